This is an optimization exercise on Yosys and OpenROAD, whose aim is small area, a short achievable clock period and few clock cycles per item, not a production implementation. RTL that was checked went through simulation tests only; none was proved equivalent to the original. The runs stand in the order in which they began. Some may have run side by side, so a run need not build on the results above it, and the first need not be the original design. Some runs may be left out. An edit can pass the tests and still lose a function that they never use. For runs 3, 4, 9 to 12, 21, 22 and 26, only the layout was checked, not whether the RTL still works.

## design/flow/design.v

```verilog
package gdn_pkg;
    localparam logic REQ_TO_NUMBER = 1'b0;
    localparam logic REQ_TO_DATE   = 1'b1;
    localparam int NUM_MIN = 306;
    localparam int NUM_MAX = 3652364;
    localparam int DAYS_PER_YEAR = 365;
    localparam int YEAR_MONTH_WRAP = 10;
    localparam int SH25 = 16;
    localparam logic [11:0] REC25 = 12'd2622;
    localparam int NUM_SCALE = 10000;
    localparam int NUM_BIAS = 14780;
    localparam int YEAR_DIV = 3652425;
    localparam int YEAR_SH = 58;
    localparam int REC_SPLIT = 19;
    localparam logic [36:0] YEAR_REC =
        37'(((64'd1 << YEAR_SH) + 64'(YEAR_DIV) - 64'd1) / 64'(YEAR_DIV));
    localparam logic [18:0] YEAR_REC_LO = YEAR_REC[18:0];
    localparam logic [17:0] YEAR_REC_HI = YEAR_REC[36:19];
    localparam int MI_SCALE = 100;
    localparam int MI_BIAS = 52;
    localparam int MI_STEP = 3060;
    localparam int MONTHS = 12;
    function automatic logic [3:0] fwd_month_index(input logic [3:0] month);
        logic [4:0] s;
        s = 5'(month) + 5'd9;
        if (s >= 5'd24)
        begin
            s = s - 5'd24;
        end
        else if (s >= 5'd12)
        begin
            s = s - 5'd12;
        end
        fwd_month_index = s[3:0];
    endfunction
    function automatic logic [8:0] month_offset(input logic [3:0] mi);
        logic [8:0] r;
        case (mi)
            4'd0:    r = 9'd0;
            4'd1:    r = 9'd31;
            4'd2:    r = 9'd61;
            4'd3:    r = 9'd92;
            4'd4:    r = 9'd122;
            4'd5:    r = 9'd153;
            4'd6:    r = 9'd184;
            4'd7:    r = 9'd214;
            4'd8:    r = 9'd245;
            4'd9:    r = 9'd275;
            4'd10:   r = 9'd306;
            4'd11:   r = 9'd337;
            default: r = 9'd0;
        endcase
        month_offset = r;
    endfunction
    function automatic logic [3:0] month_index(input logic [8:0] ddd);
        logic [15:0] t;
        logic [3:0] mi;
        t = 16'(ddd) * 16'(MI_SCALE) + 16'(MI_BIAS);
        mi = 4'd0;
        for (int k = 1; k < MONTHS; k++)
        begin
            if (t >= 16'(MI_STEP * k))
            begin
                mi = mi + 4'd1;
            end
        end
        month_index = mi;
    endfunction
endpackage
module gregorian_day_number_convert_top (
    input  logic         clk,
    input  logic         rst_n,
    input  logic         req_valid,
    output logic         req_ready,
    input  logic         req_type,
    input  logic [13:0]  year_in,
    input  logic [3:0]   month_in,
    input  logic [4:0]   day_in,
    input  logic [21:0]  number_in,
    output logic         rsp_valid,
    input  logic         rsp_ready,
    output logic [21:0]  number_out,
    output logic [13:0]  year_out,
    output logic [3:0]   month_out,
    output logic [4:0]   day_out,
    output logic         range_error
);
    localparam int NSTAGE = 9;
    logic [NSTAGE:1] v_reg;
    logic [NSTAGE:1] en;
    logic        s1_req_reg;
    logic        s1_neg_reg;
    logic [13:0] s1_fy_reg;
    logic [8:0]  s1_mo_reg;
    logic [5:0]  s1_dm_reg;
    logic [21:0] s1_g_reg;
    logic        s1_gbad_reg;
    logic [35:0] s1_n_reg;
    logic        s2_req_reg;
    logic        s2_neg_reg;
    logic [11:0] s2_q4_reg;
    logic [23:0] s2_p25_reg;
    logic [22:0] s2_y365_reg;
    logic [8:0]  s2_mo_reg;
    logic [5:0]  s2_dm_reg;
    logic [21:0] s2_g_reg;
    logic        s2_gbad_reg;
    logic [54:0] s2_pl_reg;
    logic [53:0] s2_ph_reg;
    logic        s3_req_reg;
    logic        s3_neg_reg;
    logic [7:0]  s3_q100_reg;
    logic [23:0] s3_sum_reg;
    logic [13:0] s3_yi_reg;
    logic [21:0] s3_g_reg;
    logic        s3_gbad_reg;
    logic        s4_req_reg;
    logic        s4_ferr_reg;
    logic [21:0] s4_fnum_reg;
    logic [13:0] s4_y_reg;
    logic [11:0] s4_q4_reg;
    logic [23:0] s4_p25_reg;
    logic [22:0] s4_y365_reg;
    logic [21:0] s4_g_reg;
    logic        s4_gbad_reg;
    logic        s5_req_reg;
    logic        s5_ferr_reg;
    logic [21:0] s5_fnum_reg;
    logic [13:0] s5_y_reg;
    logic [7:0]  s5_q100_reg;
    logic [23:0] s5_part_reg;
    logic        s5_leap_reg;
    logic        s5_gbad_reg;
    logic        s6_req_reg;
    logic        s6_ferr_reg;
    logic [21:0] s6_fnum_reg;
    logic [13:0] s6_y_reg;
    logic [11:0] s6_ddd_reg;
    logic        s6_leap_reg;
    logic        s6_gbad_reg;
    logic        s7_req_reg;
    logic        s7_ferr_reg;
    logic [21:0] s7_fnum_reg;
    logic [13:0] s7_y_reg;
    logic [8:0]  s7_ddd_reg;
    logic        s7_gbad_reg;
    logic        s8_req_reg;
    logic        s8_ferr_reg;
    logic [21:0] s8_fnum_reg;
    logic [13:0] s8_y_reg;
    logic [8:0]  s8_ddd_reg;
    logic [3:0]  s8_mi_reg;
    logic        s8_gbad_reg;
    logic [21:0] s9_number_reg;
    logic [13:0] s9_year_reg;
    logic [3:0]  s9_month_reg;
    logic [4:0]  s9_day_reg;
    logic        s9_err_reg;
    logic [3:0]  s1_mi_next;
    logic        s1_wrap_next;
    logic [13:0] s1_fy_next;
    logic [5:0]  s1_dm_next;
    logic        s1_gbad_next;
    logic [23:0] s3_sum_next;
    logic [54:0] s3_prod_next;
    logic [23:0] s4_n_next;
    logic        s4_ferr_next;
    logic [7:0]  s5_q100_next;
    logic        s5_div4_next;
    logic        s5_c100_next;
    logic        s5_leap_next;
    logic [23:0] s6_ddd_next;
    logic [8:0]  s7_ddd_next;
    logic [13:0] s7_y_next;
    logic [8:0]  s9_mo_next;
    logic [8:0]  s9_dd_next;
    logic [3:0]  s9_mm_next;
    logic [13:0] s9_y_next;
    logic        s9_wrap_next;
    always_comb
    begin
        en[NSTAGE] = !v_reg[NSTAGE] || rsp_ready;
        for (int i = NSTAGE - 1; i >= 1; i--)
        begin
            en[i] = !v_reg[i] || en[i + 1];
        end
    end
    assign req_ready = en[1];
    assign rsp_valid = v_reg[NSTAGE];
    assign number_out = s9_number_reg;
    assign year_out = s9_year_reg;
    assign month_out = s9_month_reg;
    assign day_out = s9_day_reg;
    assign range_error = s9_err_reg;
    always_ff @(posedge clk or negedge rst_n)
    begin
        if (!rst_n)
        begin
            v_reg <= '0;
        end
        else
        begin
            if (en[1])
            begin
                v_reg[1] <= req_valid;
            end
            for (int i = 2; i <= NSTAGE; i++)
            begin
                if (en[i])
                begin
                    v_reg[i] <= v_reg[i - 1];
                end
            end
        end
    end
    always_comb
    begin
        s1_mi_next = gdn_pkg::fwd_month_index(month_in);
        s1_wrap_next = (s1_mi_next >= 4'(gdn_pkg::YEAR_MONTH_WRAP));
        s1_fy_next = year_in - 14'(s1_wrap_next);
        s1_dm_next = 6'(day_in) - 6'd1;
        s1_gbad_next = (number_in < 22'(gdn_pkg::NUM_MIN))
                    || (number_in > 22'(gdn_pkg::NUM_MAX));
    end
    always_ff @(posedge clk)
    begin
        if (en[1])
        begin
            s1_req_reg <= req_type;
            s1_neg_reg <= s1_wrap_next && (year_in == 14'd0);
            s1_fy_reg <= s1_fy_next;
            s1_mo_reg <= gdn_pkg::month_offset(s1_mi_next);
            s1_dm_reg <= s1_dm_next;
            s1_g_reg <= number_in;
            s1_gbad_reg <= s1_gbad_next;
            s1_n_reg <= 36'(number_in) * 36'(gdn_pkg::NUM_SCALE)
                      + 36'(gdn_pkg::NUM_BIAS);
        end
    end
    always_ff @(posedge clk)
    begin
        if (en[2])
        begin
            s2_req_reg <= s1_req_reg;
            s2_neg_reg <= s1_neg_reg;
            s2_q4_reg <= s1_fy_reg[13:2];
            s2_p25_reg <= 24'(s1_fy_reg[13:2]) * 24'(gdn_pkg::REC25);
            s2_y365_reg <= 23'(s1_fy_reg) * 23'(gdn_pkg::DAYS_PER_YEAR);
            s2_mo_reg <= s1_mo_reg;
            s2_dm_reg <= s1_dm_reg;
            s2_g_reg <= s1_g_reg;
            s2_gbad_reg <= s1_gbad_reg;
            s2_pl_reg <= 55'(s1_n_reg) * 55'(gdn_pkg::YEAR_REC_LO);
            s2_ph_reg <= 54'(s1_n_reg) * 54'(gdn_pkg::YEAR_REC_HI);
        end
    end
    always_comb
    begin
        s3_sum_next = 24'(s2_y365_reg) + 24'(s2_q4_reg) + 24'(s2_mo_reg)
                    + {{18{s2_dm_reg[5]}}, s2_dm_reg};
        s3_prod_next = 55'(s2_ph_reg) + 55'(s2_pl_reg[54:gdn_pkg::REC_SPLIT]);
    end
    always_ff @(posedge clk)
    begin
        if (en[3])
        begin
            s3_req_reg <= s2_req_reg;
            s3_neg_reg <= s2_neg_reg;
            s3_q100_reg <= s2_p25_reg[23:gdn_pkg::SH25];
            s3_sum_reg <= s3_sum_next;
            s3_yi_reg <= s3_prod_next[gdn_pkg::YEAR_SH - gdn_pkg::REC_SPLIT +: 14];
            s3_g_reg <= s2_g_reg;
            s3_gbad_reg <= s2_gbad_reg;
        end
    end
    always_comb
    begin
        s4_n_next = s3_sum_reg - 24'(s3_q100_reg) + 24'(s3_q100_reg[7:2]);
        s4_ferr_next = s3_neg_reg || s4_n_next[23]
                    || (s4_n_next[22:0] < 23'(gdn_pkg::NUM_MIN))
                    || (s4_n_next[22:0] > 23'(gdn_pkg::NUM_MAX));
    end
    always_ff @(posedge clk)
    begin
        if (en[4])
        begin
            s4_req_reg <= s3_req_reg;
            s4_ferr_reg <= s4_ferr_next;
            s4_fnum_reg <= s4_ferr_next ? 22'd0 : s4_n_next[21:0];
            s4_y_reg <= s3_yi_reg;
            s4_q4_reg <= s3_yi_reg[13:2];
            s4_p25_reg <= 24'(s3_yi_reg[13:2]) * 24'(gdn_pkg::REC25);
            s4_y365_reg <= 23'(s3_yi_reg) * 23'(gdn_pkg::DAYS_PER_YEAR);
            s4_g_reg <= s3_g_reg;
            s4_gbad_reg <= s3_gbad_reg;
        end
    end
    always_comb
    begin
        s5_q100_next = s4_p25_reg[23:gdn_pkg::SH25];
        s5_div4_next = (s4_y_reg[1:0] == 2'd0);
        s5_c100_next = s5_div4_next && (s4_q4_reg == 12'(s5_q100_next) * 12'd25);
        s5_leap_next = s5_div4_next && (!s5_c100_next || (s5_q100_next[1:0] == 2'd0));
    end
    always_ff @(posedge clk)
    begin
        if (en[5])
        begin
            s5_req_reg <= s4_req_reg;
            s5_ferr_reg <= s4_ferr_reg;
            s5_fnum_reg <= s4_fnum_reg;
            s5_y_reg <= s4_y_reg;
            s5_q100_reg <= s5_q100_next;
            s5_part_reg <= 24'(s4_g_reg) - 24'(s4_y365_reg) - 24'(s4_q4_reg);
            s5_leap_reg <= s5_leap_next;
            s5_gbad_reg <= s4_gbad_reg;
        end
    end
    always_comb
    begin
        s6_ddd_next = s5_part_reg + 24'(s5_q100_reg) - 24'(s5_q100_reg[7:2]);
    end
    always_ff @(posedge clk)
    begin
        if (en[6])
        begin
            s6_req_reg <= s5_req_reg;
            s6_ferr_reg <= s5_ferr_reg;
            s6_fnum_reg <= s5_fnum_reg;
            s6_y_reg <= s5_y_reg;
            s6_ddd_reg <= s6_ddd_next[11:0];
            s6_leap_reg <= s5_leap_reg;
            s6_gbad_reg <= s5_gbad_reg;
        end
    end
    always_comb
    begin
        if (s6_ddd_reg[11])
        begin
            s7_ddd_next = s6_ddd_reg[8:0] + 9'(gdn_pkg::DAYS_PER_YEAR) + 9'(s6_leap_reg);
            s7_y_next = s6_y_reg - 14'd1;
        end
        else
        begin
            s7_ddd_next = s6_ddd_reg[8:0];
            s7_y_next = s6_y_reg;
        end
    end
    always_ff @(posedge clk)
    begin
        if (en[7])
        begin
            s7_req_reg <= s6_req_reg;
            s7_ferr_reg <= s6_ferr_reg;
            s7_fnum_reg <= s6_fnum_reg;
            s7_y_reg <= s7_y_next;
            s7_ddd_reg <= s7_ddd_next;
            s7_gbad_reg <= s6_gbad_reg;
        end
    end
    always_ff @(posedge clk)
    begin
        if (en[8])
        begin
            s8_req_reg <= s7_req_reg;
            s8_ferr_reg <= s7_ferr_reg;
            s8_fnum_reg <= s7_fnum_reg;
            s8_y_reg <= s7_y_reg;
            s8_ddd_reg <= s7_ddd_reg;
            s8_mi_reg <= gdn_pkg::month_index(s7_ddd_reg);
            s8_gbad_reg <= s7_gbad_reg;
        end
    end
    always_comb
    begin
        s9_mo_next = gdn_pkg::month_offset(s8_mi_reg);
        s9_dd_next = s8_ddd_reg - s9_mo_next + 9'd1;
        s9_wrap_next = (s8_mi_reg >= 4'(gdn_pkg::YEAR_MONTH_WRAP));
        s9_mm_next = s9_wrap_next ? s8_mi_reg - 4'd9 : s8_mi_reg + 4'd3;
        s9_y_next = s8_y_reg + 14'(s9_wrap_next);
    end
    always_ff @(posedge clk)
    begin
        if (en[9])
        begin
            if (s8_req_reg == gdn_pkg::REQ_TO_NUMBER)
            begin
                s9_number_reg <= s8_fnum_reg;
                s9_year_reg <= 14'd0;
                s9_month_reg <= 4'd0;
                s9_day_reg <= 5'd0;
                s9_err_reg <= s8_ferr_reg;
            end
            else if (s8_gbad_reg)
            begin
                s9_number_reg <= 22'd0;
                s9_year_reg <= 14'd0;
                s9_month_reg <= 4'd0;
                s9_day_reg <= 5'd0;
                s9_err_reg <= 1'b1;
            end
            else
            begin
                s9_number_reg <= 22'd0;
                s9_year_reg <= s9_y_next;
                s9_month_reg <= s9_mm_next;
                s9_day_reg <= s9_dd_next[4:0];
                s9_err_reg <= 1'b0;
            end
        end
    end
endmodule
```

## design/flow/run.sh

```bash
#!/bin/bash
# synth_recipe.tcl (not shown) runs the flow's synth.tcl, then flattens the netlist and writes it again
# the make line also repeats each setting of config.mk as NAME=value (left out here)
make -C /OpenROAD-flow-scripts/flow DESIGN_CONFIG=/design/flow/config.mk WORK_HOME=/design/flow/orfs CLKGATE_MAP_FILE= SYNTH_SCRIPT=/design/flow/synth_recipe.tcl finish
```

## design/flow/config.mk

```make
export PLATFORM = sky130hd
export DESIGN_NAME = gregorian_day_number_convert_top
export DESIGN_NICKNAME = gregorian_day_number_convert_top
export VERILOG_FILES = /design/flow/design.v
export SDC_FILE = /design/flow/constraint.sdc
export NUM_CORES = 4
export LEC_CHECK = 0
export CAP_MARGIN = 20
export CORE_MARGIN = 2
export CORE_UTILIZATION = 40
export SLEW_MARGIN = 20
```

## design/flow/constraint.sdc

```tcl
create_clock -name core_clock -period 9.0 [get_ports {clk}]
set_input_delay 1.8000 -clock core_clock [delete_from_list [all_inputs] [get_ports {clk}]]
set_output_delay 1.8000 -clock core_clock [all_outputs]
set_load 0.01 [all_outputs]
```

==> run_results.csv, run 1 <==
group,metric,value,unit
cells_and_area,area_growth,11.4,%
logic_synthesis,synth_flop_cell,"edfxtp_1",
min_path,min_to,"s7_fnum_reg[20]",
worst_setup_path,cp-end-kind,"flop",
logic_synthesis,synthCells,5027,
timing,fmax,116,MHz
place,dp_hpwl,97.0,mm
cells_and_area,final_common_cell,"inv_1",
worst_setup_path,cpMostUsedCell,"ha_1",
cts,cts.sinks,621,
place,portBuffers,97,
timing,drv_slew,0,
timing,tightest_slew,0.943,ns
worst_setup_path,startpoint_type,"flop",
global_routing,grt_max_degree,95,
floorplanning,initial_core_util,40.2,%
detailed_routing,first_pass_iters,7,
detailed_routing,drc,0,
cts,htreeDepth,3,
place,gp_congestion,0.885,
worst_setup_path,crit_fanout,7,
min_path,hold_path_depth,0,
logic_synthesis,syn_nets,6644,
worst_setup_path,slowest_stage,"fa_1",
worst_setup_path,crit_required,9.56,ns
worst_setup_path,crit_buf_inv,8,
timing,period_needed,8.64,ns
min_path,hold_path.startpoint,"s6_fnum_reg[20]",
worst_setup_path,slowest_delay,0.50,ns
run_status,outcome,"timing/DRC/antenna clean",
detailed_routing,wl_per_cell,16.2,um
floorplanning,num_rows,140,
worst_setup_path,reg2reg_slack,0.36,ns
cells_and_area,drive_above_1_share,5.63,%
cts,numCtsBuffers,74,
cells_and_area,fin_nets,6867,
timing,slew_headroom,36.4,%
floorplanning,core_area,0.145,mm^2
cts,cts_root_buf,"clkbuf_16",
worst_setup_path,arrival,9.20,ns
global_routing,grt.total_usage,16.3,%
global_routing,grt_pass1_wl,193,mm
floorplanning,dieArea,0.149,mm^2
cts,clock_latency,0.65,ns
detailed_routing,drtIter0Drc,1669,
detailed_routing,detail-route-antenna-nets,0,
run,cap_viol_max_count,0,
logic_synthesis,synth_edf_count,607,
detailed_routing,wirelength,117,mm
cts,ctsHoldBuffers,0,
global_routing,grt-ovfl-total,0,
detailed_routing,num_vias,35000,
worst_setup_path,crit_type,"flop to flop",
cts,clkTransAtPathRegs,0.06,ns
timing,setup_viol_count_final,0,
global_routing,grt_antenna_before_repair,6,
cts,cts_buffer_depth,3,
logic_synthesis,avgSynthCellArea,11.6,um^2
worst_setup_path,worst_r2r_endpoint,"s9_mo_next[1]",
worst_setup_path,worstRegToRegCells,43,
logic_synthesis,ys_warn_count,1,
global_routing,grt_pass1_vias,36700,
timing,hold_viol,0,
logic_synthesis,synth-seq-cells,621,
timing,period_share,95.9,%
min_path,holdCritPathClass,"flop to flop",
worst_setup_path,crit_family,"adder cells",
floorplanning,io_pins,98,
logic_synthesis,ys_seq_area_share,31.8,%
logic_synthesis,synth.distinct_cells,88,
cells_and_area,layout_common_cells,"1116 x inv_1, 892 x ha_1, 665 x fa_1, 607 x edfxtp_1, 234 x xnor2_1",
cells_and_area,postLayoutCoreUtil,44.8,%
timing,skew,0.0210,ns
floorplanning,die_x,386,um
floorplanning,fp.dieH,386,um
cts,cts_tree,"done",
logic_synthesis,async_reset_ff_share,1.45,%
worst_setup_path,regToRegStartpoint,"s7_ddd_reg[1]",
detailed_routing,viasPerCell,4.84,
cells_and_area,largest_reg_flops,48,
logic_synthesis,synth_area,0.0584,mm^2
-- timing repair --
item                                    4_1_cts  5_1_grt
setup buffers                                 1       22
pin swaps                                     0       37
resized for setup                             8       75
endpoints found under the hold margin         0        0
endpoints found under the setup margin        4        6
gates cloned                                  0        0
-- through the flow --
stage	setup TNS, ns	cells	setup slack [ns]	area [um^2]	hold WS [ns]
2_1_floorplan	0	5027	0.174	58400	0.400
3_5_place_dp	-0.104	7068	-0.0811	62100	0.405
3_3_place_gp	0	7068	0.164	62100	0.402
4_1_cts	0	7204	0.00633	64600	0.404
6_report	0	7227	0.365	65100	0.414
5_1_grt	-0.119	7226	-0.0674	65100	0.412
-- Yosys cell counts, types with 28 or more instances --
cell      count  area, um^2
inv_1      1121        4210
nand2b_1     43         269
a21o_1       89         668
nor2b_1      54         338
xnor2_1     236        2070
nand2_1     138         518
nor2_1      187         702
fa_1        666       13300
o21a_1       43         323
o21ai_0     126         631
xor2_1       94         823
nor3_1       47         235
a21oi_1     180         901
nand3_1      57         285
ha_1        901       11300
edfxtp_1    607       18200
or3_1        28         175
-- how the worst max path moves through the flow --
stage               cells past startpoint           from  slack (ns)             to
floorplan                              46  s7_ddd_reg[2]        0.17  s9_mo_next[0]
global placement                       45  s7_ddd_reg[4]        0.16  s9_mo_next[1]
detailed placement                     40  s7_ddd_reg[2]       -0.08  s9_mo_next[1]
CTS                                    44  s7_ddd_reg[4]       0.006  s9_mo_next[1]
global route                           46  s7_ddd_reg[4]       -0.07  s9_mo_next[1]
finish                                 43  s7_ddd_reg[1]        0.36  s9_mo_next[1]
-- cells by family after synthesis --
group / share of synthesized area [%]
AOI/OAI and AO/OA: 7.18
adders and majority gates: 42.1
and+or+nand+nor: 6.09
buffers and inverters: 7.39
muxes: 0.238
DFF: 31.8
xor gates and xnor gates: 5.24
-- per-layer routing --
layer | routed length [um] | vias to the layer above | share of wire [%] | GRT usage, %
li1 | - | 17100 | - | -
met1 | 55200 | 17100 | 47 | 22.7
met2 | 53600 | 616 | 46 | 26.1
met3 | 5720 | 152 | 4.9 | 2.98
met4 | 2630 | 2 | 2.2 | 4.18
met5 | 126 | - | 0.11 | 0.617
-- area by class of cell --
class	instances	area [um^2]
multi-input combinational	3260	36000
inverter	1122	4210
antenna	1	2.50
timing repair buffer	171	1540
sequential	621	18600
fill	13400	80300
clock inverter	43	488
tap	1917	2400
clock buffer	92	1920
Testbench counts, summed over its fixed seeds: cycles 12,072, items 12,000.
Power of run 1 is left out: the tool's default activity adds up to more than one toggle a clock period on the data nets, which glitch-free logic cannot reach.
==> inputs of run 2 (changes only) <==
==> design/flow/design.v (replaced) <==
package gdn_pkg;
    localparam int NUM_MIN = 306;
    localparam int NUM_MAX = 3652364;
    function automatic logic [3:0] fwd_month_index(input logic [3:0] month);
        logic [3:0] r;
        case (month)
            4'd0:    r = 4'd9;
            4'd1:    r = 4'd10;
            4'd2:    r = 4'd11;
            4'd13:   r = 4'd10;
            4'd14:   r = 4'd11;
            4'd15:   r = 4'd0;
            default: r = month - 4'd3;
        endcase
        fwd_month_index = r;
    endfunction
    function automatic logic [8:0] month_offset(input logic [3:0] mi);
        logic [8:0] r;
        case (mi)
            4'd0:    r = 9'd0;
            4'd1:    r = 9'd31;
            4'd2:    r = 9'd61;
            4'd3:    r = 9'd92;
            4'd4:    r = 9'd122;
            4'd5:    r = 9'd153;
            4'd6:    r = 9'd184;
            4'd7:    r = 9'd214;
            4'd8:    r = 9'd245;
            4'd9:    r = 9'd275;
            4'd10:   r = 9'd306;
            4'd11:   r = 9'd337;
            default: r = 9'd0;
        endcase
        month_offset = r;
    endfunction
    function automatic logic [3:0] month_index(input logic [8:0] ddd);
        logic [3:0] mi;
        mi = 4'd0;
        for (int k = 1; k < 12; k++)
        begin
            if (ddd >= month_offset(4'(k)))
            begin
                mi = mi + 4'd1;
            end
        end
        month_index = mi;
    endfunction
endpackage
module gdn_fa (input logic a, input logic b, input logic c, output logic s, output logic co);
    assign s = a ^ b ^ c;
    assign co = (a & b) | (a & c) | (b & c);
endmodule
module gdn_ha (input logic a, input logic b, output logic s, output logic co);
    assign s = a ^ b;
    assign co = a & b;
endmodule
module gdn_est (
    input  logic [21:0] n,
    output logic [13:0] est
);
    wire e_w1;
    wire e_w2;
    gdn_ha e_ha3 (.a(n[6]), .b(n[8]), .s(e_w1), .co(e_w2));
    wire e_w4;
    wire e_w5;
    gdn_ha e_ha6 (.a(n[7]), .b(n[9]), .s(e_w4), .co(e_w5));
    wire e_w7;
    wire e_w8;
    gdn_fa e_fa9 (.a(n[8]), .b(n[10]), .c(n[11]), .s(e_w7), .co(e_w8));
    wire e_w10;
    wire e_w11;
    gdn_ha e_ha12 (.a(n[9]), .b(n[11]), .s(e_w10), .co(e_w11));
    wire e_w13;
    wire e_w14;
    gdn_ha e_ha15 (.a(n[10]), .b(n[12]), .s(e_w13), .co(e_w14));
    wire e_w16;
    wire e_w17;
    gdn_ha e_ha18 (.a(n[11]), .b(n[13]), .s(e_w16), .co(e_w17));
    wire e_w19;
    wire e_w20;
    gdn_ha e_ha21 (.a(n[12]), .b(n[14]), .s(e_w19), .co(e_w20));
    wire e_w22;
    wire e_w23;
    gdn_ha e_ha24 (.a(n[13]), .b(n[15]), .s(e_w22), .co(e_w23));
    wire e_w25;
    wire e_w26;
    gdn_fa e_fa27 (.a(e_w1), .b(n[9]), .c(n[11]), .s(e_w25), .co(e_w26));
    wire e_w28;
    wire e_w29;
    gdn_fa e_fa30 (.a(e_w2), .b(e_w4), .c(n[10]), .s(e_w28), .co(e_w29));
    wire e_w31;
    wire e_w32;
    gdn_ha e_ha33 (.a(n[12]), .b(~n[15]), .s(e_w31), .co(e_w32));
    wire e_w34;
    wire e_w35;
    gdn_fa e_fa36 (.a(e_w5), .b(e_w7), .c(n[13]), .s(e_w34), .co(e_w35));
    wire e_w37;
    wire e_w38;
    gdn_fa e_fa39 (.a(~n[16]), .b(~n[19]), .c(1'b1), .s(e_w37), .co(e_w38));
    wire e_w40;
    wire e_w41;
    gdn_fa e_fa42 (.a(e_w8), .b(e_w10), .c(n[12]), .s(e_w40), .co(e_w41));
    wire e_w43;
    wire e_w44;
    gdn_fa e_fa45 (.a(n[14]), .b(~n[17]), .c(~n[20]), .s(e_w43), .co(e_w44));
    wire e_w46;
    wire e_w47;
    gdn_fa e_fa48 (.a(e_w11), .b(e_w13), .c(n[13]), .s(e_w46), .co(e_w47));
    wire e_w49;
    wire e_w50;
    gdn_fa e_fa51 (.a(n[15]), .b(~n[18]), .c(~n[21]), .s(e_w49), .co(e_w50));
    wire e_w52;
    wire e_w53;
    gdn_fa e_fa54 (.a(e_w14), .b(e_w16), .c(n[14]), .s(e_w52), .co(e_w53));
    wire e_w55;
    wire e_w56;
    gdn_fa e_fa57 (.a(n[16]), .b(~n[19]), .c(1'b1), .s(e_w55), .co(e_w56));
    wire e_w58;
    wire e_w59;
    gdn_fa e_fa60 (.a(e_w17), .b(e_w19), .c(n[15]), .s(e_w58), .co(e_w59));
    wire e_w61;
    wire e_w62;
    gdn_fa e_fa63 (.a(n[17]), .b(~n[20]), .c(1'b1), .s(e_w61), .co(e_w62));
    wire e_w64;
    wire e_w65;
    gdn_fa e_fa66 (.a(e_w20), .b(e_w22), .c(n[16]), .s(e_w64), .co(e_w65));
    wire e_w67;
    wire e_w68;
    gdn_fa e_fa69 (.a(n[18]), .b(~n[21]), .c(1'b1), .s(e_w67), .co(e_w68));
    wire e_w70;
    wire e_w71;
    gdn_fa e_fa72 (.a(e_w23), .b(n[14]), .c(n[16]), .s(e_w70), .co(e_w71));
    wire e_w73;
    wire e_w74;
    gdn_ha e_ha75 (.a(n[17]), .b(n[19]), .s(e_w73), .co(e_w74));
    wire e_w76;
    wire e_w77;
    gdn_fa e_fa78 (.a(n[15]), .b(n[17]), .c(n[18]), .s(e_w76), .co(e_w77));
    wire e_w79;
    wire e_w80;
    gdn_ha e_ha81 (.a(n[20]), .b(1'b1), .s(e_w79), .co(e_w80));
    wire e_w82;
    wire e_w83;
    gdn_fa e_fa84 (.a(n[16]), .b(n[18]), .c(n[19]), .s(e_w82), .co(e_w83));
    wire e_w85;
    wire e_w86;
    gdn_ha e_ha87 (.a(n[21]), .b(1'b1), .s(e_w85), .co(e_w86));
    wire e_w88;
    wire e_w89;
    gdn_fa e_fa90 (.a(n[17]), .b(n[19]), .c(n[20]), .s(e_w88), .co(e_w89));
    wire e_w91;
    wire e_w92;
    gdn_ha e_ha93 (.a(n[18]), .b(n[20]), .s(e_w91), .co(e_w92));
    wire e_w94;
    wire e_w95;
    gdn_ha e_ha96 (.a(e_w25), .b(~n[14]), .s(e_w94), .co(e_w95));
    wire e_w97;
    wire e_w98;
    gdn_fa e_fa99 (.a(e_w26), .b(e_w28), .c(e_w31), .s(e_w97), .co(e_w98));
    wire e_w100;
    wire e_w101;
    gdn_fa e_fa102 (.a(e_w29), .b(e_w32), .c(e_w34), .s(e_w100), .co(e_w101));
    wire e_w103;
    wire e_w104;
    gdn_fa e_fa105 (.a(e_w35), .b(e_w38), .c(e_w40), .s(e_w103), .co(e_w104));
    wire e_w106;
    wire e_w107;
    gdn_fa e_fa108 (.a(e_w41), .b(e_w44), .c(e_w46), .s(e_w106), .co(e_w107));
    wire e_w109;
    wire e_w110;
    gdn_fa e_fa111 (.a(e_w47), .b(e_w50), .c(e_w52), .s(e_w109), .co(e_w110));
    wire e_w112;
    wire e_w113;
    gdn_fa e_fa114 (.a(e_w53), .b(e_w56), .c(e_w58), .s(e_w112), .co(e_w113));
    wire e_w115;
    wire e_w116;
    gdn_fa e_fa117 (.a(e_w59), .b(e_w62), .c(e_w64), .s(e_w115), .co(e_w116));
    wire e_w118;
    wire e_w119;
    gdn_fa e_fa120 (.a(e_w65), .b(e_w68), .c(e_w70), .s(e_w118), .co(e_w119));
    wire e_w121;
    wire e_w122;
    gdn_fa e_fa123 (.a(e_w71), .b(e_w74), .c(e_w76), .s(e_w121), .co(e_w122));
    wire e_w124;
    wire e_w125;
    gdn_fa e_fa126 (.a(e_w77), .b(e_w80), .c(e_w82), .s(e_w124), .co(e_w125));
    wire e_w127;
    wire e_w128;
    gdn_fa e_fa129 (.a(e_w83), .b(e_w86), .c(e_w88), .s(e_w127), .co(e_w128));
    wire e_w130;
    wire e_w131;
    gdn_fa e_fa132 (.a(e_w89), .b(e_w91), .c(n[21]), .s(e_w130), .co(e_w131));
    wire e_w133;
    wire e_w134;
    gdn_fa e_fa135 (.a(e_w92), .b(n[19]), .c(n[21]), .s(e_w133), .co(e_w134));
    wire e_w136;
    wire e_w137;
    gdn_ha e_ha138 (.a(e_w94), .b(~n[17]), .s(e_w136), .co(e_w137));
    wire e_w139;
    wire e_w140;
    gdn_fa e_fa141 (.a(e_w95), .b(e_w97), .c(~n[18]), .s(e_w139), .co(e_w140));
    wire e_w142;
    wire e_w143;
    gdn_fa e_fa144 (.a(e_w98), .b(e_w100), .c(e_w37), .s(e_w142), .co(e_w143));
    wire e_w145;
    wire e_w146;
    gdn_fa e_fa147 (.a(e_w101), .b(e_w103), .c(e_w43), .s(e_w145), .co(e_w146));
    wire e_w148;
    wire e_w149;
    gdn_fa e_fa150 (.a(e_w104), .b(e_w106), .c(e_w49), .s(e_w148), .co(e_w149));
    wire e_w151;
    wire e_w152;
    gdn_fa e_fa153 (.a(e_w107), .b(e_w109), .c(e_w55), .s(e_w151), .co(e_w152));
    wire e_w154;
    wire e_w155;
    gdn_fa e_fa156 (.a(e_w110), .b(e_w112), .c(e_w61), .s(e_w154), .co(e_w155));
    wire e_w157;
    wire e_w158;
    gdn_fa e_fa159 (.a(e_w113), .b(e_w115), .c(e_w67), .s(e_w157), .co(e_w158));
    wire e_w160;
    wire e_w161;
    gdn_fa e_fa162 (.a(e_w116), .b(e_w118), .c(e_w73), .s(e_w160), .co(e_w161));
    wire e_w163;
    wire e_w164;
    gdn_fa e_fa165 (.a(e_w119), .b(e_w121), .c(e_w79), .s(e_w163), .co(e_w164));
    wire e_w166;
    wire e_w167;
    gdn_fa e_fa168 (.a(e_w122), .b(e_w124), .c(e_w85), .s(e_w166), .co(e_w167));
    wire e_w169;
    wire e_w170;
    gdn_fa e_fa171 (.a(e_w125), .b(e_w127), .c(1'b1), .s(e_w169), .co(e_w170));
    wire e_w172;
    wire e_w173;
    gdn_fa e_fa174 (.a(e_w128), .b(e_w130), .c(1'b1), .s(e_w172), .co(e_w173));
    wire e_w175;
    wire e_w176;
    gdn_fa e_fa177 (.a(e_w131), .b(e_w133), .c(1'b1), .s(e_w175), .co(e_w176));
    wire e_w178;
    wire e_w179;
    gdn_fa e_fa180 (.a(e_w134), .b(n[20]), .c(1'b1), .s(e_w178), .co(e_w179));
    wire e_w181;
    wire e_w182;
    gdn_ha e_ha183 (.a(n[21]), .b(1'b1), .s(e_w181), .co(e_w182));
    wire [16:0] e_a = {e_w182, e_w179, e_w176, e_w173, e_w170, e_w167, e_w164, e_w161, e_w158, e_w155, e_w152, e_w149, e_w146, e_w143, e_w140, e_w137, e_w136};
    wire [16:0] e_b = {1'b1, e_w181, e_w178, e_w175, e_w172, e_w169, e_w166, e_w163, e_w160, e_w157, e_w154, e_w151, e_w148, e_w145, e_w142, e_w139, 1'b1};
    wire [16:0] e;
    assign e = e_a + e_b;
    assign est = e[16:3];
endmodule
module gdn_q (
    input  logic [13:0] y,
    output logic [6:0] q
);
    wire c_w1;
    wire c_w2;
    gdn_ha c_ha3 (.a(y[2]), .b(y[5]), .s(c_w1), .co(c_w2));
    wire c_w4;
    wire c_w5;
    gdn_ha c_ha6 (.a(y[3]), .b(y[6]), .s(c_w4), .co(c_w5));
    wire c_w7;
    wire c_w8;
    gdn_fa c_fa9 (.a(y[2]), .b(y[4]), .c(y[7]), .s(c_w7), .co(c_w8));
    wire c_w10;
    wire c_w11;
    gdn_fa c_fa12 (.a(y[3]), .b(y[5]), .c(y[8]), .s(c_w10), .co(c_w11));
    wire c_w13;
    wire c_w14;
    gdn_fa c_fa15 (.a(y[4]), .b(y[6]), .c(y[9]), .s(c_w13), .co(c_w14));
    wire c_w16;
    wire c_w17;
    gdn_fa c_fa18 (.a(y[5]), .b(y[7]), .c(y[10]), .s(c_w16), .co(c_w17));
    wire c_w19;
    wire c_w20;
    gdn_fa c_fa21 (.a(y[6]), .b(y[8]), .c(y[11]), .s(c_w19), .co(c_w20));
    wire c_w22;
    wire c_w23;
    gdn_fa c_fa24 (.a(y[7]), .b(y[9]), .c(y[12]), .s(c_w22), .co(c_w23));
    wire c_w25;
    wire c_w26;
    gdn_fa c_fa27 (.a(y[8]), .b(y[10]), .c(y[13]), .s(c_w25), .co(c_w26));
    wire c_w28;
    wire c_w29;
    gdn_ha c_ha30 (.a(y[9]), .b(y[11]), .s(c_w28), .co(c_w29));
    wire c_w31;
    wire c_w32;
    gdn_ha c_ha33 (.a(y[10]), .b(y[12]), .s(c_w31), .co(c_w32));
    wire c_w34;
    wire c_w35;
    gdn_ha c_ha36 (.a(y[11]), .b(y[13]), .s(c_w34), .co(c_w35));
    wire c_w37;
    wire c_w38;
    gdn_ha c_ha39 (.a(c_w1), .b(~y[10]), .s(c_w37), .co(c_w38));
    wire c_w40;
    wire c_w41;
    gdn_fa c_fa42 (.a(c_w2), .b(c_w4), .c(~y[11]), .s(c_w40), .co(c_w41));
    wire c_w43;
    wire c_w44;
    gdn_fa c_fa45 (.a(c_w5), .b(c_w7), .c(~y[12]), .s(c_w43), .co(c_w44));
    wire c_w46;
    wire c_w47;
    gdn_fa c_fa48 (.a(c_w8), .b(c_w10), .c(~y[13]), .s(c_w46), .co(c_w47));
    wire c_w49;
    wire c_w50;
    gdn_fa c_fa51 (.a(c_w11), .b(c_w13), .c(1'b1), .s(c_w49), .co(c_w50));
    wire c_w52;
    wire c_w53;
    gdn_fa c_fa54 (.a(c_w14), .b(c_w16), .c(1'b1), .s(c_w52), .co(c_w53));
    wire c_w55;
    wire c_w56;
    gdn_fa c_fa57 (.a(c_w17), .b(c_w19), .c(1'b1), .s(c_w55), .co(c_w56));
    wire c_w58;
    wire c_w59;
    gdn_fa c_fa60 (.a(c_w20), .b(c_w22), .c(1'b1), .s(c_w58), .co(c_w59));
    wire c_w61;
    wire c_w62;
    gdn_fa c_fa63 (.a(c_w23), .b(c_w25), .c(1'b1), .s(c_w61), .co(c_w62));
    wire c_w64;
    wire c_w65;
    gdn_fa c_fa66 (.a(c_w26), .b(c_w28), .c(1'b1), .s(c_w64), .co(c_w65));
    wire c_w67;
    wire c_w68;
    gdn_fa c_fa69 (.a(c_w29), .b(c_w31), .c(1'b1), .s(c_w67), .co(c_w68));
    wire c_w70;
    wire c_w71;
    gdn_fa c_fa72 (.a(c_w32), .b(c_w34), .c(1'b1), .s(c_w70), .co(c_w71));
    wire c_w73;
    wire c_w74;
    gdn_fa c_fa75 (.a(c_w35), .b(y[12]), .c(1'b1), .s(c_w73), .co(c_w74));
    wire c_w76;
    wire c_w77;
    gdn_ha c_ha78 (.a(y[13]), .b(1'b1), .s(c_w76), .co(c_w77));
    wire [13:0] c_a = {c_w74, c_w71, c_w68, c_w65, c_w62, c_w59, c_w56, c_w53, c_w50, c_w47, c_w44, c_w41, c_w38, c_w37};
    wire [13:0] c_b = {c_w76, c_w73, c_w70, c_w67, c_w64, c_w61, c_w58, c_w55, c_w52, c_w49, c_w46, c_w43, c_w40, 1'b1};
    wire [13:0] c;
    assign c = c_a + c_b;
    assign q = c[13:7];
endmodule
module gdn_z (
    input  logic t,
    input  logic [9:0] a,
    input  logic [13:0] y,
    input  logic [6:0] q,
    output logic [21:0] z
);
    wire z_w1;
    wire z_w2;
    gdn_ha z_ha3 (.a(y[0]), .b(y[1]), .s(z_w1), .co(z_w2));
    wire z_w4;
    wire z_w5;
    gdn_fa z_fa6 (.a(y[1]), .b(y[2]), .c(y[4]), .s(z_w4), .co(z_w5));
    wire z_w7;
    wire z_w8;
    gdn_fa z_fa9 (.a(y[0]), .b(y[2]), .c(y[3]), .s(z_w7), .co(z_w8));
    wire z_w10;
    wire z_w11;
    gdn_fa z_fa12 (.a(y[0]), .b(y[1]), .c(y[3]), .s(z_w10), .co(z_w11));
    wire z_w13;
    wire z_w14;
    gdn_ha z_ha15 (.a(y[4]), .b(y[6]), .s(z_w13), .co(z_w14));
    wire z_w16;
    wire z_w17;
    gdn_fa z_fa18 (.a(y[1]), .b(y[2]), .c(y[4]), .s(z_w16), .co(z_w17));
    wire z_w19;
    wire z_w20;
    gdn_fa z_fa21 (.a(y[5]), .b(y[7]), .c(y[9]), .s(z_w19), .co(z_w20));
    wire z_w22;
    wire z_w23;
    gdn_fa z_fa24 (.a(y[0]), .b(y[2]), .c(y[3]), .s(z_w22), .co(z_w23));
    wire z_w25;
    wire z_w26;
    gdn_fa z_fa27 (.a(y[5]), .b(y[6]), .c(y[8]), .s(z_w25), .co(z_w26));
    wire z_w28;
    wire z_w29;
    gdn_ha z_ha30 (.a(y[10]), .b(a[8]), .s(z_w28), .co(z_w29));
    wire z_w31;
    wire z_w32;
    gdn_fa z_fa33 (.a(y[1]), .b(y[3]), .c(y[4]), .s(z_w31), .co(z_w32));
    wire z_w34;
    wire z_w35;
    gdn_fa z_fa36 (.a(y[6]), .b(y[7]), .c(y[9]), .s(z_w34), .co(z_w35));
    wire z_w37;
    wire z_w38;
    gdn_fa z_fa39 (.a(y[11]), .b(a[9]), .c(1'b1), .s(z_w37), .co(z_w38));
    wire z_w40;
    wire z_w41;
    gdn_fa z_fa42 (.a(y[2]), .b(y[4]), .c(y[5]), .s(z_w40), .co(z_w41));
    wire z_w43;
    wire z_w44;
    gdn_fa z_fa45 (.a(y[7]), .b(y[8]), .c(y[10]), .s(z_w43), .co(z_w44));
    wire z_w46;
    wire z_w47;
    gdn_ha z_ha48 (.a(y[12]), .b(1'b1), .s(z_w46), .co(z_w47));
    wire z_w49;
    wire z_w50;
    gdn_fa z_fa51 (.a(y[3]), .b(y[5]), .c(y[6]), .s(z_w49), .co(z_w50));
    wire z_w52;
    wire z_w53;
    gdn_fa z_fa54 (.a(y[8]), .b(y[9]), .c(y[11]), .s(z_w52), .co(z_w53));
    wire z_w55;
    wire z_w56;
    gdn_ha z_ha57 (.a(y[13]), .b(1'b1), .s(z_w55), .co(z_w56));
    wire z_w58;
    wire z_w59;
    gdn_fa z_fa60 (.a(y[4]), .b(y[6]), .c(y[7]), .s(z_w58), .co(z_w59));
    wire z_w61;
    wire z_w62;
    gdn_fa z_fa63 (.a(y[9]), .b(y[10]), .c(y[12]), .s(z_w61), .co(z_w62));
    wire z_w64;
    wire z_w65;
    gdn_fa z_fa66 (.a(y[5]), .b(y[7]), .c(y[8]), .s(z_w64), .co(z_w65));
    wire z_w67;
    wire z_w68;
    gdn_ha z_ha69 (.a(y[10]), .b(y[11]), .s(z_w67), .co(z_w68));
    wire z_w70;
    wire z_w71;
    gdn_fa z_fa72 (.a(y[6]), .b(y[8]), .c(y[9]), .s(z_w70), .co(z_w71));
    wire z_w73;
    wire z_w74;
    gdn_ha z_ha75 (.a(y[7]), .b(y[9]), .s(z_w73), .co(z_w74));
    wire z_w76;
    wire z_w77;
    gdn_fa z_fa78 (.a(y[0]), .b(y[2]), .c(q[2]), .s(z_w76), .co(z_w77));
    wire z_w79;
    wire z_w80;
    gdn_fa z_fa81 (.a(y[1]), .b(y[3]), .c(q[3]), .s(z_w79), .co(z_w80));
    wire z_w82;
    wire z_w83;
    gdn_fa z_fa84 (.a(y[0]), .b(y[2]), .c(y[4]), .s(z_w82), .co(z_w83));
    wire z_w85;
    wire z_w86;
    gdn_ha z_ha87 (.a(q[4]), .b(~q[2]), .s(z_w85), .co(z_w86));
    wire z_w88;
    wire z_w89;
    gdn_fa z_fa90 (.a(z_w1), .b(y[3]), .c(y[5]), .s(z_w88), .co(z_w89));
    wire z_w91;
    wire z_w92;
    gdn_fa z_fa93 (.a(q[5]), .b(~q[3]), .c(a[3]), .s(z_w91), .co(z_w92));
    wire z_w94;
    wire z_w95;
    gdn_fa z_fa96 (.a(z_w2), .b(z_w4), .c(y[6]), .s(z_w94), .co(z_w95));
    wire z_w97;
    wire z_w98;
    gdn_fa z_fa99 (.a(q[6]), .b(~q[4]), .c(a[4]), .s(z_w97), .co(z_w98));
    wire z_w100;
    wire z_w101;
    gdn_fa z_fa102 (.a(z_w5), .b(z_w7), .c(y[5]), .s(z_w100), .co(z_w101));
    wire z_w103;
    wire z_w104;
    gdn_fa z_fa105 (.a(y[7]), .b(~q[5]), .c(a[5]), .s(z_w103), .co(z_w104));
    wire z_w106;
    wire z_w107;
    gdn_fa z_fa108 (.a(z_w8), .b(z_w10), .c(z_w13), .s(z_w106), .co(z_w107));
    wire z_w109;
    wire z_w110;
    gdn_fa z_fa111 (.a(y[8]), .b(~q[6]), .c(a[6]), .s(z_w109), .co(z_w110));
    wire z_w112;
    wire z_w113;
    gdn_fa z_fa114 (.a(z_w11), .b(z_w14), .c(z_w16), .s(z_w112), .co(z_w113));
    wire z_w115;
    wire z_w116;
    gdn_fa z_fa117 (.a(z_w19), .b(a[7]), .c(1'b1), .s(z_w115), .co(z_w116));
    wire z_w118;
    wire z_w119;
    gdn_fa z_fa120 (.a(z_w17), .b(z_w20), .c(z_w22), .s(z_w118), .co(z_w119));
    wire z_w121;
    wire z_w122;
    gdn_fa z_fa123 (.a(z_w25), .b(z_w28), .c(1'b1), .s(z_w121), .co(z_w122));
    wire z_w124;
    wire z_w125;
    gdn_fa z_fa126 (.a(z_w23), .b(z_w26), .c(z_w29), .s(z_w124), .co(z_w125));
    wire z_w127;
    wire z_w128;
    gdn_fa z_fa129 (.a(z_w31), .b(z_w34), .c(z_w37), .s(z_w127), .co(z_w128));
    wire z_w130;
    wire z_w131;
    gdn_fa z_fa132 (.a(z_w32), .b(z_w35), .c(z_w38), .s(z_w130), .co(z_w131));
    wire z_w133;
    wire z_w134;
    gdn_fa z_fa135 (.a(z_w40), .b(z_w43), .c(z_w46), .s(z_w133), .co(z_w134));
    wire z_w136;
    wire z_w137;
    gdn_fa z_fa138 (.a(z_w41), .b(z_w44), .c(z_w47), .s(z_w136), .co(z_w137));
    wire z_w139;
    wire z_w140;
    gdn_fa z_fa141 (.a(z_w49), .b(z_w52), .c(z_w55), .s(z_w139), .co(z_w140));
    wire z_w142;
    wire z_w143;
    gdn_fa z_fa144 (.a(z_w50), .b(z_w53), .c(z_w56), .s(z_w142), .co(z_w143));
    wire z_w145;
    wire z_w146;
    gdn_fa z_fa147 (.a(z_w58), .b(z_w61), .c(1'b1), .s(z_w145), .co(z_w146));
    wire z_w148;
    wire z_w149;
    gdn_fa z_fa150 (.a(z_w59), .b(z_w62), .c(z_w64), .s(z_w148), .co(z_w149));
    wire z_w151;
    wire z_w152;
    gdn_fa z_fa153 (.a(z_w67), .b(y[13]), .c(1'b1), .s(z_w151), .co(z_w152));
    wire z_w154;
    wire z_w155;
    gdn_fa z_fa156 (.a(z_w65), .b(z_w68), .c(z_w70), .s(z_w154), .co(z_w155));
    wire z_w157;
    wire z_w158;
    gdn_fa z_fa159 (.a(y[11]), .b(y[12]), .c(1'b1), .s(z_w157), .co(z_w158));
    wire z_w160;
    wire z_w161;
    gdn_fa z_fa162 (.a(z_w71), .b(z_w73), .c(y[10]), .s(z_w160), .co(z_w161));
    wire z_w163;
    wire z_w164;
    gdn_fa z_fa165 (.a(y[12]), .b(y[13]), .c(1'b1), .s(z_w163), .co(z_w164));
    wire z_w166;
    wire z_w167;
    gdn_fa z_fa168 (.a(z_w74), .b(y[8]), .c(y[10]), .s(z_w166), .co(z_w167));
    wire z_w169;
    wire z_w170;
    gdn_fa z_fa171 (.a(y[11]), .b(y[13]), .c(1'b1), .s(z_w169), .co(z_w170));
    wire z_w172;
    wire z_w173;
    gdn_fa z_fa174 (.a(y[9]), .b(y[11]), .c(y[12]), .s(z_w172), .co(z_w173));
    wire z_w175;
    wire z_w176;
    gdn_ha z_ha177 (.a(y[10]), .b(y[12]), .s(z_w175), .co(z_w176));
    wire z_w178;
    wire z_w179;
    gdn_ha z_ha180 (.a(z_w76), .b(~q[0]), .s(z_w178), .co(z_w179));
    wire z_w181;
    wire z_w182;
    gdn_fa z_fa183 (.a(z_w77), .b(z_w79), .c(~q[1]), .s(z_w181), .co(z_w182));
    wire z_w184;
    wire z_w185;
    gdn_fa z_fa186 (.a(z_w80), .b(z_w82), .c(z_w85), .s(z_w184), .co(z_w185));
    wire z_w187;
    wire z_w188;
    gdn_fa z_fa189 (.a(z_w83), .b(z_w86), .c(z_w88), .s(z_w187), .co(z_w188));
    wire z_w190;
    wire z_w191;
    gdn_fa z_fa192 (.a(z_w89), .b(z_w92), .c(z_w94), .s(z_w190), .co(z_w191));
    wire z_w193;
    wire z_w194;
    gdn_fa z_fa195 (.a(z_w95), .b(z_w98), .c(z_w100), .s(z_w193), .co(z_w194));
    wire z_w196;
    wire z_w197;
    gdn_fa z_fa198 (.a(z_w101), .b(z_w104), .c(z_w106), .s(z_w196), .co(z_w197));
    wire z_w199;
    wire z_w200;
    gdn_fa z_fa201 (.a(z_w107), .b(z_w110), .c(z_w112), .s(z_w199), .co(z_w200));
    wire z_w202;
    wire z_w203;
    gdn_fa z_fa204 (.a(z_w113), .b(z_w116), .c(z_w118), .s(z_w202), .co(z_w203));
    wire z_w205;
    wire z_w206;
    gdn_fa z_fa207 (.a(z_w119), .b(z_w122), .c(z_w124), .s(z_w205), .co(z_w206));
    wire z_w208;
    wire z_w209;
    gdn_fa z_fa210 (.a(z_w125), .b(z_w128), .c(z_w130), .s(z_w208), .co(z_w209));
    wire z_w211;
    wire z_w212;
    gdn_fa z_fa213 (.a(z_w131), .b(z_w134), .c(z_w136), .s(z_w211), .co(z_w212));
    wire z_w214;
    wire z_w215;
    gdn_fa z_fa216 (.a(z_w137), .b(z_w140), .c(z_w142), .s(z_w214), .co(z_w215));
    wire z_w217;
    wire z_w218;
    gdn_fa z_fa219 (.a(z_w143), .b(z_w146), .c(z_w148), .s(z_w217), .co(z_w218));
    wire z_w220;
    wire z_w221;
    gdn_fa z_fa222 (.a(z_w149), .b(z_w152), .c(z_w154), .s(z_w220), .co(z_w221));
    wire z_w223;
    wire z_w224;
    gdn_fa z_fa225 (.a(z_w155), .b(z_w158), .c(z_w160), .s(z_w223), .co(z_w224));
    wire z_w226;
    wire z_w227;
    gdn_fa z_fa228 (.a(z_w161), .b(z_w164), .c(z_w166), .s(z_w226), .co(z_w227));
    wire z_w229;
    wire z_w230;
    gdn_fa z_fa231 (.a(z_w167), .b(z_w170), .c(z_w172), .s(z_w229), .co(z_w230));
    wire z_w232;
    wire z_w233;
    gdn_fa z_fa234 (.a(z_w173), .b(z_w175), .c(y[13]), .s(z_w232), .co(z_w233));
    wire z_w235;
    wire z_w236;
    gdn_fa z_fa237 (.a(z_w176), .b(y[11]), .c(y[13]), .s(z_w235), .co(z_w236));
    wire z_w238;
    wire z_w239;
    gdn_ha z_ha240 (.a(z_w178), .b(a[0]), .s(z_w238), .co(z_w239));
    wire z_w241;
    wire z_w242;
    gdn_fa z_fa243 (.a(z_w179), .b(z_w181), .c(a[1]), .s(z_w241), .co(z_w242));
    wire z_w244;
    wire z_w245;
    gdn_fa z_fa246 (.a(z_w182), .b(z_w184), .c(a[2]), .s(z_w244), .co(z_w245));
    wire z_w247;
    wire z_w248;
    gdn_fa z_fa249 (.a(z_w185), .b(z_w187), .c(z_w91), .s(z_w247), .co(z_w248));
    wire z_w250;
    wire z_w251;
    gdn_fa z_fa252 (.a(z_w188), .b(z_w190), .c(z_w97), .s(z_w250), .co(z_w251));
    wire z_w253;
    wire z_w254;
    gdn_fa z_fa255 (.a(z_w191), .b(z_w193), .c(z_w103), .s(z_w253), .co(z_w254));
    wire z_w256;
    wire z_w257;
    gdn_fa z_fa258 (.a(z_w194), .b(z_w196), .c(z_w109), .s(z_w256), .co(z_w257));
    wire z_w259;
    wire z_w260;
    gdn_fa z_fa261 (.a(z_w197), .b(z_w199), .c(z_w115), .s(z_w259), .co(z_w260));
    wire z_w262;
    wire z_w263;
    gdn_fa z_fa264 (.a(z_w200), .b(z_w202), .c(z_w121), .s(z_w262), .co(z_w263));
    wire z_w265;
    wire z_w266;
    gdn_fa z_fa267 (.a(z_w203), .b(z_w205), .c(z_w127), .s(z_w265), .co(z_w266));
    wire z_w268;
    wire z_w269;
    gdn_fa z_fa270 (.a(z_w206), .b(z_w208), .c(z_w133), .s(z_w268), .co(z_w269));
    wire z_w271;
    wire z_w272;
    gdn_fa z_fa273 (.a(z_w209), .b(z_w211), .c(z_w139), .s(z_w271), .co(z_w272));
    wire z_w274;
    wire z_w275;
    gdn_fa z_fa276 (.a(z_w212), .b(z_w214), .c(z_w145), .s(z_w274), .co(z_w275));
    wire z_w277;
    wire z_w278;
    gdn_fa z_fa279 (.a(z_w215), .b(z_w217), .c(z_w151), .s(z_w277), .co(z_w278));
    wire z_w280;
    wire z_w281;
    gdn_fa z_fa282 (.a(z_w218), .b(z_w220), .c(z_w157), .s(z_w280), .co(z_w281));
    wire z_w283;
    wire z_w284;
    gdn_fa z_fa285 (.a(z_w221), .b(z_w223), .c(z_w163), .s(z_w283), .co(z_w284));
    wire z_w286;
    wire z_w287;
    gdn_fa z_fa288 (.a(z_w224), .b(z_w226), .c(z_w169), .s(z_w286), .co(z_w287));
    wire z_w289;
    wire z_w290;
    gdn_fa z_fa291 (.a(z_w227), .b(z_w229), .c(1'b1), .s(z_w289), .co(z_w290));
    wire z_w292;
    wire z_w293;
    gdn_fa z_fa294 (.a(z_w230), .b(z_w232), .c(1'b1), .s(z_w292), .co(z_w293));
    wire z_w295;
    wire z_w296;
    gdn_fa z_fa297 (.a(z_w233), .b(z_w235), .c(1'b1), .s(z_w295), .co(z_w296));
    wire z_w298;
    wire z_w299;
    gdn_fa z_fa300 (.a(z_w236), .b(y[12]), .c(1'b1), .s(z_w298), .co(z_w299));
    wire z_w301;
    wire z_w302;
    gdn_ha z_ha303 (.a(y[13]), .b(1'b1), .s(z_w301), .co(z_w302));
    wire [21:0] z_a = {z_w299, z_w296, z_w293, z_w290, z_w287, z_w284, z_w281, z_w278, z_w275, z_w272, z_w269, z_w266, z_w263, z_w260, z_w257, z_w254, z_w251, z_w248, z_w245, z_w242, z_w239, z_w238};
    wire [21:0] z_b = {z_w301, z_w298, z_w295, z_w292, z_w289, z_w286, z_w283, z_w280, z_w277, z_w274, z_w271, z_w268, z_w265, z_w262, z_w259, z_w256, z_w253, z_w250, z_w247, z_w244, z_w241, t};
    assign z = z_a + z_b;
endmodule
module gregorian_day_number_convert_top (
    input  logic         clk,
    input  logic         rst_n,
    input  logic         req_valid,
    output logic         req_ready,
    input  logic         req_type,
    input  logic [13:0]  year_in,
    input  logic [3:0]   month_in,
    input  logic [4:0]   day_in,
    input  logic [21:0]  number_in,
    output logic         rsp_valid,
    input  logic         rsp_ready,
    output logic [21:0]  number_out,
    output logic [13:0]  year_out,
    output logic [3:0]   month_out,
    output logic [4:0]   day_out,
    output logic         range_error
);
    logic        v1_reg, v2_reg;
    logic        en1, en2;
    logic        s1_typ_reg;
    logic        s1_err_reg;
    logic [13:0] s1_y_reg;
    logic [9:0]  s1_a_reg;
    logic        s2_typ_reg;
    logic        s2_err_reg;
    logic        s2_leap_reg;
    logic [1:0]  s2_yh_reg;
    logic [21:0] s2_p_reg;
    assign en2 = !v2_reg || rsp_ready;
    assign en1 = !v1_reg || en2;
    assign req_ready = en1;
    assign rsp_valid = v2_reg;
    always_ff @(posedge clk or negedge rst_n)
    begin
        if (!rst_n)
        begin
            v1_reg <= 1'b0;
            v2_reg <= 1'b0;
        end
        else
        begin
            if (en1)
            begin
                v1_reg <= req_valid;
            end
            if (en2)
            begin
                v2_reg <= v1_reg;
            end
        end
    end
    logic [3:0]  a_mi;
    logic        a_wrap;
    logic [8:0]  a_off;
    logic [13:0] a_yf;
    logic        a_ferr;
    logic [13:0] a_est;
    logic        a_gbad;
    gdn_est u_est (.n(number_in), .est(a_est));
    always_comb
    begin
        a_mi = gdn_pkg::fwd_month_index(month_in);
        a_wrap = (a_mi >= 4'd10);
        a_off = gdn_pkg::month_offset(a_mi) + 9'(day_in);
        a_yf = year_in - 14'(a_wrap);
        a_ferr = (a_wrap && (year_in == 14'd0)) || (a_yf > 14'd9999)
              || ((a_yf == 14'd9999) && (a_off > 9'd306))
              || ((a_yf == 14'd0) && (a_off < 9'd307));
        a_gbad = (number_in < 22'(gdn_pkg::NUM_MIN)) || (number_in > 22'(gdn_pkg::NUM_MAX));
    end
    always_ff @(posedge clk)
    begin
        if (en1)
        begin
            s1_typ_reg <= req_type;
            if (req_type)
            begin
                s1_err_reg <= a_gbad;
                s1_y_reg <= a_est;
                s1_a_reg <= ~number_in[9:0];
            end
            else
            begin
                s1_err_reg <= a_ferr;
                s1_y_reg <= a_yf;
                s1_a_reg <= {1'b0, a_off};
            end
        end
    end
    logic [6:0]  b_q;
    logic [21:0] b_z;
    logic [4:0]  b_rem25;
    logic        b_leap;
    gdn_q u_q (.y(s1_y_reg), .q(b_q));
    gdn_z u_z (.t(s1_typ_reg), .a(s1_a_reg), .y(s1_y_reg), .q(b_q), .z(b_z));
    always_comb
    begin
        b_rem25 = s1_y_reg[6:2] - 5'(b_q) * 5'd25;
        b_leap = (s1_y_reg[1:0] == 2'd0) && ((b_rem25 != 5'd0) || (b_q[1:0] == 2'd0));
    end
    always_ff @(posedge clk)
    begin
        if (en2)
        begin
            s2_typ_reg <= s1_typ_reg;
            s2_err_reg <= s1_err_reg;
            s2_leap_reg <= b_leap;
            s2_yh_reg <= s1_y_reg[13:12];
            s2_p_reg <= s1_typ_reg ? {s1_y_reg[11:0], ~b_z[9:0]} : b_z;
        end
    end
    logic        c_back;
    logic [8:0]  c_d;
    logic [11:1] c_ge;
    logic [3:0]  c_mi;
    logic [8:0]  c_mo;
    logic [4:0]  c_day;
    logic [3:0]  c_month;
    logic [13:0] c_year;
    logic        c_num;
    logic        c_date;
    always_comb
    begin
        c_back = s2_p_reg[9];
        c_d = s2_p_reg[8:0] + (c_back ? 9'd365 + 9'(s2_leap_reg) : 9'd0);
        for (int k = 1; k < 12; k++)
        begin
            c_ge[k] = (c_d >= gdn_pkg::month_offset(4'(k)));
        end
        c_mi[3] = c_ge[8];
        c_mi[2] = c_ge[4] && !c_ge[8];
        c_mi[1] = (c_ge[2] && !c_ge[4]) || (c_ge[6] && !c_ge[8]) || c_ge[10];
        c_mi[0] = (c_ge[1] && !c_ge[2]) || (c_ge[3] && !c_ge[4]) || (c_ge[5] && !c_ge[6])
               || (c_ge[7] && !c_ge[8]) || (c_ge[9] && !c_ge[10]) || c_ge[11];
        c_mo = gdn_pkg::month_offset(c_mi);
        c_day = c_d[4:0] - c_mo[4:0] + 5'd1;
        c_month = c_ge[10] ? c_mi - 4'd9 : c_mi + 4'd3;
        c_year = {s2_yh_reg, s2_p_reg[21:10]} - 14'(c_back) + 14'(c_ge[10]);
        c_num = !s2_typ_reg && !s2_err_reg;
        c_date = s2_typ_reg && !s2_err_reg;
        range_error = s2_err_reg;
        number_out = c_num ? s2_p_reg : 22'd0;
        year_out = c_date ? c_year : 14'd0;
        month_out = c_date ? c_month : 4'd0;
        day_out = c_date ? c_day : 5'd0;
    end
endmodule
==> run_results.csv, run 2 <==
group,metric,value,unit
run_status,outcome,"timing/DRC/antenna clean",
cells_and_area,seqCellArea,0.00164,mm^2
detailed_routing,drc,0,
timing,rsz0062_at_grt,"false",
worst_setup_path,crit_buf_inv,2,
worst_setup_path,crit_fanout,9,
floorplanning,initial_core_util,40.8,%
global_routing,grt-ovfl-total,0,
cells_and_area,fin_nets,1691,
timing,fmax,126,MHz
detailed_routing,wirelength,25.6,mm
global_routing,grt.total_usage,17.2,%
logic_synthesis,synth-seq-cells,55,
floorplanning,num_rows,61,
worst_setup_path,cpMostUsedCell,"ha_1",
global_routing,grt_pass1_wl,42.8,mm
timing,period_share,88.0,%
global_routing,grt_antenna_before_repair,0,
cts,cts_setup_buffers,0,
cells_and_area,antenna_cells,0,
cts,cts_root_buf,"clkbuf_16",
global_routing,grt_pass1_vias,8892,
timing,setup_viol_count_final,0,
global_routing,grt_max_degree,37,
cts,clock_latency,0.31,ns
min_path,holdCritPathClass,"flop to flop",
floorplanning,io_pins,98,
logic_synthesis,synth_simple_gate_area_share,13.5,%
cells_and_area,area_growth,13.7,%
cts,cts.sinks,55,
cells_and_area,layout_common_cells,"242 x inv_1, 166 x ha_1, 126 x fa_1, 97 x clkdlybuf4s50_1, 83 x nor2_1",
place,detailedPlace.worstSlack,1.08,ns
timing,tightest_slew,0.715,ns
detailed_routing,drtIter0Drc,370,
worst_setup_path,crit_family,"compound AO/OA/AOI/OAI gates",
place,dp_hpwl,22.3,mm
logic_synthesis,async_reset_ff_share,3.64,%
timing,hold_viol,0,
logic_synthesis,yosysMostFrequentCell,"inv_1",
logic_synthesis,synth_area,0.0114,mm^2
cells_and_area,fillers,2722,
logic_synthesis,syn_nets,1601,
logic_synthesis,yosys.area.top_type,"fa_1",
logic_synthesis,synth_largest_type_area_fraction,22.1,%
timing,period_needed,7.92,ns
floorplanning,die_x,173,um
logic_synthesis,synthCells,1259,
logic_synthesis,ys_seq_area_share,14.4,%
cells_and_area,largest_reg_flops,22,
cts,numCtsBuffers,5,
worst_setup_path,crit_required,7.20,ns
logic_synthesis,synthTopCellsByCount,"242 x inv_1, 166 x ha_1, 126 x fa_1",
detailed_routing,first_pass_iters,5,
place,gp_congestion,0.871,
logic_synthesis,synth_flop_cell,"edfxtp_1",
cts,cts_resized,0,
worst_setup_path,slowest_stage,"clkdlybuf4s50_1",
floorplanning,fp.dieH,173,um
logic_synthesis,synthXorXnorAreaFrac,8.27,%
logic_synthesis,synth_adder_area_share,40.4,%
timing,slew_headroom,52.3,%
worst_setup_path,startpoint_type,"flop",
cts,ctsHoldBuffers,0,
logic_synthesis,synthTopCellsByArea,"fa_1 22%, ha_1 18%, edfxtp_1 14%, inv_1 8.0%, xnor2_1 5.1%",
cts,cts_tree,"done",
place,portBuffers,97,
logic_synthesis,ys_warn_count,1,
worst_setup_path,arrival,6.12,ns
worst_setup_path,slowest_delay,0.55,ns
run,cap_viol_max_count,0,
cts,clkTransAtPathRegs,0.08,ns
timing,skew,0.00909,ns
floorplanning,dieArea,0.0299,mm^2
logic_synthesis,synth_mux_area_share,1.14,%
detailed_routing,num_vias,8741,
detailed_routing,wl_per_cell,14.8,um
logic_synthesis,synth-compound-area-share,13.7,%
worst_setup_path,cp-end-kind,"output port",
detailed_routing,viasPerCell,5.06,
timing,drv_slew,0,
cts,htreeDepth,2,
logic_synthesis,synth.distinct_cells,75,
logic_synthesis,synth_comb_area_leader,"adder cells",
min_path,hold_path_depth,1,
worst_setup_path,crit_chain,"nor2b_1, ha_1, fa_1, a211o_1, nand2_1, xnor2_2, nand3_1, o311ai_2, a211o_1, nand4_2, inv_1, ha_1, nand4_1, o221ai_1, ha_1, ha_1, a21o_1, a21oi_1, xnor2_1, xnor2_1, xnor2_1, nor2_1, clkdlybuf4s50_1",
detailed_routing,detail-route-antenna-nets,0,
cells_and_area,final_common_cell,"inv_1",
cells_and_area,drive_above_1_share,2.89,%
worst_setup_path,crit_type,"flop to output port",
floorplanning,core_area,0.0279,mm^2
logic_synthesis,synth_edf_count,53,
worst_setup_path,worstRegToRegCells,26,
cells_and_area,multi_input_area,0.00878,mm^2
logic_synthesis,avgSynthCellArea,9.06,um^2
timing,finalWorstSetupSlack,1.08,ns
timing,tns,0,ns
worst_setup_path,path_depth,23,
cts,cts_buffer_depth,2,
## run 2: cells by family after synthesis
family | Yosys count
and+or+nand+nor | 303
adders and majority gates | 293
buffers and inverters | 262
AOI/OAI and AO/OA | 228
xor gates and xnor gates | 106
DFF | 55
muxes | 12
## run 2: through the flow
stage / util [%] / instances / instance area, um^2 / hold WS, ns
5_1_grt: 46.5 / 1728 / 13000 / 0.504
2_1_floorplan: - / 1259 / 11400 / 0.400
4_1_cts: 46.5 / 1728 / 13000 / 0.478
3_3_place_gp: 45.9 / 1720 / 12800 / 0.456
6_report: 46.5 / 1728 / 13000 / 0.474
3_5_place_dp: 45.9 / 1720 / 12800 / 0.459
## run 2: layer usage
layer	track usage, %	vias up	part of all wire, %
met1	22.7	4174	47
met3	2.09	21	2.6
li1	-	4423	-
met2	30.4	123	49
met5	0	-	0
met4	3.60	0	1.7
## run 2: cell type report
class	count	area share, %
Inverter	242	7.00
Sequential cell	55	12.7
Clock buffer	5	0.964
Timing Repair Buffer	103	7.83
Tap cell	378	3.64
Clock inverter	3	0.212
Multi-Input combinational cell	942	67.7
## run 2: path summary, 6_finish.rpt
path,end,startpoint,slack [ns]
min in group asynchronous,v2_reg,rst_n,1.64
worst min register to register,v2_reg,v1_reg,0.47
worst max-delay path,day_out[4],s2_p_reg[9],1.08
max in group asynchronous,v1_reg,rst_n,7.24
worst max register to register,s2_p_reg[20],s1_y_reg[7],1.14
worst min-delay path,v2_reg,v1_reg,0.47
## run 2: worst reg2reg max path: cells and delay by family (launching register included)
kind	cells	cell delay, ns
fa+ha+maj	7	2.98
flops	1	0.81
buf+inv	3	0.13
compound gates	10	2.32
simple gates	4	1.03
xor+xnor	1	0.15
mux	1	0.16
Testbench counts for the RTL of run 2, summed over its fixed seeds: cycles 12,016, items 12,000.
Power of run 2 is left out for the same reason.
--- run 3: outline of the changes from run 2 ---
design/flow/design.v: 799 -> 1026 lines; modules unchanged: 0
  gdn_est: edited, 193 -> 230 lines, not shown
  gdn_q: edited, 88 -> 110 lines
  gdn_z: edited, 314 -> 485 lines, shown in part
  gregorian_day_number_convert_top: edited, 148 -> 153 lines
  removed: gdn_fa, gdn_ha
==> module gdn_q as of run 3 <==
module gdn_q (
    input  logic [13:0] y,
    output logic [6:0] q
);
    wire c_w1;
    wire c_w2;
    assign c_w1 = y[3] ^ y[6];
    assign c_w2 = y[3] & y[6];
    wire c_w3;
    wire c_w4;
    assign c_w3 = y[2] ^ y[4] ^ y[7];
    assign c_w4 = (y[2] & y[4]) | (y[2] & y[7]) | (y[4] & y[7]);
    wire c_w5;
    wire c_w6;
    assign c_w5 = y[3] ^ y[5] ^ y[8];
    assign c_w6 = (y[3] & y[5]) | (y[3] & y[8]) | (y[5] & y[8]);
    wire c_w7;
    wire c_w8;
    assign c_w7 = y[4] ^ y[6];
    assign c_w8 = y[4] & y[6];
    wire c_w9;
    wire c_w10;
    assign c_w9 = y[5] ^ y[7] ^ y[10];
    assign c_w10 = (y[5] & y[7]) | (y[5] & y[10]) | (y[7] & y[10]);
    wire c_w11;
    wire c_w12;
    assign c_w11 = y[6] ^ y[8] ^ y[11];
    assign c_w12 = (y[6] & y[8]) | (y[6] & y[11]) | (y[8] & y[11]);
    wire c_w13;
    wire c_w14;
    assign c_w13 = y[7] ^ y[9] ^ y[12];
    assign c_w14 = (y[7] & y[9]) | (y[7] & y[12]) | (y[9] & y[12]);
    wire c_w15;
    wire c_w16;
    assign c_w15 = y[8] ^ y[10] ^ y[13];
    assign c_w16 = (y[8] & y[10]) | (y[8] & y[13]) | (y[10] & y[13]);
    wire c_w17;
    wire c_w18;
    assign c_w17 = y[9] ^ y[11];
    assign c_w18 = y[9] & y[11];
    wire c_w19;
    wire c_w20;
    assign c_w19 = y[10] ^ y[12];
    assign c_w20 = y[10] & y[12];
    wire c_w21;
    wire c_w22;
    assign c_w21 = y[11] ^ y[13];
    assign c_w22 = y[11] & y[13];
    wire c_w23;
    wire c_w24;
    assign c_w23 = y[2] ^ y[5];
    assign c_w24 = y[2] & y[5];
    wire c_w25;
    wire c_w26;
    assign c_w25 = c_w1 ^ ~y[11] ^ ~y[10];
    assign c_w26 = (c_w1 & ~y[11]) | (c_w1 & ~y[10]) | (~y[11] & ~y[10]);
    wire c_w27;
    wire c_w28;
    assign c_w27 = c_w2 ^ c_w3 ^ ~y[12];
    assign c_w28 = (c_w2 & c_w3) | (c_w2 & ~y[12]) | (c_w3 & ~y[12]);
    wire c_w29;
    wire c_w30;
    assign c_w29 = c_w4 ^ c_w5 ^ ~y[13];
    assign c_w30 = (c_w4 & c_w5) | (c_w4 & ~y[13]) | (c_w5 & ~y[13]);
    wire c_w31;
    wire c_w32;
    assign c_w31 = c_w6 ^ c_w7 ^ ~y[9];
    assign c_w32 = (c_w6 & c_w7) | (c_w6 & ~y[9]) | (c_w7 & ~y[9]);
    wire c_w33;
    wire c_w34;
    assign c_w33 = c_w8 ^ c_w9 ^ ~y[9];
    assign c_w34 = (c_w8 & c_w9) | (c_w8 & ~y[9]) | (c_w9 & ~y[9]);
    wire c_w35;
    wire c_w36;
    assign c_w35 = c_w10 ^ c_w11 ^ ~y[9];
    assign c_w36 = (c_w10 & c_w11) | (c_w10 & ~y[9]) | (c_w11 & ~y[9]);
    wire c_w37;
    wire c_w38;
    assign c_w37 = c_w12 ^ c_w13 ^ ~y[9];
    assign c_w38 = (c_w12 & c_w13) | (c_w12 & ~y[9]) | (c_w13 & ~y[9]);
    wire c_w39;
    wire c_w40;
    assign c_w39 = c_w14 ^ c_w15 ^ ~y[9];
    assign c_w40 = (c_w14 & c_w15) | (c_w14 & ~y[9]) | (c_w15 & ~y[9]);
    wire c_w41;
    wire c_w42;
    assign c_w41 = c_w16 ^ c_w17 ^ ~y[9];
    assign c_w42 = (c_w16 & c_w17) | (c_w16 & ~y[9]) | (c_w17 & ~y[9]);
    wire c_w43;
    wire c_w44;
    assign c_w43 = c_w18 ^ c_w19 ^ ~y[9];
    assign c_w44 = (c_w18 & c_w19) | (c_w18 & ~y[9]) | (c_w19 & ~y[9]);
    wire c_w45;
    wire c_w46;
    assign c_w45 = c_w20 ^ c_w21 ^ ~y[9];
    assign c_w46 = (c_w20 & c_w21) | (c_w20 & ~y[9]) | (c_w21 & ~y[9]);
    wire c_w47;
    wire c_w48;
    assign c_w47 = c_w22 ^ y[12] ^ ~y[9];
    assign c_w48 = (c_w22 & y[12]) | (c_w22 & ~y[9]) | (y[12] & ~y[9]);
    wire c_w49;
    wire c_w50;
    assign c_w49 = y[13] ^ ~y[9];
    assign c_w50 = y[13] & ~y[9];
    wire [13:0] c_a = {c_w48, c_w46, c_w44, c_w42, c_w40, c_w38, c_w36, c_w34, c_w32, c_w30, c_w28, c_w26, c_w24, c_w23};
    wire [13:0] c_b = {c_w49, c_w47, c_w45, c_w43, c_w41, c_w39, c_w37, c_w35, c_w33, c_w31, c_w29, c_w27, c_w25, y[10]};
    wire [13:0] c;
    assign c = c_a + c_b;
    assign q = c[13:7];
endmodule
==> module gdn_z, changes in run 3, first 58 of 748 lines <==
@@ -5,310 +5,481 @@
     input  logic [6:0] q,
     output logic [21:0] z
 );
+    wire u_w1;
+    wire u_w2;
+    assign u_w1 = y[0] ^ y[1];
+    assign u_w2 = y[0] & y[1];
+    wire u_w3;
+    wire u_w4;
+    assign u_w3 = y[1] ^ y[2] ^ y[4];
+    assign u_w4 = (y[1] & y[2]) | (y[1] & y[4]) | (y[2] & y[4]);
+    wire u_w5;
+    wire u_w6;
+    assign u_w5 = y[0] ^ y[2] ^ y[3];
+    assign u_w6 = (y[0] & y[2]) | (y[0] & y[3]) | (y[2] & y[3]);
+    wire u_w7;
+    wire u_w8;
+    assign u_w7 = y[5] ^ y[6] ^ y[8];
+    assign u_w8 = (y[5] & y[6]) | (y[5] & y[8]) | (y[6] & y[8]);
+    wire u_w9;
+    wire u_w10;
+    assign u_w9 = y[1] ^ y[3] ^ y[4];
+    assign u_w10 = (y[1] & y[3]) | (y[1] & y[4]) | (y[3] & y[4]);
+    wire u_w11;
+    wire u_w12;
+    assign u_w11 = y[6] ^ y[7] ^ y[9];
+    assign u_w12 = (y[6] & y[7]) | (y[6] & y[9]) | (y[7] & y[9]);
+    wire u_w13;
+    wire u_w14;
+    assign u_w13 = y[11] ^ a[9];
+    assign u_w14 = y[11] & a[9];
+    wire u_w15;
+    wire u_w16;
+    assign u_w15 = y[2] ^ y[4] ^ y[5];
+    assign u_w16 = (y[2] & y[4]) | (y[2] & y[5]) | (y[4] & y[5]);
+    wire u_w17;
+    wire u_w18;
+    assign u_w17 = y[7] ^ y[8] ^ y[10];
+    assign u_w18 = (y[7] & y[8]) | (y[7] & y[10]) | (y[8] & y[10]);
+    wire u_w19;
+    wire u_w20;
+    assign u_w19 = y[12] ^ ~a[7];
+    assign u_w20 = y[12] & ~a[7];
+    wire u_w21;
+    wire u_w22;
+    assign u_w21 = y[3] ^ y[5] ^ y[6];
+    assign u_w22 = (y[3] & y[5]) | (y[3] & y[6]) | (y[5] & y[6]);
+    wire u_w23;
+    wire u_w24;
+    assign u_w23 = y[8] ^ y[9] ^ y[11];
+    assign u_w24 = (y[8] & y[9]) | (y[8] & y[11]) | (y[9] & y[11]);
+    wire u_w25;
+    wire u_w26;
+    assign u_w25 = y[13] ^ ~a[7];
+    assign u_w26 = y[13] & ~a[7];
+    wire u_w27;
+    wire u_w28;
==> module gregorian_day_number_convert_top, changes in run 3 <==
@@ -16,8 +16,8 @@
     output logic [4:0]   day_out,
     output logic         range_error
 );
-    logic        v1_reg, v2_reg;
-    logic        en1, en2;
+    logic        v1_reg, v2_reg, v3_reg;
+    logic        en;
     logic        s1_typ_reg;
     logic        s1_err_reg;
     logic [13:0] s1_y_reg;
@@ -27,27 +27,26 @@
     logic        s2_leap_reg;
     logic [1:0]  s2_yh_reg;
     logic [21:0] s2_p_reg;
-    assign en2 = !v2_reg || rsp_ready;
-    assign en1 = !v1_reg || en2;
-    assign req_ready = en1;
-    assign rsp_valid = v2_reg;
+    logic        s3_num_reg;
+    logic        s3_date_reg;
+    logic        s3_err_reg;
+    logic [22:0] s3_p_reg;
+    assign en = !v3_reg || rsp_ready;
+    assign req_ready = en;
+    assign rsp_valid = v3_reg;
     always_ff @(posedge clk or negedge rst_n)
     begin
         if (!rst_n)
         begin
             v1_reg <= 1'b0;
             v2_reg <= 1'b0;
+            v3_reg <= 1'b0;
         end
-        else
+        else if (en)
         begin
-            if (en1)
-            begin
-                v1_reg <= req_valid;
-            end
-            if (en2)
-            begin
-                v2_reg <= v1_reg;
-            end
+            v1_reg <= req_valid;
+            v2_reg <= v1_reg;
+            v3_reg <= v2_reg;
         end
     end
     logic [3:0]  a_mi;
@@ -71,7 +70,7 @@
     end
     always_ff @(posedge clk)
     begin
-        if (en1)
+        if (en)
         begin
             s1_typ_reg <= req_type;
             if (req_type)
@@ -101,7 +100,7 @@
     end
     always_ff @(posedge clk)
     begin
-        if (en2)
+        if (en)
         begin
             s2_typ_reg <= s1_typ_reg;
             s2_err_reg <= s1_err_reg;
@@ -118,8 +117,6 @@
     logic [4:0]  c_day;
     logic [3:0]  c_month;
     logic [13:0] c_year;
-    logic        c_num;
-    logic        c_date;
     always_comb
     begin
         c_back = s2_p_reg[9];
@@ -137,12 +134,20 @@
         c_day = c_d[4:0] - c_mo[4:0] + 5'd1;
         c_month = c_ge[10] ? c_mi - 4'd9 : c_mi + 4'd3;
         c_year = {s2_yh_reg, s2_p_reg[21:10]} - 14'(c_back) + 14'(c_ge[10]);
-        c_num = !s2_typ_reg && !s2_err_reg;
-        c_date = s2_typ_reg && !s2_err_reg;
-        range_error = s2_err_reg;
-        number_out = c_num ? s2_p_reg : 22'd0;
-        year_out = c_date ? c_year : 14'd0;
-        month_out = c_date ? c_month : 4'd0;
-        day_out = c_date ? c_day : 5'd0;
     end
+    always_ff @(posedge clk)
+    begin
+        if (en)
+        begin
+            s3_num_reg <= !s2_typ_reg && !s2_err_reg;
+            s3_date_reg <= s2_typ_reg && !s2_err_reg;
+            s3_err_reg <= s2_err_reg;
+            s3_p_reg <= s2_typ_reg ? {c_year, c_month, c_day} : {1'b0, s2_p_reg};
+        end
+    end
+    assign range_error = s3_err_reg;
+    assign number_out = s3_num_reg ? s3_p_reg[21:0] : 22'd0;
+    assign year_out = s3_date_reg ? s3_p_reg[22:9] : 14'd0;
+    assign month_out = s3_date_reg ? s3_p_reg[8:5] : 4'd0;
+    assign day_out = s3_date_reg ? s3_p_reg[4:0] : 5'd0;
 endmodule
--- a/design/flow/config.mk
+++ b/design/flow/config.mk
@@ -8,4 +8,5 @@
 export CAP_MARGIN = 20
 export CORE_MARGIN = 2
 export CORE_UTILIZATION = 40
+export SETUP_SLACK_MARGIN = 3.0
 export SLEW_MARGIN = 20
==> run_results.csv, run 3 <==
group,metric,value,unit
run_status,outcome,"timing/DRC/antenna clean",
logic_synthesis,synth.distinct_cells,90,
cells_and_area,postLayoutCoreUtil,48.7,%
logic_synthesis,synth-seq-cells,82,
cts,cts.sinks,82,
timing,period_share,69.7,%
logic_synthesis,synth_edf_count,79,
run,cap_viol_max_count,0,
detailed_routing,drtIter0Drc,495,
global_routing,grt.total_usage,17.7,%
detailed_routing,wirelength,28.9,mm
worst_setup_path,worst_r2r_endpoint,"s2_p_reg[20]",
logic_synthesis,synth_area,0.0130,mm^2
timing,hold_viol,0,
detailed_routing,num_vias,9573,
detailed_routing,detail-route-antenna-nets,0,
cells_and_area,largest_reg_flops,23,
floorplanning,fp.dieH,184,um
timing,tns,0,ns
logic_synthesis,synthTopCellsByCount,"223 x inv_1, 159 x ha_1, 149 x fa_1",
worst_setup_path,cp-end-kind,"flop",
min_path,hold_path_depth,1,
timing,period_needed,6.27,ns
place,dp_hpwl,23.5,mm
floorplanning,num_rows,65,
cells_and_area,area_growth,19.2,%
timing,rsz0062_at_grt,"true",
worst_setup_path,startpoint_type,"flop",
place,portBuffers,97,
cells_and_area,antenna_cells,0,
cells_and_area,layout_common_cells,"220 x inv_1, 147 x fa_1, 144 x ha_1, 80 x clkdlybuf4s50_1, 79 x edfxtp_1",
logic_synthesis,ys_seq_area_share,18.9,%
floorplanning,die_x,184,um
timing,setup_viol_count_final,0,
min_path,holdCritPathClass,"flop to flop",
floorplanning,dieArea,0.0339,mm^2
cells_and_area,stdcell_count,1871,
global_routing,grt_max_degree,81,
timing,drv_slew,0,
logic_synthesis,yosysMostFrequentCell,"inv_1",
logic_synthesis,async_reset_ff_share,3.66,%
cells_and_area,fin_nets,1822,
logic_synthesis,syn_nets,1700,
logic_synthesis,synth_largest_type_area_fraction,23.0,%
detailed_routing,first_pass_iters,5,
floorplanning,io_pins,98,
cts,clock_latency,0.36,ns
floorplanning,initial_core_util,40.9,%
cts,clkTransAtPathRegs,0.07,ns
worst_setup_path,worstRegToRegCells,24,
detailed_routing,drc,0,
cells_and_area,final_common_cell,"inv_1",
timing,skew,0.00985,ns
logic_synthesis,synthTopCellsByArea,"fa_1 23%, edfxtp_1 18%, ha_1 15%, inv_1 6.5%, xnor2_1 4.6%",
logic_synthesis,yosys.area.top_type,"fa_1",
logic_synthesis,synth_flop_cell,"edfxtp_1",
global_routing,grt-ovfl-total,0,
cts,cts_buffer_depth,2,
min_path,hold_path.startpoint,"v2_reg",
logic_synthesis,ys_warn_count,1,
worst_setup_path,crit_fanout,5,
place,gp_congestion,0.847,
cts,htreeDepth,3,
cells_and_area,drive_above_1_share,11.0,%
timing,slew_headroom,33.6,%
worst_setup_path,regToRegStartpoint,"s1_y_reg[6]",
global_routing,grt_pass1_wl,48.0,mm
worst_setup_path,reg2reg_slack,2.73,ns
logic_synthesis,synthCells,1342,
detailed_routing,viasPerCell,5.12,
cts,cts_tree,"done",
worst_setup_path,arrival,6.37,ns
global_routing,grt_antenna_before_repair,0,
min_path,min_to,"v3_reg",
timing,fmax,160,MHz
cts,cts_root_buf,"clkbuf_16",
detailed_routing,wl_per_cell,15.4,um
logic_synthesis,avgSynthCellArea,9.66,um^2
cts,numCtsBuffers,9,
floorplanning,core_area,0.0317,mm^2
timing,tightest_slew,0.996,ns
place,place_inst,1816,
worst_setup_path,crit_type,"flop to flop",
global_routing,grt_pass1_vias,9785,
worst_setup_path,crit_required,9.10,ns
==> run 3: cell types whose count changed after synthesis, sizes merged, moves of 9 or more <==
cell    change
nor2       -14
inv        -19
a21oi       +9
fa         +23
nor3       -17
and2       +31
o21ai      +12
nand2      +16
edfxtp     +26
==> run 3: layer usage <==
layer,global-route usage [%],vias to the layer above,share of wire (%)
met1,22.7,4558,46
met4,4.32,0,1.7
met2,31.6,193,49
met5,0,-,0
li1,-,4791,-
met3,2.30,31,3.5
==> run 3: stage by stage <==
step | hold slack [ns] | worst slack, ns | area [um^2]
5_1_grt | 0.496 | 2.45 | 15500
3_3_place_gp | 0.442 | 2.13 | 14500
4_1_cts | 0.463 | 2.66 | 15200
6_report | 0.461 | 2.73 | 15500
2_1_floorplan | 0.400 | 2.74 | 13100
3_5_place_dp | 0.448 | 2.03 | 14500
==> run 3: final cells by class <==
type,instances,area (um^2)
clock buffer,10,229
fill,2970,16300
inverter,224,845
clock inverter,6,138
tap,402,503
sequential,82,2450
multi-input combinational,1006,9990
timing repair buffer,141,1300
==> run 3: logic make-up (layout without fill, tap and decap cells) <==
| logic type | count (synthesis) | in the layout | share of synthesized area, % |
|---|---|---|---|
| and+or+nand+nor | 314 | 314 | 12.9 |
| AOI/OAI and AO/OA | 247 | 247 | 12.6 |
| xor gates and xnor gates | 111 | 111 | 7.56 |
| buffers and inverters | 254 | 381 | 7.57 |
| DFF | 82 | 82 | 18.9 |
| muxes | 26 | 26 | 2.12 |
| adders and majority gates | 308 | 308 | 38.4 |
==> run 3: worst max-delay path by stage <==
stage / startpoint / to / slack [ns] / depth (start not counted)
floorplan: s1_y_reg[8] / s2_p_reg[20] / 2.74 / 25
global placement: s1_y_reg[9] / s2_p_reg[20] / 2.13 / 25
detailed placement: s1_y_reg[8] / s2_p_reg[20] / 2.03 / 25
CTS: s1_y_reg[8] / s2_p_reg[20] / 2.66 / 25
global route: s1_y_reg[6] / s2_p_reg[20] / 2.45 / 24
finish: s1_y_reg[6] / s2_p_reg[20] / 2.73 / 24
==> run 3: worst max-delay path, stage by stage, from the launching register on <==
cell and delay, ns:
edfxtp_1 0.49, fa_1 0.57, fa_1 0.46, ha_4 0.31, nand4_1 0.12, o211ai_1 0.31
a31oi_2 0.17, nor2b_2 0.17, o21a_1 0.18, nor2_4 0.06, o21bai_4 0.17, xnor2_2 0.09
fa_1 0.50, inv_1 0.05, fa_1 0.49, inv_1 0.06, ha_4 0.23, o21ai_4 0.14
a211oi_2 0.08, o31ai_4 0.21, nand2_2 0.11, a211o_1 0.30, o31a_1 0.25, nor4bb_1 0.14
or3_1 0.34
==> run 3: repair_timing <==
item | CTS | global route
pin swaps | 24 | 19
hold buffers | 0 | 0
setup endpoints to repair | 24 | 22
gates resized for setup | 36 | 49
setup buffers | 28 | 11
cloned | 0 | 0
Power of run 3 is left out for the same reason.
==> inputs of run 4 (changes only) <==
--- a/design/flow/config.mk
+++ b/design/flow/config.mk
@@ -8,5 +8,4 @@
 export CAP_MARGIN = 20
 export CORE_MARGIN = 2
 export CORE_UTILIZATION = 40
-export SETUP_SLACK_MARGIN = 3.0
 export SLEW_MARGIN = 20
==> run_results.csv, run 4 <==
group,metric,value,unit
global_routing,grt_max_degree,84,
timing,tns,0,ns
timing,slew_headroom,39.2,%
detailed_routing,num_vias,9393,
cells_and_area,final_common_cell,"inv_1",
global_routing,grt_pass1_vias,9504,
detailed_routing,detail-route-antenna-nets,0,
cts,clock_latency,0.35,ns
min_path,holdCritPathClass,"flop to flop",
timing,holdWs,0.460,ns
floorplanning,core_area,0.0317,mm^2
timing,skew,0.00865,ns
worst_setup_path,startpoint_type,"flop",
cts,cts.sinks,82,
cells_and_area,fin_nets,1782,
place,portBuffers,97,
cts,numCtsBuffers,9,
cts,clkTransAtPathRegs,0.06,ns
logic_synthesis,synth.distinct_cells,90,
floorplanning,num_rows,65,
logic_synthesis,synthTopCellsByCount,"223 x inv_1, 159 x ha_1, 149 x fa_1",
timing,fmax,135,MHz
worst_setup_path,crit_type,"flop to flop",
run,cap_viol_max_count,0,
cells_and_area,largest_reg_flops,23,
cts,ctsHoldBuffers,0,
floorplanning,dieArea,0.0339,mm^2
place,place_inst,1814,
logic_synthesis,async_reset_ff_share,3.66,%
timing,tightest_slew,0.904,ns
worst_setup_path,slowest_stage,"edfxtp_1",
logic_synthesis,synth_largest_type_area_fraction,23.0,%
logic_synthesis,ys_seq_area_share,18.9,%
worst_setup_path,crit_buf_inv,3,
logic_synthesis,synthCells,1342,
detailed_routing,viasPerCell,5.13,
global_routing,grt-ovfl-total,0,
logic_synthesis,ys_warn_count,1,
worst_setup_path,crit_required,9.09,ns
cts,cts_setup_buffers,0,
detailed_routing,drc,0,
global_routing,grt_antenna_before_repair,0,
place,gp_congestion,0.890,
run_status,outcome,"timing/DRC/antenna clean",
floorplanning,die_x,184,um
logic_synthesis,synthTopCellsByArea,"fa_1 23%, edfxtp_1 18%, ha_1 15%, inv_1 6.5%, xnor2_1 4.6%",
cts,cts_root_buf,"clkbuf_16",
place,dp_hpwl,23.5,mm
floorplanning,fp.dieH,184,um
logic_synthesis,synth_area,0.0130,mm^2
detailed_routing,wl_met1,13.1,mm
timing,setup_viol_count_final,0,
detailed_routing,wl_met2,13.6,mm
cells_and_area,stdcell_count,1831,
logic_synthesis,synth-seq-cells,82,
worst_setup_path,arrival,7.50,ns
timing,period_share,82.3,%
cells_and_area,layout_common_cells,"223 x inv_1, 159 x ha_1, 149 x fa_1, 97 x clkdlybuf4s50_1, 79 x edfxtp_1",
worst_setup_path,crit_fanout,12,
place,detailedPlace.worstSlack,1.56,ns
global_routing,grt.total_usage,17.3,%
timing,hold_viol,0,
cells_and_area,fillers,3014,
logic_synthesis,yosys.area.top_type,"fa_1",
floorplanning,io_pins,98,
cts,htreeDepth,3,
floorplanning,initial_core_util,40.9,%
detailed_routing,first_pass_iters,4,
detailed_routing,wirelength,27.9,mm
logic_synthesis,syn_nets,1700,
detailed_routing,top_layer_used,"met4",
cts,cts_tree,"done",
timing,period_needed,7.41,ns
worst_setup_path,slowest_delay,0.76,ns
cts,cts_buffer_depth,2,
detailed_routing,wl_met3,800,um
logic_synthesis,avgSynthCellArea,9.66,um^2
timing,finalWorstSetupSlack,1.59,ns
cells_and_area,area_growth,13.5,%
global_routing,grt_pass1_wl,47.0,mm
detailed_routing,wl_per_cell,15.2,um
cells_and_area,drive_above_1_share,4.34,%
worst_setup_path,crit_family,"compound AO/OA/AOI/OAI gates",
logic_synthesis,synth_flop_cell,"edfxtp_1",
cts,cts_resized,0,
logic_synthesis,yosysMostFrequentCell,"inv_1",
timing,rsz0062_at_grt,"false",
timing,drv_slew,0,
worst_setup_path,cp-end-kind,"flop",
detailed_routing,drtIter0Drc,378,
logic_synthesis,synth_edf_count,79,
cells_and_area,antenna_cells,0,
==> run 4: cell families (layout without fill, tap and decap cells) <==
logic type                 after synthesis  in the layout  share of synthesized area (%)
buffers and inverters                  254            341                           7.57
xor gates and xnor gates               111            111                           7.56
AOI/OAI and AO/OA                      247            247                           12.6
adders and majority gates              308            308                           38.4
and+or+nand+nor                        314            314                           12.9
DFF                                     82             82                           18.9
muxes                                   26             26                           2.12
==> run 4: metrics by stage <==
step	area [um^2]	utilization, %
after detailed placement	14300	45.2
final	14700	46.4
after global placement	14300	45.2
after floorplan	13000	-
after global routing	14700	46.4
after CTS	14700	46.3
==> run 4: final timing paths <==
| path | slack, ns | startpoint | to | cells after the start |
|---|---|---|---|---|
| max in group asynchronous | 7.23 | rst_n | v1_reg | 1 |
| max reg2reg | 1.59 | s1_y_reg[9] | s2_p_reg[20] | 25 |
| min reg2reg | 0.46 | v2_reg | v3_reg | 1 |
| min | 0.46 | v2_reg | v3_reg | 1 |
| min in group asynchronous | 1.63 | rst_n | v3_reg | 1 |
| max | 1.59 | s1_y_reg[9] | s2_p_reg[20] | 25 |
==> run 4: cell type report <==
class / count / area (um^2) / area share [%]
Sequential cell: 82 / 2450 / 16.6
Inverter: 224 / 841 / 5.72
Tap cell: 402 / 503 / 3.42
Clock buffer: 10 / 229 / 1.56
Timing Repair Buffer: 101 / 1010 / 6.89
Multi-Input combinational cell: 1006 / 9540 / 64.8
Clock inverter: 6 / 138 / 0.936
==> run 4: metal layers <==
layer / global-route usage (%) / vias to the layer above
li1: - / 4716
met1: 22.7 / 4466
met2: 30.6 / 184
met3: 1.80 / 27
met4: 4.16 / 0
met5: 0 / -
Power of run 4 is left out for the same reason.
==> inputs of run 5 (changes only) <==
==> design/flow/design.v (replaced) <==
package gdn_pkg;
    localparam int NUM_MIN = 306;
    localparam int NUM_MAX = 3652364;
    function automatic logic [3:0] fwd_month_index(input logic [3:0] month);
        logic [3:0] r;
        case (month)
            4'd0:    r = 4'd9;
            4'd1:    r = 4'd10;
            4'd2:    r = 4'd11;
            4'd13:   r = 4'd10;
            4'd14:   r = 4'd11;
            4'd15:   r = 4'd0;
            default: r = month - 4'd3;
        endcase
        fwd_month_index = r;
    endfunction
    function automatic logic [8:0] month_offset(input logic [3:0] mi);
        logic [8:0] r;
        case (mi)
            4'd0:    r = 9'd0;
            4'd1:    r = 9'd31;
            4'd2:    r = 9'd61;
            4'd3:    r = 9'd92;
            4'd4:    r = 9'd122;
            4'd5:    r = 9'd153;
            4'd6:    r = 9'd184;
            4'd7:    r = 9'd214;
            4'd8:    r = 9'd245;
            4'd9:    r = 9'd275;
            4'd10:   r = 9'd306;
            4'd11:   r = 9'd337;
            default: r = 9'd0;
        endcase
        month_offset = r;
    endfunction
    function automatic logic [3:0] month_index(input logic [8:0] ddd);
        logic [3:0] mi;
        mi = 4'd0;
        for (int k = 1; k < 12; k++)
        begin
            if (ddd >= month_offset(4'(k)))
            begin
                mi = mi + 4'd1;
            end
        end
        month_index = mi;
    endfunction
endpackage
module gdn_est (
    input  logic [21:0] n,
    output logic [13:0] est
);
    wire e_w1;
    wire e_w2;
    assign e_w1 = n[7] ^ n[9];
    assign e_w2 = n[7] & n[9];
    wire e_w3;
    wire e_w4;
    assign e_w3 = n[8] ^ n[10];
    assign e_w4 = n[8] & n[10];
    wire e_w5;
    wire e_w6;
    assign e_w5 = n[9] ^ n[11] ^ n[12];
    assign e_w6 = (n[9] & n[11]) | (n[9] & n[12]) | (n[11] & n[12]);
    wire e_w7;
    wire e_w8;
    assign e_w7 = n[10] ^ n[12];
    assign e_w8 = n[10] & n[12];
    wire e_w9;
    wire e_w10;
    assign e_w9 = n[6] ^ n[8] ^ n[9];
    assign e_w10 = (n[6] & n[8]) | (n[6] & n[9]) | (n[8] & n[9]);
    wire e_w11;
    wire e_w12;
    assign e_w11 = e_w1 ^ n[10] ^ n[12];
    assign e_w12 = (e_w1 & n[10]) | (e_w1 & n[12]) | (n[10] & n[12]);
    wire e_w13;
    wire e_w14;
    assign e_w13 = ~n[15] ^ ~n[18];
    assign e_w14 = ~n[15] & ~n[18];
    wire e_w15;
    wire e_w16;
    assign e_w15 = e_w2 ^ e_w3 ^ n[11];
    assign e_w16 = (e_w2 & e_w3) | (e_w2 & n[11]) | (e_w3 & n[11]);
    wire e_w17;
    wire e_w18;
    assign e_w17 = n[13] ^ ~n[16] ^ n[19];
    assign e_w18 = (n[13] & ~n[16]) | (n[13] & n[19]) | (~n[16] & n[19]);
    wire e_w19;
    wire e_w20;
    assign e_w19 = e_w4 ^ e_w5 ^ n[14];
    assign e_w20 = (e_w4 & e_w5) | (e_w4 & n[14]) | (e_w5 & n[14]);
    wire e_w21;
    wire e_w22;
    assign e_w21 = ~n[17] ^ ~n[20] ^ ~n[19];
    assign e_w22 = (~n[17] & ~n[20]) | (~n[17] & ~n[19]) | (~n[20] & ~n[19]);
    wire e_w23;
    wire e_w24;
    assign e_w23 = e_w6 ^ e_w7 ^ n[13];
    assign e_w24 = (e_w6 & e_w7) | (e_w6 & n[13]) | (e_w7 & n[13]);
    wire e_w25;
    wire e_w26;
    assign e_w25 = n[15] ^ ~n[18] ^ ~n[21];
    assign e_w26 = (n[15] & ~n[18]) | (n[15] & ~n[21]) | (~n[18] & ~n[21]);
    wire e_w27;
    wire e_w28;
    assign e_w27 = e_w8 ^ n[11] ^ n[13];
    assign e_w28 = (e_w8 & n[11]) | (e_w8 & n[13]) | (n[11] & n[13]);
    wire e_w29;
    wire e_w30;
    assign e_w29 = n[14] ^ n[16] ^ n[19];
    assign e_w30 = (n[14] & n[16]) | (n[14] & n[19]) | (n[16] & n[19]);
    wire e_w31;
    wire e_w32;
    assign e_w31 = n[12] ^ n[14] ^ n[15];
    assign e_w32 = (n[12] & n[14]) | (n[12] & n[15]) | (n[14] & n[15]);
    wire e_w33;
    wire e_w34;
    assign e_w33 = n[17] ^ ~n[20] ^ n[19];
    assign e_w34 = (n[17] & ~n[20]) | (n[17] & n[19]) | (~n[20] & n[19]);
    wire e_w35;
    wire e_w36;
    assign e_w35 = n[13] ^ n[15] ^ n[16];
    assign e_w36 = (n[13] & n[15]) | (n[13] & n[16]) | (n[15] & n[16]);
    wire e_w37;
    wire e_w38;
    assign e_w37 = n[18] ^ ~n[21] ^ n[19];
    assign e_w38 = (n[18] & ~n[21]) | (n[18] & n[19]) | (~n[21] & n[19]);
    wire e_w39;
    wire e_w40;
    assign e_w39 = n[14] ^ n[16] ^ n[17];
    assign e_w40 = (n[14] & n[16]) | (n[14] & n[17]) | (n[16] & n[17]);
    wire e_w41;
    wire e_w42;
    assign e_w41 = n[19] ^ ~n[19];
    assign e_w42 = n[19] & ~n[19];
    wire e_w43;
    wire e_w44;
    assign e_w43 = n[15] ^ n[17] ^ n[18];
    assign e_w44 = (n[15] & n[17]) | (n[15] & n[18]) | (n[17] & n[18]);
    wire e_w45;
    wire e_w46;
    assign e_w45 = n[16] ^ n[18] ^ n[19];
    assign e_w46 = (n[16] & n[18]) | (n[16] & n[19]) | (n[18] & n[19]);
    wire e_w47;
    wire e_w48;
    assign e_w47 = n[17] ^ n[19];
    assign e_w48 = n[17] & n[19];
    wire e_w49;
    wire e_w50;
    assign e_w49 = n[18] ^ n[20];
    assign e_w50 = n[18] & n[20];
    wire e_w51;
    wire e_w52;
    assign e_w51 = e_w9 ^ n[11];
    assign e_w52 = e_w9 & n[11];
    wire e_w53;
    wire e_w54;
    assign e_w53 = e_w10 ^ e_w11 ^ e_w13;
    assign e_w54 = (e_w10 & e_w11) | (e_w10 & e_w13) | (e_w11 & e_w13);
    wire e_w55;
    wire e_w56;
    assign e_w55 = e_w12 ^ e_w14 ^ e_w15;
    assign e_w56 = (e_w12 & e_w14) | (e_w12 & e_w15) | (e_w14 & e_w15);
    wire e_w57;
    wire e_w58;
    assign e_w57 = e_w16 ^ e_w18 ^ e_w19;
    assign e_w58 = (e_w16 & e_w18) | (e_w16 & e_w19) | (e_w18 & e_w19);
    wire e_w59;
    wire e_w60;
    assign e_w59 = e_w20 ^ e_w22 ^ e_w23;
    assign e_w60 = (e_w20 & e_w22) | (e_w20 & e_w23) | (e_w22 & e_w23);
    wire e_w61;
    wire e_w62;
    assign e_w61 = e_w24 ^ e_w26 ^ e_w27;
    assign e_w62 = (e_w24 & e_w26) | (e_w24 & e_w27) | (e_w26 & e_w27);
    wire e_w63;
    wire e_w64;
    assign e_w63 = e_w28 ^ e_w30 ^ e_w31;
    assign e_w64 = (e_w28 & e_w30) | (e_w28 & e_w31) | (e_w30 & e_w31);
    wire e_w65;
    wire e_w66;
    assign e_w65 = e_w32 ^ e_w34 ^ e_w35;
    assign e_w66 = (e_w32 & e_w34) | (e_w32 & e_w35) | (e_w34 & e_w35);
    wire e_w67;
    wire e_w68;
    assign e_w67 = e_w36 ^ e_w38 ^ e_w39;
    assign e_w68 = (e_w36 & e_w38) | (e_w36 & e_w39) | (e_w38 & e_w39);
    wire e_w69;
    wire e_w70;
    assign e_w69 = e_w40 ^ e_w42 ^ e_w43;
    assign e_w70 = (e_w40 & e_w42) | (e_w40 & e_w43) | (e_w42 & e_w43);
    wire e_w71;
    wire e_w72;
    assign e_w71 = e_w44 ^ e_w45 ^ n[21];
    assign e_w72 = (e_w44 & e_w45) | (e_w44 & n[21]) | (e_w45 & n[21]);
    wire e_w73;
    wire e_w74;
    assign e_w73 = e_w46 ^ e_w47 ^ n[20];
    assign e_w74 = (e_w46 & e_w47) | (e_w46 & n[20]) | (e_w47 & n[20]);
    wire e_w75;
    wire e_w76;
    assign e_w75 = e_w48 ^ e_w49 ^ n[21];
    assign e_w76 = (e_w48 & e_w49) | (e_w48 & n[21]) | (e_w49 & n[21]);
    wire e_w77;
    wire e_w78;
    assign e_w77 = e_w50 ^ n[19] ^ n[21];
    assign e_w78 = (e_w50 & n[19]) | (e_w50 & n[21]) | (n[19] & n[21]);
    wire e_w79;
    wire e_w80;
    assign e_w79 = e_w51 ^ ~n[14];
    assign e_w80 = e_w51 & ~n[14];
    wire e_w81;
    wire e_w82;
    assign e_w81 = e_w52 ^ e_w53 ^ ~n[17];
    assign e_w82 = (e_w52 & e_w53) | (e_w52 & ~n[17]) | (e_w53 & ~n[17]);
    wire e_w83;
    wire e_w84;
    assign e_w83 = e_w54 ^ e_w55 ^ e_w17;
    assign e_w84 = (e_w54 & e_w55) | (e_w54 & e_w17) | (e_w55 & e_w17);
    wire e_w85;
    wire e_w86;
    assign e_w85 = e_w56 ^ e_w57 ^ e_w21;
    assign e_w86 = (e_w56 & e_w57) | (e_w56 & e_w21) | (e_w57 & e_w21);
    wire e_w87;
    wire e_w88;
    assign e_w87 = e_w58 ^ e_w59 ^ e_w25;
    assign e_w88 = (e_w58 & e_w59) | (e_w58 & e_w25) | (e_w59 & e_w25);
    wire e_w89;
    wire e_w90;
    assign e_w89 = e_w60 ^ e_w61 ^ e_w29;
    assign e_w90 = (e_w60 & e_w61) | (e_w60 & e_w29) | (e_w61 & e_w29);
    wire e_w91;
    wire e_w92;
    assign e_w91 = e_w62 ^ e_w63 ^ e_w33;
    assign e_w92 = (e_w62 & e_w63) | (e_w62 & e_w33) | (e_w63 & e_w33);
    wire e_w93;
    wire e_w94;
    assign e_w93 = e_w64 ^ e_w65 ^ e_w37;
    assign e_w94 = (e_w64 & e_w65) | (e_w64 & e_w37) | (e_w65 & e_w37);
    wire e_w95;
    wire e_w96;
    assign e_w95 = e_w66 ^ e_w67 ^ e_w41;
    assign e_w96 = (e_w66 & e_w67) | (e_w66 & e_w41) | (e_w67 & e_w41);
    wire e_w97;
    wire e_w98;
    assign e_w97 = e_w68 ^ e_w69 ^ ~n[20];
    assign e_w98 = (e_w68 & e_w69) | (e_w68 & ~n[20]) | (e_w69 & ~n[20]);
    wire e_w99;
    wire e_w100;
    assign e_w99 = e_w70 ^ e_w71 ^ ~n[20];
    assign e_w100 = (e_w70 & e_w71) | (e_w70 & ~n[20]) | (e_w71 & ~n[20]);
    wire e_w101;
    wire e_w102;
    assign e_w101 = e_w72 ^ e_w73 ^ ~n[20];
    assign e_w102 = (e_w72 & e_w73) | (e_w72 & ~n[20]) | (e_w73 & ~n[20]);
    wire e_w103;
    wire e_w104;
    assign e_w103 = e_w74 ^ e_w75 ^ ~n[20];
    assign e_w104 = (e_w74 & e_w75) | (e_w74 & ~n[20]) | (e_w75 & ~n[20]);
    wire e_w105;
    wire e_w106;
    assign e_w105 = e_w76 ^ e_w77 ^ ~n[20];
    assign e_w106 = (e_w76 & e_w77) | (e_w76 & ~n[20]) | (e_w77 & ~n[20]);
    wire e_w107;
    wire e_w108;
    assign e_w107 = e_w78 ^ n[20] ^ ~n[20];
    assign e_w108 = (e_w78 & n[20]) | (e_w78 & ~n[20]) | (n[20] & ~n[20]);
    wire e_w109;
    wire e_w110;
    assign e_w109 = n[21] ^ ~n[20];
    assign e_w110 = n[21] & ~n[20];
    wire [16:0] e_a = {e_w110, e_w108, e_w106, e_w104, e_w102, e_w100, e_w98, e_w96, e_w94, e_w92, e_w90, e_w88, e_w86, e_w84, e_w82, e_w80, e_w79};
    wire [16:0] e_b = {~n[20], e_w109, e_w107, e_w105, e_w103, e_w101, e_w99, e_w97, e_w95, e_w93, e_w91, e_w89, e_w87, e_w85, e_w83, e_w81, n[17]};
    wire [16:0] e;
    assign e = e_a + e_b;
    assign est = e[16:3];
endmodule
module gdn_q (
    input  logic [13:0] y,
    output logic [6:0] q
);
    wire c_w1;
    wire c_w2;
    assign c_w1 = y[3] ^ y[6];
    assign c_w2 = y[3] & y[6];
    wire c_w3;
    wire c_w4;
    assign c_w3 = y[2] ^ y[4] ^ y[7];
    assign c_w4 = (y[2] & y[4]) | (y[2] & y[7]) | (y[4] & y[7]);
    wire c_w5;
    wire c_w6;
    assign c_w5 = y[3] ^ y[5] ^ y[8];
    assign c_w6 = (y[3] & y[5]) | (y[3] & y[8]) | (y[5] & y[8]);
    wire c_w7;
    wire c_w8;
    assign c_w7 = y[4] ^ y[6];
    assign c_w8 = y[4] & y[6];
    wire c_w9;
    wire c_w10;
    assign c_w9 = y[5] ^ y[7] ^ y[10];
    assign c_w10 = (y[5] & y[7]) | (y[5] & y[10]) | (y[7] & y[10]);
    wire c_w11;
    wire c_w12;
    assign c_w11 = y[6] ^ y[8] ^ y[11];
    assign c_w12 = (y[6] & y[8]) | (y[6] & y[11]) | (y[8] & y[11]);
    wire c_w13;
    wire c_w14;
    assign c_w13 = y[7] ^ y[9] ^ y[12];
    assign c_w14 = (y[7] & y[9]) | (y[7] & y[12]) | (y[9] & y[12]);
    wire c_w15;
    wire c_w16;
    assign c_w15 = y[8] ^ y[10] ^ y[13];
    assign c_w16 = (y[8] & y[10]) | (y[8] & y[13]) | (y[10] & y[13]);
    wire c_w17;
    wire c_w18;
    assign c_w17 = y[9] ^ y[11];
    assign c_w18 = y[9] & y[11];
    wire c_w19;
    wire c_w20;
    assign c_w19 = y[10] ^ y[12];
    assign c_w20 = y[10] & y[12];
    wire c_w21;
    wire c_w22;
    assign c_w21 = y[11] ^ y[13];
    assign c_w22 = y[11] & y[13];
    wire c_w23;
    wire c_w24;
    assign c_w23 = y[2] ^ y[5];
    assign c_w24 = y[2] & y[5];
    wire c_w25;
    wire c_w26;
    assign c_w25 = c_w1 ^ ~y[11] ^ ~y[10];
    assign c_w26 = (c_w1 & ~y[11]) | (c_w1 & ~y[10]) | (~y[11] & ~y[10]);
    wire c_w27;
    wire c_w28;
    assign c_w27 = c_w2 ^ c_w3 ^ ~y[12];
    assign c_w28 = (c_w2 & c_w3) | (c_w2 & ~y[12]) | (c_w3 & ~y[12]);
    wire c_w29;
    wire c_w30;
    assign c_w29 = c_w4 ^ c_w5 ^ ~y[13];
    assign c_w30 = (c_w4 & c_w5) | (c_w4 & ~y[13]) | (c_w5 & ~y[13]);
    wire c_w31;
    wire c_w32;
    assign c_w31 = c_w6 ^ c_w7 ^ ~y[9];
    assign c_w32 = (c_w6 & c_w7) | (c_w6 & ~y[9]) | (c_w7 & ~y[9]);
    wire c_w33;
    wire c_w34;
    assign c_w33 = c_w8 ^ c_w9 ^ ~y[9];
    assign c_w34 = (c_w8 & c_w9) | (c_w8 & ~y[9]) | (c_w9 & ~y[9]);
    wire c_w35;
    wire c_w36;
    assign c_w35 = c_w10 ^ c_w11 ^ ~y[9];
    assign c_w36 = (c_w10 & c_w11) | (c_w10 & ~y[9]) | (c_w11 & ~y[9]);
    wire c_w37;
    wire c_w38;
    assign c_w37 = c_w12 ^ c_w13 ^ ~y[9];
    assign c_w38 = (c_w12 & c_w13) | (c_w12 & ~y[9]) | (c_w13 & ~y[9]);
    wire c_w39;
    wire c_w40;
    assign c_w39 = c_w14 ^ c_w15 ^ ~y[9];
    assign c_w40 = (c_w14 & c_w15) | (c_w14 & ~y[9]) | (c_w15 & ~y[9]);
    wire c_w41;
    wire c_w42;
    assign c_w41 = c_w16 ^ c_w17 ^ ~y[9];
    assign c_w42 = (c_w16 & c_w17) | (c_w16 & ~y[9]) | (c_w17 & ~y[9]);
    wire c_w43;
    wire c_w44;
    assign c_w43 = c_w18 ^ c_w19 ^ ~y[9];
    assign c_w44 = (c_w18 & c_w19) | (c_w18 & ~y[9]) | (c_w19 & ~y[9]);
    wire c_w45;
    wire c_w46;
    assign c_w45 = c_w20 ^ c_w21 ^ ~y[9];
    assign c_w46 = (c_w20 & c_w21) | (c_w20 & ~y[9]) | (c_w21 & ~y[9]);
    wire c_w47;
    wire c_w48;
    assign c_w47 = c_w22 ^ y[12] ^ ~y[9];
    assign c_w48 = (c_w22 & y[12]) | (c_w22 & ~y[9]) | (y[12] & ~y[9]);
    wire c_w49;
    wire c_w50;
    assign c_w49 = y[13] ^ ~y[9];
    assign c_w50 = y[13] & ~y[9];
    wire [13:0] c_a = {c_w48, c_w46, c_w44, c_w42, c_w40, c_w38, c_w36, c_w34, c_w32, c_w30, c_w28, c_w26, c_w24, c_w23};
    wire [13:0] c_b = {c_w49, c_w47, c_w45, c_w43, c_w41, c_w39, c_w37, c_w35, c_w33, c_w31, c_w29, c_w27, c_w25, y[10]};
    wire [13:0] c;
    assign c = c_a + c_b;
    assign q = c[13:7];
endmodule
module gdn_z (
    input  logic t,
    input  logic [9:0] a,
    input  logic [13:0] y,
    input  logic [6:0] q,
    output logic [21:0] z
);
    wire z_w1;
    wire z_w2;
    assign z_w1 = y[0] ^ y[1];
    assign z_w2 = y[0] & y[1];
    wire z_w3;
    wire z_w4;
    assign z_w3 = y[1] ^ y[2] ^ y[4];
    assign z_w4 = (y[1] & y[2]) | (y[1] & y[4]) | (y[2] & y[4]);
    wire z_w5;
    wire z_w6;
    assign z_w5 = y[0] ^ y[2] ^ y[3];
    assign z_w6 = (y[0] & y[2]) | (y[0] & y[3]) | (y[2] & y[3]);
    wire z_w7;
    wire z_w8;
    assign z_w7 = y[0] ^ y[1] ^ y[3];
    assign z_w8 = (y[0] & y[1]) | (y[0] & y[3]) | (y[1] & y[3]);
    wire z_w9;
    wire z_w10;
    assign z_w9 = y[4] ^ y[6];
    assign z_w10 = y[4] & y[6];
    wire z_w11;
    wire z_w12;
    assign z_w11 = y[1] ^ y[2] ^ y[4];
    assign z_w12 = (y[1] & y[2]) | (y[1] & y[4]) | (y[2] & y[4]);
    wire z_w13;
    wire z_w14;
    assign z_w13 = y[5] ^ y[7];
    assign z_w14 = y[5] & y[7];
    wire z_w15;
    wire z_w16;
    assign z_w15 = y[0] ^ y[2] ^ y[3];
    assign z_w16 = (y[0] & y[2]) | (y[0] & y[3]) | (y[2] & y[3]);
    wire z_w17;
    wire z_w18;
    assign z_w17 = y[5] ^ y[6] ^ y[8];
    assign z_w18 = (y[5] & y[6]) | (y[5] & y[8]) | (y[6] & y[8]);
    wire z_w19;
    wire z_w20;
    assign z_w19 = y[10] ^ a[8];
    assign z_w20 = y[10] & a[8];
    wire z_w21;
    wire z_w22;
    assign z_w21 = y[1] ^ y[3] ^ y[4];
    assign z_w22 = (y[1] & y[3]) | (y[1] & y[4]) | (y[3] & y[4]);
    wire z_w23;
    wire z_w24;
    assign z_w23 = y[6] ^ y[7] ^ y[9];
    assign z_w24 = (y[6] & y[7]) | (y[6] & y[9]) | (y[7] & y[9]);
    wire z_w25;
    wire z_w26;
    assign z_w25 = y[11] ^ a[9] ^ ~a[7];
    assign z_w26 = (y[11] & a[9]) | (y[11] & ~a[7]) | (a[9] & ~a[7]);
    wire z_w27;
    wire z_w28;
    assign z_w27 = y[2] ^ y[4] ^ y[5];
    assign z_w28 = (y[2] & y[4]) | (y[2] & y[5]) | (y[4] & y[5]);
    wire z_w29;
    wire z_w30;
    assign z_w29 = y[7] ^ y[8] ^ y[10];
    assign z_w30 = (y[7] & y[8]) | (y[7] & y[10]) | (y[8] & y[10]);
    wire z_w31;
    wire z_w32;
    assign z_w31 = y[12] ^ ~a[7];
    assign z_w32 = y[12] & ~a[7];
    wire z_w33;
    wire z_w34;
    assign z_w33 = y[3] ^ y[5] ^ y[6];
    assign z_w34 = (y[3] & y[5]) | (y[3] & y[6]) | (y[5] & y[6]);
    wire z_w35;
    wire z_w36;
    assign z_w35 = y[8] ^ y[9] ^ y[11];
    assign z_w36 = (y[8] & y[9]) | (y[8] & y[11]) | (y[9] & y[11]);
    wire z_w37;
    wire z_w38;
    assign z_w37 = y[13] ^ ~a[7];
    assign z_w38 = y[13] & ~a[7];
    wire z_w39;
    wire z_w40;
    assign z_w39 = y[4] ^ y[6] ^ y[7];
    assign z_w40 = (y[4] & y[6]) | (y[4] & y[7]) | (y[6] & y[7]);
    wire z_w41;
    wire z_w42;
    assign z_w41 = y[9] ^ y[10] ^ y[12];
    assign z_w42 = (y[9] & y[10]) | (y[9] & y[12]) | (y[10] & y[12]);
    wire z_w43;
    wire z_w44;
    assign z_w43 = y[5] ^ y[7] ^ y[8];
    assign z_w44 = (y[5] & y[7]) | (y[5] & y[8]) | (y[7] & y[8]);
    wire z_w45;
    wire z_w46;
    assign z_w45 = y[10] ^ y[11];
    assign z_w46 = y[10] & y[11];
    wire z_w47;
    wire z_w48;
    assign z_w47 = y[6] ^ y[8] ^ y[9];
    assign z_w48 = (y[6] & y[8]) | (y[6] & y[9]) | (y[8] & y[9]);
    wire z_w49;
    wire z_w50;
    assign z_w49 = y[7] ^ y[9];
    assign z_w50 = y[7] & y[9];
    wire z_w51;
    wire z_w52;
    assign z_w51 = y[0] ^ y[2] ^ a[0];
    assign z_w52 = (y[0] & y[2]) | (y[0] & a[0]) | (y[2] & a[0]);
    wire z_w53;
    wire z_w54;
    assign z_w53 = y[1] ^ y[3] ^ a[1];
    assign z_w54 = (y[1] & y[3]) | (y[1] & a[1]) | (y[3] & a[1]);
    wire z_w55;
    wire z_w56;
    assign z_w55 = y[0] ^ y[2] ^ y[4];
    assign z_w56 = (y[0] & y[2]) | (y[0] & y[4]) | (y[2] & y[4]);
    wire z_w57;
    wire z_w58;
    assign z_w57 = a[2] ^ q[4];
    assign z_w58 = a[2] & q[4];
    wire z_w59;
    wire z_w60;
    assign z_w59 = z_w1 ^ y[3] ^ y[5];
    assign z_w60 = (z_w1 & y[3]) | (z_w1 & y[5]) | (y[3] & y[5]);
    wire z_w61;
    wire z_w62;
    assign z_w61 = a[3] ^ q[5] ^ ~q[3];
    assign z_w62 = (a[3] & q[5]) | (a[3] & ~q[3]) | (q[5] & ~q[3]);
    wire z_w63;
    wire z_w64;
    assign z_w63 = z_w2 ^ z_w3 ^ y[6];
    assign z_w64 = (z_w2 & z_w3) | (z_w2 & y[6]) | (z_w3 & y[6]);
    wire z_w65;
    wire z_w66;
    assign z_w65 = a[4] ^ q[6] ^ ~q[4];
    assign z_w66 = (a[4] & q[6]) | (a[4] & ~q[4]) | (q[6] & ~q[4]);
    wire z_w67;
    wire z_w68;
    assign z_w67 = z_w4 ^ z_w5 ^ y[5];
    assign z_w68 = (z_w4 & z_w5) | (z_w4 & y[5]) | (z_w5 & y[5]);
    wire z_w69;
    wire z_w70;
    assign z_w69 = y[7] ^ a[5] ^ ~q[5];
    assign z_w70 = (y[7] & a[5]) | (y[7] & ~q[5]) | (a[5] & ~q[5]);
    wire z_w71;
    wire z_w72;
    assign z_w71 = z_w6 ^ z_w7 ^ z_w9;
    assign z_w72 = (z_w6 & z_w7) | (z_w6 & z_w9) | (z_w7 & z_w9);
    wire z_w73;
    wire z_w74;
    assign z_w73 = y[8] ^ a[6] ^ ~q[6];
    assign z_w74 = (y[8] & a[6]) | (y[8] & ~q[6]) | (a[6] & ~q[6]);
    wire z_w75;
    wire z_w76;
    assign z_w75 = z_w8 ^ z_w10 ^ z_w11;
    assign z_w76 = (z_w8 & z_w10) | (z_w8 & z_w11) | (z_w10 & z_w11);
    wire z_w77;
    wire z_w78;
    assign z_w77 = z_w13 ^ y[9] ^ ~a[7];
    assign z_w78 = (z_w13 & y[9]) | (z_w13 & ~a[7]) | (y[9] & ~a[7]);
    wire z_w79;
    wire z_w80;
    assign z_w79 = z_w12 ^ z_w14 ^ z_w15;
    assign z_w80 = (z_w12 & z_w14) | (z_w12 & z_w15) | (z_w14 & z_w15);
    wire z_w81;
    wire z_w82;
    assign z_w81 = z_w17 ^ z_w19 ^ ~a[7];
    assign z_w82 = (z_w17 & z_w19) | (z_w17 & ~a[7]) | (z_w19 & ~a[7]);
    wire z_w83;
    wire z_w84;
    assign z_w83 = z_w16 ^ z_w18 ^ z_w20;
    assign z_w84 = (z_w16 & z_w18) | (z_w16 & z_w20) | (z_w18 & z_w20);
    wire z_w85;
    wire z_w86;
    assign z_w85 = z_w21 ^ z_w23 ^ z_w25;
    assign z_w86 = (z_w21 & z_w23) | (z_w21 & z_w25) | (z_w23 & z_w25);
    wire z_w87;
    wire z_w88;
    assign z_w87 = z_w22 ^ z_w24 ^ z_w26;
    assign z_w88 = (z_w22 & z_w24) | (z_w22 & z_w26) | (z_w24 & z_w26);
    wire z_w89;
    wire z_w90;
    assign z_w89 = z_w27 ^ z_w29 ^ z_w31;
    assign z_w90 = (z_w27 & z_w29) | (z_w27 & z_w31) | (z_w29 & z_w31);
    wire z_w91;
    wire z_w92;
    assign z_w91 = z_w28 ^ z_w30 ^ z_w32;
    assign z_w92 = (z_w28 & z_w30) | (z_w28 & z_w32) | (z_w30 & z_w32);
    wire z_w93;
    wire z_w94;
    assign z_w93 = z_w33 ^ z_w35 ^ z_w37;
    assign z_w94 = (z_w33 & z_w35) | (z_w33 & z_w37) | (z_w35 & z_w37);
    wire z_w95;
    wire z_w96;
    assign z_w95 = z_w34 ^ z_w36 ^ z_w38;
    assign z_w96 = (z_w34 & z_w36) | (z_w34 & z_w38) | (z_w36 & z_w38);
    wire z_w97;
    wire z_w98;
    assign z_w97 = z_w39 ^ z_w41 ^ ~a[7];
    assign z_w98 = (z_w39 & z_w41) | (z_w39 & ~a[7]) | (z_w41 & ~a[7]);
    wire z_w99;
    wire z_w100;
    assign z_w99 = z_w40 ^ z_w42 ^ z_w43;
    assign z_w100 = (z_w40 & z_w42) | (z_w40 & z_w43) | (z_w42 & z_w43);
    wire z_w101;
    wire z_w102;
    assign z_w101 = z_w45 ^ y[13] ^ ~a[7];
    assign z_w102 = (z_w45 & y[13]) | (z_w45 & ~a[7]) | (y[13] & ~a[7]);
    wire z_w103;
    wire z_w104;
    assign z_w103 = z_w44 ^ z_w46 ^ z_w47;
    assign z_w104 = (z_w44 & z_w46) | (z_w44 & z_w47) | (z_w46 & z_w47);
    wire z_w105;
    wire z_w106;
    assign z_w105 = y[11] ^ y[12] ^ ~a[7];
    assign z_w106 = (y[11] & y[12]) | (y[11] & ~a[7]) | (y[12] & ~a[7]);
    wire z_w107;
    wire z_w108;
    assign z_w107 = z_w48 ^ z_w49 ^ y[10];
    assign z_w108 = (z_w48 & z_w49) | (z_w48 & y[10]) | (z_w49 & y[10]);
    wire z_w109;
    wire z_w110;
    assign z_w109 = y[12] ^ y[13] ^ ~a[7];
    assign z_w110 = (y[12] & y[13]) | (y[12] & ~a[7]) | (y[13] & ~a[7]);
    wire z_w111;
    wire z_w112;
    assign z_w111 = z_w50 ^ y[8] ^ y[10];
    assign z_w112 = (z_w50 & y[8]) | (z_w50 & y[10]) | (y[8] & y[10]);
    wire z_w113;
    wire z_w114;
    assign z_w113 = y[11] ^ y[13] ^ ~a[7];
    assign z_w114 = (y[11] & y[13]) | (y[11] & ~a[7]) | (y[13] & ~a[7]);
    wire z_w115;
    wire z_w116;
    assign z_w115 = y[9] ^ y[11] ^ y[12];
    assign z_w116 = (y[9] & y[11]) | (y[9] & y[12]) | (y[11] & y[12]);
    wire z_w117;
    wire z_w118;
    assign z_w117 = y[10] ^ y[12];
    assign z_w118 = y[10] & y[12];
    wire z_w119;
    wire z_w120;
    assign z_w119 = z_w51 ^ t;
    assign z_w120 = z_w51 & t;
    wire z_w121;
    wire z_w122;
    assign z_w121 = z_w52 ^ z_w53 ^ q[3];
    assign z_w122 = (z_w52 & z_w53) | (z_w52 & q[3]) | (z_w53 & q[3]);
    wire z_w123;
    wire z_w124;
    assign z_w123 = z_w54 ^ z_w55 ^ z_w57;
    assign z_w124 = (z_w54 & z_w55) | (z_w54 & z_w57) | (z_w55 & z_w57);
    wire z_w125;
    wire z_w126;
    assign z_w125 = z_w56 ^ z_w58 ^ z_w59;
    assign z_w126 = (z_w56 & z_w58) | (z_w56 & z_w59) | (z_w58 & z_w59);
    wire z_w127;
    wire z_w128;
    assign z_w127 = z_w60 ^ z_w62 ^ z_w63;
    assign z_w128 = (z_w60 & z_w62) | (z_w60 & z_w63) | (z_w62 & z_w63);
    wire z_w129;
    wire z_w130;
    assign z_w129 = z_w64 ^ z_w66 ^ z_w67;
    assign z_w130 = (z_w64 & z_w66) | (z_w64 & z_w67) | (z_w66 & z_w67);
    wire z_w131;
    wire z_w132;
    assign z_w131 = z_w68 ^ z_w70 ^ z_w71;
    assign z_w132 = (z_w68 & z_w70) | (z_w68 & z_w71) | (z_w70 & z_w71);
    wire z_w133;
    wire z_w134;
    assign z_w133 = z_w72 ^ z_w74 ^ z_w75;
    assign z_w134 = (z_w72 & z_w74) | (z_w72 & z_w75) | (z_w74 & z_w75);
    wire z_w135;
    wire z_w136;
    assign z_w135 = z_w76 ^ z_w78 ^ z_w79;
    assign z_w136 = (z_w76 & z_w78) | (z_w76 & z_w79) | (z_w78 & z_w79);
    wire z_w137;
    wire z_w138;
    assign z_w137 = z_w80 ^ z_w82 ^ z_w83;
    assign z_w138 = (z_w80 & z_w82) | (z_w80 & z_w83) | (z_w82 & z_w83);
    wire z_w139;
    wire z_w140;
    assign z_w139 = z_w84 ^ z_w86 ^ z_w87;
    assign z_w140 = (z_w84 & z_w86) | (z_w84 & z_w87) | (z_w86 & z_w87);
    wire z_w141;
    wire z_w142;
    assign z_w141 = z_w88 ^ z_w90 ^ z_w91;
    assign z_w142 = (z_w88 & z_w90) | (z_w88 & z_w91) | (z_w90 & z_w91);
    wire z_w143;
    wire z_w144;
    assign z_w143 = z_w92 ^ z_w94 ^ z_w95;
    assign z_w144 = (z_w92 & z_w94) | (z_w92 & z_w95) | (z_w94 & z_w95);
    wire z_w145;
    wire z_w146;
    assign z_w145 = z_w96 ^ z_w98 ^ z_w99;
    assign z_w146 = (z_w96 & z_w98) | (z_w96 & z_w99) | (z_w98 & z_w99);
    wire z_w147;
    wire z_w148;
    assign z_w147 = z_w100 ^ z_w102 ^ z_w103;
    assign z_w148 = (z_w100 & z_w102) | (z_w100 & z_w103) | (z_w102 & z_w103);
    wire z_w149;
    wire z_w150;
    assign z_w149 = z_w104 ^ z_w106 ^ z_w107;
    assign z_w150 = (z_w104 & z_w106) | (z_w104 & z_w107) | (z_w106 & z_w107);
    wire z_w151;
    wire z_w152;
    assign z_w151 = z_w108 ^ z_w110 ^ z_w111;
    assign z_w152 = (z_w108 & z_w110) | (z_w108 & z_w111) | (z_w110 & z_w111);
    wire z_w153;
    wire z_w154;
    assign z_w153 = z_w112 ^ z_w114 ^ z_w115;
    assign z_w154 = (z_w112 & z_w114) | (z_w112 & z_w115) | (z_w114 & z_w115);
    wire z_w155;
    wire z_w156;
    assign z_w155 = z_w116 ^ z_w117 ^ y[13];
    assign z_w156 = (z_w116 & z_w117) | (z_w116 & y[13]) | (z_w117 & y[13]);
    wire z_w157;
    wire z_w158;
    assign z_w157 = z_w118 ^ y[11] ^ y[13];
    assign z_w158 = (z_w118 & y[11]) | (z_w118 & y[13]) | (y[11] & y[13]);
    wire z_w159;
    wire z_w160;
    assign z_w159 = z_w119 ^ q[2];
    assign z_w160 = z_w119 & q[2];
    wire z_w161;
    wire z_w162;
    assign z_w161 = z_w120 ^ z_w121 ^ ~q[1];
    assign z_w162 = (z_w120 & z_w121) | (z_w120 & ~q[1]) | (z_w121 & ~q[1]);
    wire z_w163;
    wire z_w164;
    assign z_w163 = z_w122 ^ z_w123 ^ ~q[2];
    assign z_w164 = (z_w122 & z_w123) | (z_w122 & ~q[2]) | (z_w123 & ~q[2]);
    wire z_w165;
    wire z_w166;
    assign z_w165 = z_w124 ^ z_w125 ^ z_w61;
    assign z_w166 = (z_w124 & z_w125) | (z_w124 & z_w61) | (z_w125 & z_w61);
    wire z_w167;
    wire z_w168;
    assign z_w167 = z_w126 ^ z_w127 ^ z_w65;
    assign z_w168 = (z_w126 & z_w127) | (z_w126 & z_w65) | (z_w127 & z_w65);
    wire z_w169;
    wire z_w170;
    assign z_w169 = z_w128 ^ z_w129 ^ z_w69;
    assign z_w170 = (z_w128 & z_w129) | (z_w128 & z_w69) | (z_w129 & z_w69);
    wire z_w171;
    wire z_w172;
    assign z_w171 = z_w130 ^ z_w131 ^ z_w73;
    assign z_w172 = (z_w130 & z_w131) | (z_w130 & z_w73) | (z_w131 & z_w73);
    wire z_w173;
    wire z_w174;
    assign z_w173 = z_w132 ^ z_w133 ^ z_w77;
    assign z_w174 = (z_w132 & z_w133) | (z_w132 & z_w77) | (z_w133 & z_w77);
    wire z_w175;
    wire z_w176;
    assign z_w175 = z_w134 ^ z_w135 ^ z_w81;
    assign z_w176 = (z_w134 & z_w135) | (z_w134 & z_w81) | (z_w135 & z_w81);
    wire z_w177;
    wire z_w178;
    assign z_w177 = z_w136 ^ z_w137 ^ z_w85;
    assign z_w178 = (z_w136 & z_w137) | (z_w136 & z_w85) | (z_w137 & z_w85);
    wire z_w179;
    wire z_w180;
    assign z_w179 = z_w138 ^ z_w139 ^ z_w89;
    assign z_w180 = (z_w138 & z_w139) | (z_w138 & z_w89) | (z_w139 & z_w89);
    wire z_w181;
    wire z_w182;
    assign z_w181 = z_w140 ^ z_w141 ^ z_w93;
    assign z_w182 = (z_w140 & z_w141) | (z_w140 & z_w93) | (z_w141 & z_w93);
    wire z_w183;
    wire z_w184;
    assign z_w183 = z_w142 ^ z_w143 ^ z_w97;
    assign z_w184 = (z_w142 & z_w143) | (z_w142 & z_w97) | (z_w143 & z_w97);
    wire z_w185;
    wire z_w186;
    assign z_w185 = z_w144 ^ z_w145 ^ z_w101;
    assign z_w186 = (z_w144 & z_w145) | (z_w144 & z_w101) | (z_w145 & z_w101);
    wire z_w187;
    wire z_w188;
    assign z_w187 = z_w146 ^ z_w147 ^ z_w105;
    assign z_w188 = (z_w146 & z_w147) | (z_w146 & z_w105) | (z_w147 & z_w105);
    wire z_w189;
    wire z_w190;
    assign z_w189 = z_w148 ^ z_w149 ^ z_w109;
    assign z_w190 = (z_w148 & z_w149) | (z_w148 & z_w109) | (z_w149 & z_w109);
    wire z_w191;
    wire z_w192;
    assign z_w191 = z_w150 ^ z_w151 ^ z_w113;
    assign z_w192 = (z_w150 & z_w151) | (z_w150 & z_w113) | (z_w151 & z_w113);
    wire z_w193;
    wire z_w194;
    assign z_w193 = z_w152 ^ z_w153 ^ ~a[7];
    assign z_w194 = (z_w152 & z_w153) | (z_w152 & ~a[7]) | (z_w153 & ~a[7]);
    wire z_w195;
    wire z_w196;
    assign z_w195 = z_w154 ^ z_w155 ^ ~a[7];
    assign z_w196 = (z_w154 & z_w155) | (z_w154 & ~a[7]) | (z_w155 & ~a[7]);
    wire z_w197;
    wire z_w198;
    assign z_w197 = z_w156 ^ z_w157 ^ ~a[7];
    assign z_w198 = (z_w156 & z_w157) | (z_w156 & ~a[7]) | (z_w157 & ~a[7]);
    wire z_w199;
    wire z_w200;
    assign z_w199 = z_w158 ^ y[12] ^ ~a[7];
    assign z_w200 = (z_w158 & y[12]) | (z_w158 & ~a[7]) | (y[12] & ~a[7]);
    wire z_w201;
    wire z_w202;
    assign z_w201 = y[13] ^ ~a[7];
    assign z_w202 = y[13] & ~a[7];
    wire [21:0] z_a = {z_w200, z_w198, z_w196, z_w194, z_w192, z_w190, z_w188, z_w186, z_w184, z_w182, z_w180, z_w178, z_w176, z_w174, z_w172, z_w170, z_w168, z_w166, z_w164, z_w162, z_w160, z_w159};
    wire [21:0] z_b = {z_w201, z_w199, z_w197, z_w195, z_w193, z_w191, z_w189, z_w187, z_w185, z_w183, z_w181, z_w179, z_w177, z_w175, z_w173, z_w171, z_w169, z_w167, z_w165, z_w163, z_w161, ~q[0]};
    assign z = z_a + z_b;
endmodule
module gregorian_day_number_convert_top (
    input  logic         clk,
    input  logic         rst_n,
    input  logic         req_valid,
    output logic         req_ready,
    input  logic         req_type,
    input  logic [13:0]  year_in,
    input  logic [3:0]   month_in,
    input  logic [4:0]   day_in,
    input  logic [21:0]  number_in,
    output logic         rsp_valid,
    input  logic         rsp_ready,
    output logic [21:0]  number_out,
    output logic [13:0]  year_out,
    output logic [3:0]   month_out,
    output logic [4:0]   day_out,
    output logic         range_error
);
    logic        v1_reg, v2_reg, v3_reg, v4_reg;
    logic        en;
    logic        s1_typ_reg;
    logic        s1_err_reg;
    logic [13:0] s1_y_reg;
    logic [9:0]  s1_a_reg;
    logic        s2_typ_reg;
    logic        s2_err_reg;
    logic [13:0] s2_y_reg;
    logic [9:0]  s2_a_reg;
    logic [6:0]  s2_q_reg;
    logic        s2_leap_reg;
    logic        s3_typ_reg;
    logic        s3_err_reg;
    logic        s3_leap_reg;
    logic [1:0]  s3_yh_reg;
    logic [21:0] s3_p_reg;
    logic        s4_num_reg;
    logic        s4_date_reg;
    logic        s4_err_reg;
    logic [22:0] s4_p_reg;
    assign en = !v4_reg || rsp_ready;
    assign req_ready = en;
    assign rsp_valid = v4_reg;
    always_ff @(posedge clk or negedge rst_n)
    begin
        if (!rst_n)
        begin
            v1_reg <= 1'b0;
            v2_reg <= 1'b0;
            v3_reg <= 1'b0;
            v4_reg <= 1'b0;
        end
        else if (en)
        begin
            v1_reg <= req_valid;
            v2_reg <= v1_reg;
            v3_reg <= v2_reg;
            v4_reg <= v3_reg;
        end
    end
    logic [3:0]  a_mi;
    logic        a_wrap;
    logic [8:0]  a_off;
    logic [13:0] a_yf;
    logic        a_ferr;
    logic [13:0] a_est;
    logic        a_gbad;
    gdn_est u_est (.n(number_in), .est(a_est));
    always_comb
    begin
        a_mi = gdn_pkg::fwd_month_index(month_in);
        a_wrap = (a_mi >= 4'd10);
        a_off = gdn_pkg::month_offset(a_mi) + 9'(day_in);
        a_yf = year_in - 14'(a_wrap);
        a_ferr = (a_wrap && (year_in == 14'd0)) || (a_yf > 14'd9999)
              || ((a_yf == 14'd9999) && (a_off > 9'd306))
              || ((a_yf == 14'd0) && (a_off < 9'd307));
        a_gbad = (number_in < 22'(gdn_pkg::NUM_MIN)) || (number_in > 22'(gdn_pkg::NUM_MAX));
    end
    always_ff @(posedge clk)
    begin
        if (en)
        begin
            s1_typ_reg <= req_type;
            if (req_type)
            begin
                s1_err_reg <= a_gbad;
                s1_y_reg <= a_est;
                s1_a_reg <= ~number_in[9:0];
            end
            else
            begin
                s1_err_reg <= a_ferr;
                s1_y_reg <= a_yf;
                s1_a_reg <= {1'b0, a_off};
            end
        end
    end
    logic [6:0]  b_q;
    logic [4:0]  b_rem25;
    logic        b_leap;
    gdn_q u_q (.y(s1_y_reg), .q(b_q));
    always_comb
    begin
        b_rem25 = s1_y_reg[6:2] - 5'(b_q) * 5'd25;
        b_leap = (s1_y_reg[1:0] == 2'd0) && ((b_rem25 != 5'd0) || (b_q[1:0] == 2'd0));
    end
    always_ff @(posedge clk)
    begin
        if (en)
        begin
            s2_typ_reg <= s1_typ_reg;
            s2_err_reg <= s1_err_reg;
            s2_y_reg <= s1_y_reg;
            s2_a_reg <= s1_a_reg;
            s2_q_reg <= b_q;
            s2_leap_reg <= b_leap;
        end
    end
    logic [21:0] m_z;
    gdn_z u_z (.t(s2_typ_reg), .a(s2_a_reg), .y(s2_y_reg), .q(s2_q_reg), .z(m_z));
    always_ff @(posedge clk)
    begin
        if (en)
        begin
            s3_typ_reg <= s2_typ_reg;
            s3_err_reg <= s2_err_reg;
            s3_leap_reg <= s2_leap_reg;
            s3_yh_reg <= s2_y_reg[13:12];
            s3_p_reg <= s2_typ_reg ? {s2_y_reg[11:0], ~m_z[9:0]} : m_z;
        end
    end
    logic        c_back;
    logic [8:0]  c_d;
    logic [11:1] c_ge;
    logic [3:0]  c_mi;
    logic [8:0]  c_mo;
    logic [4:0]  c_day;
    logic [3:0]  c_month;
    logic [13:0] c_year;
    always_comb
    begin
        c_back = s3_p_reg[9];
        c_d = s3_p_reg[8:0] + (c_back ? 9'd365 + 9'(s3_leap_reg) : 9'd0);
        for (int k = 1; k < 12; k++)
        begin
            c_ge[k] = (c_d >= gdn_pkg::month_offset(4'(k)));
        end
        c_mi[3] = c_ge[8];
        c_mi[2] = c_ge[4] && !c_ge[8];
        c_mi[1] = (c_ge[2] && !c_ge[4]) || (c_ge[6] && !c_ge[8]) || c_ge[10];
        c_mi[0] = (c_ge[1] && !c_ge[2]) || (c_ge[3] && !c_ge[4]) || (c_ge[5] && !c_ge[6])
               || (c_ge[7] && !c_ge[8]) || (c_ge[9] && !c_ge[10]) || c_ge[11];
        c_mo = gdn_pkg::month_offset(c_mi);
        c_day = c_d[4:0] - c_mo[4:0] + 5'd1;
        c_month = c_ge[10] ? c_mi - 4'd9 : c_mi + 4'd3;
        c_year = {s3_yh_reg, s3_p_reg[21:10]} - 14'(c_back) + 14'(c_ge[10]);
    end
    always_ff @(posedge clk)
    begin
        if (en)
        begin
            s4_num_reg <= !s3_typ_reg && !s3_err_reg;
            s4_date_reg <= s3_typ_reg && !s3_err_reg;
            s4_err_reg <= s3_err_reg;
            s4_p_reg <= s3_typ_reg ? {c_year, c_month, c_day} : {1'b0, s3_p_reg};
        end
    end
    assign range_error = s4_err_reg;
    assign number_out = s4_num_reg ? s4_p_reg[21:0] : 22'd0;
    assign year_out = s4_date_reg ? s4_p_reg[22:9] : 14'd0;
    assign month_out = s4_date_reg ? s4_p_reg[8:5] : 4'd0;
    assign day_out = s4_date_reg ? s4_p_reg[4:0] : 5'd0;
endmodule
--- a/design/flow/config.mk
+++ b/design/flow/config.mk
@@ -8,4 +8,5 @@
 export CAP_MARGIN = 20
 export CORE_MARGIN = 2
 export CORE_UTILIZATION = 40
+export SETUP_SLACK_MARGIN = 4.2
 export SLEW_MARGIN = 20
==> run_results.csv, run 5 <==
group,metric,value,unit
floorplanning,initial_core_util,40.5,%
worst_setup_path,slowest_delay,0.47,ns
logic_synthesis,avgSynthCellArea,10.3,um^2
detailed_routing,drtIter0Drc,455,
timing,rsz0062_at_grt,"true",
cells_and_area,largest_reg_flops,23,
timing,finalWorstSetupSlack,3.45,ns
place,gp_congestion,0.898,
timing,period_share,61.7,%
cts,cts_buffer_depth,2,
timing,drv_slew,0,
timing,slew_headroom,36.7,%
logic_synthesis,async_reset_ff_share,3.42,%
worst_setup_path,startpoint_type,"flop",
logic_synthesis,ys_warn_count,1,
detailed_routing,drc,0,
global_routing,grt_max_degree,66,
global_routing,grt.total_usage,18.2,%
floorplanning,fp.dieH,188,um
floorplanning,num_rows,67,
floorplanning,die_x,188,um
cts,cts_root_buf,"clkbuf_16",
logic_synthesis,yosysMostFrequentCell,"inv_1",
cells_and_area,antenna_cells,0,
logic_synthesis,synthTopCellsByCount,"212 x inv_1, 150 x fa_1, 143 x ha_1",
global_routing,grt_pass1_wl,52.1,mm
cts,cts.sinks,117,
place,place_inst,1848,
timing,fmax,180,MHz
timing,period_needed,5.55,ns
logic_synthesis,ys_seq_area_share,25.7,%
floorplanning,io_pins,98,
detailed_routing,viasPerCell,5.11,
detailed_routing,wirelength,31.6,mm
detailed_routing,num_vias,10200,
worst_setup_path,cp-end-kind,"flop",
logic_synthesis,synth.distinct_cells,78,
worst_setup_path,crit_required,9.15,ns
cells_and_area,area_growth,28.6,%
worst_setup_path,slowest_stage,"edfxtp_1",
logic_synthesis,syn_nets,1666,
cts,cts_tree,"done",
place,portBuffers,97,
timing,tns,0,ns
logic_synthesis,synth_largest_type_area_fraction,25.0,%
global_routing,grt-ovfl-total,0,
cts,numCtsBuffers,17,
detailed_routing,detail-route-antenna-nets,0,
cts,clock_latency,0.43,ns
cells_and_area,stdcell_count,1991,
global_routing,grt_pass1_vias,10400,
worst_setup_path,crit_fanout,3,
floorplanning,core_area,0.0335,mm^2
worst_setup_path,reg2reg_slack,3.45,ns
timing,setup_viol_count_final,0,
cells_and_area,layout_common_cells,"197 x inv_1, 138 x fa_1, 114 x ha_1, 113 x edfxtp_1, 108 x buf_4",
logic_synthesis,synth_flop_cell,"edfxtp_1",
worst_setup_path,crit_type,"flop to flop",
logic_synthesis,synth-seq-cells,117,
place,dp_hpwl,23.0,mm
logic_synthesis,synth_area,0.0136,mm^2
cts,htreeDepth,4,
place,detailedPlace.worstSlack,2.38,ns
timing,tightest_slew,0.925,ns
cells_and_area,final_common_cell,"inv_1",
detailed_routing,wl_per_cell,15.9,um
cells_and_area,fin_nets,1873,
floorplanning,dieArea,0.0355,mm^2
logic_synthesis,yosys.area.top_type,"edfxtp_1",
worst_setup_path,crit_buf_inv,4,
cts,clkTransAtPathRegs,0.06,ns
global_routing,grt_antenna_before_repair,0,
timing,hold_viol,0,
timing,skew,0.0134,ns
logic_synthesis,synth_edf_count,113,
worst_setup_path,arrival,5.70,ns
cells_and_area,fillers,2921,
cells_and_area,drive_above_1_share,21.5,%
run,cap_viol_max_count,0,
detailed_routing,first_pass_iters,5,
logic_synthesis,synthCells,1323,
min_path,holdCritPathClass,"flop to flop",
logic_synthesis,synthTopCellsByArea,"edfxtp_1 25%, fa_1 22%, ha_1 13%, inv_1 5.9%, xnor2_1 3.9%",
run_status,outcome,"timing/DRC/antenna clean",
cells_and_area,postLayoutCoreUtil,52.1,%
worst_setup_path,crit_family,"compound AO/OA/AOI/OAI gates",
==> run 5: final timing paths <==
check / endpoint / from / depth (start not counted)
max reg2reg: s4_p_reg[4] / s3_p_reg[9] / 25
min: s2_a_reg[9] / s1_a_reg[9] / 0
max: s4_p_reg[4] / s3_p_reg[9] / 25
min reg2reg: s2_a_reg[9] / s1_a_reg[9] / 0
min in group asynchronous: v3_reg / rst_n / 1
max in group asynchronous: v4_reg / rst_n / 1
==> run 5: timing repair <==
item | 4_1_cts | 5_1_grt
cloned | 2 | 0
resized for setup | 148 | 87
hold buffers | 0 | 0
setup buffers | 83 | 26
pin swaps | 75 | 90
endpoints found under the setup margin | 42 | 37
==> run 5: cell type report <==
cell class	instances	area, um^2	share of cell area (%)
Inverter	214	818	4.68
Sequential cell	117	3490	20.0
Multi-Input combinational cell	969	10100	57.9
Clock inverter	15	181	1.04
Tap cell	448	561	3.21
Clock buffer	17	425	2.43
Timing Repair Buffer	211	1870	10.7
==> run 5: cells by family after synthesis <==
| family | after synthesis | synth area share (%) |
|---|---|---|
| adder cells (fa/ha/maj) | 294 | 35.3 |
| flip-flops | 117 | 25.7 |
| AND/OR/NAND/NOR | 311 | 11.9 |
| XOR/XNOR | 102 | 6.63 |
| AO/OA/AOI/OAI | 232 | 11.5 |
| buffers and inverters | 239 | 6.72 |
| multiplexers | 28 | 2.18 |
==> run 5: metrics by stage <==
step / hold slack (ns) / area (um^2)
floorplan: 0.400 / 13800
global placement: 0.402 / 15200
detailed placement: 0.405 / 15200
CTS: 0.419 / 16900
global route: 0.427 / 17500
finish: 0.418 / 17500
==> run 5: worst register-to-register path: stages, from the launching register on <==
cell,delay [ns]
edfxtp_1,0.47
nor2b_4,0.18
ha_4,0.16
fa_2,0.38
a211o_1,0.35
a21oi_4,0.30
xnor2_4,0.13
maj3_2,0.33
o31ai_2,0.30
a311oi_2,0.17
a2111oi_4,0.21
buf_4,0.20
buf_12,0.11
buf_4,0.11
buf_4,0.10
ha_1,0.14
a21oi_2,0.06
ha_1,0.34
ha_4,0.23
a21o_1,0.16
a21oi_2,0.15
xnor2_1,0.15
xnor2_1,0.15
xnor2_1,0.14
nand2_1,0.10
xnor2_2,0.18
==> run 5: routing by layer <==
| metal | up-vias | part of all wire [%] | GRT usage, % | wire length, um |
|---|---|---|---|---|
| met3 | 47 | 3.8 | 2.74 | 1200 |
| li1 | 4945 | - | - | - |
| met4 | 0 | 2.3 | 6.40 | 717 |
| met2 | 237 | 50 | 31.7 | 15700 |
| met5 | - | 0 | 0 | 0 |
| met1 | 4941 | 44 | 23.1 | 14000 |
Testbench counts for the RTL of run 5, summed over its fixed seeds: cycles 12,032, items 12,000.
Power of run 5 is left out for the same reason.
==> inputs of run 6 (changes only) <==
--- a/design/flow/config.mk
+++ b/design/flow/config.mk
@@ -8,5 +8,5 @@
 export CAP_MARGIN = 20
 export CORE_MARGIN = 2
 export CORE_UTILIZATION = 40
-export SETUP_SLACK_MARGIN = 4.2
+export SETUP_SLACK_MARGIN = 3.5
 export SLEW_MARGIN = 20
==> run_results.csv, run 6 <==
group,metric,value,unit
run_status,outcome,"timing/DRC/antenna clean",
timing,slew_headroom,42.4,%
min_path,holdCritPathClass,"flop to flop",
detailed_routing,drc,0,
floorplanning,dieArea,0.0355,mm^2
cts,cts_tree,"done",
logic_synthesis,synth_area,0.0136,mm^2
cells_and_area,layout_common_cells,"205 x inv_1, 149 x fa_1, 128 x ha_1, 113 x edfxtp_1, 77 x clkdlybuf4s50_1",
place,place_inst,1847,
global_routing,grt_max_degree,67,
cells_and_area,drive_above_1_share,13.2,%
global_routing,grt_pass1_vias,9735,
cts,cts.sinks,117,
worst_setup_path,path_depth,26,
logic_synthesis,syn_nets,1666,
cells_and_area,fin_nets,1813,
cts,htreeDepth,4,
worst_setup_path,worstRegToRegCells,26,
logic_synthesis,ys_seq_area_share,25.7,%
worst_setup_path,slowest_stage,"edfxtp_1",
place,portBuffers,97,
detailed_routing,drtIter0Drc,437,
worst_setup_path,reg2reg_slack,3.44,ns
worst_setup_path,cp-end-kind,"flop",
timing,skew,0.0109,ns
global_routing,grt_pass1_wl,48.5,mm
worst_setup_path,crit_required,9.15,ns
timing,fmax,180,MHz
detailed_routing,first_pass_iters,5,
timing,period_share,61.7,%
floorplanning,num_rows,67,
timing,period_needed,5.56,ns
floorplanning,initial_core_util,40.5,%
detailed_routing,num_vias,9734,
floorplanning,core_area,0.0335,mm^2
worst_setup_path,arrival,5.71,ns
worst_setup_path,startpoint_type,"flop",
floorplanning,die_x,188,um
cells_and_area,final_common_cell,"inv_1",
global_routing,grt-ovfl-total,0,
cts,numCtsBuffers,17,
detailed_routing,detail-route-antenna-nets,0,
logic_synthesis,async_reset_ff_share,3.42,%
logic_synthesis,synth_flop_cell,"edfxtp_1",
worst_setup_path,startpoint,"s3_p_reg[9]",
timing,rsz0062_at_grt,"true",
logic_synthesis,synth-seq-cells,117,
worst_setup_path,regToRegStartpoint,"s3_p_reg[9]",
detailed_routing,wl_per_cell,15.0,um
timing,tightest_slew,0.859,ns
cells_and_area,stdcell_count,1931,
logic_synthesis,yosysMostFrequentCell,"inv_1",
logic_synthesis,avgSynthCellArea,10.3,um^2
detailed_routing,wirelength,29.0,mm
timing,hold_viol,0,
worst_setup_path,critPathCapture,"s4_p_reg[4]",
run,cap_viol_max_count,0,
place,dp_hpwl,22.9,mm
timing,tns,0,ns
cts,clkTransAtPathRegs,0.06,ns
cts,cts_root_buf,"clkbuf_16",
logic_synthesis,synthTopCellsByArea,"edfxtp_1 25%, fa_1 22%, ha_1 13%, inv_1 5.9%, xnor2_1 3.9%",
detailed_routing,viasPerCell,5.04,
logic_synthesis,yosys.area.top_type,"edfxtp_1",
worst_setup_path,crit_family,"compound AO/OA/AOI/OAI gates",
worst_setup_path,slowest_delay,0.44,ns
worst_setup_path,crit_fanout,8,
worst_setup_path,worst_r2r_endpoint,"s4_p_reg[4]",
floorplanning,fp.dieH,188,um
logic_synthesis,synth_largest_type_area_fraction,25.0,%
cts,clock_latency,0.43,ns
worst_setup_path,crit_buf_inv,6,
cts,cts_buffer_depth,2,
logic_synthesis,synthCells,1323,
cells_and_area,area_growth,20.8,%
logic_synthesis,synth_edf_count,113,
cells_and_area,largest_reg_flops,23,
logic_synthesis,ys_warn_count,1,
cells_and_area,antenna_cells,0,
timing,drv_slew,0,
floorplanning,io_pins,98,
place,gp_congestion,0.859,
global_routing,grt_antenna_before_repair,0,
timing,setup_viol_count_final,0,
logic_synthesis,synth.distinct_cells,78,
global_routing,grt.total_usage,16.9,%
worst_setup_path,crit_type,"flop to flop",
logic_synthesis,synthTopCellsByCount,"212 x inv_1, 150 x fa_1, 143 x ha_1",
[run 6: cell types whose count changed in the layout (fill, tap and decap cells not counted), moves of 8 or more]
cell | previous run | this run
fa_2 | 12 | 1
fa_1 | 138 | 149
ha_1 | 114 | 128
a21oi_2 | 15 | 6
a21oi_1 | 44 | 56
inv_1 | 197 | 205
buf_4 | 108 | 55
ha_4 | 23 | 11
o21ai_0 | 33 | 41
[run 6: worst min-delay path by stage]
stage                        to  depth (start not counted)  slack [ns]        start
finish              s2_a_reg[7]                          0        0.42  s1_a_reg[7]
global route        s3_leap_reg                          0        0.43  s2_leap_reg
CTS                  s2_typ_reg                          0        0.42   s1_typ_reg
detailed placement  s2_a_reg[5]                          0        0.40  s1_a_reg[5]
global placement     s2_typ_reg                          0        0.40   s1_typ_reg
floorplan           s2_a_reg[0]                          0        0.40  s1_a_reg[0]
[run 6: metal layers]
| metal | share of wire [%] | vias to the layer above | GRT usage, % |
|---|---|---|---|
| met5 | 0 | - | 0 |
| met4 | 1.0 | 0 | 3.55 |
| met3 | 3.1 | 21 | 2.25 |
| met2 | 50 | 188 | 29.6 |
| met1 | 46 | 4698 | 22.2 |
| li1 | - | 4827 | - |
[run 6: final cells by class]
class | instances | area, um^2
clock buffer | 17 | 425
inverter | 214 | 815
fill | 3012 | 17100
timing repair buffer | 153 | 1390
tap | 448 | 561
sequential | 117 | 3490
clock inverter | 15 | 134
multi-input combinational | 967 | 9610
[run 6: cells by family after synthesis]
group,share of synthesized area (%)
AND/OR/NAND/NOR,11.9
adder cells (fa/ha/maj),35.3
buffers and inverters,6.72
AO/OA/AOI/OAI,11.5
flip-flops,25.7
XOR/XNOR,6.63
multiplexers,2.18
[run 6: what timing repair did]
action,4_1_cts,5_1_grt
setup endpoints to repair,19,13
setup buffers,16,36
pin swaps,20,30
resized for setup,65,81
hold buffers,0,0
hold endpoints to repair,0,0
[run 6: per-stage QoR]
step / setup WS [ns] / utilization (%) / area [um^2] / hold WS (ns)
floorplan: 3.47 / - / 13700 / 0.400
finish: 3.44 / 49.0 / 16400 / 0.419
global route: 3.16 / 49.0 / 16400 / 0.428
detailed placement: 2.34 / 45.1 / 15100 / 0.405
global placement: 2.43 / 45.1 / 15100 / 0.402
CTS: 3.45 / 47.4 / 15900 / 0.418
Power of run 6 is left out for the same reason.
==> inputs of run 7 (changes only) <==
--- a/design/flow/config.mk
+++ b/design/flow/config.mk
@@ -7,6 +7,7 @@
 export LEC_CHECK = 0
 export CAP_MARGIN = 20
 export CORE_MARGIN = 2
-export CORE_UTILIZATION = 40
+export CORE_UTILIZATION = 60
+export PLACE_DENSITY = 0.75
 export SETUP_SLACK_MARGIN = 3.5
 export SLEW_MARGIN = 20
==> run_results.csv, run 7 <==
group,metric,value,unit
min_path,holdCritPathClass,"flop to flop",
detailed_routing,first_pass_iters,5,
min_path,hold_path.startpoint,"s1_a_reg[8]",
worst_setup_path,crit_fanout,6,
worst_setup_path,startpoint_type,"input pin",
logic_synthesis,async_reset_ff_share,3.42,%
floorplanning,fp.dieH,155,um
logic_synthesis,syn_nets,1666,
logic_synthesis,synth_edf_count,113,
timing,rsz0062_at_grt,"true",
timing,tightest_slew,0.812,ns
cells_and_area,fillers,1606,
cts,cts_tree,"done",
logic_synthesis,synth_largest_type_area_fraction,25.0,%
cells_and_area,seqCellArea,0.00349,mm^2
cts,numCtsBuffers,17,
logic_synthesis,synthTopCellsByArea,"edfxtp_1 25%, fa_1 22%, ha_1 13%, inv_1 5.9%, xnor2_1 3.9%",
floorplanning,dieArea,0.0239,mm^2
logic_synthesis,synthTopCellsByCount,"212 x inv_1, 150 x fa_1, 143 x ha_1",
timing,slew_headroom,45.3,%
place,gp_congestion,0.919,
logic_synthesis,synthCells,1323,
cells_and_area,layout_common_cells,"205 x inv_1, 149 x fa_1, 124 x ha_1, 113 x edfxtp_1, 78 x clkdlybuf4s50_1",
min_path,hold_path_depth,0,
worst_setup_path,crit_type,"input pin to flop",
logic_synthesis,synth.distinct_cells,78,
cells_and_area,multi_input_area,0.00964,mm^2
timing,tns,0,ns
timing,hold_viol,0,
worst_setup_path,worstRegToRegCells,24,
detailed_routing,wl_per_cell,16.4,um
logic_synthesis,avgSynthCellArea,10.3,um^2
cts,htreeDepth,4,
floorplanning,die_x,155,um
global_routing,grt_antenna_before_repair,0,
logic_synthesis,synth_comb_area_leader,"adder cells",
global_routing,gr-usage-met2,45.2,%
worst_setup_path,arrival,5.66,ns
cells_and_area,fin_nets,1808,
worst_setup_path,regToRegStartpoint,"s3_p_reg[9]",
floorplanning,initial_core_util,60.6,%
detailed_routing,drtIter0Drc,520,
timing,skew,0.00523,ns
logic_synthesis,yosysMostFrequentCell,"inv_1",
place,portBuffers,97,
worst_setup_path,cp-end-kind,"flop",
global_routing,globalRouteMet3Util,3.78,%
cells_and_area,final_common_cell,"inv_1",
global_routing,grt_pass1_wl,46.7,mm
timing,period_needed,5.52,ns
detailed_routing,num_vias,10000,
run_status,outcome,"timing/DRC/antenna clean",
cells_and_area,largest_reg_flops,23,
cts,clkTransAtPathRegs,0.05,ns
detailed_routing,detail-route-antenna-nets,0,
logic_synthesis,synth-compound-area-share,11.5,%
worst_setup_path,startpoint,"number_in[9]",
floorplanning,core_area,0.0224,mm^2
logic_synthesis,ys_seq_area_share,25.7,%
cts,cts.sinks,117,
cts,clock_latency,0.41,ns
logic_synthesis,yosys.area.top_type,"edfxtp_1",
worst_setup_path,crit_required,9.14,ns
global_routing,grt_pass1_vias,10000,
global_routing,grt-ovfl-total,0,
run,cap_viol_max_count,0,
global_routing,use_met1,28.9,%
logic_synthesis,synth_flop_cell,"edfxtp_1",
cells_and_area,drive_above_1_share,12.4,%
logic_synthesis,synth-seq-cells,117,
logic_synthesis,synth_area,0.0136,mm^2
global_routing,grt.busiest_layer,"met2",
logic_synthesis,ys_warn_count,1,
global_routing,grt_max_degree,67,
timing,drv_slew,0,
cells_and_area,antenna_cells,0,
logic_synthesis,synth_mux_area_share,2.18,%
floorplanning,num_rows,55,
timing,setup_viol_count_final,0,
place,dp_hpwl,22.5,mm
detailed_routing,drc,0,
logic_synthesis,synth_simple_gate_area_share,11.9,%
cells_and_area,area_growth,19.3,%
detailed_routing,viasPerCell,5.68,
logic_synthesis,synth_adder_area_share,35.3,%
timing,fmax,181,MHz
cts,cts_buffer_depth,2,
cts,cts_root_buf,"clkbuf_16",
floorplanning,io_pins,98,
global_routing,grt.total_usage,24.5,%
logic_synthesis,synthXorXnorAreaFrac,6.63,%
detailed_routing,wirelength,29.0,mm
timing,period_share,61.3,%
==> run 7: cell counts after synthesis <==
Identical to the previous run, type by type.
==> run 7: layer usage <==
metal,share of wire [%],up-vias
li1,-,4813
met5,0,-
met4,3.4,0
met3,4.1,77
met1,40,4829
met2,52,297
==> run 7: through the flow <==
stage               instances  worst slack [ns]  hold WS (ns)  util [%]  cell area, um^2
floorplan                1323              3.47         0.400         -            13700
global placement         1684              2.49         0.401      66.5            14900
detailed placement       1684              2.33         0.405      66.5            14900
CTS                      1735              3.48         0.416      70.2            15700
global route             1763              3.26         0.423      72.3            16200
finish                   1763              3.48         0.419      72.3            16200
==> run 7: cells by family (layout without fill, tap and decap cells) <==
kind of cell | after synthesis | count (layout)
and+or+nand+nor | 311 | 311
adders and majority gates | 294 | 294
buffers and inverters | 239 | 394
AOI/OAI and AO/OA | 232 | 232
DFF | 117 | 117
xor gates and xnor gates | 102 | 102
muxes | 28 | 28
==> run 7: cell type report <==
| type | instances | area share (%) |
|---|---|---|
| Multi-Input combinational cell | 967 | 59.5 |
| Timing Repair Buffer | 148 | 8.30 |
| Clock buffer | 18 | 2.65 |
| Tap cell | 285 | 2.20 |
| Sequential cell | 117 | 21.5 |
| Inverter | 214 | 5.01 |
| Clock inverter | 14 | 0.841 |
==> run 7: repair_timing <==
item                       4_1_cts  5_1_grt
setup buffers                   19       27
hold buffers                     0        0
setup endpoints to repair       19       15
pin swaps                       25       38
gates cloned                     0        0
gates resized for setup         69       55
==> run 7: worst max-delay path, cell delays in order <==
cell	delay, ns
buf_12	0.12
ha_4	0.26
inv_2	0.03
fa_1	0.51
inv_2	0.04
fa_1	0.48
inv_1	0.05
fa_1	0.50
inv_2	0.06
ha_4	0.26
a31o_4	0.16
a21oi_4	0.06
o211ai_1	0.19
nand2_1	0.11
o211ai_1	0.28
a41oi_2	0.24
a21boi_2	0.22
mux2i_1	0.21
a311oi_1	0.06
==> run 7: final timing paths <==
kind | endpoint | slack (ns)
min in group asynchronous | v4_reg | 1.58
max in group asynchronous | v3_reg | 7.25
min | s2_a_reg[8] | 0.42
max | s1_y_reg[12] | 3.48
max reg2reg | s4_p_reg[4] | 3.50
min reg2reg | s2_a_reg[8] | 0.42
Power of run 7 is left out for the same reason.
==> inputs of run 8 (changes only) <==
==> design/flow/flow/run.sh (new file) <==
#!/bin/bash
# Layout flow: the standard flow, with the half-adder cells added to the don't-use list so that
# synthesis maps only the carry-save trees' full adders to adder cells and abc maps the rest.
set -o pipefail
bash standard.sh "DONT_USE_CELLS=sky130_fd_sc_hd__probe_p_8 sky130_fd_sc_hd__probec_p_8 sky130_fd_sc_hd__lpflow_bleeder_1 sky130_fd_sc_hd__lpflow_clkbufkapwr_1 sky130_fd_sc_hd__lpflow_clkbufkapwr_16 sky130_fd_sc_hd__lpflow_clkbufkapwr_2 sky130_fd_sc_hd__lpflow_clkbufkapwr_4 sky130_fd_sc_hd__lpflow_clkbufkapwr_8 sky130_fd_sc_hd__lpflow_clkinvkapwr_1 sky130_fd_sc_hd__lpflow_clkinvkapwr_16 sky130_fd_sc_hd__lpflow_clkinvkapwr_2 sky130_fd_sc_hd__lpflow_clkinvkapwr_4 sky130_fd_sc_hd__lpflow_clkinvkapwr_8 sky130_fd_sc_hd__lpflow_decapkapwr_12 sky130_fd_sc_hd__lpflow_decapkapwr_3 sky130_fd_sc_hd__lpflow_decapkapwr_4 sky130_fd_sc_hd__lpflow_decapkapwr_6 sky130_fd_sc_hd__lpflow_decapkapwr_8 sky130_fd_sc_hd__lpflow_inputiso0n_1 sky130_fd_sc_hd__lpflow_inputiso0p_1 sky130_fd_sc_hd__lpflow_inputiso1n_1 sky130_fd_sc_hd__lpflow_inputiso1p_1 sky130_fd_sc_hd__lpflow_inputisolatch_1 sky130_fd_sc_hd__lpflow_isobufsrc_1 sky130_fd_sc_hd__lpflow_isobufsrc_16 sky130_fd_sc_hd__lpflow_isobufsrc_2 sky130_fd_sc_hd__lpflow_isobufsrc_4 sky130_fd_sc_hd__lpflow_isobufsrc_8 sky130_fd_sc_hd__lpflow_isobufsrckapwr_16 sky130_fd_sc_hd__lpflow_lsbuf_lh_hl_isowell_tap_1 sky130_fd_sc_hd__lpflow_lsbuf_lh_hl_isowell_tap_2 sky130_fd_sc_hd__lpflow_lsbuf_lh_hl_isowell_tap_4 sky130_fd_sc_hd__lpflow_lsbuf_lh_isowell_4 sky130_fd_sc_hd__lpflow_lsbuf_lh_isowell_tap_1 sky130_fd_sc_hd__lpflow_lsbuf_lh_isowell_tap_2 sky130_fd_sc_hd__lpflow_lsbuf_lh_isowell_tap_4  sky130_fd_sc_hd__ha_1 sky130_fd_sc_hd__ha_2 sky130_fd_sc_hd__ha_4" finish > standard.log 2>&1
==> design/flow/standard.sh (new file) <==
#!/bin/bash
# synth_recipe.tcl (not shown) runs the flow's synth.tcl, then flattens the netlist and writes it again
# the make line also repeats each setting of config.mk as NAME=value (left out here)
make -C /OpenROAD-flow-scripts/flow DESIGN_CONFIG=/design/flow/config.mk WORK_HOME=/design/flow/orfs CLKGATE_MAP_FILE= SYNTH_SCRIPT=/design/flow/synth_recipe.tcl "${@:-finish}"
--- a/design/flow/config.mk
+++ b/design/flow/config.mk
@@ -7,7 +7,6 @@
 export LEC_CHECK = 0
 export CAP_MARGIN = 20
 export CORE_MARGIN = 2
-export CORE_UTILIZATION = 60
-export PLACE_DENSITY = 0.75
+export CORE_UTILIZATION = 40
 export SETUP_SLACK_MARGIN = 3.5
 export SLEW_MARGIN = 20
removed: design/flow/run.sh
==> run_results.csv, run 8 <==
group,metric,value,unit
run_status,outcome,"timing/DRC/antenna clean",
worst_setup_path,crit_required,9.12,ns
logic_synthesis,async_reset_ff_share,3.42,%
logic_synthesis,avgSynthCellArea,9.41,um^2
logic_synthesis,synthCells,1443,
timing,setup_viol_count_final,0,
cts,ctsHoldBuffers,0,
floorplanning,initial_core_util,40.6,%
global_routing,grt-ovfl-total,0,
logic_synthesis,synth_flop_cell,"edfxtp_1",
cells_and_area,antenna_cells,0,
logic_synthesis,synth-seq-cells,117,
detailed_routing,detail-route-antenna-nets,0,
run,cap_viol_max_count,0,
logic_synthesis,yosysMostFrequentCell,"fa_1",
cts,cts.sinks,117,
cts,numCtsBuffers,17,
cells_and_area,fillers,3070,
logic_synthesis,syn_nets,1643,
floorplanning,fp.dieH,188,um
floorplanning,dieArea,0.0354,mm^2
worst_setup_path,slowest_delay,0.53,ns
timing,slew_headroom,40.4,%
worst_setup_path,crit_chain,"buf_12, xnor2_4, fa_1, inv_2, fa_2, inv_2, fa_2, nor2b_4, a2111oi_4, o311ai_4, a32oi_2, a21oi_4, o41ai_2, a21oi_1, a211o_1, a21oi_2, o21ai_2, mux2i_1, xnor2_1, a21oi_1",
min_path,holdCritPathClass,"flop to flop",
timing,period_share,64.3,%
worst_setup_path,arrival,5.91,ns
detailed_routing,first_pass_iters,7,
worst_setup_path,crit_type,"input pin to flop",
floorplanning,num_rows,67,
timing,holdWs,0.416,ns
worst_setup_path,crit_fanout,5,
cts,cts_tree,"done",
cells_and_area,final_common_cell,"inv_1",
floorplanning,die_x,188,um
cells_and_area,largest_reg_flops,23,
cells_and_area,drive_above_1_share,13.8,%
detailed_routing,num_vias,10500,
timing,rsz0062_at_grt,"true",
cells_and_area,fin_nets,1755,
detailed_routing,wirelength,31.0,mm
timing,hold_viol,0,
logic_synthesis,synth_largest_type_area_fraction,25.0,%
logic_synthesis,synth_edf_count,113,
global_routing,grt_pass1_wl,51.8,mm
place,gp_congestion,0.851,
timing,tns,0,ns
worst_setup_path,slowest_stage,"fa_2",
logic_synthesis,synth.distinct_cells,90,
global_routing,grt_max_degree,70,
cts,cts_root_buf,"clkbuf_16",
logic_synthesis,ys_warn_count,1,
cells_and_area,layout_common_cells,"142 x inv_1, 137 x fa_1, 123 x nor2_1, 113 x nand2_1, 113 x edfxtp_1",
timing,period_needed,5.79,ns
detailed_routing,drtIter0Drc,468,
global_routing,grt_antenna_before_repair,0,
worst_setup_path,cp-end-kind,"flop",
cts,clock_latency,0.42,ns
timing,fmax,173,MHz
timing,drv_slew,0,
floorplanning,io_pins,98,
logic_synthesis,synth_area,0.0136,mm^2
logic_synthesis,ys_seq_area_share,25.7,%
floorplanning,core_area,0.0334,mm^2
global_routing,grt.total_usage,17.9,%
detailed_routing,wl_per_cell,15.4,um
place,portBuffers,97,
timing,skew,0.00986,ns
cts,htreeDepth,4,
place,dp_hpwl,24.0,mm
detailed_routing,viasPerCell,5.22,
logic_synthesis,yosys.area.top_type,"edfxtp_1",
cells_and_area,area_growth,20.4,%
cells_and_area,multi_input_area,0.00968,mm^2
detailed_routing,drc,0,
logic_synthesis,synthTopCellsByArea,"edfxtp_1 25%, fa_1 22%, xnor2_1 7.3%, inv_1 4.1%, xor2_1 3.7%",
timing,tightest_slew,0.895,ns
global_routing,grt_pass1_vias,10600,
logic_synthesis,synthTopCellsByCount,"150 x fa_1, 148 x inv_1, 123 x nor2_1",
cts,clkTransAtPathRegs,0.06,ns
worst_setup_path,startpoint_type,"input pin",
cts,cts_buffer_depth,2,
cells_and_area,seqCellArea,0.00349,mm^2
-- run 8: logic make-up (layout without fill, tap and decap cells) --
group,Yosys count,count (layout),share of synthesized area [%]
compound gates,289,289,14.6
xor+xnor,174,174,11.5
fa+ha+maj,165,165,23.2
buf+inv,210,335,5.99
flops,117,117,25.7
mux,16,16,1.23
simple gates,472,472,17.7
-- run 8: cell type report --
type                    count  share of cell area, %
clock buffers              17                   2.60
clock inverters            15                   1.16
inverters                 149                   3.46
multi-input cells        1116                   59.2
flip-flops and latches    117                   21.4
well taps                 448                   3.43
repair buffers            154                   8.80
-- run 8: per-layer routing --
metal,GRT usage (%),share of wire (%),up-vias
met5,0,0,-
met4,4.69,1.5,0
met3,2.12,3.5,34
met2,32.4,51,221
met1,22.5,44,5113
li1,-,-,5160
-- run 8: worst paths after layout --
check,from,to,slack (ns),cells past startpoint
worst max-delay path,number_in[7],s1_y_reg[12],3.21,20
worst min-delay path,s1_a_reg[5],s2_a_reg[5],0.42,0
worst max register to register,s2_y_reg[1],s3_p_reg[20],3.67,21
worst min register to register,s1_a_reg[5],s2_a_reg[5],0.42,0
max in group asynchronous,rst_n,v4_reg,7.26,1
min in group asynchronous,rst_n,v3_reg,1.58,1
-- run 8: worst max-delay path, delay by kind of cell --
| family | cells | cell delay, ns |
|---|---|---|
| XOR/XNOR | 2 | 0.26 |
| AO/OA/AOI/OAI | 10 | 1.89 |
| multiplexers | 1 | 0.19 |
| buffers and inverters | 3 | 0.20 |
| adder cells (fa/ha/maj) | 3 | 1.43 |
| AND/OR/NAND/NOR | 1 | 0.14 |
-- run 8: stage by stage --
step	area [um^2]	utilization [%]	instances	setup slack (ns)
floorplan	13700	-	1443	3.08
global route	16400	48.9	2016	3.06
detailed placement	15000	44.8	1931	2.07
finish	16400	48.9	2016	3.21
global placement	15000	44.8	1931	2.17
CTS	15900	47.6	1988	3.23
-- run 8: what timing repair did --
| action | CTS | global route |
|---|---|---|
| resized for setup | 70 | 81 |
| endpoints found under the setup margin | 20 | 18 |
| pin swaps | 25 | 49 |
| setup buffers | 25 | 28 |
Power of run 8 is left out for the same reason.
==> inputs of run 9 (changes only) <==
--- a/design/flow/design.v
+++ b/design/flow/design.v
@@ -830,7 +830,6 @@
     logic [13:0] s2_y_reg;
     logic [9:0]  s2_a_reg;
     logic [6:0]  s2_q_reg;
-    logic        s2_leap_reg;
     logic        s3_typ_reg;
     logic        s3_err_reg;
     logic        s3_leap_reg;
@@ -839,7 +838,7 @@
     logic        s4_num_reg;
     logic        s4_date_reg;
     logic        s4_err_reg;
-    logic [22:0] s4_p_reg;
+    logic [23:0] s4_p_reg;
     assign en = !v4_reg || rsp_ready;
     assign req_ready = en;
     assign rsp_valid = v4_reg;
@@ -899,14 +898,7 @@
         end
     end
     logic [6:0]  b_q;
-    logic [4:0]  b_rem25;
-    logic        b_leap;
     gdn_q u_q (.y(s1_y_reg), .q(b_q));
-    always_comb
-    begin
-        b_rem25 = s1_y_reg[6:2] - 5'(b_q) * 5'd25;
-        b_leap = (s1_y_reg[1:0] == 2'd0) && ((b_rem25 != 5'd0) || (b_q[1:0] == 2'd0));
-    end
     always_ff @(posedge clk)
     begin
         if (en)
@@ -916,18 +908,24 @@
             s2_y_reg <= s1_y_reg;
             s2_a_reg <= s1_a_reg;
             s2_q_reg <= b_q;
-            s2_leap_reg <= b_leap;
         end
     end
     logic [21:0] m_z;
+    logic [4:0]  m_rem25;
+    logic        m_leap;
     gdn_z u_z (.t(s2_typ_reg), .a(s2_a_reg), .y(s2_y_reg), .q(s2_q_reg), .z(m_z));
+    always_comb
+    begin
+        m_rem25 = s2_y_reg[6:2] - 5'(s2_q_reg) * 5'd25;
+        m_leap = (s2_y_reg[1:0] == 2'd0) && ((m_rem25 != 5'd0) || (s2_q_reg[1:0] == 2'd0));
+    end
     always_ff @(posedge clk)
     begin
         if (en)
         begin
             s3_typ_reg <= s2_typ_reg;
             s3_err_reg <= s2_err_reg;
-            s3_leap_reg <= s2_leap_reg;
+            s3_leap_reg <= m_leap;
             s3_yh_reg <= s2_y_reg[13:12];
             s3_p_reg <= s2_typ_reg ? {s2_y_reg[11:0], ~m_z[9:0]} : m_z;
         end
@@ -936,10 +934,6 @@
     logic [8:0]  c_d;
     logic [11:1] c_ge;
     logic [3:0]  c_mi;
-    logic [8:0]  c_mo;
-    logic [4:0]  c_day;
-    logic [3:0]  c_month;
-    logic [13:0] c_year;
     always_comb
     begin
         c_back = s3_p_reg[9];
@@ -953,10 +947,6 @@
         c_mi[1] = (c_ge[2] && !c_ge[4]) || (c_ge[6] && !c_ge[8]) || c_ge[10];
         c_mi[0] = (c_ge[1] && !c_ge[2]) || (c_ge[3] && !c_ge[4]) || (c_ge[5] && !c_ge[6])
                || (c_ge[7] && !c_ge[8]) || (c_ge[9] && !c_ge[10]) || c_ge[11];
-        c_mo = gdn_pkg::month_offset(c_mi);
-        c_day = c_d[4:0] - c_mo[4:0] + 5'd1;
-        c_month = c_ge[10] ? c_mi - 4'd9 : c_mi + 4'd3;
-        c_year = {s3_yh_reg, s3_p_reg[21:10]} - 14'(c_back) + 14'(c_ge[10]);
     end
     always_ff @(posedge clk)
     begin
@@ -965,12 +955,35 @@
             s4_num_reg <= !s3_typ_reg && !s3_err_reg;
             s4_date_reg <= s3_typ_reg && !s3_err_reg;
             s4_err_reg <= s3_err_reg;
-            s4_p_reg <= s3_typ_reg ? {c_year, c_month, c_day} : {1'b0, s3_p_reg};
+            s4_p_reg <= s3_typ_reg ? {s3_yh_reg, s3_p_reg[21:10], c_back, c_mi, c_d[4:0]}
+                                   : {2'b0, s3_p_reg};
         end
     end
-    assign range_error = s4_err_reg;
-    assign number_out = s4_num_reg ? s4_p_reg[21:0] : 22'd0;
-    assign year_out = s4_date_reg ? s4_p_reg[22:9] : 14'd0;
-    assign month_out = s4_date_reg ? s4_p_reg[8:5] : 4'd0;
-    assign day_out = s4_date_reg ? s4_p_reg[4:0] : 5'd0;
+    logic [13:0] o_y;
+    logic        o_back;
+    logic [3:0]  o_mi;
+    logic        o_wrap;
+    logic [4:0]  o_mo;
+    logic [4:0]  o_day;
+    logic [3:0]  o_month;
+    logic [13:0] o_year;
+    assign o_mo = (o_mi == 4'd1) ? 5'd31 : (o_mi == 4'd2) ? 5'd29 : (o_mi == 4'd3) ? 5'd28
+                : (o_mi == 4'd4) ? 5'd26 : (o_mi == 4'd5) ? 5'd25 : (o_mi == 4'd6) ? 5'd24
+                : (o_mi == 4'd7) ? 5'd22 : (o_mi == 4'd8) ? 5'd21 : (o_mi == 4'd9) ? 5'd19
+                : (o_mi == 4'd10) ? 5'd18 : (o_mi == 4'd11) ? 5'd17 : 5'd0;
+    always_comb
+    begin
+        o_y = s4_p_reg[23:10];
+        o_back = s4_p_reg[9];
+        o_mi = s4_p_reg[8:5];
+        o_wrap = (o_mi >= 4'd10);
+        o_day = s4_p_reg[4:0] - o_mo + 5'd1;
+        o_month = o_wrap ? o_mi - 4'd9 : o_mi + 4'd3;
+        o_year = o_y - 14'(o_back) + 14'(o_wrap);
+        range_error = s4_err_reg;
+        number_out = s4_num_reg ? s4_p_reg[21:0] : 22'd0;
+        year_out = s4_date_reg ? o_year : 14'd0;
+        month_out = s4_date_reg ? o_month : 4'd0;
+        day_out = s4_date_reg ? o_day : 5'd0;
+    end
 endmodule
==> design/flow/run.sh (new file) <==
#!/bin/bash
# synth_recipe.tcl (not shown) runs the flow's synth.tcl, then flattens the netlist and writes it again
# the make line also repeats each setting of config.mk as NAME=value (left out here)
make -C /OpenROAD-flow-scripts/flow DESIGN_CONFIG=/design/flow/config.mk WORK_HOME=/design/flow/orfs CLKGATE_MAP_FILE= SYNTH_SCRIPT=/design/flow/synth_recipe.tcl finish
--- a/design/flow/config.mk
+++ b/design/flow/config.mk
@@ -7,6 +7,7 @@
 export LEC_CHECK = 0
 export CAP_MARGIN = 20
 export CORE_MARGIN = 2
-export CORE_UTILIZATION = 40
-export SETUP_SLACK_MARGIN = 3.5
+export CORE_UTILIZATION = 60
+export PLACE_DENSITY = 0.75
+export SETUP_SLACK_MARGIN = 4.0
 export SLEW_MARGIN = 20
removed: design/flow/flow/run.sh
removed: design/flow/standard.sh
==> run_results.csv, run 9 <==
group,metric,value,unit
place,portBuffers,97,
timing,setup_viol_count_final,0,
worst_setup_path,crit_fanout,4,
timing,tightest_slew,0.883,ns
floorplanning,fp.dieH,153,um
cts,numCtsBuffers,17,
logic_synthesis,ys_warn_count,1,
global_routing,grt.total_usage,26.5,%
cts,cts_root_buf,"clkbuf_16",
logic_synthesis,synth_flop_cell,"edfxtp_1",
logic_synthesis,synth-seq-cells,117,
logic_synthesis,syn_nets,1643,
cells_and_area,fin_nets,1820,
worst_setup_path,startpoint_type,"input pin",
logic_synthesis,synthCells,1301,
cts,cts_tree,"done",
detailed_routing,num_vias,10000,
cells_and_area,largest_reg_flops,24,
min_path,holdCritPathClass,"flop to flop",
logic_synthesis,synth_area,0.0134,mm^2
timing,slew_headroom,40.8,%
global_routing,grt_antenna_before_repair,0,
cts,clock_latency,0.41,ns
floorplanning,initial_core_util,61.3,%
run_status,outcome,"timing/DRC/antenna clean",
logic_synthesis,avgSynthCellArea,10.3,um^2
cells_and_area,layout_common_cells,"196 x inv_1, 144 x fa_1, 124 x ha_1, 113 x edfxtp_1, 77 x buf_4",
worst_setup_path,cp-end-kind,"flop",
detailed_routing,wl_per_cell,17.2,um
logic_synthesis,synthTopCellsByArea,"edfxtp_1 25%, fa_1 22%, ha_1 13%, inv_1 5.8%, xnor2_1 4.2%",
floorplanning,die_x,153,um
global_routing,grt_max_degree,57,
global_routing,grt_pass1_vias,10400,
global_routing,grt_pass1_wl,50.3,mm
cts,cts.sinks,117,
detailed_routing,detail-route-antenna-nets,0,
place,gp_congestion,0.875,
place,dp_hpwl,22.6,mm
timing,skew,0.00456,ns
detailed_routing,viasPerCell,5.67,
worst_setup_path,arrival,5.99,ns
cells_and_area,postLayoutCoreUtil,76.3,%
worst_setup_path,crit_required,9.16,ns
timing,rsz0062_at_grt,"true",
floorplanning,dieArea,0.0235,mm^2
logic_synthesis,yosys.area.top_type,"edfxtp_1",
timing,period_needed,5.83,ns
timing,fmax,172,MHz
timing,tns,0,ns
cells_and_area,antenna_cells,0,
timing,hold_viol,0,
cells_and_area,area_growth,24.5,%
floorplanning,io_pins,98,
logic_synthesis,async_reset_ff_share,3.42,%
worst_setup_path,crit_type,"input pin to flop",
timing,drv_slew,0,
detailed_routing,wirelength,30.5,mm
cts,cts_buffer_depth,2,
logic_synthesis,synth.distinct_cells,76,
floorplanning,core_area,0.0218,mm^2
logic_synthesis,synth_largest_type_area_fraction,25.4,%
cells_and_area,final_common_cell,"inv_1",
cts,htreeDepth,4,
cells_and_area,drive_above_1_share,18.2,%
logic_synthesis,ys_seq_area_share,26.1,%
cts,clkTransAtPathRegs,0.06,ns
detailed_routing,drtIter0Drc,424,
floorplanning,num_rows,54,
logic_synthesis,synth_edf_count,113,
global_routing,grt-ovfl-total,0,
run,cap_viol_max_count,0,
logic_synthesis,synthTopCellsByCount,"208 x inv_1, 150 x fa_1, 142 x ha_1",
logic_synthesis,yosysMostFrequentCell,"inv_1",
detailed_routing,first_pass_iters,4,
timing,period_share,64.8,%
detailed_routing,drc,0,
[run 9: cell count changes after synthesis, moves of 14 or more]
cell      change
xor2_1       -18
clkbuf_1     -25
inv_1        +60
xnor2_1      -49
and2_1       -17
a31oi_1      -15
ha_1        +142
nand2_1      -57
maj3_1       -14
a21o_1       +14
nor2_1       -52
[run 9: area by class of cell]
class                      count  area [um^2]
clock buffer                  17          425
clock inverter                15          204
fill                        1427         5170
inverter                     209          796
multi-input combinational    950         9720
sequential                   117         3490
tap                          280          350
timing repair buffer         183         1660
[run 9: worst paths after layout]
check	from	end	slack, ns	cells after the start
worst max-delay path	number_in[11]	s1_y_reg[11]	3.17	15
max in group asynchronous	rst_n	v2_reg	7.25	1
worst min register to register	s3_p_reg[16]	s4_p_reg[16]	0.42	0
worst min-delay path	s3_p_reg[16]	s4_p_reg[16]	0.42	0
worst max register to register	s2_y_reg[2]	s3_p_reg[19]	4.11	15
min in group asynchronous	rst_n	v4_reg	1.58	1
[run 9: routing by layer]
layer / GRT usage [%] / wire length [um] / share of wire, % / vias up
met5: 0 / 0 / 0 / -
met4: 6.57 / 681 / 2.2 / 0
met3: 3.94 / 1250 / 4.1 / 52
met2: 50.3 / 16600 / 54 / 253
met1: 31.3 / 12000 / 39 / 4938
li1: - / - / - / 4798
[run 9: repair_timing]
item,4_1_cts,5_1_grt
gates resized for setup,198,70
setup endpoints to repair,48,32
cloned,2,0
setup buffers,48,32
pin swaps,76,54
hold buffers,0,0
[run 9: logic make-up after synthesis]
kind of cell	count (synthesis)	share of synthesized area [%]
AOI/OAI and AO/OA	241	12.0
xor gates and xnor gates	104	6.81
adders and majority gates	293	35.8
buffers and inverters	234	6.57
DFF	117	26.1
muxes	17	1.43
and+or+nand+nor	295	11.3
[run 9: stage by stage]
stage / cell area (um^2) / hold slack (ns) / setup WS, ns / std cells
5_1_grt: 16600 / 0.426 / 3.00 / 1771
4_1_cts: 16100 / 0.416 / 3.04 / 1739
3_3_place_gp: 14700 / 0.401 / 2.25 / 1657
3_5_place_dp: 14700 / 0.405 / 2.11 / 1657
2_1_floorplan: 13500 / 0.400 / 3.04 / 1301
6_report: 16600 / 0.417 / 3.17 / 1771
[run 9: critical path, stage by stage]
cell and delay, ns:
buf_12 0.10, fa_1 0.56, fa_1 0.44, fa_1 0.54, fa_1 0.42, ha_1 0.30, a21boi_4 0.15, o31a_1 0.27
o221a_4 0.25, o41a_1 0.34, a41o_1 0.24, buf_4 0.15, or3_1 0.29, nand3_1 0.09, o21ai_1 0.06
Power of run 9 is left out for the same reason.
==> inputs of run 10 (changes only) <==
--- a/design/flow/config.mk
+++ b/design/flow/config.mk
@@ -9,5 +9,5 @@
 export CORE_MARGIN = 2
 export CORE_UTILIZATION = 60
 export PLACE_DENSITY = 0.75
-export SETUP_SLACK_MARGIN = 4.0
+export SETUP_SLACK_MARGIN = 3.5
 export SLEW_MARGIN = 20
==> run_results.csv, run 10 <==
group,metric,value,unit
global_routing,grt_max_degree,64,
logic_synthesis,synthTopCellsByCount,"208 x inv_1, 150 x fa_1, 142 x ha_1",
logic_synthesis,synthXorXnorAreaFrac,6.81,%
global_routing,grt-ovfl-total,0,
detailed_routing,num_vias,9740,
timing,tightest_slew,0.831,ns
cells_and_area,final_common_cell,"inv_1",
cells_and_area,layout_common_cells,"200 x inv_1, 147 x fa_1, 131 x ha_1, 113 x edfxtp_1, 69 x clkdlybuf4s50_1",
worst_setup_path,reg2reg_slack,3.76,ns
place,portBuffers,97,
timing,holdWs,0.411,ns
logic_synthesis,async_reset_ff_share,3.42,%
global_routing,grt_pass1_wl,47.5,mm
logic_synthesis,synth_mux_area_share,1.43,%
worst_setup_path,cp-end-kind,"flop",
timing,period_needed,5.80,ns
detailed_routing,first_pass_iters,5,
detailed_routing,wl_met1,11.5,mm
cells_and_area,largest_reg_flops,24,
floorplanning,core_area,0.0218,mm^2
cts,htreeDepth,4,
logic_synthesis,synth_area,0.0134,mm^2
timing,setup_viol_count_final,0,
cts,numCtsBuffers,17,
detailed_routing,detail-route-antenna-nets,0,
detailed_routing,drc,0,
detailed_routing,wirelength,28.6,mm
cells_and_area,fillers,1602,
timing,drv_slew,0,
logic_synthesis,synth_largest_type_area_fraction,25.4,%
floorplanning,fp.dieH,153,um
global_routing,grt.total_usage,25.2,%
logic_synthesis,synth.distinct_cells,76,
detailed_routing,viasPerCell,5.65,
floorplanning,initial_core_util,61.3,%
floorplanning,io_pins,98,
place,gp_congestion,0.878,
timing,tns,0,ns
worst_setup_path,startpoint_type,"input pin",
run,cap_viol_max_count,0,
floorplanning,die_x,153,um
logic_synthesis,synth_edf_count,113,
worst_setup_path,crit_fanout,5,
timing,period_share,64.5,%
timing,rsz0062_at_grt,"true",
global_routing,grt_pass1_vias,9938,
worst_setup_path,crit_required,9.14,ns
cells_and_area,fin_nets,1774,
timing,hold_viol,0,
detailed_routing,drtIter0Drc,480,
cells_and_area,area_growth,18.5,%
global_routing,grt_antenna_before_repair,0,
cts,cts_root_buf,"clkbuf_16",
cells_and_area,seqCellArea,0.00349,mm^2
detailed_routing,wl_per_cell,16.6,um
timing,slew_headroom,44.3,%
logic_synthesis,synthCells,1301,
logic_synthesis,synth_simple_gate_area_share,11.3,%
floorplanning,num_rows,54,
timing,skew,0.00708,ns
timing,fmax,172,MHz
logic_synthesis,synth_comb_area_leader,"adder cells",
logic_synthesis,synth-seq-cells,117,
place,dp_hpwl,22.6,mm
cts,cts_buffer_depth,2,
worst_setup_path,crit_type,"input pin to flop",
logic_synthesis,ys_seq_area_share,26.1,%
logic_synthesis,yosys.area.top_type,"edfxtp_1",
cts,cts.sinks,117,
cells_and_area,antenna_cells,0,
logic_synthesis,synthTopCellsByArea,"edfxtp_1 25%, fa_1 22%, ha_1 13%, inv_1 5.8%, xnor2_1 4.2%",
cells_and_area,drive_above_1_share,11.3,%
detailed_routing,top_layer_used,"met4",
cts,clkTransAtPathRegs,0.06,ns
worst_setup_path,arrival,5.94,ns
logic_synthesis,ys_warn_count,1,
floorplanning,dieArea,0.0235,mm^2
detailed_routing,wl_met2,14.7,mm
logic_synthesis,yosysMostFrequentCell,"inv_1",
cts,cts_tree,"done",
cts,clock_latency,0.42,ns
logic_synthesis,synth_flop_cell,"edfxtp_1",
min_path,holdCritPathClass,"flop to flop",
cells_and_area,multi_input_area,0.00932,mm^2
cells_and_area,postLayoutCoreUtil,72.6,%
logic_synthesis,avgSynthCellArea,10.3,um^2
logic_synthesis,synth_adder_area_share,35.8,%
logic_synthesis,synth-compound-area-share,12.0,%
logic_synthesis,syn_nets,1643,
run_status,outcome,"timing/DRC/antenna clean",
detailed_routing,wl_met3,1.24,mm
-- run 10: cell counts after synthesis --
No cell type changed its count.
-- run 10: worst max-delay path, cell delays in order --
cell	delay [ns]
clkdlybuf4s15_2	0.25
ha_1	0.34
fa_1	0.50
fa_1	0.43
fa_1	0.53
ha_4	0.22
a21oi_4	0.18
a21boi_4	0.07
o31a_1	0.26
o221a_2	0.26
o41a_1	0.35
a41o_1	0.24
o41ai_2	0.25
xor2_1	0.18
mux2i_1	0.08
-- run 10: logic make-up (layout without fill, tap and decap cells) --
| kind of cell | after synthesis | in the layout |
|---|---|---|
| adder cells (fa/ha/maj) | 293 | 293 |
| AO/OA/AOI/OAI | 241 | 241 |
| AND/OR/NAND/NOR | 295 | 295 |
| multiplexers | 17 | 17 |
| buffers and inverters | 234 | 378 |
| XOR/XNOR | 104 | 104 |
| flip-flops | 117 | 117 |
-- run 10: per-stage QoR --
step / setup slack (ns) / std cells / cell area [um^2]
after floorplan: 3.04 / 1301 / 13400
after global placement: 2.28 / 1657 / 14700
after detailed placement: 2.17 / 1657 / 14700
after CTS: 3.01 / 1710 / 15600
after global routing: 3.02 / 1725 / 15900
final: 3.20 / 1725 / 15900
-- run 10: cell type report --
cell class | instances | area share, %
well taps | 280 | 2.21
multi-input cells | 950 | 58.8
inverters | 209 | 4.95
clock buffers | 17 | 2.68
clock inverters | 15 | 1.28
flip-flops and latches | 117 | 22.0
repair buffers | 137 | 8.04
-- run 10: worst paths after layout --
check,endpoint,cells past startpoint,from
max,s1_y_reg[13],15,number_in[8]
min,s4_p_reg[21],0,s3_p_reg[21]
max reg2reg,s3_p_reg[19],16,s2_y_reg[2]
min reg2reg,s4_p_reg[21],0,s3_p_reg[21]
max in group asynchronous,v3_reg,1,rst_n
min in group asynchronous,v1_reg,1,rst_n
-- run 10: repair_timing --
item / CTS / global route
setup buffers: 21 / 15
setup endpoints to repair: 28 / 27
hold buffers: 0 / 0
pin swaps: 24 / 23
hold endpoints to repair: 0 / 0
resized for setup: 82 / 56
-- run 10: routing by layer --
layer	global-route usage (%)	vias up
met3	3.66	70
met5	0	-
met1	29.5	4693
met4	11.6	0
li1	-	4708
met2	45.5	269
Power of run 10 is left out for the same reason.
==> inputs of run 11 (changes only) <==
==> design/flow/design.v (replaced) <==
package gdn_pkg;
    localparam int NUM_MIN = 306;
    localparam int NUM_MAX = 3652364;
    function automatic logic [3:0] fwd_month_index(input logic [3:0] month);
        logic [3:0] r;
        case (month)
            4'd0:    r = 4'd9;
            4'd1:    r = 4'd10;
            4'd2:    r = 4'd11;
            4'd13:   r = 4'd10;
            4'd14:   r = 4'd11;
            4'd15:   r = 4'd0;
            default: r = month - 4'd3;
        endcase
        fwd_month_index = r;
    endfunction
    function automatic logic [8:0] month_offset(input logic [3:0] mi);
        logic [8:0] r;
        case (mi)
            4'd0:    r = 9'd0;
            4'd1:    r = 9'd31;
            4'd2:    r = 9'd61;
            4'd3:    r = 9'd92;
            4'd4:    r = 9'd122;
            4'd5:    r = 9'd153;
            4'd6:    r = 9'd184;
            4'd7:    r = 9'd214;
            4'd8:    r = 9'd245;
            4'd9:    r = 9'd275;
            4'd10:   r = 9'd306;
            4'd11:   r = 9'd337;
            default: r = 9'd0;
        endcase
        month_offset = r;
    endfunction
    function automatic logic [3:0] month_index(input logic [8:0] ddd);
        logic [3:0] mi;
        mi = 4'd0;
        for (int k = 1; k < 12; k++)
        begin
            if (ddd >= month_offset(4'(k)))
            begin
                mi = mi + 4'd1;
            end
        end
        month_index = mi;
    endfunction
endpackage
module gdn_est (
    input  logic [21:0] n,
    output logic [13:0] est
);
    wire e_w1;
    wire e_w2;
    assign e_w1 = n[7] ^ n[9];
    assign e_w2 = n[7] & n[9];
    wire e_w3;
    wire e_w4;
    assign e_w3 = n[8] ^ n[10];
    assign e_w4 = n[8] & n[10];
    wire e_w5;
    wire e_w6;
    assign e_w5 = n[9] ^ n[11] ^ n[12];
    assign e_w6 = (n[9] & n[11]) | (n[9] & n[12]) | (n[11] & n[12]);
    wire e_w7;
    wire e_w8;
    assign e_w7 = n[10] ^ n[12];
    assign e_w8 = n[10] & n[12];
    wire e_w9;
    wire e_w10;
    assign e_w9 = n[6] ^ n[8] ^ n[9];
    assign e_w10 = (n[6] & n[8]) | (n[6] & n[9]) | (n[8] & n[9]);
    wire e_w11;
    wire e_w12;
    assign e_w11 = e_w1 ^ n[10] ^ n[12];
    assign e_w12 = (e_w1 & n[10]) | (e_w1 & n[12]) | (n[10] & n[12]);
    wire e_w13;
    wire e_w14;
    assign e_w13 = ~n[15] ^ ~n[18];
    assign e_w14 = ~n[15] & ~n[18];
    wire e_w15;
    wire e_w16;
    assign e_w15 = e_w2 ^ e_w3 ^ n[11];
    assign e_w16 = (e_w2 & e_w3) | (e_w2 & n[11]) | (e_w3 & n[11]);
    wire e_w17;
    wire e_w18;
    assign e_w17 = n[13] ^ ~n[16] ^ n[19];
    assign e_w18 = (n[13] & ~n[16]) | (n[13] & n[19]) | (~n[16] & n[19]);
    wire e_w19;
    wire e_w20;
    assign e_w19 = e_w4 ^ e_w5 ^ n[14];
    assign e_w20 = (e_w4 & e_w5) | (e_w4 & n[14]) | (e_w5 & n[14]);
    wire e_w21;
    wire e_w22;
    assign e_w21 = ~n[17] ^ ~n[20] ^ ~n[19];
    assign e_w22 = (~n[17] & ~n[20]) | (~n[17] & ~n[19]) | (~n[20] & ~n[19]);
    wire e_w23;
    wire e_w24;
    assign e_w23 = e_w6 ^ e_w7 ^ n[13];
    assign e_w24 = (e_w6 & e_w7) | (e_w6 & n[13]) | (e_w7 & n[13]);
    wire e_w25;
    wire e_w26;
    assign e_w25 = n[15] ^ ~n[18] ^ ~n[21];
    assign e_w26 = (n[15] & ~n[18]) | (n[15] & ~n[21]) | (~n[18] & ~n[21]);
    wire e_w27;
    wire e_w28;
    assign e_w27 = e_w8 ^ n[11] ^ n[13];
    assign e_w28 = (e_w8 & n[11]) | (e_w8 & n[13]) | (n[11] & n[13]);
    wire e_w29;
    wire e_w30;
    assign e_w29 = n[14] ^ n[16] ^ n[19];
    assign e_w30 = (n[14] & n[16]) | (n[14] & n[19]) | (n[16] & n[19]);
    wire e_w31;
    wire e_w32;
    assign e_w31 = n[12] ^ n[14] ^ n[15];
    assign e_w32 = (n[12] & n[14]) | (n[12] & n[15]) | (n[14] & n[15]);
    wire e_w33;
    wire e_w34;
    assign e_w33 = n[17] ^ ~n[20] ^ n[19];
    assign e_w34 = (n[17] & ~n[20]) | (n[17] & n[19]) | (~n[20] & n[19]);
    wire e_w35;
    wire e_w36;
    assign e_w35 = n[13] ^ n[15] ^ n[16];
    assign e_w36 = (n[13] & n[15]) | (n[13] & n[16]) | (n[15] & n[16]);
    wire e_w37;
    wire e_w38;
    assign e_w37 = n[18] ^ ~n[21] ^ n[19];
    assign e_w38 = (n[18] & ~n[21]) | (n[18] & n[19]) | (~n[21] & n[19]);
    wire e_w39;
    wire e_w40;
    assign e_w39 = n[14] ^ n[16] ^ n[17];
    assign e_w40 = (n[14] & n[16]) | (n[14] & n[17]) | (n[16] & n[17]);
    wire e_w41;
    wire e_w42;
    assign e_w41 = n[19] ^ ~n[19];
    assign e_w42 = n[19] & ~n[19];
    wire e_w43;
    wire e_w44;
    assign e_w43 = n[15] ^ n[17] ^ n[18];
    assign e_w44 = (n[15] & n[17]) | (n[15] & n[18]) | (n[17] & n[18]);
    wire e_w45;
    wire e_w46;
    assign e_w45 = n[16] ^ n[18] ^ n[19];
    assign e_w46 = (n[16] & n[18]) | (n[16] & n[19]) | (n[18] & n[19]);
    wire e_w47;
    wire e_w48;
    assign e_w47 = n[17] ^ n[19];
    assign e_w48 = n[17] & n[19];
    wire e_w49;
    wire e_w50;
    assign e_w49 = n[18] ^ n[20];
    assign e_w50 = n[18] & n[20];
    wire e_w51;
    wire e_w52;
    assign e_w51 = e_w9 ^ n[11];
    assign e_w52 = e_w9 & n[11];
    wire e_w53;
    wire e_w54;
    assign e_w53 = e_w10 ^ e_w11 ^ e_w13;
    assign e_w54 = (e_w10 & e_w11) | (e_w10 & e_w13) | (e_w11 & e_w13);
    wire e_w55;
    wire e_w56;
    assign e_w55 = e_w12 ^ e_w14 ^ e_w15;
    assign e_w56 = (e_w12 & e_w14) | (e_w12 & e_w15) | (e_w14 & e_w15);
    wire e_w57;
    wire e_w58;
    assign e_w57 = e_w16 ^ e_w18 ^ e_w19;
    assign e_w58 = (e_w16 & e_w18) | (e_w16 & e_w19) | (e_w18 & e_w19);
    wire e_w59;
    wire e_w60;
    assign e_w59 = e_w20 ^ e_w22 ^ e_w23;
    assign e_w60 = (e_w20 & e_w22) | (e_w20 & e_w23) | (e_w22 & e_w23);
    wire e_w61;
    wire e_w62;
    assign e_w61 = e_w24 ^ e_w26 ^ e_w27;
    assign e_w62 = (e_w24 & e_w26) | (e_w24 & e_w27) | (e_w26 & e_w27);
    wire e_w63;
    wire e_w64;
    assign e_w63 = e_w28 ^ e_w30 ^ e_w31;
    assign e_w64 = (e_w28 & e_w30) | (e_w28 & e_w31) | (e_w30 & e_w31);
    wire e_w65;
    wire e_w66;
    assign e_w65 = e_w32 ^ e_w34 ^ e_w35;
    assign e_w66 = (e_w32 & e_w34) | (e_w32 & e_w35) | (e_w34 & e_w35);
    wire e_w67;
    wire e_w68;
    assign e_w67 = e_w36 ^ e_w38 ^ e_w39;
    assign e_w68 = (e_w36 & e_w38) | (e_w36 & e_w39) | (e_w38 & e_w39);
    wire e_w69;
    wire e_w70;
    assign e_w69 = e_w40 ^ e_w42 ^ e_w43;
    assign e_w70 = (e_w40 & e_w42) | (e_w40 & e_w43) | (e_w42 & e_w43);
    wire e_w71;
    wire e_w72;
    assign e_w71 = e_w44 ^ e_w45 ^ n[21];
    assign e_w72 = (e_w44 & e_w45) | (e_w44 & n[21]) | (e_w45 & n[21]);
    wire e_w73;
    wire e_w74;
    assign e_w73 = e_w46 ^ e_w47 ^ n[20];
    assign e_w74 = (e_w46 & e_w47) | (e_w46 & n[20]) | (e_w47 & n[20]);
    wire e_w75;
    wire e_w76;
    assign e_w75 = e_w48 ^ e_w49 ^ n[21];
    assign e_w76 = (e_w48 & e_w49) | (e_w48 & n[21]) | (e_w49 & n[21]);
    wire e_w77;
    wire e_w78;
    assign e_w77 = e_w50 ^ n[19] ^ n[21];
    assign e_w78 = (e_w50 & n[19]) | (e_w50 & n[21]) | (n[19] & n[21]);
    wire e_w79;
    wire e_w80;
    assign e_w79 = e_w51 ^ ~n[14];
    assign e_w80 = e_w51 & ~n[14];
    wire e_w81;
    wire e_w82;
    assign e_w81 = e_w52 ^ e_w53 ^ ~n[17];
    assign e_w82 = (e_w52 & e_w53) | (e_w52 & ~n[17]) | (e_w53 & ~n[17]);
    wire e_w83;
    wire e_w84;
    assign e_w83 = e_w54 ^ e_w55 ^ e_w17;
    assign e_w84 = (e_w54 & e_w55) | (e_w54 & e_w17) | (e_w55 & e_w17);
    wire e_w85;
    wire e_w86;
    assign e_w85 = e_w56 ^ e_w57 ^ e_w21;
    assign e_w86 = (e_w56 & e_w57) | (e_w56 & e_w21) | (e_w57 & e_w21);
    wire e_w87;
    wire e_w88;
    assign e_w87 = e_w58 ^ e_w59 ^ e_w25;
    assign e_w88 = (e_w58 & e_w59) | (e_w58 & e_w25) | (e_w59 & e_w25);
    wire e_w89;
    wire e_w90;
    assign e_w89 = e_w60 ^ e_w61 ^ e_w29;
    assign e_w90 = (e_w60 & e_w61) | (e_w60 & e_w29) | (e_w61 & e_w29);
    wire e_w91;
    wire e_w92;
    assign e_w91 = e_w62 ^ e_w63 ^ e_w33;
    assign e_w92 = (e_w62 & e_w63) | (e_w62 & e_w33) | (e_w63 & e_w33);
    wire e_w93;
    wire e_w94;
    assign e_w93 = e_w64 ^ e_w65 ^ e_w37;
    assign e_w94 = (e_w64 & e_w65) | (e_w64 & e_w37) | (e_w65 & e_w37);
    wire e_w95;
    wire e_w96;
    assign e_w95 = e_w66 ^ e_w67 ^ e_w41;
    assign e_w96 = (e_w66 & e_w67) | (e_w66 & e_w41) | (e_w67 & e_w41);
    wire e_w97;
    wire e_w98;
    assign e_w97 = e_w68 ^ e_w69 ^ ~n[20];
    assign e_w98 = (e_w68 & e_w69) | (e_w68 & ~n[20]) | (e_w69 & ~n[20]);
    wire e_w99;
    wire e_w100;
    assign e_w99 = e_w70 ^ e_w71 ^ ~n[20];
    assign e_w100 = (e_w70 & e_w71) | (e_w70 & ~n[20]) | (e_w71 & ~n[20]);
    wire e_w101;
    wire e_w102;
    assign e_w101 = e_w72 ^ e_w73 ^ ~n[20];
    assign e_w102 = (e_w72 & e_w73) | (e_w72 & ~n[20]) | (e_w73 & ~n[20]);
    wire e_w103;
    wire e_w104;
    assign e_w103 = e_w74 ^ e_w75 ^ ~n[20];
    assign e_w104 = (e_w74 & e_w75) | (e_w74 & ~n[20]) | (e_w75 & ~n[20]);
    wire e_w105;
    wire e_w106;
    assign e_w105 = e_w76 ^ e_w77 ^ ~n[20];
    assign e_w106 = (e_w76 & e_w77) | (e_w76 & ~n[20]) | (e_w77 & ~n[20]);
    wire e_w107;
    wire e_w108;
    assign e_w107 = e_w78 ^ n[20] ^ ~n[20];
    assign e_w108 = (e_w78 & n[20]) | (e_w78 & ~n[20]) | (n[20] & ~n[20]);
    wire e_w109;
    wire e_w110;
    assign e_w109 = n[21] ^ ~n[20];
    assign e_w110 = n[21] & ~n[20];
    wire [16:0] e_a = {e_w110, e_w108, e_w106, e_w104, e_w102, e_w100, e_w98, e_w96, e_w94, e_w92, e_w90, e_w88, e_w86, e_w84, e_w82, e_w80, e_w79};
    wire [16:0] e_b = {~n[20], e_w109, e_w107, e_w105, e_w103, e_w101, e_w99, e_w97, e_w95, e_w93, e_w91, e_w89, e_w87, e_w85, e_w83, e_w81, n[17]};
    wire [16:0] e;
    assign e = e_a + e_b;
    assign est = e[16:3];
endmodule
module gdn_q (
    input  logic [13:0] y,
    output logic [6:0] q
);
    wire c_w1;
    wire c_w2;
    assign c_w1 = y[3] ^ y[6];
    assign c_w2 = y[3] & y[6];
    wire c_w3;
    wire c_w4;
    assign c_w3 = y[2] ^ y[4] ^ y[7];
    assign c_w4 = (y[2] & y[4]) | (y[2] & y[7]) | (y[4] & y[7]);
    wire c_w5;
    wire c_w6;
    assign c_w5 = y[3] ^ y[5] ^ y[8];
    assign c_w6 = (y[3] & y[5]) | (y[3] & y[8]) | (y[5] & y[8]);
    wire c_w7;
    wire c_w8;
    assign c_w7 = y[4] ^ y[6];
    assign c_w8 = y[4] & y[6];
    wire c_w9;
    wire c_w10;
    assign c_w9 = y[5] ^ y[7] ^ y[10];
    assign c_w10 = (y[5] & y[7]) | (y[5] & y[10]) | (y[7] & y[10]);
    wire c_w11;
    wire c_w12;
    assign c_w11 = y[6] ^ y[8] ^ y[11];
    assign c_w12 = (y[6] & y[8]) | (y[6] & y[11]) | (y[8] & y[11]);
    wire c_w13;
    wire c_w14;
    assign c_w13 = y[7] ^ y[9] ^ y[12];
    assign c_w14 = (y[7] & y[9]) | (y[7] & y[12]) | (y[9] & y[12]);
    wire c_w15;
    wire c_w16;
    assign c_w15 = y[8] ^ y[10] ^ y[13];
    assign c_w16 = (y[8] & y[10]) | (y[8] & y[13]) | (y[10] & y[13]);
    wire c_w17;
    wire c_w18;
    assign c_w17 = y[9] ^ y[11];
    assign c_w18 = y[9] & y[11];
    wire c_w19;
    wire c_w20;
    assign c_w19 = y[10] ^ y[12];
    assign c_w20 = y[10] & y[12];
    wire c_w21;
    wire c_w22;
    assign c_w21 = y[11] ^ y[13];
    assign c_w22 = y[11] & y[13];
    wire c_w23;
    wire c_w24;
    assign c_w23 = y[2] ^ y[5];
    assign c_w24 = y[2] & y[5];
    wire c_w25;
    wire c_w26;
    assign c_w25 = c_w1 ^ ~y[11] ^ ~y[10];
    assign c_w26 = (c_w1 & ~y[11]) | (c_w1 & ~y[10]) | (~y[11] & ~y[10]);
    wire c_w27;
    wire c_w28;
    assign c_w27 = c_w2 ^ c_w3 ^ ~y[12];
    assign c_w28 = (c_w2 & c_w3) | (c_w2 & ~y[12]) | (c_w3 & ~y[12]);
    wire c_w29;
    wire c_w30;
    assign c_w29 = c_w4 ^ c_w5 ^ ~y[13];
    assign c_w30 = (c_w4 & c_w5) | (c_w4 & ~y[13]) | (c_w5 & ~y[13]);
    wire c_w31;
    wire c_w32;
    assign c_w31 = c_w6 ^ c_w7 ^ ~y[9];
    assign c_w32 = (c_w6 & c_w7) | (c_w6 & ~y[9]) | (c_w7 & ~y[9]);
    wire c_w33;
    wire c_w34;
    assign c_w33 = c_w8 ^ c_w9 ^ ~y[9];
    assign c_w34 = (c_w8 & c_w9) | (c_w8 & ~y[9]) | (c_w9 & ~y[9]);
    wire c_w35;
    wire c_w36;
    assign c_w35 = c_w10 ^ c_w11 ^ ~y[9];
    assign c_w36 = (c_w10 & c_w11) | (c_w10 & ~y[9]) | (c_w11 & ~y[9]);
    wire c_w37;
    wire c_w38;
    assign c_w37 = c_w12 ^ c_w13 ^ ~y[9];
    assign c_w38 = (c_w12 & c_w13) | (c_w12 & ~y[9]) | (c_w13 & ~y[9]);
    wire c_w39;
    wire c_w40;
    assign c_w39 = c_w14 ^ c_w15 ^ ~y[9];
    assign c_w40 = (c_w14 & c_w15) | (c_w14 & ~y[9]) | (c_w15 & ~y[9]);
    wire c_w41;
    wire c_w42;
    assign c_w41 = c_w16 ^ c_w17 ^ ~y[9];
    assign c_w42 = (c_w16 & c_w17) | (c_w16 & ~y[9]) | (c_w17 & ~y[9]);
    wire c_w43;
    wire c_w44;
    assign c_w43 = c_w18 ^ c_w19 ^ ~y[9];
    assign c_w44 = (c_w18 & c_w19) | (c_w18 & ~y[9]) | (c_w19 & ~y[9]);
    wire c_w45;
    wire c_w46;
    assign c_w45 = c_w20 ^ c_w21 ^ ~y[9];
    assign c_w46 = (c_w20 & c_w21) | (c_w20 & ~y[9]) | (c_w21 & ~y[9]);
    wire c_w47;
    wire c_w48;
    assign c_w47 = c_w22 ^ y[12] ^ ~y[9];
    assign c_w48 = (c_w22 & y[12]) | (c_w22 & ~y[9]) | (y[12] & ~y[9]);
    wire c_w49;
    wire c_w50;
    assign c_w49 = y[13] ^ ~y[9];
    assign c_w50 = y[13] & ~y[9];
    wire [13:0] c_a = {c_w48, c_w46, c_w44, c_w42, c_w40, c_w38, c_w36, c_w34, c_w32, c_w30, c_w28, c_w26, c_w24, c_w23};
    wire [13:0] c_b = {c_w49, c_w47, c_w45, c_w43, c_w41, c_w39, c_w37, c_w35, c_w33, c_w31, c_w29, c_w27, c_w25, y[10]};
    wire [13:0] c;
    assign c = c_a + c_b;
    assign q = c[13:7];
endmodule
module gdn_s (
    input  logic [9:0] a,
    input  logic [13:0] y,
    output logic [14:0] s
);
    wire s_w1;
    wire s_w2;
    assign s_w1 = a[0] ^ y[0];
    assign s_w2 = a[0] & y[0];
    wire s_w3;
    wire s_w4;
    assign s_w3 = a[1] ^ y[1] ^ y[3];
    assign s_w4 = (a[1] & y[1]) | (a[1] & y[3]) | (y[1] & y[3]);
    wire s_w5;
    wire s_w6;
    assign s_w5 = a[2] ^ y[2] ^ y[4];
    assign s_w6 = (a[2] & y[2]) | (a[2] & y[4]) | (y[2] & y[4]);
    wire s_w7;
    wire s_w8;
    assign s_w7 = a[3] ^ y[3] ^ y[5];
    assign s_w8 = (a[3] & y[3]) | (a[3] & y[5]) | (y[3] & y[5]);
    wire s_w9;
    wire s_w10;
    assign s_w9 = a[4] ^ y[4] ^ y[6];
    assign s_w10 = (a[4] & y[4]) | (a[4] & y[6]) | (y[4] & y[6]);
    wire s_w11;
    wire s_w12;
    assign s_w11 = a[5] ^ y[5] ^ y[7];
    assign s_w12 = (a[5] & y[5]) | (a[5] & y[7]) | (y[5] & y[7]);
    wire s_w13;
    wire s_w14;
    assign s_w13 = a[6] ^ y[6] ^ y[8];
    assign s_w14 = (a[6] & y[6]) | (a[6] & y[8]) | (y[6] & y[8]);
    wire s_w15;
    wire s_w16;
    assign s_w15 = a[7] ^ y[7] ^ y[9];
    assign s_w16 = (a[7] & y[7]) | (a[7] & y[9]) | (y[7] & y[9]);
    wire s_w17;
    wire s_w18;
    assign s_w17 = a[8] ^ y[8] ^ y[10];
    assign s_w18 = (a[8] & y[8]) | (a[8] & y[10]) | (y[8] & y[10]);
    wire s_w19;
    wire s_w20;
    assign s_w19 = a[9] ^ y[9] ^ y[11];
    assign s_w20 = (a[9] & y[9]) | (a[9] & y[11]) | (y[9] & y[11]);
    wire s_w21;
    wire s_w22;
    assign s_w21 = y[10] ^ y[12];
    assign s_w22 = y[10] & y[12];
    wire s_w23;
    wire s_w24;
    assign s_w23 = y[11] ^ y[13];
    assign s_w24 = y[11] & y[13];
    wire [14:0] s_a = {1'b0, y[13], s_w24, s_w22, s_w20, s_w18, s_w16, s_w14, s_w12, s_w10, s_w8, s_w6, s_w4, s_w2, s_w1};
    wire [14:0] s_b = {1'b0, 1'b0, y[12], s_w23, s_w21, s_w19, s_w17, s_w15, s_w13, s_w11, s_w9, s_w7, s_w5, s_w3, y[2]};
    assign s = s_a + s_b;
endmodule
module gdn_z (
    input  logic t,
    input  logic [14:0] s,
    input  logic [13:0] y,
    input  logic [6:0] q,
    output logic [21:0] z
);
    wire z_w1;
    wire z_w2;
    assign z_w1 = y[0] ^ y[2];
    assign z_w2 = y[0] & y[2];
    wire z_w3;
    wire z_w4;
    assign z_w3 = y[1] ^ y[3] ^ y[4];
    assign z_w4 = (y[1] & y[3]) | (y[1] & y[4]) | (y[3] & y[4]);
    wire z_w5;
    wire z_w6;
    assign z_w5 = y[2] ^ y[4] ^ y[5];
    assign z_w6 = (y[2] & y[4]) | (y[2] & y[5]) | (y[4] & y[5]);
    wire z_w7;
    wire z_w8;
    assign z_w7 = y[3] ^ y[5] ^ y[6];
    assign z_w8 = (y[3] & y[5]) | (y[3] & y[6]) | (y[5] & y[6]);
    wire z_w9;
    wire z_w10;
    assign z_w9 = y[4] ^ y[6] ^ y[7];
    assign z_w10 = (y[4] & y[6]) | (y[4] & y[7]) | (y[6] & y[7]);
    wire z_w11;
    wire z_w12;
    assign z_w11 = y[5] ^ y[7] ^ y[8];
    assign z_w12 = (y[5] & y[7]) | (y[5] & y[8]) | (y[7] & y[8]);
    wire z_w13;
    wire z_w14;
    assign z_w13 = y[6] ^ y[8] ^ y[9];
    assign z_w14 = (y[6] & y[8]) | (y[6] & y[9]) | (y[8] & y[9]);
    wire z_w15;
    wire z_w16;
    assign z_w15 = y[7] ^ y[9];
    assign z_w16 = y[7] & y[9];
    wire z_w17;
    wire z_w18;
    assign z_w17 = y[0] ^ y[1];
    assign z_w18 = y[0] & y[1];
    wire z_w19;
    wire z_w20;
    assign z_w19 = y[1] ^ y[2] ^ s[4];
    assign z_w20 = (y[1] & y[2]) | (y[1] & s[4]) | (y[2] & s[4]);
    wire z_w21;
    wire z_w22;
    assign z_w21 = y[0] ^ y[2] ^ y[3];
    assign z_w22 = (y[0] & y[2]) | (y[0] & y[3]) | (y[2] & y[3]);
    wire z_w23;
    wire z_w24;
    assign z_w23 = y[0] ^ y[1] ^ y[3];
    assign z_w24 = (y[0] & y[1]) | (y[0] & y[3]) | (y[1] & y[3]);
    wire z_w25;
    wire z_w26;
    assign z_w25 = y[4] ^ s[6];
    assign z_w26 = y[4] & s[6];
    wire z_w27;
    wire z_w28;
    assign z_w27 = y[1] ^ y[2] ^ y[4];
    assign z_w28 = (y[1] & y[2]) | (y[1] & y[4]) | (y[2] & y[4]);
    wire z_w29;
    wire z_w30;
    assign z_w29 = y[5] ^ ~s[7];
    assign z_w30 = y[5] & ~s[7];
    wire z_w31;
    wire z_w32;
    assign z_w31 = z_w1 ^ y[3] ^ y[5];
    assign z_w32 = (z_w1 & y[3]) | (z_w1 & y[5]) | (y[3] & y[5]);
    wire z_w33;
    wire z_w34;
    assign z_w33 = y[6] ^ s[8] ^ ~s[7];
    assign z_w34 = (y[6] & s[8]) | (y[6] & ~s[7]) | (s[8] & ~s[7]);
    wire z_w35;
    wire z_w36;
    assign z_w35 = z_w2 ^ z_w3 ^ y[6];
    assign z_w36 = (z_w2 & z_w3) | (z_w2 & y[6]) | (z_w3 & y[6]);
    wire z_w37;
    wire z_w38;
    assign z_w37 = y[7] ^ s[9] ^ ~s[7];
    assign z_w38 = (y[7] & s[9]) | (y[7] & ~s[7]) | (s[9] & ~s[7]);
    wire z_w39;
    wire z_w40;
    assign z_w39 = z_w4 ^ z_w5 ^ y[7];
    assign z_w40 = (z_w4 & z_w5) | (z_w4 & y[7]) | (z_w5 & y[7]);
    wire z_w41;
    wire z_w42;
    assign z_w41 = y[8] ^ s[10] ^ ~s[7];
    assign z_w42 = (y[8] & s[10]) | (y[8] & ~s[7]) | (s[10] & ~s[7]);
    wire z_w43;
    wire z_w44;
    assign z_w43 = z_w6 ^ z_w7 ^ y[8];
    assign z_w44 = (z_w6 & z_w7) | (z_w6 & y[8]) | (z_w7 & y[8]);
    wire z_w45;
    wire z_w46;
    assign z_w45 = y[9] ^ s[11] ^ ~s[7];
    assign z_w46 = (y[9] & s[11]) | (y[9] & ~s[7]) | (s[11] & ~s[7]);
    wire z_w47;
    wire z_w48;
    assign z_w47 = z_w8 ^ z_w9 ^ y[9];
    assign z_w48 = (z_w8 & z_w9) | (z_w8 & y[9]) | (z_w9 & y[9]);
    wire z_w49;
    wire z_w50;
    assign z_w49 = y[10] ^ s[12] ^ ~s[7];
    assign z_w50 = (y[10] & s[12]) | (y[10] & ~s[7]) | (s[12] & ~s[7]);
    wire z_w51;
    wire z_w52;
    assign z_w51 = z_w10 ^ z_w11 ^ y[10];
    assign z_w52 = (z_w10 & z_w11) | (z_w10 & y[10]) | (z_w11 & y[10]);
    wire z_w53;
    wire z_w54;
    assign z_w53 = y[11] ^ s[13] ^ ~s[7];
    assign z_w54 = (y[11] & s[13]) | (y[11] & ~s[7]) | (s[13] & ~s[7]);
    wire z_w55;
    wire z_w56;
    assign z_w55 = z_w12 ^ z_w13 ^ y[11];
    assign z_w56 = (z_w12 & z_w13) | (z_w12 & y[11]) | (z_w13 & y[11]);
    wire z_w57;
    wire z_w58;
    assign z_w57 = y[12] ^ s[14] ^ ~s[7];
    assign z_w58 = (y[12] & s[14]) | (y[12] & ~s[7]) | (s[14] & ~s[7]);
    wire z_w59;
    wire z_w60;
    assign z_w59 = z_w14 ^ z_w15 ^ y[10];
    assign z_w60 = (z_w14 & z_w15) | (z_w14 & y[10]) | (z_w15 & y[10]);
    wire z_w61;
    wire z_w62;
    assign z_w61 = y[12] ^ y[13] ^ ~s[7];
    assign z_w62 = (y[12] & y[13]) | (y[12] & ~s[7]) | (y[13] & ~s[7]);
    wire z_w63;
    wire z_w64;
    assign z_w63 = z_w16 ^ y[8] ^ y[10];
    assign z_w64 = (z_w16 & y[8]) | (z_w16 & y[10]) | (y[8] & y[10]);
    wire z_w65;
    wire z_w66;
    assign z_w65 = y[11] ^ y[13] ^ ~s[7];
    assign z_w66 = (y[11] & y[13]) | (y[11] & ~s[7]) | (y[13] & ~s[7]);
    wire z_w67;
    wire z_w68;
    assign z_w67 = y[9] ^ y[11] ^ y[12];
    assign z_w68 = (y[9] & y[11]) | (y[9] & y[12]) | (y[11] & y[12]);
    wire z_w69;
    wire z_w70;
    assign z_w69 = y[10] ^ y[12];
    assign z_w70 = y[10] & y[12];
    wire z_w71;
    wire z_w72;
    assign z_w71 = s[0] ^ t;
    assign z_w72 = s[0] & t;
    wire z_w73;
    wire z_w74;
    assign z_w73 = s[1] ^ q[3];
    assign z_w74 = s[1] & q[3];
    wire z_w75;
    wire z_w76;
    assign z_w75 = y[0] ^ s[2] ^ q[4];
    assign z_w76 = (y[0] & s[2]) | (y[0] & q[4]) | (s[2] & q[4]);
    wire z_w77;
    wire z_w78;
    assign z_w77 = z_w17 ^ s[3] ^ q[5];
    assign z_w78 = (z_w17 & s[3]) | (z_w17 & q[5]) | (s[3] & q[5]);
    wire z_w79;
    wire z_w80;
    assign z_w79 = z_w18 ^ z_w19 ^ q[6];
    assign z_w80 = (z_w18 & z_w19) | (z_w18 & q[6]) | (z_w19 & q[6]);
    wire z_w81;
    wire z_w82;
    assign z_w81 = z_w20 ^ z_w21 ^ s[5];
    assign z_w82 = (z_w20 & z_w21) | (z_w20 & s[5]) | (z_w21 & s[5]);
    wire z_w83;
    wire z_w84;
    assign z_w83 = z_w22 ^ z_w23 ^ z_w25;
    assign z_w84 = (z_w22 & z_w23) | (z_w22 & z_w25) | (z_w23 & z_w25);
    wire z_w85;
    wire z_w86;
    assign z_w85 = z_w24 ^ z_w26 ^ z_w27;
    assign z_w86 = (z_w24 & z_w26) | (z_w24 & z_w27) | (z_w26 & z_w27);
    wire z_w87;
    wire z_w88;
    assign z_w87 = z_w28 ^ z_w30 ^ z_w31;
    assign z_w88 = (z_w28 & z_w30) | (z_w28 & z_w31) | (z_w30 & z_w31);
    wire z_w89;
    wire z_w90;
    assign z_w89 = z_w32 ^ z_w34 ^ z_w35;
    assign z_w90 = (z_w32 & z_w34) | (z_w32 & z_w35) | (z_w34 & z_w35);
    wire z_w91;
    wire z_w92;
    assign z_w91 = z_w36 ^ z_w38 ^ z_w39;
    assign z_w92 = (z_w36 & z_w38) | (z_w36 & z_w39) | (z_w38 & z_w39);
    wire z_w93;
    wire z_w94;
    assign z_w93 = z_w40 ^ z_w42 ^ z_w43;
    assign z_w94 = (z_w40 & z_w42) | (z_w40 & z_w43) | (z_w42 & z_w43);
    wire z_w95;
    wire z_w96;
    assign z_w95 = z_w44 ^ z_w46 ^ z_w47;
    assign z_w96 = (z_w44 & z_w46) | (z_w44 & z_w47) | (z_w46 & z_w47);
    wire z_w97;
    wire z_w98;
    assign z_w97 = z_w48 ^ z_w50 ^ z_w51;
    assign z_w98 = (z_w48 & z_w50) | (z_w48 & z_w51) | (z_w50 & z_w51);
    wire z_w99;
    wire z_w100;
    assign z_w99 = z_w52 ^ z_w54 ^ z_w55;
    assign z_w100 = (z_w52 & z_w54) | (z_w52 & z_w55) | (z_w54 & z_w55);
    wire z_w101;
    wire z_w102;
    assign z_w101 = z_w56 ^ z_w58 ^ z_w59;
    assign z_w102 = (z_w56 & z_w58) | (z_w56 & z_w59) | (z_w58 & z_w59);
    wire z_w103;
    wire z_w104;
    assign z_w103 = z_w60 ^ z_w62 ^ z_w63;
    assign z_w104 = (z_w60 & z_w62) | (z_w60 & z_w63) | (z_w62 & z_w63);
    wire z_w105;
    wire z_w106;
    assign z_w105 = z_w64 ^ z_w66 ^ z_w67;
    assign z_w106 = (z_w64 & z_w66) | (z_w64 & z_w67) | (z_w66 & z_w67);
    wire z_w107;
    wire z_w108;
    assign z_w107 = z_w68 ^ z_w69 ^ y[13];
    assign z_w108 = (z_w68 & z_w69) | (z_w68 & y[13]) | (z_w69 & y[13]);
    wire z_w109;
    wire z_w110;
    assign z_w109 = z_w70 ^ y[11] ^ y[13];
    assign z_w110 = (z_w70 & y[11]) | (z_w70 & y[13]) | (y[11] & y[13]);
    wire z_w111;
    wire z_w112;
    assign z_w111 = z_w71 ^ q[2];
    assign z_w112 = z_w71 & q[2];
    wire z_w113;
    wire z_w114;
    assign z_w113 = z_w72 ^ z_w73 ^ ~q[1];
    assign z_w114 = (z_w72 & z_w73) | (z_w72 & ~q[1]) | (z_w73 & ~q[1]);
    wire z_w115;
    wire z_w116;
    assign z_w115 = z_w74 ^ z_w75 ^ ~q[2];
    assign z_w116 = (z_w74 & z_w75) | (z_w74 & ~q[2]) | (z_w75 & ~q[2]);
    wire z_w117;
    wire z_w118;
    assign z_w117 = z_w76 ^ z_w77 ^ ~q[3];
    assign z_w118 = (z_w76 & z_w77) | (z_w76 & ~q[3]) | (z_w77 & ~q[3]);
    wire z_w119;
    wire z_w120;
    assign z_w119 = z_w78 ^ z_w79 ^ ~q[4];
    assign z_w120 = (z_w78 & z_w79) | (z_w78 & ~q[4]) | (z_w79 & ~q[4]);
    wire z_w121;
    wire z_w122;
    assign z_w121 = z_w80 ^ z_w81 ^ ~q[5];
    assign z_w122 = (z_w80 & z_w81) | (z_w80 & ~q[5]) | (z_w81 & ~q[5]);
    wire z_w123;
    wire z_w124;
    assign z_w123 = z_w82 ^ z_w83 ^ ~q[6];
    assign z_w124 = (z_w82 & z_w83) | (z_w82 & ~q[6]) | (z_w83 & ~q[6]);
    wire z_w125;
    wire z_w126;
    assign z_w125 = z_w84 ^ z_w85 ^ z_w29;
    assign z_w126 = (z_w84 & z_w85) | (z_w84 & z_w29) | (z_w85 & z_w29);
    wire z_w127;
    wire z_w128;
    assign z_w127 = z_w86 ^ z_w87 ^ z_w33;
    assign z_w128 = (z_w86 & z_w87) | (z_w86 & z_w33) | (z_w87 & z_w33);
    wire z_w129;
    wire z_w130;
    assign z_w129 = z_w88 ^ z_w89 ^ z_w37;
    assign z_w130 = (z_w88 & z_w89) | (z_w88 & z_w37) | (z_w89 & z_w37);
    wire z_w131;
    wire z_w132;
    assign z_w131 = z_w90 ^ z_w91 ^ z_w41;
    assign z_w132 = (z_w90 & z_w91) | (z_w90 & z_w41) | (z_w91 & z_w41);
    wire z_w133;
    wire z_w134;
    assign z_w133 = z_w92 ^ z_w93 ^ z_w45;
    assign z_w134 = (z_w92 & z_w93) | (z_w92 & z_w45) | (z_w93 & z_w45);
    wire z_w135;
    wire z_w136;
    assign z_w135 = z_w94 ^ z_w95 ^ z_w49;
    assign z_w136 = (z_w94 & z_w95) | (z_w94 & z_w49) | (z_w95 & z_w49);
    wire z_w137;
    wire z_w138;
    assign z_w137 = z_w96 ^ z_w97 ^ z_w53;
    assign z_w138 = (z_w96 & z_w97) | (z_w96 & z_w53) | (z_w97 & z_w53);
    wire z_w139;
    wire z_w140;
    assign z_w139 = z_w98 ^ z_w99 ^ z_w57;
    assign z_w140 = (z_w98 & z_w99) | (z_w98 & z_w57) | (z_w99 & z_w57);
    wire z_w141;
    wire z_w142;
    assign z_w141 = z_w100 ^ z_w101 ^ z_w61;
    assign z_w142 = (z_w100 & z_w101) | (z_w100 & z_w61) | (z_w101 & z_w61);
    wire z_w143;
    wire z_w144;
    assign z_w143 = z_w102 ^ z_w103 ^ z_w65;
    assign z_w144 = (z_w102 & z_w103) | (z_w102 & z_w65) | (z_w103 & z_w65);
    wire z_w145;
    wire z_w146;
    assign z_w145 = z_w104 ^ z_w105 ^ ~s[7];
    assign z_w146 = (z_w104 & z_w105) | (z_w104 & ~s[7]) | (z_w105 & ~s[7]);
    wire z_w147;
    wire z_w148;
    assign z_w147 = z_w106 ^ z_w107 ^ ~s[7];
    assign z_w148 = (z_w106 & z_w107) | (z_w106 & ~s[7]) | (z_w107 & ~s[7]);
    wire z_w149;
    wire z_w150;
    assign z_w149 = z_w108 ^ z_w109 ^ ~s[7];
    assign z_w150 = (z_w108 & z_w109) | (z_w108 & ~s[7]) | (z_w109 & ~s[7]);
    wire z_w151;
    wire z_w152;
    assign z_w151 = z_w110 ^ y[12] ^ ~s[7];
    assign z_w152 = (z_w110 & y[12]) | (z_w110 & ~s[7]) | (y[12] & ~s[7]);
    wire z_w153;
    wire z_w154;
    assign z_w153 = y[13] ^ ~s[7];
    assign z_w154 = y[13] & ~s[7];
    wire [21:0] z_a = {z_w152, z_w150, z_w148, z_w146, z_w144, z_w142, z_w140, z_w138, z_w136, z_w134, z_w132, z_w130, z_w128, z_w126, z_w124, z_w122, z_w120, z_w118, z_w116, z_w114, z_w112, z_w111};
    wire [21:0] z_b = {z_w153, z_w151, z_w149, z_w147, z_w145, z_w143, z_w141, z_w139, z_w137, z_w135, z_w133, z_w131, z_w129, z_w127, z_w125, z_w123, z_w121, z_w119, z_w117, z_w115, z_w113, ~q[0]};
    assign z = z_a + z_b;
endmodule
module gregorian_day_number_convert_top (
    input  logic         clk,
    input  logic         rst_n,
    input  logic         req_valid,
    output logic         req_ready,
    input  logic         req_type,
    input  logic [13:0]  year_in,
    input  logic [3:0]   month_in,
    input  logic [4:0]   day_in,
    input  logic [21:0]  number_in,
    output logic         rsp_valid,
    input  logic         rsp_ready,
    output logic [21:0]  number_out,
    output logic [13:0]  year_out,
    output logic [3:0]   month_out,
    output logic [4:0]   day_out,
    output logic         range_error
);
    logic        v1_reg, v2_reg, v3_reg, v4_reg, v5_reg;
    logic        en;
    logic        s1_typ_reg;
    logic        s1_err_reg;
    logic [22:0] s1_w_reg;
    logic        s2_typ_reg;
    logic        s2_err_reg;
    logic [13:0] s2_y_reg;
    logic [9:0]  s2_a_reg;
    logic        s3_typ_reg;
    logic        s3_err_reg;
    logic [13:0] s3_y_reg;
    logic [14:0] s3_s_reg;
    logic [6:0]  s3_q_reg;
    logic        s4_typ_reg;
    logic        s4_err_reg;
    logic        s4_leap_reg;
    logic [1:0]  s4_yh_reg;
    logic [21:0] s4_p_reg;
    logic        s5_num_reg;
    logic        s5_date_reg;
    logic        s5_err_reg;
    logic [23:0] s5_p_reg;
    assign en = !v5_reg || rsp_ready;
    assign req_ready = en;
    assign rsp_valid = v5_reg;
    always_ff @(posedge clk or negedge rst_n)
    begin
        if (!rst_n)
        begin
            v1_reg <= 1'b0;
            v2_reg <= 1'b0;
            v3_reg <= 1'b0;
            v4_reg <= 1'b0;
            v5_reg <= 1'b0;
        end
        else if (en)
        begin
            v1_reg <= req_valid;
            v2_reg <= v1_reg;
            v3_reg <= v2_reg;
            v4_reg <= v3_reg;
            v5_reg <= v4_reg;
        end
    end
    logic [3:0]  a_mi;
    logic        a_wrap;
    logic [8:0]  a_off;
    logic [13:0] a_yf;
    logic        a_ferr;
    logic        a_gbad;
    always_comb
    begin
        a_mi = gdn_pkg::fwd_month_index(month_in);
        a_wrap = (a_mi >= 4'd10);
        a_off = gdn_pkg::month_offset(a_mi) + 9'(day_in);
        a_yf = year_in - 14'(a_wrap);
        a_ferr = (a_wrap && (year_in == 14'd0)) || (a_yf > 14'd9999)
              || ((a_yf == 14'd9999) && (a_off > 9'd306))
              || ((a_yf == 14'd0) && (a_off < 9'd307));
        a_gbad = (number_in < 22'(gdn_pkg::NUM_MIN)) || (number_in > 22'(gdn_pkg::NUM_MAX));
    end
    always_ff @(posedge clk)
    begin
        if (en)
        begin
            s1_typ_reg <= req_type;
            s1_err_reg <= req_type ? a_gbad : a_ferr;
            s1_w_reg <= req_type ? {1'b0, number_in} : {a_yf, a_off};
        end
    end
    logic [13:0] b_est;
    gdn_est u_est (.n(s1_w_reg[21:0]), .est(b_est));
    always_ff @(posedge clk)
    begin
        if (en)
        begin
            s2_typ_reg <= s1_typ_reg;
            s2_err_reg <= s1_err_reg;
            s2_y_reg <= s1_typ_reg ? b_est : s1_w_reg[22:9];
            s2_a_reg <= s1_typ_reg ? ~s1_w_reg[9:0] : {1'b0, s1_w_reg[8:0]};
        end
    end
    logic [6:0]  c_q;
    logic [14:0] c_s;
    gdn_q u_q (.y(s2_y_reg), .q(c_q));
    gdn_s u_s (.a(s2_a_reg), .y(s2_y_reg), .s(c_s));
    always_ff @(posedge clk)
    begin
        if (en)
        begin
            s3_typ_reg <= s2_typ_reg;
            s3_err_reg <= s2_err_reg;
            s3_y_reg <= s2_y_reg;
            s3_s_reg <= c_s;
            s3_q_reg <= c_q;
        end
    end
    logic [21:0] m_z;
    logic [4:0]  m_rem25;
    logic        m_leap;
    gdn_z u_z (.t(s3_typ_reg), .s(s3_s_reg), .y(s3_y_reg), .q(s3_q_reg), .z(m_z));
    always_comb
    begin
        m_rem25 = s3_y_reg[6:2] - 5'(s3_q_reg) * 5'd25;
        m_leap = (s3_y_reg[1:0] == 2'd0) && ((m_rem25 != 5'd0) || (s3_q_reg[1:0] == 2'd0));
    end
    always_ff @(posedge clk)
    begin
        if (en)
        begin
            s4_typ_reg <= s3_typ_reg;
            s4_err_reg <= s3_err_reg;
            s4_leap_reg <= m_leap;
            s4_yh_reg <= s3_y_reg[13:12];
            s4_p_reg <= s3_typ_reg ? {s3_y_reg[11:0], ~m_z[9:0]} : m_z;
        end
    end
    logic        e_back;
    logic [8:0]  e_d;
    logic [11:1] e_ge;
    logic [3:0]  e_mi;
    logic [13:0] e_year;
    always_comb
    begin
        e_back = s4_p_reg[9];
        e_d = s4_p_reg[8:0] + (e_back ? 9'd365 + 9'(s4_leap_reg) : 9'd0);
        for (int k = 1; k < 12; k++)
        begin
            e_ge[k] = (e_d >= gdn_pkg::month_offset(4'(k)));
        end
        e_mi[3] = e_ge[8];
        e_mi[2] = e_ge[4] && !e_ge[8];
        e_mi[1] = (e_ge[2] && !e_ge[4]) || (e_ge[6] && !e_ge[8]) || e_ge[10];
        e_mi[0] = (e_ge[1] && !e_ge[2]) || (e_ge[3] && !e_ge[4]) || (e_ge[5] && !e_ge[6])
               || (e_ge[7] && !e_ge[8]) || (e_ge[9] && !e_ge[10]) || e_ge[11];
        e_year = {s4_yh_reg, s4_p_reg[21:10]} - 14'(e_back) + 14'(e_ge[10]);
    end
    always_ff @(posedge clk)
    begin
        if (en)
        begin
            s5_num_reg <= !s4_typ_reg && !s4_err_reg;
            s5_date_reg <= s4_typ_reg && !s4_err_reg;
            s5_err_reg <= s4_err_reg;
            s5_p_reg <= s4_typ_reg ? {e_year, 1'b0, e_mi, e_d[4:0]} : {2'b0, s4_p_reg};
        end
    end
    logic [3:0]  o_mi;
    logic [4:0]  o_mo;
    logic [4:0]  o_day;
    logic [3:0]  o_month;
    assign o_mo = (o_mi == 4'd1) ? 5'd31 : (o_mi == 4'd2) ? 5'd29 : (o_mi == 4'd3) ? 5'd28
                : (o_mi == 4'd4) ? 5'd26 : (o_mi == 4'd5) ? 5'd25 : (o_mi == 4'd6) ? 5'd24
                : (o_mi == 4'd7) ? 5'd22 : (o_mi == 4'd8) ? 5'd21 : (o_mi == 4'd9) ? 5'd19
                : (o_mi == 4'd10) ? 5'd18 : (o_mi == 4'd11) ? 5'd17 : 5'd0;
    always_comb
    begin
        o_mi = s5_p_reg[8:5];
        o_day = s5_p_reg[4:0] - o_mo + 5'd1;
        o_month = (o_mi >= 4'd10) ? o_mi - 4'd9 : o_mi + 4'd3;
        range_error = s5_err_reg;
        number_out = s5_num_reg ? s5_p_reg[21:0] : 22'd0;
        year_out = s5_date_reg ? s5_p_reg[23:10] : 14'd0;
        month_out = s5_date_reg ? o_month : 4'd0;
        day_out = s5_date_reg ? o_day : 5'd0;
    end
endmodule
--- a/design/flow/config.mk
+++ b/design/flow/config.mk
@@ -9,5 +9,5 @@
 export CORE_MARGIN = 2
 export CORE_UTILIZATION = 60
 export PLACE_DENSITY = 0.75
-export SETUP_SLACK_MARGIN = 3.5
+export SETUP_SLACK_MARGIN = 4.0
 export SLEW_MARGIN = 20
==> run_results.csv, run 11 <==
group,metric,value,unit
floorplanning,initial_core_util,60.5,%
floorplanning,fp.dieH,163,um
global_routing,grt_pass1_wl,51.4,mm
cells_and_area,largest_reg_flops,24,
cts,cts_tree,"done",
logic_synthesis,yosys.area.top_type,"edfxtp_1",
worst_setup_path,slowest_delay,0.45,ns
logic_synthesis,ys_warn_count,1,
cts,numCtsBuffers,17,
cells_and_area,seqCellArea,0.00442,mm^2
floorplanning,io_pins,98,
global_routing,grt.total_usage,24.6,%
global_routing,grt-ovfl-total,0,
timing,fmax,202,MHz
logic_synthesis,synthCells,1455,
worst_setup_path,startpoint_type,"flop",
floorplanning,core_area,0.0250,mm^2
floorplanning,num_rows,58,
cts,clkTransAtPathRegs,0.06,ns
timing,setup_viol_count_final,0,
global_routing,grt_antenna_before_repair,1,
timing,drv_slew,0,
cells_and_area,final_common_cell,"inv_1",
floorplanning,dieArea,0.0264,mm^2
cts,clock_latency,0.43,ns
timing,hold_viol,0,
worst_setup_path,crit_chain,"buf_6, ha_4, nor2_4, a21oi_2, nand2_1, o21ai_2, o32ai_2, ha_2, inv_4, ha_4, a21o_1, a21oi_2, xnor2_1, xnor2_1, and2_1, buf_2",
cells_and_area,antenna_cells,0,
floorplanning,die_x,163,um
timing,skew,0.00974,ns
timing,finalWorstSetupSlack,4.06,ns
detailed_routing,drc,0,
cts,ctsHoldBuffers,0,
timing,period_share,54.9,%
worst_setup_path,crit_buf_inv,3,
logic_synthesis,synth_largest_type_area_fraction,28.5,%
timing,tightest_slew,0.976,ns
logic_synthesis,synth-seq-cells,148,
place,dp_hpwl,23.3,mm
cts,cts_buffer_depth,2,
place,gp_congestion,0.935,
detailed_routing,first_pass_iters,5,
global_routing,grt_max_degree,71,
timing,holdWs,0.425,ns
worst_setup_path,crit_fanout,7,
place,detailedPlace.worstSlack,2.95,ns
logic_synthesis,async_reset_ff_share,3.38,%
cts,cts_root_buf,"clkbuf_16",
detailed_routing,num_vias,10800,
cells_and_area,postLayoutCoreUtil,70.4,%
logic_synthesis,synth_area,0.0151,mm^2
timing,tns,0,ns
logic_synthesis,synthTopCellsByCount,"210 x inv_1, 152 x ha_1, 143 x edfxtp_1",
worst_setup_path,crit_type,"flop to output port",
worst_setup_path,cp-end-kind,"output port",
worst_setup_path,crit_required,7.20,ns
run,cap_viol_max_count,0,
logic_synthesis,synth_edf_count,143,
cells_and_area,multi_input_area,0.0101,mm^2
cts,htreeDepth,4,
timing,rsz0062_at_grt,"true",
logic_synthesis,yosysMostFrequentCell,"inv_1",
logic_synthesis,syn_nets,1798,
worst_setup_path,arrival,3.14,ns
run_status,outcome,"timing/DRC/antenna clean",
detailed_routing,detail-route-antenna-nets,0,
timing,slew_headroom,35.0,%
min_path,holdCritPathClass,"flop to flop",
logic_synthesis,synth.distinct_cells,83,
place,portBuffers,97,
global_routing,grt_pass1_vias,10800,
detailed_routing,wirelength,31.1,mm
cts,cts.sinks,148,
cells_and_area,area_growth,16.4,%
worst_setup_path,crit_family,"adder cells",
logic_synthesis,avgSynthCellArea,10.4,um^2
detailed_routing,viasPerCell,5.61,
cells_and_area,fin_nets,1930,
cells_and_area,layout_common_cells,"201 x inv_1, 143 x edfxtp_1, 137 x fa_1, 137 x ha_1, 89 x clkdlybuf4s50_1",
logic_synthesis,synth_flop_cell,"edfxtp_1",
detailed_routing,wl_per_cell,16.1,um
cells_and_area,fillers,1807,
worst_setup_path,slowest_stage,"edfxtp_1",
detailed_routing,drtIter0Drc,575,
timing,period_needed,4.94,ns
cells_and_area,drive_above_1_share,11.5,%
logic_synthesis,ys_seq_area_share,29.3,%
logic_synthesis,synthTopCellsByArea,"edfxtp_1 28%, fa_1 19%, ha_1 13%, inv_1 5.2%, xnor2_1 4.8%",
-- run 11: cell count changes in the layout (fill, tap and decap cells not counted), sizes merged, moves of 9 or more --
| cell | change |
|---|---|
| ha | +10 |
| mux2 | +9 |
| clkdlybuf4s50 | +20 |
| o21ai | +34 |
| a31oi | +9 |
| edfxtp | +30 |
| fa | -9 |
| xnor2 | +19 |
| nand2 | +19 |
-- run 11: path summary, 6_finish.rpt --
check	start	slack (ns)	cells after the start	end
max	s5_p_reg[6]	4.06	16	day_out[4]
min	s2_typ_reg	0.42	0	s3_typ_reg
max reg2reg	s4_p_reg[9]	4.10	21	s5_p_reg[22]
min reg2reg	s2_typ_reg	0.42	0	s3_typ_reg
max in group asynchronous	rst_n	7.21	1	v3_reg
min in group asynchronous	rst_n	1.60	1	v2_reg
-- run 11: final cells by class --
class	count	area share, %
multi-input combinational	1067	57.5
sequential	148	25.2
timing repair buffer	143	7.42
inverter	210	4.52
clock buffer	21	2.51
tap	330	2.35
clock inverter	10	0.492
-- run 11: cells by family after synthesis --
kind of cell	after synthesis	synth area share (%)
AO/OA/AOI/OAI	288	12.7
XOR/XNOR	130	7.59
adder cells (fa/ha/maj)	294	31.4
buffers and inverters	244	6.23
flip-flops	148	29.3
multiplexers	26	1.86
AND/OR/NAND/NOR	325	11.0
-- run 11: layer usage --
| layer | vias to the layer above | routed length, um | global-route usage, % |
|---|---|---|---|
| li1 | 5274 | - | - |
| met1 | 5219 | 12700 | 29.3 |
| met2 | 270 | 16400 | 45.7 |
| met3 | 65 | 1090 | 3.08 |
| met4 | 0 | 973 | 8.77 |
| met5 | - | 0 | 0 |
-- run 11: per-stage QoR --
step	cells	cell area, um^2
2_1_floorplan	1455	15100
3_3_place_gp	1853	16400
3_5_place_dp	1853	16400
4_1_cts	1900	17200
5_1_grt	1929	17600
6_report	1929	17600
-- run 11: timing repair --
item                                    CTS  global route
resized for setup                        42            64
pin swaps                                 3            33
setup buffers                            13            28
cloned                                    3             1
endpoints found under the setup margin   20            20
Power of run 11 is left out for the same reason.
==> inputs of run 12 (changes only) <==
--- a/design/flow/config.mk
+++ b/design/flow/config.mk
@@ -9,5 +9,5 @@
 export CORE_MARGIN = 2
 export CORE_UTILIZATION = 60
 export PLACE_DENSITY = 0.75
-export SETUP_SLACK_MARGIN = 4.0
+export SETUP_SLACK_MARGIN = 4.3
 export SLEW_MARGIN = 20
==> run_results.csv, run 12 <==
group,metric,value,unit
run_status,outcome,"timing/DRC/antenna clean",
logic_synthesis,synth_edf_count,143,
logic_synthesis,synth_largest_type_area_fraction,28.5,%
cells_and_area,fillers,1683,
global_routing,grt_antenna_before_repair,0,
global_routing,grt.total_usage,26.1,%
worst_setup_path,cp-end-kind,"output port",
cts,clock_latency,0.44,ns
floorplanning,dieArea,0.0264,mm^2
cts,cts_root_buf,"clkbuf_16",
logic_synthesis,syn_nets,1798,
cts,numCtsBuffers,17,
worst_setup_path,arrival,3.24,ns
cells_and_area,antenna_cells,0,
cells_and_area,area_growth,20.7,%
logic_synthesis,synthTopCellsByArea,"edfxtp_1 28%, fa_1 19%, ha_1 13%, inv_1 5.2%, xnor2_1 4.8%",
place,detailedPlace.worstSlack,2.70,ns
worst_setup_path,slowest_stage,"edfxtp_1",
cells_and_area,stdcell_area,0.0182,mm^2
worst_setup_path,reg2reg_slack,4.29,ns
floorplanning,core_area,0.0250,mm^2
logic_synthesis,synth.distinct_cells,83,
place,dp_hpwl,23.7,mm
logic_synthesis,ys_warn_count,1,
worst_setup_path,regToRegStartpoint,"s1_w_reg[9]",
cells_and_area,drive_above_1_share,15.6,%
timing,setup_viol_count_final,0,
worst_setup_path,crit_buf_inv,4,
timing,period_share,56.0,%
floorplanning,die_x,163,um
timing,tns,0,ns
cts,clkTransAtPathRegs,0.06,ns
timing,fmax,198,MHz
floorplanning,io_pins,98,
logic_synthesis,synth-seq-cells,148,
worst_setup_path,worstRegToRegCells,18,
floorplanning,initial_core_util,60.5,%
worst_setup_path,crit_type,"flop to output port",
floorplanning,fp.dieH,163,um
place,gp_congestion,0.901,
global_routing,grt-ovfl-total,0,
run,cap_viol_max_count,0,
min_path,holdCritPathClass,"flop to flop",
worst_setup_path,startpoint,"s5_p_reg[5]",
logic_synthesis,synthCells,1455,
cts,cts_buffer_depth,2,
logic_synthesis,synthTopCellsByCount,"210 x inv_1, 152 x ha_1, 143 x edfxtp_1",
place,placed_cell_area,0.0165,mm^2
logic_synthesis,synth_area,0.0151,mm^2
worst_setup_path,startpoint_type,"flop",
global_routing,grt_pass1_wl,54.5,mm
detailed_routing,first_pass_iters,7,
min_path,min_to,"s3_typ_reg",
detailed_routing,viasPerCell,5.71,
logic_synthesis,ys_seq_area_share,29.3,%
detailed_routing,drtIter0Drc,560,
worst_setup_path,crit_chain,"buf_4, buf_6, ha_4, buf_12, nor3_4, nand2b_1, nand3_2, ha_4, ha_4, a21o_1, a21oi_2, xnor2_1, xnor2_1, and2_1, buf_2",
global_routing,grt_pass1_vias,11400,
logic_synthesis,synth_flop_cell,"edfxtp_1",
detailed_routing,num_vias,11200,
timing,period_needed,5.04,ns
cts,cts.sinks,148,
timing,hold_viol,0,
cells_and_area,final_common_cell,"inv_1",
timing,slew_headroom,32.7,%
global_routing,grt_max_degree,74,
detailed_routing,wl_per_cell,17.2,um
worst_setup_path,crit_fanout,3,
logic_synthesis,avgSynthCellArea,10.4,um^2
cells_and_area,largest_reg_flops,24,
timing,finalWorstSetupSlack,3.96,ns
worst_setup_path,cpMostUsedCell,"ha_4",
cells_and_area,layout_common_cells,"200 x inv_1, 143 x edfxtp_1, 137 x fa_1, 128 x ha_1, 87 x clkdlybuf4s50_1",
timing,drv_slew,0,
worst_setup_path,crit_required,7.20,ns
worst_setup_path,slowest_delay,0.43,ns
cts,htreeDepth,4,
logic_synthesis,yosys.area.top_type,"edfxtp_1",
timing,rsz0062_at_grt,"true",
floorplanning,num_rows,58,
detailed_routing,detail-route-antenna-nets,0,
logic_synthesis,yosysMostFrequentCell,"inv_1",
cts,cts_tree,"done",
timing,tightest_slew,1.01,ns
detailed_routing,drc,0,
worst_setup_path,worst_r2r_endpoint,"s2_y_reg[13]",
timing,skew,0.00956,ns
cells_and_area,fin_nets,1955,
worst_setup_path,crit_family,"adder cells",
logic_synthesis,async_reset_ff_share,3.38,%
detailed_routing,wirelength,33.7,mm
min_path,hold_path_depth,0,
min_path,hold_path.startpoint,"s2_typ_reg",
place,portBuffers,97,
run 12: cell counts after synthesis:
Identical to the previous run, type by type.
run 12: final cells by class:
cell class,count,area [um^2],area share (%)
flip-flops and latches,148,4420,24.3
well taps,330,413,2.27
clock buffers,28,517,2.84
multi-input cells,1067,10500,57.4
repair buffers,168,1530,8.41
clock inverters,4,72.6,0.398
inverters,210,806,4.42
run 12: kinds of logic (layout without fill, tap and decap cells):
logic type / count (synthesis) / after routing / synth area share, %
AND/OR/NAND/NOR: 325 / 328 / 11.0
XOR/XNOR: 130 / 130 / 7.59
buffers and inverters: 244 / 410 / 6.23
adder cells (fa/ha/maj): 294 / 294 / 31.4
flip-flops: 148 / 148 / 29.3
multiplexers: 26 / 26 / 1.86
AO/OA/AOI/OAI: 288 / 289 / 12.7
run 12: metrics by stage:
stage	utilization, %	hold WS, ns	cells
final	73.0	0.419	1955
after global routing	73.0	0.428	1955
after CTS	70.8	0.419	1924
after floorplan	-	0.400	1455
after global placement	65.9	0.401	1853
after detailed placement	65.9	0.405	1853
run 12: routing by layer:
layer / global-route usage (%) / part of all wire [%] / vias up / routed length, um
met5: 0 / 0 / - / 0
met4: 10.2 / 3.5 / 0 / 1170
met3: 3.21 / 3.4 / 88 / 1150
met2: 49.3 / 54 / 316 / 18100
met1: 30.0 / 39 / 5441 / 13300
li1: - / - / 5321 / -
run 12: worst max path at each step:
stage	cells after the start	to	slack (ns)
finish	15	day_out[4]	3.96
global route	16	day_out[4]	3.80
CTS	15	day_out[4]	4.11
detailed placement	18	s1_err_reg	2.70
global placement	18	s1_err_reg	2.82
floorplan	21	s1_err_reg	4.06
run 12: timing repair:
| action | 4_1_cts | 5_1_grt |
|---|---|---|
| hold buffers | 0 | 0 |
| setup buffers | 36 | 30 |
| gates cloned | 3 | 1 |
| setup endpoints to repair | 39 | 23 |
| pin swaps | 29 | 53 |
| endpoints found under the hold margin | 0 | 0 |
| resized for setup | 101 | 66 |
Power of run 12 is left out for the same reason.
==> inputs of run 13 (changes only) <==
--- a/design/flow/design.v
+++ b/design/flow/design.v
@@ -389,377 +389,373 @@
 module gdn_s (
     input  logic [9:0] a,
     input  logic [13:0] y,
-    output logic [14:0] s
+    output logic [19:0] s
 );
     wire s_w1;
     wire s_w2;
-    assign s_w1 = a[0] ^ y[0];
-    assign s_w2 = a[0] & y[0];
+    assign s_w1 = a[3] ^ y[3];
+    assign s_w2 = a[3] & y[3];
     wire s_w3;
     wire s_w4;
-    assign s_w3 = a[1] ^ y[1] ^ y[3];
-    assign s_w4 = (a[1] & y[1]) | (a[1] & y[3]) | (y[1] & y[3]);
+    assign s_w3 = a[4] ^ y[4] ^ y[2];
+    assign s_w4 = (a[4] & y[4]) | (a[4] & y[2]) | (y[4] & y[2]);
     wire s_w5;
     wire s_w6;
-    assign s_w5 = a[2] ^ y[2] ^ y[4];
-    assign s_w6 = (a[2] & y[2]) | (a[2] & y[4]) | (y[2] & y[4]);
+    assign s_w5 = a[5] ^ y[5] ^ y[3];
+    assign s_w6 = (a[5] & y[5]) | (a[5] & y[3]) | (y[5] & y[3]);
     wire s_w7;
     wire s_w8;
-    assign s_w7 = a[3] ^ y[3] ^ y[5];
-    assign s_w8 = (a[3] & y[3]) | (a[3] & y[5]) | (y[3] & y[5]);
+    assign s_w7 = y[2] ^ y[0];
+    assign s_w8 = y[2] & y[0];
     wire s_w9;
     wire s_w10;
-    assign s_w9 = a[4] ^ y[4] ^ y[6];
-    assign s_w10 = (a[4] & y[4]) | (a[4] & y[6]) | (y[4] & y[6]);
+    assign s_w9 = a[6] ^ y[6] ^ y[4];
+    assign s_w10 = (a[6] & y[6]) | (a[6] & y[4]) | (y[6] & y[4]);
     wire s_w11;
     wire s_w12;
-    assign s_w11 = a[5] ^ y[5] ^ y[7];
-    assign s_w12 = (a[5] & y[5]) | (a[5] & y[7]) | (y[5] & y[7]);
+    assign s_w11 = y[3] ^ y[1] ^ y[8];
+    assign s_w12 = (y[3] & y[1]) | (y[3] & y[8]) | (y[1] & y[8]);
     wire s_w13;
     wire s_w14;
-    assign s_w13 = a[6] ^ y[6] ^ y[8];
-    assign s_w14 = (a[6] & y[6]) | (a[6] & y[8]) | (y[6] & y[8]);
+    assign s_w13 = a[7] ^ y[7] ^ y[5];
+    assign s_w14 = (a[7] & y[7]) | (a[7] & y[5]) | (y[7] & y[5]);
     wire s_w15;
     wire s_w16;
-    assign s_w15 = a[7] ^ y[7] ^ y[9];
-    assign s_w16 = (a[7] & y[7]) | (a[7] & y[9]) | (y[7] & y[9]);
+    assign s_w15 = y[4] ^ y[2] ^ y[9];
+    assign s_w16 = (y[4] & y[2]) | (y[4] & y[9]) | (y[2] & y[9]);
     wire s_w17;
     wire s_w18;
-    assign s_w17 = a[8] ^ y[8] ^ y[10];
-    assign s_w18 = (a[8] & y[8]) | (a[8] & y[10]) | (y[8] & y[10]);
+    assign s_w17 = a[8] ^ y[8] ^ y[6];
+    assign s_w18 = (a[8] & y[8]) | (a[8] & y[6]) | (y[8] & y[6]);
     wire s_w19;
     wire s_w20;
-    assign s_w19 = a[9] ^ y[9] ^ y[11];
-    assign s_w20 = (a[9] & y[9]) | (a[9] & y[11]) | (y[9] & y[11]);
+    assign s_w19 = y[5] ^ y[3] ^ y[10];
+    assign s_w20 = (y[5] & y[3]) | (y[5] & y[10]) | (y[3] & y[10]);
     wire s_w21;
     wire s_w22;
-    assign s_w21 = y[10] ^ y[12];
-    assign s_w22 = y[10] & y[12];
+    assign s_w21 = a[9] ^ y[9] ^ y[7];
+    assign s_w22 = (a[9] & y[9]) | (a[9] & y[7]) | (y[9] & y[7]);
     wire s_w23;
     wire s_w24;
-    assign s_w23 = y[11] ^ y[13];
-    assign s_w24 = y[11] & y[13];
-    wire [14:0] s_a = {1'b0, y[13], s_w24, s_w22, s_w20, s_w18, s_w16, s_w14, s_w12, s_w10, s_w8, s_w6, s_w4, s_w2, s_w1};
-    wire [14:0] s_b = {1'b0, 1'b0, y[12], s_w23, s_w21, s_w19, s_w17, s_w15, s_w13, s_w11, s_w9, s_w7, s_w5, s_w3, y[2]};
+    assign s_w23 = y[6] ^ y[4] ^ y[11];
+    assign s_w24 = (y[6] & y[4]) | (y[6] & y[11]) | (y[4] & y[11]);
+    wire s_w25;
+    wire s_w26;
+    assign s_w25 = y[10] ^ y[8] ^ y[7];
+    assign s_w26 = (y[10] & y[8]) | (y[10] & y[7]) | (y[8] & y[7]);
+    wire s_w27;
+    wire s_w28;
+    assign s_w27 = y[5] ^ y[12];
+    assign s_w28 = y[5] & y[12];
+    wire s_w29;
+    wire s_w30;
+    assign s_w29 = y[11] ^ y[9] ^ y[8];
+    assign s_w30 = (y[11] & y[9]) | (y[11] & y[8]) | (y[9] & y[8]);
+    wire s_w31;
+    wire s_w32;
+    assign s_w31 = y[6] ^ y[13];
+    assign s_w32 = y[6] & y[13];
+    wire s_w33;
+    wire s_w34;
+    assign s_w33 = y[12] ^ y[10] ^ y[9];
+    assign s_w34 = (y[12] & y[10]) | (y[12] & y[9]) | (y[10] & y[9]);
+    wire s_w35;
+    wire s_w36;
+    assign s_w35 = y[13] ^ y[11];
+    assign s_w36 = y[13] & y[11];
+    wire s_w37;
+    wire s_w38;
+    assign s_w37 = a[2] ^ y[2];
+    assign s_w38 = a[2] & y[2];
+    wire s_w39;
+    wire s_w40;
+    assign s_w39 = s_w1 ^ y[1] ^ y[0];
+    assign s_w40 = (s_w1 & y[1]) | (s_w1 & y[0]) | (y[1] & y[0]);
+    wire s_w41;
+    wire s_w42;
+    assign s_w41 = s_w2 ^ s_w3 ^ y[1];
+    assign s_w42 = (s_w2 & s_w3) | (s_w2 & y[1]) | (s_w3 & y[1]);
+    wire s_w43;
+    wire s_w44;
+    assign s_w43 = s_w4 ^ s_w5 ^ s_w7;
+    assign s_w44 = (s_w4 & s_w5) | (s_w4 & s_w7) | (s_w5 & s_w7);
+    wire s_w45;
+    wire s_w46;
+    assign s_w45 = s_w6 ^ s_w8 ^ s_w9;
+    assign s_w46 = (s_w6 & s_w8) | (s_w6 & s_w9) | (s_w8 & s_w9);
+    wire s_w47;
+    wire s_w48;
+    assign s_w47 = s_w10 ^ s_w12 ^ s_w13;
+    assign s_w48 = (s_w10 & s_w12) | (s_w10 & s_w13) | (s_w12 & s_w13);
+    wire s_w49;
+    wire s_w50;
+    assign s_w49 = s_w14 ^ s_w16 ^ s_w17;
+    assign s_w50 = (s_w14 & s_w16) | (s_w14 & s_w17) | (s_w16 & s_w17);
+    wire s_w51;
+    wire s_w52;
+    assign s_w51 = s_w18 ^ s_w20 ^ s_w21;
+    assign s_w52 = (s_w18 & s_w20) | (s_w18 & s_w21) | (s_w20 & s_w21);
+    wire s_w53;
+    wire s_w54;
+    assign s_w53 = s_w22 ^ s_w24 ^ s_w25;
+    assign s_w54 = (s_w22 & s_w24) | (s_w22 & s_w25) | (s_w24 & s_w25);
+    wire s_w55;
+    wire s_w56;
+    assign s_w55 = s_w26 ^ s_w28 ^ s_w29;
+    assign s_w56 = (s_w26 & s_w28) | (s_w26 & s_w29) | (s_w28 & s_w29);
+    wire s_w57;
+    wire s_w58;
+    assign s_w57 = s_w30 ^ s_w32 ^ s_w33;
+    assign s_w58 = (s_w30 & s_w32) | (s_w30 & s_w33) | (s_w32 & s_w33);
+    wire s_w59;
+    wire s_w60;
+    assign s_w59 = s_w34 ^ s_w35 ^ y[10];
+    assign s_w60 = (s_w34 & s_w35) | (s_w34 & y[10]) | (s_w35 & y[10]);
+    wire s_w61;
+    wire s_w62;
+    assign s_w61 = s_w36 ^ y[12] ^ y[11];
+    assign s_w62 = (s_w36 & y[12]) | (s_w36 & y[11]) | (y[12] & y[11]);
+    wire s_w63;
+    wire s_w64;
+    assign s_w63 = y[13] ^ y[12];
+    assign s_w64 = y[13] & y[12];
+    wire s_w65;
+    wire s_w66;
+    assign s_w65 = a[0] ^ y[0];
+    assign s_w66 = a[0] & y[0];
+    wire s_w67;
+    wire s_w68;
+    assign s_w67 = a[1] ^ y[1] ^ y[3];
+    assign s_w68 = (a[1] & y[1]) | (a[1] & y[3]) | (y[1] & y[3]);
+    wire s_w69;
+    wire s_w70;
+    assign s_w69 = s_w37 ^ y[0] ^ y[4];
+    assign s_w70 = (s_w37 & y[0]) | (s_w37 & y[4]) | (y[0] & y[4]);
+    wire s_w71;
+    wire s_w72;
+    assign s_w71 = s_w38 ^ s_w39 ^ y[5];
+    assign s_w72 = (s_w38 & s_w39) | (s_w38 & y[5]) | (s_w39 & y[5]);
+    wire s_w73;
+    wire s_w74;
+    assign s_w73 = s_w40 ^ s_w41 ^ y[6];
+    assign s_w74 = (s_w40 & s_w41) | (s_w40 & y[6]) | (s_w41 & y[6]);
+    wire s_w75;
+    wire s_w76;
+    assign s_w75 = s_w42 ^ s_w43 ^ y[7];
+    assign s_w76 = (s_w42 & s_w43) | (s_w42 & y[7]) | (s_w43 & y[7]);
+    wire s_w77;
+    wire s_w78;
+    assign s_w77 = s_w44 ^ s_w45 ^ s_w11;
+    assign s_w78 = (s_w44 & s_w45) | (s_w44 & s_w11) | (s_w45 & s_w11);
+    wire s_w79;
+    wire s_w80;
+    assign s_w79 = s_w46 ^ s_w47 ^ s_w15;
+    assign s_w80 = (s_w46 & s_w47) | (s_w46 & s_w15) | (s_w47 & s_w15);
+    wire s_w81;
+    wire s_w82;
+    assign s_w81 = s_w48 ^ s_w49 ^ s_w19;
+    assign s_w82 = (s_w48 & s_w49) | (s_w48 & s_w19) | (s_w49 & s_w19);
+    wire s_w83;
+    wire s_w84;
+    assign s_w83 = s_w50 ^ s_w51 ^ s_w23;
+    assign s_w84 = (s_w50 & s_w51) | (s_w50 & s_w23) | (s_w51 & s_w23);
+    wire s_w85;
+    wire s_w86;
+    assign s_w85 = s_w52 ^ s_w53 ^ s_w27;
+    assign s_w86 = (s_w52 & s_w53) | (s_w52 & s_w27) | (s_w53 & s_w27);
+    wire s_w87;
+    wire s_w88;
+    assign s_w87 = s_w54 ^ s_w55 ^ s_w31;
+    assign s_w88 = (s_w54 & s_w55) | (s_w54 & s_w31) | (s_w55 & s_w31);
+    wire s_w89;
+    wire s_w90;
+    assign s_w89 = s_w56 ^ s_w57 ^ y[7];
+    assign s_w90 = (s_w56 & s_w57) | (s_w56 & y[7]) | (s_w57 & y[7]);
+    wire s_w91;
+    wire s_w92;
+    assign s_w91 = s_w58 ^ s_w59 ^ y[8];
+    assign s_w92 = (s_w58 & s_w59) | (s_w58 & y[8]) | (s_w59 & y[8]);
+    wire s_w93;
+    wire s_w94;
+    assign s_w93 = s_w60 ^ s_w61 ^ y[9];
+    assign s_w94 = (s_w60 & s_w61) | (s_w60 & y[9]) | (s_w61 & y[9]);
+    wire s_w95;
+    wire s_w96;
+    assign s_w95 = s_w62 ^ s_w63 ^ y[10];
+    assign s_w96 = (s_w62 & s_w63) | (s_w62 & y[10]) | (s_w63 & y[10]);
+    wire s_w97;
+    wire s_w98;
+    assign s_w97 = s_w64 ^ y[13] ^ y[11];
+    assign s_w98 = (s_w64 & y[13]) | (s_w64 & y[11]) | (y[13] & y[11]);
+    wire [19:0] s_a = {1'b0, y[13], s_w98, s_w96, s_w94, s_w92, s_w90, s_w88, s_w86, s_w84, s_w82, s_w80, s_w78, s_w76, s_w74, s_w72, s_w70, s_w68, s_w66, s_w65};
+    wire [19:0] s_b = {1'b0, 1'b0, y[12], s_w97, s_w95, s_w93, s_w91, s_w89, s_w87, s_w85, s_w83, s_w81, s_w79, s_w77, s_w75, s_w73, s_w71, s_w69, s_w67, y[2]};
     assign s = s_a + s_b;
 endmodule
 module gdn_z (
     input  logic t,
-    input  logic [14:0] s,
+    input  logic [19:0] s,
     input  logic [13:0] y,
     input  logic [6:0] q,
     output logic [21:0] z
 );
     wire z_w1;
     wire z_w2;
-    assign z_w1 = y[0] ^ y[2];
-    assign z_w2 = y[0] & y[2];
+    assign z_w1 = s[0] ^ t;
+    assign z_w2 = s[0] & t;
     wire z_w3;
     wire z_w4;
-    assign z_w3 = y[1] ^ y[3] ^ y[4];
-    assign z_w4 = (y[1] & y[3]) | (y[1] & y[4]) | (y[3] & y[4]);
+    assign z_w3 = s[1] ^ q[3];
+    assign z_w4 = s[1] & q[3];
     wire z_w5;
     wire z_w6;
-    assign z_w5 = y[2] ^ y[4] ^ y[5];
-    assign z_w6 = (y[2] & y[4]) | (y[2] & y[5]) | (y[4] & y[5]);
+    assign z_w5 = s[2] ^ q[4];
+    assign z_w6 = s[2] & q[4];
     wire z_w7;
     wire z_w8;
-    assign z_w7 = y[3] ^ y[5] ^ y[6];
-    assign z_w8 = (y[3] & y[5]) | (y[3] & y[6]) | (y[5] & y[6]);
+    assign z_w7 = s[3] ^ q[5];
+    assign z_w8 = s[3] & q[5];
     wire z_w9;
     wire z_w10;
-    assign z_w9 = y[4] ^ y[6] ^ y[7];
-    assign z_w10 = (y[4] & y[6]) | (y[4] & y[7]) | (y[6] & y[7]);
+    assign z_w9 = s[4] ^ q[6];
+    assign z_w10 = s[4] & q[6];
     wire z_w11;
     wire z_w12;
-    assign z_w11 = y[5] ^ y[7] ^ y[8];
-    assign z_w12 = (y[5] & y[7]) | (y[5] & y[8]) | (y[7] & y[8]);
+    assign z_w11 = y[0] ^ y[2];
+    assign z_w12 = y[0] & y[2];
     wire z_w13;
     wire z_w14;
-    assign z_w13 = y[6] ^ y[8] ^ y[9];
-    assign z_w14 = (y[6] & y[8]) | (y[6] & y[9]) | (y[8] & y[9]);
+    assign z_w13 = y[1] ^ y[3] ^ s[9];
+    assign z_w14 = (y[1] & y[3]) | (y[1] & s[9]) | (y[3] & s[9]);
     wire z_w15;
     wire z_w16;
-    assign z_w15 = y[7] ^ y[9];
-    assign z_w16 = y[7] & y[9];
+    assign z_w15 = y[2] ^ y[4] ^ s[10];
+    assign z_w16 = (y[2] & y[4]) | (y[2] & s[10]) | (y[4] & s[10]);
     wire z_w17;
     wire z_w18;
-    assign z_w17 = y[0] ^ y[1];
-    assign z_w18 = y[0] & y[1];
+    assign z_w17 = y[3] ^ y[5] ^ s[11];
+    assign z_w18 = (y[3] & y[5]) | (y[3] & s[11]) | (y[5] & s[11]);
     wire z_w19;
     wire z_w20;
-    assign z_w19 = y[1] ^ y[2] ^ s[4];
-    assign z_w20 = (y[1] & y[2]) | (y[1] & s[4]) | (y[2] & s[4]);
+    assign z_w19 = y[4] ^ y[6] ^ s[12];
+    assign z_w20 = (y[4] & y[6]) | (y[4] & s[12]) | (y[6] & s[12]);
     wire z_w21;
     wire z_w22;
-    assign z_w21 = y[0] ^ y[2] ^ y[3];
-    assign z_w22 = (y[0] & y[2]) | (y[0] & y[3]) | (y[2] & y[3]);
+    assign z_w21 = y[5] ^ y[7] ^ s[13];
+    assign z_w22 = (y[5] & y[7]) | (y[5] & s[13]) | (y[7] & s[13]);
     wire z_w23;
     wire z_w24;
-    assign z_w23 = y[0] ^ y[1] ^ y[3];
-    assign z_w24 = (y[0] & y[1]) | (y[0] & y[3]) | (y[1] & y[3]);
+    assign z_w23 = y[6] ^ y[8] ^ s[14];
+    assign z_w24 = (y[6] & y[8]) | (y[6] & s[14]) | (y[8] & s[14]);
     wire z_w25;
     wire z_w26;
-    assign z_w25 = y[4] ^ s[6];
-    assign z_w26 = y[4] & s[6];
+    assign z_w25 = y[7] ^ y[9] ^ s[15];
+    assign z_w26 = (y[7] & y[9]) | (y[7] & s[15]) | (y[9] & s[15]);
     wire z_w27;
     wire z_w28;
-    assign z_w27 = y[1] ^ y[2] ^ y[4];
-    assign z_w28 = (y[1] & y[2]) | (y[1] & y[4]) | (y[2] & y[4]);
+    assign z_w27 = y[8] ^ y[10] ^ s[16];
+    assign z_w28 = (y[8] & y[10]) | (y[8] & s[16]) | (y[10] & s[16]);
     wire z_w29;
     wire z_w30;
-    assign z_w29 = y[5] ^ ~s[7];
-    assign z_w30 = y[5] & ~s[7];
+    assign z_w29 = y[9] ^ y[11] ^ s[17];
+    assign z_w30 = (y[9] & y[11]) | (y[9] & s[17]) | (y[11] & s[17]);
     wire z_w31;
     wire z_w32;
-    assign z_w31 = z_w1 ^ y[3] ^ y[5];
-    assign z_w32 = (z_w1 & y[3]) | (z_w1 & y[5]) | (y[3] & y[5]);
+    assign z_w31 = y[10] ^ y[12] ^ s[18];
+    assign z_w32 = (y[10] & y[12]) | (y[10] & s[18]) | (y[12] & s[18]);
     wire z_w33;
     wire z_w34;
-    assign z_w33 = y[6] ^ s[8] ^ ~s[7];
-    assign z_w34 = (y[6] & s[8]) | (y[6] & ~s[7]) | (s[8] & ~s[7]);
+    assign z_w33 = y[11] ^ y[13] ^ s[19];
+    assign z_w34 = (y[11] & y[13]) | (y[11] & s[19]) | (y[13] & s[19]);
     wire z_w35;
     wire z_w36;
-    assign z_w35 = z_w2 ^ z_w3 ^ y[6];
-    assign z_w36 = (z_w2 & z_w3) | (z_w2 & y[6]) | (z_w3 & y[6]);
+    assign z_w35 = z_w1 ^ q[2];
+    assign z_w36 = z_w1 & q[2];
     wire z_w37;
     wire z_w38;
-    assign z_w37 = y[7] ^ s[9] ^ ~s[7];
-    assign z_w38 = (y[7] & s[9]) | (y[7] & ~s[7]) | (s[9] & ~s[7]);
+    assign z_w37 = z_w2 ^ z_w3 ^ ~q[1];
+    assign z_w38 = (z_w2 & z_w3) | (z_w2 & ~q[1]) | (z_w3 & ~q[1]);
     wire z_w39;
     wire z_w40;
-    assign z_w39 = z_w4 ^ z_w5 ^ y[7];
-    assign z_w40 = (z_w4 & z_w5) | (z_w4 & y[7]) | (z_w5 & y[7]);
+    assign z_w39 = z_w4 ^ z_w5 ^ ~q[2];
+    assign z_w40 = (z_w4 & z_w5) | (z_w4 & ~q[2]) | (z_w5 & ~q[2]);
     wire z_w41;
     wire z_w42;
-    assign z_w41 = y[8] ^ s[10] ^ ~s[7];
-    assign z_w42 = (y[8] & s[10]) | (y[8] & ~s[7]) | (s[10] & ~s[7]);
+    assign z_w41 = z_w6 ^ z_w7 ^ ~q[3];
+    assign z_w42 = (z_w6 & z_w7) | (z_w6 & ~q[3]) | (z_w7 & ~q[3]);
     wire z_w43;
     wire z_w44;
-    assign z_w43 = z_w6 ^ z_w7 ^ y[8];
-    assign z_w44 = (z_w6 & z_w7) | (z_w6 & y[8]) | (z_w7 & y[8]);
+    assign z_w43 = z_w8 ^ z_w9 ^ ~q[4];
+    assign z_w44 = (z_w8 & z_w9) | (z_w8 & ~q[4]) | (z_w9 & ~q[4]);
     wire z_w45;
     wire z_w46;
-    assign z_w45 = y[9] ^ s[11] ^ ~s[7];
-    assign z_w46 = (y[9] & s[11]) | (y[9] & ~s[7]) | (s[11] & ~s[7]);
+    assign z_w45 = z_w10 ^ s[5] ^ ~q[5];
+    assign z_w46 = (z_w10 & s[5]) | (z_w10 & ~q[5]) | (s[5] & ~q[5]);
     wire z_w47;
     wire z_w48;
-    assign z_w47 = z_w8 ^ z_w9 ^ y[9];
-    assign z_w48 = (z_w8 & z_w9) | (z_w8 & y[9]) | (z_w9 & y[9]);
+    assign z_w47 = y[0] ^ s[6] ^ ~q[6];
+    assign z_w48 = (y[0] & s[6]) | (y[0] & ~q[6]) | (s[6] & ~q[6]);
     wire z_w49;
     wire z_w50;
-    assign z_w49 = y[10] ^ s[12] ^ ~s[7];
-    assign z_w50 = (y[10] & s[12]) | (y[10] & ~s[7]) | (s[12] & ~s[7]);
+    assign z_w49 = y[1] ^ ~s[7];
+    assign z_w50 = y[1] & ~s[7];
     wire z_w51;
     wire z_w52;
-    assign z_w51 = z_w10 ^ z_w11 ^ y[10];
-    assign z_w52 = (z_w10 & z_w11) | (z_w10 & y[10]) | (z_w11 & y[10]);
+    assign z_w51 = z_w11 ^ s[8] ^ ~s[7];
+    assign z_w52 = (z_w11 & s[8]) | (z_w11 & ~s[7]) | (s[8] & ~s[7]);
     wire z_w53;
     wire z_w54;
-    assign z_w53 = y[11] ^ s[13] ^ ~s[7];
-    assign z_w54 = (y[11] & s[13]) | (y[11] & ~s[7]) | (s[13] & ~s[7]);
+    assign z_w53 = z_w12 ^ z_w13 ^ ~s[7];
+    assign z_w54 = (z_w12 & z_w13) | (z_w12 & ~s[7]) | (z_w13 & ~s[7]);
     wire z_w55;
     wire z_w56;
-    assign z_w55 = z_w12 ^ z_w13 ^ y[11];
-    assign z_w56 = (z_w12 & z_w13) | (z_w12 & y[11]) | (z_w13 & y[11]);
+    assign z_w55 = z_w14 ^ z_w15 ^ ~s[7];
+    assign z_w56 = (z_w14 & z_w15) | (z_w14 & ~s[7]) | (z_w15 & ~s[7]);
     wire z_w57;
     wire z_w58;
-    assign z_w57 = y[12] ^ s[14] ^ ~s[7];
-    assign z_w58 = (y[12] & s[14]) | (y[12] & ~s[7]) | (s[14] & ~s[7]);
+    assign z_w57 = z_w16 ^ z_w17 ^ ~s[7];
+    assign z_w58 = (z_w16 & z_w17) | (z_w16 & ~s[7]) | (z_w17 & ~s[7]);
     wire z_w59;
     wire z_w60;
-    assign z_w59 = z_w14 ^ z_w15 ^ y[10];
-    assign z_w60 = (z_w14 & z_w15) | (z_w14 & y[10]) | (z_w15 & y[10]);
+    assign z_w59 = z_w18 ^ z_w19 ^ ~s[7];
+    assign z_w60 = (z_w18 & z_w19) | (z_w18 & ~s[7]) | (z_w19 & ~s[7]);
     wire z_w61;
     wire z_w62;
-    assign z_w61 = y[12] ^ y[13] ^ ~s[7];
-    assign z_w62 = (y[12] & y[13]) | (y[12] & ~s[7]) | (y[13] & ~s[7]);
+    assign z_w61 = z_w20 ^ z_w21 ^ ~s[7];
+    assign z_w62 = (z_w20 & z_w21) | (z_w20 & ~s[7]) | (z_w21 & ~s[7]);
     wire z_w63;
     wire z_w64;
-    assign z_w63 = z_w16 ^ y[8] ^ y[10];
-    assign z_w64 = (z_w16 & y[8]) | (z_w16 & y[10]) | (y[8] & y[10]);
+    assign z_w63 = z_w22 ^ z_w23 ^ ~s[7];
+    assign z_w64 = (z_w22 & z_w23) | (z_w22 & ~s[7]) | (z_w23 & ~s[7]);
     wire z_w65;
     wire z_w66;
-    assign z_w65 = y[11] ^ y[13] ^ ~s[7];
-    assign z_w66 = (y[11] & y[13]) | (y[11] & ~s[7]) | (y[13] & ~s[7]);
+    assign z_w65 = z_w24 ^ z_w25 ^ ~s[7];
+    assign z_w66 = (z_w24 & z_w25) | (z_w24 & ~s[7]) | (z_w25 & ~s[7]);
     wire z_w67;
     wire z_w68;
-    assign z_w67 = y[9] ^ y[11] ^ y[12];
-    assign z_w68 = (y[9] & y[11]) | (y[9] & y[12]) | (y[11] & y[12]);
+    assign z_w67 = z_w26 ^ z_w27 ^ ~s[7];
+    assign z_w68 = (z_w26 & z_w27) | (z_w26 & ~s[7]) | (z_w27 & ~s[7]);
     wire z_w69;
     wire z_w70;
-    assign z_w69 = y[10] ^ y[12];
-    assign z_w70 = y[10] & y[12];
+    assign z_w69 = z_w28 ^ z_w29 ^ ~s[7];
+    assign z_w70 = (z_w28 & z_w29) | (z_w28 & ~s[7]) | (z_w29 & ~s[7]);
     wire z_w71;
     wire z_w72;
-    assign z_w71 = s[0] ^ t;
-    assign z_w72 = s[0] & t;
+    assign z_w71 = z_w30 ^ z_w31 ^ ~s[7];
+    assign z_w72 = (z_w30 & z_w31) | (z_w30 & ~s[7]) | (z_w31 & ~s[7]);
     wire z_w73;
     wire z_w74;
-    assign z_w73 = s[1] ^ q[3];
-    assign z_w74 = s[1] & q[3];
+    assign z_w73 = z_w32 ^ z_w33 ^ ~s[7];
+    assign z_w74 = (z_w32 & z_w33) | (z_w32 & ~s[7]) | (z_w33 & ~s[7]);
     wire z_w75;
     wire z_w76;
-    assign z_w75 = y[0] ^ s[2] ^ q[4];
-    assign z_w76 = (y[0] & s[2]) | (y[0] & q[4]) | (s[2] & q[4]);
+    assign z_w75 = z_w34 ^ y[12] ^ ~s[7];
+    assign z_w76 = (z_w34 & y[12]) | (z_w34 & ~s[7]) | (y[12] & ~s[7]);
     wire z_w77;
     wire z_w78;
-    assign z_w77 = z_w17 ^ s[3] ^ q[5];
-    assign z_w78 = (z_w17 & s[3]) | (z_w17 & q[5]) | (s[3] & q[5]);
-    wire z_w79;
-    wire z_w80;
-    assign z_w79 = z_w18 ^ z_w19 ^ q[6];
-    assign z_w80 = (z_w18 & z_w19) | (z_w18 & q[6]) | (z_w19 & q[6]);
-    wire z_w81;
-    wire z_w82;
-    assign z_w81 = z_w20 ^ z_w21 ^ s[5];
-    assign z_w82 = (z_w20 & z_w21) | (z_w20 & s[5]) | (z_w21 & s[5]);
-    wire z_w83;
-    wire z_w84;
-    assign z_w83 = z_w22 ^ z_w23 ^ z_w25;
-    assign z_w84 = (z_w22 & z_w23) | (z_w22 & z_w25) | (z_w23 & z_w25);
-    wire z_w85;
-    wire z_w86;
-    assign z_w85 = z_w24 ^ z_w26 ^ z_w27;
-    assign z_w86 = (z_w24 & z_w26) | (z_w24 & z_w27) | (z_w26 & z_w27);
-    wire z_w87;
-    wire z_w88;
-    assign z_w87 = z_w28 ^ z_w30 ^ z_w31;
-    assign z_w88 = (z_w28 & z_w30) | (z_w28 & z_w31) | (z_w30 & z_w31);
-    wire z_w89;
-    wire z_w90;
-    assign z_w89 = z_w32 ^ z_w34 ^ z_w35;
-    assign z_w90 = (z_w32 & z_w34) | (z_w32 & z_w35) | (z_w34 & z_w35);
-    wire z_w91;
-    wire z_w92;
-    assign z_w91 = z_w36 ^ z_w38 ^ z_w39;
-    assign z_w92 = (z_w36 & z_w38) | (z_w36 & z_w39) | (z_w38 & z_w39);
-    wire z_w93;
-    wire z_w94;
-    assign z_w93 = z_w40 ^ z_w42 ^ z_w43;
-    assign z_w94 = (z_w40 & z_w42) | (z_w40 & z_w43) | (z_w42 & z_w43);
-    wire z_w95;
-    wire z_w96;
-    assign z_w95 = z_w44 ^ z_w46 ^ z_w47;
-    assign z_w96 = (z_w44 & z_w46) | (z_w44 & z_w47) | (z_w46 & z_w47);
-    wire z_w97;
-    wire z_w98;
-    assign z_w97 = z_w48 ^ z_w50 ^ z_w51;
-    assign z_w98 = (z_w48 & z_w50) | (z_w48 & z_w51) | (z_w50 & z_w51);
-    wire z_w99;
-    wire z_w100;
-    assign z_w99 = z_w52 ^ z_w54 ^ z_w55;
-    assign z_w100 = (z_w52 & z_w54) | (z_w52 & z_w55) | (z_w54 & z_w55);
-    wire z_w101;
-    wire z_w102;
-    assign z_w101 = z_w56 ^ z_w58 ^ z_w59;
-    assign z_w102 = (z_w56 & z_w58) | (z_w56 & z_w59) | (z_w58 & z_w59);
-    wire z_w103;
-    wire z_w104;
-    assign z_w103 = z_w60 ^ z_w62 ^ z_w63;
-    assign z_w104 = (z_w60 & z_w62) | (z_w60 & z_w63) | (z_w62 & z_w63);
-    wire z_w105;
-    wire z_w106;
-    assign z_w105 = z_w64 ^ z_w66 ^ z_w67;
-    assign z_w106 = (z_w64 & z_w66) | (z_w64 & z_w67) | (z_w66 & z_w67);
-    wire z_w107;
-    wire z_w108;
-    assign z_w107 = z_w68 ^ z_w69 ^ y[13];
-    assign z_w108 = (z_w68 & z_w69) | (z_w68 & y[13]) | (z_w69 & y[13]);
-    wire z_w109;
-    wire z_w110;
-    assign z_w109 = z_w70 ^ y[11] ^ y[13];
-    assign z_w110 = (z_w70 & y[11]) | (z_w70 & y[13]) | (y[11] & y[13]);
-    wire z_w111;
-    wire z_w112;
-    assign z_w111 = z_w71 ^ q[2];
-    assign z_w112 = z_w71 & q[2];
-    wire z_w113;
-    wire z_w114;
-    assign z_w113 = z_w72 ^ z_w73 ^ ~q[1];
-    assign z_w114 = (z_w72 & z_w73) | (z_w72 & ~q[1]) | (z_w73 & ~q[1]);
-    wire z_w115;
-    wire z_w116;
-    assign z_w115 = z_w74 ^ z_w75 ^ ~q[2];
-    assign z_w116 = (z_w74 & z_w75) | (z_w74 & ~q[2]) | (z_w75 & ~q[2]);
-    wire z_w117;
-    wire z_w118;
-    assign z_w117 = z_w76 ^ z_w77 ^ ~q[3];
-    assign z_w118 = (z_w76 & z_w77) | (z_w76 & ~q[3]) | (z_w77 & ~q[3]);
-    wire z_w119;
-    wire z_w120;
-    assign z_w119 = z_w78 ^ z_w79 ^ ~q[4];
-    assign z_w120 = (z_w78 & z_w79) | (z_w78 & ~q[4]) | (z_w79 & ~q[4]);
-    wire z_w121;
-    wire z_w122;
-    assign z_w121 = z_w80 ^ z_w81 ^ ~q[5];
-    assign z_w122 = (z_w80 & z_w81) | (z_w80 & ~q[5]) | (z_w81 & ~q[5]);
-    wire z_w123;
-    wire z_w124;
-    assign z_w123 = z_w82 ^ z_w83 ^ ~q[6];
-    assign z_w124 = (z_w82 & z_w83) | (z_w82 & ~q[6]) | (z_w83 & ~q[6]);
-    wire z_w125;
-    wire z_w126;
-    assign z_w125 = z_w84 ^ z_w85 ^ z_w29;
-    assign z_w126 = (z_w84 & z_w85) | (z_w84 & z_w29) | (z_w85 & z_w29);
-    wire z_w127;
-    wire z_w128;
-    assign z_w127 = z_w86 ^ z_w87 ^ z_w33;
-    assign z_w128 = (z_w86 & z_w87) | (z_w86 & z_w33) | (z_w87 & z_w33);
-    wire z_w129;
-    wire z_w130;
-    assign z_w129 = z_w88 ^ z_w89 ^ z_w37;
-    assign z_w130 = (z_w88 & z_w89) | (z_w88 & z_w37) | (z_w89 & z_w37);
-    wire z_w131;
-    wire z_w132;
-    assign z_w131 = z_w90 ^ z_w91 ^ z_w41;
-    assign z_w132 = (z_w90 & z_w91) | (z_w90 & z_w41) | (z_w91 & z_w41);
-    wire z_w133;
-    wire z_w134;
-    assign z_w133 = z_w92 ^ z_w93 ^ z_w45;
-    assign z_w134 = (z_w92 & z_w93) | (z_w92 & z_w45) | (z_w93 & z_w45);
-    wire z_w135;
-    wire z_w136;
-    assign z_w135 = z_w94 ^ z_w95 ^ z_w49;
-    assign z_w136 = (z_w94 & z_w95) | (z_w94 & z_w49) | (z_w95 & z_w49);
-    wire z_w137;
-    wire z_w138;
-    assign z_w137 = z_w96 ^ z_w97 ^ z_w53;
-    assign z_w138 = (z_w96 & z_w97) | (z_w96 & z_w53) | (z_w97 & z_w53);
-    wire z_w139;
-    wire z_w140;
-    assign z_w139 = z_w98 ^ z_w99 ^ z_w57;
-    assign z_w140 = (z_w98 & z_w99) | (z_w98 & z_w57) | (z_w99 & z_w57);
-    wire z_w141;
-    wire z_w142;
-    assign z_w141 = z_w100 ^ z_w101 ^ z_w61;
-    assign z_w142 = (z_w100 & z_w101) | (z_w100 & z_w61) | (z_w101 & z_w61);
-    wire z_w143;
-    wire z_w144;
-    assign z_w143 = z_w102 ^ z_w103 ^ z_w65;
-    assign z_w144 = (z_w102 & z_w103) | (z_w102 & z_w65) | (z_w103 & z_w65);
-    wire z_w145;
-    wire z_w146;
-    assign z_w145 = z_w104 ^ z_w105 ^ ~s[7];
-    assign z_w146 = (z_w104 & z_w105) | (z_w104 & ~s[7]) | (z_w105 & ~s[7]);
-    wire z_w147;
-    wire z_w148;
-    assign z_w147 = z_w106 ^ z_w107 ^ ~s[7];
-    assign z_w148 = (z_w106 & z_w107) | (z_w106 & ~s[7]) | (z_w107 & ~s[7]);
-    wire z_w149;
-    wire z_w150;
-    assign z_w149 = z_w108 ^ z_w109 ^ ~s[7];
-    assign z_w150 = (z_w108 & z_w109) | (z_w108 & ~s[7]) | (z_w109 & ~s[7]);
-    wire z_w151;
-    wire z_w152;
-    assign z_w151 = z_w110 ^ y[12] ^ ~s[7];
-    assign z_w152 = (z_w110 & y[12]) | (z_w110 & ~s[7]) | (y[12] & ~s[7]);
-    wire z_w153;
-    wire z_w154;
-    assign z_w153 = y[13] ^ ~s[7];
-    assign z_w154 = y[13] & ~s[7];
-    wire [21:0] z_a = {z_w152, z_w150, z_w148, z_w146, z_w144, z_w142, z_w140, z_w138, z_w136, z_w134, z_w132, z_w130, z_w128, z_w126, z_w124, z_w122, z_w120, z_w118, z_w116, z_w114, z_w112, z_w111};
-    wire [21:0] z_b = {z_w153, z_w151, z_w149, z_w147, z_w145, z_w143, z_w141, z_w139, z_w137, z_w135, z_w133, z_w131, z_w129, z_w127, z_w125, z_w123, z_w121, z_w119, z_w117, z_w115, z_w113, ~q[0]};
+    assign z_w77 = y[13] ^ ~s[7];
+    assign z_w78 = y[13] & ~s[7];
+    wire [21:0] z_a = {z_w76, z_w74, z_w72, z_w70, z_w68, z_w66, z_w64, z_w62, z_w60, z_w58, z_w56, z_w54, z_w52, z_w50, z_w48, z_w46, z_w44, z_w42, z_w40, z_w38, z_w36, z_w35};
+    wire [21:0] z_b = {z_w77, z_w75, z_w73, z_w71, z_w69, z_w67, z_w65, z_w63, z_w61, z_w59, z_w57, z_w55, z_w53, z_w51, z_w49, z_w47, z_w45, z_w43, z_w41, z_w39, z_w37, ~q[0]};
     assign z = z_a + z_b;
 endmodule
 module gregorian_day_number_convert_top (
@@ -792,7 +788,7 @@
     logic        s3_typ_reg;
     logic        s3_err_reg;
     logic [13:0] s3_y_reg;
-    logic [14:0] s3_s_reg;
+    logic [19:0] s3_s_reg;
     logic [6:0]  s3_q_reg;
     logic        s4_typ_reg;
     logic        s4_err_reg;
@@ -802,7 +798,7 @@
     logic        s5_num_reg;
     logic        s5_date_reg;
     logic        s5_err_reg;
-    logic [23:0] s5_p_reg;
+    logic [22:0] s5_p_reg;
     assign en = !v5_reg || rsp_ready;
     assign req_ready = en;
     assign rsp_valid = v5_reg;
@@ -829,6 +825,7 @@
     logic        a_wrap;
     logic [8:0]  a_off;
     logic [13:0] a_yf;
+    logic        a_late;
     logic        a_ferr;
     logic        a_gbad;
     always_comb
@@ -837,9 +834,10 @@
         a_wrap = (a_mi >= 4'd10);
         a_off = gdn_pkg::month_offset(a_mi) + 9'(day_in);
         a_yf = year_in - 14'(a_wrap);
-        a_ferr = (a_wrap && (year_in == 14'd0)) || (a_yf > 14'd9999)
-              || ((a_yf == 14'd9999) && (a_off > 9'd306))
-              || ((a_yf == 14'd0) && (a_off < 9'd307));
+        a_late = (a_mi == 4'd11) || ((a_mi == 4'd10) && (day_in != 5'd0));
+        a_ferr = (a_wrap && (year_in == 14'd0)) || (year_in > 14'd9999 + 14'(a_wrap))
+              || ((year_in == 14'd9999 + 14'(a_wrap)) && a_late)
+              || ((year_in == 14'(a_wrap)) && !a_late);
         a_gbad = (number_in < 22'(gdn_pkg::NUM_MIN)) || (number_in > 22'(gdn_pkg::NUM_MAX));
     end
     always_ff @(posedge clk)
@@ -864,7 +862,7 @@
         end
     end
     logic [6:0]  c_q;
-    logic [14:0] c_s;
+    logic [19:0] c_s;
     gdn_q u_q (.y(s2_y_reg), .q(c_q));
     gdn_s u_s (.a(s2_a_reg), .y(s2_y_reg), .s(c_s));
     always_ff @(posedge clk)
@@ -900,23 +898,51 @@
     end
     logic        e_back;
     logic [8:0]  e_d;
-    logic [11:1] e_ge;
-    logic [3:0]  e_mi;
+    logic [11:0] e_ge;
+    logic [11:0] e_m;
+    logic [4:0]  e_k;
+    logic [3:0]  e_month;
+    logic [4:0]  e_day;
+    logic [13:0] e_y;
+    logic [13:0] e_yp;
+    logic [13:0] e_ym;
     logic [13:0] e_year;
     always_comb
     begin
         e_back = s4_p_reg[9];
         e_d = s4_p_reg[8:0] + (e_back ? 9'd365 + 9'(s4_leap_reg) : 9'd0);
-        for (int k = 1; k < 12; k++)
+        for (int k = 0; k < 12; k++)
         begin
             e_ge[k] = (e_d >= gdn_pkg::month_offset(4'(k)));
         end
-        e_mi[3] = e_ge[8];
-        e_mi[2] = e_ge[4] && !e_ge[8];
-        e_mi[1] = (e_ge[2] && !e_ge[4]) || (e_ge[6] && !e_ge[8]) || e_ge[10];
-        e_mi[0] = (e_ge[1] && !e_ge[2]) || (e_ge[3] && !e_ge[4]) || (e_ge[5] && !e_ge[6])
-               || (e_ge[7] && !e_ge[8]) || (e_ge[9] && !e_ge[10]) || e_ge[11];
-        e_year = {s4_yh_reg, s4_p_reg[21:10]} - 14'(e_back) + 14'(e_ge[10]);
+        for (int k = 0; k < 11; k++)
+        begin
+            e_m[k] = e_ge[k] && !e_ge[k + 1];
+        end
+        e_m[11] = e_ge[11];
+        e_k = 5'd0;
+        e_month = 4'd0;
+        for (int k = 0; k < 12; k++)
+        begin
+            e_k = e_k | ({5{e_m[k]}} & 5'(9'd1 - gdn_pkg::month_offset(4'(k))));
+            e_month = e_month | ({4{e_m[k]}} & 4'((k + 2) % 12 + 1));
+        end
+        e_day = e_d[4:0] + e_k;
+        e_y = {s4_yh_reg, s4_p_reg[21:10]};
+        e_yp = e_y + 14'd1;
+        e_ym = e_y - 14'd1;
+        if (e_ge[10] == e_back)
+        begin
+            e_year = e_y;
+        end
+        else if (e_ge[10])
+        begin
+            e_year = e_yp;
+        end
+        else
+        begin
+            e_year = e_ym;
+        end
     end
     always_ff @(posedge clk)
     begin
@@ -925,26 +951,12 @@
             s5_num_reg <= !s4_typ_reg && !s4_err_reg;
             s5_date_reg <= s4_typ_reg && !s4_err_reg;
             s5_err_reg <= s4_err_reg;
-            s5_p_reg <= s4_typ_reg ? {e_year, 1'b0, e_mi, e_d[4:0]} : {2'b0, s4_p_reg};
+            s5_p_reg <= s4_typ_reg ? {e_year, e_month, e_day} : {1'b0, s4_p_reg};
         end
     end
-    logic [3:0]  o_mi;
-    logic [4:0]  o_mo;
-    logic [4:0]  o_day;
-    logic [3:0]  o_month;
-    assign o_mo = (o_mi == 4'd1) ? 5'd31 : (o_mi == 4'd2) ? 5'd29 : (o_mi == 4'd3) ? 5'd28
-                : (o_mi == 4'd4) ? 5'd26 : (o_mi == 4'd5) ? 5'd25 : (o_mi == 4'd6) ? 5'd24
-                : (o_mi == 4'd7) ? 5'd22 : (o_mi == 4'd8) ? 5'd21 : (o_mi == 4'd9) ? 5'd19
-                : (o_mi == 4'd10) ? 5'd18 : (o_mi == 4'd11) ? 5'd17 : 5'd0;
-    always_comb
-    begin
-        o_mi = s5_p_reg[8:5];
-        o_day = s5_p_reg[4:0] - o_mo + 5'd1;
-        o_month = (o_mi >= 4'd10) ? o_mi - 4'd9 : o_mi + 4'd3;
-        range_error = s5_err_reg;
-        number_out = s5_num_reg ? s5_p_reg[21:0] : 22'd0;
-        year_out = s5_date_reg ? s5_p_reg[23:10] : 14'd0;
-        month_out = s5_date_reg ? o_month : 4'd0;
-        day_out = s5_date_reg ? o_day : 5'd0;
-    end
+    assign range_error = s5_err_reg;
+    assign number_out = s5_num_reg ? s5_p_reg[21:0] : 22'd0;
+    assign year_out = s5_date_reg ? s5_p_reg[22:9] : 14'd0;
+    assign month_out = s5_date_reg ? s5_p_reg[8:5] : 4'd0;
+    assign day_out = s5_date_reg ? s5_p_reg[4:0] : 5'd0;
 endmodule
--- a/design/flow/config.mk
+++ b/design/flow/config.mk
@@ -9,5 +9,5 @@
 export CORE_MARGIN = 2
 export CORE_UTILIZATION = 60
 export PLACE_DENSITY = 0.75
-export SETUP_SLACK_MARGIN = 4.3
+export SETUP_SLACK_MARGIN = 4.0
 export SLEW_MARGIN = 20
==> run_results.csv, run 13 <==
group,metric,value,unit
run_status,outcome,"timing/DRC/antenna clean",
floorplanning,core_area,0.0250,mm^2
logic_synthesis,ys_seq_area_share,29.9,%
logic_synthesis,synth_edf_count,147,
timing,hold_viol,0,
logic_synthesis,syn_nets,1798,
place,portBuffers,97,
timing,fmax,208,MHz
floorplanning,num_rows,58,
cts,clkTransAtPathRegs,0.06,ns
timing,setup_viol_count_final,0,
worst_setup_path,worstRegToRegCells,20,
timing,skew,0.00679,ns
place,detailedPlace.worstSlack,2.96,ns
logic_synthesis,synth.distinct_cells,74,
logic_synthesis,synthCells,1456,
global_routing,grt_max_degree,80,
detailed_routing,drc,0,
detailed_routing,viasPerCell,5.72,
floorplanning,dieArea,0.0266,mm^2
worst_setup_path,regToRegStartpoint,"s4_p_reg[9]",
place,place_inst,1859,
global_routing,grt_pass1_wl,53.1,mm
logic_synthesis,yosys.area.top_type,"edfxtp_1",
detailed_routing,wirelength,32.0,mm
run,cap_viol_max_count,0,
worst_setup_path,startpoint_type,"flop",
global_routing,grt_antenna_before_repair,0,
timing,period_share,53.3,%
cells_and_area,fin_nets,1907,
cells_and_area,antenna_cells,0,
detailed_routing,wl_met1,13.0,mm
cts,htreeDepth,4,
timing,finalWorstSetupSlack,4.20,ns
cells_and_area,final_common_cell,"ha_1",
worst_setup_path,reg2reg_slack,4.20,ns
cts,numCtsBuffers,17,
logic_synthesis,synth_flop_cell,"edfxtp_1",
timing,slew_headroom,34.2,%
worst_setup_path,critPathCapture,"s5_p_reg[4]",
logic_synthesis,async_reset_ff_share,3.29,%
detailed_routing,wl_met2,17.2,mm
detailed_routing,wl_met3,1.14,mm
cts,cts_buffer_depth,2,
worst_setup_path,slowest_stage,"or4_1",
timing,drv_slew,0,
floorplanning,initial_core_util,60.6,%
detailed_routing,drtIter0Drc,540,
logic_synthesis,synthTopCellsByArea,"edfxtp_1 29%, fa_1 18%, ha_1 13%, xnor2_1 4.4%, inv_1 3.8%",
detailed_routing,first_pass_iters,4,
worst_setup_path,slowest_delay,0.61,ns
cts,cts.sinks,152,
cts,clock_latency,0.43,ns
global_routing,grt_pass1_vias,11400,
floorplanning,die_x,163,um
timing,rsz0062_at_grt,"true",
timing,tns,0,ns
cells_and_area,stdcell_count,1908,
global_routing,grt-ovfl-total,0,
logic_synthesis,avgSynthCellArea,10.4,um^2
worst_setup_path,crit_type,"flop to flop",
logic_synthesis,synth-seq-cells,152,
cells_and_area,drive_above_1_share,7.48,%
timing,tightest_slew,0.988,ns
worst_setup_path,worst_r2r_endpoint,"s5_p_reg[4]",
place,gp_congestion,0.923,
detailed_routing,num_vias,10900,
worst_setup_path,crit_chain,"inv_2, nor2_1, ha_1, fa_1, a21o_1, a21oi_4, xnor2_2, or4_1, mux2_2, nor3_2, or4_4, inv_2, fa_1, inv_1, a21o_1, a21oi_1, xnor2_1, and3_1, o21ai_0, o21ai_0",
min_path,holdCritPathClass,"flop to flop",
floorplanning,fp.dieH,163,um
worst_setup_path,startpoint,"s4_p_reg[9]",
cts,cts_tree,"done",
cells_and_area,fillers,1884,
cells_and_area,layout_common_cells,"157 x ha_1, 152 x inv_1, 147 x edfxtp_1, 134 x fa_1, 93 x clkdlybuf4s50_1",
detailed_routing,wl_per_cell,16.8,um
logic_synthesis,synthTopCellsByCount,"158 x ha_1, 153 x inv_1, 147 x edfxtp_1",
detailed_routing,detail-route-antenna-nets,0,
cells_and_area,area_growth,14.6,%
global_routing,grt.total_usage,25.3,%
place,dp_hpwl,24.9,mm
worst_setup_path,crit_required,9.16,ns
detailed_routing,top_layer_used,"met4",
cts,cts_root_buf,"clkbuf_16",
worst_setup_path,cp-end-kind,"flop",
logic_synthesis,yosysMostFrequentCell,"ha_1",
worst_setup_path,arrival,4.96,ns
logic_synthesis,ys_warn_count,1,
logic_synthesis,synth_largest_type_area_fraction,29.1,%
logic_synthesis,synth_area,0.0152,mm^2
timing,period_needed,4.80,ns
floorplanning,io_pins,98,
worst_setup_path,crit_fanout,8,
==> run 13: cell count changes in the layout (fill, tap and decap cells not counted), sizes merged, moves of 7 or more <==
cell and change:
buf -53, inv -53, nor2 +15, nand2 +13
a21oi +11, clkbuf -9, nand3 +9, a31oi -8
fa -7
==> run 13: what timing repair did <==
item | in CTS | in global routing
setup buffers | 7 | 10
setup endpoints to repair | 26 | 18
hold buffers | 0 | 0
pin swaps | 2 | 5
resized for setup | 11 | 30
==> run 13: logic make-up after synthesis <==
group	Yosys count	synth area share, %
and+or+nand+nor	377	12.4
xor gates and xnor gates	130	7.73
buffers and inverters	184	4.63
AOI/OAI and AO/OA	292	12.6
DFF	152	29.9
muxes	29	2.02
adders and majority gates	292	30.7
==> run 13: cell type report <==
cell class / instances / area (um^2) / area share [%]
multi-input combinational: 1120 / 10100 / 58.0
sequential: 152 / 4540 / 26.1
tap: 330 / 413 / 2.38
clock inverter: 13 / 193 / 1.11
inverter: 154 / 578 / 3.33
clock buffer: 19 / 433 / 2.49
timing repair buffer: 120 / 1140 / 6.59
==> run 13: worst max-delay path: cells and delay by family (launching register included) <==
family          cells  cell delay, ns
mux                 1            0.30
compound gates      6            0.92
buf+inv             3            0.24
flops               1            0.42
simple gates        5            1.30
xor+xnor            2            0.32
fa+ha+maj           3            1.04
==> run 13: metrics by stage <==
stage | utilization, % | hold slack, ns | instance area [um^2]
5_1_grt | 69.4 | 0.445 | 17400
4_1_cts | 68.7 | 0.426 | 17200
2_1_floorplan | - | 0.400 | 15200
6_report | 69.4 | 0.428 | 17400
3_5_place_dp | 65.8 | 0.405 | 16500
3_3_place_gp | 65.8 | 0.400 | 16500
==> run 13: worst min-delay path by stage <==
stage                    start    endpoint  slack (ns)  cells after the start
floorplan           s1_err_reg  s2_err_reg        0.40                      0
detailed placement  s2_typ_reg  s3_typ_reg        0.41                      0
CTS                 s2_typ_reg  s3_typ_reg        0.43                      0
global placement    s2_typ_reg  s3_typ_reg        0.40                      0
finish              s2_typ_reg  s3_typ_reg        0.43                      0
global route        s2_err_reg  s3_err_reg        0.45                      0
==> run 13: routing by layer <==
layer  up-vias  track usage, %
li1       5322               -
met1      5281            29.4
met2       265            47.7
met3        53            3.68
met4         0            8.37
met5         -               0
Testbench counts for the RTL of run 13, summed over its fixed seeds: cycles 12,040, items 12,000.
Power of run 13 is left out for the same reason.
==> inputs of run 14 (changes only) <==
--- a/design/flow/config.mk
+++ b/design/flow/config.mk
@@ -9,5 +9,5 @@
 export CORE_MARGIN = 2
 export CORE_UTILIZATION = 60
 export PLACE_DENSITY = 0.75
-export SETUP_SLACK_MARGIN = 4.0
+export SETUP_SLACK_MARGIN = 4.2
 export SLEW_MARGIN = 20
==> run_results.csv, run 14 <==
group,metric,value,unit
detailed_routing,detail-route-antenna-nets,0,
floorplanning,num_rows,58,
timing,skew,0.00997,ns
global_routing,grt_antenna_before_repair,0,
timing,rsz0062_at_grt,"true",
worst_setup_path,cpMostUsedCell,"fa_1",
global_routing,grt_pass1_wl,53.4,mm
run_status,outcome,"timing/DRC/antenna clean",
logic_synthesis,synth.distinct_cells,74,
timing,period_needed,4.67,ns
worst_setup_path,regToRegStartpoint,"s1_w_reg[12]",
floorplanning,initial_core_util,60.6,%
cts,cts_tree,"done",
cells_and_area,drive_above_1_share,10.7,%
worst_setup_path,crit_required,9.17,ns
cells_and_area,layout_common_cells,"152 x ha_1, 150 x inv_1, 147 x edfxtp_1, 131 x fa_1, 92 x clkdlybuf4s50_1",
logic_synthesis,synthTopCellsByArea,"edfxtp_1 29%, fa_1 18%, ha_1 13%, xnor2_1 4.4%, inv_1 3.8%",
logic_synthesis,async_reset_ff_share,3.29,%
cts,ctsHoldBuffers,0,
floorplanning,fp.dieH,163,um
timing,fmax,214,MHz
cts,cts.sinks,152,
detailed_routing,wirelength,32.9,mm
detailed_routing,wl_per_cell,17.0,um
cts,clkTransAtPathRegs,0.07,ns
logic_synthesis,ys_warn_count,1,
cells_and_area,fin_nets,1935,
cts,htreeDepth,4,
logic_synthesis,ys_seq_area_share,29.9,%
floorplanning,dieArea,0.0266,mm^2
worst_setup_path,crit_chain,"fa_1, fa_2, fa_1, fa_1, ha_4, a211oi_2, nor2_1, a2111oi_4, o21a_1, nor3_1, or2_2, a211oi_1, o22ai_1",
cts,clock_latency,0.44,ns
timing,drv_slew,0,
logic_synthesis,syn_nets,1798,
worst_setup_path,startpoint_type,"flop",
logic_synthesis,synth_edf_count,147,
timing,slew_headroom,38.5,%
timing,hold_viol,0,
run,cap_viol_max_count,0,
global_routing,grt_pass1_vias,11000,
logic_synthesis,yosysMostFrequentCell,"ha_1",
min_path,hold_path.startpoint,"s3_err_reg",
cts,cts_root_buf,"clkbuf_16",
timing,period_share,51.9,%
detailed_routing,drc,0,
logic_synthesis,synth_largest_type_area_fraction,29.1,%
worst_setup_path,crit_fanout,4,
worst_setup_path,startpoint,"s1_w_reg[12]",
cells_and_area,seqCellArea,0.00454,mm^2
place,gp_congestion,0.911,
worst_setup_path,slowest_stage,"fa_1",
cells_and_area,fillers,1871,
detailed_routing,first_pass_iters,5,
global_routing,grt.total_usage,25.7,%
floorplanning,io_pins,98,
min_path,holdCritPathClass,"flop to flop",
timing,setup_viol_count_final,0,
global_routing,grt-ovfl-total,0,
cells_and_area,multi_input_area,0.0103,mm^2
logic_synthesis,avgSynthCellArea,10.4,um^2
worst_setup_path,crit_type,"flop to flop",
logic_synthesis,synthTopCellsByCount,"158 x ha_1, 153 x inv_1, 147 x edfxtp_1",
timing,holdWs,0.421,ns
detailed_routing,drtIter0Drc,552,
logic_synthesis,yosys.area.top_type,"edfxtp_1",
worst_setup_path,slowest_delay,0.61,ns
cts,cts_buffer_depth,2,
worst_setup_path,arrival,4.85,ns
worst_setup_path,reg2reg_slack,4.33,ns
global_routing,grt_max_degree,75,
worst_setup_path,cp-end-kind,"flop",
logic_synthesis,synth_flop_cell,"edfxtp_1",
logic_synthesis,synth-seq-cells,152,
logic_synthesis,synth_area,0.0152,mm^2
logic_synthesis,synthCells,1456,
cells_and_area,antenna_cells,0,
detailed_routing,viasPerCell,5.68,
timing,tns,0,ns
cells_and_area,final_common_cell,"ha_1",
detailed_routing,num_vias,11000,
floorplanning,core_area,0.0250,mm^2
cts,numCtsBuffers,17,
timing,tightest_slew,0.923,ns
cells_and_area,area_growth,16.7,%
place,portBuffers,97,
place,dp_hpwl,25.5,mm
floorplanning,die_x,163,um
## run 14: metal layers
| metal | global-route usage [%] | share of wire, % | up-vias |
|---|---|---|---|
| met4 | 8.81 | 2.7 | 0 |
| li1 | - | - | 5385 |
| met2 | 46.6 | 52 | 277 |
| met1 | 31.2 | 41 | 5279 |
| met5 | 0 | 0 | - |
| met3 | 4.09 | 3.8 | 59 |
## run 14: worst paths after layout
kind | endpoint | depth (start not counted)
worst min-delay path | s4_err_reg | 0
worst min register to register | s4_err_reg | 0
min in group asynchronous | v2_reg | 1
max in group asynchronous | v5_reg | 1
worst max register to register | s2_y_reg[10] | 13
worst max-delay path | s2_y_reg[10] | 13
## run 14: repair_timing
item | CTS | global route
gates resized for setup | 16 | 58
setup buffers | 12 | 31
endpoints found under the setup margin | 35 | 23
cloned | 1 | 0
pin swaps | 2 | 19
## run 14: critical path, delay by kind of cell, from the launching register on
family	cells	cell delay, ns
flops	1	0.44
simple gates	3	0.50
compound gates	5	1.17
fa+ha+maj	5	2.28
## run 14: through the flow
step	std cells	area, um^2	utilization (%)	setup slack [ns]
CTS	1905	17200	68.8	4.15
global placement	1860	16500	65.9	3.46
floorplan	1456	15200	-	4.27
global route	1936	17700	70.7	4.16
detailed placement	1860	16500	65.9	3.34
finish	1936	17700	70.7	4.33
## run 14: layout make-up
type / count / share of cell area (%)
multi-input combinational: 1121 / 57.9
timing repair buffer: 147 / 7.59
clock buffer: 17 / 2.40
sequential: 152 / 25.6
inverter: 154 / 3.26
tap: 330 / 2.33
clock inverter: 15 / 0.897
## run 14: kinds of logic after synthesis
kind of cell    synth area share (%)
compound gates                  12.6
xor+xnor                        7.73
fa+ha+maj                       30.7
buf+inv                         4.63
flops                           29.9
mux                             2.02
simple gates                    12.4
Power of run 14 is left out for the same reason.
==> inputs of run 15 (changes only) <==
--- a/design/flow/config.mk
+++ b/design/flow/config.mk
@@ -5,6 +5,7 @@
 export SDC_FILE = /design/flow/constraint.sdc
 export NUM_CORES = 4
 export LEC_CHECK = 0
+export ABC_AREA = 1
 export CAP_MARGIN = 20
 export CORE_MARGIN = 2
 export CORE_UTILIZATION = 60
==> run_results.csv, run 15 <==
group,metric,value,unit
min_path,hold_path.startpoint,"s2_err_reg",
cts,clock_latency,0.43,ns
worst_setup_path,slowest_delay,0.50,ns
detailed_routing,wl_per_cell,15.9,um
global_routing,grt_pass1_wl,62.4,mm
floorplanning,core_area,0.0261,mm^2
global_routing,grt-ovfl-total,0,
detailed_routing,viasPerCell,5.57,
timing,setup_viol_count_final,0,
detailed_routing,drc,0,
run,cap_viol_max_count,0,
floorplanning,initial_core_util,61.2,%
worst_setup_path,arrival,2.90,ns
detailed_routing,detail-route-antenna-nets,0,
logic_synthesis,synthTopCellsByArea,"edfxtp_1 28%, fa_1 17%, ha_1 12%, nand2_1 8.9%, inv_1 7.4%",
cells_and_area,antenna_cells,0,
detailed_routing,top_layer_used,"met4",
logic_synthesis,synth_largest_type_area_fraction,27.6,%
min_path,hold_path_depth,0,
cells_and_area,layout_common_cells,"378 x nand2_1, 314 x inv_1, 158 x ha_1, 147 x edfxtp_1, 134 x fa_1",
timing,fmax,213,MHz
cells_and_area,final_common_cell,"nand2_1",
logic_synthesis,avgSynthCellArea,8.63,um^2
logic_synthesis,synth.distinct_cells,54,
run_status,outcome,"timing/DRC/antenna clean",
timing,slew_headroom,33.4,%
cts,clkTransAtPathRegs,0.06,ns
worst_setup_path,crit_required,7.20,ns
place,gp_congestion,0.975,
worst_setup_path,startpoint,"rsp_ready",
cts,cts_root_buf,"clkbuf_16",
logic_synthesis,yosysMostFrequentCell,"nand2_1",
detailed_routing,wl_met1,14.1,mm
worst_setup_path,cp-end-kind,"output port",
global_routing,grt_max_degree,81,
logic_synthesis,ys_seq_area_share,28.4,%
cells_and_area,area_growth,12.3,%
cts,cts_buffer_depth,2,
cells_and_area,fin_nets,2301,
logic_synthesis,syn_nets,2195,
logic_synthesis,synth_flop_cell,"edfxtp_1",
cts,htreeDepth,4,
detailed_routing,wl_met2,19.4,mm
detailed_routing,drtIter0Drc,976,
floorplanning,fp.dieH,167,um
floorplanning,dieArea,0.0280,mm^2
timing,tightest_slew,0.998,ns
timing,hold_viol,0,
detailed_routing,wirelength,36.6,mm
worst_setup_path,worstRegToRegCells,25,
worst_setup_path,crit_family,"buffers and inverters",
timing,period_needed,4.70,ns
worst_setup_path,worst_r2r_endpoint,"s5_p_reg[4]",
logic_synthesis,synthCells,1853,
detailed_routing,first_pass_iters,17,
logic_synthesis,synth-seq-cells,152,
floorplanning,die_x,167,um
detailed_routing,num_vias,12800,
floorplanning,num_rows,59,
logic_synthesis,yosys.area.top_type,"edfxtp_1",
global_routing,grt_pass1_vias,13300,
timing,period_share,52.3,%
worst_setup_path,crit_type,"input pin to output port",
worst_setup_path,regToRegStartpoint,"s4_p_reg[9]",
place,detailedPlace.worstSlack,3.44,ns
logic_synthesis,ys_warn_count,1,
logic_synthesis,async_reset_ff_share,3.29,%
cts,numCtsBuffers,17,
floorplanning,io_pins,98,
timing,rsz0062_at_grt,"true",
global_routing,grt_antenna_before_repair,0,
logic_synthesis,synthTopCellsByCount,"379 x nand2_1, 317 x inv_1, 158 x ha_1",
worst_setup_path,crit_chain,"clkdlybuf4s50_1, clkinvlp_4, nand2_8, dlygate4sd2_1",
worst_setup_path,reg2reg_slack,4.56,ns
place,portBuffers,97,
cells_and_area,drive_above_1_share,6.09,%
global_routing,grt.total_usage,27.6,%
timing,finalWorstSetupSlack,4.30,ns
worst_setup_path,startpoint_type,"input pin",
timing,drv_slew,0,
logic_synthesis,synth_edf_count,147,
timing,tns,0,ns
min_path,min_to,"s3_err_reg",
worst_setup_path,crit_buf_inv,3,
min_path,holdCritPathClass,"flop to flop",
cts,cts.sinks,152,
worst_setup_path,slowest_stage,"clkdlybuf4s50_1",
cts,cts_tree,"done",
worst_setup_path,crit_fanout,10,
logic_synthesis,synth_area,0.0160,mm^2
cells_and_area,fillers,2111,
place,dp_hpwl,29.0,mm
detailed_routing,wl_met3,1.66,mm
timing,skew,0.0150,ns
## run 15: cell count changes in the layout (fill, tap and decap cells not counted), moves of 19 or more
cell and change:
nand2_1 +289, nand3_1 +69, inv_1 +164, xnor2_1 -39, and2_1 -54, nor2_1 +39, buf_4 -38, nand4_1 +19
## run 15: timing repair
| item | 4_1_cts | 5_1_grt |
|---|---|---|
| setup buffers | 2 | 3 |
| gates resized for setup | 8 | 11 |
| endpoints found under the setup margin | 8 | 14 |
| hold buffers | 0 | 0 |
| cloned | 3 | 0 |
| pin swaps | 1 | 0 |
## run 15: cell type report
type                       count  area (um^2)  share of cell area, %
tap                          335          419                   2.33
multi-input combinational   1357        10200                   56.6
timing repair buffer         107         1040                   5.77
inverter                     324         1230                   6.82
clock inverter                13          145                  0.808
sequential                   152         4540                   25.3
clock buffer                  18          429                   2.39
## run 15: cells by family (layout without fill, tap and decap cells)
kind of cell               after synthesis  count (layout)  synth area share [%]
and+or+nand+nor                        697             700                  19.0
adders and majority gates              292             292                  29.1
AOI/OAI and AO/OA                      270             270                  9.78
xor gates and xnor gates                94              94                  5.19
DFF                                    152             152                  28.4
muxes                                    1               1                0.0704
buffers and inverters                  347             462                  8.46
## run 15: metrics by stage
stage / instance area [um^2] / std cells / hold slack [ns] / utilization [%]
finish: 18000 / 2306 / 0.422 / 68.8
global route: 18000 / 2306 / 0.432 / 68.8
CTS: 17900 / 2303 / 0.422 / 68.7
detailed placement: 17300 / 2267 / 0.406 / 66.2
global placement: 17300 / 2267 / 0.403 / 66.2
floorplan: 16000 / 1853 / 0.400 / -
## run 15: how the worst max path moves through the flow
stage,end,cells past startpoint
floorplan,req_ready,2
global placement,s1_w_reg[21],22
detailed placement,s1_w_reg[21],22
CTS,s5_p_reg[4],25
global route,s5_p_reg[4],27
finish,req_ready,4
## run 15: layer usage
metal / GRT usage [%] / vias up
met5: 0 / -
met4: 12.1 / 0
met3: 3.45 / 99
met2: 52.5 / 397
met1: 31.0 / 6056
li1: - / 6286
Power of run 15 is left out for the same reason.
==> inputs of run 16 (changes only) <==
--- a/design/flow/config.mk
+++ b/design/flow/config.mk
@@ -5,10 +5,11 @@
 export SDC_FILE = /design/flow/constraint.sdc
 export NUM_CORES = 4
 export LEC_CHECK = 0
-export ABC_AREA = 1
 export CAP_MARGIN = 20
 export CORE_MARGIN = 2
-export CORE_UTILIZATION = 60
-export PLACE_DENSITY = 0.75
+export CORE_UTILIZATION = 75
+export CTS_BUF_LIST = sky130_fd_sc_hd__clkbuf_4 sky130_fd_sc_hd__clkbuf_8
+export CTS_CLUSTER_SIZE = 40
+export PLACE_DENSITY = 0.85
 export SETUP_SLACK_MARGIN = 4.2
 export SLEW_MARGIN = 20
==> run_results.csv, run 16 <==
group,metric,value,unit
timing,skew,0.0151,ns
logic_synthesis,yosys.area.top_type,"edfxtp_1",
cells_and_area,layout_common_cells,"152 x inv_1, 152 x ha_1, 147 x edfxtp_1, 133 x fa_1, 93 x clkdlybuf4s50_1",
timing,drv_slew,0,
logic_synthesis,synth_edf_count,147,
cts,numCtsBuffers,17,
min_path,holdCritPathClass,"flop to flop",
logic_synthesis,avgSynthCellArea,10.4,um^2
worst_setup_path,crit_type,"flop to flop",
timing,rsz0062_at_grt,"true",
logic_synthesis,ys_seq_area_share,29.9,%
worst_setup_path,startpoint_type,"flop",
logic_synthesis,synthCells,1456,
run,cap_viol_max_count,0,
global_routing,grt_max_degree,80,
floorplanning,fp.dieH,146,um
timing,hold_viol,0,
global_routing,grt_pass1_vias,12000,
cells_and_area,stdcell_area,0.0174,mm^2
detailed_routing,drc,0,
global_routing,grt-ovfl-total,0,
timing,fmax,208,MHz
logic_synthesis,synthTopCellsByCount,"158 x ha_1, 153 x inv_1, 147 x edfxtp_1",
logic_synthesis,ys_warn_count,1,
timing,slew_headroom,31.2,%
detailed_routing,viasPerCell,6.34,
detailed_routing,num_vias,11900,
floorplanning,die_x,146,um
cts,cts.sinks,152,
worst_setup_path,slowest_stage,"or4_1",
timing,setup_viol_count_final,0,
worst_setup_path,reg2reg_slack,4.19,ns
worst_setup_path,crit_required,9.22,ns
place,placed_cell_area,0.0164,mm^2
logic_synthesis,yosysMostFrequentCell,"ha_1",
logic_synthesis,synth_flop_cell,"edfxtp_1",
cells_and_area,fin_nets,1930,
detailed_routing,wirelength,36.6,mm
floorplanning,num_rows,52,
timing,holdWs,0.430,ns
cts,htreeDepth,4,
global_routing,grt_pass1_wl,57.8,mm
worst_setup_path,slowest_delay,0.57,ns
run_status,outcome,"timing/DRC/antenna clean",
timing,period_share,53.4,%
worst_setup_path,arrival,5.03,ns
floorplanning,initial_core_util,75.7,%
timing,period_needed,4.81,ns
worst_setup_path,crit_fanout,5,
cells_and_area,area_growth,14.8,%
timing,tns,0,ns
cts,cts_buffer_depth,2,
floorplanning,dieArea,0.0214,mm^2
cts,clkTransAtPathRegs,0.09,ns
detailed_routing,detail-route-antenna-nets,0,
detailed_routing,wl_per_cell,19.6,um
detailed_routing,first_pass_iters,6,
timing,tightest_slew,1.03,ns
worst_setup_path,crit_chain,"inv_2, nor2_1, ha_2, fa_2, a21o_4, a21oi_4, xnor2_4, or4_1, nand2_1, nor3_1, nor4_2, nand2_1, ha_1, inv_1, fa_1, inv_1, a21o_1, a21oi_2, xnor2_1, and3_1, o21ai_0, o21ai_0",
logic_synthesis,synth_area,0.0152,mm^2
place,dp_hpwl,26.2,mm
cts,cts_root_buf,"clkbuf_8",
global_routing,grt_antenna_before_repair,0,
worst_setup_path,cp-end-kind,"flop",
cells_and_area,drive_above_1_share,10.1,%
global_routing,grt.total_usage,33.7,%
logic_synthesis,synth_largest_type_area_fraction,29.1,%
floorplanning,io_pins,98,
floorplanning,core_area,0.0200,mm^2
cts,clock_latency,0.47,ns
place,portBuffers,97,
place,gp_congestion,0.953,
cts,cts_tree,"done",
logic_synthesis,async_reset_ff_share,3.29,%
place,place_inst,1798,
logic_synthesis,synth-seq-cells,152,
logic_synthesis,synth.distinct_cells,74,
cells_and_area,antenna_cells,0,
logic_synthesis,synthTopCellsByArea,"edfxtp_1 29%, fa_1 18%, ha_1 13%, xnor2_1 4.4%, inv_1 3.8%",
logic_synthesis,syn_nets,1798,
detailed_routing,drtIter0Drc,924,
cells_and_area,stdcell_count,1871,
==> run 16: cell types whose count changed after synthesis, sizes merged, moves of 19 or more <==
cell,before,now
a21oi,105,83
and2,0,55
inv,321,154
nand2,391,89
nand3,108,29
nand4,25,6
nor2,121,81
o21ai,105,80
xnor2,35,78
==> run 16: area by class of cell <==
class / instances / area [um^2]
clock buffer: 17 / 234
inverter: 154 / 578
sequential: 152 / 4540
timing repair buffer: 141 / 1300
tap: 270 / 338
multi-input combinational: 1122 / 10300
fill: 1048 / 2620
clock inverter: 15 / 168
==> run 16: worst max-delay path, delay by kind of cell (launching register included) <==
family	cells	cell delay, ns
adders and majority gates	4	1.03
and+or+nand+nor	7	1.52
AOI/OAI and AO/OA	6	1.06
xor gates and xnor gates	2	0.27
buffers and inverters	3	0.22
DFF	1	0.44
==> run 16: metal layers <==
metal | GRT usage (%) | wire length [um] | vias up
li1 | - | - | 5369
met1 | 40.7 | 13600 | 5766
met2 | 60.4 | 18800 | 592
met3 | 5.38 | 2690 | 141
met4 | 14.3 | 1620 | 0
met5 | 0 | 0 | -
==> run 16: timing repair <==
action | CTS | global route
resized for setup | 24 | 46
pin swaps | 5 | 16
endpoints found under the setup margin | 36 | 23
setup buffers | 14 | 25
cloned | 2 | 0
hold buffers | 0 | 0
==> run 16: logic make-up after synthesis <==
group | share of synthesized area (%)
AND/OR/NAND/NOR | 12.4
AO/OA/AOI/OAI | 12.6
adder cells (fa/ha/maj) | 30.7
buffers and inverters | 4.63
flip-flops | 29.9
XOR/XNOR | 7.73
multiplexers | 2.02
==> run 16: final timing paths <==
path / startpoint / to / cells after the start
max: s4_p_reg[9] / s5_p_reg[4] / 22
min: s2_typ_reg / s3_typ_reg / 0
min reg2reg: s2_typ_reg / s3_typ_reg / 0
max reg2reg: s4_p_reg[9] / s5_p_reg[4] / 22
max in group asynchronous: rst_n / v1_reg / 1
min in group asynchronous: rst_n / v4_reg / 1
==> run 16: per-stage QoR <==
step / utilization, % / worst slack [ns]
floorplan: - / 4.27
global route: 86.9 / 3.91
finish: 86.9 / 4.19
CTS: 84.9 / 4.20
global placement: 81.9 / 3.18
detailed placement: 81.9 / 2.97
Power of run 16 is left out for the same reason.
==> inputs of run 17 (changes only) <==
==> design/flow/flow/run.sh (new file) <==
#!/bin/bash
# Layout flow: the standard flow, with the half-adder cells added to the don't-use list so that
# synthesis maps only the carry-save trees' full adders to adder cells and abc maps the rest.
set -o pipefail
bash standard.sh "DONT_USE_CELLS=sky130_fd_sc_hd__probe_p_8 sky130_fd_sc_hd__probec_p_8 sky130_fd_sc_hd__lpflow_bleeder_1 sky130_fd_sc_hd__lpflow_clkbufkapwr_1 sky130_fd_sc_hd__lpflow_clkbufkapwr_16 sky130_fd_sc_hd__lpflow_clkbufkapwr_2 sky130_fd_sc_hd__lpflow_clkbufkapwr_4 sky130_fd_sc_hd__lpflow_clkbufkapwr_8 sky130_fd_sc_hd__lpflow_clkinvkapwr_1 sky130_fd_sc_hd__lpflow_clkinvkapwr_16 sky130_fd_sc_hd__lpflow_clkinvkapwr_2 sky130_fd_sc_hd__lpflow_clkinvkapwr_4 sky130_fd_sc_hd__lpflow_clkinvkapwr_8 sky130_fd_sc_hd__lpflow_decapkapwr_12 sky130_fd_sc_hd__lpflow_decapkapwr_3 sky130_fd_sc_hd__lpflow_decapkapwr_4 sky130_fd_sc_hd__lpflow_decapkapwr_6 sky130_fd_sc_hd__lpflow_decapkapwr_8 sky130_fd_sc_hd__lpflow_inputiso0n_1 sky130_fd_sc_hd__lpflow_inputiso0p_1 sky130_fd_sc_hd__lpflow_inputiso1n_1 sky130_fd_sc_hd__lpflow_inputiso1p_1 sky130_fd_sc_hd__lpflow_inputisolatch_1 sky130_fd_sc_hd__lpflow_isobufsrc_1 sky130_fd_sc_hd__lpflow_isobufsrc_16 sky130_fd_sc_hd__lpflow_isobufsrc_2 sky130_fd_sc_hd__lpflow_isobufsrc_4 sky130_fd_sc_hd__lpflow_isobufsrc_8 sky130_fd_sc_hd__lpflow_isobufsrckapwr_16 sky130_fd_sc_hd__lpflow_lsbuf_lh_hl_isowell_tap_1 sky130_fd_sc_hd__lpflow_lsbuf_lh_hl_isowell_tap_2 sky130_fd_sc_hd__lpflow_lsbuf_lh_hl_isowell_tap_4 sky130_fd_sc_hd__lpflow_lsbuf_lh_isowell_4 sky130_fd_sc_hd__lpflow_lsbuf_lh_isowell_tap_1 sky130_fd_sc_hd__lpflow_lsbuf_lh_isowell_tap_2 sky130_fd_sc_hd__lpflow_lsbuf_lh_isowell_tap_4  sky130_fd_sc_hd__ha_1 sky130_fd_sc_hd__ha_2 sky130_fd_sc_hd__ha_4" finish > standard.log 2>&1
==> design/flow/standard.sh (new file) <==
#!/bin/bash
# synth_recipe.tcl (not shown) runs the flow's synth.tcl, then flattens the netlist and writes it again
# the make line also repeats each setting of config.mk as NAME=value (left out here)
make -C /OpenROAD-flow-scripts/flow DESIGN_CONFIG=/design/flow/config.mk WORK_HOME=/design/flow/orfs CLKGATE_MAP_FILE= SYNTH_SCRIPT=/design/flow/synth_recipe.tcl "${@:-finish}"
--- a/design/flow/config.mk
+++ b/design/flow/config.mk
@@ -7,9 +7,9 @@
 export LEC_CHECK = 0
 export CAP_MARGIN = 20
 export CORE_MARGIN = 2
-export CORE_UTILIZATION = 75
+export CORE_UTILIZATION = 60
 export CTS_BUF_LIST = sky130_fd_sc_hd__clkbuf_4 sky130_fd_sc_hd__clkbuf_8
 export CTS_CLUSTER_SIZE = 40
-export PLACE_DENSITY = 0.85
+export PLACE_DENSITY = 0.75
 export SETUP_SLACK_MARGIN = 4.2
 export SLEW_MARGIN = 20
removed: design/flow/run.sh
==> run_results.csv, run 17 <==
group,metric,value,unit
floorplanning,initial_core_util,60.7,%
logic_synthesis,synth_simple_gate_area_share,15.5,%
timing,skew,0.0172,ns
timing,hold_viol,0,
cells_and_area,final_common_cell,"xnor2_1",
detailed_routing,wl_per_cell,16.8,um
place,portBuffers,97,
global_routing,grt_pass1_vias,11000,
cells_and_area,layout_common_cells,"151 x xnor2_1, 147 x edfxtp_1, 121 x fa_1, 110 x nand2_1, 106 x nor2_1",
logic_synthesis,synthTopCellsByArea,"edfxtp_1 30%, fa_1 18%, xnor2_1 9.3%, xor2_1 3.8%, o21ai_0 2.8%",
logic_synthesis,synth_comb_area_leader,"adder cells",
timing,period_share,55.9,%
floorplanning,io_pins,98,
timing,tightest_slew,1.02,ns
worst_setup_path,worstRegToRegCells,18,
timing,rsz0062_at_grt,"true",
run,cap_viol_max_count,0,
global_routing,grt_max_degree,83,
place,gp_congestion,0.869,
logic_synthesis,synth.distinct_cells,90,
worst_setup_path,regToRegStartpoint,"s1_w_reg[12]",
floorplanning,die_x,160,um
logic_synthesis,synth_area,0.0147,mm^2
cells_and_area,antenna_cells,0,
logic_synthesis,async_reset_ff_share,3.29,%
worst_setup_path,cp-end-kind,"flop",
cts,clkTransAtPathRegs,0.09,ns
worst_setup_path,crit_fanout,5,
detailed_routing,first_pass_iters,5,
detailed_routing,detail-route-antenna-nets,0,
cells_and_area,area_growth,17.0,%
global_routing,grt-ovfl-total,0,
timing,slew_headroom,32.1,%
cts,cts_buffer_depth,2,
worst_setup_path,worst_r2r_endpoint,"s2_y_reg[12]",
detailed_routing,num_vias,11200,
worst_setup_path,arrival,5.25,ns
min_path,min_to,"s3_typ_reg",
run_status,outcome,"timing/DRC/antenna clean",
floorplanning,num_rows,57,
logic_synthesis,ys_seq_area_share,31.0,%
timing,tns,0,ns
cts,clock_latency,0.46,ns
logic_synthesis,synth_adder_area_share,20.7,%
logic_synthesis,syn_nets,1658,
worst_setup_path,reg2reg_slack,3.97,ns
worst_setup_path,startpoint_type,"flop",
timing,drv_slew,0,
cells_and_area,drive_above_1_share,13.6,%
logic_synthesis,avgSynthCellArea,9.95,um^2
detailed_routing,drc,0,
worst_setup_path,crit_required,9.21,ns
min_path,holdCritPathClass,"flop to flop",
logic_synthesis,yosys.area.top_type,"edfxtp_1",
detailed_routing,viasPerCell,5.76,
floorplanning,core_area,0.0242,mm^2
place,dp_hpwl,23.5,mm
logic_synthesis,synth_flop_cell,"edfxtp_1",
floorplanning,fp.dieH,160,um
cts,cts_tree,"done",
timing,fmax,199,MHz
logic_synthesis,yosysMostFrequentCell,"xnor2_1",
timing,period_needed,5.03,ns
logic_synthesis,synthXorXnorAreaFrac,13.5,%
cts,numCtsBuffers,17,
worst_setup_path,crit_type,"flop to flop",
detailed_routing,wirelength,32.8,mm
logic_synthesis,ys_warn_count,1,
logic_synthesis,synth_largest_type_area_fraction,30.1,%
logic_synthesis,synth_edf_count,147,
cts,cts.sinks,152,
min_path,hold_path_depth,0,
logic_synthesis,synth-compound-area-share,13.4,%
cts,cts_root_buf,"clkbuf_8",
min_path,hold_path.startpoint,"s2_typ_reg",
global_routing,grt_pass1_wl,52.8,mm
logic_synthesis,synthTopCellsByCount,"155 x xnor2_1, 147 x edfxtp_1, 134 x fa_1",
logic_synthesis,synth-seq-cells,152,
cts,htreeDepth,4,
cells_and_area,fin_nets,1792,
detailed_routing,drtIter0Drc,534,
cts,ctsHoldBuffers,0,
logic_synthesis,synthCells,1474,
logic_synthesis,synth_mux_area_share,1.63,%
global_routing,grt.total_usage,25.6,%
floorplanning,dieArea,0.0257,mm^2
timing,setup_viol_count_final,0,
global_routing,grt_antenna_before_repair,0,
run 17: changes by cell type in the layout (fill, tap and decap cells not counted), moves of 23 or more:
cell     before  now
buf_4        42   65
nor2_1       79  106
inv_1       152   93
ha_1        152    0
xnor2_1      74  151
run 17: cells by family after synthesis:
| kind of cell | count (synthesis) |
|---|---|
| buffers and inverters | 163 |
| adder cells (fa/ha/maj) | 168 |
| AO/OA/AOI/OAI | 298 |
| AND/OR/NAND/NOR | 449 |
| flip-flops | 152 |
| multiplexers | 22 |
| XOR/XNOR | 222 |
run 17: metrics by stage:
step | setup slack (ns) | utilization, % | hold WS [ns] | std cells | area, um^2
4_1_cts | 4.07 | 69.3 | 0.437 | 1926 | 16800
3_5_place_dp | 3.30 | 65.6 | 0.412 | 1839 | 15900
3_3_place_gp | 3.42 | 65.6 | 0.401 | 1839 | 15900
2_1_floorplan | 4.05 | - | 0.400 | 1474 | 14700
5_1_grt | 3.82 | 71.0 | 0.436 | 1945 | 17200
6_report | 3.97 | 71.0 | 0.439 | 1945 | 17200
run 17: per-layer routing:
| metal | track usage (%) | wire (um) | vias to the layer above |
|---|---|---|---|
| met4 | 8.35 | 993 | 0 |
| met2 | 48.2 | 17600 | 315 |
| li1 | - | - | 5394 |
| met3 | 3.82 | 1360 | 64 |
| met5 | 0 | 0 | - |
| met1 | 29.9 | 12800 | 5436 |
run 17: how the worst max path moves through the flow:
stage | startpoint | to | cells after the start
after floorplan | s2_y_reg[5] | s3_s_reg[18] | 17
after global placement | s4_p_reg[9] | s5_p_reg[4] | 16
after detailed placement | s4_p_reg[9] | s5_p_reg[4] | 16
after CTS | s1_w_reg[9] | s2_y_reg[12] | 16
after global routing | s1_w_reg[12] | s2_y_reg[12] | 18
final | s1_w_reg[12] | s2_y_reg[12] | 18
run 17: timing repair:
action	CTS	global route
pin swaps	18	34
endpoints found under the setup margin	21	16
resized for setup	20	51
gates cloned	2	0
setup buffers	53	19
run 17: cell type report:
cell class / count / area (um^2)
tap: 324 / 405
clock buffer: 18 / 241
multi-input combinational: 1161 / 9820
timing repair buffer: 175 / 1600
fill: 1761 / 7010
inverter: 101 / 385
clock inverter: 14 / 171
sequential: 152 / 4540
run 17: worst max-delay path: stages, from the launching register on:
cell	delay, ns
edfxtp_1	0.50
fa_2	0.44
inv_2	0.07
fa_1	0.41
inv_2	0.08
fa_1	0.43
fa_2	0.64
nor2_1	0.08
nor3_1	0.34
o41ai_2	0.14
a31oi_2	0.22
o21ai_2	0.09
maj3_2	0.35
o21ai_4	0.14
maj3_2	0.23
mux2i_1	0.24
xnor2_1	0.16
nand2_1	0.10
xnor2_1	0.14
Power of run 17 is left out for the same reason.
==> inputs of run 18 (changes only) <==
==> design/flow/run.sh (new file) <==
#!/bin/bash
# synth_recipe.tcl (not shown) runs the flow's synth.tcl, then flattens the netlist and writes it again
# the make line also repeats each setting of config.mk as NAME=value (left out here)
make -C /OpenROAD-flow-scripts/flow DESIGN_CONFIG=/design/flow/config.mk WORK_HOME=/design/flow/orfs CLKGATE_MAP_FILE= SYNTH_SCRIPT=/design/flow/synth_recipe.tcl finish
removed: design/flow/flow/run.sh
removed: design/flow/standard.sh
==> run_results.csv, run 18 <==
group,metric,value,unit
timing,period_share,52.0,%
worst_setup_path,slowest_delay,0.61,ns
logic_synthesis,async_reset_ff_share,3.29,%
timing,period_needed,4.68,ns
logic_synthesis,synth_flop_cell,"edfxtp_1",
min_path,holdCritPathClass,"flop to flop",
logic_synthesis,ys_warn_count,1,
cts,htreeDepth,4,
worst_setup_path,slowest_stage,"fa_1",
cells_and_area,drive_above_1_share,10.4,%
place,gp_congestion,0.911,
worst_setup_path,startpoint_type,"flop",
detailed_routing,drtIter0Drc,493,
logic_synthesis,synth_area,0.0152,mm^2
worst_setup_path,reg2reg_slack,4.32,ns
timing,fmax,214,MHz
logic_synthesis,synthTopCellsByArea,"edfxtp_1 29%, fa_1 18%, ha_1 13%, xnor2_1 4.4%, inv_1 3.8%",
cells_and_area,final_common_cell,"ha_1",
floorplanning,io_pins,98,
detailed_routing,viasPerCell,5.67,
cells_and_area,fillers,1890,
logic_synthesis,synth_largest_type_area_fraction,29.1,%
logic_synthesis,yosysMostFrequentCell,"ha_1",
timing,hold_viol,0,
cts,ctsHoldBuffers,0,
detailed_routing,wirelength,32.4,mm
logic_synthesis,synth_edf_count,147,
timing,drv_slew,0,
logic_synthesis,ys_seq_area_share,29.9,%
logic_synthesis,yosys.area.top_type,"edfxtp_1",
run,cap_viol_max_count,0,
cells_and_area,fin_nets,1932,
floorplanning,fp.dieH,163,um
logic_synthesis,avgSynthCellArea,10.4,um^2
timing,rsz0062_at_grt,"true",
worst_setup_path,crit_fanout,4,
cells_and_area,stdcell_area,0.0175,mm^2
worst_setup_path,cp-end-kind,"flop",
global_routing,grt_max_degree,75,
worst_setup_path,crit_buf_inv,0,
cts,numCtsBuffers,17,
worst_setup_path,crit_chain,"fa_1, fa_2, fa_1, fa_1, ha_4, a211oi_2, nor2_1, a2111oi_4, o21a_1, nor3_1, or2_2, a211oi_1, o22ai_1",
worst_setup_path,crit_family,"adder cells",
logic_synthesis,synthCells,1456,
logic_synthesis,synth.distinct_cells,74,
detailed_routing,first_pass_iters,5,
cts,cts_root_buf,"clkbuf_8",
detailed_routing,drc,0,
place,dp_hpwl,25.5,mm
cts,cts.sinks,152,
cells_and_area,antenna_cells,0,
timing,tns,0,ns
place,placed_cell_area,0.0165,mm^2
floorplanning,core_area,0.0250,mm^2
cells_and_area,area_growth,15.2,%
global_routing,grt_pass1_vias,11000,
cts,cts_buffer_depth,2,
worst_setup_path,crit_required,9.21,ns
logic_synthesis,synth-seq-cells,152,
logic_synthesis,synthTopCellsByCount,"158 x ha_1, 153 x inv_1, 147 x edfxtp_1",
worst_setup_path,crit_type,"flop to flop",
timing,setup_viol_count_final,0,
detailed_routing,detail-route-antenna-nets,0,
run_status,outcome,"timing/DRC/antenna clean",
worst_setup_path,arrival,4.89,ns
global_routing,grt-ovfl-total,0,
global_routing,grt_pass1_wl,53.2,mm
detailed_routing,wl_per_cell,16.8,um
place,portBuffers,97,
global_routing,grt.total_usage,25.5,%
timing,skew,0.0167,ns
worst_setup_path,cpMostUsedCell,"fa_1",
floorplanning,dieArea,0.0266,mm^2
global_routing,grt_antenna_before_repair,0,
cts,clkTransAtPathRegs,0.09,ns
floorplanning,die_x,163,um
cts,clock_latency,0.47,ns
floorplanning,num_rows,58,
detailed_routing,num_vias,11000,
cells_and_area,layout_common_cells,"152 x ha_1, 150 x inv_1, 147 x edfxtp_1, 132 x fa_1, 92 x clkdlybuf4s50_1",
timing,tightest_slew,0.914,ns
logic_synthesis,syn_nets,1798,
cts,cts_tree,"done",
timing,slew_headroom,39.1,%
floorplanning,initial_core_util,60.6,%
-- run 18: path summary, 6_finish.rpt --
kind | start | end | cells past startpoint
max | s1_w_reg[12] | s2_y_reg[10] | 13
min | s3_err_reg | s4_err_reg | 0
max reg2reg | s1_w_reg[12] | s2_y_reg[10] | 13
min reg2reg | s3_err_reg | s4_err_reg | 0
max in group asynchronous | rst_n | v5_reg | 1
min in group asynchronous | rst_n | v2_reg | 1
-- run 18: layout make-up --
type | instances | area (um^2) | area share, %
Tap cell | 330 | 413 | 2.36
Clock buffer | 17 | 234 | 1.34
Inverter | 154 | 578 | 3.31
Clock inverter | 15 | 159 | 0.909
Timing Repair Buffer | 144 | 1330 | 7.58
Multi-Input combinational cell | 1121 | 10200 | 58.5
Sequential cell | 152 | 4540 | 26.0
-- run 18: repair_timing --
action	in CTS	in global routing
endpoints found under the hold margin	0	0
pin swaps	2	17
gates resized for setup	14	53
endpoints found under the setup margin	33	24
setup buffers	10	30
gates cloned	1	0
-- run 18: stage by stage --
| stage | hold slack [ns] | util (%) | worst slack, ns | cells |
|---|---|---|---|---|
| floorplan | 0.400 | - | 4.27 | 1456 |
| global route | 0.441 | 69.8 | 4.11 | 1933 |
| detailed placement | 0.405 | 65.9 | 3.34 | 1860 |
| global placement | 0.401 | 65.9 | 3.46 | 1860 |
| CTS | 0.428 | 68.0 | 4.15 | 1903 |
| finish | 0.428 | 69.8 | 4.32 | 1933 |
-- run 18: kinds of logic (layout without fill, tap and decap cells) --
logic type                 Yosys count  after routing  synth area share [%]
adders and majority gates          292            292                  30.7
AOI/OAI and AO/OA                  292            292                  12.6
xor gates and xnor gates           130            130                  7.73
buffers and inverters              184            330                  4.63
and+or+nand+nor                    377            378                  12.4
DFF                                152            152                  29.9
muxes                               29             29                  2.02
-- run 18: layer usage --
metal  part of all wire, %  track usage [%]
met5                     0                0
met4                   2.7             9.37
met3                   3.3             3.12
met2                    52             46.7
met1                    42             30.8
Power of run 18 is left out for the same reason.
==> inputs of run 19 (changes only) <==
--- a/design/flow/config.mk
+++ b/design/flow/config.mk
@@ -11,5 +11,5 @@
 export CTS_BUF_LIST = sky130_fd_sc_hd__clkbuf_4 sky130_fd_sc_hd__clkbuf_8
 export CTS_CLUSTER_SIZE = 40
 export PLACE_DENSITY = 0.75
-export SETUP_SLACK_MARGIN = 4.2
+export SETUP_SLACK_MARGIN = 4.1
 export SLEW_MARGIN = 20
==> run_results.csv, run 19 <==
group,metric,value,unit
floorplanning,initial_core_util,60.6,%
cts,numCtsBuffers,17,
cts,clock_latency,0.46,ns
detailed_routing,detail-route-antenna-nets,0,
place,detailedPlace.worstSlack,2.96,ns
timing,skew,0.0132,ns
global_routing,grt_max_degree,80,
floorplanning,dieArea,0.0266,mm^2
worst_setup_path,crit_chain,"clkdlybuf4s50_1, nand2b_4, dlygate4sd2_1",
logic_synthesis,yosys.area.top_type,"edfxtp_1",
cts,cts_tree,"done",
logic_synthesis,ys_seq_area_share,29.9,%
detailed_routing,first_pass_iters,8,
floorplanning,num_rows,58,
cells_and_area,final_common_cell,"ha_1",
cells_and_area,drive_above_1_share,8.60,%
detailed_routing,wl_per_cell,16.5,um
timing,setup_viol_count_final,0,
worst_setup_path,crit_required,7.20,ns
global_routing,grt_antenna_before_repair,0,
logic_synthesis,async_reset_ff_share,3.29,%
timing,hold_viol,0,
global_routing,grt_pass1_vias,11200,
min_path,holdCritPathClass,"flop to flop",
timing,rsz0062_at_grt,"true",
cells_and_area,layout_common_cells,"157 x ha_1, 152 x inv_1, 147 x edfxtp_1, 134 x fa_1, 92 x clkdlybuf4s50_1",
floorplanning,core_area,0.0250,mm^2
cts,cts_buffer_depth,2,
place,dp_hpwl,24.9,mm
timing,tns,0,ns
place,gp_congestion,0.923,
cells_and_area,area_growth,14.1,%
worst_setup_path,worstRegToRegCells,20,
cts,cts_root_buf,"clkbuf_8",
logic_synthesis,avgSynthCellArea,10.4,um^2
cts,clkTransAtPathRegs,0.08,ns
logic_synthesis,yosysMostFrequentCell,"ha_1",
floorplanning,io_pins,98,
logic_synthesis,synthTopCellsByCount,"158 x ha_1, 153 x inv_1, 147 x edfxtp_1",
timing,finalWorstSetupSlack,4.26,ns
logic_synthesis,ys_warn_count,1,
logic_synthesis,synthTopCellsByArea,"edfxtp_1 29%, fa_1 18%, ha_1 13%, xnor2_1 4.4%, inv_1 3.8%",
cts,ctsHoldBuffers,0,
worst_setup_path,startpoint_type,"input pin",
worst_setup_path,regToRegStartpoint,"s4_p_reg[9]",
logic_synthesis,synth_largest_type_area_fraction,29.1,%
place,place_inst,1859,
run_status,outcome,"timing/DRC/antenna clean",
worst_setup_path,slowest_stage,"clkdlybuf4s50_1",
worst_setup_path,slowest_delay,0.46,ns
logic_synthesis,synth_flop_cell,"edfxtp_1",
worst_setup_path,crit_fanout,20,
cells_and_area,antenna_cells,0,
cts,cts.sinks,152,
global_routing,grt-ovfl-total,0,
cells_and_area,fin_nets,1910,
global_routing,grt.total_usage,24.8,%
floorplanning,fp.dieH,163,um
min_path,hold_path_depth,0,
logic_synthesis,synth_edf_count,147,
global_routing,grt_pass1_wl,52.3,mm
worst_setup_path,reg2reg_slack,4.27,ns
timing,period_needed,4.74,ns
worst_setup_path,arrival,2.94,ns
run,cap_viol_max_count,0,
place,portBuffers,97,
timing,period_share,52.7,%
cts,htreeDepth,4,
timing,tightest_slew,0.993,ns
worst_setup_path,worst_r2r_endpoint,"s5_p_reg[4]",
logic_synthesis,synth.distinct_cells,74,
detailed_routing,wirelength,31.6,mm
logic_synthesis,synth_area,0.0152,mm^2
cells_and_area,stdcell_count,1911,
detailed_routing,drc,0,
logic_synthesis,syn_nets,1798,
timing,fmax,211,MHz
detailed_routing,num_vias,10900,
timing,slew_headroom,33.8,%
detailed_routing,viasPerCell,5.72,
min_path,hold_path.startpoint,"s2_err_reg",
worst_setup_path,cp-end-kind,"output port",
logic_synthesis,synthCells,1456,
worst_setup_path,crit_type,"input pin to output port",
floorplanning,die_x,163,um
timing,drv_slew,0,
logic_synthesis,synth-seq-cells,152,
detailed_routing,drtIter0Drc,477,
min_path,min_to,"s3_err_reg",
[run 19: changes by cell type in the layout (fill, tap and decap cells not counted), moves of 3 or more]
| cell | previous run | this run |
|---|---|---|
| buf_4 | 44 | 23 |
| bufinv_16 | 1 | 4 |
| ha_1 | 152 | 157 |
| ha_4 | 3 | 0 |
| inv_8 | 3 | 0 |
[run 19: worst max-delay path by stage]
stage                           start      endpoint  slack, ns  depth (start not counted)
after CTS                 s4_p_reg[9]  s5_p_reg[22]       4.10                         17
after floorplan           s4_p_reg[9]  s5_p_reg[22]       4.14                         18
after global routing      s4_p_reg[9]  s5_p_reg[22]       4.02                         18
final                       rsp_ready     req_ready       4.26                          3
after detailed placement  month_in[0]  s1_w_reg[21]       2.96                         14
after global placement    month_in[0]  s1_w_reg[21]       3.08                         14
[run 19: timing repair]
item | 4_1_cts | 5_1_grt
pin swaps | 3 | 7
setup buffers | 8 | 11
endpoints found under the setup margin | 28 | 18
resized for setup | 13 | 45
cloned | 0 | 1
[run 19: final cells by class]
class / count / area, um^2
clock buffer: 19 / 249
clock inverter: 13 / 193
fill: 1893 / 7730
inverter: 154 / 578
multi-input combinational: 1121 / 10200
sequential: 152 / 4540
tap: 330 / 413
timing repair buffer: 122 / 1160
[run 19: logic make-up (layout without fill, tap and decap cells)]
family          count (synthesis)  in the layout  share of synthesized area [%]
simple gates                  377            377                           12.4
fa+ha+maj                     292            292                           30.7
compound gates                292            293                           12.6
buf+inv                       184            308                           4.63
flops                         152            152                           29.9
xor+xnor                      130            130                           7.73
mux                            29             29                           2.02
[run 19: worst max-delay path: cells and delay by family]
kind,cells,cell delay (ns)
and+or+nand+nor,1,0.30
buffers and inverters,2,0.83
[run 19: metal layers]
layer / GRT usage (%) / vias to the layer above / part of all wire, %
met2: 46.4 / 268 / 53
met1: 29.4 / 5290 / 41
met4: 7.44 / 0 / 2.3
met3: 3.71 / 53 / 4.0
li1: - / 5327 / -
met5: 0 / - / 0
[run 19: stage by stage]
stage	hold WS, ns	utilization [%]	area (um^2)
2_1_floorplan	0.400	-	15200
3_3_place_gp	0.400	65.8	16500
3_5_place_dp	0.405	65.8	16500
4_1_cts	0.434	68.0	17000
5_1_grt	0.451	69.1	17300
6_report	0.436	69.1	17300
Power of run 19 is left out for the same reason.
==> inputs of run 20 (changes only) <==
--- a/design/flow/config.mk
+++ b/design/flow/config.mk
@@ -11,5 +11,5 @@
 export CTS_BUF_LIST = sky130_fd_sc_hd__clkbuf_4 sky130_fd_sc_hd__clkbuf_8
 export CTS_CLUSTER_SIZE = 40
 export PLACE_DENSITY = 0.75
-export SETUP_SLACK_MARGIN = 4.1
+export SETUP_SLACK_MARGIN = 4.35
 export SLEW_MARGIN = 20
==> run_results.csv, run 20 <==
group,metric,value,unit
timing,drv_slew,0,
logic_synthesis,synth_flop_cell,"edfxtp_1",
floorplanning,initial_core_util,60.6,%
worst_setup_path,crit_required,9.20,ns
worst_setup_path,arrival,4.76,ns
detailed_routing,wirelength,34.3,mm
logic_synthesis,ys_seq_area_share,29.9,%
floorplanning,num_rows,58,
logic_synthesis,synth_largest_type_area_fraction,29.1,%
cts,clkTransAtPathRegs,0.09,ns
floorplanning,fp.dieH,163,um
timing,tns,0,ns
cts,ctsHoldBuffers,0,
logic_synthesis,synth_edf_count,147,
cts,numCtsBuffers,17,
worst_setup_path,worst_r2r_endpoint,"s2_y_reg[10]",
worst_setup_path,crit_type,"flop to flop",
run,cap_viol_max_count,0,
logic_synthesis,avgSynthCellArea,10.4,um^2
timing,period_share,50.6,%
logic_synthesis,synth_area,0.0152,mm^2
detailed_routing,first_pass_iters,5,
global_routing,grt-ovfl-total,0,
min_path,holdCritPathClass,"flop to flop",
global_routing,grt_pass1_wl,54.3,mm
floorplanning,io_pins,98,
place,placed_cell_area,0.0165,mm^2
logic_synthesis,yosysMostFrequentCell,"ha_1",
worst_setup_path,startpoint_type,"flop",
logic_synthesis,ys_warn_count,1,
cts,htreeDepth,4,
timing,period_needed,4.56,ns
timing,setup_viol_count_final,0,
logic_synthesis,synth.distinct_cells,74,
min_path,min_to,"s4_err_reg",
cells_and_area,fin_nets,1965,
timing,fmax,219,MHz
cells_and_area,area_growth,18.7,%
detailed_routing,num_vias,11200,
logic_synthesis,async_reset_ff_share,3.29,%
cts,cts.sinks,152,
cells_and_area,drive_above_1_share,13.4,%
place,portBuffers,97,
worst_setup_path,crit_fanout,4,
timing,finalWorstSetupSlack,4.44,ns
cells_and_area,stdcell_area,0.0180,mm^2
cells_and_area,antenna_cells,0,
cts,cts_tree,"done",
logic_synthesis,syn_nets,1798,
timing,tightest_slew,1.02,ns
global_routing,grt_pass1_vias,11400,
logic_synthesis,synthTopCellsByArea,"edfxtp_1 29%, fa_1 18%, ha_1 13%, xnor2_1 4.4%, inv_1 3.8%",
detailed_routing,drc,0,
cts,cts_buffer_depth,2,
worst_setup_path,reg2reg_slack,4.44,ns
place,dp_hpwl,25.8,mm
detailed_routing,detail-route-antenna-nets,0,
worst_setup_path,worstRegToRegCells,17,
detailed_routing,wl_per_cell,17.4,um
logic_synthesis,synthTopCellsByCount,"158 x ha_1, 153 x inv_1, 147 x edfxtp_1",
global_routing,grt.total_usage,26.1,%
place,detailedPlace.worstSlack,2.86,ns
min_path,hold_path.startpoint,"s3_err_reg",
cells_and_area,layout_common_cells,"149 x inv_1, 149 x ha_1, 147 x edfxtp_1, 132 x fa_1, 92 x clkdlybuf4s50_1",
floorplanning,dieArea,0.0266,mm^2
timing,skew,0.0147,ns
detailed_routing,drtIter0Drc,608,
global_routing,grt_max_degree,81,
logic_synthesis,synthCells,1456,
min_path,hold_path_depth,0,
place,gp_congestion,0.994,
floorplanning,die_x,163,um
cts,clock_latency,0.47,ns
run_status,outcome,"timing/DRC/antenna clean",
logic_synthesis,synth-seq-cells,152,
cells_and_area,fillers,1803,
timing,rsz0062_at_grt,"true",
worst_setup_path,cp-end-kind,"flop",
timing,hold_viol,0,
timing,slew_headroom,31.9,%
cts,cts_root_buf,"clkbuf_8",
timing,holdWs,0.424,ns
floorplanning,core_area,0.0250,mm^2
global_routing,grt_antenna_before_repair,0,
worst_setup_path,regToRegStartpoint,"s1_w_reg[9]",
detailed_routing,viasPerCell,5.71,
logic_synthesis,yosys.area.top_type,"edfxtp_1",
## run 20: worst max-delay path by stage
stage	end	from	depth (start not counted)
finish	s2_y_reg[10]	s1_w_reg[9]	17
global route	s2_y_reg[10]	s1_w_reg[9]	17
CTS	s5_p_reg[22]	s4_p_reg[9]	20
detailed placement	s1_w_reg[21]	month_in[0]	14
global placement	s1_w_reg[21]	month_in[0]	14
floorplan	s1_w_reg[7]	month_in[1]	17
## run 20: area by class of cell
class                   count  area (um^2)  area share [%]
repair buffers            178         1610            8.92
inverters                 154          578            3.21
clock buffers              19          249            1.38
multi-input cells        1120        10400            57.9
well taps                 330          413            2.29
clock inverters            13          195            1.08
flip-flops and latches    152         4540            25.2
## run 20: cells by family (layout without fill, tap and decap cells)
logic type	count (synthesis)	count (layout)	synth area share, %
simple gates	377	377	12.4
buf+inv	184	364	4.63
xor+xnor	130	130	7.73
mux	29	29	2.02
compound gates	292	292	12.6
fa+ha+maj	292	292	30.7
flops	152	152	29.9
## run 20: metrics by stage
stage	instances	utilization, %
floorplan	1456	-
CTS	1912	69.0
detailed placement	1859	65.9
global route	1966	71.9
finish	1966	71.9
global placement	1859	65.9
## run 20: what timing repair did
| item | 4_1_cts | 5_1_grt |
|---|---|---|
| setup endpoints to repair | 44 | 26 |
| pin swaps | 10 | 18 |
| setup buffers | 21 | 54 |
| gates resized for setup | 39 | 68 |
| gates cloned | 0 | 0 |
## run 20: metal layers
metal / global-route usage, % / part of all wire, % / vias to the layer above
met5: 0 / 0 / -
met4: 9.25 / 2.8 / 0
met3: 4.04 / 3.9 / 56
met2: 48.6 / 54 / 295
met1: 30.3 / 40 / 5434
li1: - / - / 5439
## run 20: worst max-delay path: stages, from the launching register on
cell and delay [ns]:
edfxtp_1 0.50, ha_4 0.31, inv_2 0.03, fa_1 0.48
inv_1 0.06, fa_1 0.51, inv_2 0.04, fa_1 0.50
inv_1 0.05, ha_1 0.28, nand4_1 0.14, a21boi_4 0.11
a2111oi_4 0.41, o21a_2 0.23, nor3_1 0.07, or2_4 0.26
a211oi_2 0.21, o22ai_1 0.09
Power of run 20 is left out for the same reason.
==> inputs of run 21 (changes only) <==
--- a/design/flow/design.v
+++ b/design/flow/design.v
@@ -389,373 +389,373 @@
 module gdn_s (
     input  logic [9:0] a,
     input  logic [13:0] y,
-    output logic [19:0] s
+    output logic [16:0] s
 );
     wire s_w1;
     wire s_w2;
-    assign s_w1 = a[3] ^ y[3];
-    assign s_w2 = a[3] & y[3];
+    assign s_w1 = a[2] ^ y[2];
+    assign s_w2 = a[2] & y[2];
     wire s_w3;
     wire s_w4;
-    assign s_w3 = a[4] ^ y[4] ^ y[2];
-    assign s_w4 = (a[4] & y[4]) | (a[4] & y[2]) | (y[4] & y[2]);
+    assign s_w3 = a[3] ^ y[3] ^ y[1];
+    assign s_w4 = (a[3] & y[3]) | (a[3] & y[1]) | (y[3] & y[1]);
     wire s_w5;
     wire s_w6;
-    assign s_w5 = a[5] ^ y[5] ^ y[3];
-    assign s_w6 = (a[5] & y[5]) | (a[5] & y[3]) | (y[5] & y[3]);
+    assign s_w5 = a[4] ^ y[4] ^ y[2];
+    assign s_w6 = (a[4] & y[4]) | (a[4] & y[2]) | (y[4] & y[2]);
     wire s_w7;
     wire s_w8;
-    assign s_w7 = y[2] ^ y[0];
-    assign s_w8 = y[2] & y[0];
+    assign s_w7 = a[5] ^ y[5] ^ y[3];
+    assign s_w8 = (a[5] & y[5]) | (a[5] & y[3]) | (y[5] & y[3]);
     wire s_w9;
     wire s_w10;
     assign s_w9 = a[6] ^ y[6] ^ y[4];
     assign s_w10 = (a[6] & y[6]) | (a[6] & y[4]) | (y[6] & y[4]);
     wire s_w11;
     wire s_w12;
-    assign s_w11 = y[3] ^ y[1] ^ y[8];
-    assign s_w12 = (y[3] & y[1]) | (y[3] & y[8]) | (y[1] & y[8]);
+    assign s_w11 = a[7] ^ y[7] ^ y[5];
+    assign s_w12 = (a[7] & y[7]) | (a[7] & y[5]) | (y[7] & y[5]);
     wire s_w13;
     wire s_w14;
-    assign s_w13 = a[7] ^ y[7] ^ y[5];
-    assign s_w14 = (a[7] & y[7]) | (a[7] & y[5]) | (y[7] & y[5]);
+    assign s_w13 = a[8] ^ y[8] ^ y[6];
+    assign s_w14 = (a[8] & y[8]) | (a[8] & y[6]) | (y[8] & y[6]);
     wire s_w15;
     wire s_w16;
-    assign s_w15 = y[4] ^ y[2] ^ y[9];
-    assign s_w16 = (y[4] & y[2]) | (y[4] & y[9]) | (y[2] & y[9]);
+    assign s_w15 = a[9] ^ y[9] ^ y[7];
+    assign s_w16 = (a[9] & y[9]) | (a[9] & y[7]) | (y[9] & y[7]);
     wire s_w17;
     wire s_w18;
-    assign s_w17 = a[8] ^ y[8] ^ y[6];
-    assign s_w18 = (a[8] & y[8]) | (a[8] & y[6]) | (y[8] & y[6]);
+    assign s_w17 = y[10] ^ y[8];
+    assign s_w18 = y[10] & y[8];
     wire s_w19;
     wire s_w20;
-    assign s_w19 = y[5] ^ y[3] ^ y[10];
-    assign s_w20 = (y[5] & y[3]) | (y[5] & y[10]) | (y[3] & y[10]);
+    assign s_w19 = y[11] ^ y[9];
+    assign s_w20 = y[11] & y[9];
     wire s_w21;
     wire s_w22;
-    assign s_w21 = a[9] ^ y[9] ^ y[7];
-    assign s_w22 = (a[9] & y[9]) | (a[9] & y[7]) | (y[9] & y[7]);
+    assign s_w21 = a[0] ^ y[0];
+    assign s_w22 = a[0] & y[0];
     wire s_w23;
     wire s_w24;
-    assign s_w23 = y[6] ^ y[4] ^ y[11];
-    assign s_w24 = (y[6] & y[4]) | (y[6] & y[11]) | (y[4] & y[11]);
+    assign s_w23 = a[1] ^ y[1] ^ y[3];
+    assign s_w24 = (a[1] & y[1]) | (a[1] & y[3]) | (y[1] & y[3]);
     wire s_w25;
     wire s_w26;
-    assign s_w25 = y[10] ^ y[8] ^ y[7];
-    assign s_w26 = (y[10] & y[8]) | (y[10] & y[7]) | (y[8] & y[7]);
+    assign s_w25 = s_w1 ^ y[0] ^ y[4];
+    assign s_w26 = (s_w1 & y[0]) | (s_w1 & y[4]) | (y[0] & y[4]);
     wire s_w27;
     wire s_w28;
-    assign s_w27 = y[5] ^ y[12];
-    assign s_w28 = y[5] & y[12];
+    assign s_w27 = s_w2 ^ s_w3 ^ y[5];
+    assign s_w28 = (s_w2 & s_w3) | (s_w2 & y[5]) | (s_w3 & y[5]);
     wire s_w29;
     wire s_w30;
-    assign s_w29 = y[11] ^ y[9] ^ y[8];
-    assign s_w30 = (y[11] & y[9]) | (y[11] & y[8]) | (y[9] & y[8]);
+    assign s_w29 = s_w4 ^ s_w5 ^ y[6];
+    assign s_w30 = (s_w4 & s_w5) | (s_w4 & y[6]) | (s_w5 & y[6]);
     wire s_w31;
     wire s_w32;
-    assign s_w31 = y[6] ^ y[13];
-    assign s_w32 = y[6] & y[13];
+    assign s_w31 = s_w6 ^ s_w7 ^ y[7];
+    assign s_w32 = (s_w6 & s_w7) | (s_w6 & y[7]) | (s_w7 & y[7]);
     wire s_w33;
     wire s_w34;
-    assign s_w33 = y[12] ^ y[10] ^ y[9];
-    assign s_w34 = (y[12] & y[10]) | (y[12] & y[9]) | (y[10] & y[9]);
+    assign s_w33 = s_w8 ^ s_w9 ^ y[8];
+    assign s_w34 = (s_w8 & s_w9) | (s_w8 & y[8]) | (s_w9 & y[8]);
     wire s_w35;
     wire s_w36;
-    assign s_w35 = y[13] ^ y[11];
-    assign s_w36 = y[13] & y[11];
+    assign s_w35 = s_w10 ^ s_w11 ^ y[9];
+    assign s_w36 = (s_w10 & s_w11) | (s_w10 & y[9]) | (s_w11 & y[9]);
     wire s_w37;
     wire s_w38;
-    assign s_w37 = a[2] ^ y[2];
-    assign s_w38 = a[2] & y[2];
+    assign s_w37 = s_w12 ^ s_w13 ^ y[10];
+    assign s_w38 = (s_w12 & s_w13) | (s_w12 & y[10]) | (s_w13 & y[10]);
     wire s_w39;
     wire s_w40;
-    assign s_w39 = s_w1 ^ y[1] ^ y[0];
-    assign s_w40 = (s_w1 & y[1]) | (s_w1 & y[0]) | (y[1] & y[0]);
+    assign s_w39 = s_w14 ^ s_w15 ^ y[11];
+    assign s_w40 = (s_w14 & s_w15) | (s_w14 & y[11]) | (s_w15 & y[11]);
     wire s_w41;
     wire s_w42;
-    assign s_w41 = s_w2 ^ s_w3 ^ y[1];
-    assign s_w42 = (s_w2 & s_w3) | (s_w2 & y[1]) | (s_w3 & y[1]);
+    assign s_w41 = s_w16 ^ s_w17 ^ y[12];
+    assign s_w42 = (s_w16 & s_w17) | (s_w16 & y[12]) | (s_w17 & y[12]);
     wire s_w43;
     wire s_w44;
-    assign s_w43 = s_w4 ^ s_w5 ^ s_w7;
-    assign s_w44 = (s_w4 & s_w5) | (s_w4 & s_w7) | (s_w5 & s_w7);
+    assign s_w43 = s_w18 ^ s_w19 ^ y[13];
+    assign s_w44 = (s_w18 & s_w19) | (s_w18 & y[13]) | (s_w19 & y[13]);
     wire s_w45;
     wire s_w46;
-    assign s_w45 = s_w6 ^ s_w8 ^ s_w9;
-    assign s_w46 = (s_w6 & s_w8) | (s_w6 & s_w9) | (s_w8 & s_w9);
+    assign s_w45 = s_w20 ^ y[12] ^ y[10];
+    assign s_w46 = (s_w20 & y[12]) | (s_w20 & y[10]) | (y[12] & y[10]);
     wire s_w47;
     wire s_w48;
-    assign s_w47 = s_w10 ^ s_w12 ^ s_w13;
-    assign s_w48 = (s_w10 & s_w12) | (s_w10 & s_w13) | (s_w12 & s_w13);
-    wire s_w49;
-    wire s_w50;
-    assign s_w49 = s_w14 ^ s_w16 ^ s_w17;
-    assign s_w50 = (s_w14 & s_w16) | (s_w14 & s_w17) | (s_w16 & s_w17);
-    wire s_w51;
-    wire s_w52;
-    assign s_w51 = s_w18 ^ s_w20 ^ s_w21;
-    assign s_w52 = (s_w18 & s_w20) | (s_w18 & s_w21) | (s_w20 & s_w21);
-    wire s_w53;
-    wire s_w54;
-    assign s_w53 = s_w22 ^ s_w24 ^ s_w25;
-    assign s_w54 = (s_w22 & s_w24) | (s_w22 & s_w25) | (s_w24 & s_w25);
-    wire s_w55;
-    wire s_w56;
-    assign s_w55 = s_w26 ^ s_w28 ^ s_w29;
-    assign s_w56 = (s_w26 & s_w28) | (s_w26 & s_w29) | (s_w28 & s_w29);
-    wire s_w57;
-    wire s_w58;
-    assign s_w57 = s_w30 ^ s_w32 ^ s_w33;
-    assign s_w58 = (s_w30 & s_w32) | (s_w30 & s_w33) | (s_w32 & s_w33);
-    wire s_w59;
-    wire s_w60;
-    assign s_w59 = s_w34 ^ s_w35 ^ y[10];
-    assign s_w60 = (s_w34 & s_w35) | (s_w34 & y[10]) | (s_w35 & y[10]);
-    wire s_w61;
-    wire s_w62;
-    assign s_w61 = s_w36 ^ y[12] ^ y[11];
-    assign s_w62 = (s_w36 & y[12]) | (s_w36 & y[11]) | (y[12] & y[11]);
-    wire s_w63;
-    wire s_w64;
-    assign s_w63 = y[13] ^ y[12];
-    assign s_w64 = y[13] & y[12];
-    wire s_w65;
-    wire s_w66;
-    assign s_w65 = a[0] ^ y[0];
-    assign s_w66 = a[0] & y[0];
-    wire s_w67;
-    wire s_w68;
-    assign s_w67 = a[1] ^ y[1] ^ y[3];
-    assign s_w68 = (a[1] & y[1]) | (a[1] & y[3]) | (y[1] & y[3]);
-    wire s_w69;
-    wire s_w70;
-    assign s_w69 = s_w37 ^ y[0] ^ y[4];
-    assign s_w70 = (s_w37 & y[0]) | (s_w37 & y[4]) | (y[0] & y[4]);
-    wire s_w71;
-    wire s_w72;
-    assign s_w71 = s_w38 ^ s_w39 ^ y[5];
-    assign s_w72 = (s_w38 & s_w39) | (s_w38 & y[5]) | (s_w39 & y[5]);
-    wire s_w73;
-    wire s_w74;
-    assign s_w73 = s_w40 ^ s_w41 ^ y[6];
-    assign s_w74 = (s_w40 & s_w41) | (s_w40 & y[6]) | (s_w41 & y[6]);
-    wire s_w75;
-    wire s_w76;
-    assign s_w75 = s_w42 ^ s_w43 ^ y[7];
-    assign s_w76 = (s_w42 & s_w43) | (s_w42 & y[7]) | (s_w43 & y[7]);
-    wire s_w77;
-    wire s_w78;
-    assign s_w77 = s_w44 ^ s_w45 ^ s_w11;
-    assign s_w78 = (s_w44 & s_w45) | (s_w44 & s_w11) | (s_w45 & s_w11);
-    wire s_w79;
-    wire s_w80;
-    assign s_w79 = s_w46 ^ s_w47 ^ s_w15;
-    assign s_w80 = (s_w46 & s_w47) | (s_w46 & s_w15) | (s_w47 & s_w15);
-    wire s_w81;
-    wire s_w82;
-    assign s_w81 = s_w48 ^ s_w49 ^ s_w19;
-    assign s_w82 = (s_w48 & s_w49) | (s_w48 & s_w19) | (s_w49 & s_w19);
-    wire s_w83;
-    wire s_w84;
-    assign s_w83 = s_w50 ^ s_w51 ^ s_w23;
-    assign s_w84 = (s_w50 & s_w51) | (s_w50 & s_w23) | (s_w51 & s_w23);
-    wire s_w85;
-    wire s_w86;
-    assign s_w85 = s_w52 ^ s_w53 ^ s_w27;
-    assign s_w86 = (s_w52 & s_w53) | (s_w52 & s_w27) | (s_w53 & s_w27);
-    wire s_w87;
-    wire s_w88;
-    assign s_w87 = s_w54 ^ s_w55 ^ s_w31;
-    assign s_w88 = (s_w54 & s_w55) | (s_w54 & s_w31) | (s_w55 & s_w31);
-    wire s_w89;
-    wire s_w90;
-    assign s_w89 = s_w56 ^ s_w57 ^ y[7];
-    assign s_w90 = (s_w56 & s_w57) | (s_w56 & y[7]) | (s_w57 & y[7]);
-    wire s_w91;
-    wire s_w92;
-    assign s_w91 = s_w58 ^ s_w59 ^ y[8];
-    assign s_w92 = (s_w58 & s_w59) | (s_w58 & y[8]) | (s_w59 & y[8]);
-    wire s_w93;
-    wire s_w94;
-    assign s_w93 = s_w60 ^ s_w61 ^ y[9];
-    assign s_w94 = (s_w60 & s_w61) | (s_w60 & y[9]) | (s_w61 & y[9]);
-    wire s_w95;
-    wire s_w96;
-    assign s_w95 = s_w62 ^ s_w63 ^ y[10];
-    assign s_w96 = (s_w62 & s_w63) | (s_w62 & y[10]) | (s_w63 & y[10]);
-    wire s_w97;
-    wire s_w98;
-    assign s_w97 = s_w64 ^ y[13] ^ y[11];
-    assign s_w98 = (s_w64 & y[13]) | (s_w64 & y[11]) | (y[13] & y[11]);
-    wire [19:0] s_a = {1'b0, y[13], s_w98, s_w96, s_w94, s_w92, s_w90, s_w88, s_w86, s_w84, s_w82, s_w80, s_w78, s_w76, s_w74, s_w72, s_w70, s_w68, s_w66, s_w65};
-    wire [19:0] s_b = {1'b0, 1'b0, y[12], s_w97, s_w95, s_w93, s_w91, s_w89, s_w87, s_w85, s_w83, s_w81, s_w79, s_w77, s_w75, s_w73, s_w71, s_w69, s_w67, y[2]};
+    assign s_w47 = y[13] ^ y[11];
+    assign s_w48 = y[13] & y[11];
+    wire [16:0] s_a = {1'b0, y[13], s_w48, s_w46, s_w44, s_w42, s_w40, s_w38, s_w36, s_w34, s_w32, s_w30, s_w28, s_w26, s_w24, s_w22, s_w21};
+    wire [16:0] s_b = {1'b0, 1'b0, y[12], s_w47, s_w45, s_w43, s_w41, s_w39, s_w37, s_w35, s_w33, s_w31, s_w29, s_w27, s_w25, s_w23, y[2]};
     assign s = s_a + s_b;
 endmodule
 module gdn_z (
     input  logic t,
-    input  logic [19:0] s,
+    input  logic [16:0] s,
     input  logic [13:0] y,
     input  logic [6:0] q,
     output logic [21:0] z
 );
     wire z_w1;
     wire z_w2;
-    assign z_w1 = s[0] ^ t;
-    assign z_w2 = s[0] & t;
+    assign z_w1 = y[0] ^ y[1];
+    assign z_w2 = y[0] & y[1];
     wire z_w3;
     wire z_w4;
-    assign z_w3 = s[1] ^ q[3];
-    assign z_w4 = s[1] & q[3];
+    assign z_w3 = y[1] ^ y[2];
+    assign z_w4 = y[1] & y[2];
     wire z_w5;
     wire z_w6;
-    assign z_w5 = s[2] ^ q[4];
-    assign z_w6 = s[2] & q[4];
+    assign z_w5 = y[0] ^ y[2] ^ y[3];
+    assign z_w6 = (y[0] & y[2]) | (y[0] & y[3]) | (y[2] & y[3]);
     wire z_w7;
     wire z_w8;
-    assign z_w7 = s[3] ^ q[5];
-    assign z_w8 = s[3] & q[5];
+    assign z_w7 = y[5] ^ s[8];
+    assign z_w8 = y[5] & s[8];
     wire z_w9;
     wire z_w10;
-    assign z_w9 = s[4] ^ q[6];
-    assign z_w10 = s[4] & q[6];
+    assign z_w9 = y[1] ^ y[3] ^ y[4];
+    assign z_w10 = (y[1] & y[3]) | (y[1] & y[4]) | (y[3] & y[4]);
     wire z_w11;
     wire z_w12;
-    assign z_w11 = y[0] ^ y[2];
-    assign z_w12 = y[0] & y[2];
+    assign z_w11 = y[6] ^ s[9] ^ ~s[7];
+    assign z_w12 = (y[6] & s[9]) | (y[6] & ~s[7]) | (s[9] & ~s[7]);
     wire z_w13;
     wire z_w14;
-    assign z_w13 = y[1] ^ y[3] ^ s[9];
-    assign z_w14 = (y[1] & y[3]) | (y[1] & s[9]) | (y[3] & s[9]);
+    assign z_w13 = y[2] ^ y[4] ^ y[5];
+    assign z_w14 = (y[2] & y[4]) | (y[2] & y[5]) | (y[4] & y[5]);
     wire z_w15;
     wire z_w16;
-    assign z_w15 = y[2] ^ y[4] ^ s[10];
-    assign z_w16 = (y[2] & y[4]) | (y[2] & s[10]) | (y[4] & s[10]);
+    assign z_w15 = y[7] ^ s[10] ^ ~s[7];
+    assign z_w16 = (y[7] & s[10]) | (y[7] & ~s[7]) | (s[10] & ~s[7]);
     wire z_w17;
     wire z_w18;
-    assign z_w17 = y[3] ^ y[5] ^ s[11];
-    assign z_w18 = (y[3] & y[5]) | (y[3] & s[11]) | (y[5] & s[11]);
+    assign z_w17 = y[3] ^ y[5] ^ y[6];
+    assign z_w18 = (y[3] & y[5]) | (y[3] & y[6]) | (y[5] & y[6]);
     wire z_w19;
     wire z_w20;
-    assign z_w19 = y[4] ^ y[6] ^ s[12];
-    assign z_w20 = (y[4] & y[6]) | (y[4] & s[12]) | (y[6] & s[12]);
+    assign z_w19 = y[8] ^ s[11] ^ ~s[7];
+    assign z_w20 = (y[8] & s[11]) | (y[8] & ~s[7]) | (s[11] & ~s[7]);
     wire z_w21;
     wire z_w22;
-    assign z_w21 = y[5] ^ y[7] ^ s[13];
-    assign z_w22 = (y[5] & y[7]) | (y[5] & s[13]) | (y[7] & s[13]);
+    assign z_w21 = y[4] ^ y[6] ^ y[7];
+    assign z_w22 = (y[4] & y[6]) | (y[4] & y[7]) | (y[6] & y[7]);
     wire z_w23;
     wire z_w24;
-    assign z_w23 = y[6] ^ y[8] ^ s[14];
-    assign z_w24 = (y[6] & y[8]) | (y[6] & s[14]) | (y[8] & s[14]);
+    assign z_w23 = y[9] ^ s[12] ^ ~s[7];
+    assign z_w24 = (y[9] & s[12]) | (y[9] & ~s[7]) | (s[12] & ~s[7]);
     wire z_w25;
     wire z_w26;
-    assign z_w25 = y[7] ^ y[9] ^ s[15];
-    assign z_w26 = (y[7] & y[9]) | (y[7] & s[15]) | (y[9] & s[15]);
+    assign z_w25 = y[5] ^ y[7] ^ y[8];
+    assign z_w26 = (y[5] & y[7]) | (y[5] & y[8]) | (y[7] & y[8]);
     wire z_w27;
     wire z_w28;
-    assign z_w27 = y[8] ^ y[10] ^ s[16];
-    assign z_w28 = (y[8] & y[10]) | (y[8] & s[16]) | (y[10] & s[16]);
+    assign z_w27 = y[10] ^ s[13] ^ ~s[7];
+    assign z_w28 = (y[10] & s[13]) | (y[10] & ~s[7]) | (s[13] & ~s[7]);
     wire z_w29;
     wire z_w30;
-    assign z_w29 = y[9] ^ y[11] ^ s[17];
-    assign z_w30 = (y[9] & y[11]) | (y[9] & s[17]) | (y[11] & s[17]);
+    assign z_w29 = y[6] ^ y[8] ^ y[9];
+    assign z_w30 = (y[6] & y[8]) | (y[6] & y[9]) | (y[8] & y[9]);
     wire z_w31;
     wire z_w32;
-    assign z_w31 = y[10] ^ y[12] ^ s[18];
-    assign z_w32 = (y[10] & y[12]) | (y[10] & s[18]) | (y[12] & s[18]);
+    assign z_w31 = y[11] ^ s[14] ^ ~s[7];
+    assign z_w32 = (y[11] & s[14]) | (y[11] & ~s[7]) | (s[14] & ~s[7]);
     wire z_w33;
     wire z_w34;
-    assign z_w33 = y[11] ^ y[13] ^ s[19];
-    assign z_w34 = (y[11] & y[13]) | (y[11] & s[19]) | (y[13] & s[19]);
+    assign z_w33 = y[7] ^ y[9] ^ y[10];
+    assign z_w34 = (y[7] & y[9]) | (y[7] & y[10]) | (y[9] & y[10]);
     wire z_w35;
     wire z_w36;
-    assign z_w35 = z_w1 ^ q[2];
-    assign z_w36 = z_w1 & q[2];
+    assign z_w35 = y[12] ^ s[15] ^ ~s[7];
+    assign z_w36 = (y[12] & s[15]) | (y[12] & ~s[7]) | (s[15] & ~s[7]);
     wire z_w37;
     wire z_w38;
-    assign z_w37 = z_w2 ^ z_w3 ^ ~q[1];
-    assign z_w38 = (z_w2 & z_w3) | (z_w2 & ~q[1]) | (z_w3 & ~q[1]);
+    assign z_w37 = y[8] ^ y[10] ^ y[11];
+    assign z_w38 = (y[8] & y[10]) | (y[8] & y[11]) | (y[10] & y[11]);
     wire z_w39;
     wire z_w40;
-    assign z_w39 = z_w4 ^ z_w5 ^ ~q[2];
-    assign z_w40 = (z_w4 & z_w5) | (z_w4 & ~q[2]) | (z_w5 & ~q[2]);
+    assign z_w39 = y[13] ^ s[16] ^ ~s[7];
+    assign z_w40 = (y[13] & s[16]) | (y[13] & ~s[7]) | (s[16] & ~s[7]);
     wire z_w41;
     wire z_w42;
-    assign z_w41 = z_w6 ^ z_w7 ^ ~q[3];
-    assign z_w42 = (z_w6 & z_w7) | (z_w6 & ~q[3]) | (z_w7 & ~q[3]);
+    assign z_w41 = y[9] ^ y[11] ^ y[12];
+    assign z_w42 = (y[9] & y[11]) | (y[9] & y[12]) | (y[11] & y[12]);
     wire z_w43;
     wire z_w44;
-    assign z_w43 = z_w8 ^ z_w9 ^ ~q[4];
-    assign z_w44 = (z_w8 & z_w9) | (z_w8 & ~q[4]) | (z_w9 & ~q[4]);
+    assign z_w43 = y[10] ^ y[12];
+    assign z_w44 = y[10] & y[12];
     wire z_w45;
     wire z_w46;
-    assign z_w45 = z_w10 ^ s[5] ^ ~q[5];
-    assign z_w46 = (z_w10 & s[5]) | (z_w10 & ~q[5]) | (s[5] & ~q[5]);
+    assign z_w45 = s[0] ^ t;
+    assign z_w46 = s[0] & t;
     wire z_w47;
     wire z_w48;
-    assign z_w47 = y[0] ^ s[6] ^ ~q[6];
-    assign z_w48 = (y[0] & s[6]) | (y[0] & ~q[6]) | (s[6] & ~q[6]);
+    assign z_w47 = s[1] ^ q[3];
+    assign z_w48 = s[1] & q[3];
     wire z_w49;
     wire z_w50;
-    assign z_w49 = y[1] ^ ~s[7];
-    assign z_w50 = y[1] & ~s[7];
+    assign z_w49 = s[2] ^ q[4];
+    assign z_w50 = s[2] & q[4];
     wire z_w51;
     wire z_w52;
-    assign z_w51 = z_w11 ^ s[8] ^ ~s[7];
-    assign z_w52 = (z_w11 & s[8]) | (z_w11 & ~s[7]) | (s[8] & ~s[7]);
+    assign z_w51 = y[0] ^ s[3] ^ q[5];
+    assign z_w52 = (y[0] & s[3]) | (y[0] & q[5]) | (s[3] & q[5]);
     wire z_w53;
     wire z_w54;
-    assign z_w53 = z_w12 ^ z_w13 ^ ~s[7];
-    assign z_w54 = (z_w12 & z_w13) | (z_w12 & ~s[7]) | (z_w13 & ~s[7]);
+    assign z_w53 = y[1] ^ s[4] ^ q[6];
+    assign z_w54 = (y[1] & s[4]) | (y[1] & q[6]) | (s[4] & q[6]);
     wire z_w55;
     wire z_w56;
-    assign z_w55 = z_w14 ^ z_w15 ^ ~s[7];
-    assign z_w56 = (z_w14 & z_w15) | (z_w14 & ~s[7]) | (z_w15 & ~s[7]);
+    assign z_w55 = y[0] ^ y[2] ^ s[5];
+    assign z_w56 = (y[0] & y[2]) | (y[0] & s[5]) | (y[2] & s[5]);
     wire z_w57;
     wire z_w58;
-    assign z_w57 = z_w16 ^ z_w17 ^ ~s[7];
-    assign z_w58 = (z_w16 & z_w17) | (z_w16 & ~s[7]) | (z_w17 & ~s[7]);
+    assign z_w57 = z_w1 ^ y[3] ^ s[6];
+    assign z_w58 = (z_w1 & y[3]) | (z_w1 & s[6]) | (y[3] & s[6]);
     wire z_w59;
     wire z_w60;
-    assign z_w59 = z_w18 ^ z_w19 ^ ~s[7];
-    assign z_w60 = (z_w18 & z_w19) | (z_w18 & ~s[7]) | (z_w19 & ~s[7]);
+    assign z_w59 = z_w2 ^ z_w3 ^ y[4];
+    assign z_w60 = (z_w2 & z_w3) | (z_w2 & y[4]) | (z_w3 & y[4]);
     wire z_w61;
     wire z_w62;
-    assign z_w61 = z_w20 ^ z_w21 ^ ~s[7];
-    assign z_w62 = (z_w20 & z_w21) | (z_w20 & ~s[7]) | (z_w21 & ~s[7]);
+    assign z_w61 = z_w4 ^ z_w5 ^ z_w7;
+    assign z_w62 = (z_w4 & z_w5) | (z_w4 & z_w7) | (z_w5 & z_w7);
     wire z_w63;
     wire z_w64;
-    assign z_w63 = z_w22 ^ z_w23 ^ ~s[7];
-    assign z_w64 = (z_w22 & z_w23) | (z_w22 & ~s[7]) | (z_w23 & ~s[7]);
+    assign z_w63 = z_w6 ^ z_w8 ^ z_w9;
+    assign z_w64 = (z_w6 & z_w8) | (z_w6 & z_w9) | (z_w8 & z_w9);
     wire z_w65;
     wire z_w66;
-    assign z_w65 = z_w24 ^ z_w25 ^ ~s[7];
-    assign z_w66 = (z_w24 & z_w25) | (z_w24 & ~s[7]) | (z_w25 & ~s[7]);
+    assign z_w65 = z_w10 ^ z_w12 ^ z_w13;
+    assign z_w66 = (z_w10 & z_w12) | (z_w10 & z_w13) | (z_w12 & z_w13);
     wire z_w67;
     wire z_w68;
-    assign z_w67 = z_w26 ^ z_w27 ^ ~s[7];
-    assign z_w68 = (z_w26 & z_w27) | (z_w26 & ~s[7]) | (z_w27 & ~s[7]);
+    assign z_w67 = z_w14 ^ z_w16 ^ z_w17;
+    assign z_w68 = (z_w14 & z_w16) | (z_w14 & z_w17) | (z_w16 & z_w17);
     wire z_w69;
     wire z_w70;
-    assign z_w69 = z_w28 ^ z_w29 ^ ~s[7];
-    assign z_w70 = (z_w28 & z_w29) | (z_w28 & ~s[7]) | (z_w29 & ~s[7]);
+    assign z_w69 = z_w18 ^ z_w20 ^ z_w21;
+    assign z_w70 = (z_w18 & z_w20) | (z_w18 & z_w21) | (z_w20 & z_w21);
     wire z_w71;
     wire z_w72;
-    assign z_w71 = z_w30 ^ z_w31 ^ ~s[7];
-    assign z_w72 = (z_w30 & z_w31) | (z_w30 & ~s[7]) | (z_w31 & ~s[7]);
+    assign z_w71 = z_w22 ^ z_w24 ^ z_w25;
+    assign z_w72 = (z_w22 & z_w24) | (z_w22 & z_w25) | (z_w24 & z_w25);
     wire z_w73;
     wire z_w74;
-    assign z_w73 = z_w32 ^ z_w33 ^ ~s[7];
-    assign z_w74 = (z_w32 & z_w33) | (z_w32 & ~s[7]) | (z_w33 & ~s[7]);
+    assign z_w73 = z_w26 ^ z_w28 ^ z_w29;
+    assign z_w74 = (z_w26 & z_w28) | (z_w26 & z_w29) | (z_w28 & z_w29);
     wire z_w75;
     wire z_w76;
-    assign z_w75 = z_w34 ^ y[12] ^ ~s[7];
-    assign z_w76 = (z_w34 & y[12]) | (z_w34 & ~s[7]) | (y[12] & ~s[7]);
+    assign z_w75 = z_w30 ^ z_w32 ^ z_w33;
+    assign z_w76 = (z_w30 & z_w32) | (z_w30 & z_w33) | (z_w32 & z_w33);
     wire z_w77;
     wire z_w78;
-    assign z_w77 = y[13] ^ ~s[7];
-    assign z_w78 = y[13] & ~s[7];
-    wire [21:0] z_a = {z_w76, z_w74, z_w72, z_w70, z_w68, z_w66, z_w64, z_w62, z_w60, z_w58, z_w56, z_w54, z_w52, z_w50, z_w48, z_w46, z_w44, z_w42, z_w40, z_w38, z_w36, z_w35};
-    wire [21:0] z_b = {z_w77, z_w75, z_w73, z_w71, z_w69, z_w67, z_w65, z_w63, z_w61, z_w59, z_w57, z_w55, z_w53, z_w51, z_w49, z_w47, z_w45, z_w43, z_w41, z_w39, z_w37, ~q[0]};
+    assign z_w77 = z_w34 ^ z_w36 ^ z_w37;
+    assign z_w78 = (z_w34 & z_w36) | (z_w34 & z_w37) | (z_w36 & z_w37);
+    wire z_w79;
+    wire z_w80;
+    assign z_w79 = z_w38 ^ z_w40 ^ z_w41;
+    assign z_w80 = (z_w38 & z_w40) | (z_w38 & z_w41) | (z_w40 & z_w41);
+    wire z_w81;
+    wire z_w82;
+    assign z_w81 = z_w42 ^ z_w43 ^ y[13];
+    assign z_w82 = (z_w42 & z_w43) | (z_w42 & y[13]) | (z_w43 & y[13]);
+    wire z_w83;
+    wire z_w84;
+    assign z_w83 = z_w44 ^ y[11] ^ y[13];
+    assign z_w84 = (z_w44 & y[11]) | (z_w44 & y[13]) | (y[11] & y[13]);
+    wire z_w85;
+    wire z_w86;
+    assign z_w85 = z_w45 ^ q[2];
+    assign z_w86 = z_w45 & q[2];
+    wire z_w87;
+    wire z_w88;
+    assign z_w87 = z_w46 ^ z_w47 ^ ~q[1];
+    assign z_w88 = (z_w46 & z_w47) | (z_w46 & ~q[1]) | (z_w47 & ~q[1]);
+    wire z_w89;
+    wire z_w90;
+    assign z_w89 = z_w48 ^ z_w49 ^ ~q[2];
+    assign z_w90 = (z_w48 & z_w49) | (z_w48 & ~q[2]) | (z_w49 & ~q[2]);
+    wire z_w91;
+    wire z_w92;
+    assign z_w91 = z_w50 ^ z_w51 ^ ~q[3];
+    assign z_w92 = (z_w50 & z_w51) | (z_w50 & ~q[3]) | (z_w51 & ~q[3]);
+    wire z_w93;
+    wire z_w94;
+    assign z_w93 = z_w52 ^ z_w53 ^ ~q[4];
+    assign z_w94 = (z_w52 & z_w53) | (z_w52 & ~q[4]) | (z_w53 & ~q[4]);
+    wire z_w95;
+    wire z_w96;
+    assign z_w95 = z_w54 ^ z_w55 ^ ~q[5];
+    assign z_w96 = (z_w54 & z_w55) | (z_w54 & ~q[5]) | (z_w55 & ~q[5]);
+    wire z_w97;
+    wire z_w98;
+    assign z_w97 = z_w56 ^ z_w57 ^ ~q[6];
+    assign z_w98 = (z_w56 & z_w57) | (z_w56 & ~q[6]) | (z_w57 & ~q[6]);
+    wire z_w99;
+    wire z_w100;
+    assign z_w99 = z_w58 ^ z_w59 ^ ~s[7];
+    assign z_w100 = (z_w58 & z_w59) | (z_w58 & ~s[7]) | (z_w59 & ~s[7]);
+    wire z_w101;
+    wire z_w102;
+    assign z_w101 = z_w60 ^ z_w61 ^ ~s[7];
+    assign z_w102 = (z_w60 & z_w61) | (z_w60 & ~s[7]) | (z_w61 & ~s[7]);
+    wire z_w103;
+    wire z_w104;
+    assign z_w103 = z_w62 ^ z_w63 ^ z_w11;
+    assign z_w104 = (z_w62 & z_w63) | (z_w62 & z_w11) | (z_w63 & z_w11);
+    wire z_w105;
+    wire z_w106;
+    assign z_w105 = z_w64 ^ z_w65 ^ z_w15;
+    assign z_w106 = (z_w64 & z_w65) | (z_w64 & z_w15) | (z_w65 & z_w15);
+    wire z_w107;
+    wire z_w108;
+    assign z_w107 = z_w66 ^ z_w67 ^ z_w19;
+    assign z_w108 = (z_w66 & z_w67) | (z_w66 & z_w19) | (z_w67 & z_w19);
+    wire z_w109;
+    wire z_w110;
+    assign z_w109 = z_w68 ^ z_w69 ^ z_w23;
+    assign z_w110 = (z_w68 & z_w69) | (z_w68 & z_w23) | (z_w69 & z_w23);
+    wire z_w111;
+    wire z_w112;
+    assign z_w111 = z_w70 ^ z_w71 ^ z_w27;
+    assign z_w112 = (z_w70 & z_w71) | (z_w70 & z_w27) | (z_w71 & z_w27);
+    wire z_w113;
+    wire z_w114;
+    assign z_w113 = z_w72 ^ z_w73 ^ z_w31;
+    assign z_w114 = (z_w72 & z_w73) | (z_w72 & z_w31) | (z_w73 & z_w31);
+    wire z_w115;
+    wire z_w116;
+    assign z_w115 = z_w74 ^ z_w75 ^ z_w35;
+    assign z_w116 = (z_w74 & z_w75) | (z_w74 & z_w35) | (z_w75 & z_w35);
+    wire z_w117;
+    wire z_w118;
+    assign z_w117 = z_w76 ^ z_w77 ^ z_w39;
+    assign z_w118 = (z_w76 & z_w77) | (z_w76 & z_w39) | (z_w77 & z_w39);
+    wire z_w119;
+    wire z_w120;
+    assign z_w119 = z_w78 ^ z_w79 ^ ~s[7];
+    assign z_w120 = (z_w78 & z_w79) | (z_w78 & ~s[7]) | (z_w79 & ~s[7]);
+    wire z_w121;
+    wire z_w122;
+    assign z_w121 = z_w80 ^ z_w81 ^ ~s[7];
+    assign z_w122 = (z_w80 & z_w81) | (z_w80 & ~s[7]) | (z_w81 & ~s[7]);
+    wire z_w123;
+    wire z_w124;
+    assign z_w123 = z_w82 ^ z_w83 ^ ~s[7];
+    assign z_w124 = (z_w82 & z_w83) | (z_w82 & ~s[7]) | (z_w83 & ~s[7]);
+    wire z_w125;
+    wire z_w126;
+    assign z_w125 = z_w84 ^ y[12] ^ ~s[7];
+    assign z_w126 = (z_w84 & y[12]) | (z_w84 & ~s[7]) | (y[12] & ~s[7]);
+    wire z_w127;
+    wire z_w128;
+    assign z_w127 = y[13] ^ ~s[7];
+    assign z_w128 = y[13] & ~s[7];
+    wire [21:0] z_a = {z_w126, z_w124, z_w122, z_w120, z_w118, z_w116, z_w114, z_w112, z_w110, z_w108, z_w106, z_w104, z_w102, z_w100, z_w98, z_w96, z_w94, z_w92, z_w90, z_w88, z_w86, z_w85};
+    wire [21:0] z_b = {z_w127, z_w125, z_w123, z_w121, z_w119, z_w117, z_w115, z_w113, z_w111, z_w109, z_w107, z_w105, z_w103, z_w101, z_w99, z_w97, z_w95, z_w93, z_w91, z_w89, z_w87, ~q[0]};
     assign z = z_a + z_b;
 endmodule
 module gregorian_day_number_convert_top (
@@ -788,7 +788,7 @@
     logic        s3_typ_reg;
     logic        s3_err_reg;
     logic [13:0] s3_y_reg;
-    logic [19:0] s3_s_reg;
+    logic [16:0] s3_s_reg;
     logic [6:0]  s3_q_reg;
     logic        s4_typ_reg;
     logic        s4_err_reg;
@@ -823,7 +823,6 @@
     end
     logic [3:0]  a_mi;
     logic        a_wrap;
-    logic [8:0]  a_off;
     logic [13:0] a_yf;
     logic        a_late;
     logic        a_ferr;
@@ -832,12 +831,18 @@
     begin
         a_mi = gdn_pkg::fwd_month_index(month_in);
         a_wrap = (a_mi >= 4'd10);
-        a_off = gdn_pkg::month_offset(a_mi) + 9'(day_in);
         a_yf = year_in - 14'(a_wrap);
         a_late = (a_mi == 4'd11) || ((a_mi == 4'd10) && (day_in != 5'd0));
-        a_ferr = (a_wrap && (year_in == 14'd0)) || (year_in > 14'd9999 + 14'(a_wrap))
-              || ((year_in == 14'd9999 + 14'(a_wrap)) && a_late)
-              || ((year_in == 14'(a_wrap)) && !a_late);
+        if (a_wrap)
+        begin
+            a_ferr = (year_in == 14'd0) || (year_in > 14'd10000)
+                  || ((year_in == 14'd10000) && a_late) || ((year_in == 14'd1) && !a_late);
+        end
+        else
+        begin
+            a_ferr = (year_in > 14'd9999) || ((year_in == 14'd9999) && a_late)
+                  || ((year_in == 14'd0) && !a_late);
+        end
         a_gbad = (number_in < 22'(gdn_pkg::NUM_MIN)) || (number_in > 22'(gdn_pkg::NUM_MAX));
     end
     always_ff @(posedge clk)
@@ -846,10 +851,19 @@
         begin
             s1_typ_reg <= req_type;
             s1_err_reg <= req_type ? a_gbad : a_ferr;
-            s1_w_reg <= req_type ? {1'b0, number_in} : {a_yf, a_off};
+            s1_w_reg <= req_type ? {1'b0, number_in} : {a_yf, a_mi, day_in};
         end
     end
     logic [13:0] b_est;
+    logic [3:0]  b_mi;
+    logic [8:0]  b_mo;
+    logic [8:0]  b_off;
+    assign b_mi = s1_w_reg[8:5];
+    assign b_mo = (b_mi == 4'd1) ? 9'd31 : (b_mi == 4'd2) ? 9'd61 : (b_mi == 4'd3) ? 9'd92
+                : (b_mi == 4'd4) ? 9'd122 : (b_mi == 4'd5) ? 9'd153 : (b_mi == 4'd6) ? 9'd184
+                : (b_mi == 4'd7) ? 9'd214 : (b_mi == 4'd8) ? 9'd245 : (b_mi == 4'd9) ? 9'd275
+                : (b_mi == 4'd10) ? 9'd306 : (b_mi == 4'd11) ? 9'd337 : 9'd0;
+    assign b_off = b_mo + 9'(s1_w_reg[4:0]);
     gdn_est u_est (.n(s1_w_reg[21:0]), .est(b_est));
     always_ff @(posedge clk)
     begin
@@ -858,11 +872,11 @@
             s2_typ_reg <= s1_typ_reg;
             s2_err_reg <= s1_err_reg;
             s2_y_reg <= s1_typ_reg ? b_est : s1_w_reg[22:9];
-            s2_a_reg <= s1_typ_reg ? ~s1_w_reg[9:0] : {1'b0, s1_w_reg[8:0]};
+            s2_a_reg <= s1_typ_reg ? ~s1_w_reg[9:0] : {1'b0, b_off};
         end
     end
     logic [6:0]  c_q;
-    logic [19:0] c_s;
+    logic [16:0] c_s;
     gdn_q u_q (.y(s2_y_reg), .q(c_q));
     gdn_s u_s (.a(s2_a_reg), .y(s2_y_reg), .s(c_s));
     always_ff @(posedge clk)
@@ -897,6 +911,8 @@
         end
     end
     logic        e_back;
+    logic [9:0]  e_dd;
+    logic        e_wrap;
     logic [8:0]  e_d;
     logic [11:0] e_ge;
     logic [11:0] e_m;
@@ -910,7 +926,10 @@
     always_comb
     begin
         e_back = s4_p_reg[9];
-        e_d = s4_p_reg[8:0] + (e_back ? 9'd365 + 9'(s4_leap_reg) : 9'd0);
+        e_dd = s4_p_reg[9:0];
+        e_d = e_dd[8:0] + (e_back ? 9'd365 + 9'(s4_leap_reg) : 9'd0);
+        e_wrap = e_back ? ($signed(e_dd) >= (s4_leap_reg ? -10'sd60 : -10'sd59))
+                        : (e_dd >= 10'd306);
         for (int k = 0; k < 12; k++)
         begin
             e_ge[k] = (e_d >= gdn_pkg::month_offset(4'(k)));
@@ -931,11 +950,11 @@
         e_y = {s4_yh_reg, s4_p_reg[21:10]};
         e_yp = e_y + 14'd1;
         e_ym = e_y - 14'd1;
-        if (e_ge[10] == e_back)
+        if (e_wrap == e_back)
         begin
             e_year = e_y;
         end
-        else if (e_ge[10])
+        else if (e_wrap)
         begin
             e_year = e_yp;
         end
--- a/design/flow/config.mk
+++ b/design/flow/config.mk
@@ -11,5 +11,5 @@
 export CTS_BUF_LIST = sky130_fd_sc_hd__clkbuf_4 sky130_fd_sc_hd__clkbuf_8
 export CTS_CLUSTER_SIZE = 40
 export PLACE_DENSITY = 0.75
-export SETUP_SLACK_MARGIN = 4.35
+export SETUP_SLACK_MARGIN = 4.2
 export SLEW_MARGIN = 20
==> run_results.csv, run 21 <==
group,metric,value,unit
run_status,outcome,"timing/DRC/antenna clean",
timing,fmax,211,MHz
min_path,holdCritPathClass,"flop to flop",
cells_and_area,drive_above_1_share,6.65,%
logic_synthesis,async_reset_ff_share,3.36,%
cts,numCtsBuffers,17,
floorplanning,core_area,0.0251,mm^2
floorplanning,io_pins,98,
detailed_routing,drtIter0Drc,686,
logic_synthesis,ys_seq_area_share,29.1,%
cts,cts.sinks,149,
detailed_routing,first_pass_iters,6,
worst_setup_path,crit_required,7.20,ns
cts,htreeDepth,4,
logic_synthesis,syn_nets,1861,
logic_synthesis,synth_area,0.0153,mm^2
logic_synthesis,synth_edf_count,144,
logic_synthesis,synth_flop_cell,"edfxtp_1",
logic_synthesis,synthCells,1523,
global_routing,grt.total_usage,25.3,%
detailed_routing,drc,0,
logic_synthesis,yosysMostFrequentCell,"inv_1",
global_routing,grt_antenna_before_repair,0,
timing,period_needed,4.75,ns
worst_setup_path,arrival,2.95,ns
place,dp_hpwl,25.8,mm
global_routing,grt_pass1_vias,11400,
cells_and_area,area_growth,12.3,%
floorplanning,num_rows,58,
detailed_routing,viasPerCell,5.79,
cts,clkTransAtPathRegs,0.09,ns
global_routing,use_met1,28.0,%
cells_and_area,final_common_cell,"inv_1",
timing,tns,0,ns
timing,setup_viol_count_final,0,
worst_setup_path,crit_chain,"dlygate4sd2_1, nand2b_4, clkdlybuf4s50_1",
timing,skew,0.0239,ns
timing,rsz0062_at_grt,"false",
worst_setup_path,crit_type,"input pin to output port",
timing,tightest_slew,1.05,ns
logic_synthesis,yosys.area.top_type,"edfxtp_1",
logic_synthesis,synth_largest_type_area_fraction,28.2,%
place,gp_congestion,0.895,
cells_and_area,antenna_cells,0,
timing,hold_viol,0,
timing,holdWs,0.426,ns
logic_synthesis,synth-seq-cells,149,
place,placed_cell_area,0.0166,mm^2
worst_setup_path,crit_buf_inv,2,
global_routing,globalRouteMet3Util,3.21,%
logic_synthesis,synth.distinct_cells,84,
cts,clock_latency,0.48,ns
worst_setup_path,startpoint_type,"input pin",
worst_setup_path,slowest_delay,0.55,ns
detailed_routing,num_vias,11400,
worst_setup_path,slowest_stage,"clkdlybuf4s50_1",
detailed_routing,wl_per_cell,16.4,um
cells_and_area,stdcell_area,0.0172,mm^2
floorplanning,die_x,164,um
logic_synthesis,synthTopCellsByArea,"edfxtp_1 28%, fa_1 18%, ha_1 12%, inv_1 5.1%, xnor2_1 3.7%",
cells_and_area,layout_common_cells,"206 x inv_1, 149 x ha_1, 144 x edfxtp_1, 138 x fa_1, 99 x nand2_1",
cts,cts_buffer_depth,2,
logic_synthesis,avgSynthCellArea,10.1,um^2
cells_and_area,fin_nets,1964,
cts,ctsHoldBuffers,0,
logic_synthesis,ys_warn_count,1,
global_routing,grt.busiest_layer,"met2",
place,portBuffers,97,
worst_setup_path,crit_family,"buffers and inverters",
global_routing,gr-usage-met2,48.5,%
floorplanning,dieArea,0.0268,mm^2
floorplanning,initial_core_util,61.0,%
logic_synthesis,synthTopCellsByCount,"207 x inv_1, 149 x ha_1, 144 x edfxtp_1",
worst_setup_path,cp-end-kind,"output port",
worst_setup_path,crit_fanout,3,
detailed_routing,wirelength,32.3,mm
detailed_routing,detail-route-antenna-nets,0,
floorplanning,fp.dieH,164,um
timing,slew_headroom,30.2,%
global_routing,grt-ovfl-total,0,
global_routing,grt_max_degree,88,
run,cap_viol_max_count,0,
timing,drv_slew,0,
timing,period_share,52.7,%
cts,cts_tree,"done",
global_routing,grt_pass1_wl,53.7,mm
cts,cts_root_buf,"clkbuf_8",
[run 21: worst register-to-register path, cell delays in order, from the launching register on]
cell       delay (ns)
edfxtp_1         0.47
fa_1             0.52
fa_1             0.41
fa_1             0.57
fa_1             0.42
ha_1             0.36
a21o_1           0.20
a21oi_2          0.20
a31oi_4          0.13
o2111ai_2        0.23
a311oi_2         0.15
a211oi_1         0.28
xnor2_1          0.10
mux2_2           0.27
[run 21: worst paths after layout]
path | cells past startpoint | slack, ns | to | from
min in group asynchronous | 1 | 1.53 | v5_reg | rst_n
max in group asynchronous | 1 | 7.27 | v1_reg | rst_n
max | 3 | 4.25 | req_ready | rsp_ready
min | 0 | 0.43 | s4_err_reg | s3_err_reg
min reg2reg | 0 | 0.43 | s4_err_reg | s3_err_reg
max reg2reg | 13 | 4.43 | s2_y_reg[13] | s1_w_reg[9]
[run 21: layout make-up]
class | count | area [um^2]
inverters | 208 | 781
repair buffers | 117 | 1120
fillers | 1926 | 7920
multi-input cells | 1133 | 10000
clock buffers | 17 | 234
clock inverters | 15 | 178
flip-flops and latches | 149 | 4450
well taps | 330 | 413
[run 21: timing repair]
item                                    4_1_cts  5_1_grt
pin swaps                                     2        6
endpoints found under the setup margin        5        6
gates cloned                                  2        0
setup buffers                                 5       10
resized for setup                             3       11
[run 21: through the flow]
stage / std cells / util, % / setup slack [ns]
2_1_floorplan: 1523 / - / 4.40
3_3_place_gp: 1920 / 66.1 / 3.55
3_5_place_dp: 1920 / 66.1 / 3.54
4_1_cts: 1959 / 68.0 / 4.26
5_1_grt: 1969 / 68.5 / 4.15
6_report: 1969 / 68.5 / 4.25
[run 21: logic make-up after synthesis]
| group | Yosys count | share of synthesized area (%) |
|---|---|---|
| simple gates | 409 | 13.4 |
| compound gates | 310 | 13.6 |
| fa+ha+maj | 288 | 30.4 |
| buf+inv | 243 | 6.05 |
| flops | 149 | 29.1 |
| xor+xnor | 99 | 5.83 |
| mux | 25 | 1.77 |
[run 21: per-layer routing]
layer / wire [um] / part of all wire [%]
met2: 17300 / 53
met3: 1230 / 3.8
met1: 12400 / 38
met4: 1440 / 4.5
met5: 0 / 0
Power of run 21 is left out for the same reason.
==> inputs of run 22 (changes only) <==
--- a/design/flow/config.mk
+++ b/design/flow/config.mk
@@ -11,5 +11,5 @@
 export CTS_BUF_LIST = sky130_fd_sc_hd__clkbuf_4 sky130_fd_sc_hd__clkbuf_8
 export CTS_CLUSTER_SIZE = 40
 export PLACE_DENSITY = 0.75
-export SETUP_SLACK_MARGIN = 4.2
+export SETUP_SLACK_MARGIN = 4.4
 export SLEW_MARGIN = 20
==> run_results.csv, run 22 <==
group,metric,value,unit
global_routing,grt_max_degree,88,
cts,cts.sinks,149,
detailed_routing,detail-route-antenna-nets,0,
global_routing,grt_pass1_vias,11400,
timing,setup_viol_count_final,0,
timing,drv_slew,0,
place,gp_congestion,0.895,
global_routing,use_met1,28.2,%
cells_and_area,fillers,1902,
floorplanning,fp.dieH,164,um
cells_and_area,area_growth,13.1,%
cts,numCtsBuffers,17,
cts,cts_tree,"done",
cts,cts_buffer_depth,2,
cells_and_area,antenna_cells,0,
floorplanning,num_rows,58,
timing,period_share,50.7,%
timing,tns,0,ns
worst_setup_path,crit_chain,"fa_1, fa_1, fa_1, fa_1, ha_1, nand3_1, a21o_1, a31oi_4, o2111ai_4, a311oi_4, a211oi_2, xnor2_1, mux2_4",
detailed_routing,viasPerCell,5.80,
logic_synthesis,async_reset_ff_share,3.36,%
cells_and_area,fin_nets,1968,
logic_synthesis,synthTopCellsByArea,"edfxtp_1 28%, fa_1 18%, ha_1 12%, inv_1 5.1%, xnor2_1 3.7%",
worst_setup_path,arrival,4.79,ns
global_routing,grt_pass1_wl,53.8,mm
global_routing,grt_antenna_before_repair,0,
logic_synthesis,ys_warn_count,1,
worst_setup_path,reg2reg_slack,4.44,ns
floorplanning,die_x,164,um
logic_synthesis,synth-seq-cells,149,
place,dp_hpwl,25.8,mm
cells_and_area,final_common_cell,"inv_1",
cts,clkTransAtPathRegs,0.10,ns
worst_setup_path,crit_required,9.23,ns
timing,rsz0062_at_grt,"true",
logic_synthesis,synthCells,1523,
worst_setup_path,slowest_stage,"fa_1",
timing,hold_viol,0,
logic_synthesis,synthTopCellsByCount,"207 x inv_1, 149 x ha_1, 144 x edfxtp_1",
min_path,holdCritPathClass,"flop to flop",
timing,skew,0.0238,ns
logic_synthesis,synth_largest_type_area_fraction,28.2,%
cts,htreeDepth,4,
cells_and_area,postLayoutCoreUtil,69.0,%
detailed_routing,drtIter0Drc,679,
cts,ctsHoldBuffers,0,
run_status,outcome,"timing/DRC/antenna clean",
logic_synthesis,synth_flop_cell,"edfxtp_1",
detailed_routing,wirelength,32.8,mm
logic_synthesis,ys_seq_area_share,29.1,%
detailed_routing,drc,0,
floorplanning,dieArea,0.0268,mm^2
global_routing,gr-usage-met2,48.8,%
global_routing,grt.busiest_layer,"met2",
floorplanning,core_area,0.0251,mm^2
timing,period_needed,4.56,ns
worst_setup_path,crit_type,"flop to flop",
floorplanning,initial_core_util,61.0,%
logic_synthesis,synth.distinct_cells,84,
run,cap_viol_max_count,0,
cts,clock_latency,0.48,ns
detailed_routing,num_vias,11400,
place,portBuffers,97,
global_routing,grt.total_usage,25.3,%
floorplanning,io_pins,98,
cells_and_area,drive_above_1_share,7.67,%
worst_setup_path,startpoint_type,"flop",
logic_synthesis,synth_edf_count,144,
logic_synthesis,avgSynthCellArea,10.1,um^2
logic_synthesis,yosysMostFrequentCell,"inv_1",
timing,slew_headroom,30.1,%
detailed_routing,first_pass_iters,5,
cts,cts_root_buf,"clkbuf_8",
detailed_routing,wl_per_cell,16.6,um
logic_synthesis,syn_nets,1861,
worst_setup_path,cpMostUsedCell,"fa_1",
timing,tightest_slew,1.05,ns
cells_and_area,layout_common_cells,"203 x inv_1, 148 x ha_1, 144 x edfxtp_1, 138 x fa_1, 99 x nand2_1",
worst_setup_path,slowest_delay,0.52,ns
global_routing,globalRouteMet3Util,3.16,%
timing,fmax,219,MHz
logic_synthesis,yosys.area.top_type,"edfxtp_1",
worst_setup_path,cp-end-kind,"flop",
logic_synthesis,synth_area,0.0153,mm^2
global_routing,grt-ovfl-total,0,
worst_setup_path,crit_fanout,4,
run 22: cell types whose count changed in the layout (fill, tap and decap cells not counted), sizes merged:
cell	change
buf	+4
clkdlybuf4s15	+1
clkdlybuf4s50	-1
clkinvlp	+1
dlygate4sd2	-1
dlymetal6s2s	+1
inv	-1
run 22: final timing paths:
path / start / end / depth (start not counted)
worst max-delay path: s1_w_reg[9] / s2_y_reg[13] / 13
worst min-delay path: s3_err_reg / s4_err_reg / 0
worst max register to register: s1_w_reg[9] / s2_y_reg[13] / 13
worst min register to register: s3_err_reg / s4_err_reg / 0
max in group asynchronous: rst_n / v1_reg / 1
min in group asynchronous: rst_n / v5_reg / 1
run 22: final cells by class:
| type | instances | area, um^2 | share of cell area [%] |
|---|---|---|---|
| clock inverters | 15 | 178 | 1.03 |
| clock buffers | 17 | 234 | 1.35 |
| inverters | 208 | 785 | 4.53 |
| repair buffers | 121 | 1160 | 6.69 |
| multi-input cells | 1133 | 10100 | 58.3 |
| flip-flops and latches | 149 | 4450 | 25.7 |
| well taps | 330 | 413 | 2.38 |
run 22: metrics by stage:
stage	std cells	hold WS, ns	setup slack, ns	cell area [um^2]
final	1973	0.426	4.44	17300
after global routing	1973	0.450	4.21	17300
after CTS	1962	0.427	4.41	17100
after detailed placement	1920	0.405	3.54	16600
after global placement	1920	0.403	3.55	16600
after floorplan	1523	0.400	4.40	15300
run 22: kinds of logic after synthesis:
group           Yosys count  synth area share [%]
mux                      25                  1.77
flops                   149                  29.1
buf+inv                 243                  6.05
simple gates            409                  13.4
compound gates          310                  13.6
fa+ha+maj               288                  30.4
xor+xnor                 99                  5.83
run 22: critical path: cells and delay by family (launching register included):
family | cells | cell delay, ns
mux | 1 | 0.27
fa+ha+maj | 5 | 2.27
xor+xnor | 1 | 0.15
compound gates | 5 | 1.03
simple gates | 1 | 0.12
flops | 1 | 0.48
run 22: routing by layer:
layer / vias up / share of wire [%]
li1: 5535 / -
met1: 5510 / 39
met2: 318 / 54
met3: 77 / 3.6
met4: 0 / 3.8
met5: - / 0
run 22: repair_timing:
item,4_1_cts,5_1_grt
setup buffers,8,11
gates resized for setup,9,25
cloned,2,0
pin swaps,3,14
endpoints found under the setup margin,8,11
Power of run 22 is left out for the same reason.
==> inputs of run 23 (changes only) <==
--- a/design/flow/design.v
+++ b/design/flow/design.v
@@ -928,7 +928,7 @@
         e_back = s4_p_reg[9];
         e_dd = s4_p_reg[9:0];
         e_d = e_dd[8:0] + (e_back ? 9'd365 + 9'(s4_leap_reg) : 9'd0);
-        e_wrap = e_back ? ($signed(e_dd) >= (s4_leap_reg ? -10'sd60 : -10'sd59))
+        e_wrap = e_back ? (e_dd[8:0] >= (s4_leap_reg ? 9'd452 : 9'd453))
                         : (e_dd >= 10'd306);
         for (int k = 0; k < 12; k++)
         begin
==> run_results.csv, run 23 <==
group,metric,value,unit
detailed_routing,wl_met2,16.7,mm
worst_setup_path,crit_fanout,4,
global_routing,grt_antenna_before_repair,0,
detailed_routing,viasPerCell,5.73,
timing,skew,0.0218,ns
global_routing,grt_pass1_vias,11200,
logic_synthesis,syn_nets,1822,
global_routing,grt-ovfl-total,0,
detailed_routing,first_pass_iters,6,
floorplanning,die_x,162,um
global_routing,grt.total_usage,24.8,%
logic_synthesis,synth_flop_cell,"edfxtp_1",
cells_and_area,layout_common_cells,"203 x inv_1, 144 x edfxtp_1, 143 x ha_1, 136 x fa_1, 103 x nand2_1",
detailed_routing,wl_per_cell,16.2,um
min_path,holdCritPathClass,"flop to flop",
place,place_inst,1879,
cts,cts_tree,"done",
cts,ctsHoldBuffers,0,
logic_synthesis,ys_seq_area_share,29.6,%
cells_and_area,stdcell_count,1940,
logic_synthesis,synth_edf_count,144,
logic_synthesis,async_reset_ff_share,3.36,%
worst_setup_path,crit_type,"flop to flop",
cts,clock_latency,0.48,ns
floorplanning,io_pins,98,
cts,numCtsBuffers,17,
timing,period_needed,4.64,ns
logic_synthesis,synthTopCellsByCount,"209 x inv_1, 147 x ha_1, 144 x edfxtp_1",
detailed_routing,top_layer_used,"met4",
place,dp_hpwl,24.3,mm
timing,tns,0,ns
timing,drv_slew,0,
cells_and_area,postLayoutCoreUtil,70.3,%
global_routing,grt_pass1_wl,52.1,mm
detailed_routing,drc,0,
cells_and_area,final_common_cell,"inv_1",
cts,cts.sinks,149,
floorplanning,fp.dieH,162,um
logic_synthesis,yosys.area.top_type,"edfxtp_1",
cells_and_area,antenna_cells,0,
detailed_routing,wl_met1,12.2,mm
floorplanning,num_rows,57,
detailed_routing,drtIter0Drc,641,
floorplanning,dieArea,0.0264,mm^2
run,cap_viol_max_count,0,
floorplanning,initial_core_util,61.5,%
detailed_routing,wirelength,31.4,mm
logic_synthesis,synth_area,0.0150,mm^2
worst_setup_path,startpoint_type,"flop",
detailed_routing,detail-route-antenna-nets,0,
logic_synthesis,ys_warn_count,1,
place,detailedPlace.worstSlack,3.65,ns
place,gp_congestion,0.901,
cells_and_area,area_growth,14.3,%
timing,rsz0062_at_grt,"true",
logic_synthesis,synthCells,1486,
cells_and_area,drive_above_1_share,8.66,%
timing,slew_headroom,33.4,%
worst_setup_path,arrival,4.88,ns
timing,hold_viol,0,
timing,finalWorstSetupSlack,4.36,ns
logic_synthesis,synthTopCellsByArea,"edfxtp_1 29%, fa_1 18%, ha_1 12%, inv_1 5.2%, xnor2_1 4.0%",
timing,fmax,215,MHz
timing,period_share,51.6,%
logic_synthesis,synth_largest_type_area_fraction,28.7,%
logic_synthesis,synth.distinct_cells,78,
worst_setup_path,crit_required,9.24,ns
cells_and_area,fin_nets,1939,
detailed_routing,wl_met3,1.21,mm
cts,htreeDepth,4,
logic_synthesis,synth-seq-cells,149,
detailed_routing,num_vias,11100,
timing,setup_viol_count_final,0,
worst_setup_path,cp-end-kind,"flop",
cts,clkTransAtPathRegs,0.11,ns
global_routing,grt_max_degree,94,
cts,cts_root_buf,"clkbuf_8",
place,portBuffers,97,
logic_synthesis,avgSynthCellArea,10.1,um^2
timing,tightest_slew,0.990,ns
logic_synthesis,yosysMostFrequentCell,"inv_1",
floorplanning,core_area,0.0245,mm^2
cts,cts_buffer_depth,2,
run_status,outcome,"timing/DRC/antenna clean",
-- run 23: worst max-delay path: stages, from the launching register on --
cell and delay (ns):
edfxtp_1 0.50, fa_2 0.59, fa_2 0.45, fa_2 0.55, fa_1 0.45, ha_4 0.19
a21o_1 0.21, a21oi_2 0.21, a31oi_4 0.13, o2111ai_2 0.25, a311oi_2 0.13, buf_4 0.17
a21o_1 0.18, xor2_1 0.15, mux2_4 0.25
-- run 23: layout make-up --
class,count,area (um^2)
multi-input cells,1097,9900
fillers,1831,7260
flip-flops and latches,149,4450
repair buffers,129,1220
inverters,209,787
well taps,324,405
clock buffers,17,234
clock inverters,15,210
-- run 23: logic make-up after synthesis --
group                    count (synthesis)  synth area share (%)
flip-flops                             149                  29.6
adder cells (fa/ha/maj)                286                  30.7
buffers and inverters                  242                  6.07
multiplexers                            29                  2.09
AO/OA/AOI/OAI                          288                  12.6
AND/OR/NAND/NOR                        386                  12.6
XOR/XNOR                               106                  6.27
-- run 23: what timing repair did --
item / 4_1_cts / 5_1_grt
endpoints found under the setup margin: 11 / 14
pin swaps: 3 / 14
gates cloned: 2 / 0
setup buffers: 10 / 17
endpoints found under the hold margin: 0 / 0
gates resized for setup: 14 / 25
-- run 23: per-stage QoR --
stage	hold WS [ns]	cell area (um^2)
4_1_cts	0.432	16900
6_report	0.430	17200
3_5_place_dp	0.406	16300
5_1_grt	0.440	17200
3_3_place_gp	0.403	16300
2_1_floorplan	0.400	15100
-- run 23: per-layer routing --
metal | GRT usage, % | vias to the layer above
met3 | 3.72 | 84
met5 | 0 | -
met1 | 27.2 | 5336
met4 | 11.3 | 0
met2 | 47.1 | 321
li1 | - | 5373
-- run 23: worst paths after layout --
kind | cells past startpoint | from | slack, ns | endpoint
setup reg to reg | 14 | s1_w_reg[11] | 4.36 | s2_y_reg[11]
min in group asynchronous | 1 | rst_n | 1.53 | v4_reg
setup / recovery | 14 | s1_w_reg[11] | 4.36 | s2_y_reg[11]
hold reg to reg | 0 | s2_err_reg | 0.43 | s3_err_reg
hold / removal | 0 | s2_err_reg | 0.43 | s3_err_reg
max in group asynchronous | 1 | rst_n | 7.28 | v5_reg
Testbench counts for the RTL of run 23, summed over its fixed seeds: cycles 12,040, items 12,000.
Power of run 23 is left out for the same reason.
==> inputs of run 24 (changes only) <==
--- a/design/flow/design.v
+++ b/design/flow/design.v
@@ -907,7 +907,7 @@
             s4_err_reg <= s3_err_reg;
             s4_leap_reg <= m_leap;
             s4_yh_reg <= s3_y_reg[13:12];
-            s4_p_reg <= s3_typ_reg ? {s3_y_reg[11:0], ~m_z[9:0]} : m_z;
+            s4_p_reg <= s3_typ_reg ? {s3_y_reg[11:0], m_z[9:0]} : m_z;
         end
     end
     logic        e_back;
@@ -920,13 +920,11 @@
     logic [3:0]  e_month;
     logic [4:0]  e_day;
     logic [13:0] e_y;
-    logic [13:0] e_yp;
-    logic [13:0] e_ym;
     logic [13:0] e_year;
     always_comb
     begin
-        e_back = s4_p_reg[9];
-        e_dd = s4_p_reg[9:0];
+        e_back = !s4_p_reg[9];
+        e_dd = ~s4_p_reg[9:0];
         e_d = e_dd[8:0] + (e_back ? 9'd365 + 9'(s4_leap_reg) : 9'd0);
         e_wrap = e_back ? (e_dd[8:0] >= (s4_leap_reg ? 9'd452 : 9'd453))
                         : (e_dd >= 10'd306);
@@ -948,20 +946,7 @@
         end
         e_day = e_d[4:0] + e_k;
         e_y = {s4_yh_reg, s4_p_reg[21:10]};
-        e_yp = e_y + 14'd1;
-        e_ym = e_y - 14'd1;
-        if (e_wrap == e_back)
-        begin
-            e_year = e_y;
-        end
-        else if (e_wrap)
-        begin
-            e_year = e_yp;
-        end
-        else
-        begin
-            e_year = e_ym;
-        end
+        e_year = e_y + {{13{e_back && !e_wrap}}, e_back != e_wrap};
     end
     always_ff @(posedge clk)
     begin
==> run_results.csv, run 24 <==
group,metric,value,unit
cells_and_area,fillers,1775,
floorplanning,initial_core_util,61.2,%
logic_synthesis,synth.distinct_cells,80,
global_routing,grt.total_usage,24.7,%
timing,setup_viol_count_final,0,
logic_synthesis,synth_edf_count,144,
cells_and_area,fin_nets,1910,
logic_synthesis,synthTopCellsByArea,"edfxtp_1 29%, fa_1 19%, ha_1 12%, inv_1 5.4%, xnor2_1 4.0%",
floorplanning,dieArea,0.0261,mm^2
worst_setup_path,slowest_stage,"fa_1",
logic_synthesis,synthCells,1447,
min_path,hold_path_depth,0,
global_routing,grt_max_degree,91,
logic_synthesis,synth_area,0.0149,mm^2
floorplanning,fp.dieH,162,um
timing,rsz0062_at_grt,"true",
timing,period_share,50.0,%
run,cap_viol_max_count,0,
timing,drv_slew,0,
worst_setup_path,crit_chain,"clkinvlp_4, fa_1, inv_1, fa_1, fa_1, ha_1, a21oi_2, o21ai_0, a31oi_1, o41ai_4, a41oi_2, a2111oi_4, o21a_1, o31a_1",
cells_and_area,postLayoutCoreUtil,70.2,%
timing,skew,0.0200,ns
detailed_routing,wirelength,31.2,mm
floorplanning,die_x,162,um
run_status,outcome,"timing/DRC/antenna clean",
cts,cts.sinks,149,
logic_synthesis,async_reset_ff_share,3.36,%
cts,cts_buffer_depth,2,
worst_setup_path,cp-end-kind,"flop",
min_path,holdCritPathClass,"flop to flop",
floorplanning,core_area,0.0244,mm^2
floorplanning,num_rows,57,
worst_setup_path,crit_fanout,7,
cts,ctsHoldBuffers,0,
detailed_routing,wl_per_cell,16.3,um
logic_synthesis,syn_nets,1785,
cts,clkTransAtPathRegs,0.10,ns
logic_synthesis,avgSynthCellArea,10.3,um^2
worst_setup_path,worstRegToRegCells,14,
detailed_routing,num_vias,10800,
worst_setup_path,crit_required,9.23,ns
worst_setup_path,slowest_delay,0.58,ns
place,portBuffers,97,
cts,clock_latency,0.47,ns
timing,tightest_slew,0.820,ns
cells_and_area,antenna_cells,0,
cts,htreeDepth,4,
global_routing,grt_pass1_wl,51.7,mm
timing,hold_viol,0,
cells_and_area,area_growth,14.8,%
logic_synthesis,synth_flop_cell,"edfxtp_1",
detailed_routing,viasPerCell,5.67,
logic_synthesis,synth_largest_type_area_fraction,29.0,%
place,gp_congestion,0.921,
global_routing,grt_pass1_vias,11100,
floorplanning,io_pins,98,
timing,tns,0,ns
cells_and_area,final_common_cell,"inv_1",
cells_and_area,layout_common_cells,"209 x inv_1, 148 x ha_1, 144 x edfxtp_1, 139 x fa_1, 94 x clkdlybuf4s50_1",
worst_setup_path,crit_family,"adder cells",
timing,finalWorstSetupSlack,4.50,ns
place,placed_cell_area,0.0162,mm^2
global_routing,grt_antenna_before_repair,0,
global_routing,grt-ovfl-total,0,
cts,cts_root_buf,"clkbuf_8",
detailed_routing,drtIter0Drc,546,
worst_setup_path,cpMostUsedCell,"fa_1",
detailed_routing,first_pass_iters,5,
timing,period_needed,4.50,ns
cells_and_area,drive_above_1_share,9.84,%
logic_synthesis,synth-seq-cells,149,
logic_synthesis,ys_seq_area_share,29.8,%
worst_setup_path,startpoint_type,"flop",
timing,slew_headroom,44.8,%
detailed_routing,detail-route-antenna-nets,0,
logic_synthesis,ys_warn_count,1,
cells_and_area,stdcell_area,0.0171,mm^2
worst_setup_path,crit_type,"flop to flop",
detailed_routing,drc,0,
cts,numCtsBuffers,17,
logic_synthesis,yosysMostFrequentCell,"inv_1",
cts,cts_tree,"done",
timing,fmax,222,MHz
worst_setup_path,crit_buf_inv,2,
worst_setup_path,arrival,4.73,ns
logic_synthesis,yosys.area.top_type,"edfxtp_1",
place,dp_hpwl,24.3,mm
worst_setup_path,path_depth,14,
logic_synthesis,synthTopCellsByCount,"215 x inv_1, 149 x ha_1, 144 x edfxtp_1",
place,detailedPlace.worstSlack,3.60,ns
-- run 24: cell count changes after synthesis, moves of 7 or more --
cell      change
nor2_1       -22
xor2_1        -9
nand2_1      -14
a31oi_1      -11
clkbuf_1      -7
-- run 24: worst paths after layout --
kind | from | endpoint | slack, ns
setup / recovery | s3_y_reg[4] | s4_p_reg[21] | 4.50
max in group asynchronous | rst_n | v4_reg | 7.27
min in group asynchronous | rst_n | v1_reg | 1.54
hold / removal | s2_typ_reg | s3_typ_reg | 0.43
hold reg to reg | s2_typ_reg | s3_typ_reg | 0.43
setup reg to reg | s3_y_reg[4] | s4_p_reg[21] | 4.50
-- run 24: final cells by class --
cell class                      instances  area [um^2]  share of cell area, %
Clock buffer                           20          269                   1.57
Inverter                              216          818                   4.78
Tap cell                              324          405                   2.37
Clock inverter                         12          144                  0.840
Timing Repair Buffer                  129         1220                   7.12
Multi-Input combinational cell       1059         9820                   57.3
Sequential cell                       149         4450                   26.0
-- run 24: what timing repair did --
| item | in CTS | in global routing |
|---|---|---|
| endpoints found under the setup margin | 15 | 16 |
| pin swaps | 3 | 10 |
| setup buffers | 10 | 16 |
| gates resized for setup | 16 | 34 |
| gates cloned | 2 | 0 |
-- run 24: routing by layer --
layer	global-route usage [%]	up-vias	share of wire (%)	routed length (um)
met2	46.6	293	53	16600
met1	27.5	5196	39	12100
met4	11.9	0	4.3	1340
met5	0	-	0	0
met3	3.12	82	3.6	1120
li1	-	5249	-	-
-- run 24: kinds of logic (layout without fill, tap and decap cells) --
logic type	count (synthesis)	after routing	synth area share (%)
compound gates	283	283	12.6
flops	149	149	29.8
simple gates	350	352	11.7
xor+xnor	97	97	5.80
buf+inv	241	377	6.12
fa+ha+maj	288	288	31.2
mux	39	39	2.82
-- run 24: per-stage QoR --
| step | hold slack, ns | cells |
|---|---|---|
| final | 0.426 | 1909 |
| after global routing | 0.442 | 1909 |
| after CTS | 0.429 | 1893 |
| after detailed placement | 0.405 | 1849 |
| after global placement | 0.403 | 1849 |
| after floorplan | 0.400 | 1447 |
-- run 24: worst reg2reg max path, cell delays in order (launching register included) --
cell	delay, ns
edfxtp_1	0.42
clkinvlp_4	0.22
fa_1	0.59
inv_1	0.05
fa_1	0.46
fa_1	0.47
ha_1	0.40
a21oi_2	0.19
o21ai_0	0.10
a31oi_1	0.28
o41ai_4	0.17
a41oi_2	0.33
a2111oi_4	0.13
o21a_1	0.19
o31a_1	0.28
Testbench counts for the RTL of run 24, summed over its fixed seeds: cycles 12,040, items 12,000.
Power of run 24 is left out for the same reason.
==> inputs of run 25 (changes only) <==
--- a/design/flow/config.mk
+++ b/design/flow/config.mk
@@ -11,5 +11,5 @@
 export CTS_BUF_LIST = sky130_fd_sc_hd__clkbuf_4 sky130_fd_sc_hd__clkbuf_8
 export CTS_CLUSTER_SIZE = 40
 export PLACE_DENSITY = 0.75
-export SETUP_SLACK_MARGIN = 4.4
+export SETUP_SLACK_MARGIN = 4.6
 export SLEW_MARGIN = 20
==> run_results.csv, run 25 <==
group,metric,value,unit
run_status,outcome,"timing/DRC/antenna clean",
global_routing,grt_antenna_before_repair,0,
detailed_routing,drc,0,
cts,cts_root_buf,"clkbuf_8",
detailed_routing,drtIter0Drc,632,
logic_synthesis,async_reset_ff_share,3.36,%
timing,tns,0,ns
timing,period_share,49.8,%
floorplanning,num_rows,57,
cts,numCtsBuffers,17,
floorplanning,die_x,162,um
cells_and_area,fin_nets,1932,
worst_setup_path,arrival,4.71,ns
cells_and_area,antenna_cells,0,
worst_setup_path,slowest_stage,"fa_1",
global_routing,grt-ovfl-total,0,
timing,slew_headroom,36.1,%
logic_synthesis,synth.distinct_cells,80,
cts,cts_buffer_depth,2,
min_path,holdCritPathClass,"flop to flop",
timing,hold_viol,0,
timing,rsz0062_at_grt,"true",
run,cap_viol_max_count,0,
cells_and_area,drive_above_1_share,13.8,%
cells_and_area,layout_common_cells,"201 x inv_1, 144 x edfxtp_1, 136 x ha_1, 134 x fa_1, 94 x clkdlybuf4s50_1",
logic_synthesis,ys_warn_count,1,
cells_and_area,area_growth,17.2,%
logic_synthesis,yosys.area.top_type,"edfxtp_1",
worst_setup_path,crit_required,9.23,ns
worst_setup_path,crit_chain,"clkinvlp_4, buf_4, fa_1, inv_1, fa_1, fa_1, ha_4, a21oi_1, o21ai_2, a31oi_2, o41ai_4, a41oi_2, a2111oi_4, o21a_1, o31a_1",
cells_and_area,stdcell_count,1931,
worst_setup_path,slowest_delay,0.50,ns
timing,fmax,223,MHz
timing,period_needed,4.49,ns
detailed_routing,num_vias,11100,
logic_synthesis,avgSynthCellArea,10.3,um^2
floorplanning,fp.dieH,162,um
logic_synthesis,synthCells,1447,
logic_synthesis,yosysMostFrequentCell,"inv_1",
logic_synthesis,synth_flop_cell,"edfxtp_1",
global_routing,grt_pass1_wl,52.0,mm
logic_synthesis,synth_edf_count,144,
global_routing,grt_max_degree,79,
cts,cts.sinks,149,
floorplanning,dieArea,0.0261,mm^2
worst_setup_path,crit_type,"flop to flop",
timing,drv_slew,0,
detailed_routing,first_pass_iters,5,
place,detailedPlace.worstSlack,3.62,ns
place,gp_congestion,0.897,
detailed_routing,wirelength,32.3,mm
global_routing,grt_pass1_vias,11100,
floorplanning,initial_core_util,61.2,%
cells_and_area,final_common_cell,"inv_1",
place,dp_hpwl,24.4,mm
detailed_routing,viasPerCell,5.73,
logic_synthesis,syn_nets,1785,
cts,htreeDepth,4,
cts,clock_latency,0.46,ns
logic_synthesis,synth_area,0.0149,mm^2
floorplanning,core_area,0.0244,mm^2
detailed_routing,detail-route-antenna-nets,0,
worst_setup_path,crit_fanout,5,
worst_setup_path,cpMostUsedCell,"fa_1",
place,place_inst,1850,
floorplanning,io_pins,98,
timing,setup_viol_count_final,0,
cts,ctsHoldBuffers,0,
worst_setup_path,cp-end-kind,"flop",
worst_setup_path,startpoint_type,"flop",
timing,skew,0.0167,ns
logic_synthesis,synthTopCellsByArea,"edfxtp_1 29%, fa_1 19%, ha_1 12%, inv_1 5.4%, xnor2_1 4.0%",
logic_synthesis,synth-seq-cells,149,
logic_synthesis,synth_largest_type_area_fraction,29.0,%
timing,tightest_slew,0.959,ns
logic_synthesis,ys_seq_area_share,29.8,%
place,portBuffers,97,
timing,finalWorstSetupSlack,4.51,ns
cts,cts_tree,"done",
cts,clkTransAtPathRegs,0.10,ns
global_routing,grt.total_usage,24.7,%
detailed_routing,wl_per_cell,16.7,um
timing,holdWs,0.426,ns
logic_synthesis,synthTopCellsByCount,"215 x inv_1, 149 x ha_1, 144 x edfxtp_1",
==> run 25: changes by cell type in the layout (fill, tap and decap cells not counted), sizes merged <==
cell / previous run / this run
clkinv: 2 / 4
bufinv: 2 / 0
inv: 220 / 222
dlymetal6s2s: 2 / 1
buf: 32 / 56
clkbuf: 20 / 19
dlygate4sd2: 1 / 0
nand2b: 10 / 8
clkdlybuf4s15: 0 / 1
==> run 25: path summary, 6_finish.rpt <==
check | from | to | slack (ns) | depth (start not counted)
setup / recovery | s3_y_reg[4] | s4_p_reg[21] | 4.51 | 15
hold reg to reg | s3_err_reg | s4_err_reg | 0.43 | 0
max in group asynchronous | rst_n | v5_reg | 7.28 | 1
hold / removal | s3_err_reg | s4_err_reg | 0.43 | 0
min in group asynchronous | rst_n | v3_reg | 1.54 | 1
setup reg to reg | s3_y_reg[4] | s4_p_reg[21] | 4.51 | 15
==> run 25: cell families (layout without fill, tap and decap cells) <==
logic type,count (synthesis),in the layout,share of synthesized area (%)
AOI/OAI and AO/OA,283,283,12.6
xor gates and xnor gates,97,97,5.80
adders and majority gates,288,288,31.2
buffers and inverters,241,401,6.12
DFF,149,149,29.8
muxes,39,39,2.82
and+or+nand+nor,350,350,11.7
==> run 25: per-stage QoR <==
stage / utilization, % / cell area [um^2]
final: 71.7 / 17500
after global routing: 71.7 / 17500
after CTS: 69.8 / 17000
after detailed placement: 66.7 / 16300
after global placement: 66.7 / 16300
after floorplan: - / 14900
==> run 25: timing repair <==
item	4_1_cts	5_1_grt
setup buffers	20	29
pin swaps	15	33
resized for setup	45	63
setup endpoints to repair	22	26
==> run 25: layer usage <==
metal	vias to the layer above	GRT usage (%)	routed length [um]
met5	-	0	0
li1	5281	-	-
met2	321	46.3	17400
met3	86	2.78	1170
met1	5371	28.0	12400
met4	0	11.9	1420
==> run 25: cell type report <==
type | instances | area, um^2
Inverter | 216 | 821
Fill cell | 1763 | 6910
Clock inverter | 14 | 119
Tap cell | 324 | 405
Multi-Input combinational cell | 1057 | 10100
Sequential cell | 149 | 4450
Timing Repair Buffer | 153 | 1390
Clock buffer | 18 | 241
==> run 25: critical path: cells and delay by family, from the launching register on <==
| family | cells | cell delay [ns] |
|---|---|---|
| buffers and inverters | 3 | 0.47 |
| adders and majority gates | 4 | 1.75 |
| AOI/OAI and AO/OA | 8 | 1.61 |
| DFF | 1 | 0.43 |
Power of run 25 is left out for the same reason.
==> inputs of run 26 (changes only) <==
--- a/design/flow/design.v
+++ b/design/flow/design.v
@@ -389,311 +389,363 @@
 module gdn_s (
     input  logic [9:0] a,
     input  logic [13:0] y,
-    output logic [16:0] s
+    output logic [17:0] s
 );
     wire s_w1;
     wire s_w2;
-    assign s_w1 = a[2] ^ y[2];
-    assign s_w2 = a[2] & y[2];
+    assign s_w1 = a[3] ^ y[3];
+    assign s_w2 = a[3] & y[3];
     wire s_w3;
     wire s_w4;
-    assign s_w3 = a[3] ^ y[3] ^ y[1];
-    assign s_w4 = (a[3] & y[3]) | (a[3] & y[1]) | (y[3] & y[1]);
+    assign s_w3 = a[4] ^ y[4] ^ y[2];
+    assign s_w4 = (a[4] & y[4]) | (a[4] & y[2]) | (y[4] & y[2]);
     wire s_w5;
     wire s_w6;
-    assign s_w5 = a[4] ^ y[4] ^ y[2];
-    assign s_w6 = (a[4] & y[4]) | (a[4] & y[2]) | (y[4] & y[2]);
+    assign s_w5 = a[5] ^ y[5] ^ y[3];
+    assign s_w6 = (a[5] & y[5]) | (a[5] & y[3]) | (y[5] & y[3]);
     wire s_w7;
     wire s_w8;
-    assign s_w7 = a[5] ^ y[5] ^ y[3];
-    assign s_w8 = (a[5] & y[5]) | (a[5] & y[3]) | (y[5] & y[3]);
+    assign s_w7 = a[6] ^ y[6] ^ y[4];
+    assign s_w8 = (a[6] & y[6]) | (a[6] & y[4]) | (y[6] & y[4]);
     wire s_w9;
     wire s_w10;
-    assign s_w9 = a[6] ^ y[6] ^ y[4];
-    assign s_w10 = (a[6] & y[6]) | (a[6] & y[4]) | (y[6] & y[4]);
+    assign s_w9 = a[7] ^ y[7] ^ y[5];
+    assign s_w10 = (a[7] & y[7]) | (a[7] & y[5]) | (y[7] & y[5]);
     wire s_w11;
     wire s_w12;
-    assign s_w11 = a[7] ^ y[7] ^ y[5];
-    assign s_w12 = (a[7] & y[7]) | (a[7] & y[5]) | (y[7] & y[5]);
+    assign s_w11 = a[8] ^ y[8] ^ y[6];
+    assign s_w12 = (a[8] & y[8]) | (a[8] & y[6]) | (y[8] & y[6]);
     wire s_w13;
     wire s_w14;
-    assign s_w13 = a[8] ^ y[8] ^ y[6];
-    assign s_w14 = (a[8] & y[8]) | (a[8] & y[6]) | (y[8] & y[6]);
+    assign s_w13 = a[9] ^ y[9] ^ y[7];
+    assign s_w14 = (a[9] & y[9]) | (a[9] & y[7]) | (y[9] & y[7]);
     wire s_w15;
     wire s_w16;
-    assign s_w15 = a[9] ^ y[9] ^ y[7];
-    assign s_w16 = (a[9] & y[9]) | (a[9] & y[7]) | (y[9] & y[7]);
+    assign s_w15 = y[10] ^ y[8];
+    assign s_w16 = y[10] & y[8];
     wire s_w17;
     wire s_w18;
-    assign s_w17 = y[10] ^ y[8];
-    assign s_w18 = y[10] & y[8];
+    assign s_w17 = y[11] ^ y[9];
+    assign s_w18 = y[11] & y[9];
     wire s_w19;
     wire s_w20;
-    assign s_w19 = y[11] ^ y[9];
-    assign s_w20 = y[11] & y[9];
+    assign s_w19 = a[2] ^ y[2];
+    assign s_w20 = a[2] & y[2];
     wire s_w21;
     wire s_w22;
-    assign s_w21 = a[0] ^ y[0];
-    assign s_w22 = a[0] & y[0];
+    assign s_w21 = s_w1 ^ y[1] ^ y[0];
+    assign s_w22 = (s_w1 & y[1]) | (s_w1 & y[0]) | (y[1] & y[0]);
     wire s_w23;
     wire s_w24;
-    assign s_w23 = a[1] ^ y[1] ^ y[3];
-    assign s_w24 = (a[1] & y[1]) | (a[1] & y[3]) | (y[1] & y[3]);
+    assign s_w23 = s_w2 ^ s_w3 ^ y[1];
+    assign s_w24 = (s_w2 & s_w3) | (s_w2 & y[1]) | (s_w3 & y[1]);
     wire s_w25;
     wire s_w26;
-    assign s_w25 = s_w1 ^ y[0] ^ y[4];
-    assign s_w26 = (s_w1 & y[0]) | (s_w1 & y[4]) | (y[0] & y[4]);
+    assign s_w25 = s_w4 ^ s_w5 ^ y[2];
+    assign s_w26 = (s_w4 & s_w5) | (s_w4 & y[2]) | (s_w5 & y[2]);
     wire s_w27;
     wire s_w28;
-    assign s_w27 = s_w2 ^ s_w3 ^ y[5];
-    assign s_w28 = (s_w2 & s_w3) | (s_w2 & y[5]) | (s_w3 & y[5]);
+    assign s_w27 = s_w6 ^ s_w7 ^ y[3];
+    assign s_w28 = (s_w6 & s_w7) | (s_w6 & y[3]) | (s_w7 & y[3]);
     wire s_w29;
     wire s_w30;
-    assign s_w29 = s_w4 ^ s_w5 ^ y[6];
-    assign s_w30 = (s_w4 & s_w5) | (s_w4 & y[6]) | (s_w5 & y[6]);
+    assign s_w29 = s_w8 ^ s_w9 ^ y[4];
+    assign s_w30 = (s_w8 & s_w9) | (s_w8 & y[4]) | (s_w9 & y[4]);
     wire s_w31;
     wire s_w32;
-    assign s_w31 = s_w6 ^ s_w7 ^ y[7];
-    assign s_w32 = (s_w6 & s_w7) | (s_w6 & y[7]) | (s_w7 & y[7]);
+    assign s_w31 = s_w10 ^ s_w11 ^ y[5];
+    assign s_w32 = (s_w10 & s_w11) | (s_w10 & y[5]) | (s_w11 & y[5]);
     wire s_w33;
     wire s_w34;
-    assign s_w33 = s_w8 ^ s_w9 ^ y[8];
-    assign s_w34 = (s_w8 & s_w9) | (s_w8 & y[8]) | (s_w9 & y[8]);
+    assign s_w33 = s_w12 ^ s_w13 ^ y[6];
+    assign s_w34 = (s_w12 & s_w13) | (s_w12 & y[6]) | (s_w13 & y[6]);
     wire s_w35;
     wire s_w36;
-    assign s_w35 = s_w10 ^ s_w11 ^ y[9];
-    assign s_w36 = (s_w10 & s_w11) | (s_w10 & y[9]) | (s_w11 & y[9]);
+    assign s_w35 = s_w14 ^ s_w15 ^ y[7];
+    assign s_w36 = (s_w14 & s_w15) | (s_w14 & y[7]) | (s_w15 & y[7]);
     wire s_w37;
     wire s_w38;
-    assign s_w37 = s_w12 ^ s_w13 ^ y[10];
-    assign s_w38 = (s_w12 & s_w13) | (s_w12 & y[10]) | (s_w13 & y[10]);
+    assign s_w37 = s_w16 ^ s_w17 ^ y[8];
+    assign s_w38 = (s_w16 & s_w17) | (s_w16 & y[8]) | (s_w17 & y[8]);
     wire s_w39;
     wire s_w40;
-    assign s_w39 = s_w14 ^ s_w15 ^ y[11];
-    assign s_w40 = (s_w14 & s_w15) | (s_w14 & y[11]) | (s_w15 & y[11]);
+    assign s_w39 = s_w18 ^ y[12] ^ y[10];
+    assign s_w40 = (s_w18 & y[12]) | (s_w18 & y[10]) | (y[12] & y[10]);
     wire s_w41;
     wire s_w42;
-    assign s_w41 = s_w16 ^ s_w17 ^ y[12];
-    assign s_w42 = (s_w16 & s_w17) | (s_w16 & y[12]) | (s_w17 & y[12]);
+    assign s_w41 = y[13] ^ y[11];
+    assign s_w42 = y[13] & y[11];
     wire s_w43;
     wire s_w44;
-    assign s_w43 = s_w18 ^ s_w19 ^ y[13];
-    assign s_w44 = (s_w18 & s_w19) | (s_w18 & y[13]) | (s_w19 & y[13]);
+    assign s_w43 = a[0] ^ y[0];
+    assign s_w44 = a[0] & y[0];
     wire s_w45;
     wire s_w46;
-    assign s_w45 = s_w20 ^ y[12] ^ y[10];
-    assign s_w46 = (s_w20 & y[12]) | (s_w20 & y[10]) | (y[12] & y[10]);
+    assign s_w45 = a[1] ^ y[1] ^ y[3];
+    assign s_w46 = (a[1] & y[1]) | (a[1] & y[3]) | (y[1] & y[3]);
     wire s_w47;
     wire s_w48;
-    assign s_w47 = y[13] ^ y[11];
-    assign s_w48 = y[13] & y[11];
-    wire [16:0] s_a = {1'b0, y[13], s_w48, s_w46, s_w44, s_w42, s_w40, s_w38, s_w36, s_w34, s_w32, s_w30, s_w28, s_w26, s_w24, s_w22, s_w21};
-    wire [16:0] s_b = {1'b0, 1'b0, y[12], s_w47, s_w45, s_w43, s_w41, s_w39, s_w37, s_w35, s_w33, s_w31, s_w29, s_w27, s_w25, s_w23, y[2]};
+    assign s_w47 = s_w19 ^ y[0] ^ y[4];
+    assign s_w48 = (s_w19 & y[0]) | (s_w19 & y[4]) | (y[0] & y[4]);
+    wire s_w49;
+    wire s_w50;
+    assign s_w49 = s_w20 ^ s_w21 ^ y[5];
+    assign s_w50 = (s_w20 & s_w21) | (s_w20 & y[5]) | (s_w21 & y[5]);
+    wire s_w51;
+    wire s_w52;
+    assign s_w51 = s_w22 ^ s_w23 ^ y[6];
+    assign s_w52 = (s_w22 & s_w23) | (s_w22 & y[6]) | (s_w23 & y[6]);
+    wire s_w53;
+    wire s_w54;
+    assign s_w53 = s_w24 ^ s_w25 ^ y[7];
+    assign s_w54 = (s_w24 & s_w25) | (s_w24 & y[7]) | (s_w25 & y[7]);
+    wire s_w55;
+    wire s_w56;
+    assign s_w55 = s_w26 ^ s_w27 ^ y[8];
+    assign s_w56 = (s_w26 & s_w27) | (s_w26 & y[8]) | (s_w27 & y[8]);
+    wire s_w57;
+    wire s_w58;
+    assign s_w57 = s_w28 ^ s_w29 ^ y[9];
+    assign s_w58 = (s_w28 & s_w29) | (s_w28 & y[9]) | (s_w29 & y[9]);
+    wire s_w59;
+    wire s_w60;
+    assign s_w59 = s_w30 ^ s_w31 ^ y[10];
+    assign s_w60 = (s_w30 & s_w31) | (s_w30 & y[10]) | (s_w31 & y[10]);
+    wire s_w61;
+    wire s_w62;
+    assign s_w61 = s_w32 ^ s_w33 ^ y[11];
+    assign s_w62 = (s_w32 & s_w33) | (s_w32 & y[11]) | (s_w33 & y[11]);
+    wire s_w63;
+    wire s_w64;
+    assign s_w63 = s_w34 ^ s_w35 ^ y[12];
+    assign s_w64 = (s_w34 & s_w35) | (s_w34 & y[12]) | (s_w35 & y[12]);
+    wire s_w65;
+    wire s_w66;
+    assign s_w65 = s_w36 ^ s_w37 ^ y[13];
+    assign s_w66 = (s_w36 & s_w37) | (s_w36 & y[13]) | (s_w37 & y[13]);
+    wire s_w67;
+    wire s_w68;
+    assign s_w67 = s_w38 ^ s_w39 ^ y[9];
+    assign s_w68 = (s_w38 & s_w39) | (s_w38 & y[9]) | (s_w39 & y[9]);
+    wire s_w69;
+    wire s_w70;
+    assign s_w69 = s_w40 ^ s_w41 ^ y[10];
+    assign s_w70 = (s_w40 & s_w41) | (s_w40 & y[10]) | (s_w41 & y[10]);
+    wire s_w71;
+    wire s_w72;
+    assign s_w71 = s_w42 ^ y[12] ^ y[11];
+    assign s_w72 = (s_w42 & y[12]) | (s_w42 & y[11]) | (y[12] & y[11]);
+    wire s_w73;
+    wire s_w74;
+    assign s_w73 = y[13] ^ y[12];
+    assign s_w74 = y[13] & y[12];
+    wire [17:0] s_a = {1'b0, s_w74, s_w72, s_w70, s_w68, s_w66, s_w64, s_w62, s_w60, s_w58, s_w56, s_w54, s_w52, s_w50, s_w48, s_w46, s_w44, s_w43};
+    wire [17:0] s_b = {1'b0, y[13], s_w73, s_w71, s_w69, s_w67, s_w65, s_w63, s_w61, s_w59, s_w57, s_w55, s_w53, s_w51, s_w49, s_w47, s_w45, y[2]};
     assign s = s_a + s_b;
 endmodule
 module gdn_z (
     input  logic t,
-    input  logic [16:0] s,
+    input  logic [17:0] s,
     input  logic [13:0] y,
     input  logic [6:0] q,
     output logic [21:0] z
 );
     wire z_w1;
     wire z_w2;
-    assign z_w1 = y[0] ^ y[1];
-    assign z_w2 = y[0] & y[1];
+    assign z_w1 = y[0] ^ y[2];
+    assign z_w2 = y[0] & y[2];
     wire z_w3;
     wire z_w4;
-    assign z_w3 = y[1] ^ y[2];
-    assign z_w4 = y[1] & y[2];
+    assign z_w3 = y[1] ^ y[3] ^ y[4];
+    assign z_w4 = (y[1] & y[3]) | (y[1] & y[4]) | (y[3] & y[4]);
     wire z_w5;
     wire z_w6;
-    assign z_w5 = y[0] ^ y[2] ^ y[3];
-    assign z_w6 = (y[0] & y[2]) | (y[0] & y[3]) | (y[2] & y[3]);
+    assign z_w5 = y[2] ^ y[4] ^ y[5];
+    assign z_w6 = (y[2] & y[4]) | (y[2] & y[5]) | (y[4] & y[5]);
     wire z_w7;
     wire z_w8;
-    assign z_w7 = y[5] ^ s[8];
-    assign z_w8 = y[5] & s[8];
+    assign z_w7 = y[3] ^ y[5] ^ y[6];
+    assign z_w8 = (y[3] & y[5]) | (y[3] & y[6]) | (y[5] & y[6]);
     wire z_w9;
     wire z_w10;
-    assign z_w9 = y[1] ^ y[3] ^ y[4];
-    assign z_w10 = (y[1] & y[3]) | (y[1] & y[4]) | (y[3] & y[4]);
+    assign z_w9 = y[4] ^ y[6] ^ y[7];
+    assign z_w10 = (y[4] & y[6]) | (y[4] & y[7]) | (y[6] & y[7]);
     wire z_w11;
     wire z_w12;
-    assign z_w11 = y[6] ^ s[9] ^ ~s[7];
-    assign z_w12 = (y[6] & s[9]) | (y[6] & ~s[7]) | (s[9] & ~s[7]);
+    assign z_w11 = y[5] ^ y[7] ^ y[8];
+    assign z_w12 = (y[5] & y[7]) | (y[5] & y[8]) | (y[7] & y[8]);
     wire z_w13;
     wire z_w14;
-    assign z_w13 = y[2] ^ y[4] ^ y[5];
-    assign z_w14 = (y[2] & y[4]) | (y[2] & y[5]) | (y[4] & y[5]);
+    assign z_w13 = y[6] ^ y[8] ^ y[9];
+    assign z_w14 = (y[6] & y[8]) | (y[6] & y[9]) | (y[8] & y[9]);
     wire z_w15;
     wire z_w16;
-    assign z_w15 = y[7] ^ s[10] ^ ~s[7];
-    assign z_w16 = (y[7] & s[10]) | (y[7] & ~s[7]) | (s[10] & ~s[7]);
+    assign z_w15 = y[7] ^ y[9] ^ y[10];
+    assign z_w16 = (y[7] & y[9]) | (y[7] & y[10]) | (y[9] & y[10]);
     wire z_w17;
     wire z_w18;
-    assign z_w17 = y[3] ^ y[5] ^ y[6];
-    assign z_w18 = (y[3] & y[5]) | (y[3] & y[6]) | (y[5] & y[6]);
+    assign z_w17 = y[8] ^ y[10] ^ y[11];
+    assign z_w18 = (y[8] & y[10]) | (y[8] & y[11]) | (y[10] & y[11]);
     wire z_w19;
     wire z_w20;
-    assign z_w19 = y[8] ^ s[11] ^ ~s[7];
-    assign z_w20 = (y[8] & s[11]) | (y[8] & ~s[7]) | (s[11] & ~s[7]);
+    assign z_w19 = y[9] ^ y[11] ^ y[12];
+    assign z_w20 = (y[9] & y[11]) | (y[9] & y[12]) | (y[11] & y[12]);
     wire z_w21;
     wire z_w22;
-    assign z_w21 = y[4] ^ y[6] ^ y[7];
-    assign z_w22 = (y[4] & y[6]) | (y[4] & y[7]) | (y[6] & y[7]);
+    assign z_w21 = y[10] ^ y[12];
+    assign z_w22 = y[10] & y[12];
     wire z_w23;
     wire z_w24;
-    assign z_w23 = y[9] ^ s[12] ^ ~s[7];
-    assign z_w24 = (y[9] & s[12]) | (y[9] & ~s[7]) | (s[12] & ~s[7]);
+    assign z_w23 = s[0] ^ t;
+    assign z_w24 = s[0] & t;
     wire z_w25;
     wire z_w26;
-    assign z_w25 = y[5] ^ y[7] ^ y[8];
-    assign z_w26 = (y[5] & y[7]) | (y[5] & y[8]) | (y[7] & y[8]);
+    assign z_w25 = s[1] ^ q[3];
+    assign z_w26 = s[1] & q[3];
     wire z_w27;
     wire z_w28;
-    assign z_w27 = y[10] ^ s[13] ^ ~s[7];
-    assign z_w28 = (y[10] & s[13]) | (y[10] & ~s[7]) | (s[13] & ~s[7]);
+    assign z_w27 = s[2] ^ q[4];
+    assign z_w28 = s[2] & q[4];
     wire z_w29;
     wire z_w30;
-    assign z_w29 = y[6] ^ y[8] ^ y[9];
-    assign z_w30 = (y[6] & y[8]) | (y[6] & y[9]) | (y[8] & y[9]);
+    assign z_w29 = s[3] ^ q[5];
+    assign z_w30 = s[3] & q[5];
     wire z_w31;
     wire z_w32;
-    assign z_w31 = y[11] ^ s[14] ^ ~s[7];
-    assign z_w32 = (y[11] & s[14]) | (y[11] & ~s[7]) | (s[14] & ~s[7]);
+    assign z_w31 = s[4] ^ q[6];
+    assign z_w32 = s[4] & q[6];
     wire z_w33;
     wire z_w34;
-    assign z_w33 = y[7] ^ y[9] ^ y[10];
-    assign z_w34 = (y[7] & y[9]) | (y[7] & y[10]) | (y[9] & y[10]);
+    assign z_w33 = y[0] ^ s[5];
+    assign z_w34 = y[0] & s[5];
     wire z_w35;
     wire z_w36;
-    assign z_w35 = y[12] ^ s[15] ^ ~s[7];
-    assign z_w36 = (y[12] & s[15]) | (y[12] & ~s[7]) | (s[15] & ~s[7]);
+    assign z_w35 = y[0] ^ y[1] ^ s[6];
+    assign z_w36 = (y[0] & y[1]) | (y[0] & s[6]) | (y[1] & s[6]);
     wire z_w37;
     wire z_w38;
-    assign z_w37 = y[8] ^ y[10] ^ y[11];
-    assign z_w38 = (y[8] & y[10]) | (y[8] & y[11]) | (y[10] & y[11]);
+    assign z_w37 = y[1] ^ y[2];
+    assign z_w38 = y[1] & y[2];
     wire z_w39;
     wire z_w40;
-    assign z_w39 = y[13] ^ s[16] ^ ~s[7];
-    assign z_w40 = (y[13] & s[16]) | (y[13] & ~s[7]) | (s[16] & ~s[7]);
+    assign z_w39 = z_w1 ^ y[3] ^ s[8];
+    assign z_w40 = (z_w1 & y[3]) | (z_w1 & s[8]) | (y[3] & s[8]);
     wire z_w41;
     wire z_w42;
-    assign z_w41 = y[9] ^ y[11] ^ y[12];
-    assign z_w42 = (y[9] & y[11]) | (y[9] & y[12]) | (y[11] & y[12]);
+    assign z_w41 = z_w2 ^ z_w3 ^ s[9];
+    assign z_w42 = (z_w2 & z_w3) | (z_w2 & s[9]) | (z_w3 & s[9]);
     wire z_w43;
     wire z_w44;
-    assign z_w43 = y[10] ^ y[12];
-    assign z_w44 = y[10] & y[12];
+    assign z_w43 = z_w4 ^ z_w5 ^ s[10];
+    assign z_w44 = (z_w4 & z_w5) | (z_w4 & s[10]) | (z_w5 & s[10]);
     wire z_w45;
     wire z_w46;
-    assign z_w45 = s[0] ^ t;
-    assign z_w46 = s[0] & t;
+    assign z_w45 = z_w6 ^ z_w7 ^ s[11];
+    assign z_w46 = (z_w6 & z_w7) | (z_w6 & s[11]) | (z_w7 & s[11]);
     wire z_w47;
     wire z_w48;
-    assign z_w47 = s[1] ^ q[3];
-    assign z_w48 = s[1] & q[3];
+    assign z_w47 = z_w8 ^ z_w9 ^ s[12];
+    assign z_w48 = (z_w8 & z_w9) | (z_w8 & s[12]) | (z_w9 & s[12]);
     wire z_w49;
     wire z_w50;
-    assign z_w49 = s[2] ^ q[4];
-    assign z_w50 = s[2] & q[4];
+    assign z_w49 = z_w10 ^ z_w11 ^ s[13];
+    assign z_w50 = (z_w10 & z_w11) | (z_w10 & s[13]) | (z_w11 & s[13]);
     wire z_w51;
     wire z_w52;
-    assign z_w51 = y[0] ^ s[3] ^ q[5];
-    assign z_w52 = (y[0] & s[3]) | (y[0] & q[5]) | (s[3] & q[5]);
+    assign z_w51 = z_w12 ^ z_w13 ^ s[14];
+    assign z_w52 = (z_w12 & z_w13) | (z_w12 & s[14]) | (z_w13 & s[14]);
     wire z_w53;
     wire z_w54;
-    assign z_w53 = y[1] ^ s[4] ^ q[6];
-    assign z_w54 = (y[1] & s[4]) | (y[1] & q[6]) | (s[4] & q[6]);
+    assign z_w53 = z_w14 ^ z_w15 ^ s[15];
+    assign z_w54 = (z_w14 & z_w15) | (z_w14 & s[15]) | (z_w15 & s[15]);
     wire z_w55;
     wire z_w56;
-    assign z_w55 = y[0] ^ y[2] ^ s[5];
-    assign z_w56 = (y[0] & y[2]) | (y[0] & s[5]) | (y[2] & s[5]);
+    assign z_w55 = z_w16 ^ z_w17 ^ s[16];
+    assign z_w56 = (z_w16 & z_w17) | (z_w16 & s[16]) | (z_w17 & s[16]);
     wire z_w57;
     wire z_w58;
-    assign z_w57 = z_w1 ^ y[3] ^ s[6];
-    assign z_w58 = (z_w1 & y[3]) | (z_w1 & s[6]) | (y[3] & s[6]);
+    assign z_w57 = z_w18 ^ z_w19 ^ s[17];
+    assign z_w58 = (z_w18 & z_w19) | (z_w18 & s[17]) | (z_w19 & s[17]);
     wire z_w59;
     wire z_w60;
-    assign z_w59 = z_w2 ^ z_w3 ^ y[4];
-    assign z_w60 = (z_w2 & z_w3) | (z_w2 & y[4]) | (z_w3 & y[4]);
+    assign z_w59 = z_w20 ^ z_w21 ^ y[13];
+    assign z_w60 = (z_w20 & z_w21) | (z_w20 & y[13]) | (z_w21 & y[13]);
     wire z_w61;
     wire z_w62;
-    assign z_w61 = z_w4 ^ z_w5 ^ z_w7;
-    assign z_w62 = (z_w4 & z_w5) | (z_w4 & z_w7) | (z_w5 & z_w7);
+    assign z_w61 = z_w22 ^ y[11] ^ y[13];
+    assign z_w62 = (z_w22 & y[11]) | (z_w22 & y[13]) | (y[11] & y[13]);
     wire z_w63;
     wire z_w64;
-    assign z_w63 = z_w6 ^ z_w8 ^ z_w9;
-    assign z_w64 = (z_w6 & z_w8) | (z_w6 & z_w9) | (z_w8 & z_w9);
+    assign z_w63 = z_w23 ^ q[2];
+    assign z_w64 = z_w23 & q[2];
     wire z_w65;
     wire z_w66;
-    assign z_w65 = z_w10 ^ z_w12 ^ z_w13;
-    assign z_w66 = (z_w10 & z_w12) | (z_w10 & z_w13) | (z_w12 & z_w13);
+    assign z_w65 = z_w24 ^ z_w25 ^ ~q[1];
+    assign z_w66 = (z_w24 & z_w25) | (z_w24 & ~q[1]) | (z_w25 & ~q[1]);
     wire z_w67;
     wire z_w68;
-    assign z_w67 = z_w14 ^ z_w16 ^ z_w17;
-    assign z_w68 = (z_w14 & z_w16) | (z_w14 & z_w17) | (z_w16 & z_w17);
+    assign z_w67 = z_w26 ^ z_w27 ^ ~q[2];
+    assign z_w68 = (z_w26 & z_w27) | (z_w26 & ~q[2]) | (z_w27 & ~q[2]);
     wire z_w69;
     wire z_w70;
-    assign z_w69 = z_w18 ^ z_w20 ^ z_w21;
-    assign z_w70 = (z_w18 & z_w20) | (z_w18 & z_w21) | (z_w20 & z_w21);
+    assign z_w69 = z_w28 ^ z_w29 ^ ~q[3];
+    assign z_w70 = (z_w28 & z_w29) | (z_w28 & ~q[3]) | (z_w29 & ~q[3]);
     wire z_w71;
     wire z_w72;
-    assign z_w71 = z_w22 ^ z_w24 ^ z_w25;
-    assign z_w72 = (z_w22 & z_w24) | (z_w22 & z_w25) | (z_w24 & z_w25);
+    assign z_w71 = z_w30 ^ z_w31 ^ ~q[4];
+    assign z_w72 = (z_w30 & z_w31) | (z_w30 & ~q[4]) | (z_w31 & ~q[4]);
     wire z_w73;
     wire z_w74;
-    assign z_w73 = z_w26 ^ z_w28 ^ z_w29;
-    assign z_w74 = (z_w26 & z_w28) | (z_w26 & z_w29) | (z_w28 & z_w29);
+    assign z_w73 = z_w32 ^ z_w33 ^ ~q[5];
+    assign z_w74 = (z_w32 & z_w33) | (z_w32 & ~q[5]) | (z_w33 & ~q[5]);
     wire z_w75;
     wire z_w76;
-    assign z_w75 = z_w30 ^ z_w32 ^ z_w33;
-    assign z_w76 = (z_w30 & z_w32) | (z_w30 & z_w33) | (z_w32 & z_w33);
+    assign z_w75 = z_w34 ^ z_w35 ^ ~q[6];
+    assign z_w76 = (z_w34 & z_w35) | (z_w34 & ~q[6]) | (z_w35 & ~q[6]);
     wire z_w77;
     wire z_w78;
-    assign z_w77 = z_w34 ^ z_w36 ^ z_w37;
-    assign z_w78 = (z_w34 & z_w36) | (z_w34 & z_w37) | (z_w36 & z_w37);
+    assign z_w77 = z_w36 ^ z_w37 ^ ~s[7];
+    assign z_w78 = (z_w36 & z_w37) | (z_w36 & ~s[7]) | (z_w37 & ~s[7]);
     wire z_w79;
     wire z_w80;
-    assign z_w79 = z_w38 ^ z_w40 ^ z_w41;
-    assign z_w80 = (z_w38 & z_w40) | (z_w38 & z_w41) | (z_w40 & z_w41);
+    assign z_w79 = z_w38 ^ z_w39 ^ ~s[7];
+    assign z_w80 = (z_w38 & z_w39) | (z_w38 & ~s[7]) | (z_w39 & ~s[7]);
     wire z_w81;
     wire z_w82;
-    assign z_w81 = z_w42 ^ z_w43 ^ y[13];
-    assign z_w82 = (z_w42 & z_w43) | (z_w42 & y[13]) | (z_w43 & y[13]);
+    assign z_w81 = z_w40 ^ z_w41 ^ ~s[7];
+    assign z_w82 = (z_w40 & z_w41) | (z_w40 & ~s[7]) | (z_w41 & ~s[7]);
     wire z_w83;
     wire z_w84;
-    assign z_w83 = z_w44 ^ y[11] ^ y[13];
-    assign z_w84 = (z_w44 & y[11]) | (z_w44 & y[13]) | (y[11] & y[13]);
+    assign z_w83 = z_w42 ^ z_w43 ^ ~s[7];
+    assign z_w84 = (z_w42 & z_w43) | (z_w42 & ~s[7]) | (z_w43 & ~s[7]);
     wire z_w85;
     wire z_w86;
-    assign z_w85 = z_w45 ^ q[2];
-    assign z_w86 = z_w45 & q[2];
+    assign z_w85 = z_w44 ^ z_w45 ^ ~s[7];
+    assign z_w86 = (z_w44 & z_w45) | (z_w44 & ~s[7]) | (z_w45 & ~s[7]);
     wire z_w87;
     wire z_w88;
-    assign z_w87 = z_w46 ^ z_w47 ^ ~q[1];
-    assign z_w88 = (z_w46 & z_w47) | (z_w46 & ~q[1]) | (z_w47 & ~q[1]);
+    assign z_w87 = z_w46 ^ z_w47 ^ ~s[7];
+    assign z_w88 = (z_w46 & z_w47) | (z_w46 & ~s[7]) | (z_w47 & ~s[7]);
     wire z_w89;
     wire z_w90;
-    assign z_w89 = z_w48 ^ z_w49 ^ ~q[2];
-    assign z_w90 = (z_w48 & z_w49) | (z_w48 & ~q[2]) | (z_w49 & ~q[2]);
+    assign z_w89 = z_w48 ^ z_w49 ^ ~s[7];
+    assign z_w90 = (z_w48 & z_w49) | (z_w48 & ~s[7]) | (z_w49 & ~s[7]);
     wire z_w91;
     wire z_w92;
-    assign z_w91 = z_w50 ^ z_w51 ^ ~q[3];
-    assign z_w92 = (z_w50 & z_w51) | (z_w50 & ~q[3]) | (z_w51 & ~q[3]);
+    assign z_w91 = z_w50 ^ z_w51 ^ ~s[7];
+    assign z_w92 = (z_w50 & z_w51) | (z_w50 & ~s[7]) | (z_w51 & ~s[7]);
     wire z_w93;
     wire z_w94;
-    assign z_w93 = z_w52 ^ z_w53 ^ ~q[4];
-    assign z_w94 = (z_w52 & z_w53) | (z_w52 & ~q[4]) | (z_w53 & ~q[4]);
+    assign z_w93 = z_w52 ^ z_w53 ^ ~s[7];
+    assign z_w94 = (z_w52 & z_w53) | (z_w52 & ~s[7]) | (z_w53 & ~s[7]);
     wire z_w95;
     wire z_w96;
-    assign z_w95 = z_w54 ^ z_w55 ^ ~q[5];
-    assign z_w96 = (z_w54 & z_w55) | (z_w54 & ~q[5]) | (z_w55 & ~q[5]);
+    assign z_w95 = z_w54 ^ z_w55 ^ ~s[7];
+    assign z_w96 = (z_w54 & z_w55) | (z_w54 & ~s[7]) | (z_w55 & ~s[7]);
     wire z_w97;
     wire z_w98;
-    assign z_w97 = z_w56 ^ z_w57 ^ ~q[6];
-    assign z_w98 = (z_w56 & z_w57) | (z_w56 & ~q[6]) | (z_w57 & ~q[6]);
+    assign z_w97 = z_w56 ^ z_w57 ^ ~s[7];
+    assign z_w98 = (z_w56 & z_w57) | (z_w56 & ~s[7]) | (z_w57 & ~s[7]);
     wire z_w99;
     wire z_w100;
     assign z_w99 = z_w58 ^ z_w59 ^ ~s[7];
@@ -704,58 +756,14 @@
     assign z_w102 = (z_w60 & z_w61) | (z_w60 & ~s[7]) | (z_w61 & ~s[7]);
     wire z_w103;
     wire z_w104;
-    assign z_w103 = z_w62 ^ z_w63 ^ z_w11;
-    assign z_w104 = (z_w62 & z_w63) | (z_w62 & z_w11) | (z_w63 & z_w11);
+    assign z_w103 = z_w62 ^ y[12] ^ ~s[7];
+    assign z_w104 = (z_w62 & y[12]) | (z_w62 & ~s[7]) | (y[12] & ~s[7]);
     wire z_w105;
     wire z_w106;
-    assign z_w105 = z_w64 ^ z_w65 ^ z_w15;
-    assign z_w106 = (z_w64 & z_w65) | (z_w64 & z_w15) | (z_w65 & z_w15);
-    wire z_w107;
-    wire z_w108;
-    assign z_w107 = z_w66 ^ z_w67 ^ z_w19;
-    assign z_w108 = (z_w66 & z_w67) | (z_w66 & z_w19) | (z_w67 & z_w19);
-    wire z_w109;
-    wire z_w110;
-    assign z_w109 = z_w68 ^ z_w69 ^ z_w23;
-    assign z_w110 = (z_w68 & z_w69) | (z_w68 & z_w23) | (z_w69 & z_w23);
-    wire z_w111;
-    wire z_w112;
-    assign z_w111 = z_w70 ^ z_w71 ^ z_w27;
-    assign z_w112 = (z_w70 & z_w71) | (z_w70 & z_w27) | (z_w71 & z_w27);
-    wire z_w113;
-    wire z_w114;
-    assign z_w113 = z_w72 ^ z_w73 ^ z_w31;
-    assign z_w114 = (z_w72 & z_w73) | (z_w72 & z_w31) | (z_w73 & z_w31);
-    wire z_w115;
-    wire z_w116;
-    assign z_w115 = z_w74 ^ z_w75 ^ z_w35;
-    assign z_w116 = (z_w74 & z_w75) | (z_w74 & z_w35) | (z_w75 & z_w35);
-    wire z_w117;
-    wire z_w118;
-    assign z_w117 = z_w76 ^ z_w77 ^ z_w39;
-    assign z_w118 = (z_w76 & z_w77) | (z_w76 & z_w39) | (z_w77 & z_w39);
-    wire z_w119;
-    wire z_w120;
-    assign z_w119 = z_w78 ^ z_w79 ^ ~s[7];
-    assign z_w120 = (z_w78 & z_w79) | (z_w78 & ~s[7]) | (z_w79 & ~s[7]);
-    wire z_w121;
-    wire z_w122;
-    assign z_w121 = z_w80 ^ z_w81 ^ ~s[7];
-    assign z_w122 = (z_w80 & z_w81) | (z_w80 & ~s[7]) | (z_w81 & ~s[7]);
-    wire z_w123;
-    wire z_w124;
-    assign z_w123 = z_w82 ^ z_w83 ^ ~s[7];
-    assign z_w124 = (z_w82 & z_w83) | (z_w82 & ~s[7]) | (z_w83 & ~s[7]);
-    wire z_w125;
-    wire z_w126;
-    assign z_w125 = z_w84 ^ y[12] ^ ~s[7];
-    assign z_w126 = (z_w84 & y[12]) | (z_w84 & ~s[7]) | (y[12] & ~s[7]);
-    wire z_w127;
-    wire z_w128;
-    assign z_w127 = y[13] ^ ~s[7];
-    assign z_w128 = y[13] & ~s[7];
-    wire [21:0] z_a = {z_w126, z_w124, z_w122, z_w120, z_w118, z_w116, z_w114, z_w112, z_w110, z_w108, z_w106, z_w104, z_w102, z_w100, z_w98, z_w96, z_w94, z_w92, z_w90, z_w88, z_w86, z_w85};
-    wire [21:0] z_b = {z_w127, z_w125, z_w123, z_w121, z_w119, z_w117, z_w115, z_w113, z_w111, z_w109, z_w107, z_w105, z_w103, z_w101, z_w99, z_w97, z_w95, z_w93, z_w91, z_w89, z_w87, ~q[0]};
+    assign z_w105 = y[13] ^ ~s[7];
+    assign z_w106 = y[13] & ~s[7];
+    wire [21:0] z_a = {z_w104, z_w102, z_w100, z_w98, z_w96, z_w94, z_w92, z_w90, z_w88, z_w86, z_w84, z_w82, z_w80, z_w78, z_w76, z_w74, z_w72, z_w70, z_w68, z_w66, z_w64, z_w63};
+    wire [21:0] z_b = {z_w105, z_w103, z_w101, z_w99, z_w97, z_w95, z_w93, z_w91, z_w89, z_w87, z_w85, z_w83, z_w81, z_w79, z_w77, z_w75, z_w73, z_w71, z_w69, z_w67, z_w65, ~q[0]};
     assign z = z_a + z_b;
 endmodule
 module gregorian_day_number_convert_top (
@@ -788,7 +796,7 @@
     logic        s3_typ_reg;
     logic        s3_err_reg;
     logic [13:0] s3_y_reg;
-    logic [16:0] s3_s_reg;
+    logic [17:0] s3_s_reg;
     logic [6:0]  s3_q_reg;
     logic        s4_typ_reg;
     logic        s4_err_reg;
@@ -876,7 +884,7 @@
         end
     end
     logic [6:0]  c_q;
-    logic [16:0] c_s;
+    logic [17:0] c_s;
     gdn_q u_q (.y(s2_y_reg), .q(c_q));
     gdn_s u_s (.a(s2_a_reg), .y(s2_y_reg), .s(c_s));
     always_ff @(posedge clk)
--- a/design/flow/config.mk
+++ b/design/flow/config.mk
@@ -11,5 +11,5 @@
 export CTS_BUF_LIST = sky130_fd_sc_hd__clkbuf_4 sky130_fd_sc_hd__clkbuf_8
 export CTS_CLUSTER_SIZE = 40
 export PLACE_DENSITY = 0.75
-export SETUP_SLACK_MARGIN = 4.6
+export SETUP_SLACK_MARGIN = 4.4
 export SLEW_MARGIN = 20
==> run_results.csv, run 26 <==
group,metric,value,unit
run_status,outcome,"timing/DRC/antenna clean",
floorplanning,io_pins,98,
detailed_routing,drc,0,
global_routing,grt_max_degree,94,
logic_synthesis,synth-seq-cells,150,
cells_and_area,final_common_cell,"inv_1",
worst_setup_path,crit_type,"flop to flop",
timing,drv_slew,0,
detailed_routing,wl_met3,962,um
logic_synthesis,ys_warn_count,1,
timing,skew,0.0166,ns
worst_setup_path,startpoint_type,"flop",
detailed_routing,viasPerCell,5.73,
logic_synthesis,synth_simple_gate_area_share,12.5,%
global_routing,grt.total_usage,23.9,%
place,gp_congestion,0.872,
floorplanning,initial_core_util,61.2,%
detailed_routing,wirelength,29.9,mm
run,cap_viol_max_count,0,
global_routing,grt-ovfl-total,0,
logic_synthesis,synth_largest_type_area_fraction,29.2,%
cts,htreeDepth,4,
cts,cts_root_buf,"clkbuf_8",
logic_synthesis,synth_mux_area_share,2.57,%
detailed_routing,wl_met2,16.3,mm
floorplanning,core_area,0.0244,mm^2
cells_and_area,antenna_cells,0,
logic_synthesis,synth_comb_area_leader,"adder cells",
cells_and_area,drive_above_1_share,8.14,%
cells_and_area,fin_nets,1864,
cells_and_area,layout_common_cells,"160 x inv_1, 155 x ha_1, 145 x edfxtp_1, 135 x fa_1, 95 x clkdlybuf4s50_1",
logic_synthesis,yosys.area.top_type,"edfxtp_1",
timing,rsz0062_at_grt,"true",
logic_synthesis,synth_flop_cell,"edfxtp_1",
logic_synthesis,synth-compound-area-share,13.3,%
worst_setup_path,startpoint,"s1_w_reg[9]",
timing,period_share,52.5,%
global_routing,grt_pass1_wl,50.3,mm
global_routing,grt_antenna_before_repair,0,
detailed_routing,wl_met1,11.6,mm
global_routing,grt_pass1_vias,10900,
cells_and_area,area_growth,13.1,%
timing,period_needed,4.73,ns
worst_setup_path,critPathCapture,"s2_y_reg[13]",
worst_setup_path,worstRegToRegCells,17,
logic_synthesis,synth.distinct_cells,84,
logic_synthesis,synthXorXnorAreaFrac,5.63,%
detailed_routing,drtIter0Drc,621,
worst_setup_path,arrival,4.94,ns
logic_synthesis,yosysMostFrequentCell,"inv_1",
cts,clkTransAtPathRegs,0.09,ns
worst_setup_path,regToRegStartpoint,"s1_w_reg[9]",
detailed_routing,wl_per_cell,16.1,um
timing,setup_viol_count_final,0,
floorplanning,dieArea,0.0262,mm^2
floorplanning,fp.dieH,162,um
logic_synthesis,synth_area,0.0149,mm^2
cts,clock_latency,0.46,ns
worst_setup_path,cp-end-kind,"flop",
worst_setup_path,crit_required,9.22,ns
worst_setup_path,worst_r2r_endpoint,"s2_y_reg[13]",
logic_synthesis,synthCells,1416,
cts,ctsHoldBuffers,0,
cts,cts.sinks,150,
worst_setup_path,reg2reg_slack,4.27,ns
timing,tns,0,ns
logic_synthesis,synth_edf_count,145,
worst_setup_path,crit_fanout,3,
detailed_routing,num_vias,10700,
cts,numCtsBuffers,17,
detailed_routing,detail-route-antenna-nets,0,
floorplanning,num_rows,57,
detailed_routing,first_pass_iters,5,
logic_synthesis,synthTopCellsByArea,"edfxtp_1 29%, fa_1 18%, ha_1 13%, inv_1 4.1%, xnor2_1 3.6%",
logic_synthesis,ys_seq_area_share,30.0,%
logic_synthesis,synth_adder_area_share,31.2,%
cts,cts_tree,"done",
logic_synthesis,synthTopCellsByCount,"163 x inv_1, 156 x ha_1, 145 x edfxtp_1",
logic_synthesis,async_reset_ff_share,3.33,%
place,dp_hpwl,23.4,mm
logic_synthesis,avgSynthCellArea,10.5,um^2
cts,cts_buffer_depth,2,
place,portBuffers,97,
timing,tightest_slew,0.828,ns
timing,slew_headroom,44.7,%
detailed_routing,top_layer_used,"met4",
floorplanning,die_x,162,um
timing,hold_viol,0,
min_path,holdCritPathClass,"flop to flop",
logic_synthesis,syn_nets,1757,
timing,fmax,211,MHz
-- run 26: cell count changes after synthesis, moves of 5 or more --
cell,change
nor3_1,+5
mux2i_1,-7
ha_1,+7
inv_1,-52
o21ai_0,-9
o31ai_1,+6
o21a_1,+10
nor2_1,+20
nand2_1,-18
xnor2_1,-7
a21oi_1,-8
nand3_1,-10
xor2_1,+8
-- run 26: cell type report --
cell class                 instances  area (um^2)
inverter                         163          612
multi-input combinational       1076         9860
clock inverter                    11          151
sequential                       150         4480
fill                            1832         7510
timing repair buffer             115         1110
clock buffer                      21          264
tap                              324          405
-- run 26: how the worst min path moves through the flow --
stage	depth (start not counted)	end	startpoint	slack [ns]
floorplan	0	s2_err_reg	s1_err_reg	0.40
global placement	0	s2_err_reg	s1_err_reg	0.41
detailed placement	0	s3_typ_reg	s2_typ_reg	0.41
CTS	0	s3_typ_reg	s2_typ_reg	0.43
global route	0	s3_typ_reg	s2_typ_reg	0.44
finish	0	s3_typ_reg	s2_typ_reg	0.42
-- run 26: metal layers --
layer / vias up / GRT usage (%)
met5: - / 0
met4: 0 / 10.6
met3: 60 / 2.73
met2: 272 / 46.2
met1: 5113 / 26.3
li1: 5212 / -
-- run 26: logic make-up (layout without fill, tap and decap cells) --
logic type	Yosys count	in the layout
adders and majority gates	291	291
and+or+nand+nor	360	362
muxes	35	35
buffers and inverters	192	310
xor gates and xnor gates	96	96
AOI/OAI and AO/OA	292	292
DFF	150	150
-- run 26: critical path, stage by stage (launching register included) --
cell and delay (ns):
edfxtp_1 0.45, ha_1 0.30, inv_1 0.05, fa_1 0.49, inv_2 0.04, fa_1 0.49, inv_1 0.05, fa_1 0.51
inv_1 0.04, ha_1 0.28, a31o_1 0.19, a21oi_2 0.17, o211ai_2 0.13, a211oi_2 0.27, o31ai_2 0.12, o41a_1 0.35
and4b_1 0.20, or3_1 0.36
-- run 26: what timing repair did --
| item | 4_1_cts | 5_1_grt |
|---|---|---|
| cloned | 2 | 0 |
| pin swaps | 3 | 3 |
| resized for setup | 8 | 11 |
| setup buffers | 8 | 5 |
| setup endpoints to repair | 10 | 15 |
-- run 26: per-stage QoR --
| stage | setup WS [ns] | utilization (%) | cell area (um^2) | instances | hold WS, ns |
|---|---|---|---|---|---|
| 3_5_place_dp | 3.54 | 66.6 | 16300 | 1812 | 0.408 |
| 5_1_grt | 4.11 | 69.2 | 16900 | 1860 | 0.437 |
| 6_report | 4.27 | 69.2 | 16900 | 1860 | 0.422 |
| 4_1_cts | 4.24 | 68.8 | 16800 | 1854 | 0.430 |
| 3_3_place_gp | 3.55 | 66.7 | 16300 | 1812 | 0.406 |
| 2_1_floorplan | 4.38 | - | 15000 | 1416 | 0.400 |
Power of run 26 is left out for the same reason.
==> inputs of run 27 (changes only) <==
==> design/flow/design.v: back to that of run 24 <==
--- a/design/flow/config.mk
+++ b/design/flow/config.mk
@@ -8,8 +8,8 @@
 export CAP_MARGIN = 20
 export CORE_MARGIN = 2
 export CORE_UTILIZATION = 60
-export CTS_BUF_LIST = sky130_fd_sc_hd__clkbuf_4 sky130_fd_sc_hd__clkbuf_8
-export CTS_CLUSTER_SIZE = 40
+export CTS_BUF_LIST = sky130_fd_sc_hd__clkbuf_8
+export CTS_CLUSTER_SIZE = 50
 export PLACE_DENSITY = 0.75
 export SETUP_SLACK_MARGIN = 4.4
 export SLEW_MARGIN = 20
==> run_results.csv, run 27 <==
group,metric,value,unit
run_status,outcome,"timing/DRC/antenna clean",
timing,rsz0062_at_grt,"true",
place,portBuffers,97,
logic_synthesis,async_reset_ff_share,3.36,%
logic_synthesis,ys_warn_count,1,
timing,period_share,50.0,%
logic_synthesis,syn_nets,1785,
timing,setup_viol_count_final,0,
worst_setup_path,regToRegStartpoint,"s3_y_reg[4]",
worst_setup_path,startpoint_type,"flop",
cells_and_area,antenna_cells,0,
worst_setup_path,worstRegToRegCells,14,
cts,clkTransAtPathRegs,0.10,ns
logic_synthesis,synth-seq-cells,149,
cells_and_area,area_growth,14.8,%
timing,slew_headroom,44.8,%
worst_setup_path,arrival,4.73,ns
global_routing,grt_antenna_before_repair,0,
worst_setup_path,crit_fanout,7,
floorplanning,core_area,0.0244,mm^2
cts,cts.sinks,149,
place,gp_congestion,0.921,
logic_synthesis,synthTopCellsByArea,"edfxtp_1 29%, fa_1 19%, ha_1 12%, inv_1 5.4%, xnor2_1 4.0%",
cells_and_area,drive_above_1_share,9.78,%
timing,drv_slew,0,
floorplanning,initial_core_util,61.2,%
timing,period_needed,4.50,ns
timing,hold_viol,0,
cts,cts_root_buf,"clkbuf_8",
logic_synthesis,synth_edf_count,144,
floorplanning,num_rows,57,
cts,clock_latency,0.47,ns
cts,numCtsBuffers,17,
worst_setup_path,critPathCapture,"s4_p_reg[21]",
floorplanning,io_pins,98,
worst_setup_path,crit_type,"flop to flop",
detailed_routing,drc,0,
worst_setup_path,reg2reg_slack,4.50,ns
worst_setup_path,cp-end-kind,"flop",
logic_synthesis,yosys.area.top_type,"edfxtp_1",
floorplanning,dieArea,0.0261,mm^2
floorplanning,fp.dieH,162,um
run,cap_viol_max_count,0,
logic_synthesis,synthTopCellsByCount,"215 x inv_1, 149 x ha_1, 144 x edfxtp_1",
detailed_routing,wl_per_cell,16.3,um
detailed_routing,first_pass_iters,5,
cells_and_area,fin_nets,1910,
logic_synthesis,synthCells,1447,
detailed_routing,detail-route-antenna-nets,0,
cts,htreeDepth,4,
worst_setup_path,startpoint,"s3_y_reg[4]",
place,place_inst,1849,
global_routing,grt_max_degree,91,
worst_setup_path,crit_required,9.23,ns
timing,skew,0.0200,ns
logic_synthesis,avgSynthCellArea,10.3,um^2
worst_setup_path,worst_r2r_endpoint,"s4_p_reg[21]",
cells_and_area,stdcell_count,1909,
detailed_routing,viasPerCell,5.67,
timing,tns,0,ns
floorplanning,die_x,162,um
cells_and_area,layout_common_cells,"210 x inv_1, 148 x ha_1, 144 x edfxtp_1, 139 x fa_1, 94 x clkdlybuf4s50_1",
cells_and_area,final_common_cell,"inv_1",
min_path,holdCritPathClass,"flop to flop",
cts,cts_tree,"done",
logic_synthesis,ys_seq_area_share,29.8,%
logic_synthesis,synth.distinct_cells,80,
detailed_routing,num_vias,10800,
place,dp_hpwl,24.3,mm
logic_synthesis,yosysMostFrequentCell,"inv_1",
timing,tightest_slew,0.820,ns
global_routing,grt_pass1_wl,51.7,mm
logic_synthesis,synth_largest_type_area_fraction,29.0,%
detailed_routing,drtIter0Drc,546,
global_routing,grt.total_usage,24.7,%
cts,ctsHoldBuffers,0,
detailed_routing,wirelength,31.2,mm
logic_synthesis,synth_area,0.0149,mm^2
logic_synthesis,synth_flop_cell,"edfxtp_1",
global_routing,grt-ovfl-total,0,
cts,cts_buffer_depth,2,
timing,fmax,222,MHz
global_routing,grt_pass1_vias,11100,
run 27: metal layers:
metal / vias to the layer above / wire length [um] / track usage, %
li1: 5249 / - / -
met1: 5196 / 12100 / 27.5
met2: 293 / 16600 / 46.6
met3: 82 / 1120 / 3.12
met4: 0 / 1340 / 11.9
met5: - / 0 / 0
run 27: how the worst min path moves through the flow:
stage,startpoint,to,slack [ns],cells past startpoint
6_report,s2_typ_reg,s3_typ_reg,0.43,0
5_1_grt,s2_typ_reg,s3_typ_reg,0.44,0
4_1_cts,s2_typ_reg,s3_typ_reg,0.43,0
3_5_place_dp,s2_typ_reg,s3_typ_reg,0.41,0
3_3_place_gp,s2_typ_reg,s3_typ_reg,0.40,0
2_1_floorplan,s1_err_reg,s2_err_reg,0.40,0
run 27: timing repair:
action                                  CTS  global route
setup buffers                            10            16
gates cloned                              2             0
pin swaps                                 3            10
endpoints found under the setup margin   15            16
gates resized for setup                  16            34
run 27: cell families after synthesis:
family	synth area share, %
compound gates	12.6
xor+xnor	5.80
fa+ha+maj	31.2
buf+inv	6.12
flops	29.8
mux	2.82
simple gates	11.7
run 27: metrics by stage:
| stage | worst slack [ns] | area (um^2) | util [%] | hold slack [ns] |
|---|---|---|---|---|
| after floorplan | 4.45 | 14900 | - | 0.400 |
| after global placement | 3.62 | 16200 | 66.6 | 0.403 |
| after detailed placement | 3.60 | 16200 | 66.6 | 0.405 |
| after CTS | 4.38 | 16800 | 69.0 | 0.429 |
| after global routing | 4.31 | 17100 | 70.2 | 0.442 |
| final | 4.50 | 17100 | 70.2 | 0.426 |
run 27: cell type report:
class,count,area (um^2)
multi-input combinational,1059,9820
tap,324,405
timing repair buffer,129,1220
fill,1777,7270
sequential,149,4450
inverter,216,818
clock inverter,13,148
clock buffer,19,262
run 27: worst max-delay path, cell delays in order, from the launching register on:
cell and delay [ns]:
edfxtp_1 0.42, clkinvlp_4 0.22, fa_1 0.58, inv_1 0.05, fa_1 0.46, fa_1 0.47, ha_1 0.40, a21oi_2 0.19
o21ai_0 0.10, a31oi_1 0.28, o41ai_4 0.17, a41oi_2 0.32, a2111oi_4 0.13, o21a_1 0.19, o31a_1 0.28
Testbench counts for the RTL of run 27, summed over its fixed seeds: cycles 12,040, items 12,000.
Power of run 27 is left out for the same reason.

[static timing again, ports no longer ideal]
How much do the figures lean on ideal ports? The routed layouts below were timed once more, with nothing changed but the port constraints. Step 1 (the two cells are an assumption about what drives the block):
set clk [get_ports {clk}]
set_driving_cell -lib_cell sky130_fd_sc_hd__clkbuf_16 $clk
set_driving_cell -lib_cell sky130_fd_sc_hd__buf_2 [delete_from_list [all_inputs] $clk]
Step 2 adds t to the input delays and takes it off the output delays; t is the mean of the earliest and latest rising clock arrival at the registers after step 1. Input paths then give back, and output paths get back, about the clock's delay inside the block. a / b / c = no drivers / after step 1 / after step 2; a / b = the first two.
run	shift t [ns]	slack for setup (ns)	hold slack, ns	worst setup path at the end	worst register clock-pin slew, ns
run 1	0.706	0.365 / 0.365 / 0.365	0.414 / 0.414 / 0.414	register to register	0.06 / 0.06
run 2	0.351	1.082 / 1.036 / 1.137	0.474 / 0.474 / 0.474	register to register	0.08 / 0.08
run 3	0.395	2.731 / 2.731 / 2.731	0.461 / 0.461 / 0.461	register to register	0.07 / 0.07
run 4	0.389	1.590 / 1.590 / 1.590	0.460 / 0.460 / 0.460	register to register	0.07 / 0.07
run 5	0.471	3.448 / 3.448 / 3.077	0.418 / 0.418 / 0.418	input to register	0.06 / 0.06
run 6	0.468	3.443 / 3.443 / 3.173	0.419 / 0.419 / 0.419	input to register	0.07 / 0.07
run 7	0.456	3.481 / 3.480 / 3.025	0.419 / 0.419 / 0.419	input to register	0.05 / 0.05
run 8	0.460	3.214 / 3.206 / 2.747	0.416 / 0.416 / 0.416	input to register	0.06 / 0.06
run 9	0.456	3.171 / 3.170 / 2.715	0.417 / 0.417 / 0.417	input to register	0.06 / 0.06
run 10	0.464	3.199 / 3.221 / 2.757	0.411 / 0.411 / 0.411	input to register	0.06 / 0.06
run 11	0.468	4.057 / 4.011 / 3.657	0.425 / 0.425 / 0.425	input to register	0.06 / 0.06
run 12	0.481	3.957 / 3.908 / 3.706	0.419 / 0.419 / 0.419	input to register	0.06 / 0.06
run 13	0.471	4.202 / 4.202 / 3.812	0.428 / 0.428 / 0.428	input to register	0.07 / 0.07
run 14	0.482	4.327 / 4.327 / 3.944	0.421 / 0.421 / 0.421	input to register	0.07 / 0.07
run 15	0.475	4.296 / 4.269 / 4.107	0.422 / 0.422 / 0.422	input to register	0.07 / 0.07
run 16	0.512	4.191 / 4.191 / 3.816	0.430 / 0.430 / 0.430	input to register	0.09 / 0.09
run 17	0.501	3.966 / 3.966 / 3.966	0.439 / 0.439 / 0.439	register to register	0.09 / 0.09
run 18	0.507	4.322 / 4.322 / 3.869	0.428 / 0.428 / 0.428	input to register	0.10 / 0.10
run 19	0.500	4.258 / 4.232 / 3.829	0.436 / 0.436 / 0.436	input to register	0.09 / 0.09
run 20	0.507	4.443 / 4.443 / 4.041	0.424 / 0.424 / 0.424	input to register	0.10 / 0.10
run 21	0.512	4.254 / 4.232 / 4.061	0.426 / 0.426 / 0.426	input to register	0.11 / 0.11
run 22	0.506	4.437 / 4.437 / 4.195	0.426 / 0.426 / 0.426	input to register	0.11 / 0.11
run 23	0.517	4.359 / 4.359 / 4.119	0.430 / 0.430 / 0.430	input to register	0.11 / 0.11
run 24	0.503	4.498 / 4.498 / 4.059	0.426 / 0.426 / 0.426	input to register	0.10 / 0.10
run 25	0.502	4.515 / 4.515 / 4.219	0.426 / 0.426 / 0.426	input to register	0.10 / 0.10
run 26	0.495	4.271 / 4.271 / 4.035	0.422 / 0.422 / 0.422	input to register	0.09 / 0.09
run 27	0.503	4.498 / 4.498 / 4.059	0.426 / 0.426 / 0.426	input to register	0.10 / 0.10
After both steps every run listed still meets setup and hold. For run 8, which loses most, drivers alone change the setup slack by -0.008 ns; drivers and shift together by -0.467 ns.
